Context: an optimization exercise on an open-source flow, tuned for small area, a short achievable clock period and few clock cycles. The choices shown serve that exercise and are no tape-out recipe.
Where RTL was checked, it was by simulation tests only, not by an equivalence proof against the original.
The runs stand in the order in which they began. Some may have run side by side, so a run need not build on the results above it, and the first need not be the original design.
Not every run is shown, and edits may drop behaviour that the tests do not exercise.
No functional check of the RTL was part of runs 3 to 7 and 21 to 24.
Power figures rest on the tool's default switching activity, not on a simulated workload.

==> design.v <==
package sha256_pkg;
  localparam int SHA_BLOCK_W   = 512;
  localparam int SHA_DIGEST_W  = 256;
  localparam int BLK_BYTES     = SHA_BLOCK_W / 8;
  localparam int LEN_FIELD_OFS = 56;
  localparam logic [7:0] PAD_BYTE = 8'h80;
  typedef enum logic [2:0] {
    ST_FILL = 3'd0,
    ST_PAD  = 3'd1,
    ST_LEN  = 3'd2,
    ST_SEND = 3'd3,
    ST_WAIT = 3'd4
  } pad_state_t;
endpackage
import sha256_pkg::*;
module sha256_blk_buf (
  input  logic                   Clk,
  input  logic                   wr_en,
  input  logic [5:0]             wr_addr,
  input  logic [7:0]             wr_data,
  input  logic                   len_en,
  input  logic [63:0]            len_data,
  output logic [SHA_BLOCK_W-1:0] rd_data
);
  logic [7:0] mem [BLK_BYTES];
  always_ff @(posedge Clk) begin
    if (wr_en) begin
      mem[wr_addr] <= wr_data;
    end
    if (len_en) begin
      for (int i = 0; i < 8; i++) begin
        mem[6'(LEN_FIELD_OFS + i)] <= len_data[63 - 8*i -: 8];
      end
    end
  end
  for (genvar g = 0; g < BLK_BYTES; g++) begin : g_rd
    assign rd_data[SHA_BLOCK_W - 1 - 8*g -: 8] = mem[g];
  end
endmodule
import sha256_pkg::*;
module sha256_msg_padder #(
  parameter int LEN_W   = 64,
  parameter int TIMEOUT = 4096
) (
  input  logic                   Clk,
  input  logic                   Rst,
  input  logic [7:0]             i_Byte,
  input  logic                   i_fValid,
  input  logic                   i_fLast,
  output logic                   o_fReady,
  output logic [SHA_BLOCK_W-1:0] o_Data,
  output logic                   o_fStart,
  output logic                   o_fFirst,
  input  logic                   i_fDone,
  output logic                   o_fMsgDone,
  output logic                   o_fErr
);
  localparam int TMO_W = (TIMEOUT > 1) ? $clog2(TIMEOUT + 1) : 1;
  sha256_pkg::pad_state_t state_q, state_d;
  logic [6:0]             ptr_q, ptr_d;
  logic [LEN_W-1:0]       len_q, len_d;
  logic [LEN_W:0]         len_sum;
  logic [TMO_W-1:0]       wait_cnt_q, wait_cnt_d;
  logic                   first_q, first_d;
  logic                   need80_q, need80_d;
  logic                   pad_pend_q, pad_pend_d;
  logic                   final_q, final_d;
  logic                   err_q, err_d;
  logic                   msg_done_q, msg_done_d;
  logic                   rdy_en_q;
  logic [SHA_BLOCK_W-1:0] data_q, blk_rd;
  logic                   wr_en, len_en, ready, start, first_out, timed_out;
  logic [7:0]             wr_data;
  logic [63:0]            len_field;
  assign len_sum   = {1'b0, len_q} + (LEN_W + 1)'(8);
  assign len_field = 64'(len_q);
  assign timed_out = (TIMEOUT != 0) && (wait_cnt_q == TMO_W'(TIMEOUT));
  sha256_blk_buf u_buf (
    .Clk      (Clk),
    .wr_en    (wr_en),
    .wr_addr  (ptr_q[5:0]),
    .wr_data  (wr_data),
    .len_en   (len_en),
    .len_data (len_field),
    .rd_data  (blk_rd)
  );
  always_ff @(posedge Clk or posedge Rst) begin
    if (Rst) begin
      state_q    <= ST_FILL;
      ptr_q      <= '0;
      len_q      <= '0;
      wait_cnt_q <= '0;
      first_q    <= 1'b1;
      need80_q   <= 1'b0;
      pad_pend_q <= 1'b0;
      final_q    <= 1'b0;
      err_q      <= 1'b0;
      msg_done_q <= 1'b0;
      rdy_en_q   <= 1'b0;
      data_q     <= '0;
    end else begin
      state_q    <= state_d;
      ptr_q      <= ptr_d;
      len_q      <= len_d;
      wait_cnt_q <= wait_cnt_d;
      first_q    <= first_d;
      need80_q   <= need80_d;
      pad_pend_q <= pad_pend_d;
      final_q    <= final_d;
      err_q      <= err_d;
      msg_done_q <= msg_done_d;
      rdy_en_q   <= 1'b1;
      if (state_q == ST_SEND) begin
        data_q <= blk_rd;
      end
    end
  end
  always_comb begin
    state_d    = state_q;
    ptr_d      = ptr_q;
    len_d      = len_q;
    wait_cnt_d = wait_cnt_q;
    first_d    = first_q;
    need80_d   = need80_q;
    pad_pend_d = pad_pend_q;
    final_d    = final_q;
    err_d      = err_q;
    msg_done_d = 1'b0;
    wr_en      = 1'b0;
    wr_data    = i_Byte;
    len_en     = 1'b0;
    ready      = 1'b0;
    start      = 1'b0;
    first_out  = 1'b0;
    case (state_q)
      ST_FILL: begin
        ready = rdy_en_q;
        if (rdy_en_q && i_fValid) begin
          wr_en = 1'b1;
          ptr_d = ptr_q + 7'd1;
          len_d = len_sum[LEN_W-1:0];
          if (len_sum[LEN_W]) begin
            err_d = 1'b1;
          end
          if (i_fLast) begin
            need80_d = 1'b1;
            if (ptr_q == 7'd63) begin
              pad_pend_d = 1'b1;
              state_d    = ST_SEND;
            end else begin
              state_d = ST_PAD;
            end
          end else if (ptr_q == 7'd63) begin
            state_d = ST_SEND;
          end
        end
      end
      ST_PAD: begin
        wr_en    = 1'b1;
        wr_data  = need80_q ? PAD_BYTE : 8'h00;
        need80_d = 1'b0;
        ptr_d    = ptr_q + 7'd1;
        if (ptr_q == 7'(LEN_FIELD_OFS - 1)) begin
          state_d = ST_LEN;
        end else if (ptr_q == 7'd63) begin
          pad_pend_d = 1'b1;
          state_d    = ST_SEND;
        end
      end
      ST_LEN: begin
        len_en  = 1'b1;
        final_d = 1'b1;
        state_d = ST_SEND;
      end
      ST_SEND: begin
        start      = 1'b1;
        first_out  = first_q;
        first_d    = 1'b0;
        wait_cnt_d = '0;
        state_d    = ST_WAIT;
      end
      ST_WAIT: begin
        if (i_fDone) begin
          ptr_d = '0;
          if (final_q) begin
            msg_done_d = 1'b1;
            len_d      = '0;
            first_d    = 1'b1;
            final_d    = 1'b0;
            state_d    = ST_FILL;
          end else if (pad_pend_q) begin
            pad_pend_d = 1'b0;
            state_d    = ST_PAD;
          end else begin
            state_d = ST_FILL;
          end
        end else if (timed_out) begin
          err_d      = 1'b1;
          ptr_d      = '0;
          len_d      = '0;
          first_d    = 1'b1;
          final_d    = 1'b0;
          pad_pend_d = 1'b0;
          need80_d   = 1'b0;
          state_d    = ST_FILL;
        end else begin
          wait_cnt_d = wait_cnt_q + TMO_W'(1);
        end
      end
      default: begin
        state_d = ST_FILL;
      end
    endcase
  end
  assign o_Data     = (state_q == ST_SEND) ? blk_rd : data_q;
  assign o_fReady   = ready;
  assign o_fStart   = start;
  assign o_fFirst   = first_out;
  assign o_fMsgDone = msg_done_q;
  assign o_fErr     = err_q;
endmodule
==> run.sh <==
#!/bin/bash
# synth_recipe.tcl (not shown) runs the flow's synth.tcl, then flattens the netlist and writes it again
# the make line also repeats each setting of config.mk as NAME=value (left out here)
make -C /OpenROAD-flow-scripts/flow DESIGN_CONFIG=/design/flow/config.mk WORK_HOME=/design/flow/orfs CLKGATE_MAP_FILE= SYNTH_SCRIPT=/design/flow/synth_recipe.tcl finish
==> config.mk <==
export PLATFORM = sky130hd
export DESIGN_NAME = sha256_msg_padder
export DESIGN_NICKNAME = sha256_msg_padder
export VERILOG_FILES = /design/flow/design.v
export SDC_FILE = /design/flow/constraint.sdc
export NUM_CORES = 4
export LEC_CHECK = 0
export CAP_MARGIN = 20
export CORE_MARGIN = 2
export CORE_UTILIZATION = 40
export SLEW_MARGIN = 20
==> constraint.sdc <==
create_clock -name core_clock -period 5.0 [get_ports {Clk}]
set_input_delay 1.0000 -clock core_clock [delete_from_list [all_inputs] [get_ports {Clk}]]
set_output_delay 1.0000 -clock core_clock [all_outputs]
set_load 0.01 [all_outputs]
==> results of run 1 <==
-- power by group --
part	internal (W)	switching, W	leakage [nW]
clock network	0.00502	0.00362	1.89
logic	0.00163	0.00266	7.99
registers	0.0107	0.000302	13.0
-- timing repair --
item	4_1_cts	5_1_grt
resized for setup	0	1
endpoints found under the hold margin	0	0
endpoints found under the setup margin	0	1
-- sequential cells by signal, summed over array words and instances (netlist names) --
| signal | flops |
|---|---|
| data_q | 512 |
| u_buf.mem | 512 |
| len_q | 61 |
| wait_cnt_q | 13 |
| ptr_q | 7 |
| state_q | 3 |
| err_q | 1 |
| final_q | 1 |
| first_q | 1 |
| msg_done_q | 1 |
| need80_q | 1 |
| pad_pend_q | 1 |
| rdy_en_q | 1 |
-- synth_stat cells, types with 4 or more instances --
library cell / number / area, µm²
sky130_fd_sc_hd__nand2b_1: 6 / 37.5
sky130_fd_sc_hd__or3_1: 21 / 131
sky130_fd_sc_hd__nor2_1: 91 / 342
sky130_fd_sc_hd__or4_1: 29 / 218
sky130_fd_sc_hd__a21oi_1: 53 / 265
sky130_fd_sc_hd__o2111ai_1: 7 / 61.3
sky130_fd_sc_hd__o31ai_1: 30 / 225
sky130_fd_sc_hd__and4_1: 4 / 35.0
sky130_fd_sc_hd__nor3_1: 13 / 65.1
sky130_fd_sc_hd__edfxtp_1: 512 / 15400
sky130_fd_sc_hd__o21a_1: 11 / 82.6
sky130_fd_sc_hd__nand4_1: 19 / 119
sky130_fd_sc_hd__buf_1: 6 / 22.5
sky130_fd_sc_hd__xor2_1: 10 / 87.6
sky130_fd_sc_hd__o21ai_0: 42 / 210
sky130_fd_sc_hd__inv_1: 16 / 60.1
sky130_fd_sc_hd__xnor2_1: 4 / 35.0
sky130_fd_sc_hd__a31oi_1: 4 / 25.0
sky130_fd_sc_hd__o211ai_1: 6 / 45.0
sky130_fd_sc_hd__nand3_1: 35 / 175
sky130_fd_sc_hd__clkbuf_1: 124 / 465
sky130_fd_sc_hd__mux2i_1: 8 / 80.1
sky130_fd_sc_hd__a21o_1: 56 / 420
sky130_fd_sc_hd__ha_1: 4 / 50.1
sky130_fd_sc_hd__and2_1: 15 / 93.8
sky130_fd_sc_hd__nor4_1: 8 / 50.1
sky130_fd_sc_hd__and3_1: 15 / 93.8
sky130_fd_sc_hd__buf_2: 31 / 155
sky130_fd_sc_hd__nand2_1: 1597 / 5990
sky130_fd_sc_hd__dfrtp_1: 602 / 15100
-- worst paths after layout --
check / startpoint / end / slack [ns] / cells past startpoint
max in group asynchronous: Rst / data_q[483]$_DFF_PP0_ / 3.05 / 4
min in group asynchronous: Rst / data_q[231]$_DFF_PP0_ / 0.77 / 2
worst max-delay path: state_q[1]$_DFFE_PP0P_ / o_Data[208] / 0.41 / 7
worst min-delay path: u_buf.mem[1][4]$_DFFE_PP_ / data_q[500]$_DFF_PP0_ / 0.45 / 2
worst min register to register: u_buf.mem[1][4]$_DFFE_PP_ / data_q[500]$_DFF_PP0_ / 0.45 / 2
worst max register to register: state_q[1]$_DFFE_PP0P_ / u_buf.mem[15][5]$_DFFE_PP_ / 1.81 / 5
-- cell families after synthesis --
kind of cell,Yosys count,share of synthesized area
muxes,9,0.00224
buffers and inverters,182,0.0185
and+or+nand+nor,1881,0.189
adders and majority gates,4,0.00123
other,1,0.0000921
xor gates and xnor gates,14,0.00301
DFF,1115,0.748
AOI/OAI and AO/OA,228,0.0379
-- metal layers --
metal	wire length [µm]	track usage
met1	51000	0.312
met2	56100	0.363
met3	6940	0.0394
met4	3940	0.0752
met5	14	0
-- cell type report --
type | count | share of cell area
Sequential cell | 1115 | 0.588
Multi-Input combinational cell | 2137 | 0.184
Timing Repair Buffer | 613 | 0.119
Clock buffer | 161 | 0.0620
Tap cell | 1368 | 0.0330
Clock inverter | 61 | 0.0122
Inverter | 16 | 0.00147
Antenna cell | 1 | 0.0000483
-- per-stage QoR --
| stage | cell area [µm²] | std cells | TNS [ns] | utilization |
|---|---|---|---|---|
| final | 51800 | 5472 | 0 | 0.511 |
| after global routing | 51800 | 5471 | 0 | 0.511 |
| after CTS | 51800 | 5471 | 0 | 0.511 |
| after detailed placement | 47900 | 5249 | 0 | 0.473 |
| after global placement | 47900 | 5249 | 0 | 0.473 |
| after floorplan | 40700 | 3434 | -2544.98 | - |
-- critical path, delay by kind of cell, from the launching register on --
family / cells / cell delay, ns
buf+inv: 3 / 1.45
flops: 1 / 0.79
simple gates: 4 / 0.61
==> parameters.txt, run 1 <==
Parameter                              Value

Run status
  Status ... timing/DRC/antenna clean

Timing
  Final critical-path setup slack ... 0.409 ns
  Minimum clock period after layout ... 4.59 ns
  Final-layout worst hold slack ... 0.446 ns
  Share of the clock period used by the worst path ... 0.918
  Count of final max-slew check failures ... 0
  Final setup violation count ... 0
  Highest clock rate ... 0.218 GHz
  Final worst clock skew ... 0.0310 ns
  Worst max-slew margin expressed relative to the limit ... 0.284
  Measured slew at the worst slew-check pin ... 1.07 ns
  Final hold viol count ... 0
  Unrepaired setup endpoints after global routing ... no

CTS
  Post-CTS Setup Repair Bufs ... 0
  Clock root buffer master ... sky130_fd_sc_hd__clkbuf_16
  Clock Sink Count ... 1115
  Buffers from clock root to sink, at most ... 3
  Clock buffer count from CTS ... 116
  Clock tree from TritonCTS ... built
  Number of hold-repair buffers added at the cts stage ... 0
  Insertion delay to the later sink of the worst-skew pair ... 0.71 ns
  Number of H-tree levels ... 3
  Clock input transition at the sequential cells of the worst setup and hold paths ... 0.06 ns

Worst setup path
  Largest stage delay on the critical path ... 0.79 ns
  Kind of launch point of the worst setup path ... flop
  Required time of the worst setup path ... 4.00 ns
  Critical-path top delay cell ... sky130_fd_sc_hd__dfrtp_1
  Top cell by count, worst path ... sky130_fd_sc_hd__nand2_1
  Worst path arrival time ... 3.59 ns
  List of cells traversed by the critical path ... nand2_1 -> or2_4 -> clkinv_8 -> buf_4 -> nand2_1 -> nand2_1 -> clkdlybuf4s50_1
  Classification of the worst setup path ... reg -> out
  Largest fanout on the critical path ... 100
  Element type at the critical path end ... output pin

Drt
  DR pass1 iterations ... 7
  Vias post-DR ... 27.4k
  Via density ... 5.01
  Number of nets with antenna violations after routing ... 0
  Remaining design rule violation count ... 0
  Detailed router's first-iteration violation count ... 2581
  Total wirelength of the detailed-routed design ... 118000 µm
  Mean routed wirelength per cell ... 21.6 µm

Placement
  Setup WS pre-CTS ... 0.940 ns
  Count of buffers from port buffering ... 529
  Half-perimeter wire length after detailed placement ... 74400 µm
  Routability congestion estimate ... 0.799

Die
  Effective utilization at floorplan ... 0.402
  Die extent in x ... 323 µm
  Core area ... 0.101 mm²
  Height of the die ... 323 µm
  IO Count ... 530
  Row count ... 117
  Overall die area ... 0.104 mm²

Cells and area
  Combined area of the multi-input logic cells ... 0.00951 mm²
  Area added between synthesis and finish ... 27.2%
  Fill count ... 8881
  Share of final-layout standard cells stronger than drive strength 1 ... 0.0719
  Most frequent cells in the layout ... sky130_fd_sc_hd__nand2_1, sky130_fd_sc_hd__dfrtp_1, sky130_fd_sc_hd__clkdlybuf4s50_1, sky130_fd_sc_hd__edfxtp_1, sky130_fd_sc_hd__clkbuf_16
  Final-stage net count ... 4016
  Most common cell after layout, fill and taps aside ... sky130_fd_sc_hd__nand2_1
  Sequential standard cell area ... 0.0305 mm²

Power and ir drop
  Worst IR drop on VDD ... 277 µV
  Power per Cell Area ... 463 mW/mm²
  Power consumption ... 0.0240 W
  Leakage power of the design ... 22.9 nW

Yosys
  Synth Cell Area ... 0.0407 mm²
  Top_reg_cell synth ... sky130_fd_sc_hd__dfrtp_1
  Gate Count Post-Synth ... 3434
  Avg Inst Size Synth ... 11.9 µm²
  Share of synthesized flip-flops with an asynchronous set or reset ... 0.541
  Total nets after synthesis ... 3451
  Warning count from the yosys run ... 2
  Synthesized flop and latch total ... 1115
  Portion of the post-synthesis area used by sequential elements ... 0.748
  Count of different cell masters after synthesis ... 66
  Number of synthesized flops with an enable pin ... 512

Global routing
  Remaining Overflow, GRT ... 0
  Number of global-route vias before repair ... 27.1k
  Wire length of the first global-routing pass ... 175000 µm
  GRT Overall Usage ... 0.226
  Number of antenna violations at the first check in global routing ... 4
  Pin count of the biggest net entering global routing ... 192

Job
  Number of maximum-capacitance violations ... 0

Min path
  Type of the most critical hold path ... reg -> reg
Testbench counts, summed over its fixed seeds: cycles 106,432.
==> run 2, diff against run 1 <==
==> design.v (replaced) <==
package sha256_pkg;
  localparam int SHA_BLOCK_W   = 512;
  localparam int SHA_DIGEST_W  = 256;
  localparam int BLK_BYTES     = SHA_BLOCK_W / 8;
  localparam int LEN_FIELD_OFS = 56;
  localparam logic [7:0] PAD_BYTE = 8'h80;
  typedef enum logic [1:0] {
    PH_DATA = 2'd0,    
    PH_PAD  = 2'd1,    
    PH_LEN  = 2'd2     
  } pad_phase_t;
endpackage
import sha256_pkg::*;
module sha256_blk_buf (
  input  logic                   Clk,
  input  logic                   shift,      
  input  logic [7:0]             in_byte,
  input  logic                   load,       
  output logic [SHA_BLOCK_W-1:0] rd_data
);
  logic [SHA_BLOCK_W-1:0] stage_q;
  logic [SHA_BLOCK_W-1:0] out_q;
  always_ff @(posedge Clk) begin
    if (shift) begin
      stage_q <= {stage_q[SHA_BLOCK_W-9:0], in_byte};
    end
    if (load) begin
      out_q <= stage_q;
    end
  end
  assign rd_data = out_q;
endmodule
import sha256_pkg::*;
module sha256_msg_padder #(
  parameter int LEN_W   = 64,
  parameter int TIMEOUT = 4096
) (
  input  logic                   Clk,
  input  logic                   Rst,
  input  logic [7:0]             i_Byte,
  input  logic                   i_fValid,
  input  logic                   i_fLast,
  output logic                   o_fReady,
  output logic [SHA_BLOCK_W-1:0] o_Data,
  output logic                   o_fStart,
  output logic                   o_fFirst,
  input  logic                   i_fDone,
  output logic                   o_fMsgDone,
  output logic                   o_fErr
);
  localparam int TMO_W  = $clog2(TIMEOUT) + 1;    
  localparam int HI_W   = LEN_W - 9;              
  localparam int CH_W   = 8;                      
  localparam int N_CH   = (HI_W + CH_W - 1) / CH_W;
  sha256_pkg::pad_phase_t ph_q, ph_d;
  logic              need80_q, need80_d;
  logic [5:0]        pos_q, pos_d;           
  logic              full_q, full_d;         
  logic              s_final_q, s_final_d;   
  logic              first_pend_q, first_pend_d;
  logic              ready_q, ready_d;
  logic [5:0]        lo_q, lo_d;             
  logic [HI_W-1:0]   hi_q, hi_d;             
  logic [N_CH-1:0]   cy_q, cy_d;             
  logic              hi_ones_q;
  logic              start_q, out_q, out_d;
  logic              r_first_q, r_final_q;
  logic [TMO_W-1:0]  tcnt_q, tcnt_d;
  logic              msgdone_q, err_q, err_d;
  logic              accept, shift, xfer, ack, tmo, flush, near_tmo, len_end, clr, inc;
  logic [7:0]        in_byte, len_byte;
  logic [63:0]       len_field;
  assign len_field = {hi_q, lo_q, 3'b000};
  assign len_byte  = len_field[63 - 8*pos_q[2:0] -: 8];
  sha256_blk_buf u_buf (
    .Clk     (Clk),
    .shift   (shift),
    .in_byte (in_byte),
    .load    (xfer),
    .rd_data (o_Data)
  );
  always_comb begin
    accept   = i_fValid & ready_q;
    ack      = out_q & i_fDone;
    tmo      = out_q & ~i_fDone & tcnt_q[TMO_W-1];
    near_tmo = out_q & ~i_fDone & (tcnt_q == TMO_W'(TIMEOUT - 1));
    flush    = tmo & ~r_final_q;
    xfer     = full_q & (~(start_q | out_q) | ack);
    shift    = (ph_q == PH_DATA) ? accept : ~full_q;
    len_end  = (ph_q == PH_LEN) & shift & (pos_q == 6'd63);
    clr      = flush | len_end;
    inc      = (ph_q == PH_DATA) & accept;
    case (ph_q)
      PH_DATA: in_byte = i_Byte;
      PH_PAD:  in_byte = need80_q ? PAD_BYTE : 8'h00;
      default: in_byte = len_byte;
    endcase
    ph_d     = ph_q;
    need80_d = need80_q;
    case (ph_q)
      PH_DATA: if (accept && i_fLast) begin
        ph_d     = PH_PAD;
        need80_d = 1'b1;
      end
      PH_PAD: if (shift) begin
        need80_d = 1'b0;
        if (pos_q == 6'(LEN_FIELD_OFS - 1)) ph_d = PH_LEN;
      end
      default: if (len_end) ph_d = PH_DATA;
    endcase
    pos_d        = shift ? pos_q + 6'd1 : pos_q;
    full_d       = (shift & (pos_q == 6'd63)) | (full_q & ~xfer);
    s_final_d    = len_end | (s_final_q & ~xfer);
    first_pend_d = xfer ? s_final_q : first_pend_q;
    if (flush) begin
      ph_d         = PH_DATA;
      need80_d     = 1'b0;
      pos_d        = '0;
      full_d       = 1'b0;
      s_final_d    = 1'b0;
      first_pend_d = 1'b1;
    end
    ready_d = (ph_d == PH_DATA) & ~full_d & ~near_tmo;
    lo_d = lo_q + 6'(inc);
    hi_d = hi_inc;
    cy_d = cy_nxt;
    if (clr) begin
      lo_d = '0;
      hi_d = '0;
      cy_d = '0;
    end
    out_d  = start_q | (out_q & ~i_fDone & ~tcnt_q[TMO_W-1]);
    tcnt_d = start_q ? '0 : (out_q ? tcnt_q + TMO_W'(1) : tcnt_q);
    err_d  = err_q | tmo | (inc & (lo_q == 6'd63) & hi_ones_q);
  end
  logic [HI_W-1:0] hi_inc;
  logic [N_CH-1:0] cy_nxt;
  for (genvar c = 0; c < N_CH; c++) begin : g_hi
    localparam int W = (c == N_CH - 1) ? HI_W - CH_W * c : CH_W;
    logic cin;
    if (c == 0) begin : g_c0
      assign cin = inc & (lo_q == 6'd63);
    end else begin : g_cn
      assign cin = cy_q[c];
    end
    assign hi_inc[CH_W*c +: W] = hi_q[CH_W*c +: W] + W'(cin);
    if (c + 1 < N_CH) begin : g_cy
      assign cy_nxt[c + 1] = cin & (&hi_q[CH_W*c +: W]);
    end
  end
  assign cy_nxt[0] = 1'b0;
  always_ff @(posedge Clk or posedge Rst) begin
    if (Rst) begin
      ph_q         <= PH_DATA;
      need80_q     <= 1'b0;
      pos_q        <= '0;
      full_q       <= 1'b0;
      s_final_q    <= 1'b0;
      first_pend_q <= 1'b1;
      ready_q      <= 1'b1;
      lo_q         <= '0;
      hi_q         <= '0;
      cy_q         <= '0;
      hi_ones_q    <= 1'b0;
      start_q      <= 1'b0;
      out_q        <= 1'b0;
      msgdone_q    <= 1'b0;
      err_q        <= 1'b0;
    end else begin
      ph_q         <= ph_d;
      need80_q     <= need80_d;
      pos_q        <= pos_d;
      full_q       <= full_d;
      s_final_q    <= s_final_d;
      first_pend_q <= first_pend_d;
      ready_q      <= ready_d;
      lo_q         <= lo_d;
      hi_q         <= hi_d;
      cy_q         <= cy_d;
      hi_ones_q    <= &hi_q;
      start_q      <= xfer;
      out_q        <= out_d;
      msgdone_q    <= ack & r_final_q;
      err_q        <= err_d;
    end
  end
  always_ff @(posedge Clk) begin
    if (xfer) begin
      r_first_q <= first_pend_q;
      r_final_q <= s_final_q;
    end
    tcnt_q <= tcnt_d;
  end
  assign o_fReady   = ready_q;
  assign o_fStart   = start_q;
  assign o_fFirst   = r_first_q;
  assign o_fMsgDone = msgdone_q;
  assign o_fErr     = err_q;
endmodule
==> parameters.txt, run 2 <==
Parameter                              Value

Run status
  Status ... timing/DRC/antenna clean (unchanged)

CTS
  Insertion delay to the later sink of the worst-skew pair ... 0.67 ns (was 0.71 ns)
  Number of hold-repair buffers added at the cts stage ... 0 (unchanged)
  Clock root buffer master ... sky130_fd_sc_hd__clkbuf_16 (unchanged)
  Number of H-tree levels ... 3 (unchanged)
  CTS-repair resized insts ... 0 (unchanged)
  Buffers from clock root to sink, at most ... 3 (unchanged)
  Clock tree from TritonCTS ... built (unchanged)
  Clock input transition at the sequential cells of the worst setup and hold paths ... 0.06 ns (about the same)
  Post-CTS Setup Repair Bufs ... 0 (unchanged)
  Clock buffer count from CTS ... 107 (was 116)
  Clock Sink Count ... 1124 (was 1115)

Drt
  Remaining design rule violation count ... 0 (unchanged)
  Vias post-DR ... 16.2k (was 27.4k)
  Number of nets with antenna violations after routing ... 0 (unchanged)
  DR pass1 iterations ... 4 (was 7)
  Via density ... 4.72 (was 5.01)
  Detailed router's first-iteration violation count ... 1218 (was 2581)
  Total wirelength of the detailed-routed design ... 70100 µm (was 118000 µm)
  Mean routed wirelength per cell ... 20.4 µm (was 21.6 µm)

Placement
  Routability congestion estimate ... 0.799 (about the same)
  Count of buffers from port buffering ... 529 (unchanged)
  Half-perimeter wire length after detailed placement ... 47500 µm (was 74400 µm)
  Setup WS pre-CTS ... 1.44 ns (was 0.940 ns)
  Post-DP Area ... 0.0429 mm² (was 0.0479 mm²)

Timing
  Measured slew at the worst slew-check pin ... 0.914 ns (was 1.07 ns)
  Minimum clock period after layout ... 2.99 ns (was 4.59 ns)
  Final worst clock skew ... 0.0247 ns (was 0.0310 ns)
  Final critical-path setup slack ... 2.01 ns (was 0.409 ns)
  Highest clock rate ... 0.335 GHz (was 0.218 GHz)
  Unrepaired setup endpoints after global routing ... no (unchanged)
  Worst max-slew margin expressed relative to the limit ... 0.391 (was 0.284)
  Final setup violation count ... 0 (unchanged)
  Share of the clock period used by the worst path ... 0.598 (was 0.918)
  Final hold viol count ... 0 (unchanged)
  Count of final max-slew check failures ... 0 (unchanged)

Cells and area
  Final design instance area without fill ... 0.0465 mm² (was 0.0518 mm²)
  Most common cell after layout, fill and taps aside ... sky130_fd_sc_hd__edfxtp_1 (was sky130_fd_sc_hd__nand2_1)
  Diodes inserted ... 0 (was 1)
  Area added between synthesis and finish ... 29.4% (was 27.2%)
  Registers with the highest flip-flop counts ... u_buf.out_q (512), u_buf.stage_q (512), hi_q (55) (was data_q (512), u_buf.mem (512), len_q (61))
  Most frequent cells in the layout ... sky130_fd_sc_hd__edfxtp_1, sky130_fd_sc_hd__clkdlybuf4s50_1, sky130_fd_sc_hd__clkbuf_16, sky130_fd_sc_hd__nor2_1, sky130_fd_sc_hd__dfrtp_1 (was sky130_fd_sc_hd__nand2_1, sky130_fd_sc_hd__dfrtp_1, sky130_fd_sc_hd__clkdlybuf4s50_1, sky130_fd_sc_hd__edfxtp_1, sky130_fd_sc_hd__clkbuf_16)
  Final-stage net count ... 2205 (was 4016)
  Fill count ... 6852 (was 8881)
  Share of final-layout standard cells stronger than drive strength 1 ... 0.0940 (was 0.0719)

Yosys
  Area leader, netlist ... sky130_fd_sc_hd__edfxtp_1 (unchanged)
  Share of synthesized flip-flops with an asynchronous set or reset ... 0.0756 (was 0.541)
  Synth Cell Area ... 0.0359 mm² (was 0.0407 mm²)
  Warning count from the yosys run ... 2 (unchanged)
  Synthesized flop and latch total ... 1124 (was 1115)
  Avg Inst Size Synth ... 23.6 µm² (was 11.9 µm²)
  Gate Count Post-Synth ... 1524 (was 3434)
  Number of synthesized flops with an enable pin ... 1026 (was 512)
  Count of different cell masters after synthesis ... 54 (was 66)
  Synth top area cells ... sky130_fd_sc_hd__edfxtp_1, sky130_fd_sc_hd__dfrtp_1, sky130_fd_sc_hd__xnor2_1 (was sky130_fd_sc_hd__edfxtp_1, sky130_fd_sc_hd__dfrtp_1, sky130_fd_sc_hd__nand2_1)
  Total nets after synthesis ... 1556 (was 3451)
  Top_reg_cell synth ... sky130_fd_sc_hd__edfxtp_1 (was sky130_fd_sc_hd__dfrtp_1)
  Post-synth top area share ... 0.858 (was 0.378)
  Portion of the post-synthesis area used by sequential elements ... 0.924 (was 0.748)
  Most common cell in the synthesized netlist ... sky130_fd_sc_hd__edfxtp_1 (was sky130_fd_sc_hd__nand2_1)
  Leading cell types by count after synthesis ... sky130_fd_sc_hd__edfxtp_1, sky130_fd_sc_hd__nor2_1, sky130_fd_sc_hd__dfrtp_1 (was sky130_fd_sc_hd__nand2_1, sky130_fd_sc_hd__dfrtp_1, sky130_fd_sc_hd__edfxtp_1)

Die
  Core area ... 0.0886 mm² (was 0.101 mm²)
  IO Count ... 530 (unchanged)
  Overall die area ... 0.0922 mm² (was 0.104 mm²)
  Row count ... 109 (was 117)
  Die extent in x ... 304 µm (was 323 µm)
  Height of the die ... 304 µm (was 323 µm)
  Effective utilization at floorplan ... 0.405 (was 0.402)

Worst setup path
  Classification of the worst setup path ... reg -> out (unchanged)
  Worst path arrival time ... 1.99 ns (was 3.59 ns)
  Element type at the critical path end ... output pin (unchanged)
  CP Buf/Inv Count ... 1 (was 3)
  Kind of launch point of the worst setup path ... flop (unchanged)
  Largest fanout on the critical path ... 16 (was 100)
  Register-to-Register Setup Slack ... 2.16 ns (was 1.81 ns)
  Top delay family on crit path ... buffers and inverters (unchanged)
  Largest stage delay on the critical path ... 0.67 ns (was 0.79 ns)
  List of cells traversed by the critical path ... clkdlybuf4s50_1 (was nand2_1 -> or2_4 -> clkinv_8 -> buf_4 -> nand2_1 -> nand2_1 -> clkdlybuf4s50_1)
  Critical-path top delay cell ... sky130_fd_sc_hd__clkdlybuf4s50_1 (was sky130_fd_sc_hd__dfrtp_1)
  Required time of the worst setup path ... 4.00 ns (about the same)

Job
  Number of maximum-capacitance violations ... 0 (unchanged)

Global routing
  Number of global-route vias before repair ... 16.4k (was 27.1k)
  Number of antenna violations at the first check in global routing ... 1 (was 4)
  Wire length of the first global-routing pass ... 104000 µm (was 175000 µm)
  Remaining Overflow, GRT ... 0 (unchanged)
  GRT Overall Usage ... 0.148 (was 0.226)
  Pin count of the biggest net entering global routing ... 125 (was 192)

Min path
  Type of the most critical hold path ... reg -> reg (unchanged)
[run 2: cells by family after synthesis]
logic type | Yosys count | synth area share
muxes | 18 | 0.00798
xor gates and xnor gates | 62 | 0.0151
adders and majority gates | 19 | 0.00662
buffers and inverters | 29 | 0.00467
AOI/OAI and AO/OA | 56 | 0.0108
and+or+nand+nor | 216 | 0.0307
DFF | 1124 | 0.924
[run 2: stage by stage]
stage                     cells  setup TNS (ns)  hold slack, ns  utilization
final                      3431               0           0.407        0.525
after global routing       3431               0           0.420        0.525
after CTS                  3431               0           0.405        0.525
after detailed placement   3229               0           0.405        0.484
after global placement     3229               0           0.403        0.484
after floorplan            1524        -2302.15           0.400            -
[run 2: cell type report]
| cell class | instances | area, µm² | area share |
|---|---|---|---|
| Clock buffer | 133 | 2790 | 0.0599 |
| Clock inverter | 69 | 808 | 0.0174 |
| Inverter | 10 | 45.0 | 0.000969 |
| Multi-Input combinational cell | 371 | 2580 | 0.0556 |
| Sequential cell | 1124 | 33200 | 0.714 |
| Tap cell | 1165 | 1460 | 0.0313 |
| Timing Repair Buffer | 559 | 5620 | 0.121 |
[run 2: worst paths after layout]
path                                                   end                         start  cells after the start
min in group asynchronous                  out_q$_DFF_PP0_                           Rst                      2
worst max-delay path                              o_fStart             start_q$_DFF_PP0_                      1
max in group asynchronous               hi_q[25]$_DFF_PP0_                           Rst                      3
worst max register to register          hi_q[30]$_DFF_PP0_             ph_q[1]$_DFF_PP0_                      5
worst min-delay path            u_buf.out_q[508]$_DFFE_PP_  u_buf.stage_q[508]$_DFFE_PN_                      0
worst min register to register  u_buf.out_q[508]$_DFFE_PP_  u_buf.stage_q[508]$_DFFE_PN_                      0
[run 2: metal layers]
metal / share of wire / wire (µm) / global-route usage
met1: 0.41 / 29000 / 0.190
met2: 0.50 / 35200 / 0.250
met3: 0.066 / 4600 / 0.0383
met4: 0.019 / 1310 / 0.0439
met5: 0 / 0 / 0
Testbench counts for the RTL of run 2, summed over its fixed seeds: cycles 56,712.
Power of run 2 is not shown: the default activity estimate is doubtful for this run.
==> run 3, diff against run 2 <==
--- a/design.v
+++ b/design.v
@@ -130,7 +130,7 @@
       cy_d = '0;
     end
     out_d  = start_q | (out_q & ~i_fDone & ~tcnt_q[TMO_W-1]);
-    tcnt_d = start_q ? '0 : (out_q ? tcnt_q + TMO_W'(1) : tcnt_q);
+    tcnt_d = xfer ? '0 : (out_q ? tcnt_q + TMO_W'(1) : tcnt_q);
     err_d  = err_q | tmo | (inc & (lo_q == 6'd63) & hi_ones_q);
   end
   logic [HI_W-1:0] hi_inc;
--- a/config.mk
+++ b/config.mk
@@ -5,7 +5,9 @@
 export SDC_FILE = /design/flow/constraint.sdc
 export NUM_CORES = 4
 export LEC_CHECK = 0
+export ABC_CLOCK_PERIOD_IN_PS = 2000
 export CAP_MARGIN = 20
 export CORE_MARGIN = 2
-export CORE_UTILIZATION = 40
+export CORE_UTILIZATION = 55
+export SETUP_SLACK_MARGIN = 3.0
 export SLEW_MARGIN = 20
==> parameters.txt, run 3 <==
Parameter                              Value

Die
  Effective utilization at floorplan ... 0.556 (was 0.405)
  Die extent in x ... 260 µm (was 304 µm)
  Height of the die ... 260 µm (was 304 µm)
  Row count ... 93 (was 109)
  Core area ... 0.0646 mm² (was 0.0886 mm²)
  IO Count ... 530 (unchanged)
  Overall die area ... 0.0674 mm² (was 0.0922 mm²)

Cells and area
  Diodes inserted ... 0 (unchanged)
  Final design instance area without fill ... 0.0461 mm² (was 0.0465 mm²)
  Area added between synthesis and finish ... 28.2% (was 29.4%)
  Most frequent cells in the layout ... sky130_fd_sc_hd__edfxtp_1, sky130_fd_sc_hd__buf_2, sky130_fd_sc_hd__clkbuf_16, sky130_fd_sc_hd__buf_6, sky130_fd_sc_hd__nor2_1 (was sky130_fd_sc_hd__edfxtp_1, sky130_fd_sc_hd__clkdlybuf4s50_1, sky130_fd_sc_hd__clkbuf_16, sky130_fd_sc_hd__nor2_1, sky130_fd_sc_hd__dfrtp_1)
  Most common cell after layout, fill and taps aside ... sky130_fd_sc_hd__edfxtp_1 (unchanged)
  Number of cells in the finished layout apart from fillers ... 3214 (was 3431)
  Share of final-layout standard cells stronger than drive strength 1 ... 0.368 (was 0.0940)
  Registers with the highest flip-flop counts ... u_buf.out_q (512), u_buf.stage_q (512), hi_q (55) (unchanged)
  Final-stage net count ... 2306 (was 2205)

Drt
  DR pass1 iterations ... 5 (was 4)
  Number of nets with antenna violations after routing ... 0 (unchanged)
  Via density ... 5.35 (was 4.72)
  Total wirelength of the detailed-routed design ... 84700 µm (was 70100 µm)
  Remaining design rule violation count ... 0 (unchanged)
  Vias post-DR ... 17.2k (was 16.2k)
  Detailed router's first-iteration violation count ... 1687 (was 1218)
  Mean routed wirelength per cell ... 26.4 µm (was 20.4 µm)

Global routing
  Number of antenna violations at the first check in global routing ... 3 (was 1)
  Number of global-route vias before repair ... 16.5k (was 16.4k)
  Remaining Overflow, GRT ... 0 (unchanged)
  Pin count of the biggest net entering global routing ... 87 (was 125)
  GRT Overall Usage ... 0.237 (was 0.148)
  Wire length of the first global-routing pass ... 114000 µm (was 104000 µm)

Worst setup path
  Largest fanout on the critical path ... 1 (was 16)
  CP Buf/Inv Count ... 1 (unchanged)
  Register-to-Register Setup Slack ... 2.87 ns (was 2.16 ns)
  Critical-path top delay cell ... sky130_fd_sc_hd__edfxtp_1 (was sky130_fd_sc_hd__clkdlybuf4s50_1)
  Depth of the worst register-to-register path ... 10 (was 5)
  Kind of launch point of the worst setup path ... flop (unchanged)
  Worst path arrival time ... 1.34 ns (was 1.99 ns)
  Top delay family on crit path ... flip-flops (was buffers and inverters)
  Largest stage delay on the critical path ... 0.50 ns (was 0.67 ns)
  Launching point of the worst reg2reg path ... ready_q$_DFF_PP1_ (was ph_q[1]$_DFF_PP0_)
  Endpoint of the most critical register-to-register path ... hi_q[6]$_DFF_PP0_ (was hi_q[30]$_DFF_PP0_)
  Element type at the critical path end ... output pin (unchanged)
  List of cells traversed by the critical path ... buf_2 (was clkdlybuf4s50_1)
  Required time of the worst setup path ... 4.00 ns (about the same)
  Classification of the worst setup path ... reg -> out (unchanged)

CTS
  Clock tree from TritonCTS ... built (unchanged)
  Clock root buffer master ... sky130_fd_sc_hd__clkbuf_16 (unchanged)
  Number of hold-repair buffers added at the cts stage ... 0 (unchanged)
  Insertion delay to the later sink of the worst-skew pair ... 0.65 ns (was 0.67 ns)
  Buffers from clock root to sink, at most ... 3 (unchanged)
  Clock input transition at the sequential cells of the worst setup and hold paths ... 0.06 ns (about the same)
  Clock Sink Count ... 1124 (unchanged)
  Clock buffer count from CTS ... 105 (was 107)
  Number of H-tree levels ... 3 (unchanged)

Placement
  Cell total after placement ... 2906 (was 3229)
  Routability congestion estimate ... 0.872 (was 0.799)
  Count of buffers from port buffering ... 529 (unchanged)
  Setup WS pre-CTS ... 1.55 ns (was 1.44 ns)
  Half-perimeter wire length after detailed placement ... 51600 µm (was 47500 µm)
  Post-DP Area ... 0.0425 mm² (was 0.0429 mm²)

Timing
  Minimum clock period after layout ... 2.34 ns (was 2.99 ns)
  Measured slew at the worst slew-check pin ... 0.744 ns (was 0.914 ns)
  Count of final max-slew check failures ... 0 (unchanged)
  Unrepaired setup endpoints after global routing ... yes (was no)
  Final hold viol count ... 0 (unchanged)
  Share of the clock period used by the worst path ... 0.469 (was 0.598)
  Accumulated negative setup slack ... 0 ns (unchanged)
  Highest clock rate ... 0.427 GHz (was 0.335 GHz)
  Worst max-slew margin expressed relative to the limit ... 0.504 (was 0.391)
  Final critical-path setup slack ... 2.66 ns (was 2.01 ns)
  Final setup violation count ... 0 (unchanged)
  Final worst clock skew ... 0.0166 ns (was 0.0247 ns)

Yosys
  Gate Count Post-Synth ... 1523 (was 1524)
  Count of different cell masters after synthesis ... 55 (was 54)
  Share of synthesized flip-flops with an asynchronous set or reset ... 0.0756 (unchanged)
  Top_reg_cell synth ... sky130_fd_sc_hd__edfxtp_1 (unchanged)
  Avg Inst Size Synth ... 23.6 µm² (about the same)
  Synth Cell Area ... 0.0359 mm² (about the same)
  Leading cell types by count after synthesis ... sky130_fd_sc_hd__edfxtp_1, sky130_fd_sc_hd__nor2_1, sky130_fd_sc_hd__dfrtp_1 (unchanged)
  Area leader, netlist ... sky130_fd_sc_hd__edfxtp_1 (unchanged)
  Portion of the post-synthesis area used by sequential elements ... 0.924 (about the same)
  Post-synth top area share ... 0.857 (was 0.858)
  Warning count from the yosys run ... 2 (unchanged)
  Most common cell in the synthesized netlist ... sky130_fd_sc_hd__edfxtp_1 (unchanged)
  Synthesized flop and latch total ... 1124 (unchanged)
  Number of synthesized flops with an enable pin ... 1026 (unchanged)
  Synth top area cells ... sky130_fd_sc_hd__edfxtp_1, sky130_fd_sc_hd__dfrtp_1, sky130_fd_sc_hd__xnor2_1 (unchanged)
  Total nets after synthesis ... 1555 (was 1556)

Min path
  Instance count along the most critical hold path ... 0 (unchanged)
  WHS Endpoint ... u_buf.out_q[506]$_DFFE_PP_ (was u_buf.out_q[508]$_DFFE_PP_)
  Start point of the worst hold path ... u_buf.stage_q[506]$_DFFE_PN_ (was u_buf.stage_q[508]$_DFFE_PN_)
  Type of the most critical hold path ... reg -> reg (unchanged)

Job
  Number of maximum-capacitance violations ... 0 (unchanged)

Run status
  Status ... timing/DRC/antenna clean (unchanged)
run 3: metal layers:
layer | routed length, µm | share of wire | vias to the layer above | global-route usage
li1 | - | - | 7527 | -
met3 | 6150 | 0.073 | 122 | 0.0520
met5 | 11 | 0.00013 | - | 0
met2 | 43200 | 0.51 | 725 | 0.393
met1 | 33300 | 0.39 | 8827 | 0.320
met4 | 2110 | 0.025 | 2 | 0.0734
run 3: area by class of cell:
class | instances | area [µm²]
well taps | 855 | 1070
flip-flops and latches | 1124 | 33200
clock buffers | 126 | 2800
repair buffers | 654 | 5340
inverters | 9 | 48.8
clock inverters | 66 | 662
multi-input cells | 380 | 2940
fillers | 4010 | 18500
run 3: worst max-delay path by stage:
stage	startpoint	end	slack, ns	cells after the start
6_report	u_buf.out_q[195]$_DFFE_PP_	o_Data[195]	2.66	1
5_1_grt	u_buf.out_q[299]$_DFFE_PP_	o_Data[299]	2.63	1
4_1_cts	u_buf.out_q[195]$_DFFE_PP_	o_Data[195]	2.62	1
3_5_place_dp	i_fDone	u_buf.out_q[48]$_DFFE_PP_	1.55	5
3_3_place_gp	i_fDone	u_buf.out_q[56]$_DFFE_PP_	1.58	5
2_1_floorplan	i_fValid	u_buf.stage_q[0]$_DFFE_PN_	1.36	2
run 3: timing repair:
action	in CTS	in global routing
setup buffers	39	31
pin swaps	8	13
cloned	18	28
endpoints found under the setup margin	1599	1477
gates resized for setup	2263	109
run 3: logic make-up after synthesis:
logic type / after synthesis / share of synthesized area
multiplexers: 18 / 0.00797
AND/OR/NAND/NOR: 216 / 0.0309
flip-flops: 1124 / 0.924
XOR/XNOR: 62 / 0.0151
AO/OA/AOI/OAI: 56 / 0.0108
adder cells (fa/ha/maj): 19 / 0.00662
buffers and inverters: 28 / 0.00470
run 3: through the flow:
stage / hold slack (ns) / util
2_1_floorplan: 0.400 / -
3_3_place_gp: 0.401 / 0.657
3_5_place_dp: 0.405 / 0.657
4_1_cts: 0.418 / 0.693
5_1_grt: 0.424 / 0.713
6_report: 0.417 / 0.713
run 3: worst register-to-register path: stages (launching register included):
cell	delay (ns)
sky130_fd_sc_hd__dfstp_2	0.55
sky130_fd_sc_hd__buf_6	0.10
sky130_fd_sc_hd__buf_6	0.09
sky130_fd_sc_hd__nand4bb_4	0.20
sky130_fd_sc_hd__nor3_4	0.33
sky130_fd_sc_hd__ha_4	0.20
sky130_fd_sc_hd__ha_4	0.13
sky130_fd_sc_hd__nand3_2	0.10
sky130_fd_sc_hd__nor2_2	0.14
sky130_fd_sc_hd__xnor2_1	0.13
sky130_fd_sc_hd__nor2_1	0.05
Power of run 3 is not shown: the default activity estimate is doubtful for this run.
==> run 4, diff against run 3 <==
--- a/config.mk
+++ b/config.mk
@@ -5,9 +5,8 @@
 export SDC_FILE = /design/flow/constraint.sdc
 export NUM_CORES = 4
 export LEC_CHECK = 0
-export ABC_CLOCK_PERIOD_IN_PS = 2000
 export CAP_MARGIN = 20
 export CORE_MARGIN = 2
-export CORE_UTILIZATION = 55
+export CORE_UTILIZATION = 40
 export SETUP_SLACK_MARGIN = 3.0
 export SLEW_MARGIN = 20
==> parameters.txt, run 4 <==
Parameter                              Value

Run status
  Status ... timing/DRC/antenna clean (unchanged)

Drt
  Detailed router's first-iteration violation count ... 1387 (was 1687)
  Vias post-DR ... 16.9k (was 17.2k)
  Mean routed wirelength per cell ... 22.3 µm (was 26.4 µm)
  Number of nets with antenna violations after routing ... 0 (unchanged)
  Total wirelength of the detailed-routed design ... 78400 µm (was 84700 µm)
  Via density ... 4.79 (was 5.35)
  DR pass1 iterations ... 5 (unchanged)
  Remaining design rule violation count ... 0 (unchanged)

Worst setup path
  CP Buf/Inv Count ... 1 (unchanged)
  Largest stage delay on the critical path ... 0.55 ns (was 0.50 ns)
  Largest fanout on the critical path ... 2 (was 1)
  Element type at the critical path end ... output pin (unchanged)
  Top delay family on crit path ... flip-flops (unchanged)
  List of cells traversed by the critical path ... buf_6 (was buf_2)
  Critical-path top delay cell ... sky130_fd_sc_hd__dfstp_2 (was sky130_fd_sc_hd__edfxtp_1)
  Required time of the worst setup path ... 4.00 ns (about the same)
  Kind of launch point of the worst setup path ... flop (unchanged)
  Worst path arrival time ... 1.31 ns (was 1.34 ns)
  Classification of the worst setup path ... reg -> out (unchanged)

Timing
  Final critical-path setup slack ... 2.69 ns (was 2.66 ns)
  Final hold viol count ... 0 (unchanged)
  Final setup violation count ... 0 (unchanged)
  Measured slew at the worst slew-check pin ... 0.924 ns (was 0.744 ns)
  Final worst clock skew ... 0.0253 ns (was 0.0166 ns)
  Minimum clock period after layout ... 2.31 ns (was 2.34 ns)
  Unrepaired setup endpoints after global routing ... yes (unchanged)
  Highest clock rate ... 0.433 GHz (was 0.427 GHz)
  Accumulated negative setup slack ... 0 ns (unchanged)
  Share of the clock period used by the worst path ... 0.462 (was 0.469)
  Worst max-slew margin expressed relative to the limit ... 0.383 (was 0.504)
  Count of final max-slew check failures ... 0 (unchanged)

Cells and area
  Registers with the highest flip-flop counts ... u_buf.out_q (512), u_buf.stage_q (512), hi_q (55) (unchanged)
  Area added between synthesis and finish ... 28.7% (was 28.2%)
  Most common cell after layout, fill and taps aside ... sky130_fd_sc_hd__edfxtp_1 (unchanged)
  Share of final-layout standard cells stronger than drive strength 1 ... 0.363 (was 0.368)
  Fill count ... 7030 (was 4010)
  Diodes inserted ... 0 (unchanged)
  Final design instance area without fill ... 0.0463 mm² (was 0.0461 mm²)
  Combined area of the multi-input logic cells ... 0.00292 mm² (was 0.00294 mm²)
  Most frequent cells in the layout ... sky130_fd_sc_hd__edfxtp_1, sky130_fd_sc_hd__buf_2, sky130_fd_sc_hd__clkbuf_16, sky130_fd_sc_hd__nor2_1, sky130_fd_sc_hd__dfrtp_1 (was sky130_fd_sc_hd__edfxtp_1, sky130_fd_sc_hd__buf_2, sky130_fd_sc_hd__clkbuf_16, sky130_fd_sc_hd__buf_6, sky130_fd_sc_hd__nor2_1)
  Sequential standard cell area ... 0.0332 mm² (about the same)
  Final-stage net count ... 2291 (was 2306)

CTS
  Clock buffer count from CTS ... 109 (was 105)
  Buffers from clock root to sink, at most ... 3 (unchanged)
  Clock root buffer master ... sky130_fd_sc_hd__clkbuf_16 (unchanged)
  Clock Sink Count ... 1124 (unchanged)
  Number of H-tree levels ... 3 (unchanged)
  Clock tree from TritonCTS ... built (unchanged)
  Insertion delay to the later sink of the worst-skew pair ... 0.67 ns (was 0.65 ns)
  Number of hold-repair buffers added at the cts stage ... 0 (unchanged)
  Clock input transition at the sequential cells of the worst setup and hold paths ... 0.06 ns (about the same)

Yosys
  Leading cell types by count after synthesis ... sky130_fd_sc_hd__edfxtp_1, sky130_fd_sc_hd__nor2_1, sky130_fd_sc_hd__dfrtp_1 (unchanged)
  Share of synthesized flip-flops with an asynchronous set or reset ... 0.0756 (unchanged)
  Post-synth top area share ... 0.857 (unchanged)
  Synth Cell Area ... 0.0359 mm² (unchanged)
  Total nets after synthesis ... 1555 (unchanged)
  Synthesized flop and latch total ... 1124 (unchanged)
  Warning count from the yosys run ... 2 (unchanged)
  Synth top area cells ... sky130_fd_sc_hd__edfxtp_1, sky130_fd_sc_hd__dfrtp_1, sky130_fd_sc_hd__xnor2_1 (unchanged)
  Gate Count Post-Synth ... 1523 (unchanged)
  Count of different cell masters after synthesis ... 55 (unchanged)
  Area leader, netlist ... sky130_fd_sc_hd__edfxtp_1 (unchanged)
  Most common cell in the synthesized netlist ... sky130_fd_sc_hd__edfxtp_1 (unchanged)
  Portion of the post-synthesis area used by sequential elements ... 0.924 (unchanged)
  Number of synthesized flops with an enable pin ... 1026 (unchanged)
  Top_reg_cell synth ... sky130_fd_sc_hd__edfxtp_1 (unchanged)
  Avg Inst Size Synth ... 23.6 µm² (unchanged)

Die
  Overall die area ... 0.0923 mm² (was 0.0674 mm²)
  Effective utilization at floorplan ... 0.405 (was 0.556)
  Die extent in x ... 304 µm (was 260 µm)
  Core area ... 0.0886 mm² (was 0.0646 mm²)
  Height of the die ... 304 µm (was 260 µm)
  Row count ... 109 (was 93)
  IO Count ... 530 (unchanged)

Min path
  Type of the most critical hold path ... reg -> reg (unchanged)

Placement
  Post-DP Area ... 0.0430 mm² (was 0.0425 mm²)
  Half-perimeter wire length after detailed placement ... 47800 µm (was 51600 µm)
  Routability congestion estimate ... 0.807 (was 0.872)
  Count of buffers from port buffering ... 529 (unchanged)
  Setup WS pre-CTS ... 1.57 ns (was 1.55 ns)

Global routing
  Number of antenna violations at the first check in global routing ... 1 (was 3)
  GRT Overall Usage ... 0.164 (was 0.237)
  Remaining Overflow, GRT ... 0 (unchanged)
  Wire length of the first global-routing pass ... 113000 µm (was 114000 µm)
  Number of global-route vias before repair ... 17.1k (was 16.5k)
  Pin count of the biggest net entering global routing ... 59 (was 87)

Job
  Number of maximum-capacitance violations ... 0 (unchanged)
==> run 4: cell counts after synthesis <==
No cell type changed its count.
==> run 4: cells by family (layout without fill, tap and decap cells) <==
kind of cell,count (synthesis),after routing,share of synthesized area
buffers and inverters,28,849,0.00470
and+or+nand+nor,216,223,0.0309
AOI/OAI and AO/OA,56,57,0.0108
adders and majority gates,19,19,0.00662
xor gates and xnor gates,62,62,0.0151
DFF,1124,1124,0.924
muxes,18,18,0.00797
==> run 4: routing by layer <==
layer  up-vias  track usage  wire length (µm)
met3       128       0.0540              6010
met2       686        0.269             38500
met4         0       0.0484              1980
met5         -            0                 0
met1      8536        0.209             32000
li1       7508            -                 -
==> run 4: timing repair <==
action,CTS,global route
setup endpoints to repair,1639,1085
resized for setup,2187,98
pin swaps,13,13
setup buffers,40,14
cloned,23,5
==> run 4: worst paths after layout <==
check | startpoint | endpoint | slack (ns) | cells past startpoint
max | ready_q$_DFF_PP1_ | o_fReady | 2.69 | 1
min | u_buf.stage_q[504]$_DFFE_PN_ | u_buf.out_q[504]$_DFFE_PP_ | 0.42 | 0
max reg2reg | ready_q$_DFF_PP1_ | hi_q[6]$_DFF_PP0_ | 2.96 | 10
min reg2reg | u_buf.stage_q[504]$_DFFE_PN_ | u_buf.out_q[504]$_DFFE_PP_ | 0.42 | 0
max in group asynchronous | Rst | hi_q[11]$_DFF_PP0_ | 3.34 | 3
min in group asynchronous | Rst | msgdone_q$_DFF_PP0_ | 0.86 | 2
==> run 4: stage by stage <==
stage | utilization | hold WS [ns] | std cells
floorplan | - | 0.400 | 1523
global placement | 0.485 | 0.401 | 3231
detailed placement | 0.485 | 0.410 | 3231
CTS | 0.515 | 0.424 | 3498
global route | 0.522 | 0.430 | 3517
finish | 0.522 | 0.425 | 3517
==> run 4: layout make-up <==
type / count / share of cell area
Tap cell: 1165 / 0.0315
Clock inverter: 73 / 0.0212
Sequential cell: 1124 / 0.718
Timing Repair Buffer: 636 / 0.104
Clock buffer: 131 / 0.0614
Inverter: 9 / 0.00100
Multi-Input combinational cell: 379 / 0.0631
Power of run 4 is not shown: the default activity estimate is doubtful for this run.
==> run 5, diff against run 4 <==
--- a/design.v
+++ b/design.v
@@ -138,17 +138,13 @@
   for (genvar c = 0; c < N_CH; c++) begin : g_hi
     localparam int W = (c == N_CH - 1) ? HI_W - CH_W * c : CH_W;
     logic cin;
-    if (c == 0) begin : g_c0
-      assign cin = inc & (lo_q == 6'd63);
-    end else begin : g_cn
-      assign cin = cy_q[c];
-    end
+    assign cin = cy_q[c];
     assign hi_inc[CH_W*c +: W] = hi_q[CH_W*c +: W] + W'(cin);
     if (c + 1 < N_CH) begin : g_cy
       assign cy_nxt[c + 1] = cin & (&hi_q[CH_W*c +: W]);
     end
   end
-  assign cy_nxt[0] = 1'b0;
+  assign cy_nxt[0] = inc & (lo_q == 6'd63);
   always_ff @(posedge Clk or posedge Rst) begin
     if (Rst) begin
       ph_q         <= PH_DATA;
@@ -157,7 +153,7 @@
       full_q       <= 1'b0;
       s_final_q    <= 1'b0;
       first_pend_q <= 1'b1;
-      ready_q      <= 1'b1;
+      ready_q      <= 1'b0;
       lo_q         <= '0;
       hi_q         <= '0;
       cy_q         <= '0;
--- a/config.mk
+++ b/config.mk
@@ -7,6 +7,6 @@
 export LEC_CHECK = 0
 export CAP_MARGIN = 20
 export CORE_MARGIN = 2
-export CORE_UTILIZATION = 40
+export CORE_UTILIZATION = 55
 export SETUP_SLACK_MARGIN = 3.0
 export SLEW_MARGIN = 20
==> parameters.txt, run 5 <==
Parameter                              Value

Yosys
  Synth top area cells ... sky130_fd_sc_hd__edfxtp_1, sky130_fd_sc_hd__dfrtp_1, sky130_fd_sc_hd__xor2_1 (was sky130_fd_sc_hd__edfxtp_1, sky130_fd_sc_hd__dfrtp_1, sky130_fd_sc_hd__xnor2_1)
  Mux contribution to synthesized area ... 0.00796 (was 0.00797)
  Most common cell in the synthesized netlist ... sky130_fd_sc_hd__edfxtp_1 (unchanged)
  Leading cell types by count after synthesis ... sky130_fd_sc_hd__edfxtp_1, sky130_fd_sc_hd__dfrtp_1, sky130_fd_sc_hd__nor2_1 (was sky130_fd_sc_hd__edfxtp_1, sky130_fd_sc_hd__nor2_1, sky130_fd_sc_hd__dfrtp_1)
  Total nets after synthesis ... 1557 (was 1555)
  Synthesized-area fraction occupied by adder cells ... 0.00661 (was 0.00662)
  Avg Inst Size Synth ... 23.6 µm² (about the same)
  Number of synthesized flops with an enable pin ... 1026 (unchanged)
  Synthesized flop and latch total ... 1125 (was 1124)
  Portion of the post-synthesis area used by sequential elements ... 0.923 (was 0.924)
  Top_reg_cell synth ... sky130_fd_sc_hd__edfxtp_1 (unchanged)
  Simple-gate area share of the yosys netlist ... 0.0315 (was 0.0309)
  Warning count from the yosys run ... 2 (unchanged)
  Dominant combinational cell family by area after synthesis ... simple AND/OR/NAND/NOR gates (unchanged)
  Compound-gate portion of the synthesized area ... 0.0107 (was 0.0108)
  Share of synthesized flip-flops with an asynchronous set or reset ... 0.0764 (was 0.0756)
  Gate Count Post-Synth ... 1525 (was 1523)
  Post-synth top area share ... 0.856 (was 0.857)
  Count of different cell masters after synthesis ... 54 (was 55)
  Post-synthesis xor/xnor area fraction ... 0.0155 (was 0.0151)
  Synth Cell Area ... 0.0360 mm² (was 0.0359 mm²)
  Area leader, netlist ... sky130_fd_sc_hd__edfxtp_1 (unchanged)

Die
  Height of the die ... 260 µm (was 304 µm)
  Row count ... 93 (was 109)
  Overall die area ... 0.0675 mm² (was 0.0923 mm²)
  Die extent in x ... 260 µm (was 304 µm)
  Core area ... 0.0646 mm² (was 0.0886 mm²)
  IO Count ... 530 (unchanged)
  Effective utilization at floorplan ... 0.557 (was 0.405)

Timing
  Final critical-path setup slack ... 2.68 ns (was 2.69 ns)
  Highest clock rate ... 0.430 GHz (was 0.433 GHz)
  Final worst clock skew ... 0.0194 ns (was 0.0253 ns)
  Minimum clock period after layout ... 2.32 ns (was 2.31 ns)
  Worst max-slew margin expressed relative to the limit ... 0.564 (was 0.383)
  Final setup violation count ... 0 (unchanged)
  Accumulated negative setup slack ... 0 ns (unchanged)
  Unrepaired setup endpoints after global routing ... yes (unchanged)
  Final hold viol count ... 0 (unchanged)
  Share of the clock period used by the worst path ... 0.465 (was 0.462)
  Count of final max-slew check failures ... 0 (unchanged)
  Measured slew at the worst slew-check pin ... 0.654 ns (was 0.924 ns)

Worst setup path
  Required time of the worst setup path ... 4.00 ns (about the same)
  Launching point of the worst reg2reg path ... out_q$_DFF_PP0_ (was ready_q$_DFF_PP1_)
  Kind of launch point of the worst setup path ... flop (unchanged)
  Classification of the worst setup path ... reg -> out (unchanged)
  Register-to-Register Setup Slack ... 3.00 ns (was 2.96 ns)
  Worst path arrival time ... 1.32 ns (was 1.31 ns)
  CP Buf/Inv Count ... 1 (unchanged)
  Top delay family on crit path ... flip-flops (unchanged)
  List of cells traversed by the critical path ... buf_2 (was buf_6)
  Critical-path top delay cell ... sky130_fd_sc_hd__edfxtp_1 (was sky130_fd_sc_hd__dfstp_2)
  Timing startpoint of the critical path ... u_buf.out_q[171]$_DFFE_PP_ (was ready_q$_DFF_PP1_)
  Largest fanout on the critical path ... 1 (was 2)
  Largest stage delay on the critical path ... 0.49 ns (was 0.55 ns)
  Element type at the critical path end ... output pin (unchanged)
  Depth of the worst register-to-register path ... 5 (was 10)
  Endpoint of the most critical register-to-register path ... u_buf.out_q[97]$_DFFE_PP_ (was hi_q[6]$_DFF_PP0_)

Job
  Number of maximum-capacitance violations ... 0 (unchanged)

CTS
  Clock root buffer master ... sky130_fd_sc_hd__clkbuf_16 (unchanged)
  Insertion delay to the later sink of the worst-skew pair ... 0.66 ns (was 0.67 ns)
  Number of H-tree levels ... 3 (unchanged)
  Buffers from clock root to sink, at most ... 3 (unchanged)
  Clock tree from TritonCTS ... built (unchanged)
  Clock buffer count from CTS ... 106 (was 109)
  Clock input transition at the sequential cells of the worst setup and hold paths ... 0.06 ns (about the same)
  Clock Sink Count ... 1125 (was 1124)
  Number of hold-repair buffers added at the cts stage ... 0 (unchanged)

Min path
  Instance count along the most critical hold path ... 0 (unchanged)
  Type of the most critical hold path ... reg -> reg (unchanged)
  WHS Endpoint ... u_buf.out_q[506]$_DFFE_PP_ (was u_buf.out_q[504]$_DFFE_PP_)
  Start point of the worst hold path ... u_buf.stage_q[506]$_DFFE_PN_ (was u_buf.stage_q[504]$_DFFE_PN_)

Power and ir drop
  Sw Share ... 0.259
  Internal power summed over all cells ... 0.0209 W
  Clock power frac ... 0.276
  Net switching power ... 0.00730 W
  Combinational share of power ... 0.135
  Power share of the sequential group ... 0.590
  Power per Cell Area ... 625 mW/mm²
  Worst IR drop on VDD ... 877 µV
  Leakage power of the design ... 16.4 nW

Cells and area
  Fill count ... 4087 (was 7030)
  Final-stage net count ... 2252 (was 2291)
  Diodes inserted ... 0 (unchanged)
  Number of cells in the finished layout apart from fillers ... 3163 (was 3517)
  Registers with the highest flip-flop counts ... u_buf.out_q (512), u_buf.stage_q (512), hi_q (55) (unchanged)
  Share of final-layout standard cells stronger than drive strength 1 ... 0.340 (was 0.363)
  Final cell utilization of the core ... 0.699 (was 0.522)
  Most frequent cells in the layout ... sky130_fd_sc_hd__edfxtp_1, sky130_fd_sc_hd__buf_2, sky130_fd_sc_hd__buf_6, sky130_fd_sc_hd__clkbuf_16, sky130_fd_sc_hd__dfrtp_1 (was sky130_fd_sc_hd__edfxtp_1, sky130_fd_sc_hd__buf_2, sky130_fd_sc_hd__clkbuf_16, sky130_fd_sc_hd__nor2_1, sky130_fd_sc_hd__dfrtp_1)
  Most common cell after layout, fill and taps aside ... sky130_fd_sc_hd__edfxtp_1 (unchanged)
  Area added between synthesis and finish ... 25.5% (was 28.7%)

Global routing
  Pin count of the biggest net entering global routing ... 108 (was 59)
  Wire length of the first global-routing pass ... 113000 µm (about the same)
  Remaining Overflow, GRT ... 0 (unchanged)
  Number of global-route vias before repair ... 16.5k (was 17.1k)
  GRT Overall Usage ... 0.234 (was 0.164)
  Number of antenna violations at the first check in global routing ... 1 (unchanged)

Run status
  Status ... timing/DRC/antenna clean (unchanged)

Placement
  Count of buffers from port buffering ... 529 (unchanged)
  Setup WS pre-CTS ... 1.60 ns (was 1.57 ns)
  Half-perimeter wire length after detailed placement ... 51900 µm (was 47800 µm)
  Routability congestion estimate ... 0.862 (was 0.807)
  Cell total after placement ... 2907 (was 3231)

Drt
  Total wirelength of the detailed-routed design ... 81000 µm (was 78400 µm)
  Detailed router's first-iteration violation count ... 1433 (was 1387)
  Vias post-DR ... 16.7k (was 16.9k)
  Via density ... 5.29 (was 4.79)
  Mean routed wirelength per cell ... 25.6 µm (was 22.3 µm)
  Remaining design rule violation count ... 0 (unchanged)
  Number of nets with antenna violations after routing ... 0 (unchanged)
  DR pass1 iterations ... 5 (unchanged)
-- run 5: changes by cell type after synthesis, sizes merged, moves of 4 or more --
cell   change
and3      -16
nand3     +10
nand4      -4
xor2      +11
nor2       -7
xnor2     -10
and2      +16
and4       +4
-- run 5: timing repair --
action | in CTS | in global routing
gates cloned | 12 | 12
gates resized for setup | 2283 | 61
setup buffers | 28 | 8
endpoints found under the setup margin | 1602 | 1298
pin swaps | 8 | 7
-- run 5: cell type report --
class	count	area, µm²	area share
sequential	1125	33200	0.736
inverter	8	36.3	0.000803
multi-input combinational	375	2750	0.0608
clock buffer	140	2870	0.0636
tap	855	1070	0.0237
timing repair buffer	604	4680	0.104
clock inverter	56	537	0.0119
-- run 5: kinds of logic (layout without fill, tap and decap cells) --
group / count (synthesis) / count (layout)
flops: 1125 / 1125
simple gates: 219 / 222
xor+xnor: 63 / 63
compound gates: 53 / 53
buf+inv: 28 / 808
fa+ha+maj: 19 / 19
mux: 18 / 18
-- run 5: worst max path at each step --
stage	to	slack (ns)	cells after the start
global route	o_Data[363]	2.63	1
CTS	o_Data[363]	2.65	1
finish	o_Data[171]	2.68	1
global placement	u_buf.stage_q[421]$_DFFE_PN_	1.67	4
detailed placement	u_buf.stage_q[376]$_DFFE_PN_	1.60	4
floorplan	u_buf.stage_q[0]$_DFFE_PN_	1.37	2
-- run 5: power groups by stage --
stage | Sequential (W) | Clock (W) | Combinational [W]
finish | 0.0167 | 0.00778 | 0.00380
global route | 0.0170 | 0.00833 | 0.00409
CTS | 0.0167 | 0.00794 | 0.00349
detailed placement | 0.0168 | 0 | 0.00300
global placement | 0.0167 | 0 | 0.00292
floorplan | 0.0163 | 0 | 0.00180
-- run 5: through the flow --
stage	cell area, µm²	hold slack [ns]	total power [W]
floorplan	36100	0.400	0.0181
global placement	42500	0.401	0.0196
detailed placement	42500	0.405	0.0198
CTS	44600	0.419	0.0281
global route	45200	0.430	0.0294
finish	45200	0.420	0.0282
-- run 5: metal layers --
| metal | vias to the layer above | global-route usage | part of all wire |
|---|---|---|---|
| li1 | 7407 | - | - |
| met1 | 8605 | 0.317 | 0.40 |
| met2 | 605 | 0.376 | 0.50 |
| met3 | 124 | 0.0546 | 0.068 |
| met4 | 2 | 0.0829 | 0.031 |
| met5 | - | 0.00641 | 0.00070 |
==> run 6, diff against run 5 <==
--- a/config.mk
+++ b/config.mk
@@ -7,6 +7,8 @@
 export LEC_CHECK = 0
 export CAP_MARGIN = 20
 export CORE_MARGIN = 2
-export CORE_UTILIZATION = 55
+export CORE_UTILIZATION = 40
+export CTS_CLUSTER_DIAMETER = 150
+export CTS_CLUSTER_SIZE = 30
 export SETUP_SLACK_MARGIN = 3.0
 export SLEW_MARGIN = 20
==> parameters.txt, run 6 <==
Parameter                              Value

Die
  Row count ... 110 (was 93)
  Die extent in x ... 304 µm (was 260 µm)
  IO Count ... 530 (unchanged)
  Effective utilization at floorplan ... 0.402 (was 0.557)
  Overall die area ... 0.0924 mm² (was 0.0675 mm²)
  Height of the die ... 304 µm (was 260 µm)
  Core area ... 0.0896 mm² (was 0.0646 mm²)

Run status
  Status ... timing/DRC/antenna clean (unchanged)

Timing
  Highest clock rate ... 0.434 GHz (was 0.430 GHz)
  Final hold viol count ... 0 (unchanged)
  Measured slew at the worst slew-check pin ... 0.599 ns (was 0.654 ns)
  Count of final max-slew check failures ... 0 (unchanged)
  Worst max-slew margin expressed relative to the limit ... 0.601 (was 0.564)
  Accumulated negative setup slack ... 0 ns (unchanged)
  Final-layout worst hold slack ... 0.430 ns (was 0.420 ns)
  Final setup violation count ... 0 (unchanged)
  Final worst clock skew ... 0.0272 ns (was 0.0194 ns)
  Minimum clock period after layout ... 2.30 ns (was 2.32 ns)
  Share of the clock period used by the worst path ... 0.460 (was 0.465)
  Unrepaired setup endpoints after global routing ... yes (unchanged)

Yosys
  Synth top area cells ... sky130_fd_sc_hd__edfxtp_1, sky130_fd_sc_hd__dfrtp_1, sky130_fd_sc_hd__xor2_1 (unchanged)
  Leading cell types by count after synthesis ... sky130_fd_sc_hd__edfxtp_1, sky130_fd_sc_hd__dfrtp_1, sky130_fd_sc_hd__nor2_1 (unchanged)
  Most common cell in the synthesized netlist ... sky130_fd_sc_hd__edfxtp_1 (unchanged)
  Count of different cell masters after synthesis ... 54 (unchanged)
  Portion of the post-synthesis area used by sequential elements ... 0.923 (unchanged)
  Synthesized flop and latch total ... 1125 (unchanged)
  Top_reg_cell synth ... sky130_fd_sc_hd__edfxtp_1 (unchanged)
  Post-synth top area share ... 0.856 (unchanged)
  Warning count from the yosys run ... 2 (unchanged)
  Synth Cell Area ... 0.0360 mm² (unchanged)
  Area leader, netlist ... sky130_fd_sc_hd__edfxtp_1 (unchanged)
  Share of synthesized flip-flops with an asynchronous set or reset ... 0.0764 (unchanged)
  Avg Inst Size Synth ... 23.6 µm² (unchanged)
  Gate Count Post-Synth ... 1525 (unchanged)
  Number of synthesized flops with an enable pin ... 1026 (unchanged)
  Total nets after synthesis ... 1557 (unchanged)

Worst setup path
  Worst path arrival time ... 1.30 ns (was 1.32 ns)
  CP Buf/Inv Count ... 1 (unchanged)
  Classification of the worst setup path ... reg -> out (unchanged)
  Largest stage delay on the critical path ... 0.50 ns (was 0.49 ns)
  List of cells traversed by the critical path ... buf_2 (unchanged)
  Required time of the worst setup path ... 4.00 ns (about the same)
  Kind of launch point of the worst setup path ... flop (unchanged)
  Element type at the critical path end ... output pin (unchanged)
  Largest fanout on the critical path ... 1 (unchanged)
  Top delay family on crit path ... flip-flops (unchanged)
  Critical-path top delay cell ... sky130_fd_sc_hd__edfxtp_1 (unchanged)

Power and ir drop
  Power consumption ... 0.0247 W (was 0.0282 W)
  Leakage power of the design ... 15.1 nW (was 16.4 nW)
  Power per Cell Area ... 577 mW/mm² (was 625 mW/mm²)
  Worst IR drop on VDD ... 324 µV (was 877 µV)

CTS
  Clock buffer count from CTS ... 43 (was 106)
  Clock tree from TritonCTS ... built (unchanged)
  Clock input transition at the sequential cells of the worst setup and hold paths ... 0.10 ns (was 0.06 ns)
  Number of hold-repair buffers added at the cts stage ... 0 (unchanged)
  Insertion delay to the later sink of the worst-skew pair ... 0.62 ns (was 0.66 ns)
  Clock Sink Count ... 1125 (unchanged)
  Number of H-tree levels ... 2 (was 3)
  Clock root buffer master ... sky130_fd_sc_hd__clkbuf_16 (unchanged)
  Buffers from clock root to sink, at most ... 3 (unchanged)

Drt
  DR pass1 iterations ... 5 (unchanged)
  Vias post-DR ... 16.0k (was 16.7k)
  Via density ... 4.78 (was 5.29)
  Detailed router's first-iteration violation count ... 1359 (was 1433)
  Number of nets with antenna violations after routing ... 0 (unchanged)
  Mean routed wirelength per cell ... 21.8 µm (was 25.6 µm)
  Total wirelength of the detailed-routed design ... 73000 µm (was 81000 µm)
  Remaining design rule violation count ... 0 (unchanged)

Cells and area
  Final-stage net count ... 2186 (was 2252)
  Area added between synthesis and finish ... 19.2% (was 25.5%)
  Diodes inserted ... 0 (unchanged)
  Registers with the highest flip-flop counts ... u_buf.out_q (512), u_buf.stage_q (512), hi_q (55) (unchanged)
  Most frequent cells in the layout ... sky130_fd_sc_hd__edfxtp_1, sky130_fd_sc_hd__buf_2, sky130_fd_sc_hd__dfrtp_1, sky130_fd_sc_hd__nor2_1, sky130_fd_sc_hd__buf_6 (was sky130_fd_sc_hd__edfxtp_1, sky130_fd_sc_hd__buf_2, sky130_fd_sc_hd__buf_6, sky130_fd_sc_hd__clkbuf_16, sky130_fd_sc_hd__dfrtp_1)
  Final cell utilization of the core ... 0.479 (was 0.699)
  Number of cells in the finished layout apart from fillers ... 3354 (was 3163)
  Most common cell after layout, fill and taps aside ... sky130_fd_sc_hd__edfxtp_1 (unchanged)
  Share of final-layout standard cells stronger than drive strength 1 ... 0.313 (was 0.340)

Global routing
  Wire length of the first global-routing pass ... 107000 µm (was 113000 µm)
  GRT Overall Usage ... 0.154 (was 0.234)
  Pin count of the biggest net entering global routing ... 65 (was 108)
  Remaining Overflow, GRT ... 0 (unchanged)
  Number of antenna violations at the first check in global routing ... 1 (unchanged)
  Number of global-route vias before repair ... 16.2k (was 16.5k)

Min path
  Type of the most critical hold path ... reg -> reg (unchanged)

Placement
  Count of buffers from port buffering ... 529 (unchanged)
  Half-perimeter wire length after detailed placement ... 47500 µm (was 51900 µm)
  Cell total after placement ... 3245 (was 2907)
  Routability congestion estimate ... 0.817 (was 0.862)

Job
  Number of maximum-capacitance violations ... 0 (unchanged)
run 6: kinds of logic (layout without fill, tap and decap cells):
kind of cell               after synthesis  after routing  share of synthesized area
DFF                                   1125           1125                      0.923
and+or+nand+nor                        219            223                     0.0315
xor gates and xnor gates                63             63                     0.0155
AOI/OAI and AO/OA                       53             53                     0.0107
buffers and inverters                   28            677                    0.00435
adders and majority gates               19             19                    0.00661
muxes                                   18             18                    0.00796
run 6: path summary, 6_finish.rpt:
kind / startpoint / to / slack (ns) / cells after the start
max in group asynchronous: Rst / pos_q[1]$_DFFE_PP0P_ / 3.25 / 3
worst min register to register: u_buf.stage_q[510]$_DFFE_PN_ / u_buf.out_q[510]$_DFFE_PP_ / 0.43 / 0
worst min-delay path: u_buf.stage_q[510]$_DFFE_PN_ / u_buf.out_q[510]$_DFFE_PP_ / 0.43 / 0
worst max register to register: ph_q[1]$_DFF_PP0_ / u_buf.stage_q[470]$_DFFE_PN_ / 3.06 / 5
worst max-delay path: u_buf.out_q[310]$_DFFE_PP_ / o_Data[310] / 2.70 / 1
min in group asynchronous: Rst / need80_q$_DFFE_PP0P_ / 0.79 / 2
run 6: what timing repair did:
action                                  4_1_cts  5_1_grt
pin swaps                                     6        4
endpoints found under the hold margin         0        0
endpoints found under the setup margin     1683      959
setup buffers                                25        3
gates cloned                                 10        2
gates resized for setup                    2163       59
run 6: final cells by class:
type / instances / area [µm²]
clock buffer: 66 / 1160
clock inverter: 3 / 48.8
fill: 7429 / 46700
inverter: 8 / 36.3
multi-input combinational: 376 / 2790
sequential: 1125 / 33200
tap: 1176 / 1470
timing repair buffer: 600 / 4170
run 6: report_power, final:
part / switching (W) / internal, W / total (W)
sequential: 0.00171 / 0.0150 / 0.0167
clock: 0.00258 / 0.00165 / 0.00423
combinational: 0.00240 / 0.00142 / 0.00382
total: 0.00669 / 0.0181 / 0.0247
run 6: metal layers:
metal	part of all wire	vias to the layer above	track usage	wire, µm
li1	-	7176	-	-
met1	0.43	8280	0.206	31100
met2	0.49	504	0.257	36000
met3	0.064	71	0.0373	4670
met4	0.017	0	0.0292	1210
met5	0	-	0	0
run 6: stage by stage:
stage / setup slack [ns] / area, µm²
detailed placement: 1.45 / 43100
global placement: 1.47 / 43100
global route: 2.63 / 42900
CTS: 2.62 / 42600
floorplan: 1.37 / 36100
finish: 2.70 / 42900
==> run 7, diff against run 6 <==
--- a/config.mk
+++ b/config.mk
@@ -7,7 +7,7 @@
 export LEC_CHECK = 0
 export CAP_MARGIN = 20
 export CORE_MARGIN = 2
-export CORE_UTILIZATION = 40
+export CORE_UTILIZATION = 60
 export CTS_CLUSTER_DIAMETER = 150
 export CTS_CLUSTER_SIZE = 30
 export SETUP_SLACK_MARGIN = 3.0
==> parameters.txt, run 7 <==
Parameter                              Value

Cells and area
  Share of final-layout standard cells stronger than drive strength 1 ... 0.315 (was 0.313)
  Most frequent cells in the layout ... sky130_fd_sc_hd__edfxtp_1, sky130_fd_sc_hd__buf_2, sky130_fd_sc_hd__buf_6, sky130_fd_sc_hd__dfrtp_1, sky130_fd_sc_hd__nor2_1 (was sky130_fd_sc_hd__edfxtp_1, sky130_fd_sc_hd__buf_2, sky130_fd_sc_hd__dfrtp_1, sky130_fd_sc_hd__nor2_1, sky130_fd_sc_hd__buf_6)
  Diodes inserted ... 0 (unchanged)
  Most common cell after layout, fill and taps aside ... sky130_fd_sc_hd__edfxtp_1 (unchanged)
  Final-stage net count ... 2196 (was 2186)
  Registers with the highest flip-flop counts ... u_buf.out_q (512), u_buf.stage_q (512), hi_q (55) (unchanged)
  Area added between synthesis and finish ... 19.6% (was 19.2%)
  Number of cells in the finished layout apart from fillers ... 2953 (was 3354)
  Final cell utilization of the core ... 0.728 (was 0.479)

Yosys
  Synth Cell Area ... 0.0360 mm² (unchanged)
  Total nets after synthesis ... 1557 (unchanged)
  Portion of the post-synthesis area used by sequential elements ... 0.923 (unchanged)
  Top_reg_cell synth ... sky130_fd_sc_hd__edfxtp_1 (unchanged)
  Avg Inst Size Synth ... 23.6 µm² (unchanged)
  Leading cell types by count after synthesis ... sky130_fd_sc_hd__edfxtp_1, sky130_fd_sc_hd__dfrtp_1, sky130_fd_sc_hd__nor2_1 (unchanged)
  Count of different cell masters after synthesis ... 54 (unchanged)
  Most common cell in the synthesized netlist ... sky130_fd_sc_hd__edfxtp_1 (unchanged)
  Number of synthesized flops with an enable pin ... 1026 (unchanged)
  Area leader, netlist ... sky130_fd_sc_hd__edfxtp_1 (unchanged)
  Post-synth top area share ... 0.856 (unchanged)
  Gate Count Post-Synth ... 1525 (unchanged)
  Synthesized flop and latch total ... 1125 (unchanged)
  Share of synthesized flip-flops with an asynchronous set or reset ... 0.0764 (unchanged)
  Warning count from the yosys run ... 2 (unchanged)
  Synth top area cells ... sky130_fd_sc_hd__edfxtp_1, sky130_fd_sc_hd__dfrtp_1, sky130_fd_sc_hd__xor2_1 (unchanged)

Worst setup path
  Largest fanout on the critical path ... 1 (unchanged)
  CP Buf/Inv Count ... 1 (unchanged)
  Kind of launch point of the worst setup path ... flop (unchanged)
  Classification of the worst setup path ... reg -> out (unchanged)
  Largest stage delay on the critical path ... 0.49 ns (was 0.50 ns)
  Worst path arrival time ... 1.30 ns (about the same)
  List of cells traversed by the critical path ... buf_2 (unchanged)
  Top delay family on crit path ... flip-flops (unchanged)
  Depth of the worst register-to-register path ... 8 (was 5)
  Required time of the worst setup path ... 4.00 ns (about the same)
  Critical-path top delay cell ... sky130_fd_sc_hd__edfxtp_1 (unchanged)
  Instance count on the critical path ... 1 (unchanged)
  Element type at the critical path end ... output pin (unchanged)

Global routing
  Number of global-route vias before repair ... 15.8k (was 16.2k)
  Remaining Overflow, GRT ... 0 (unchanged)
  Pin count of the biggest net entering global routing ... 85 (was 65)
  Number of antenna violations at the first check in global routing ... 1 (unchanged)
  GRT Overall Usage ... 0.237 (was 0.154)
  Wire length of the first global-routing pass ... 106000 µm (was 107000 µm)

Min path
  Type of the most critical hold path ... reg -> reg (unchanged)
  Instance count along the most critical hold path ... 0 (unchanged)

Timing
  Final setup violation count ... 0 (unchanged)
  Share of the clock period used by the worst path ... 0.460 (about the same)
  Final worst clock skew ... 0.0286 ns (was 0.0272 ns)
  Accumulated negative setup slack ... 0 ns (unchanged)
  Minimum clock period after layout ... 2.30 ns (about the same)
  Final critical-path setup slack ... 2.70 ns (about the same)
  Highest clock rate ... 0.435 GHz (was 0.434 GHz)
  Unrepaired setup endpoints after global routing ... yes (unchanged)
  Final hold viol count ... 0 (unchanged)
  Worst max-slew margin expressed relative to the limit ... 0.636 (was 0.601)
  Count of final max-slew check failures ... 0 (unchanged)
  Measured slew at the worst slew-check pin ... 0.546 ns (was 0.599 ns)

Placement
  Count of buffers from port buffering ... 529 (unchanged)
  Routability congestion estimate ... 0.829 (was 0.817)
  Setup WS pre-CTS ... 1.72 ns (was 1.45 ns)
  Cell total after placement ... 2828 (was 3245)
  Half-perimeter wire length after detailed placement ... 48800 µm (was 47500 µm)

Die
  Die extent in x ... 249 µm (was 304 µm)
  Effective utilization at floorplan ... 0.608 (was 0.402)
  Overall die area ... 0.0619 mm² (was 0.0924 mm²)
  Core area ... 0.0591 mm² (was 0.0896 mm²)
  Row count ... 89 (was 110)
  Height of the die ... 249 µm (was 304 µm)
  IO Count ... 530 (unchanged)

CTS
  Insertion delay to the later sink of the worst-skew pair ... 0.62 ns (about the same)
  Clock root buffer master ... sky130_fd_sc_hd__clkbuf_16 (unchanged)
  Clock buffer count from CTS ... 43 (unchanged)
  Number of H-tree levels ... 2 (unchanged)
  Buffers from clock root to sink, at most ... 3 (unchanged)
  Clock Sink Count ... 1125 (unchanged)
  Clock input transition at the sequential cells of the worst setup and hold paths ... 0.11 ns (was 0.10 ns)
  Clock tree from TritonCTS ... built (unchanged)

Drt
  Remaining design rule violation count ... 0 (unchanged)
  DR pass1 iterations ... 5 (unchanged)
  Number of nets with antenna violations after routing ... 0 (unchanged)
  Vias post-DR ... 16.3k (was 16.0k)
  Detailed router's first-iteration violation count ... 1431 (was 1359)
  Via density ... 5.53 (was 4.78)
  Total wirelength of the detailed-routed design ... 76200 µm (was 73000 µm)
  Mean routed wirelength per cell ... 25.8 µm (was 21.8 µm)

Power and ir drop
  Worst IR drop on VDD ... 396 µV (was 324 µV)
  Leakage power of the design ... 15.4 nW (was 15.1 nW)
  Power per Cell Area ... 571 mW/mm² (was 577 mW/mm²)

Job
  Number of maximum-capacitance violations ... 0 (unchanged)

Run status
  Status ... timing/DRC/antenna clean (unchanged)
==> run 7: metal layers <==
| layer | vias to the layer above | global-route usage | share of wire |
|---|---|---|---|
| met5 | - | 0 | 0 |
| met4 | 0 | 0.0665 | 0.026 |
| met2 | 547 | 0.403 | 0.51 |
| met1 | 8508 | 0.310 | 0.39 |
| met3 | 83 | 0.0555 | 0.073 |
| li1 | 7203 | - | - |
==> run 7: repair_timing <==
item                       in CTS  in global routing
resized for setup            2258                 99
cloned                         12                 17
pin swaps                       5                  1
hold buffers                    0                  0
setup buffers                  26                  9
setup endpoints to repair    1629               1303
==> run 7: worst register-to-register path, delay by kind of cell, from the launching register on <==
kind / cells / cell delay (ns)
buffers and inverters: 6 / 0.86
flip-flops: 1 / 0.41
AND/OR/NAND/NOR: 2 / 0.41
==> run 7: per-stage QoR <==
stage / cell area [µm²] / total power, W / hold slack [ns]
2_1_floorplan: 36100 / 0.0181 / 0.400
3_3_place_gp: 42400 / 0.0195 / 0.401
3_5_place_dp: 42400 / 0.0198 / 0.405
4_1_cts: 42200 / 0.0245 / 0.429
5_1_grt: 43000 / 0.0256 / 0.437
6_report: 43000 / 0.0246 / 0.427
==> run 7: cell families after synthesis <==
group	Yosys count	share of synthesized area
muxes	18	0.00796
adders and majority gates	19	0.00661
buffers and inverters	28	0.00435
and+or+nand+nor	219	0.0315
AOI/OAI and AO/OA	53	0.0107
xor gates and xnor gates	63	0.0155
DFF	1125	0.923
==> run 7: worst paths after layout <==
path / slack (ns) / from / to
setup / recovery: 2.70 / u_buf.out_q[358]$_DFFE_PP_ / o_Data[358]
hold / removal: 0.43 / u_buf.stage_q[506]$_DFFE_PN_ / u_buf.out_q[506]$_DFFE_PP_
setup reg to reg: 3.02 / start_q$_DFF_PP0_ / u_buf.out_q[445]$_DFFE_PP_
hold reg to reg: 0.43 / u_buf.stage_q[506]$_DFFE_PN_ / u_buf.out_q[506]$_DFFE_PP_
max in group asynchronous: 3.48 / Rst / hi_q[44]$_DFF_PP0_
min in group asynchronous: 0.73 / Rst / ph_q[1]$_DFF_PP0_
==> run 7: layout make-up <==
| class | count | area, µm² |
|---|---|---|
| Inverter | 8 | 36.3 |
| Multi-Input combinational cell | 374 | 2740 |
| Timing Repair Buffer | 612 | 4870 |
| Clock buffer | 60 | 1180 |
| Tap cell | 773 | 967 |
| Sequential cell | 1125 | 33200 |
| Clock inverter | 1 | 16.3 |
| Fill cell | 3580 | 16100 |
==> run 7: power breakdown <==
group | leakage (nW) | total (W) | internal (W) | switching [W]
clock | 0.580 | 0.00421 | 0.00168 | 0.00254
combinational | 3.98 | 0.00375 | 0.00142 | 0.00233
sequential | 10.8 | 0.0166 | 0.0150 | 0.00164
==> run 8, diff against run 7 <==
--- a/design.v
+++ b/design.v
@@ -63,6 +63,7 @@
   logic [HI_W-1:0]   hi_q, hi_d;             
   logic [N_CH-1:0]   cy_q, cy_d;             
   logic              hi_ones_q;
+  logic              live_q;                 
   logic              start_q, out_q, out_d;
   logic              r_first_q, r_final_q;
   logic [TMO_W-1:0]  tcnt_q, tcnt_d;
@@ -88,7 +89,7 @@
     xfer     = full_q & (~(start_q | out_q) | ack);
     shift    = (ph_q == PH_DATA) ? accept : ~full_q;
     len_end  = (ph_q == PH_LEN) & shift & (pos_q == 6'd63);
-    clr      = flush | len_end;
+    clr      = flush | len_end | ~live_q;
     inc      = (ph_q == PH_DATA) & accept;
     case (ph_q)
       PH_DATA: in_byte = i_Byte;
@@ -154,10 +155,7 @@
       s_final_q    <= 1'b0;
       first_pend_q <= 1'b1;
       ready_q      <= 1'b0;
-      lo_q         <= '0;
-      hi_q         <= '0;
-      cy_q         <= '0;
-      hi_ones_q    <= 1'b0;
+      live_q       <= 1'b0;
       start_q      <= 1'b0;
       out_q        <= 1'b0;
       msgdone_q    <= 1'b0;
@@ -170,15 +168,18 @@
       s_final_q    <= s_final_d;
       first_pend_q <= first_pend_d;
       ready_q      <= ready_d;
-      lo_q         <= lo_d;
-      hi_q         <= hi_d;
-      cy_q         <= cy_d;
-      hi_ones_q    <= &hi_q;
+      live_q       <= 1'b1;
       start_q      <= xfer;
       out_q        <= out_d;
       msgdone_q    <= ack & r_final_q;
       err_q        <= err_d;
     end
+  end
+  always_ff @(posedge Clk) begin
+    lo_q      <= lo_d;
+    hi_q      <= hi_d;
+    cy_q      <= cy_d;
+    hi_ones_q <= &hi_q;
   end
   always_ff @(posedge Clk) begin
     if (xfer) begin
--- a/config.mk
+++ b/config.mk
@@ -7,7 +7,7 @@
 export LEC_CHECK = 0
 export CAP_MARGIN = 20
 export CORE_MARGIN = 2
-export CORE_UTILIZATION = 60
+export CORE_UTILIZATION = 40
 export CTS_CLUSTER_DIAMETER = 150
 export CTS_CLUSTER_SIZE = 30
 export SETUP_SLACK_MARGIN = 3.0
==> parameters.txt, run 8 <==
Parameter                              Value

Run status
  Status ... timing/DRC/antenna clean (unchanged)

Yosys
  Gate Count Post-Synth ... 1531 (was 1525)
  Most common cell in the synthesized netlist ... sky130_fd_sc_hd__edfxtp_1 (unchanged)
  Synthesized flop and latch total ... 1126 (was 1125)
  Post-synth top area share ... 0.865 (was 0.856)
  Warning count from the yosys run ... 2 (unchanged)
  Simple-gate area share of the yosys netlist ... 0.0324 (was 0.0315)
  Number of synthesized flops with an enable pin ... 1026 (unchanged)
  Synth Cell Area ... 0.0356 mm² (was 0.0360 mm²)
  Area leader, netlist ... sky130_fd_sc_hd__edfxtp_1 (unchanged)
  Dominant combinational cell family by area after synthesis ... simple AND/OR/NAND/NOR gates (unchanged)
  Avg Inst Size Synth ... 23.3 µm² (was 23.6 µm²)
  Synth top area cells ... sky130_fd_sc_hd__edfxtp_1, sky130_fd_sc_hd__dfxtp_1, sky130_fd_sc_hd__dfrtp_1 (was sky130_fd_sc_hd__edfxtp_1, sky130_fd_sc_hd__dfrtp_1, sky130_fd_sc_hd__xor2_1)
  Count of different cell masters after synthesis ... 53 (was 54)
  Mux contribution to synthesized area ... 0.00804 (was 0.00796)
  Leading cell types by count after synthesis ... sky130_fd_sc_hd__edfxtp_1, sky130_fd_sc_hd__dfxtp_1, sky130_fd_sc_hd__nor2_1 (was sky130_fd_sc_hd__edfxtp_1, sky130_fd_sc_hd__dfrtp_1, sky130_fd_sc_hd__nor2_1)
  Compound-gate portion of the synthesized area ... 0.00984 (was 0.0107)
  Post-synthesis xor/xnor area fraction ... 0.0155 (about the same)
  Total nets after synthesis ... 1563 (was 1557)
  Share of synthesized flip-flops with an asynchronous set or reset ... 0.0160 (was 0.0764)
  Synthesized-area fraction occupied by adder cells ... 0.00667 (was 0.00661)
  Top_reg_cell synth ... sky130_fd_sc_hd__edfxtp_1 (unchanged)
  Portion of the post-synthesis area used by sequential elements ... 0.924 (was 0.923)

Worst setup path
  Largest fanout on the critical path ... 1 (unchanged)
  Classification of the worst setup path ... reg -> out (unchanged)
  CP Buf/Inv Count ... 1 (unchanged)
  List of cells traversed by the critical path ... buf_6 (was buf_2)
  Register-to-Register Setup Slack ... 2.93 ns (was 3.02 ns)
  Worst path arrival time ... 1.28 ns (was 1.30 ns)
  Required time of the worst setup path ... 4.00 ns (about the same)
  Element type at the critical path end ... output pin (unchanged)
  Critical-path top delay cell ... sky130_fd_sc_hd__edfxtp_1 (unchanged)
  Endpoint of the worst setup timing path ... o_Data[352] (was o_Data[358])
  Kind of launch point of the worst setup path ... flop (unchanged)
  Endpoint of the most critical register-to-register path ... u_buf.stage_q[5]$_DFFE_PN_ (was u_buf.out_q[445]$_DFFE_PP_)
  Launching point of the worst reg2reg path ... pos_q[0]$_DFFE_PP0P_ (was start_q$_DFF_PP0_)
  Depth of the worst register-to-register path ... 6 (was 8)
  Instance count on the critical path ... 1 (unchanged)
  Top delay family on crit path ... flip-flops (unchanged)
  Largest stage delay on the critical path ... 0.51 ns (was 0.49 ns)
  Timing startpoint of the critical path ... u_buf.out_q[352]$_DFFE_PP_ (was u_buf.out_q[358]$_DFFE_PP_)

CTS
  Clock buffer count from CTS ... 43 (unchanged)
  Clock root buffer master ... sky130_fd_sc_hd__clkbuf_16 (unchanged)
  Insertion delay to the later sink of the worst-skew pair ... 0.61 ns (was 0.62 ns)
  Buffers from clock root to sink, at most ... 3 (unchanged)
  Clock input transition at the sequential cells of the worst setup and hold paths ... 0.10 ns (was 0.11 ns)
  Clock Sink Count ... 1126 (was 1125)
  Clock tree from TritonCTS ... built (unchanged)
  Number of H-tree levels ... 2 (unchanged)

Power and ir drop
  Worst IR drop on VDD ... 333 µV (was 396 µV)
  Leakage power of the design ... 15.1 nW (was 15.4 nW)
  Power per Cell Area ... 522 mW/mm² (was 571 mW/mm²)

Global routing
  Number of antenna violations at the first check in global routing ... 2 (was 1)
  Pin count of the biggest net entering global routing ... 105 (was 85)
  Remaining Overflow, GRT ... 0 (unchanged)
  GRT Overall Usage ... 0.153 (was 0.237)
  Wire length of the first global-routing pass ... 104000 µm (was 106000 µm)
  Number of global-route vias before repair ... 15.9k (was 15.8k)

Placement
  Cell total after placement ... 3239 (was 2828)
  Setup WS pre-CTS ... 1.25 ns (was 1.72 ns)
  Routability congestion estimate ... 0.805 (was 0.829)
  Half-perimeter wire length after detailed placement ... 46600 µm (was 48800 µm)
  Count of buffers from port buffering ... 529 (unchanged)

Drt
  Via density ... 4.82 (was 5.53)
  Number of nets with antenna violations after routing ... 0 (unchanged)
  Detailed router's first-iteration violation count ... 1324 (was 1431)
  Remaining design rule violation count ... 0 (unchanged)
  Vias post-DR ... 16.3k (about the same)
  Mean routed wirelength per cell ... 22.2 µm (was 25.8 µm)
  DR pass1 iterations ... 6 (was 5)
  Total wirelength of the detailed-routed design ... 75100 µm (was 76200 µm)

Timing
  Measured slew at the worst slew-check pin ... 0.774 ns (was 0.546 ns)
  Highest clock rate ... 0.439 GHz (was 0.435 GHz)
  Final critical-path setup slack ... 2.72 ns (was 2.70 ns)
  Final worst clock skew ... 0.0319 ns (was 0.0286 ns)
  Final hold viol count ... 0 (unchanged)
  Count of final max-slew check failures ... 0 (unchanged)
  Unrepaired setup endpoints after global routing ... yes (unchanged)
  Worst max-slew margin expressed relative to the limit ... 0.483 (was 0.636)
  Minimum clock period after layout ... 2.28 ns (was 2.30 ns)
  Final setup violation count ... 0 (unchanged)
  Accumulated negative setup slack ... 0 ns (unchanged)
  Share of the clock period used by the worst path ... 0.456 (was 0.460)

Cells and area
  Most common cell after layout, fill and taps aside ... sky130_fd_sc_hd__edfxtp_1 (unchanged)
  Registers with the highest flip-flop counts ... u_buf.out_q (512), u_buf.stage_q (512), hi_q (55) (unchanged)
  Fill count ... 7309 (was 3580)
  Area added between synthesis and finish ... 21.1% (was 19.6%)
  Number of cells in the finished layout apart from fillers ... 3386 (was 2953)
  Final-stage net count ... 2236 (was 2196)
  Most frequent cells in the layout ... sky130_fd_sc_hd__edfxtp_1, sky130_fd_sc_hd__buf_2, sky130_fd_sc_hd__nor2_1, sky130_fd_sc_hd__dfxtp_1, sky130_fd_sc_hd__buf_6 (was sky130_fd_sc_hd__edfxtp_1, sky130_fd_sc_hd__buf_2, sky130_fd_sc_hd__buf_6, sky130_fd_sc_hd__dfrtp_1, sky130_fd_sc_hd__nor2_1)
  Share of final-layout standard cells stronger than drive strength 1 ... 0.327 (was 0.315)

Min path
  Type of the most critical hold path ... reg -> reg (unchanged)

Die
  Height of the die ... 302 µm (was 249 µm)
  IO Count ... 530 (unchanged)
  Overall die area ... 0.0914 mm² (was 0.0619 mm²)
  Row count ... 109 (was 89)
  Die extent in x ... 302 µm (was 249 µm)
  Core area ... 0.0884 mm² (was 0.0591 mm²)
  Effective utilization at floorplan ... 0.403 (was 0.608)

Job
  Number of maximum-capacitance violations ... 0 (unchanged)
==> run 8: cell count changes in the layout (fill, tap and decap cells not counted), sizes merged, moves of 5 or more <==
cell    before  now
dfrtp       85   17
clkbuf      72   66
nand3       30   43
xor2        35   30
and3        14   20
dfxtp       13   82
xnor2       28   33
buf        587  615
==> run 8: where the power goes <==
| group | switching, W | leakage (nW) | total (W) | internal, W |
|---|---|---|---|---|
| clock network | 0.00257 | 0.559 | 0.00419 | 0.00162 |
| logic | 0.00197 | 4.04 | 0.00318 | 0.00121 |
| registers | 0.00125 | 10.5 | 0.0151 | 0.0139 |
| total | 0.00579 | 15.1 | 0.0225 | 0.0167 |
==> run 8: cell families (layout without fill, tap and decap cells) <==
family          Yosys count  after routing
flops                  1126           1126
simple gates            226            236
xor+xnor                 63             63
compound gates           51             51
buf+inv                  27            705
fa+ha+maj                19             19
mux                      18             18
other cells               1              3
==> run 8: area by class of cell <==
cell class	count	area, µm²	share of cell area
clock inverters	2	25.0	0.000580
well taps	1165	1460	0.0338
repair buffers	638	4660	0.108
flip-flops and latches	1126	32900	0.763
multi-input cells	388	2900	0.0673
diodes	2	5.00	0.000116
clock buffers	58	1130	0.0263
inverters	7	26.3	0.000609
==> run 8: worst min path at each step <==
stage / from / to / slack, ns / cells after the start
2_1_floorplan: u_buf.stage_q[504]$_DFFE_PN_ / u_buf.out_q[504]$_DFFE_PP_ / 0.40 / 0
3_3_place_gp: u_buf.stage_q[507]$_DFFE_PN_ / u_buf.out_q[507]$_DFFE_PP_ / 0.41 / 0
3_5_place_dp: u_buf.stage_q[504]$_DFFE_PN_ / u_buf.out_q[504]$_DFFE_PP_ / 0.41 / 0
4_1_cts: u_buf.stage_q[507]$_DFFE_PN_ / u_buf.out_q[507]$_DFFE_PP_ / 0.43 / 0
5_1_grt: u_buf.stage_q[511]$_DFFE_PN_ / u_buf.out_q[511]$_DFFE_PP_ / 0.44 / 0
6_report: u_buf.stage_q[505]$_DFFE_PN_ / u_buf.out_q[505]$_DFFE_PP_ / 0.43 / 0
==> run 8: what timing repair did <==
action	in CTS	in global routing
setup endpoints to repair	1581	788
gates cloned	17	13
resized for setup	2160	75
hold buffers	0	0
pin swaps	9	9
setup buffers	37	18
==> run 8: layer usage <==
metal,vias up,GRT usage,wire length (µm)
met5,-,0,0
met4,0,0.0348,1350
met3,66,0.0350,5230
met2,583,0.254,36900
met1,8365,0.206,31600
li1,7300,-,-
==> run 8: stage by stage <==
step	instance area (µm²)	power (W)	utilization	hold slack, ns
floorplan	35700	0.0162	-	0.400
global placement	42700	0.0178	0.483	0.405
detailed placement	42700	0.0179	0.483	0.406
CTS	42400	0.0225	0.480	0.431
global route	43100	0.0234	0.488	0.437
finish	43100	0.0225	0.488	0.431
Testbench counts for the RTL of run 8, summed over its fixed seeds: cycles 56,712.
==> run 9, diff against run 8 <==
--- a/config.mk
+++ b/config.mk
@@ -10,5 +10,6 @@
 export CORE_UTILIZATION = 40
 export CTS_CLUSTER_DIAMETER = 150
 export CTS_CLUSTER_SIZE = 30
-export SETUP_SLACK_MARGIN = 3.0
+export SETUP_SLACK_MARGIN = 4.0
 export SLEW_MARGIN = 20
+export TNS_END_PERCENT = 100
==> parameters.txt, run 9 <==
Parameter                              Value

Power and ir drop
  Power per Cell Area ... 532 mW/mm² (was 522 mW/mm²)
  Worst IR drop on VDD ... 332 µV (was 333 µV)
  Leakage power of the design ... 18.5 nW (was 15.1 nW)

CTS
  Clock tree from TritonCTS ... built (unchanged)
  Number of H-tree levels ... 2 (unchanged)
  Number of hold-repair buffers added at the cts stage ... 0 (unchanged)
  Insertion delay to the later sink of the worst-skew pair ... 0.62 ns (was 0.61 ns)
  Clock Sink Count ... 1126 (unchanged)
  Buffers from clock root to sink, at most ... 3 (unchanged)
  Clock buffer count from CTS ... 43 (unchanged)
  Clock root buffer master ... sky130_fd_sc_hd__clkbuf_16 (unchanged)
  Clock input transition at the sequential cells of the worst setup and hold paths ... 0.11 ns (was 0.10 ns)

Yosys
  Top_reg_cell synth ... sky130_fd_sc_hd__edfxtp_1 (unchanged)
  Synth top area cells ... sky130_fd_sc_hd__edfxtp_1, sky130_fd_sc_hd__dfxtp_1, sky130_fd_sc_hd__dfrtp_1 (unchanged)
  Count of different cell masters after synthesis ... 53 (unchanged)
  Leading cell types by count after synthesis ... sky130_fd_sc_hd__edfxtp_1, sky130_fd_sc_hd__dfxtp_1, sky130_fd_sc_hd__nor2_1 (unchanged)
  Post-synth top area share ... 0.865 (unchanged)
  Most common cell in the synthesized netlist ... sky130_fd_sc_hd__edfxtp_1 (unchanged)
  Synthesized flop and latch total ... 1126 (unchanged)
  Synth Cell Area ... 0.0356 mm² (unchanged)
  Total nets after synthesis ... 1563 (unchanged)
  Area leader, netlist ... sky130_fd_sc_hd__edfxtp_1 (unchanged)
  Number of synthesized flops with an enable pin ... 1026 (unchanged)
  Avg Inst Size Synth ... 23.3 µm² (unchanged)
  Gate Count Post-Synth ... 1531 (unchanged)
  Warning count from the yosys run ... 2 (unchanged)
  Portion of the post-synthesis area used by sequential elements ... 0.924 (unchanged)
  Share of synthesized flip-flops with an asynchronous set or reset ... 0.0160 (unchanged)

Global routing
  Number of global-route vias before repair ... 18.2k (was 15.9k)
  Pin count of the biggest net entering global routing ... 32 (was 105)
  GRT Overall Usage ... 0.190 (was 0.153)
  Number of antenna violations at the first check in global routing ... 0 (was 2)
  Remaining Overflow, GRT ... 0 (unchanged)
  Wire length of the first global-routing pass ... 126000 µm (was 104000 µm)

Cells and area
  Most common cell after layout, fill and taps aside ... sky130_fd_sc_hd__edfxtp_1 (unchanged)
  Share of final-layout standard cells stronger than drive strength 1 ... 0.475 (was 0.327)
  Final-stage net count ... 2578 (was 2236)
  Most frequent cells in the layout ... sky130_fd_sc_hd__edfxtp_1, sky130_fd_sc_hd__buf_2, sky130_fd_sc_hd__buf_6, sky130_fd_sc_hd__buf_16, sky130_fd_sc_hd__buf_12 (was sky130_fd_sc_hd__edfxtp_1, sky130_fd_sc_hd__buf_2, sky130_fd_sc_hd__nor2_1, sky130_fd_sc_hd__dfxtp_1, sky130_fd_sc_hd__buf_6)
  Final cell utilization of the core ... 0.577 (was 0.488)
  Final design instance area without fill ... 0.0510 mm² (was 0.0431 mm²)
  Area added between synthesis and finish ... 43.2% (was 21.1%)
  Diodes inserted ... 0 (was 2)
  Fill count ... 6355 (was 7309)
  Registers with the highest flip-flop counts ... u_buf.out_q (512), u_buf.stage_q (512), hi_q (55) (unchanged)

Drt
  Via density ... 4.90 (was 4.82)
  Vias post-DR ... 18.2k (was 16.3k)
  Remaining design rule violation count ... 0 (unchanged)
  Mean routed wirelength per cell ... 24.4 µm (was 22.2 µm)
  Detailed router's first-iteration violation count ... 1254 (was 1324)
  Total wirelength of the detailed-routed design ... 91000 µm (was 75100 µm)
  Number of nets with antenna violations after routing ... 0 (unchanged)
  DR pass1 iterations ... 7 (was 6)

Timing
  Worst max-slew margin expressed relative to the limit ... 0.338 (was 0.483)
  Minimum clock period after layout ... 2.25 ns (was 2.28 ns)
  Accumulated negative setup slack ... 0 ns (unchanged)
  Final hold viol count ... 0 (unchanged)
  Share of the clock period used by the worst path ... 0.451 (was 0.456)
  Measured slew at the worst slew-check pin ... 0.994 ns (was 0.774 ns)
  Final worst clock skew ... 0.0287 ns (was 0.0319 ns)
  Count of final max-slew check failures ... 0 (unchanged)
  Highest clock rate ... 0.443 GHz (was 0.439 GHz)
  Unrepaired setup endpoints after global routing ... yes (unchanged)
  Final setup violation count ... 0 (unchanged)

Die
  Height of the die ... 302 µm (unchanged)
  Die extent in x ... 302 µm (unchanged)
  IO Count ... 530 (unchanged)
  Overall die area ... 0.0914 mm² (unchanged)
  Core area ... 0.0884 mm² (unchanged)
  Effective utilization at floorplan ... 0.403 (unchanged)
  Row count ... 109 (unchanged)

Worst setup path
  CP Buf/Inv Count ... 1 (unchanged)
  Required time of the worst setup path ... 4.00 ns (about the same)
  Critical-path top delay cell ... sky130_fd_sc_hd__edfxtp_1 (unchanged)
  Worst path arrival time ... 1.25 ns (was 1.28 ns)
  Largest stage delay on the critical path ... 0.46 ns (was 0.51 ns)
  List of cells traversed by the critical path ... buf_2 (was buf_6)
  Classification of the worst setup path ... reg -> out (unchanged)
  Kind of launch point of the worst setup path ... flop (unchanged)
  Largest fanout on the critical path ... 1 (unchanged)
  Element type at the critical path end ... output pin (unchanged)
  Top delay family on crit path ... flip-flops (unchanged)

Min path
  Type of the most critical hold path ... reg -> reg (unchanged)

Run status
  Status ... timing/DRC/antenna clean (unchanged)

Placement
  Count of buffers from port buffering ... 529 (unchanged)
  Post-DP Area ... 0.0427 mm² (about the same)
  Half-perimeter wire length after detailed placement ... 47100 µm (was 46600 µm)
  Routability congestion estimate ... 0.789 (was 0.805)

Job
  Number of maximum-capacitance violations ... 0 (unchanged)
run 9: cell counts after synthesis:
Identical to the previous run, type by type.
run 9: report_power, final:
part	internal [W]	switching, W	leakage [nW]
Clock	0.00162	0.00263	0.566
Sequential	0.0139	0.00123	10.5
Combinational	0.00455	0.00322	7.46
Total	0.0200	0.00709	18.5
run 9: kinds of logic after synthesis:
family,share of synthesized area
XOR/XNOR,0.0155
multiplexers,0.00804
other,0.000105
AND/OR/NAND/NOR,0.0324
buffers and inverters,0.00365
flip-flops,0.924
adder cells (fa/ha/maj),0.00667
AO/OA/AOI/OAI,0.00984
run 9: metal layers:
layer | vias up | global-route usage | routed length [µm]
met5 | - | 0 | 0
met4 | 0 | 0.0428 | 2060
met3 | 100 | 0.0433 | 6680
met2 | 670 | 0.332 | 46900
met1 | 9417 | 0.242 | 35400
li1 | 8049 | - | -
run 9: path summary, 6_finish.rpt:
path | from | endpoint | slack [ns] | cells after the start
max | u_buf.out_q[288]$_DFFE_PP_ | o_Data[288] | 2.75 | 1
min | u_buf.stage_q[505]$_DFFE_PN_ | u_buf.out_q[505]$_DFFE_PP_ | 0.43 | 0
max reg2reg | start_q$_DFF_PP0_ | u_buf.out_q[198]$_DFFE_PP_ | 2.75 | 12
min reg2reg | u_buf.stage_q[505]$_DFFE_PN_ | u_buf.out_q[505]$_DFFE_PP_ | 0.43 | 0
max in group asynchronous | Rst | first_pend_q$_DFFE_PP1P_ | 3.97 | 3
min in group asynchronous | Rst | pos_q[2]$_DFFE_PP0P_ | 0.79 | 3
run 9: repair_timing:
item,4_1_cts,5_1_grt
hold endpoints to repair,0,0
endpoints found under the setup margin,1668,1649
resized for setup,2586,253
cloned,156,9
setup buffers,225,43
pin swaps,39,80
run 9: final cells by class:
class                   count  area (µm²)  share of cell area
clock buffers              56        1120              0.0221
inverters                   7        35.0            0.000687
well taps                1165        1460              0.0286
repair buffers            975       11800               0.231
flip-flops and latches   1126       33000               0.647
clock inverters             3        48.8            0.000957
multi-input cells         393        3560              0.0697
run 9: stage by stage:
step                      setup WS [ns]  hold slack [ns]  cells  total power [W]
after floorplan                    1.30            0.400   1531           0.0163
after global placement             1.43            0.404   3233           0.0178
after detailed placement           1.34            0.410   3233           0.0179
after CTS                          2.66            0.434   3673           0.0265
after global routing               2.67            0.434   3725           0.0281
final                              2.75            0.432   3725           0.0271
==> run 10, diff against run 9 <==
==> flow/run.sh (new file) <==
#!/bin/bash
# Own layout flow: the standard layout, with one change after global
# placement: each output port's buffer is moved next to the cell that drives
# it, so the register sees a short wire and the buffer drives the long one.
set -euo pipefail
WORK=$(cd "$(dirname "$0")/.." && pwd)
cd "$WORK"
bash standard.sh "POST_GLOBAL_PLACE_TCL=$WORK/flow/obuf_near_driver.tcl" finish \
  > "$WORK/standard_finish.log" 2>&1
==> flow/obuf_near_driver.tcl (new file) <==
# Move each output port's buffer onto its driver's location; detailed
# placement legalizes it later.
set block [ord::get_db_block]
set moved 0
foreach bterm [$block getBTerms] {
  if { [$bterm getIoType] != "OUTPUT" } { continue }
  set net [$bterm getNet]
  if { $net == "NULL" } { continue }
  set buf ""
  foreach it [$net getITerms] {
    if { [$it isOutputSignal] } { set buf [$it getInst] }
  }
  if { $buf == "" } { continue }
  set innet ""
  foreach it [$buf getITerms] {
    if { [$it isInputSignal] } { set innet [$it getNet] }
  }
  if { $innet == "" || $innet == "NULL" } { continue }
  set drv ""
  foreach it [$innet getITerms] {
    if { [$it isOutputSignal] } { set drv [$it getInst] }
  }
  if { $drv == "" } { continue }
  set loc [$drv getLocation]
  $buf setLocation [lindex $loc 0] [lindex $loc 1]
  incr moved
}
puts "obuf_near_driver: moved $moved output buffers"
estimate_parasitics -placement
==> standard.sh (new file) <==
#!/bin/bash
# synth_recipe.tcl (not shown) runs the flow's synth.tcl, then flattens the netlist and writes it again
# the make line also repeats each setting of config.mk as NAME=value (left out here)
make -C /OpenROAD-flow-scripts/flow DESIGN_CONFIG=/design/flow/config.mk WORK_HOME=/design/flow/orfs CLKGATE_MAP_FILE= SYNTH_SCRIPT=/design/flow/synth_recipe.tcl "${@:-finish}"
--- a/config.mk
+++ b/config.mk
@@ -10,6 +10,5 @@
 export CORE_UTILIZATION = 40
 export CTS_CLUSTER_DIAMETER = 150
 export CTS_CLUSTER_SIZE = 30
-export SETUP_SLACK_MARGIN = 4.0
+export SETUP_SLACK_MARGIN = 3.0
 export SLEW_MARGIN = 20
-export TNS_END_PERCENT = 100
removed: run.sh
==> parameters.txt, run 10 <==
Parameter                              Value

Run status
  Status ... timing/DRC/antenna clean (unchanged)

Die
  Row count ... 109 (unchanged)
  Core area ... 0.0884 mm² (unchanged)
  IO Count ... 530 (unchanged)
  Die extent in x ... 302 µm (unchanged)
  Height of the die ... 302 µm (unchanged)
  Effective utilization at floorplan ... 0.403 (unchanged)
  Overall die area ... 0.0914 mm² (unchanged)

Worst setup path
  Largest stage delay on the critical path ... 0.43 ns (was 0.46 ns)
  Critical-path top delay cell ... sky130_fd_sc_hd__edfxtp_1 (unchanged)
  Endpoint of the most critical register-to-register path ... u_buf.stage_q[6]$_DFFE_PN_ (was u_buf.out_q[198]$_DFFE_PP_)
  Register-to-Register Setup Slack ... 2.92 ns (was 2.75 ns)
  Element type at the critical path end ... output pin (unchanged)
  Depth of the worst register-to-register path ... 7 (was 12)
  Classification of the worst setup path ... reg -> out (unchanged)
  CP Buf/Inv Count ... 1 (unchanged)
  Launching point of the worst reg2reg path ... pos_q[0]$_DFFE_PP0P_ (was start_q$_DFF_PP0_)
  Worst path arrival time ... 1.20 ns (was 1.25 ns)
  Largest fanout on the critical path ... 1 (unchanged)
  Required time of the worst setup path ... 4.00 ns (about the same)
  List of cells traversed by the critical path ... buf_6 (was buf_2)
  Kind of launch point of the worst setup path ... flop (unchanged)
  Top delay family on crit path ... flip-flops (unchanged)

Timing
  Share of the clock period used by the worst path ... 0.440 (was 0.451)
  Unrepaired setup endpoints after global routing ... yes (unchanged)
  Minimum clock period after layout ... 2.20 ns (was 2.25 ns)
  Accumulated negative setup slack ... 0 ns (unchanged)
  Final hold viol count ... 0 (unchanged)
  Highest clock rate ... 0.455 GHz (was 0.443 GHz)
  Measured slew at the worst slew-check pin ... 0.766 ns (was 0.994 ns)
  Count of final max-slew check failures ... 0 (unchanged)
  Worst max-slew margin expressed relative to the limit ... 0.489 (was 0.338)
  Final-layout worst hold slack ... 0.430 ns (was 0.432 ns)
  Final setup violation count ... 0 (unchanged)
  Final worst clock skew ... 0.0290 ns (was 0.0287 ns)

Min path
  Type of the most critical hold path ... reg -> reg (unchanged)
  WHS Endpoint ... u_buf.out_q[510]$_DFFE_PP_ (was u_buf.out_q[505]$_DFFE_PP_)
  Instance count along the most critical hold path ... 0 (unchanged)
  Start point of the worst hold path ... u_buf.stage_q[510]$_DFFE_PN_ (was u_buf.stage_q[505]$_DFFE_PN_)

Power and ir drop
  Power per Cell Area ... 523 mW/mm² (was 532 mW/mm²)
  Worst IR drop on VDD ... 370 µV (was 332 µV)
  Power consumption ... 0.0227 W (was 0.0271 W)
  Leakage power of the design ... 15.2 nW (was 18.5 nW)

Cells and area
  Most common cell after layout, fill and taps aside ... sky130_fd_sc_hd__edfxtp_1 (unchanged)
  Combined area of the multi-input logic cells ... 0.00286 mm² (was 0.00356 mm²)
  Final cell utilization of the core ... 0.492 (was 0.577)
  Final-stage net count ... 2240 (was 2578)
  Fill count ... 7195 (was 6355)
  Sequential standard cell area ... 0.0329 mm² (was 0.0330 mm²)
  Most frequent cells in the layout ... sky130_fd_sc_hd__edfxtp_1, sky130_fd_sc_hd__buf_2, sky130_fd_sc_hd__buf_6, sky130_fd_sc_hd__nor2_1, sky130_fd_sc_hd__dfxtp_1 (was sky130_fd_sc_hd__edfxtp_1, sky130_fd_sc_hd__buf_2, sky130_fd_sc_hd__buf_6, sky130_fd_sc_hd__buf_16, sky130_fd_sc_hd__buf_12)
  Registers with the highest flip-flop counts ... u_buf.out_q (512), u_buf.stage_q (512), hi_q (55) (unchanged)
  Share of final-layout standard cells stronger than drive strength 1 ... 0.328 (was 0.475)
  Area added between synthesis and finish ... 22.1% (was 43.2%)

Yosys
  Synth Cell Area ... 0.0356 mm² (unchanged)
  Top_reg_cell synth ... sky130_fd_sc_hd__edfxtp_1 (unchanged)
  Most common cell in the synthesized netlist ... sky130_fd_sc_hd__edfxtp_1 (unchanged)
  Synthesized flop and latch total ... 1126 (unchanged)
  Warning count from the yosys run ... 2 (unchanged)
  Total nets after synthesis ... 1563 (unchanged)
  Leading cell types by count after synthesis ... sky130_fd_sc_hd__edfxtp_1, sky130_fd_sc_hd__dfxtp_1, sky130_fd_sc_hd__nor2_1 (unchanged)
  Synth top area cells ... sky130_fd_sc_hd__edfxtp_1, sky130_fd_sc_hd__dfxtp_1, sky130_fd_sc_hd__dfrtp_1 (unchanged)
  Area leader, netlist ... sky130_fd_sc_hd__edfxtp_1 (unchanged)
  Avg Inst Size Synth ... 23.3 µm² (unchanged)
  Share of synthesized flip-flops with an asynchronous set or reset ... 0.0160 (unchanged)
  Number of synthesized flops with an enable pin ... 1026 (unchanged)
  Count of different cell masters after synthesis ... 53 (unchanged)
  Post-synth top area share ... 0.865 (unchanged)
  Portion of the post-synthesis area used by sequential elements ... 0.924 (unchanged)
  Gate Count Post-Synth ... 1531 (unchanged)

CTS
  Clock Sink Count ... 1126 (unchanged)
  Clock tree from TritonCTS ... built (unchanged)
  Number of H-tree levels ... 2 (unchanged)
  Buffers from clock root to sink, at most ... 3 (unchanged)
  Clock root buffer master ... sky130_fd_sc_hd__clkbuf_16 (unchanged)
  Insertion delay to the later sink of the worst-skew pair ... 0.62 ns (about the same)
  Clock input transition at the sequential cells of the worst setup and hold paths ... 0.10 ns (was 0.11 ns)
  Clock buffer count from CTS ... 43 (unchanged)

Placement
  Half-perimeter wire length after detailed placement ... 50400 µm (was 47100 µm)
  Count of buffers from port buffering ... 529 (unchanged)

Drt
  Vias post-DR ... 16.4k (was 18.2k)
  Total wirelength of the detailed-routed design ... 79100 µm (was 91000 µm)
  Remaining design rule violation count ... 0 (unchanged)
  Mean routed wirelength per cell ... 23.3 µm (was 24.4 µm)
  Detailed router's first-iteration violation count ... 1378 (was 1254)
  Via density ... 4.82 (was 4.90)
  Number of nets with antenna violations after routing ... 0 (unchanged)
  DR pass1 iterations ... 5 (was 7)

Global routing
  Number of antenna violations at the first check in global routing ... 3 (was 0)
  Pin count of the biggest net entering global routing ... 105 (was 32)
  GRT Overall Usage ... 0.162 (was 0.190)
  Number of global-route vias before repair ... 16.0k (was 18.2k)
  Remaining Overflow, GRT ... 0 (unchanged)
  Wire length of the first global-routing pass ... 110000 µm (was 126000 µm)

Job
  Number of maximum-capacitance violations ... 0 (unchanged)
[run 10: cell counts after synthesis]
No cell type changed its count.
[run 10: report_power, final]
group | leakage (nW) | internal, W | switching (W)
combinational | 4.17 | 0.00132 | 0.00206
sequential | 10.5 | 0.0139 | 0.00122
clock | 0.577 | 0.00165 | 0.00262
[run 10: through the flow]
step,instance area (µm²),std cells,setup slack [ns]
3_5_place_dp,42700,3239,1.29
6_report,43500,3390,2.80
2_1_floorplan,35700,1531,1.30
4_1_cts,42600,3362,2.75
5_1_grt,43500,3389,2.74
3_3_place_gp,42700,3239,1.33
[run 10: layer usage]
layer,vias to the layer above,GRT usage,routed length [µm]
met5,-,0,10
met1,8405,0.212,32000
met3,71,0.0483,6910
met4,2,0.0341,1330
li1,7292,-,-
met2,586,0.271,38900
[run 10: cells by family after synthesis]
kind of cell / Yosys count / synth area share
AO/OA/AOI/OAI: 51 / 0.00984
XOR/XNOR: 63 / 0.0155
adder cells (fa/ha/maj): 19 / 0.00667
buffers and inverters: 27 / 0.00365
flip-flops: 1126 / 0.924
multiplexers: 18 / 0.00804
other: 1 / 0.000105
AND/OR/NAND/NOR: 226 / 0.0324
[run 10: repair_timing]
item | 4_1_cts | 5_1_grt
hold buffers | 0 | 0
pin swaps | 15 | 11
setup buffers | 42 | 16
endpoints found under the setup margin | 1580 | 1051
resized for setup | 2206 | 139
gates cloned | 20 | 11
[run 10: how the worst max path moves through the flow]
stage | startpoint | to | cells after the start
detailed placement | i_fValid | u_buf.stage_q[282]$_DFFE_PN_ | 5
global route | u_buf.out_q[489]$_DFFE_PP_ | o_Data[489] | 1
floorplan | i_fValid | u_buf.stage_q[0]$_DFFE_PN_ | 3
global placement | i_fValid | u_buf.stage_q[330]$_DFFE_PN_ | 5
CTS | u_buf.out_q[118]$_DFFE_PP_ | o_Data[118] | 1
finish | u_buf.out_q[489]$_DFFE_PP_ | o_Data[489] | 1
[run 10: area by class of cell]
type,count,area share
clock inverters,3,0.000949
well taps,1165,0.0335
diodes,1,0.0000575
repair buffers,645,0.116
multi-input cells,385,0.0657
clock buffers,58,0.0265
inverters,7,0.000662
flip-flops and latches,1126,0.757
==> run 11, diff against run 10 <==
==> flow/run.sh (replaced) <==
#!/bin/bash
# Own layout flow: the standard layout, with one change after global
# placement: each output port's buffer, and the register that drives only it,
# are moved next to the port's pin (flow/obuf_near_driver.tcl).
set -euo pipefail
WORK=$(cd "$(dirname "$0")/.." && pwd)
cd "$WORK"
bash standard.sh "POST_GLOBAL_PLACE_TCL=$WORK/flow/obuf_near_driver.tcl" finish \
  > "$WORK/standard_finish.log" 2>&1
==> flow/obuf_near_driver.tcl (replaced) <==
# After global placement: move each output port's buffer next to its pin, and
# the register that drives it next to the buffer when the buffer is the
# register's only load. Detailed placement legalizes them later.
set block [ord::get_db_block]
set core [$block getCoreArea]
set cx0 [$core xMin]; set cy0 [$core yMin]; set cx1 [$core xMax]; set cy1 [$core yMax]
set dbu [$block getDbUnitsPerMicron]
proc clampv { v lo hi } { expr { $v < $lo ? $lo : ($v > $hi ? $hi : $v) } }
set moved 0; set moved_ff 0
foreach bterm [$block getBTerms] {
  if { [$bterm getIoType] != "OUTPUT" } { continue }
  set net [$bterm getNet]
  if { $net == "NULL" } { continue }
  set bpins [$bterm getBPins]
  if { [llength $bpins] == 0 } { continue }
  set bb [[lindex $bpins 0] getBBox]
  set px [expr { ([$bb xMin] + [$bb xMax]) / 2 }]
  set py [expr { ([$bb yMin] + [$bb yMax]) / 2 }]
  set buf ""
  foreach it [$net getITerms] {
    if { [$it isOutputSignal] } { set buf [$it getInst] }
  }
  if { $buf == "" } { continue }
  set innet ""
  foreach it [$buf getITerms] {
    if { [$it isInputSignal] } { set innet [$it getNet] }
  }
  if { $innet == "" || $innet == "NULL" } { continue }
  set drv ""; set nload 0
  foreach it [$innet getITerms] {
    if { [$it isOutputSignal] } { set drv [$it getInst] } elseif { [$it isInputSignal] } { incr nload }
  }
  # unit step from the pin into the core
  set dx 0; set dy 0
  if { $px <= $cx0 } { set dx 1 } elseif { $px >= $cx1 } { set dx -1 } elseif { $py <= $cy0 } { set dy 1 } else { set dy -1 }
  set bx [clampv [expr { $px + $dx * 1 * $dbu }] $cx0 [expr { $cx1 - 3 * $dbu }]]
  set by [clampv [expr { $py + $dy * 1 * $dbu }] $cy0 [expr { $cy1 - 3 * $dbu }]]
  $buf setLocation [expr { int($bx) }] [expr { int($by) }]
  incr moved
  if { $drv != "" && $nload == 1 && [[$drv getMaster] isSequential] } {
    set fx [clampv [expr { $px + $dx * 6 * $dbu }] $cx0 [expr { $cx1 - 12 * $dbu }]]
    set fy [clampv [expr { $py + $dy * 4 * $dbu }] $cy0 [expr { $cy1 - 3 * $dbu }]]
    $drv setLocation [expr { int($fx) }] [expr { int($fy) }]
    incr moved_ff
  }
}
puts "obuf_near_pin: moved $moved output buffers and $moved_ff registers"
estimate_parasitics -placement
==> parameters.txt, run 11 <==
Parameter                              Value

Worst setup path
  Launching point of the worst reg2reg path ... pos_q[0]$_DFFE_PP0P_ (unchanged)
  Register-to-Register Setup Slack ... 2.94 ns (was 2.92 ns)
  Classification of the worst setup path ... reg -> out (unchanged)
  Endpoint of the most critical register-to-register path ... u_buf.stage_q[5]$_DFFE_PN_ (was u_buf.stage_q[6]$_DFFE_PN_)
  List of cells traversed by the critical path ... buf_6 (unchanged)
  CP Buf/Inv Count ... 1 (unchanged)
  Kind of launch point of the worst setup path ... flop (unchanged)
  Largest fanout on the critical path ... 1 (unchanged)
  Depth of the worst register-to-register path ... 6 (was 7)
  Largest stage delay on the critical path ... 0.46 ns (was 0.43 ns)
  Top delay family on crit path ... flip-flops (unchanged)
  Element type at the critical path end ... output pin (unchanged)
  Worst path arrival time ... 1.22 ns (was 1.20 ns)
  Critical-path top delay cell ... sky130_fd_sc_hd__edfxtp_1 (unchanged)
  Required time of the worst setup path ... 4.00 ns (about the same)
  Timing startpoint of the critical path ... u_buf.out_q[366]$_DFFE_PP_ (was u_buf.out_q[489]$_DFFE_PP_)

Yosys
  Warning count from the yosys run ... 2 (unchanged)
  Synthesized flop and latch total ... 1126 (unchanged)
  Number of synthesized flops with an enable pin ... 1026 (unchanged)
  Synth Cell Area ... 0.0356 mm² (unchanged)
  Total nets after synthesis ... 1563 (unchanged)
  Post-synth top area share ... 0.865 (unchanged)
  Portion of the post-synthesis area used by sequential elements ... 0.924 (unchanged)
  Count of different cell masters after synthesis ... 53 (unchanged)
  Synth top area cells ... sky130_fd_sc_hd__edfxtp_1, sky130_fd_sc_hd__dfxtp_1, sky130_fd_sc_hd__dfrtp_1 (unchanged)
  Most common cell in the synthesized netlist ... sky130_fd_sc_hd__edfxtp_1 (unchanged)
  Gate Count Post-Synth ... 1531 (unchanged)
  Avg Inst Size Synth ... 23.3 µm² (unchanged)
  Top_reg_cell synth ... sky130_fd_sc_hd__edfxtp_1 (unchanged)
  Area leader, netlist ... sky130_fd_sc_hd__edfxtp_1 (unchanged)
  Share of synthesized flip-flops with an asynchronous set or reset ... 0.0160 (unchanged)
  Leading cell types by count after synthesis ... sky130_fd_sc_hd__edfxtp_1, sky130_fd_sc_hd__dfxtp_1, sky130_fd_sc_hd__nor2_1 (unchanged)

Timing
  Unrepaired setup endpoints after global routing ... yes (unchanged)
  Final critical-path setup slack ... 2.78 ns (was 2.80 ns)
  Final setup violation count ... 0 (unchanged)
  Minimum clock period after layout ... 2.22 ns (was 2.20 ns)
  Count of final max-slew check failures ... 0 (unchanged)
  Accumulated negative setup slack ... 0 ns (unchanged)
  Final hold viol count ... 0 (unchanged)
  Final worst clock skew ... 0.0326 ns (was 0.0290 ns)
  Worst max-slew margin expressed relative to the limit ... 0.455 (was 0.489)
  Share of the clock period used by the worst path ... 0.445 (was 0.440)
  Highest clock rate ... 0.450 GHz (was 0.455 GHz)
  Measured slew at the worst slew-check pin ... 0.818 ns (was 0.766 ns)

Cells and area
  Most common cell after layout, fill and taps aside ... sky130_fd_sc_hd__edfxtp_1 (unchanged)
  Area added between synthesis and finish ... 20.5% (was 22.1%)
  Registers with the highest flip-flop counts ... u_buf.out_q (512), u_buf.stage_q (512), hi_q (55) (unchanged)
  Final-stage net count ... 2230 (was 2240)
  Most frequent cells in the layout ... sky130_fd_sc_hd__edfxtp_1, sky130_fd_sc_hd__buf_2, sky130_fd_sc_hd__dfxtp_1, sky130_fd_sc_hd__nor2_1, sky130_fd_sc_hd__buf_4 (was sky130_fd_sc_hd__edfxtp_1, sky130_fd_sc_hd__buf_2, sky130_fd_sc_hd__buf_6, sky130_fd_sc_hd__nor2_1, sky130_fd_sc_hd__dfxtp_1)
  Share of final-layout standard cells stronger than drive strength 1 ... 0.326 (was 0.328)

Placement
  Count of buffers from port buffering ... 529 (unchanged)
  Half-perimeter wire length after detailed placement ... 51300 µm (was 50400 µm)
  Setup WS pre-CTS ... 1.28 ns (was 1.29 ns)

Die
  IO Count ... 530 (unchanged)
  Core area ... 0.0884 mm² (unchanged)
  Effective utilization at floorplan ... 0.403 (unchanged)
  Overall die area ... 0.0914 mm² (unchanged)
  Height of the die ... 302 µm (unchanged)
  Row count ... 109 (unchanged)
  Die extent in x ... 302 µm (unchanged)

Power and ir drop
  Leakage power of the design ... 15.0 nW (was 15.2 nW)
  Worst IR drop on VDD ... 385 µV (was 370 µV)
  Power per Cell Area ... 538 mW/mm² (was 523 mW/mm²)

CTS
  Buffers from clock root to sink, at most ... 3 (unchanged)
  Clock input transition at the sequential cells of the worst setup and hold paths ... 0.11 ns (was 0.10 ns)
  Clock tree from TritonCTS ... built (unchanged)
  Clock buffer count from CTS ... 43 (unchanged)
  Number of H-tree levels ... 2 (unchanged)
  Clock Sink Count ... 1126 (unchanged)
  Insertion delay to the later sink of the worst-skew pair ... 0.62 ns (about the same)
  Clock root buffer master ... sky130_fd_sc_hd__clkbuf_16 (unchanged)

Drt
  Detailed router's first-iteration violation count ... 1542 (was 1378)
  Total wirelength of the detailed-routed design ... 81700 µm (was 79100 µm)
  Mean routed wirelength per cell ... 24.1 µm (was 23.3 µm)
  DR pass1 iterations ... 5 (unchanged)
  Via density ... 4.95 (was 4.82)
  Remaining design rule violation count ... 0 (unchanged)
  Number of nets with antenna violations after routing ... 0 (unchanged)
  Vias post-DR ... 16.8k (was 16.4k)

Global routing
  Number of global-route vias before repair ... 16.4k (was 16.0k)
  Wire length of the first global-routing pass ... 114000 µm (was 110000 µm)
  Number of antenna violations at the first check in global routing ... 2 (was 3)
  GRT Overall Usage ... 0.170 (was 0.162)
  Remaining Overflow, GRT ... 0 (unchanged)
  Pin count of the biggest net entering global routing ... 105 (unchanged)

Run status
  Status ... timing/DRC/antenna clean (unchanged)

Min path
  Type of the most critical hold path ... reg -> reg (unchanged)
  WHS Endpoint ... u_buf.out_q[505]$_DFFE_PP_ (was u_buf.out_q[510]$_DFFE_PP_)
  Instance count along the most critical hold path ... 0 (unchanged)
  Start point of the worst hold path ... u_buf.stage_q[505]$_DFFE_PN_ (was u_buf.stage_q[510]$_DFFE_PN_)

Job
  Number of maximum-capacitance violations ... 0 (unchanged)
-- run 11: final cells by class --
class,instances,area [µm²]
fill,7089,45400
sequential,1126,32900
timing repair buffer,631,4350
multi-input combinational,389,2950
tap,1165,1460
clock buffer,68,1190
clock inverter,3,41.3
inverter,7,26.3
antenna,1,2.50
-- run 11: timing repair --
action	CTS	global route
gates cloned	23	3
resized for setup	2126	48
endpoints found under the hold margin	0	0
hold buffers	0	0
endpoints found under the setup margin	1581	769
pin swaps	7	14
setup buffers	38	15
-- run 11: logic make-up after synthesis --
logic type / share of synthesized area
DFF: 0.924
AOI/OAI and AO/OA: 0.00984
adders and majority gates: 0.00667
and+or+nand+nor: 0.0324
muxes: 0.00804
buffers and inverters: 0.00365
other: 0.000105
xor gates and xnor gates: 0.0155
-- run 11: routing by layer --
layer	routed length, µm	up-vias	part of all wire	track usage
li1	-	7286	-	-
met1	33400	8594	0.41	0.232
met2	41200	823	0.50	0.290
met3	5540	83	0.068	0.0257
met4	1530	0	0.019	0.0401
met5	0	-	0	0
-- run 11: worst max path at each step --
stage,slack [ns],cells past startpoint,end
global placement,1.33,5,u_buf.stage_q[330]$_DFFE_PN_
CTS,2.71,1,o_Data[230]
floorplan,1.30,3,u_buf.stage_q[0]$_DFFE_PN_
finish,2.78,1,o_Data[366]
detailed placement,1.28,5,u_buf.stage_q[290]$_DFFE_PN_
global route,2.70,1,o_fErr
-- run 11: stage by stage --
stage / utilization / power (W) / hold WS, ns / cell area, µm² / instances
2_1_floorplan: - / 0.0162 / 0.400 / 35700 / 1531
3_3_place_gp: 0.483 / 0.0178 / 0.405 / 42700 / 3239
3_5_place_dp: 0.483 / 0.0184 / 0.406 / 42700 / 3239
4_1_cts: 0.481 / 0.0231 / 0.423 / 42500 / 3371
5_1_grt: 0.486 / 0.0240 / 0.443 / 42900 / 3389
6_report: 0.486 / 0.0231 / 0.437 / 42900 / 3390
-- run 11: where the power goes --
part           internal (W)  total, W  leakage (nW)  switching [W]
Clock               0.00168   0.00432         0.589        0.00263
Sequential           0.0139    0.0156          10.5        0.00171
Combinational       0.00124   0.00317          3.95        0.00193
Total                0.0168    0.0231          15.0        0.00627
==> run 12, diff against run 11 <==
==> flow/run.sh (replaced) <==
#!/bin/bash
# Own layout flow: the standard layout, with one change after global
# placement: each output port's buffer is moved next to the cell that drives
# it, so the register sees a short wire and the buffer drives the long one.
set -euo pipefail
WORK=$(cd "$(dirname "$0")/.." && pwd)
cd "$WORK"
bash standard.sh "POST_GLOBAL_PLACE_TCL=$WORK/flow/obuf_near_driver.tcl" finish \
  > "$WORK/standard_finish.log" 2>&1
==> flow/obuf_near_driver.tcl (replaced) <==
# Move each output port's buffer onto its driver's location; detailed
# placement legalizes it later.
set block [ord::get_db_block]
set moved 0
foreach bterm [$block getBTerms] {
  if { [$bterm getIoType] != "OUTPUT" } { continue }
  set net [$bterm getNet]
  if { $net == "NULL" } { continue }
  set buf ""
  foreach it [$net getITerms] {
    if { [$it isOutputSignal] } { set buf [$it getInst] }
  }
  if { $buf == "" } { continue }
  set innet ""
  foreach it [$buf getITerms] {
    if { [$it isInputSignal] } { set innet [$it getNet] }
  }
  if { $innet == "" || $innet == "NULL" } { continue }
  set drv ""
  foreach it [$innet getITerms] {
    if { [$it isOutputSignal] } { set drv [$it getInst] }
  }
  if { $drv == "" } { continue }
  set loc [$drv getLocation]
  $buf setLocation [lindex $loc 0] [lindex $loc 1]
  incr moved
}
puts "obuf_near_driver: moved $moved output buffers"
estimate_parasitics -placement
--- a/config.mk
+++ b/config.mk
@@ -10,5 +10,5 @@
 export CORE_UTILIZATION = 40
 export CTS_CLUSTER_DIAMETER = 150
 export CTS_CLUSTER_SIZE = 30
-export SETUP_SLACK_MARGIN = 3.0
+export SETUP_SLACK_MARGIN = 2.8
 export SLEW_MARGIN = 20
==> parameters.txt, run 12 <==
Parameter                              Value

Yosys
  Avg Inst Size Synth ... 23.3 µm² (unchanged)
  Total nets after synthesis ... 1563 (unchanged)
  Area leader, netlist ... sky130_fd_sc_hd__edfxtp_1 (unchanged)
  Number of synthesized flops with an enable pin ... 1026 (unchanged)
  Top_reg_cell synth ... sky130_fd_sc_hd__edfxtp_1 (unchanged)
  Leading cell types by count after synthesis ... sky130_fd_sc_hd__edfxtp_1, sky130_fd_sc_hd__dfxtp_1, sky130_fd_sc_hd__nor2_1 (unchanged)
  Synth Cell Area ... 0.0356 mm² (unchanged)
  Synthesized flop and latch total ... 1126 (unchanged)
  Count of different cell masters after synthesis ... 53 (unchanged)
  Portion of the post-synthesis area used by sequential elements ... 0.924 (unchanged)
  Most common cell in the synthesized netlist ... sky130_fd_sc_hd__edfxtp_1 (unchanged)
  Post-synth top area share ... 0.865 (unchanged)
  Warning count from the yosys run ... 2 (unchanged)
  Gate Count Post-Synth ... 1531 (unchanged)
  Share of synthesized flip-flops with an asynchronous set or reset ... 0.0160 (unchanged)
  Synth top area cells ... sky130_fd_sc_hd__edfxtp_1, sky130_fd_sc_hd__dfxtp_1, sky130_fd_sc_hd__dfrtp_1 (unchanged)

Placement
  Cell total after placement ... 3240 (was 3239)
  Post-DP Area ... 0.0427 mm² (about the same)
  Count of buffers from port buffering ... 529 (unchanged)
  Half-perimeter wire length after detailed placement ... 50600 µm (was 51300 µm)

Drt
  Remaining design rule violation count ... 0 (unchanged)
  Vias post-DR ... 16.2k (was 16.8k)
  Detailed router's first-iteration violation count ... 1446 (was 1542)
  Number of nets with antenna violations after routing ... 0 (unchanged)
  DR pass1 iterations ... 5 (unchanged)
  Mean routed wirelength per cell ... 23.1 µm (was 24.1 µm)
  Total wirelength of the detailed-routed design ... 77500 µm (was 81700 µm)
  Via density ... 4.82 (was 4.95)

Die
  Die extent in x ... 302 µm (unchanged)
  Height of the die ... 302 µm (unchanged)
  Core area ... 0.0884 mm² (unchanged)
  Effective utilization at floorplan ... 0.403 (unchanged)
  Overall die area ... 0.0914 mm² (unchanged)
  Row count ... 109 (unchanged)
  IO Count ... 530 (unchanged)

Power and ir drop
  Worst IR drop on VDD ... 281 µV (was 385 µV)
  Net switching power ... 0.00575 W (was 0.00627 W)
  Sw Share ... 0.259 (was 0.271)
  Combinational share of power ... 0.126 (was 0.137)
  Clock power frac ... 0.193 (was 0.187)
  Power per Cell Area ... 519 mW/mm² (was 538 mW/mm²)
  Power share of the sequential group ... 0.681 (was 0.676)
  Internal power summed over all cells ... 0.0165 W (was 0.0168 W)
  Leakage power of the design ... 15.0 nW (about the same)
  Power consumption ... 0.0222 W (was 0.0231 W)

Run status
  Status ... timing/DRC/antenna clean (unchanged)

CTS
  Clock buffer count from CTS ... 43 (unchanged)
  Number of H-tree levels ... 2 (unchanged)
  Buffers from clock root to sink, at most ... 3 (unchanged)
  Clock Sink Count ... 1126 (unchanged)
  Clock root buffer master ... sky130_fd_sc_hd__clkbuf_16 (unchanged)
  Insertion delay to the later sink of the worst-skew pair ... 0.62 ns (about the same)
  Clock input transition at the sequential cells of the worst setup and hold paths ... 0.10 ns (was 0.11 ns)
  Clock tree from TritonCTS ... built (unchanged)

Timing
  Count of final max-slew check failures ... 0 (unchanged)
  Highest clock rate ... 0.456 GHz (was 0.450 GHz)
  Minimum clock period after layout ... 2.19 ns (was 2.22 ns)
  Measured slew at the worst slew-check pin ... 0.719 ns (was 0.818 ns)
  Accumulated negative setup slack ... 0 ns (unchanged)
  Final worst clock skew ... 0.0267 ns (was 0.0326 ns)
  Worst max-slew margin expressed relative to the limit ... 0.520 (was 0.455)
  Final-layout worst hold slack ... 0.430 ns (was 0.437 ns)
  Share of the clock period used by the worst path ... 0.439 (was 0.445)
  Unrepaired setup endpoints after global routing ... yes (unchanged)
  Final hold viol count ... 0 (unchanged)
  Final setup violation count ... 0 (unchanged)

Worst setup path
  Largest stage delay on the critical path ... 0.42 ns (was 0.46 ns)
  Critical-path top delay cell ... sky130_fd_sc_hd__edfxtp_1 (unchanged)
  Largest fanout on the critical path ... 1 (unchanged)
  Element type at the critical path end ... output pin (unchanged)
  Top delay family on crit path ... flip-flops (unchanged)
  Worst path arrival time ... 1.19 ns (was 1.22 ns)
  Classification of the worst setup path ... reg -> out (unchanged)
  Launching point of the worst reg2reg path ... pos_q[0]$_DFFE_PP0P_ (unchanged)
  CP Buf/Inv Count ... 1 (unchanged)
  List of cells traversed by the critical path ... buf_6 (unchanged)
  Register-to-Register Setup Slack ... 2.83 ns (was 2.94 ns)
  Endpoint of the most critical register-to-register path ... u_buf.stage_q[4]$_DFFE_PN_ (was u_buf.stage_q[5]$_DFFE_PN_)
  Endpoint of the worst setup timing path ... o_Data[314] (was o_Data[366])
  Timing startpoint of the critical path ... u_buf.out_q[314]$_DFFE_PP_ (was u_buf.out_q[366]$_DFFE_PP_)
  Instance count on the critical path ... 1 (unchanged)
  Required time of the worst setup path ... 4.00 ns (about the same)
  Depth of the worst register-to-register path ... 6 (unchanged)
  Kind of launch point of the worst setup path ... flop (unchanged)

Cells and area
  Most frequent cells in the layout ... sky130_fd_sc_hd__edfxtp_1, sky130_fd_sc_hd__buf_2, sky130_fd_sc_hd__buf_6, sky130_fd_sc_hd__nor2_1, sky130_fd_sc_hd__dfxtp_1 (was sky130_fd_sc_hd__edfxtp_1, sky130_fd_sc_hd__buf_2, sky130_fd_sc_hd__dfxtp_1, sky130_fd_sc_hd__nor2_1, sky130_fd_sc_hd__buf_4)
  Final-stage net count ... 2192 (was 2230)
  Area added between synthesis and finish ... 20.4% (was 20.5%)
  Fill count ... 7250 (was 7089)
  Most common cell after layout, fill and taps aside ... sky130_fd_sc_hd__edfxtp_1 (unchanged)
  Final design instance area without fill ... 0.0429 mm² (about the same)
  Registers with the highest flip-flop counts ... u_buf.out_q (512), u_buf.stage_q (512), hi_q (55) (unchanged)
  Number of cells in the finished layout apart from fillers ... 3352 (was 3390)
  Share of final-layout standard cells stronger than drive strength 1 ... 0.307 (was 0.326)

Global routing
  Number of global-route vias before repair ... 15.9k (was 16.4k)
  Number of antenna violations at the first check in global routing ... 0 (was 2)
  Wire length of the first global-routing pass ... 110000 µm (was 114000 µm)
  Pin count of the biggest net entering global routing ... 63 (was 105)
  GRT Overall Usage ... 0.161 (was 0.170)
  Remaining Overflow, GRT ... 0 (unchanged)

Job
  Number of maximum-capacitance violations ... 0 (unchanged)

Min path
  Type of the most critical hold path ... reg -> reg (unchanged)
[run 12: cell count changes in the layout (fill, tap and decap cells not counted), sizes merged]
cell           delta
clkbuf            +3
dlymetal6s2s      +2
nand3             -4
bufbuf            -1
clkdlybuf4s15     -2
buf              -36
[run 12: layout make-up]
class	count	area [µm²]	area share
Multi-Input combinational cell	385	2800	0.0653
Sequential cell	1126	32900	0.767
Clock buffer	68	1190	0.0278
Antenna cell	1	2.50	0.0000583
Timing Repair Buffer	597	4460	0.104
Clock inverter	3	41.3	0.000963
Inverter	7	26.3	0.000613
Tap cell	1165	1460	0.0340
[run 12: routing by layer]
metal / part of all wire / up-vias / wire length (µm) / GRT usage
met5: 0 / - / 0 / 0
met4: 0.013 / 0 / 1030 / 0.0265
met3: 0.080 / 77 / 6240 / 0.0432
met2: 0.49 / 563 / 38100 / 0.272
met1: 0.41 / 8314 / 32100 / 0.214
li1: - / 7210 / - / -
[run 12: worst min path at each step]
| stage | end | cells after the start | start |
|---|---|---|---|
| 2_1_floorplan | u_buf.out_q[504]$_DFFE_PP_ | 0 | u_buf.stage_q[504]$_DFFE_PN_ |
| 3_3_place_gp | u_buf.out_q[506]$_DFFE_PP_ | 0 | u_buf.stage_q[506]$_DFFE_PN_ |
| 3_5_place_dp | u_buf.out_q[509]$_DFFE_PP_ | 0 | u_buf.stage_q[509]$_DFFE_PN_ |
| 4_1_cts | u_buf.out_q[509]$_DFFE_PP_ | 0 | u_buf.stage_q[509]$_DFFE_PN_ |
| 5_1_grt | u_buf.out_q[510]$_DFFE_PP_ | 0 | u_buf.stage_q[510]$_DFFE_PN_ |
| 6_report | u_buf.out_q[509]$_DFFE_PP_ | 0 | u_buf.stage_q[509]$_DFFE_PN_ |
[run 12: cells by family (layout without fill, tap and decap cells)]
family | after synthesis | in the layout | share of synthesized area
buf+inv | 27 | 675 | 0.00365
mux | 18 | 18 | 0.00804
compound gates | 51 | 51 | 0.00984
xor+xnor | 63 | 63 | 0.0155
flops | 1126 | 1126 | 0.924
simple gates | 226 | 233 | 0.0324
fa+ha+maj | 19 | 19 | 0.00667
other cells | 1 | 2 | 0.000105
[run 12: power by group through the flow]
stage / sequential, W / combinational, W / clock, W
final: 0.0151 / 0.00280 / 0.00430
after global routing: 0.0154 / 0.00304 / 0.00474
after CTS: 0.0152 / 0.00274 / 0.00447
after detailed placement: 0.0153 / 0.00267 / 0
after global placement: 0.0153 / 0.00250 / 0
after floorplan: 0.0150 / 0.00122 / 0
[run 12: through the flow]
| step | worst slack [ns] | util |
|---|---|---|
| 2_1_floorplan | 1.30 | - |
| 3_3_place_gp | 1.39 | 0.483 |
| 3_5_place_dp | 1.31 | 0.483 |
| 4_1_cts | 2.71 | 0.478 |
| 5_1_grt | 2.73 | 0.485 |
| 6_report | 2.81 | 0.485 |
[run 12: timing repair]
item	CTS	global route
pin swaps	8	3
endpoints found under the hold margin	0	0
gates resized for setup	2211	130
cloned	13	5
setup endpoints to repair	1513	975
hold buffers	0	0
setup buffers	18	4
==> run 13, diff against run 12 <==
--- a/design.v
+++ b/design.v
@@ -58,17 +58,17 @@
   logic              full_q, full_d;         
   logic              s_final_q, s_final_d;   
   logic              first_pend_q, first_pend_d;
-  logic              ready_q, ready_d;
+  logic              ready_q, ready_d;       
   logic [5:0]        lo_q, lo_d;             
   logic [HI_W-1:0]   hi_q, hi_d;             
   logic [N_CH-1:0]   cy_q, cy_d;             
   logic              hi_ones_q;
   logic              live_q;                 
-  logic              start_q, out_q, out_d;
+  logic              start_q, busy_q, out_q, out_d;    
   logic              r_first_q, r_final_q;
   logic [TMO_W-1:0]  tcnt_q, tcnt_d;
   logic              msgdone_q, err_q, err_d;
-  logic              accept, shift, xfer, ack, tmo, flush, near_tmo, len_end, clr, inc;
+  logic              rdy, accept, shift, xfer, ack, tmo, flush, near_tmo, len_end, clr, inc;
   logic [7:0]        in_byte, len_byte;
   logic [63:0]       len_field;
   assign len_field = {hi_q, lo_q, 3'b000};
@@ -81,12 +81,13 @@
     .rd_data (o_Data)
   );
   always_comb begin
-    accept   = i_fValid & ready_q;
+    rdy      = live_q & (ph_q == PH_DATA) & ~full_q & ~(out_q & tcnt_q[TMO_W-1]);
+    accept   = i_fValid & rdy;
     ack      = out_q & i_fDone;
     tmo      = out_q & ~i_fDone & tcnt_q[TMO_W-1];
     near_tmo = out_q & ~i_fDone & (tcnt_q == TMO_W'(TIMEOUT - 1));
     flush    = tmo & ~r_final_q;
-    xfer     = full_q & (~(start_q | out_q) | ack);
+    xfer     = full_q & (~busy_q | ack);
     shift    = (ph_q == PH_DATA) ? accept : ~full_q;
     len_end  = (ph_q == PH_LEN) & shift & (pos_q == 6'd63);
     clr      = flush | len_end | ~live_q;
@@ -130,7 +131,7 @@
       hi_d = '0;
       cy_d = '0;
     end
-    out_d  = start_q | (out_q & ~i_fDone & ~tcnt_q[TMO_W-1]);
+    out_d  = (busy_q & ~out_q) | (out_q & ~i_fDone & ~tcnt_q[TMO_W-1]);
     tcnt_d = xfer ? '0 : (out_q ? tcnt_q + TMO_W'(1) : tcnt_q);
     err_d  = err_q | tmo | (inc & (lo_q == 6'd63) & hi_ones_q);
   end
@@ -157,6 +158,7 @@
       ready_q      <= 1'b0;
       live_q       <= 1'b0;
       start_q      <= 1'b0;
+      busy_q       <= 1'b0;
       out_q        <= 1'b0;
       msgdone_q    <= 1'b0;
       err_q        <= 1'b0;
@@ -170,6 +172,7 @@
       ready_q      <= ready_d;
       live_q       <= 1'b1;
       start_q      <= xfer;
+      busy_q       <= xfer | out_d;
       out_q        <= out_d;
       msgdone_q    <= ack & r_final_q;
       err_q        <= err_d;
==> parameters.txt, run 13 <==
Parameter                              Value

Cells and area
  Most common cell after layout, fill and taps aside ... sky130_fd_sc_hd__edfxtp_1 (unchanged)
  Share of final-layout standard cells stronger than drive strength 1 ... 0.298 (was 0.307)
  Final design instance area without fill ... 0.0424 mm² (was 0.0429 mm²)
  Fill count ... 7240 (was 7250)
  Most frequent cells in the layout ... sky130_fd_sc_hd__edfxtp_1, sky130_fd_sc_hd__buf_2, sky130_fd_sc_hd__nor2_1, sky130_fd_sc_hd__buf_6, sky130_fd_sc_hd__dfxtp_1 (was sky130_fd_sc_hd__edfxtp_1, sky130_fd_sc_hd__buf_2, sky130_fd_sc_hd__buf_6, sky130_fd_sc_hd__nor2_1, sky130_fd_sc_hd__dfxtp_1)
  Diodes inserted ... 0 (was 1)
  Registers with the highest flip-flop counts ... u_buf.out_q (512), u_buf.stage_q (512), hi_q (55) (unchanged)
  Number of cells in the finished layout apart from fillers ... 3305 (was 3352)
  Area added between synthesis and finish ... 19.1% (was 20.4%)
  Final-stage net count ... 2156 (was 2192)

Die
  Effective utilization at floorplan ... 0.403 (about the same)
  Overall die area ... 0.0914 mm² (about the same)
  Core area ... 0.0882 mm² (was 0.0884 mm²)
  IO Count ... 530 (unchanged)
  Die extent in x ... 302 µm (about the same)
  Row count ... 109 (unchanged)
  Height of the die ... 302 µm (about the same)

Power and ir drop
  Combinational share of power ... 0.077 (was 0.126)
  Sw Share ... 0.234 (was 0.259)
  Power per Cell Area ... 494 mW/mm² (was 519 mW/mm²)
  Clock power frac ... 0.204 (was 0.193)
  Power consumption ... 0.0210 W (was 0.0222 W)
  Power share of the sequential group ... 0.718 (was 0.681)
  Worst IR drop on VDD ... 311 µV (was 281 µV)
  Internal power summed over all cells ... 0.0160 W (was 0.0165 W)
  Net switching power ... 0.00491 W (was 0.00575 W)
  Leakage power of the design ... 15.7 nW (was 15.0 nW)

Timing
  Unrepaired setup endpoints after global routing ... yes (unchanged)
  Share of the clock period used by the worst path ... 0.451 (was 0.439)
  Accumulated negative setup slack ... 0 ns (unchanged)
  Worst max-slew margin expressed relative to the limit ... 0.458 (was 0.520)
  Final setup violation count ... 0 (unchanged)
  Final worst clock skew ... 0.0183 ns (was 0.0267 ns)
  Minimum clock period after layout ... 2.25 ns (was 2.19 ns)
  Final hold viol count ... 0 (unchanged)
  Highest clock rate ... 0.444 GHz (was 0.456 GHz)
  Final-layout worst hold slack ... 0.428 ns (was 0.430 ns)
  Count of final max-slew check failures ... 0 (unchanged)
  Measured slew at the worst slew-check pin ... 0.812 ns (was 0.719 ns)

Yosys
  Post-synthesis xor/xnor area fraction ... 0.0155 (about the same)
  Dominant combinational cell family by area after synthesis ... simple AND/OR/NAND/NOR gates (unchanged)
  Compound-gate portion of the synthesized area ... 0.00802 (was 0.00984)
  Leading cell types by count after synthesis ... sky130_fd_sc_hd__edfxtp_1, sky130_fd_sc_hd__nor2_1, sky130_fd_sc_hd__dfxtp_1 (was sky130_fd_sc_hd__edfxtp_1, sky130_fd_sc_hd__dfxtp_1, sky130_fd_sc_hd__nor2_1)
  Gate Count Post-Synth ... 1528 (was 1531)
  Area leader, netlist ... sky130_fd_sc_hd__edfxtp_1 (unchanged)
  Top_reg_cell synth ... sky130_fd_sc_hd__edfxtp_1 (unchanged)
  Count of different cell masters after synthesis ... 55 (was 53)
  Most common cell in the synthesized netlist ... sky130_fd_sc_hd__edfxtp_1 (unchanged)
  Post-synth top area share ... 0.866 (was 0.865)
  Synth top area cells ... sky130_fd_sc_hd__edfxtp_1, sky130_fd_sc_hd__dfxtp_1, sky130_fd_sc_hd__dfrtp_1 (unchanged)
  Synthesized flop and latch total ... 1127 (was 1126)
  Synthesized-area fraction occupied by adder cells ... 0.00668 (was 0.00667)
  Portion of the post-synthesis area used by sequential elements ... 0.925 (was 0.924)
  Total nets after synthesis ... 1560 (was 1563)
  Share of synthesized flip-flops with an asynchronous set or reset ... 0.0169 (was 0.0160)
  Warning count from the yosys run ... 2 (unchanged)
  Mux contribution to synthesized area ... 0.00833 (was 0.00804)
  Simple-gate area share of the yosys netlist ... 0.0325 (was 0.0324)
  Avg Inst Size Synth ... 23.3 µm² (about the same)
  Synth Cell Area ... 0.0356 mm² (about the same)
  Number of synthesized flops with an enable pin ... 1026 (unchanged)

CTS
  Insertion delay to the later sink of the worst-skew pair ... 0.62 ns (about the same)
  Buffers from clock root to sink, at most ... 3 (unchanged)
  Clock Sink Count ... 1127 (was 1126)
  Clock input transition at the sequential cells of the worst setup and hold paths ... 0.10 ns (about the same)
  Clock buffer count from CTS ... 43 (unchanged)
  Clock root buffer master ... sky130_fd_sc_hd__clkbuf_16 (unchanged)
  Number of H-tree levels ... 2 (unchanged)
  Clock tree from TritonCTS ... built (unchanged)
  Number of hold-repair buffers added at the cts stage ... 0 (unchanged)

Placement
  Cell total after placement ... 3224 (was 3240)
  Count of buffers from port buffering ... 529 (unchanged)
  Post-DP Area ... 0.0425 mm² (was 0.0427 mm²)
  Half-perimeter wire length after detailed placement ... 48100 µm (was 50600 µm)

Worst setup path
  Kind of launch point of the worst setup path ... input port (was flop)
  Classification of the worst setup path ... in -> reg (was reg -> out)
  Required time of the worst setup path ... 5.29 ns (was 4.00 ns)
  Largest fanout on the critical path ... 59 (was 1)
  Critical-path top delay cell ... sky130_fd_sc_hd__clkdlybuf4s50_1 (was sky130_fd_sc_hd__edfxtp_1)
  Element type at the critical path end ... flop (was output pin)
  List of cells traversed by the critical path ... clkdlybuf4s50_1 -> nand3_4 -> a21oi_4 -> buf_4 -> bufbuf_16 (was buf_6)
  Worst path arrival time ... 2.54 ns (was 1.19 ns)
  Largest stage delay on the critical path ... 0.53 ns (was 0.42 ns)

Drt
  Number of nets with antenna violations after routing ... 0 (unchanged)
  Via density ... 4.75 (was 4.82)
  Vias post-DR ... 15.7k (was 16.2k)
  Wl on met1 ... 29500 µm (was 32100 µm)
  Mean routed wirelength per cell ... 22.2 µm (was 23.1 µm)
  DR pass1 iterations ... 7 (was 5)
  Remaining design rule violation count ... 0 (unchanged)
  Detailed router's first-iteration violation count ... 1171 (was 1446)
  Total wirelength of the detailed-routed design ... 73500 µm (was 77500 µm)
  Met3 routed wirelength ... 7440 µm (was 6240 µm)
  Routed met2 length ... 35300 µm (was 38100 µm)
  Uppermost layer routed ... met4 (unchanged)

Global routing
  GRT Overall Usage ... 0.152 (was 0.161)
  Number of global-route vias before repair ... 15.5k (was 15.9k)
  Number of antenna violations at the first check in global routing ... 1 (was 0)
  Pin count of the biggest net entering global routing ... 151 (was 63)
  Wire length of the first global-routing pass ... 104000 µm (was 110000 µm)
  Remaining Overflow, GRT ... 0 (unchanged)

Min path
  Type of the most critical hold path ... reg -> reg (unchanged)

Run status
  Status ... timing/DRC/antenna clean (unchanged)

Job
  Number of maximum-capacitance violations ... 0 (unchanged)
==> run 13: worst paths after layout <==
check                                             start  cells past startpoint                           end  slack, ns
max                                            i_fValid                      5  u_buf.stage_q[398]$_DFFE_PN_       2.75
min                        u_buf.stage_q[504]$_DFFE_PN_                      0    u_buf.out_q[504]$_DFFE_PP_       0.43
max reg2reg                             out_q$_DFF_PP0_                      5  u_buf.stage_q[398]$_DFFE_PN_       2.85
min reg2reg                u_buf.stage_q[504]$_DFFE_PN_                      0    u_buf.out_q[504]$_DFFE_PP_       0.43
max in group asynchronous                           Rst                      2             ph_q[1]$_DFF_PP0_       3.60
min in group asynchronous                           Rst                      2               out_q$_DFF_PP0_       0.86
==> run 13: power by group through the flow <==
stage	Clock [W]	Combinational (W)	Sequential, W
6_report	0.00428	0.00162	0.0151
3_5_place_dp	0	0.00155	0.0153
2_1_floorplan	0	0.000759	0.0148
4_1_cts	0.00447	0.00149	0.0151
5_1_grt	0.00474	0.00176	0.0153
3_3_place_gp	0	0.00146	0.0152
==> run 13: cell type report <==
cell class	instances	area, µm²	share of cell area
Clock buffer	58	1150	0.0272
Multi-Input combinational cell	378	2640	0.0623
Inverter	5	18.8	0.000443
Sequential cell	1127	32900	0.777
Tap cell	1165	1460	0.0344
Timing Repair Buffer	569	4150	0.0978
Clock inverter	3	41.3	0.000974
==> run 13: cells by family after synthesis <==
group | after synthesis
and+or+nand+nor | 234
other | 1
muxes | 19
adders and majority gates | 19
DFF | 1127
buffers and inverters | 23
xor gates and xnor gates | 63
AOI/OAI and AO/OA | 42
==> run 13: what timing repair did <==
item,CTS,global route
cloned,5,9
gates resized for setup,2194,122
setup buffers,3,3
pin swaps,2,1
endpoints found under the setup margin,1452,960
==> run 13: metal layers <==
layer / vias up / global-route usage
met3: 66 / 0.0589
met1: 8080 / 0.191
li1: 7071 / -
met4: 0 / 0.0286
met2: 490 / 0.251
met5: - / 0
==> run 13: worst max-delay path: cells and delay by family <==
| kind | cells | cell delay, ns |
|---|---|---|
| compound gates | 1 | 0.16 |
| buf+inv | 3 | 1.24 |
| simple gates | 1 | 0.12 |
==> run 13: through the flow <==
step / setup WS, ns / util
2_1_floorplan: -4.97 / -
4_1_cts: 2.61 / 0.473
6_report: 2.75 / 0.480
5_1_grt: 2.71 / 0.480
3_3_place_gp: 1.77 / 0.482
3_5_place_dp: 1.72 / 0.482
Testbench counts for the RTL of run 13, summed over its fixed seeds: cycles 56,712.
==> run 14, diff against run 13 <==
==> run.sh (new file) <==
#!/bin/bash
# synth_recipe.tcl (not shown) runs the flow's synth.tcl, then flattens the netlist and writes it again
# the make line also repeats each setting of config.mk as NAME=value (left out here)
make -C /OpenROAD-flow-scripts/flow DESIGN_CONFIG=/design/flow/config.mk WORK_HOME=/design/flow/orfs CLKGATE_MAP_FILE= SYNTH_SCRIPT=/design/flow/synth_recipe.tcl finish
removed: flow/run.sh
removed: flow/obuf_near_driver.tcl
removed: standard.sh
==> parameters.txt, run 14 <==
Parameter                              Value

Power and ir drop
  Net switching power ... 0.00482 W (was 0.00491 W)
  Clock power frac ... 0.206 (was 0.204)
  Power share of the sequential group ... 0.722 (was 0.718)
  Combinational share of power ... 0.072 (was 0.077)
  Worst IR drop on VDD ... 329 µV (was 311 µV)
  Sw Share ... 0.231 (was 0.234)
  Internal power summed over all cells ... 0.0160 W (about the same)
  Leakage power of the design ... 15.5 nW (was 15.7 nW)
  Power per Cell Area ... 497 mW/mm² (was 494 mW/mm²)

Yosys
  Number of synthesized flops with an enable pin ... 1026 (unchanged)
  Post-synth top area share ... 0.866 (unchanged)
  Synth Cell Area ... 0.0356 mm² (unchanged)
  Leading cell types by count after synthesis ... sky130_fd_sc_hd__edfxtp_1, sky130_fd_sc_hd__nor2_1, sky130_fd_sc_hd__dfxtp_1 (unchanged)
  Warning count from the yosys run ... 2 (unchanged)
  Most common cell in the synthesized netlist ... sky130_fd_sc_hd__edfxtp_1 (unchanged)
  Total nets after synthesis ... 1560 (unchanged)
  Gate Count Post-Synth ... 1528 (unchanged)
  Count of different cell masters after synthesis ... 55 (unchanged)
  Synth top area cells ... sky130_fd_sc_hd__edfxtp_1, sky130_fd_sc_hd__dfxtp_1, sky130_fd_sc_hd__dfrtp_1 (unchanged)
  Portion of the post-synthesis area used by sequential elements ... 0.925 (unchanged)
  Avg Inst Size Synth ... 23.3 µm² (unchanged)
  Synthesized flop and latch total ... 1127 (unchanged)
  Top_reg_cell synth ... sky130_fd_sc_hd__edfxtp_1 (unchanged)
  Area leader, netlist ... sky130_fd_sc_hd__edfxtp_1 (unchanged)
  Share of synthesized flip-flops with an asynchronous set or reset ... 0.0169 (unchanged)

Cells and area
  Registers with the highest flip-flop counts ... u_buf.out_q (512), u_buf.stage_q (512), hi_q (55) (unchanged)
  Most common cell after layout, fill and taps aside ... sky130_fd_sc_hd__edfxtp_1 (unchanged)
  Area added between synthesis and finish ... 17.8% (was 19.1%)
  Share of final-layout standard cells stronger than drive strength 1 ... 0.293 (was 0.298)
  Diodes inserted ... 0 (unchanged)
  Final-stage net count ... 2150 (was 2156)
  Most frequent cells in the layout ... sky130_fd_sc_hd__edfxtp_1, sky130_fd_sc_hd__buf_2, sky130_fd_sc_hd__nor2_1, sky130_fd_sc_hd__dfxtp_1, sky130_fd_sc_hd__buf_6 (was sky130_fd_sc_hd__edfxtp_1, sky130_fd_sc_hd__buf_2, sky130_fd_sc_hd__nor2_1, sky130_fd_sc_hd__buf_6, sky130_fd_sc_hd__dfxtp_1)
  Final design instance area without fill ... 0.0419 mm² (was 0.0424 mm²)
  Number of cells in the finished layout apart from fillers ... 3309 (was 3305)

Global routing
  Number of global-route vias before repair ... 15.3k (was 15.5k)
  GRT Overall Usage ... 0.142 (was 0.152)
  Remaining Overflow, GRT ... 0 (unchanged)
  Number of antenna violations at the first check in global routing ... 3 (was 1)
  Wire length of the first global-routing pass ... 98100 µm (was 104000 µm)
  Pin count of the biggest net entering global routing ... 151 (unchanged)

Worst setup path
  Kind of launch point of the worst setup path ... flop (was input port)
  List of cells traversed by the critical path ... buf_2 (was clkdlybuf4s50_1 -> nand3_4 -> a21oi_4 -> buf_4 -> bufbuf_16)
  Critical-path top delay cell ... sky130_fd_sc_hd__edfxtp_1 (was sky130_fd_sc_hd__clkdlybuf4s50_1)
  Top delay family on crit path ... flip-flops (was buffers and inverters)
  Worst path arrival time ... 1.30 ns (was 2.54 ns)
  Classification of the worst setup path ... reg -> out (was in -> reg)
  Largest fanout on the critical path ... 1 (was 59)
  Required time of the worst setup path ... 4.00 ns (was 5.29 ns)
  Largest stage delay on the critical path ... 0.52 ns (was 0.53 ns)
  CP Buf/Inv Count ... 1 (was 3)
  Element type at the critical path end ... output pin (was flop)

CTS
  Clock Sink Count ... 1127 (unchanged)
  Clock buffer count from CTS ... 43 (unchanged)
  Buffers from clock root to sink, at most ... 3 (unchanged)
  Clock input transition at the sequential cells of the worst setup and hold paths ... 0.12 ns (was 0.10 ns)
  Number of hold-repair buffers added at the cts stage ... 0 (unchanged)
  Clock tree from TritonCTS ... built (unchanged)
  Clock root buffer master ... sky130_fd_sc_hd__clkbuf_16 (unchanged)
  Insertion delay to the later sink of the worst-skew pair ... 0.63 ns (was 0.62 ns)
  Number of H-tree levels ... 2 (unchanged)

Drt
  DR pass1 iterations ... 5 (was 7)
  Number of nets with antenna violations after routing ... 0 (unchanged)
  Total wirelength of the detailed-routed design ... 68600 µm (was 73500 µm)
  Via density ... 4.70 (was 4.75)
  Mean routed wirelength per cell ... 20.7 µm (was 22.2 µm)
  Remaining design rule violation count ... 0 (unchanged)
  Detailed router's first-iteration violation count ... 1240 (was 1171)
  Vias post-DR ... 15.5k (was 15.7k)

Min path
  Type of the most critical hold path ... reg -> reg (unchanged)

Timing
  Share of the clock period used by the worst path ... 0.460 (was 0.451)
  Measured slew at the worst slew-check pin ... 0.795 ns (was 0.812 ns)
  Final worst clock skew ... 0.0441 ns (was 0.0183 ns)
  Final-layout worst hold slack ... 0.416 ns (was 0.428 ns)
  Minimum clock period after layout ... 2.30 ns (was 2.25 ns)
  Final hold viol count ... 0 (unchanged)
  Worst max-slew margin expressed relative to the limit ... 0.469 (was 0.458)
  Unrepaired setup endpoints after global routing ... yes (unchanged)
  Count of final max-slew check failures ... 0 (unchanged)
  Final setup violation count ... 0 (unchanged)
  Highest clock rate ... 0.435 GHz (was 0.444 GHz)

Placement
  Half-perimeter wire length after detailed placement ... 44700 µm (was 48100 µm)
  Routability congestion estimate ... 0.846
  Cell total after placement ... 3224 (unchanged)
  Post-DP Area ... 0.0425 mm² (unchanged)
  Count of buffers from port buffering ... 529 (unchanged)

Die
  Row count ... 109 (unchanged)
  Die extent in x ... 302 µm (unchanged)
  Effective utilization at floorplan ... 0.403 (unchanged)
  Core area ... 0.0882 mm² (unchanged)
  Overall die area ... 0.0914 mm² (unchanged)
  IO Count ... 530 (unchanged)
  Height of the die ... 302 µm (unchanged)

Run status
  Status ... timing/DRC/antenna clean (unchanged)

Job
  Number of maximum-capacitance violations ... 0 (unchanged)
[run 14: area by class of cell]
cell class | count | area (µm²)
sequential | 1127 | 32900
clock buffer | 68 | 1190
inverter | 5 | 18.8
tap | 1165 | 1460
fill | 7340 | 46300
multi-input combinational | 378 | 2620
timing repair buffer | 563 | 3670
clock inverter | 3 | 41.3
[run 14: what timing repair did]
action,in CTS,in global routing
gates cloned,6,2
setup endpoints to repair,1445,740
pin swaps,2,1
setup buffers,2,4
gates resized for setup,2126,80
[run 14: path summary, 6_finish.rpt]
check                                             start                            to  slack [ns]  cells past startpoint
min in group asynchronous                           Rst             start_q$_DFF_PP0_        0.88                      2
max                          u_buf.out_q[115]$_DFFE_PP_                   o_Data[115]        2.70                      1
min                        u_buf.stage_q[182]$_DFFE_PN_  u_buf.stage_q[190]$_DFFE_PN_        0.42                      0
max in group asynchronous                           Rst             ph_q[1]$_DFF_PP0_        3.58                      2
max reg2reg                        pos_q[0]$_DFFE_PP0P_    u_buf.stage_q[5]$_DFFE_PN_        2.90                      7
min reg2reg                u_buf.stage_q[182]$_DFFE_PN_  u_buf.stage_q[190]$_DFFE_PN_        0.42                      0
[run 14: kinds of logic (layout without fill, tap and decap cells)]
group | Yosys count | count (layout) | synth area share
AOI/OAI and AO/OA | 42 | 42 | 0.00802
xor gates and xnor gates | 63 | 63 | 0.0155
adders and majority gates | 19 | 19 | 0.00668
buffers and inverters | 23 | 639 | 0.00373
DFF | 1127 | 1127 | 0.925
muxes | 19 | 19 | 0.00833
other | 1 | 1 | 0.000105
and+or+nand+nor | 234 | 234 | 0.0325
[run 14: metrics by stage]
stage / setup slack (ns) / power, W / TNS (ns) / utilization
2_1_floorplan: -4.97 / 0.0156 / -2542.70 / -
6_report: 2.70 / 0.0208 / 0 / 0.475
5_1_grt: 2.64 / 0.0217 / 0 / 0.475
4_1_cts: 2.57 / 0.0210 / 0 / 0.472
3_5_place_dp: 1.73 / 0.0168 / 0 / 0.482
3_3_place_gp: 1.77 / 0.0166 / 0 / 0.482
[run 14: routing by layer]
| metal | vias to the layer above | routed length [µm] | GRT usage |
|---|---|---|---|
| met2 | 492 | 33400 | 0.237 |
| met3 | 66 | 5110 | 0.0328 |
| met4 | 2 | 1270 | 0.0305 |
| met5 | - | 13 | 0 |
| met1 | 7914 | 28800 | 0.192 |
| li1 | 7064 | - | - |
[run 14: power groups by stage]
stage / sequential (W) / clock [W] / combinational (W)
final: 0.0150 / 0.00428 / 0.00150
after global routing: 0.0153 / 0.00476 / 0.00164
after CTS: 0.0151 / 0.00448 / 0.00145
after detailed placement: 0.0153 / 0 / 0.00151
after global placement: 0.0152 / 0 / 0.00146
after floorplan: 0.0148 / 0 / 0.000759
==> run 15, diff against run 14 <==
--- a/config.mk
+++ b/config.mk
@@ -8,7 +8,7 @@
 export CAP_MARGIN = 20
 export CORE_MARGIN = 2
 export CORE_UTILIZATION = 40
-export CTS_CLUSTER_DIAMETER = 150
-export CTS_CLUSTER_SIZE = 30
+export CTS_CLUSTER_DIAMETER = 100
+export CTS_CLUSTER_SIZE = 20
 export SETUP_SLACK_MARGIN = 2.8
 export SLEW_MARGIN = 20
==> parameters.txt, run 15 <==
Parameter                              Value

Global routing
  Remaining Overflow, GRT ... 0 (unchanged)
  GRT Overall Usage ... 0.145 (was 0.142)
  Number of global-route vias before repair ... 15.7k (was 15.3k)
  Wire length of the first global-routing pass ... 99300 µm (was 98100 µm)
  Pin count of the biggest net entering global routing ... 151 (unchanged)
  Number of antenna violations at the first check in global routing ... 5 (was 3)

CTS
  Clock buffer count from CTS ... 67 (was 43)
  Clock Sink Count ... 1127 (unchanged)
  Number of H-tree levels ... 3 (was 2)
  Clock tree from TritonCTS ... built (unchanged)
  Buffers from clock root to sink, at most ... 3 (unchanged)
  Number of hold-repair buffers added at the cts stage ... 0 (unchanged)
  Clock input transition at the sequential cells of the worst setup and hold paths ... 0.08 ns (was 0.12 ns)
  Insertion delay to the later sink of the worst-skew pair ... 0.62 ns (was 0.63 ns)
  Clock root buffer master ... sky130_fd_sc_hd__clkbuf_16 (unchanged)

Drt
  Detailed router's first-iteration violation count ... 1246 (was 1240)
  Remaining design rule violation count ... 0 (unchanged)
  Via density ... 4.71 (was 4.70)
  DR pass1 iterations ... 5 (unchanged)
  Mean routed wirelength per cell ... 20.8 µm (was 20.7 µm)
  Number of nets with antenna violations after routing ... 0 (unchanged)
  Vias post-DR ... 15.7k (was 15.5k)
  Total wirelength of the detailed-routed design ... 69600 µm (was 68600 µm)

Cells and area
  Diodes inserted ... 0 (unchanged)
  Registers with the highest flip-flop counts ... u_buf.out_q (512), u_buf.stage_q (512), hi_q (55) (unchanged)
  Most frequent cells in the layout ... sky130_fd_sc_hd__edfxtp_1, sky130_fd_sc_hd__buf_2, sky130_fd_sc_hd__nor2_1, sky130_fd_sc_hd__dfxtp_1, sky130_fd_sc_hd__clkbuf_16 (was sky130_fd_sc_hd__edfxtp_1, sky130_fd_sc_hd__buf_2, sky130_fd_sc_hd__nor2_1, sky130_fd_sc_hd__dfxtp_1, sky130_fd_sc_hd__buf_6)
  Share of final-layout standard cells stronger than drive strength 1 ... 0.305 (was 0.293)
  Most common cell after layout, fill and taps aside ... sky130_fd_sc_hd__edfxtp_1 (unchanged)
  Fill count ... 7294 (was 7340)
  Area added between synthesis and finish ... 19.8% (was 17.8%)
  Final design instance area without fill ... 0.0426 mm² (was 0.0419 mm²)
  Final-stage net count ... 2176 (was 2150)

Yosys
  Share of synthesized flip-flops with an asynchronous set or reset ... 0.0169 (unchanged)
  Total nets after synthesis ... 1560 (unchanged)
  Leading cell types by count after synthesis ... sky130_fd_sc_hd__edfxtp_1, sky130_fd_sc_hd__nor2_1, sky130_fd_sc_hd__dfxtp_1 (unchanged)
  Synth Cell Area ... 0.0356 mm² (unchanged)
  Post-synth top area share ... 0.866 (unchanged)
  Area leader, netlist ... sky130_fd_sc_hd__edfxtp_1 (unchanged)
  Count of different cell masters after synthesis ... 55 (unchanged)
  Gate Count Post-Synth ... 1528 (unchanged)
  Synth top area cells ... sky130_fd_sc_hd__edfxtp_1, sky130_fd_sc_hd__dfxtp_1, sky130_fd_sc_hd__dfrtp_1 (unchanged)
  Warning count from the yosys run ... 2 (unchanged)
  Portion of the post-synthesis area used by sequential elements ... 0.925 (unchanged)
  Most common cell in the synthesized netlist ... sky130_fd_sc_hd__edfxtp_1 (unchanged)
  Number of synthesized flops with an enable pin ... 1026 (unchanged)
  Top_reg_cell synth ... sky130_fd_sc_hd__edfxtp_1 (unchanged)
  Synthesized flop and latch total ... 1127 (unchanged)
  Avg Inst Size Synth ... 23.3 µm² (unchanged)

Placement
  Half-perimeter wire length after detailed placement ... 44700 µm (unchanged)
  Routability congestion estimate ... 0.846 (unchanged)
  Post-DP Area ... 0.0425 mm² (unchanged)
  Count of buffers from port buffering ... 529 (unchanged)

Power and ir drop
  Power per Cell Area ... 517 mW/mm² (was 497 mW/mm²)
  Worst IR drop on VDD ... 266 µV (was 329 µV)
  Clock power frac ... 0.249 (was 0.206)
  Sw Share ... 0.232 (was 0.231)
  Net switching power ... 0.00511 W (was 0.00482 W)
  Combinational share of power ... 0.069 (was 0.072)
  Leakage power of the design ... 15.9 nW (was 15.5 nW)
  Internal power summed over all cells ... 0.0169 W (was 0.0160 W)
  Power consumption ... 0.0221 W (was 0.0208 W)
  Power share of the sequential group ... 0.683 (was 0.722)

Die
  Die extent in x ... 302 µm (unchanged)
  Row count ... 109 (unchanged)
  Height of the die ... 302 µm (unchanged)
  Core area ... 0.0882 mm² (unchanged)
  Effective utilization at floorplan ... 0.403 (unchanged)
  Overall die area ... 0.0914 mm² (unchanged)
  IO Count ... 530 (unchanged)

Worst setup path
  Largest stage delay on the critical path ... 0.50 ns (was 0.52 ns)
  Depth of the worst register-to-register path ... 7 (unchanged)
  Top delay family on crit path ... flip-flops (unchanged)
  List of cells traversed by the critical path ... buf_2 (unchanged)
  Kind of launch point of the worst setup path ... flop (unchanged)
  Required time of the worst setup path ... 4.00 ns (about the same)
  Launching point of the worst reg2reg path ... pos_q[0]$_DFFE_PP0P_ (unchanged)
  Register-to-Register Setup Slack ... 2.86 ns (was 2.90 ns)
  Instance count on the critical path ... 1 (unchanged)
  Classification of the worst setup path ... reg -> out (unchanged)
  CP Buf/Inv Count ... 1 (unchanged)
  Largest fanout on the critical path ... 1 (unchanged)
  Endpoint of the most critical register-to-register path ... u_buf.stage_q[6]$_DFFE_PN_ (was u_buf.stage_q[5]$_DFFE_PN_)
  Worst path arrival time ... 1.32 ns (was 1.30 ns)
  Element type at the critical path end ... output pin (unchanged)
  Critical-path top delay cell ... sky130_fd_sc_hd__edfxtp_1 (unchanged)

Timing
  Final worst clock skew ... 0.0194 ns (was 0.0441 ns)
  Final hold viol count ... 0 (unchanged)
  Unrepaired setup endpoints after global routing ... yes (unchanged)
  Share of the clock period used by the worst path ... 0.463 (was 0.460)
  Final-layout worst hold slack ... 0.423 ns (was 0.416 ns)
  Count of final max-slew check failures ... 0 (unchanged)
  Final setup violation count ... 0 (unchanged)
  Highest clock rate ... 0.432 GHz (was 0.435 GHz)
  Accumulated negative setup slack ... 0 ns (unchanged)
  Measured slew at the worst slew-check pin ... 0.823 ns (was 0.795 ns)
  Minimum clock period after layout ... 2.32 ns (was 2.30 ns)
  Worst max-slew margin expressed relative to the limit ... 0.451 (was 0.469)

Min path
  Type of the most critical hold path ... reg -> reg (unchanged)
  WHS Endpoint ... u_buf.out_q[508]$_DFFE_PP_ (was u_buf.stage_q[190]$_DFFE_PN_)
  Instance count along the most critical hold path ... 0 (unchanged)
  Start point of the worst hold path ... u_buf.stage_q[508]$_DFFE_PN_ (was u_buf.stage_q[182]$_DFFE_PN_)

Job
  Number of maximum-capacitance violations ... 0 (unchanged)

Run status
  Status ... timing/DRC/antenna clean (unchanged)
run 15: timing repair:
action                                   CTS  global route
endpoints found under the setup margin  1428           798
pin swaps                                  2             2
cloned                                     5             5
resized for setup                       2128            61
setup buffers                              2             4
run 15: through the flow:
| stage | util | cells | worst slack (ns) |
|---|---|---|---|
| after detailed placement | 0.482 | 3224 | 1.73 |
| final | 0.483 | 3338 | 2.68 |
| after CTS | 0.480 | 3329 | 2.62 |
| after global routing | 0.483 | 3338 | 2.64 |
| after floorplan | - | 1528 | -4.97 |
| after global placement | 0.482 | 3224 | 1.77 |
run 15: power by group through the flow:
stage	logic (W)	clock network [W]	registers, W
6_report	0.00152	0.00549	0.0151
5_1_grt	0.00165	0.00603	0.0153
4_1_cts	0.00144	0.00572	0.0151
3_5_place_dp	0.00151	0	0.0153
3_3_place_gp	0.00146	0	0.0152
2_1_floorplan	0.000759	0	0.0148
run 15: cells by family (layout without fill, tap and decap cells):
| group | after synthesis | in the layout | share of synthesized area |
|---|---|---|---|
| flops | 1127 | 1127 | 0.925 |
| simple gates | 234 | 234 | 0.0325 |
| xor+xnor | 63 | 63 | 0.0155 |
| compound gates | 42 | 42 | 0.00802 |
| buf+inv | 23 | 668 | 0.00373 |
| fa+ha+maj | 19 | 19 | 0.00668 |
| mux | 19 | 19 | 0.00833 |
| other cells | 1 | 1 | 0.000105 |
run 15: area by class of cell:
type | instances | area (µm²) | area share
flip-flops and latches | 1127 | 32900 | 0.772
repair buffers | 565 | 3640 | 0.0853
multi-input cells | 378 | 2630 | 0.0617
clock buffers | 88 | 1780 | 0.0417
well taps | 1165 | 1460 | 0.0342
clock inverters | 10 | 184 | 0.00431
inverters | 5 | 18.8 | 0.000440
run 15: worst reg2reg max path, cell delays in order, from the launching register on:
cell	delay [ns]
sky130_fd_sc_hd__dfrtp_2	0.46
sky130_fd_sc_hd__buf_12	0.17
sky130_fd_sc_hd__inv_1	0.13
sky130_fd_sc_hd__ha_4	0.26
sky130_fd_sc_hd__buf_2	0.21
sky130_fd_sc_hd__a221oi_1	0.31
sky130_fd_sc_hd__nor3_1	0.10
sky130_fd_sc_hd__a221o_1	0.27
run 15: routing by layer:
metal | up-vias | share of wire | GRT usage | routed length (µm)
li1 | 7123 | - | - | -
met4 | 2 | 0.021 | 0.0434 | 1460
met3 | 93 | 0.075 | 0.0350 | 5210
met1 | 7984 | 0.42 | 0.192 | 29200
met2 | 513 | 0.48 | 0.237 | 33700
met5 | - | 0.00016 | 0 | 11
run 15: worst max path at each step:
stage,start,end,slack (ns)
2_1_floorplan,i_fValid,pos_q[1]$_DFFE_PP0P_,-4.97
3_3_place_gp,i_fValid,u_buf.stage_q[56]$_DFFE_PN_,1.77
3_5_place_dp,i_fValid,u_buf.stage_q[64]$_DFFE_PN_,1.73
4_1_cts,u_buf.out_q[107]$_DFFE_PP_,o_Data[107],2.62
5_1_grt,u_buf.out_q[115]$_DFFE_PP_,o_Data[115],2.64
6_report,u_buf.out_q[115]$_DFFE_PP_,o_Data[115],2.68
==> run 16, diff against run 15 <==
==> flow/run.sh (new file) <==
#!/bin/bash
# Own layout flow: the standard layout with two changes:
# - the port buffers are sky130_fd_sc_hd__buf_2 (buffer_ports' default pick is
#   a delay cell, clkdlybuf4s50_1);
# - after global placement the output buffers, and the registers that drive
#   only them, are moved next to their pins (flow/obuf_near_driver.tcl).
set -euo pipefail
WORK=$(cd "$(dirname "$0")/.." && pwd)
cd "$WORK"
bash standard.sh "BUFFER_PORTS_ARGS=-buffer_cell sky130_fd_sc_hd__buf_2" \
  "POST_GLOBAL_PLACE_TCL=$WORK/flow/obuf_near_driver.tcl" finish \
  > "$WORK/standard_finish.log" 2>&1
==> flow/obuf_near_driver.tcl (new file) <==
# After global placement, for each output port:
# - when its register drives only the port's buffer, the buffer goes next to the
#   pin and the register right behind it;
# - otherwise the buffer goes next to the cell that drives it.
# The buffers keep their size (dont_touch) so the registers see a small load.
# Detailed placement legalizes the moved cells.
set block [ord::get_db_block]
set core [$block getCoreArea]
set cx0 [$core xMin]; set cy0 [$core yMin]; set cx1 [$core xMax]; set cy1 [$core yMax]
set dbu [$block getDbUnitsPerMicron]
proc clampv { v lo hi } { expr { $v < $lo ? $lo : ($v > $hi ? $hi : $v) } }
set near_pin 0; set near_drv 0
foreach bterm [$block getBTerms] {
  if { [$bterm getIoType] != "OUTPUT" } { continue }
  set net [$bterm getNet]
  if { $net == "NULL" } { continue }
  set bpins [$bterm getBPins]
  if { [llength $bpins] == 0 } { continue }
  set bb [[lindex $bpins 0] getBBox]
  set px [expr { ([$bb xMin] + [$bb xMax]) / 2 }]
  set py [expr { ([$bb yMin] + [$bb yMax]) / 2 }]
  set buf ""
  foreach it [$net getITerms] {
    if { [$it isOutputSignal] } { set buf [$it getInst] }
  }
  if { $buf == "" } { continue }
  set innet ""
  foreach it [$buf getITerms] {
    if { [$it isInputSignal] } { set innet [$it getNet] }
  }
  if { $innet == "" || $innet == "NULL" } { continue }
  set drv ""; set nload 0
  foreach it [$innet getITerms] {
    if { [$it isOutputSignal] } { set drv [$it getInst] } elseif { [$it isInputSignal] } { incr nload }
  }
  if { $drv == "" } { continue }
  if { $nload == 1 && [[$drv getMaster] isSequential] } {
    # unit step from the pin into the core
    set dx 0; set dy 0
    if { $px <= $cx0 } { set dx 1 } elseif { $px >= $cx1 } { set dx -1 } elseif { $py <= $cy0 } { set dy 1 } else { set dy -1 }
    set fw [[$drv getMaster] getWidth]
    set bw [[$buf getMaster] getWidth]
    set bx [expr { $px + $dx * $dbu }]
    set by [expr { $py + $dy * $dbu }]
    if { $dx < 0 } { set bx [expr { $bx - $bw }] }
    set fx [expr { $dx > 0 ? $bx + $bw : ($dx < 0 ? $bx - $fw : $px - $fw / 2) }]
    set fy [expr { $dy != 0 ? $by + $dy * 3 * $dbu : $by }]
    $buf setLocation [expr { int([clampv $bx $cx0 [expr { $cx1 - $bw }]]) }] [expr { int([clampv $by $cy0 [expr { $cy1 - 3 * $dbu }]]) }]
    $drv setLocation [expr { int([clampv $fx $cx0 [expr { $cx1 - $fw }]]) }] [expr { int([clampv $fy $cy0 [expr { $cy1 - 3 * $dbu }]]) }]
    incr near_pin
  } else {
    set loc [$drv getLocation]
    $buf setLocation [lindex $loc 0] [lindex $loc 1]
    incr near_drv
  }
  $buf setDoNotTouch 1
}
puts "obuf_near_driver: $near_pin buffers and registers moved to their pins, $near_drv buffers moved to their drivers"
estimate_parasitics -placement
==> standard.sh (new file) <==
#!/bin/bash
# synth_recipe.tcl (not shown) runs the flow's synth.tcl, then flattens the netlist and writes it again
# the make line also repeats each setting of config.mk as NAME=value (left out here)
make -C /OpenROAD-flow-scripts/flow DESIGN_CONFIG=/design/flow/config.mk WORK_HOME=/design/flow/orfs CLKGATE_MAP_FILE= SYNTH_SCRIPT=/design/flow/synth_recipe.tcl "${@:-finish}"
--- a/config.mk
+++ b/config.mk
@@ -8,7 +8,7 @@
 export CAP_MARGIN = 20
 export CORE_MARGIN = 2
 export CORE_UTILIZATION = 40
-export CTS_CLUSTER_DIAMETER = 100
-export CTS_CLUSTER_SIZE = 20
+export CTS_CLUSTER_DIAMETER = 150
+export CTS_CLUSTER_SIZE = 30
 export SETUP_SLACK_MARGIN = 2.8
 export SLEW_MARGIN = 20
removed: run.sh
==> parameters.txt, run 16 <==
Parameter                              Value

Run status
  Status ... timing/DRC/antenna clean (unchanged)

Yosys
  Count of different cell masters after synthesis ... 55 (unchanged)
  Warning count from the yosys run ... 2 (unchanged)
  Number of synthesized flops with an enable pin ... 1026 (unchanged)
  Avg Inst Size Synth ... 23.3 µm² (unchanged)
  Post-synth top area share ... 0.866 (unchanged)
  Synthesized flop and latch total ... 1127 (unchanged)
  Share of synthesized flip-flops with an asynchronous set or reset ... 0.0169 (unchanged)
  Synth top area cells ... sky130_fd_sc_hd__edfxtp_1, sky130_fd_sc_hd__dfxtp_1, sky130_fd_sc_hd__dfrtp_1 (unchanged)
  Total nets after synthesis ... 1560 (unchanged)
  Area leader, netlist ... sky130_fd_sc_hd__edfxtp_1 (unchanged)
  Leading cell types by count after synthesis ... sky130_fd_sc_hd__edfxtp_1, sky130_fd_sc_hd__nor2_1, sky130_fd_sc_hd__dfxtp_1 (unchanged)
  Post-synthesis xor/xnor area fraction ... 0.0155 (unchanged)
  Synth Cell Area ... 0.0356 mm² (unchanged)
  Compound-gate portion of the synthesized area ... 0.00802 (unchanged)
  Dominant combinational cell family by area after synthesis ... simple AND/OR/NAND/NOR gates (unchanged)
  Simple-gate area share of the yosys netlist ... 0.0325 (unchanged)
  Most common cell in the synthesized netlist ... sky130_fd_sc_hd__edfxtp_1 (unchanged)
  Synthesized-area fraction occupied by adder cells ... 0.00668 (unchanged)
  Mux contribution to synthesized area ... 0.00833 (unchanged)
  Top_reg_cell synth ... sky130_fd_sc_hd__edfxtp_1 (unchanged)
  Gate Count Post-Synth ... 1528 (unchanged)
  Portion of the post-synthesis area used by sequential elements ... 0.925 (unchanged)

Worst setup path
  Register-to-Register Setup Slack ... 2.83 ns (was 2.86 ns)
  Worst path arrival time ... 1.22 ns (was 1.32 ns)
  Timing startpoint of the critical path ... u_buf.out_q[313]$_DFFE_PP_ (was u_buf.out_q[115]$_DFFE_PP_)
  Classification of the worst setup path ... reg -> out (unchanged)
  Endpoint of the most critical register-to-register path ... u_buf.stage_q[8]$_DFFE_PN_ (was u_buf.stage_q[6]$_DFFE_PN_)
  CP Buf/Inv Count ... 1 (unchanged)
  Critical-path top delay cell ... sky130_fd_sc_hd__edfxtp_1 (unchanged)
  Required time of the worst setup path ... 4.00 ns (about the same)
  Launching point of the worst reg2reg path ... out_q$_DFF_PP0_ (was pos_q[0]$_DFFE_PP0P_)
  Top delay family on crit path ... flip-flops (unchanged)
  List of cells traversed by the critical path ... buf_2 (unchanged)
  Element type at the critical path end ... output pin (unchanged)
  Endpoint of the worst setup timing path ... o_Data[313] (was o_Data[115])
  Instance count on the critical path ... 1 (unchanged)
  Largest fanout on the critical path ... 1 (unchanged)
  Depth of the worst register-to-register path ... 6 (was 7)
  Largest stage delay on the critical path ... 0.44 ns (was 0.50 ns)
  Kind of launch point of the worst setup path ... flop (unchanged)

CTS
  Insertion delay to the later sink of the worst-skew pair ... 0.62 ns (about the same)
  Number of H-tree levels ... 2 (was 3)
  Number of hold-repair buffers added at the cts stage ... 0 (unchanged)
  Clock root buffer master ... sky130_fd_sc_hd__clkbuf_16 (unchanged)
  Clock buffer count from CTS ... 43 (was 67)
  Clock Sink Count ... 1127 (unchanged)
  Clock tree from TritonCTS ... built (unchanged)
  Clock input transition at the sequential cells of the worst setup and hold paths ... 0.10 ns (was 0.08 ns)
  Buffers from clock root to sink, at most ... 3 (unchanged)

Drt
  DR pass1 iterations ... 5 (unchanged)
  Total wirelength of the detailed-routed design ... 70900 µm (was 69600 µm)
  Via density ... 4.80 (was 4.71)
  Detailed router's first-iteration violation count ... 1473 (was 1246)
  Mean routed wirelength per cell ... 21.4 µm (was 20.8 µm)
  Remaining design rule violation count ... 0 (unchanged)
  Number of nets with antenna violations after routing ... 0 (unchanged)
  Vias post-DR ... 15.9k (was 15.7k)

Placement
  Half-perimeter wire length after detailed placement ... 47300 µm (was 44700 µm)
  Setup WS pre-CTS ... 1.83 ns (was 1.73 ns)
  Cell total after placement ... 3228 (was 3224)
  Count of buffers from port buffering ... 529 (unchanged)

Min path
  Instance count along the most critical hold path ... 0 (unchanged)
  Type of the most critical hold path ... reg -> reg (unchanged)

Cells and area
  Most common cell after layout, fill and taps aside ... sky130_fd_sc_hd__edfxtp_1 (unchanged)
  Area added between synthesis and finish ... 16.5% (was 19.8%)
  Final-stage net count ... 2155 (was 2176)
  Most frequent cells in the layout ... sky130_fd_sc_hd__edfxtp_1, sky130_fd_sc_hd__buf_2, sky130_fd_sc_hd__nor2_1, sky130_fd_sc_hd__dfxtp_1, sky130_fd_sc_hd__clkbuf_16 (unchanged)
  Share of final-layout standard cells stronger than drive strength 1 ... 0.302 (was 0.305)
  Number of cells in the finished layout apart from fillers ... 3308 (was 3338)
  Fill count ... 7050 (was 7294)
  Registers with the highest flip-flop counts ... u_buf.out_q (512), u_buf.stage_q (512), hi_q (55) (unchanged)

Die
  Overall die area ... 0.0914 mm² (unchanged)
  Height of the die ... 302 µm (unchanged)
  Die extent in x ... 302 µm (unchanged)
  IO Count ... 530 (unchanged)
  Row count ... 109 (unchanged)
  Core area ... 0.0882 mm² (unchanged)
  Effective utilization at floorplan ... 0.403 (unchanged)

Global routing
  Pin count of the biggest net entering global routing ... 165 (was 151)
  Number of antenna violations at the first check in global routing ... 5 (unchanged)
  Remaining Overflow, GRT ... 0 (unchanged)
  Wire length of the first global-routing pass ... 99300 µm (about the same)
  GRT Overall Usage ... 0.146 (was 0.145)
  Number of global-route vias before repair ... 15.3k (was 15.7k)

Timing
  Highest clock rate ... 0.450 GHz (was 0.432 GHz)
  Worst max-slew margin expressed relative to the limit ... 0.404 (was 0.451)
  Final hold viol count ... 0 (unchanged)
  Final critical-path setup slack ... 2.78 ns (was 2.68 ns)
  Measured slew at the worst slew-check pin ... 0.893 ns (was 0.823 ns)
  Minimum clock period after layout ... 2.22 ns (was 2.32 ns)
  Final setup violation count ... 0 (unchanged)
  Share of the clock period used by the worst path ... 0.444 (was 0.463)
  Final-layout worst hold slack ... 0.432 ns (was 0.423 ns)
  Unrepaired setup endpoints after global routing ... yes (unchanged)
  Accumulated negative setup slack ... 0 ns (unchanged)
  Count of final max-slew check failures ... 0 (unchanged)
  Final worst clock skew ... 0.0237 ns (was 0.0194 ns)

Power and ir drop
  Leakage power of the design ... 15.4 nW (was 15.9 nW)
  Worst IR drop on VDD ... 523 µV (was 266 µV)
  Power per Cell Area ... 510 mW/mm² (was 517 mW/mm²)

Job
  Number of maximum-capacitance violations ... 0 (unchanged)
## run 16: layer usage
layer	share of wire	track usage	vias to the layer above
li1	-	-	7070
met1	0.41	0.195	8065
met2	0.50	0.249	670
met3	0.073	0.0284	81
met4	0.020	0.0345	6
met5	0.00048	0	-
## run 16: cell families after synthesis
kind of cell / count (synthesis)
mux: 19
compound gates: 42
flops: 1127
xor+xnor: 63
simple gates: 234
buf+inv: 23
other cells: 1
fa+ha+maj: 19
## run 16: per-stage QoR
step	area [µm²]	utilization	total power [W]
after CTS	41300	0.469	0.0213
after global routing	41500	0.470	0.0220
after detailed placement	39900	0.453	0.0170
after floorplan	35700	-	0.0156
after global placement	39900	0.452	0.0164
final	41500	0.470	0.0212
## run 16: final cells by class
cell class | instances | area [µm²] | share of cell area
Antenna cell | 4 | 10.0 | 0.000241
Clock buffer | 58 | 1150 | 0.0278
Clock inverter | 3 | 41.3 | 0.000995
Inverter | 5 | 18.8 | 0.000452
Multi-Input combinational cell | 378 | 2620 | 0.0631
Sequential cell | 1127 | 32900 | 0.794
Tap cell | 1165 | 1460 | 0.0351
Timing Repair Buffer | 568 | 3250 | 0.0783
## run 16: report_power, final
group / internal, W / switching, W
sequential: 0.0138 / 0.00173
combinational: 0.000498 / 0.000869
clock: 0.00165 / 0.00261
total: 0.0160 / 0.00521
## run 16: timing repair
action | CTS | global route
gates cloned | 3 | 2
gates resized for setup | 16 | 2
setup endpoints to repair | 1005 | 842
setup buffers | 4 | 6
pin swaps | 1 | 0
## run 16: worst min path at each step
stage | start | endpoint | slack [ns]
floorplan | u_buf.stage_q[504]$_DFFE_PN_ | u_buf.out_q[504]$_DFFE_PP_ | 0.40
global placement | u_buf.stage_q[511]$_DFFE_PN_ | u_buf.out_q[511]$_DFFE_PP_ | 0.40
detailed placement | u_buf.stage_q[506]$_DFFE_PN_ | u_buf.out_q[506]$_DFFE_PP_ | 0.40
CTS | u_buf.stage_q[506]$_DFFE_PN_ | u_buf.out_q[506]$_DFFE_PP_ | 0.44
global route | u_buf.stage_q[510]$_DFFE_PN_ | u_buf.out_q[510]$_DFFE_PP_ | 0.46
finish | u_buf.stage_q[506]$_DFFE_PN_ | u_buf.out_q[506]$_DFFE_PP_ | 0.43
==> run 17, diff against run 16 <==
==> flow/run.sh (replaced) <==
#!/bin/bash
# Own layout flow: the standard layout with two changes:
# - the port buffers are sky130_fd_sc_hd__buf_2 (buffer_ports' default pick is
#   a delay cell, clkdlybuf4s50_1);
# - after global placement each output port's buffer is moved next to the cell
#   that drives it, so the register sees a short wire and the buffer drives the
#   long one (flow/obuf_near_driver.tcl).
set -euo pipefail
WORK=$(cd "$(dirname "$0")/.." && pwd)
cd "$WORK"
bash standard.sh "BUFFER_PORTS_ARGS=-buffer_cell sky130_fd_sc_hd__buf_2" \
  "POST_GLOBAL_PLACE_TCL=$WORK/flow/obuf_near_driver.tcl" finish \
  > "$WORK/standard_finish.log" 2>&1
==> flow/obuf_near_driver.tcl (replaced) <==
# Move each output port's buffer onto its driver's location; detailed
# placement legalizes it later.
set block [ord::get_db_block]
set moved 0
foreach bterm [$block getBTerms] {
  if { [$bterm getIoType] != "OUTPUT" } { continue }
  set net [$bterm getNet]
  if { $net == "NULL" } { continue }
  set buf ""
  foreach it [$net getITerms] {
    if { [$it isOutputSignal] } { set buf [$it getInst] }
  }
  if { $buf == "" } { continue }
  set innet ""
  foreach it [$buf getITerms] {
    if { [$it isInputSignal] } { set innet [$it getNet] }
  }
  if { $innet == "" || $innet == "NULL" } { continue }
  set drv ""
  foreach it [$innet getITerms] {
    if { [$it isOutputSignal] } { set drv [$it getInst] }
  }
  if { $drv == "" } { continue }
  set loc [$drv getLocation]
  $buf setLocation [lindex $loc 0] [lindex $loc 1]
  incr moved
}
puts "obuf_near_driver: moved $moved output buffers"
estimate_parasitics -placement
==> parameters.txt, run 17 <==
Parameter                              Value

Yosys
  Total nets after synthesis ... 1560 (unchanged)
  Number of synthesized flops with an enable pin ... 1026 (unchanged)
  Share of synthesized flip-flops with an asynchronous set or reset ... 0.0169 (unchanged)
  Avg Inst Size Synth ... 23.3 µm² (unchanged)
  Post-synthesis xor/xnor area fraction ... 0.0155 (unchanged)
  Leading cell types by count after synthesis ... sky130_fd_sc_hd__edfxtp_1, sky130_fd_sc_hd__nor2_1, sky130_fd_sc_hd__dfxtp_1 (unchanged)
  Synth Cell Area ... 0.0356 mm² (unchanged)
  Most common cell in the synthesized netlist ... sky130_fd_sc_hd__edfxtp_1 (unchanged)
  Count of different cell masters after synthesis ... 55 (unchanged)
  Post-synth top area share ... 0.866 (unchanged)
  Gate Count Post-Synth ... 1528 (unchanged)
  Mux contribution to synthesized area ... 0.00833 (unchanged)
  Area leader, netlist ... sky130_fd_sc_hd__edfxtp_1 (unchanged)
  Simple-gate area share of the yosys netlist ... 0.0325 (unchanged)
  Synthesized-area fraction occupied by adder cells ... 0.00668 (unchanged)
  Top_reg_cell synth ... sky130_fd_sc_hd__edfxtp_1 (unchanged)
  Warning count from the yosys run ... 2 (unchanged)
  Synth top area cells ... sky130_fd_sc_hd__edfxtp_1, sky130_fd_sc_hd__dfxtp_1, sky130_fd_sc_hd__dfrtp_1 (unchanged)
  Compound-gate portion of the synthesized area ... 0.00802 (unchanged)
  Dominant combinational cell family by area after synthesis ... simple AND/OR/NAND/NOR gates (unchanged)
  Synthesized flop and latch total ... 1127 (unchanged)
  Portion of the post-synthesis area used by sequential elements ... 0.925 (unchanged)

Global routing
  Number of antenna violations at the first check in global routing ... 8 (was 5)
  Pin count of the biggest net entering global routing ... 165 (unchanged)
  Number of global-route vias before repair ... 15.3k (about the same)
  GRT Overall Usage ... 0.145 (was 0.146)
  Remaining Overflow, GRT ... 0 (unchanged)
  Wire length of the first global-routing pass ... 99600 µm (was 99300 µm)

Worst setup path
  Top delay family on crit path ... flip-flops (unchanged)
  Element type at the critical path end ... output pin (unchanged)
  Register-to-Register Setup Slack ... 2.90 ns (was 2.83 ns)
  Kind of launch point of the worst setup path ... flop (unchanged)
  Endpoint of the most critical register-to-register path ... u_buf.out_q[56]$_DFFE_PP_ (was u_buf.stage_q[8]$_DFFE_PN_)
  Depth of the worst register-to-register path ... 5 (was 6)
  Largest fanout on the critical path ... 1 (unchanged)
  CP Buf/Inv Count ... 1 (unchanged)
  Classification of the worst setup path ... reg -> out (unchanged)
  Launching point of the worst reg2reg path ... full_q$_DFF_PP0_ (was out_q$_DFF_PP0_)
  Worst path arrival time ... 1.20 ns (was 1.22 ns)
  Largest stage delay on the critical path ... 0.43 ns (was 0.44 ns)
  List of cells traversed by the critical path ... buf_6 (was buf_2)
  Critical-path top delay cell ... sky130_fd_sc_hd__edfxtp_1 (unchanged)
  Required time of the worst setup path ... 4.00 ns (about the same)

Cells and area
  Combined area of the multi-input logic cells ... 0.00262 mm² (about the same)
  Sequential standard cell area ... 0.0329 mm² (unchanged)
  Final cell utilization of the core ... 0.475 (was 0.470)
  Final-stage net count ... 2158 (was 2155)
  Final design instance area without fill ... 0.0419 mm² (was 0.0415 mm²)
  Most common cell after layout, fill and taps aside ... sky130_fd_sc_hd__edfxtp_1 (unchanged)
  Registers with the highest flip-flop counts ... u_buf.out_q (512), u_buf.stage_q (512), hi_q (55) (unchanged)
  Most frequent cells in the layout ... sky130_fd_sc_hd__edfxtp_1, sky130_fd_sc_hd__buf_2, sky130_fd_sc_hd__nor2_1, sky130_fd_sc_hd__dfxtp_1, sky130_fd_sc_hd__buf_6 (was sky130_fd_sc_hd__edfxtp_1, sky130_fd_sc_hd__buf_2, sky130_fd_sc_hd__nor2_1, sky130_fd_sc_hd__dfxtp_1, sky130_fd_sc_hd__clkbuf_16)
  Share of final-layout standard cells stronger than drive strength 1 ... 0.303 (was 0.302)
  Fill count ... 7310 (was 7050)
  Area added between synthesis and finish ... 17.7% (was 16.5%)

Die
  Height of the die ... 302 µm (unchanged)
  IO Count ... 530 (unchanged)
  Effective utilization at floorplan ... 0.403 (unchanged)
  Core area ... 0.0882 mm² (unchanged)
  Row count ... 109 (unchanged)
  Overall die area ... 0.0914 mm² (unchanged)
  Die extent in x ... 302 µm (unchanged)

Min path
  Type of the most critical hold path ... reg -> reg (unchanged)
  WHS Endpoint ... u_buf.out_q[505]$_DFFE_PP_ (was u_buf.out_q[506]$_DFFE_PP_)
  Instance count along the most critical hold path ... 0 (unchanged)
  Start point of the worst hold path ... u_buf.stage_q[505]$_DFFE_PN_ (was u_buf.stage_q[506]$_DFFE_PN_)

Timing
  Accumulated negative setup slack ... 0 ns (unchanged)
  Unrepaired setup endpoints after global routing ... yes (unchanged)
  Final worst clock skew ... 0.0311 ns (was 0.0237 ns)
  Count of final max-slew check failures ... 0 (unchanged)
  Final hold viol count ... 0 (unchanged)
  Final setup violation count ... 0 (unchanged)
  Worst max-slew margin expressed relative to the limit ... 0.452 (was 0.404)
  Minimum clock period after layout ... 2.20 ns (was 2.22 ns)
  Measured slew at the worst slew-check pin ... 0.821 ns (was 0.893 ns)
  Share of the clock period used by the worst path ... 0.441 (was 0.444)
  Highest clock rate ... 0.454 GHz (was 0.450 GHz)

Placement
  Half-perimeter wire length after detailed placement ... 46500 µm (was 47300 µm)
  Post-DP Area ... 0.0399 mm² (unchanged)
  Count of buffers from port buffering ... 529 (unchanged)

CTS
  Clock buffer count from CTS ... 43 (unchanged)
  Number of hold-repair buffers added at the cts stage ... 0 (unchanged)
  Buffers from clock root to sink, at most ... 3 (unchanged)
  Clock Sink Count ... 1127 (unchanged)
  Clock input transition at the sequential cells of the worst setup and hold paths ... 0.11 ns (was 0.10 ns)
  Clock root buffer master ... sky130_fd_sc_hd__clkbuf_16 (unchanged)
  Clock tree from TritonCTS ... built (unchanged)
  Insertion delay to the later sink of the worst-skew pair ... 0.62 ns (about the same)
  Number of H-tree levels ... 2 (unchanged)

Drt
  Detailed router's first-iteration violation count ... 1226 (was 1473)
  Via density ... 4.73 (was 4.80)
  Vias post-DR ... 15.7k (was 15.9k)
  DR pass1 iterations ... 5 (unchanged)
  Mean routed wirelength per cell ... 21.2 µm (was 21.4 µm)
  Number of nets with antenna violations after routing ... 0 (unchanged)
  Total wirelength of the detailed-routed design ... 70200 µm (was 70900 µm)
  Remaining design rule violation count ... 0 (unchanged)

Run status
  Status ... timing/DRC/antenna clean (unchanged)

Job
  Number of maximum-capacitance violations ... 0 (unchanged)

Power and ir drop
  Power per Cell Area ... 497 mW/mm² (was 510 mW/mm²)
  Leakage power of the design ... 15.5 nW (was 15.4 nW)
  Worst IR drop on VDD ... 342 µV (was 523 µV)
==> run 17: cell types whose count changed in the layout (fill, tap and decap cells not counted), sizes merged <==
| cell | before | now |
|---|---|---|
| diode | 4 | 1 |
| buf | 563 | 566 |
| clkbuf | 60 | 59 |
| bufbuf | 3 | 4 |
==> run 17: how the worst max path moves through the flow <==
stage                                       to  cells past startpoint                        from  slack (ns)
detailed placement  u_buf.stage_q[3]$_DFFE_PN_                      6        pos_q[0]$_DFFE_PP0P_        1.83
global route                       o_Data[115]                      1  u_buf.out_q[115]$_DFFE_PP_        2.71
floorplan                 pos_q[1]$_DFFE_PP0P_                      4                    i_fValid       -4.97
finish                             o_Data[115]                      1  u_buf.out_q[115]$_DFFE_PP_        2.80
global placement    u_buf.stage_q[4]$_DFFE_PN_                      6        pos_q[0]$_DFFE_PP0P_        2.01
CTS                                o_Data[117]                      1  u_buf.out_q[117]$_DFFE_PP_        2.72
==> run 17: what timing repair did <==
action / CTS / global route
setup buffers: 9 / 3
resized for setup: 55 / 88
setup endpoints to repair: 1142 / 756
endpoints found under the hold margin: 0 / 0
pin swaps: 1 / 0
cloned: 5 / 1
==> run 17: cells by family (layout without fill, tap and decap cells) <==
logic type,after synthesis,in the layout
DFF,1127,1127
xor gates and xnor gates,63,63
buffers and inverters,23,637
other,1,2
AOI/OAI and AO/OA,42,42
and+or+nand+nor,234,234
muxes,19,19
adders and majority gates,19,19
==> run 17: routing by layer <==
metal / part of all wire / track usage / up-vias
li1: - / - / 7080
met2: 0.49 / 0.244 / 481
met1: 0.40 / 0.184 / 8004
met4: 0.019 / 0.0324 / 12
met5: 0.0011 / 0 / -
met3: 0.088 / 0.0454 / 83
==> run 17: report_power, final <==
| part | total [W] | internal, W | leakage, nW | switching [W] |
|---|---|---|---|---|
| combinational | 0.00147 | 0.000532 | 3.55 | 0.000943 |
| clock | 0.00426 | 0.00165 | 0.577 | 0.00261 |
| sequential | 0.0151 | 0.0138 | 11.4 | 0.00129 |
| total | 0.0208 | 0.0160 | 15.5 | 0.00484 |
==> run 17: stage by stage <==
| step | hold WS, ns | worst slack [ns] | instances | power (W) |
|---|---|---|---|---|
| after floorplan | 0.400 | -4.97 | 1528 | 0.0156 |
| after global placement | 0.403 | 2.01 | 3228 | 0.0164 |
| after detailed placement | 0.407 | 1.83 | 3228 | 0.0166 |
| after CTS | 0.433 | 2.72 | 3303 | 0.0210 |
| after global routing | 0.446 | 2.71 | 3307 | 0.0217 |
| final | 0.430 | 2.80 | 3308 | 0.0208 |
==> run 17: final cells by class <==
class / instances / area share
inverters: 5 / 0.000448
clock inverters: 3 / 0.000986
clock buffers: 58 / 0.0275
flip-flops and latches: 1127 / 0.786
multi-input cells: 378 / 0.0624
diodes: 1 / 0.0000598
well taps: 1165 / 0.0348
repair buffers: 571 / 0.0873
==> run 18, diff against run 17 <==
==> flow/run.sh (replaced) <==
#!/bin/bash
# Own layout flow: the standard layout with two changes:
# - the port buffers are sky130_fd_sc_hd__buf_2 (buffer_ports' default pick is
#   a delay cell, clkdlybuf4s50_1);
# - after global placement the output buffers, and the registers that drive
#   only them, are moved next to their pins (flow/obuf_near_driver.tcl).
set -euo pipefail
WORK=$(cd "$(dirname "$0")/.." && pwd)
cd "$WORK"
bash standard.sh "BUFFER_PORTS_ARGS=-buffer_cell sky130_fd_sc_hd__buf_2" \
  "POST_GLOBAL_PLACE_TCL=$WORK/flow/obuf_near_driver.tcl" \
  "POST_DETAIL_ROUTE_TCL=$WORK/flow/unfirm.tcl" finish \
  > "$WORK/standard_finish.log" 2>&1
==> flow/obuf_near_driver.tcl (replaced) <==
# After global placement, for each output port:
# - when its register drives only the port's buffer, the buffer goes next to the
#   pin and the register right behind it;
# - otherwise the buffer goes next to the cell that drives it.
# The buffers keep their size (dont_touch) so the registers see a small load.
# The moved cells are legalized here and then held (FIRM) so that later
# placement steps do not pull them back; flow/unfirm.tcl releases them after
# detailed routing.
set block [ord::get_db_block]
set core [$block getCoreArea]
set cx0 [$core xMin]; set cy0 [$core yMin]; set cx1 [$core xMax]; set cy1 [$core yMax]
set dbu [$block getDbUnitsPerMicron]
proc clampv { v lo hi } { expr { $v < $lo ? $lo : ($v > $hi ? $hi : $v) } }
set near_pin 0; set near_drv 0; set firm {}
foreach bterm [$block getBTerms] {
  if { [$bterm getIoType] != "OUTPUT" } { continue }
  set net [$bterm getNet]
  if { $net == "NULL" } { continue }
  set bpins [$bterm getBPins]
  if { [llength $bpins] == 0 } { continue }
  set bb [[lindex $bpins 0] getBBox]
  set px [expr { ([$bb xMin] + [$bb xMax]) / 2 }]
  set py [expr { ([$bb yMin] + [$bb yMax]) / 2 }]
  set buf ""
  foreach it [$net getITerms] {
    if { [$it isOutputSignal] } { set buf [$it getInst] }
  }
  if { $buf == "" } { continue }
  set innet ""
  foreach it [$buf getITerms] {
    if { [$it isInputSignal] } { set innet [$it getNet] }
  }
  if { $innet == "" || $innet == "NULL" } { continue }
  set drv ""; set nload 0
  foreach it [$innet getITerms] {
    if { [$it isOutputSignal] } { set drv [$it getInst] } elseif { [$it isInputSignal] } { incr nload }
  }
  if { $drv == "" } { continue }
  if { $nload == 1 && [[$drv getMaster] isSequential] } {
    # unit step from the pin into the core
    set dx 0; set dy 0
    if { $px <= $cx0 } { set dx 1 } elseif { $px >= $cx1 } { set dx -1 } elseif { $py <= $cy0 } { set dy 1 } else { set dy -1 }
    set fw [[$drv getMaster] getWidth]
    set bw [[$buf getMaster] getWidth]
    set bx [expr { $px + $dx * $dbu }]
    set by [expr { $py + $dy * $dbu }]
    if { $dx < 0 } { set bx [expr { $bx - $bw }] }
    set fx [expr { $dx > 0 ? $bx + $bw : ($dx < 0 ? $bx - $fw : $px - $fw / 2) }]
    set fy [expr { $dy != 0 ? $by + $dy * 3 * $dbu : $by }]
    $buf setLocation [expr { int([clampv $bx $cx0 [expr { $cx1 - $bw }]]) }] [expr { int([clampv $by $cy0 [expr { $cy1 - 3 * $dbu }]]) }]
    $drv setLocation [expr { int([clampv $fx $cx0 [expr { $cx1 - $fw }]]) }] [expr { int([clampv $fy $cy0 [expr { $cy1 - 3 * $dbu }]]) }]
    lappend firm $buf $drv
    incr near_pin
  } else {
    set loc [$drv getLocation]
    $buf setLocation [lindex $loc 0] [lindex $loc 1]
    incr near_drv
  }
  $buf setDoNotTouch 1
}
puts "obuf_near_driver: $near_pin buffers and registers moved to their pins, $near_drv buffers moved to their drivers"
detailed_placement
foreach inst $firm { $inst setPlacementStatus FIRM }
estimate_parasitics -placement
==> flow/unfirm.tcl (new file) <==
# Release the cells obuf_near_driver.tcl held in place.
foreach inst [[ord::get_db_block] getInsts] {
  if { [$inst getPlacementStatus] == "FIRM" } { $inst setPlacementStatus PLACED }
}
==> parameters.txt, run 18 <==
Parameter                              Value

Run status
  Status ... timing/DRC/antenna clean (unchanged)

Yosys
  Most common cell in the synthesized netlist ... sky130_fd_sc_hd__edfxtp_1 (unchanged)
  Portion of the post-synthesis area used by sequential elements ... 0.925 (unchanged)
  Synth Cell Area ... 0.0356 mm² (unchanged)
  Leading cell types by count after synthesis ... sky130_fd_sc_hd__edfxtp_1, sky130_fd_sc_hd__nor2_1, sky130_fd_sc_hd__dfxtp_1 (unchanged)
  Share of synthesized flip-flops with an asynchronous set or reset ... 0.0169 (unchanged)
  Top_reg_cell synth ... sky130_fd_sc_hd__edfxtp_1 (unchanged)
  Count of different cell masters after synthesis ... 55 (unchanged)
  Number of synthesized flops with an enable pin ... 1026 (unchanged)
  Avg Inst Size Synth ... 23.3 µm² (unchanged)
  Simple-gate area share of the yosys netlist ... 0.0325 (unchanged)
  Synth top area cells ... sky130_fd_sc_hd__edfxtp_1, sky130_fd_sc_hd__dfxtp_1, sky130_fd_sc_hd__dfrtp_1 (unchanged)
  Gate Count Post-Synth ... 1528 (unchanged)
  Mux contribution to synthesized area ... 0.00833 (unchanged)
  Dominant combinational cell family by area after synthesis ... simple AND/OR/NAND/NOR gates (unchanged)
  Post-synth top area share ... 0.866 (unchanged)
  Synthesized-area fraction occupied by adder cells ... 0.00668 (unchanged)
  Warning count from the yosys run ... 2 (unchanged)
  Synthesized flop and latch total ... 1127 (unchanged)
  Total nets after synthesis ... 1560 (unchanged)
  Compound-gate portion of the synthesized area ... 0.00802 (unchanged)
  Area leader, netlist ... sky130_fd_sc_hd__edfxtp_1 (unchanged)
  Post-synthesis xor/xnor area fraction ... 0.0155 (unchanged)

Global routing
  Number of global-route vias before repair ... 15.2k (was 15.3k)
  Wire length of the first global-routing pass ... 101000 µm (was 99600 µm)
  GRT Overall Usage ... 0.148 (was 0.145)
  Number of antenna violations at the first check in global routing ... 8 (unchanged)
  Pin count of the biggest net entering global routing ... 165 (unchanged)
  Remaining Overflow, GRT ... 0 (unchanged)

Drt
  Number of nets with antenna violations after routing ... 0 (unchanged)
  Vias post-DR ... 16.0k (was 15.7k)
  Mean routed wirelength per cell ... 21.7 µm (was 21.2 µm)
  Via density ... 4.83 (was 4.73)
  DR pass1 iterations ... 5 (unchanged)
  Total wirelength of the detailed-routed design ... 71800 µm (was 70200 µm)
  Remaining design rule violation count ... 0 (unchanged)
  Detailed router's first-iteration violation count ... 1432 (was 1226)

Die
  Die extent in x ... 302 µm (unchanged)
  Overall die area ... 0.0914 mm² (unchanged)
  Row count ... 109 (unchanged)
  Effective utilization at floorplan ... 0.403 (unchanged)
  Core area ... 0.0882 mm² (unchanged)
  IO Count ... 530 (unchanged)
  Height of the die ... 302 µm (unchanged)

Worst setup path
  Top delay family on crit path ... flip-flops (unchanged)
  Element type at the critical path end ... output pin (unchanged)
  Timing startpoint of the critical path ... u_buf.out_q[236]$_DFFE_PP_ (was u_buf.out_q[115]$_DFFE_PP_)
  Largest fanout on the critical path ... 1 (unchanged)
  Classification of the worst setup path ... reg -> out (unchanged)
  Kind of launch point of the worst setup path ... flop (unchanged)
  Launching point of the worst reg2reg path ... out_q$_DFF_PP0_ (was full_q$_DFF_PP0_)
  Critical-path top delay cell ... sky130_fd_sc_hd__edfxtp_1 (unchanged)
  Largest stage delay on the critical path ... 0.44 ns (was 0.43 ns)
  Worst path arrival time ... 1.22 ns (was 1.20 ns)
  CP Buf/Inv Count ... 1 (unchanged)
  Required time of the worst setup path ... 4.00 ns (about the same)
  List of cells traversed by the critical path ... buf_2 (was buf_6)

CTS
  Clock tree from TritonCTS ... built (unchanged)
  Clock Sink Count ... 1127 (unchanged)
  Number of hold-repair buffers added at the cts stage ... 0 (unchanged)
  Clock root buffer master ... sky130_fd_sc_hd__clkbuf_16 (unchanged)
  Insertion delay to the later sink of the worst-skew pair ... 0.61 ns (was 0.62 ns)
  Clock buffer count from CTS ... 43 (unchanged)
  Number of H-tree levels ... 2 (unchanged)
  Clock input transition at the sequential cells of the worst setup and hold paths ... 0.11 ns (about the same)
  Buffers from clock root to sink, at most ... 3 (unchanged)

Cells and area
  Most common cell after layout, fill and taps aside ... sky130_fd_sc_hd__edfxtp_1 (unchanged)
  Most frequent cells in the layout ... sky130_fd_sc_hd__edfxtp_1, sky130_fd_sc_hd__buf_2, sky130_fd_sc_hd__nor2_1, sky130_fd_sc_hd__dfxtp_1, sky130_fd_sc_hd__clkbuf_16 (was sky130_fd_sc_hd__edfxtp_1, sky130_fd_sc_hd__buf_2, sky130_fd_sc_hd__nor2_1, sky130_fd_sc_hd__dfxtp_1, sky130_fd_sc_hd__buf_6)
  Final design instance area without fill ... 0.0415 mm² (was 0.0419 mm²)
  Final-stage net count ... 2154 (was 2158)
  Share of final-layout standard cells stronger than drive strength 1 ... 0.302 (was 0.303)
  Area added between synthesis and finish ... 16.5% (was 17.7%)
  Registers with the highest flip-flop counts ... u_buf.out_q (512), u_buf.stage_q (512), hi_q (55) (unchanged)

Power and ir drop
  Power per Cell Area ... 510 mW/mm² (was 497 mW/mm²)
  Worst IR drop on VDD ... 394 µV (was 342 µV)
  Leakage power of the design ... 15.4 nW (was 15.5 nW)
  Power consumption ... 0.0212 W (was 0.0208 W)

Timing
  Final setup violation count ... 0 (unchanged)
  Unrepaired setup endpoints after global routing ... yes (unchanged)
  Final-layout worst hold slack ... 0.435 ns (was 0.430 ns)
  Share of the clock period used by the worst path ... 0.444 (was 0.441)
  Final hold viol count ... 0 (unchanged)
  Highest clock rate ... 0.451 GHz (was 0.454 GHz)
  Minimum clock period after layout ... 2.22 ns (was 2.20 ns)
  Final worst clock skew ... 0.0283 ns (was 0.0311 ns)
  Accumulated negative setup slack ... 0 ns (unchanged)
  Worst max-slew margin expressed relative to the limit ... 0.460 (was 0.452)
  Measured slew at the worst slew-check pin ... 0.810 ns (was 0.821 ns)
  Count of final max-slew check failures ... 0 (unchanged)

Job
  Number of maximum-capacitance violations ... 0 (unchanged)

Min path
  Start point of the worst hold path ... u_buf.stage_q[506]$_DFFE_PN_ (was u_buf.stage_q[505]$_DFFE_PN_)
  Type of the most critical hold path ... reg -> reg (unchanged)

Placement
  Half-perimeter wire length after detailed placement ... 51000 µm (was 46500 µm)
  Post-DP Area ... 0.0399 mm² (unchanged)
  Count of buffers from port buffering ... 529 (unchanged)
[run 18: changes by cell type in the layout (fill, tap and decap cells not counted), moves of 2 or more]
cell                        before  now
sky130_fd_sc_hd__buf_2         469  529
sky130_fd_sc_hd__clkbuf_16      45   47
sky130_fd_sc_hd__buf_4          21   17
sky130_fd_sc_hd__buf_8           2    0
sky130_fd_sc_hd__buf_12          4    6
sky130_fd_sc_hd__bufbuf_16       4    2
sky130_fd_sc_hd__buf_6          64    4
[run 18: worst register-to-register path: stages (launching register included)]
cell and delay (ns):
sky130_fd_sc_hd__dfrtp_2 0.53, sky130_fd_sc_hd__nand2_2 0.18, sky130_fd_sc_hd__nand3_4 0.12, sky130_fd_sc_hd__a21oi_4 0.21, sky130_fd_sc_hd__buf_12 0.24, sky130_fd_sc_hd__buf_12 0.41
[run 18: kinds of logic after synthesis]
| group | after synthesis |
|---|---|
| muxes | 19 |
| adders and majority gates | 19 |
| and+or+nand+nor | 234 |
| DFF | 1127 |
| buffers and inverters | 23 |
| AOI/OAI and AO/OA | 42 |
| xor gates and xnor gates | 63 |
| other | 1 |
[run 18: area by class of cell]
type	count	area [µm²]
sequential	1127	32900
timing repair buffer	567	3230
clock inverter	3	41.3
inverter	5	18.8
clock buffer	58	1150
antenna	1	2.50
fill	6946	46800
multi-input combinational	378	2620
tap	1165	1460
[run 18: final timing paths]
path / to / slack, ns / depth (start not counted)
setup / recovery: o_Data[236] / 2.78 / 1
hold / removal: u_buf.out_q[506]$_DFFE_PP_ / 0.43 / 0
setup reg to reg: u_buf.stage_q[510]$_DFFE_PN_ / 2.91 / 5
hold reg to reg: u_buf.out_q[506]$_DFFE_PP_ / 0.43 / 0
max in group asynchronous: pos_q[0]$_DFFE_PP0P_ / 3.86 / 2
min in group asynchronous: start_q$_DFF_PP0_ / 0.55 / 2
[run 18: report_power, final]
part	switching, W	internal [W]
sequential	0.00179	0.0138
clock	0.00254	0.00165
combinational	0.000867	0.000492
[run 18: timing repair]
item	4_1_cts	5_1_grt
cloned	3	3
endpoints found under the setup margin	905	741
pin swaps	1	0
setup buffers	4	4
gates resized for setup	16	9
[run 18: per-stage QoR]
stage,util,worst slack [ns],std cells
after floorplan,-,-4.97,1528
after global placement,0.452,2.01,3228
after detailed placement,0.453,1.89,3228
after CTS,0.469,2.73,3296
after global routing,0.470,2.73,3303
final,0.470,2.78,3304
[run 18: routing by layer]
| metal | track usage | up-vias | part of all wire |
|---|---|---|---|
| met5 | 0 | - | 0.00096 |
| met4 | 0.0348 | 12 | 0.021 |
| met3 | 0.0233 | 86 | 0.064 |
| met2 | 0.253 | 695 | 0.50 |
| met1 | 0.202 | 8125 | 0.41 |
| li1 | - | 7054 | - |
==> run 19, diff against run 18 <==
==> flow/obuf_near_driver.tcl (replaced) <==
# After global placement, for each output port whose register drives only the
# port's buffer, the register and the buffer are placed side by side in a band
# of rows along the die edge, next to the port's pin; any other output buffer
# goes next to the cell that drives it. The buffers keep their size
# (dont_touch) so the registers see a small load. The moved cells are
# legalized here and then held (FIRM) so that later placement steps do not
# pull them back; flow/unfirm.tcl releases them after detailed routing.
set block [ord::get_db_block]
set core [$block getCoreArea]
set cx0 [$core xMin]; set cy0 [$core yMin]; set cx1 [$core xMax]; set cy1 [$core yMax]
set row0 [lindex [$block getRows] 0]
set rowh [[$row0 getSite] getHeight]
set sitew [[$row0 getSite] getWidth]
set nrows [expr { ($cy1 - $cy0) / $rowh }]
proc snapx { x } {
  global cx0 sitew
  expr { $cx0 + int(($x - $cx0) / $sitew) * $sitew }
}
set pairs {}
set near_drv 0
foreach bterm [$block getBTerms] {
  if { [$bterm getIoType] != "OUTPUT" } { continue }
  set net [$bterm getNet]
  if { $net == "NULL" } { continue }
  set bpins [$bterm getBPins]
  if { [llength $bpins] == 0 } { continue }
  set bb [[lindex $bpins 0] getBBox]
  set px [expr { ([$bb xMin] + [$bb xMax]) / 2 }]
  set py [expr { ([$bb yMin] + [$bb yMax]) / 2 }]
  set buf ""
  foreach it [$net getITerms] {
    if { [$it isOutputSignal] } { set buf [$it getInst] }
  }
  if { $buf == "" } { continue }
  $buf setDoNotTouch 1
  set innet ""
  foreach it [$buf getITerms] {
    if { [$it isInputSignal] } { set innet [$it getNet] }
  }
  if { $innet == "" || $innet == "NULL" } { continue }
  set drv ""; set nload 0
  foreach it [$innet getITerms] {
    if { [$it isOutputSignal] } { set drv [$it getInst] } elseif { [$it isInputSignal] } { incr nload }
  }
  if { $drv == "" } { continue }
  if { $nload == 1 && [[$drv getMaster] isSequential] } {
    if { $px <= $cx0 } { set side L } elseif { $px >= $cx1 } { set side R } elseif { $py <= $cy0 } { set side B } else { set side T }
    lappend pairs [list $side $px $py $buf $drv]
  } else {
    set loc [$drv getLocation]
    $buf setLocation [lindex $loc 0] [lindex $loc 1]
    incr near_drv
  }
}

# Top and bottom: pairs sorted along the edge, each put in the row nearest the
# edge that still has room at its pin's x.
set firm {}
foreach side {B T} {
  set list {}
  foreach p $pairs { if { [lindex $p 0] == $side } { lappend list $p } }
  set list [lsort -integer -index 1 $list]
  array unset nextx
  for { set r 0 } { $r < 12 } { incr r } { set nextx($r) $cx0 }
  foreach p $list {
    lassign $p s px py buf drv
    set w [expr { [[$drv getMaster] getWidth] + [[$buf getMaster] getWidth] }]
    set want [expr { $px - $w / 2 }]
    set best -1
    for { set r 0 } { $r < 12 } { incr r } {
      if { $nextx($r) <= $want } { set best $r; break }
    }
    if { $best < 0 } {
      set best 0
      for { set r 1 } { $r < 12 } { incr r } {
        if { $nextx($r) < $nextx($best) } { set best $r }
      }
    }
    set x [snapx [expr { max($want, $nextx($best)) }]]
    if { $x + $w > $cx1 } { set x [snapx [expr { $cx1 - $w }]] }
    set y [expr { $side == "B" ? $cy0 + $best * $rowh : $cy0 + ($nrows - 1 - $best) * $rowh }]
    $drv setLocation $x $y
    $buf setLocation [expr { $x + [[$drv getMaster] getWidth] }] $y
    set nextx($best) [expr { $x + $w }]
    lappend firm $buf $drv
  }
}
# Left and right: each pair goes in the row nearest its pin, buffer at the edge
# side, register behind it, deeper when the row is already taken.
foreach side {L R} {
  array unset depth
  foreach p $pairs {
    if { [lindex $p 0] != $side } { continue }
    lassign $p s px py buf drv
    set fw [[$drv getMaster] getWidth]
    set bw [[$buf getMaster] getWidth]
    set r0 [expr { int(($py - $cy0) / $rowh) }]
    set best ""
    foreach d {0 1 -1 2 -2} {
      set r [expr { min(max($r0 + $d, 0), $nrows - 1) }]
      if { ![info exists depth($r)] } { set depth($r) 0 }
      if { $best == "" || $depth($r) < $depth($best) } { set best $r }
      if { $depth($r) == 0 } { set best $r; break }
    }
    set y [expr { $cy0 + $best * $rowh }]
    set d $depth($best)
    if { $side == "L" } {
      set bx [snapx [expr { $cx0 + $d }]]
      set fx [expr { $bx + $bw }]
    } else {
      set bx [snapx [expr { $cx1 - $d - $bw }]]
      set fx [expr { $bx - $fw }]
    }
    $buf setLocation $bx $y
    $drv setLocation $fx $y
    set depth($best) [expr { $d + $fw + $bw }]
    lappend firm $buf $drv
  }
}
puts "obuf_near_driver: [llength $pairs] registers and buffers put by their pins, $near_drv buffers moved to their drivers"
detailed_placement
foreach inst $firm { $inst setPlacementStatus FIRM }
estimate_parasitics -placement
==> parameters.txt, run 19 <==
Parameter                              Value

Placement
  Count of buffers from port buffering ... 529 (unchanged)

Die
  IO Count ... 530 (unchanged)
  Row count ... 109 (unchanged)
  Height of the die ... 302 µm (unchanged)
  Die extent in x ... 302 µm (unchanged)
  Effective utilization at floorplan ... 0.403 (unchanged)

Yosys
  Total nets after synthesis ... 1560 (unchanged)
  Warning count from the yosys run ... 2 (unchanged)
  Portion of the post-synthesis area used by sequential elements ... 0.925 (unchanged)
  Area leader, netlist ... sky130_fd_sc_hd__edfxtp_1 (unchanged)
  Number of synthesized flops with an enable pin ... 1026 (unchanged)
  Synthesized flop and latch total ... 1127 (unchanged)
  Top_reg_cell synth ... sky130_fd_sc_hd__edfxtp_1 (unchanged)
  Most common cell in the synthesized netlist ... sky130_fd_sc_hd__edfxtp_1 (unchanged)
  Synth top area cells ... sky130_fd_sc_hd__edfxtp_1, sky130_fd_sc_hd__dfxtp_1, sky130_fd_sc_hd__dfrtp_1 (unchanged)
  Synth Cell Area ... 0.0356 mm² (unchanged)
  Post-synth top area share ... 0.866 (unchanged)
  Count of different cell masters after synthesis ... 55 (unchanged)
  Gate Count Post-Synth ... 1528 (unchanged)
  Share of synthesized flip-flops with an asynchronous set or reset ... 0.0169 (unchanged)
  Avg Inst Size Synth ... 23.3 µm² (unchanged)
  Leading cell types by count after synthesis ... sky130_fd_sc_hd__edfxtp_1, sky130_fd_sc_hd__nor2_1, sky130_fd_sc_hd__dfxtp_1 (unchanged)

Run status
  Status ... stopped before the end (was timing/DRC/antenna clean)
  Step where the flow halted ... 3_3_place_gp
  Stop Error ... Error: global_place.tcl, 78 can't read "cx0": no such variable
==> run 19: cell counts after synthesis <==
Identical to the previous run, type by type.
==> run 19: logic make-up after synthesis <==
family                   share of synthesized area
flip-flops                                   0.925
AND/OR/NAND/NOR                             0.0325
XOR/XNOR                                    0.0155
AO/OA/AOI/OAI                              0.00802
buffers and inverters                      0.00373
adder cells (fa/ha/maj)                    0.00668
multiplexers                               0.00833
other                                     0.000105
==> run 20, diff against run 19 <==
--- a/flow/obuf_near_driver.tcl
+++ b/flow/obuf_near_driver.tcl
@@ -12,9 +12,8 @@
 set rowh [[$row0 getSite] getHeight]
 set sitew [[$row0 getSite] getWidth]
 set nrows [expr { ($cy1 - $cy0) / $rowh }]
-proc snapx { x } {
-  global cx0 sitew
-  expr { $cx0 + int(($x - $cx0) / $sitew) * $sitew }
+proc snapx { x x0 w } {
+  expr { $x0 + int(($x - $x0) / $w) * $w }
 }
 set pairs {}
 set near_drv 0
@@ -76,8 +75,8 @@
         if { $nextx($r) < $nextx($best) } { set best $r }
       }
     }
-    set x [snapx [expr { max($want, $nextx($best)) }]]
-    if { $x + $w > $cx1 } { set x [snapx [expr { $cx1 - $w }]] }
+    set x [snapx [expr { max($want, $nextx($best)) }] $cx0 $sitew]
+    if { $x + $w > $cx1 } { set x [snapx [expr { $cx1 - $w }] $cx0 $sitew] }
     set y [expr { $side == "B" ? $cy0 + $best * $rowh : $cy0 + ($nrows - 1 - $best) * $rowh }]
     $drv setLocation $x $y
     $buf setLocation [expr { $x + [[$drv getMaster] getWidth] }] $y
@@ -105,10 +104,10 @@
     set y [expr { $cy0 + $best * $rowh }]
     set d $depth($best)
     if { $side == "L" } {
-      set bx [snapx [expr { $cx0 + $d }]]
+      set bx [snapx [expr { $cx0 + $d }] $cx0 $sitew]
       set fx [expr { $bx + $bw }]
     } else {
-      set bx [snapx [expr { $cx1 - $d - $bw }]]
+      set bx [snapx [expr { $cx1 - $d - $bw }] $cx0 $sitew]
       set fx [expr { $bx - $fw }]
     }
     $buf setLocation $bx $y
==> parameters.txt, run 20 <==
Parameter                              Value

Cells and area
  Most common cell after layout, fill and taps aside ... sky130_fd_sc_hd__edfxtp_1
  Combined area of the multi-input logic cells ... 0.00263 mm²
  Sequential standard cell area ... 0.0329 mm²
  Final-stage net count ... 2151
  Most frequent cells in the layout ... sky130_fd_sc_hd__edfxtp_1, sky130_fd_sc_hd__buf_2, sky130_fd_sc_hd__nor2_1, sky130_fd_sc_hd__dfxtp_1, sky130_fd_sc_hd__clkbuf_16
  Area added between synthesis and finish ... 16.3%
  Registers with the highest flip-flop counts ... u_buf.out_q (512), u_buf.stage_q (512), hi_q (55)
  Final design instance area without fill ... 0.0414 mm²
  Fill count ... 6956
  Number of cells in the finished layout apart from fillers ... 3302
  Share of final-layout standard cells stronger than drive strength 1 ... 0.301

Worst setup path
  Classification of the worst setup path ... reg -> out
  Worst path arrival time ... 1.21 ns
  Largest fanout on the critical path ... 1
  Top delay family on crit path ... flip-flops
  Largest stage delay on the critical path ... 0.42 ns
  List of cells traversed by the critical path ... buf_2
  Kind of launch point of the worst setup path ... flop
  Critical-path top delay cell ... sky130_fd_sc_hd__edfxtp_1
  Required time of the worst setup path ... 4.00 ns
  Element type at the critical path end ... output pin
  CP Buf/Inv Count ... 1

Timing
  Final worst clock skew ... 0.0259 ns
  Count of final max-slew check failures ... 0
  Share of the clock period used by the worst path ... 0.442
  Final setup violation count ... 0
  Accumulated negative setup slack ... 0 ns
  Final hold viol count ... 0
  Measured slew at the worst slew-check pin ... 0.963 ns
  Highest clock rate ... 0.453 GHz
  Unrepaired setup endpoints after global routing ... yes
  Minimum clock period after layout ... 2.21 ns
  Final critical-path setup slack ... 2.79 ns
  Final-layout worst hold slack ... 0.438 ns
  Worst max-slew margin expressed relative to the limit ... 0.358

Yosys
  Top_reg_cell synth ... sky130_fd_sc_hd__edfxtp_1 (unchanged)
  Gate Count Post-Synth ... 1528 (unchanged)
  Number of synthesized flops with an enable pin ... 1026 (unchanged)
  Most common cell in the synthesized netlist ... sky130_fd_sc_hd__edfxtp_1 (unchanged)
  Portion of the post-synthesis area used by sequential elements ... 0.925 (unchanged)
  Post-synth top area share ... 0.866 (unchanged)
  Area leader, netlist ... sky130_fd_sc_hd__edfxtp_1 (unchanged)
  Avg Inst Size Synth ... 23.3 µm² (unchanged)
  Total nets after synthesis ... 1560 (unchanged)
  Share of synthesized flip-flops with an asynchronous set or reset ... 0.0169 (unchanged)
  Warning count from the yosys run ... 2 (unchanged)
  Count of different cell masters after synthesis ... 55 (unchanged)
  Synth Cell Area ... 0.0356 mm² (unchanged)
  Leading cell types by count after synthesis ... sky130_fd_sc_hd__edfxtp_1, sky130_fd_sc_hd__nor2_1, sky130_fd_sc_hd__dfxtp_1 (unchanged)
  Synth top area cells ... sky130_fd_sc_hd__edfxtp_1, sky130_fd_sc_hd__dfxtp_1, sky130_fd_sc_hd__dfrtp_1 (unchanged)
  Synthesized flop and latch total ... 1127 (unchanged)

Power and ir drop
  Clock power frac ... 0.200
  Combinational share of power ... 0.065
  Worst IR drop on VDD ... 474 µV
  Power share of the sequential group ... 0.735
  Sw Share ... 0.250
  Internal power summed over all cells ... 0.0160 W
  Net switching power ... 0.00531 W
  Leakage power of the design ... 15.3 nW
  Power per Cell Area ... 514 mW/mm²

Placement
  Half-perimeter wire length after detailed placement ... 52000 µm
  Cell total after placement ... 3228
  Post-DP Area ... 0.0399 mm²
  Count of buffers from port buffering ... 529 (unchanged)
  Setup WS pre-CTS ... 1.85 ns

CTS
  Insertion delay to the later sink of the worst-skew pair ... 0.62 ns
  Number of H-tree levels ... 2
  Buffers from clock root to sink, at most ... 3
  Clock tree from TritonCTS ... built
  Clock Sink Count ... 1127
  Clock input transition at the sequential cells of the worst setup and hold paths ... 0.11 ns
  Clock root buffer master ... sky130_fd_sc_hd__clkbuf_16
  Clock buffer count from CTS ... 43

Drt
  Detailed router's first-iteration violation count ... 1438
  Vias post-DR ... 15.9k
  Remaining design rule violation count ... 0
  Total wirelength of the detailed-routed design ... 74200 µm
  Mean routed wirelength per cell ... 22.5 µm
  Number of nets with antenna violations after routing ... 0
  DR pass1 iterations ... 5
  Via density ... 4.81

Global routing
  Wire length of the first global-routing pass ... 104000 µm
  GRT Overall Usage ... 0.153
  Number of antenna violations at the first check in global routing ... 8
  Remaining Overflow, GRT ... 0
  Number of global-route vias before repair ... 15.5k
  Pin count of the biggest net entering global routing ... 165

Die
  Core area ... 0.0882 mm²
  Effective utilization at floorplan ... 0.403 (unchanged)
  Overall die area ... 0.0914 mm²
  Height of the die ... 302 µm (unchanged)
  Die extent in x ... 302 µm (unchanged)
  IO Count ... 530 (unchanged)
  Row count ... 109 (unchanged)

Job
  Number of maximum-capacitance violations ... 0

Run status
  Status ... timing/DRC/antenna clean (was stopped before the end)

Min path
  Type of the most critical hold path ... reg -> reg
## run 20: timing repair
item | CTS | global route
gates resized for setup | 15 | 9
setup buffers | 6 | 0
hold endpoints to repair | 0 | 0
pin swaps | 1 | 0
hold buffers | 0 | 0
cloned | 2 | 3
setup endpoints to repair | 988 | 794
## run 20: power by group through the flow
stage	sequential, W	clock (W)	combinational, W
finish	0.0156	0.00424	0.00138
global placement	0.0152	0	0.00123
CTS	0.0157	0.00440	0.00138
floorplan	0.0148	0	0.000759
global route	0.0159	0.00468	0.00151
detailed placement	0.0159	0	0.00125
## run 20: worst paths after layout
check                                        startpoint                      endpoint  slack (ns)  depth (start not counted)
hold reg to reg            u_buf.stage_q[510]$_DFFE_PN_    u_buf.out_q[510]$_DFFE_PP_        0.44                          0
setup / recovery             u_buf.out_q[389]$_DFFE_PP_                   o_Data[389]        2.79                          1
hold / removal             u_buf.stage_q[510]$_DFFE_PN_    u_buf.out_q[510]$_DFFE_PP_        0.44                          0
min in group asynchronous                           Rst           s_final_q$_DFF_PP0_        0.54                          2
setup reg to reg                        out_q$_DFF_PP0_  u_buf.stage_q[471]$_DFFE_PN_        2.87                          5
max in group asynchronous                           Rst          pos_q[0]$_DFFE_PP0P_        3.87                          2
## run 20: cell type report
type,instances,share of cell area
Sequential cell,1127,0.796
Timing Repair Buffer,563,0.0764
Multi-Input combinational cell,379,0.0635
Tap cell,1165,0.0352
Clock buffer,58,0.0279
Clock inverter,3,0.000997
Inverter,5,0.000453
Antenna cell,2,0.000121
## run 20: cells by family (layout without fill, tap and decap cells)
group / count (synthesis) / count (layout) / share of synthesized area
AOI/OAI and AO/OA: 42 / 42 / 0.00802
xor gates and xnor gates: 63 / 63 / 0.0155
adders and majority gates: 19 / 19 / 0.00668
buffers and inverters: 23 / 629 / 0.00373
DFF: 1127 / 1127 / 0.925
muxes: 19 / 19 / 0.00833
other: 1 / 3 / 0.000105
and+or+nand+nor: 234 / 235 / 0.0325
## run 20: through the flow
stage          total power, W  utilization
2_1_floorplan          0.0156            -
3_3_place_gp           0.0164        0.452
3_5_place_dp           0.0171        0.453
4_1_cts                0.0215        0.468
5_1_grt                0.0221        0.469
6_report               0.0213        0.469
## run 20: per-layer routing
metal,global-route usage,routed length (µm)
met4,0.0404,1880
met3,0.0394,6250
met2,0.251,36000
met1,0.203,30000
met5,0,57
==> run 21, diff against run 20 <==
--- a/design.v
+++ b/design.v
@@ -65,6 +65,7 @@
   logic              hi_ones_q;
   logic              live_q;                 
   logic              start_q, busy_q, out_q, out_d;    
+  logic              go_idle_q, go_ack_q, pad_go_q;
   logic              r_first_q, r_final_q;
   logic [TMO_W-1:0]  tcnt_q, tcnt_d;
   logic              msgdone_q, err_q, err_d;
@@ -87,8 +88,8 @@
     tmo      = out_q & ~i_fDone & tcnt_q[TMO_W-1];
     near_tmo = out_q & ~i_fDone & (tcnt_q == TMO_W'(TIMEOUT - 1));
     flush    = tmo & ~r_final_q;
-    xfer     = full_q & (~busy_q | ack);
-    shift    = (ph_q == PH_DATA) ? accept : ~full_q;
+    xfer     = go_idle_q | (go_ack_q & i_fDone);    
+    shift    = accept | pad_go_q;                    
     len_end  = (ph_q == PH_LEN) & shift & (pos_q == 6'd63);
     clr      = flush | len_end | ~live_q;
     inc      = (ph_q == PH_DATA) & accept;
@@ -159,6 +160,9 @@
       live_q       <= 1'b0;
       start_q      <= 1'b0;
       busy_q       <= 1'b0;
+      go_idle_q    <= 1'b0;
+      go_ack_q     <= 1'b0;
+      pad_go_q     <= 1'b0;
       out_q        <= 1'b0;
       msgdone_q    <= 1'b0;
       err_q        <= 1'b0;
@@ -173,6 +177,9 @@
       live_q       <= 1'b1;
       start_q      <= xfer;
       busy_q       <= xfer | out_d;
+      go_idle_q    <= full_d & ~(xfer | out_d);
+      go_ack_q     <= full_d & out_d;
+      pad_go_q     <= (ph_d != PH_DATA) & ~full_d;
       out_q        <= out_d;
       msgdone_q    <= ack & r_final_q;
       err_q        <= err_d;
==> parameters.txt, run 21 <==
Parameter                              Value

Run status
  Status ... timing/DRC/antenna clean (unchanged)

Die
  Effective utilization at floorplan ... 0.404 (was 0.403)
  Row count ... 109 (unchanged)
  Overall die area ... 0.0919 mm² (was 0.0914 mm²)
  Core area ... 0.0885 mm² (was 0.0882 mm²)
  Die extent in x ... 303 µm (was 302 µm)
  Height of the die ... 303 µm (was 302 µm)
  IO Count ... 530 (unchanged)

Yosys
  Synth top area cells ... sky130_fd_sc_hd__edfxtp_1, sky130_fd_sc_hd__dfxtp_1, sky130_fd_sc_hd__dfrtp_1 (unchanged)
  Total nets after synthesis ... 1566 (was 1560)
  Number of synthesized flops with an enable pin ... 1026 (unchanged)
  Most common cell in the synthesized netlist ... sky130_fd_sc_hd__edfxtp_1 (unchanged)
  Count of different cell masters after synthesis ... 58 (was 55)
  Share of synthesized flip-flops with an asynchronous set or reset ... 0.0195 (was 0.0169)
  Post-synth top area share ... 0.861 (was 0.866)
  Gate Count Post-Synth ... 1534 (was 1528)
  Area leader, netlist ... sky130_fd_sc_hd__edfxtp_1 (unchanged)
  Avg Inst Size Synth ... 23.3 µm² (about the same)
  Portion of the post-synthesis area used by sequential elements ... 0.922 (was 0.925)
  Synthesized flop and latch total ... 1130 (was 1127)
  Synth Cell Area ... 0.0358 mm² (was 0.0356 mm²)
  Leading cell types by count after synthesis ... sky130_fd_sc_hd__edfxtp_1, sky130_fd_sc_hd__nor2_1, sky130_fd_sc_hd__dfxtp_1 (unchanged)
  Top_reg_cell synth ... sky130_fd_sc_hd__edfxtp_1 (unchanged)
  Warning count from the yosys run ... 2 (unchanged)

Cells and area
  Most common cell after layout, fill and taps aside ... sky130_fd_sc_hd__edfxtp_1 (unchanged)
  Number of cells in the finished layout apart from fillers ... 3290 (was 3302)
  Most frequent cells in the layout ... sky130_fd_sc_hd__edfxtp_1, sky130_fd_sc_hd__buf_2, sky130_fd_sc_hd__nor2_1, sky130_fd_sc_hd__dfxtp_1, sky130_fd_sc_hd__clkbuf_16 (unchanged)
  Share of final-layout standard cells stronger than drive strength 1 ... 0.298 (was 0.301)
  Area added between synthesis and finish ... 15.5% (was 16.3%)
  Registers with the highest flip-flop counts ... u_buf.out_q (512), u_buf.stage_q (512), hi_q (55) (unchanged)
  Final-stage net count ... 2137 (was 2151)

Timing
  Final hold viol count ... 0 (unchanged)
  Final-layout worst hold slack ... 0.434 ns (was 0.438 ns)
  Final worst clock skew ... 0.0286 ns (was 0.0259 ns)
  Accumulated negative setup slack ... 0 ns (unchanged)
  Share of the clock period used by the worst path ... 0.442 (about the same)
  Final setup violation count ... 0 (unchanged)
  Unrepaired setup endpoints after global routing ... yes (unchanged)
  Count of final max-slew check failures ... 0 (unchanged)
  Highest clock rate ... 0.453 GHz (about the same)
  Measured slew at the worst slew-check pin ... 0.872 ns (was 0.963 ns)
  Worst max-slew margin expressed relative to the limit ... 0.418 (was 0.358)
  Minimum clock period after layout ... 2.21 ns (about the same)

Drt
  Met3 routed wirelength ... 5880 µm (was 6250 µm)
  Via density ... 4.86 (was 4.81)
  Number of nets with antenna violations after routing ... 0 (unchanged)
  Total wirelength of the detailed-routed design ... 73200 µm (was 74200 µm)
  Wl on met1 ... 29700 µm (was 30000 µm)
  Routed met2 length ... 36300 µm (was 36000 µm)
  Remaining design rule violation count ... 0 (unchanged)
  Uppermost layer routed ... met5 (unchanged)
  Mean routed wirelength per cell ... 22.3 µm (was 22.5 µm)
  Vias post-DR ... 16.0k (was 15.9k)
  Detailed router's first-iteration violation count ... 1735 (was 1438)
  DR pass1 iterations ... 5 (unchanged)

Worst setup path
  Required time of the worst setup path ... 4.00 ns (about the same)
  Top delay family on crit path ... flip-flops (unchanged)
  Largest stage delay on the critical path ... 0.43 ns (was 0.42 ns)
  Kind of launch point of the worst setup path ... flop (unchanged)
  Worst path arrival time ... 1.21 ns (about the same)
  Critical-path top delay cell ... sky130_fd_sc_hd__edfxtp_1 (unchanged)
  List of cells traversed by the critical path ... buf_2 (unchanged)
  Element type at the critical path end ... output pin (unchanged)
  Largest fanout on the critical path ... 1 (unchanged)
  Depth of the worst register-to-register path ... 4 (was 5)
  Classification of the worst setup path ... reg -> out (unchanged)
  Instance count on the critical path ... 1 (unchanged)
  CP Buf/Inv Count ... 1 (unchanged)

Power and ir drop
  Power per Cell Area ... 564 mW/mm² (was 514 mW/mm²)
  Leakage power of the design ... 13.8 nW (was 15.3 nW)
  Worst IR drop on VDD ... 348 µV (was 474 µV)

Global routing
  Pin count of the biggest net entering global routing ... 128 (was 165)
  Number of global-route vias before repair ... 15.4k (was 15.5k)
  GRT Overall Usage ... 0.151 (was 0.153)
  Number of antenna violations at the first check in global routing ... 9 (was 8)
  Remaining Overflow, GRT ... 0 (unchanged)
  Wire length of the first global-routing pass ... 104000 µm (about the same)

CTS
  Clock input transition at the sequential cells of the worst setup and hold paths ... 0.11 ns (about the same)
  Clock tree from TritonCTS ... built (unchanged)
  Number of hold-repair buffers added at the cts stage ... 0 (unchanged)
  Clock Sink Count ... 1130 (was 1127)
  Insertion delay to the later sink of the worst-skew pair ... 0.62 ns (about the same)
  Clock buffer count from CTS ... 43 (unchanged)
  Number of H-tree levels ... 2 (unchanged)
  Buffers from clock root to sink, at most ... 3 (unchanged)
  Clock root buffer master ... sky130_fd_sc_hd__clkbuf_16 (unchanged)

Job
  Number of maximum-capacitance violations ... 0 (unchanged)

Placement
  Cell total after placement ... 3218 (was 3228)
  Half-perimeter wire length after detailed placement ... 50700 µm (was 52000 µm)
  Count of buffers from port buffering ... 529 (unchanged)

Min path
  Instance count along the most critical hold path ... 0 (unchanged)
  Type of the most critical hold path ... reg -> reg (unchanged)
## run 21: cell families after synthesis
group	Yosys count	synth area share
compound gates	45	0.0101
flops	1130	0.922
other cells	1	0.000105
fa+ha+maj	19	0.00664
simple gates	231	0.0339
buf+inv	30	0.00454
xor+xnor	58	0.0142
mux	20	0.00860
## run 21: final timing paths
check | startpoint | to | slack [ns]
setup / recovery | u_buf.out_q[400]$_DFFE_PP_ | o_Data[400] | 2.79
hold / removal | u_buf.stage_q[504]$_DFFE_PN_ | u_buf.out_q[504]$_DFFE_PP_ | 0.43
setup reg to reg | live_q$_DFF_PP0_ | u_buf.stage_q[235]$_DFFE_PN_ | 2.87
hold reg to reg | u_buf.stage_q[504]$_DFFE_PN_ | u_buf.out_q[504]$_DFFE_PP_ | 0.43
max in group asynchronous | Rst | pos_q[0]$_DFFE_PP0P_ | 3.81
min in group asynchronous | Rst | pos_q[2]$_DFFE_PP0P_ | 0.56
## run 21: power by group
group          internal, W  leakage [nW]  switching, W
clock network      0.00165         0.576       0.00260
registers           0.0144          10.2       0.00180
logic             0.000819          3.05       0.00208
## run 21: layer usage
layer / vias to the layer above / GRT usage
li1: 7069 / -
met2: 778 / 0.258
met5: - / 0
met4: 8 / 0.0299
met3: 86 / 0.0323
met1: 8042 / 0.202
## run 21: repair_timing
action | 4_1_cts | 5_1_grt
gates cloned | 3 | 0
setup buffers | 4 | 0
endpoints found under the setup margin | 938 | 584
pin swaps | 1 | 0
resized for setup | 10 | 5
## run 21: cell type report
type / instances / area (µm²)
Antenna cell: 4 / 10.0
Clock buffer: 58 / 1150
Clock inverter: 3 / 36.3
Fill cell: 6990 / 47200
Inverter: 11 / 80.1
Multi-Input combinational cell: 374 / 2680
Sequential cell: 1130 / 33000
Tap cell: 1165 / 1460
Timing Repair Buffer: 544 / 2900
Timing Repair inverter: 1 / 20.0
## run 21: through the flow
stage               instance area [µm²]   util  worst slack, ns  total power (W)
global placement                  40000  0.452             1.72           0.0185
finish                            41300  0.467             2.79           0.0233
floorplan                         35900      -             2.04           0.0170
CTS                               41300  0.467             2.71           0.0236
detailed placement                40000  0.452             1.65           0.0192
global route                      41300  0.467             2.70           0.0243
==> run 22, diff against run 21 <==
==> flow/obuf_near_driver.tcl (replaced) <==
# After global placement, for each output port whose register drives only the
# port's buffer, the register and the buffer are placed side by side on free,
# legal sites in the rows next to the port's pin; any other output buffer goes
# next to the cell that drives it. The buffers keep their size (dont_touch) so
# the registers see a small load. The placed pairs are held (FIRM) while
# detailed placement legalizes the rest around them and in later steps;
# flow/unfirm.tcl releases them after detailed routing.
set block [ord::get_db_block]
set core [$block getCoreArea]
set cx0 [$core xMin]; set cy0 [$core yMin]; set cx1 [$core xMax]; set cy1 [$core yMax]
set rows [$block getRows]
set row0 [lindex $rows 0]
set rowh [[$row0 getSite] getHeight]
set sitew [[$row0 getSite] getWidth]
set nrows [llength $rows]
foreach row $rows {
  set r [expr { ([lindex [$row getOrigin] 1] - $cy0) / $rowh }]
  set orient($r) [$row getOrient]
  set occ($r) {}
}
foreach inst [$block getInsts] {
  if { [$inst isFixed] } {
    set l [$inst getLocation]
    set r [expr { ([lindex $l 1] - $cy0) / $rowh }]
    if { [info exists occ($r)] } {
      lappend occ($r) [list [lindex $l 0] [expr { [lindex $l 0] + [[$inst getMaster] getWidth] }]]
    }
  }
}
proc snapdn { x x0 w } { expr { $x0 + int(floor(double($x - $x0) / $w)) * $w } }
proc snapup { x x0 w } { expr { $x0 + int(ceil(double($x - $x0) / $w)) * $w } }
# first free x >= x for width w in a row's interval list, or "" past hi
proc free_right { ivs x w hi x0 sw } {
  set x [snapup $x $x0 $sw]
  set moved 1
  while { $moved } {
    set moved 0
    foreach iv $ivs {
      if { [lindex $iv 0] < $x + $w && [lindex $iv 1] > $x } {
        set x [snapup [lindex $iv 1] $x0 $sw]; set moved 1
      }
    }
  }
  if { $x + $w > $hi } { return "" }
  return $x
}
# last free x <= x for width w, or "" below lo
proc free_left { ivs x w lo x0 sw } {
  set x [snapdn $x $x0 $sw]
  set moved 1
  while { $moved } {
    set moved 0
    foreach iv $ivs {
      if { [lindex $iv 0] < $x + $w && [lindex $iv 1] > $x } {
        set x [snapdn [expr { [lindex $iv 0] - $w }] $x0 $sw]; set moved 1
      }
    }
  }
  if { $x < $lo } { return "" }
  return $x
}

set pairs {}
set near_drv 0
foreach bterm [$block getBTerms] {
  if { [$bterm getIoType] != "OUTPUT" } { continue }
  set net [$bterm getNet]
  if { $net == "NULL" } { continue }
  set bpins [$bterm getBPins]
  if { [llength $bpins] == 0 } { continue }
  set bb [[lindex $bpins 0] getBBox]
  set px [expr { ([$bb xMin] + [$bb xMax]) / 2 }]
  set py [expr { ([$bb yMin] + [$bb yMax]) / 2 }]
  set buf ""
  foreach it [$net getITerms] {
    if { [$it isOutputSignal] } { set buf [$it getInst] }
  }
  if { $buf == "" } { continue }
  $buf setDoNotTouch 1
  set innet ""
  foreach it [$buf getITerms] {
    if { [$it isInputSignal] } { set innet [$it getNet] }
  }
  if { $innet == "" || $innet == "NULL" } { continue }
  set drv ""; set nload 0
  foreach it [$innet getITerms] {
    if { [$it isOutputSignal] } { set drv [$it getInst] } elseif { [$it isInputSignal] } { incr nload }
  }
  if { $drv == "" } { continue }
  if { $nload == 1 && [[$drv getMaster] isSequential] } {
    if { $px <= $cx0 } { set side L } elseif { $px >= $cx1 } { set side R } elseif { $py <= $cy0 } { set side B } else { set side T }
    set key [expr { $side == "L" || $side == "R" ? $py : $px }]
    lappend pairs [list $side $key $px $py $buf $drv]
  } else {
    set loc [$drv getLocation]
    $buf setLocation [lindex $loc 0] [lindex $loc 1]
    incr near_drv
  }
}

set firm {}
set placed 0
foreach p [lsort -integer -index 1 $pairs] {
  lassign $p side key px py buf drv
  set fw [[$drv getMaster] getWidth]
  set bw [[$buf getMaster] getWidth]
  set w [expr { $fw + $bw }]
  set r0 [expr { min(max(int(($py - $cy0) / $rowh), 0), $nrows - 1) }]
  set best ""; set bestcost 0
  if { $side == "B" || $side == "T" } {
    set want [expr { $px - $w / 2 }]
    for { set k 0 } { $k < 20 } { incr k } {
      set r [expr { $side == "B" ? $k : $nrows - 1 - $k }]
      foreach x [list [free_right $occ($r) $want $w $cx1 $cx0 $sitew] [free_left $occ($r) $want $w $cx0 $cx0 $sitew]] {
        if { $x == "" } { continue }
        set cost [expr { abs($x - $want) + $k * $rowh }]
        if { $best == "" || $cost < $bestcost } { set best [list $r $x]; set bestcost $cost }
      }
    }
  } else {
    for { set k -6 } { $k <= 6 } { incr k } {
      set r [expr { $r0 + $k }]
      if { $r < 0 || $r >= $nrows } { continue }
      if { $side == "L" } {
        set x [free_right $occ($r) $cx0 $w $cx1 $cx0 $sitew]
        if { $x == "" } { continue }
        set cost [expr { ($x - $cx0) + abs($k) * $rowh }]
      } else {
        set x [free_left $occ($r) [expr { $cx1 - $w }] $w $cx0 $cx0 $sitew]
        if { $x == "" } { continue }
        set cost [expr { ($cx1 - $w - $x) + abs($k) * $rowh }]
      }
      if { $best == "" || $cost < $bestcost } { set best [list $r $x]; set bestcost $cost }
    }
  }
  if { $best == "" } { continue }
  lassign $best r x
  set y [expr { $cy0 + $r * $rowh }]
  # the buffer on the pin's side of the register
  if { $side == "L" || (($side == "B" || $side == "T") && $px < $x + $w / 2) } {
    set bx $x; set fx [expr { $x + $bw }]
  } else {
    set fx $x; set bx [expr { $x + $fw }]
  }
  foreach {inst ix} [list $drv $fx $buf $bx] {
    $inst setOrient $orient($r)
    $inst setLocation $ix $y
    $inst setPlacementStatus FIRM
  }
  lappend occ($r) [list $x [expr { $x + $w }]]
  incr placed
}
puts "obuf_near_driver: $placed of [llength $pairs] registers and buffers put by their pins, $near_drv buffers moved to their drivers"
detailed_placement
estimate_parasitics -placement
==> parameters.txt, run 22 <==
Parameter                              Value

Run status
  Status ... timing/DRC/antenna clean (unchanged)

Die
  Height of the die ... 303 µm (unchanged)
  Row count ... 109 (unchanged)
  Core area ... 0.0885 mm² (unchanged)
  Effective utilization at floorplan ... 0.404 (unchanged)
  Overall die area ... 0.0919 mm² (unchanged)
  IO Count ... 530 (unchanged)
  Die extent in x ... 303 µm (unchanged)

Global routing
  Remaining Overflow, GRT ... 0 (unchanged)
  GRT Overall Usage ... 0.156 (was 0.151)
  Wire length of the first global-routing pass ... 104000 µm (about the same)
  Pin count of the biggest net entering global routing ... 128 (unchanged)
  Number of antenna violations at the first check in global routing ... 7 (was 9)
  Number of global-route vias before repair ... 14.7k (was 15.4k)

Drt
  Routed met2 length ... 34000 µm (was 36300 µm)
  DR pass1 iterations ... 5 (unchanged)
  Vias post-DR ... 15.4k (was 16.0k)
  Number of nets with antenna violations after routing ... 0 (unchanged)
  Mean routed wirelength per cell ... 23.0 µm (was 22.3 µm)
  Detailed router's first-iteration violation count ... 1982 (was 1735)
  Met3 routed wirelength ... 7080 µm (was 5880 µm)
  Via density ... 4.67 (was 4.86)
  Uppermost layer routed ... met5 (unchanged)
  Wl on met1 ... 32600 µm (was 29700 µm)
  Remaining design rule violation count ... 0 (unchanged)
  Total wirelength of the detailed-routed design ... 75500 µm (was 73200 µm)

Timing
  Highest clock rate ... 0.452 GHz (was 0.453 GHz)
  Unrepaired setup endpoints after global routing ... yes (unchanged)
  Final setup violation count ... 0 (unchanged)
  Worst max-slew margin expressed relative to the limit ... 0.404 (was 0.418)
  Final hold viol count ... 0 (unchanged)
  Minimum clock period after layout ... 2.21 ns (about the same)
  Final worst clock skew ... 0.0282 ns (was 0.0286 ns)
  Accumulated negative setup slack ... 0 ns (unchanged)
  Count of final max-slew check failures ... 0 (unchanged)
  Share of the clock period used by the worst path ... 0.443 (was 0.442)
  Measured slew at the worst slew-check pin ... 0.893 ns (was 0.872 ns)
  Final-layout worst hold slack ... 0.433 ns (was 0.434 ns)

CTS
  Clock Sink Count ... 1130 (unchanged)
  Clock root buffer master ... sky130_fd_sc_hd__clkbuf_16 (unchanged)
  Insertion delay to the later sink of the worst-skew pair ... 0.62 ns (about the same)
  Clock input transition at the sequential cells of the worst setup and hold paths ... 0.11 ns (about the same)
  Number of H-tree levels ... 2 (unchanged)
  Clock tree from TritonCTS ... built (unchanged)
  Clock buffer count from CTS ... 43 (unchanged)
  Buffers from clock root to sink, at most ... 3 (unchanged)

Yosys
  Avg Inst Size Synth ... 23.3 µm² (unchanged)
  Gate Count Post-Synth ... 1534 (unchanged)
  Area leader, netlist ... sky130_fd_sc_hd__edfxtp_1 (unchanged)
  Warning count from the yosys run ... 2 (unchanged)
  Share of synthesized flip-flops with an asynchronous set or reset ... 0.0195 (unchanged)
  Synth top area cells ... sky130_fd_sc_hd__edfxtp_1, sky130_fd_sc_hd__dfxtp_1, sky130_fd_sc_hd__dfrtp_1 (unchanged)
  Synthesized flop and latch total ... 1130 (unchanged)
  Most common cell in the synthesized netlist ... sky130_fd_sc_hd__edfxtp_1 (unchanged)
  Synth Cell Area ... 0.0358 mm² (unchanged)
  Top_reg_cell synth ... sky130_fd_sc_hd__edfxtp_1 (unchanged)
  Count of different cell masters after synthesis ... 58 (unchanged)
  Portion of the post-synthesis area used by sequential elements ... 0.922 (unchanged)
  Leading cell types by count after synthesis ... sky130_fd_sc_hd__edfxtp_1, sky130_fd_sc_hd__nor2_1, sky130_fd_sc_hd__dfxtp_1 (unchanged)
  Post-synth top area share ... 0.861 (unchanged)
  Number of synthesized flops with an enable pin ... 1026 (unchanged)
  Total nets after synthesis ... 1566 (unchanged)

Worst setup path
  Worst path arrival time ... 1.21 ns (about the same)
  Element type at the critical path end ... output pin (unchanged)
  CP Buf/Inv Count ... 1 (unchanged)
  Largest fanout on the critical path ... 1 (unchanged)
  Largest stage delay on the critical path ... 0.33 ns (was 0.43 ns)
  Top delay family on crit path ... flip-flops (unchanged)
  Critical-path top delay cell ... sky130_fd_sc_hd__edfxtp_1 (unchanged)
  Kind of launch point of the worst setup path ... flop (unchanged)
  Required time of the worst setup path ... 4.00 ns (about the same)
  Classification of the worst setup path ... reg -> out (unchanged)
  List of cells traversed by the critical path ... buf_2 (unchanged)

Cells and area
  Most common cell after layout, fill and taps aside ... sky130_fd_sc_hd__edfxtp_1 (unchanged)
  Area added between synthesis and finish ... 15.6% (was 15.5%)
  Final design instance area without fill ... 0.0414 mm² (was 0.0413 mm²)
  Registers with the highest flip-flop counts ... u_buf.out_q (512), u_buf.stage_q (512), hi_q (55) (unchanged)
  Most frequent cells in the layout ... sky130_fd_sc_hd__edfxtp_1, sky130_fd_sc_hd__buf_2, sky130_fd_sc_hd__nor2_1, sky130_fd_sc_hd__dfxtp_1, sky130_fd_sc_hd__clkbuf_16 (unchanged)
  Number of cells in the finished layout apart from fillers ... 3290 (unchanged)
  Final-stage net count ... 2140 (was 2137)
  Share of final-layout standard cells stronger than drive strength 1 ... 0.298 (about the same)

Placement
  Post-DP Area ... 0.0400 mm² (unchanged)
  Half-perimeter wire length after detailed placement ... 55200 µm (was 50700 µm)
  Cell total after placement ... 3218 (unchanged)
  Count of buffers from port buffering ... 529 (unchanged)

Power and ir drop
  Worst IR drop on VDD ... 316 µV (was 348 µV)
  Leakage power of the design ... 13.9 nW (was 13.8 nW)
  Power per Cell Area ... 564 mW/mm² (about the same)

Job
  Number of maximum-capacitance violations ... 0 (unchanged)

Min path
  Type of the most critical hold path ... reg -> reg (unchanged)
## run 22: changes by cell type in the layout (fill, tap and decap cells not counted)
cell | before | now
sky130_fd_sc_hd__clkinv_8 | 1 | 2
sky130_fd_sc_hd__buf_4 | 6 | 7
sky130_fd_sc_hd__bufbuf_16 | 0 | 2
sky130_fd_sc_hd__buf_16 | 5 | 4
sky130_fd_sc_hd__inv_16 | 1 | 0
sky130_fd_sc_hd__inv_8 | 1 | 2
sky130_fd_sc_hd__nor3_4 | 0 | 1
sky130_fd_sc_hd__diode_2 | 4 | 1
sky130_fd_sc_hd__nor3_2 | 1 | 0
## run 22: cells by family after synthesis
kind of cell	after synthesis	share of synthesized area
xor gates and xnor gates	58	0.0142
buffers and inverters	30	0.00454
DFF	1130	0.922
other	1	0.000105
and+or+nand+nor	231	0.0339
adders and majority gates	19	0.00664
AOI/OAI and AO/OA	45	0.0101
muxes	20	0.00860
## run 22: per-stage QoR
| stage | setup WS (ns) | utilization | total power [W] |
|---|---|---|---|
| 2_1_floorplan | 2.04 | - | 0.0170 |
| 4_1_cts | 2.75 | 0.467 | 0.0235 |
| 3_3_place_gp | 1.72 | 0.452 | 0.0185 |
| 3_5_place_dp | 1.70 | 0.452 | 0.0193 |
| 5_1_grt | 2.73 | 0.468 | 0.0243 |
| 6_report | 2.79 | 0.468 | 0.0234 |
## run 22: path summary, 6_finish.rpt
kind / startpoint / endpoint / slack, ns / cells past startpoint
max: u_buf.out_q[447]$_DFFE_PP_ / o_Data[447] / 2.79 / 1
min: u_buf.stage_q[504]$_DFFE_PN_ / u_buf.out_q[504]$_DFFE_PP_ / 0.43 / 0
max reg2reg: pos_q[0]$_DFFE_PP0P_ / u_buf.stage_q[6]$_DFFE_PN_ / 2.87 / 6
min reg2reg: u_buf.stage_q[504]$_DFFE_PN_ / u_buf.out_q[504]$_DFFE_PP_ / 0.43 / 0
max in group asynchronous: Rst / pos_q[0]$_DFFE_PP0P_ / 3.79 / 2
min in group asynchronous: Rst / s_final_q$_DFF_PP0_ / 0.57 / 2
## run 22: timing repair
item,CTS,global route
cloned,3,1
pin swaps,1,1
setup endpoints to repair,681,422
setup buffers,4,2
hold buffers,0,0
gates resized for setup,10,4
## run 22: final cells by class
class	count	area (µm²)
antenna	1	2.50
clock buffer	58	1150
clock inverter	3	36.3
fill	6902	47100
inverter	11	80.1
multi-input combinational	374	2680
sequential	1130	33000
tap	1165	1460
timing repair buffer	546	2950
timing repair inverter	2	27.5
## run 22: routing by layer
layer / global-route usage / vias to the layer above
li1: - / 7064
met1: 0.225 / 7305
met5: 0 / -
met3: 0.0340 / 98
met4: 0.0402 / 10
met2: 0.241 / 903
## run 22: power by group
part	internal [W]	total [W]	switching (W)	leakage (nW)
clock network	0.00165	0.00418	0.00254	0.576
registers	0.0144	0.0163	0.00190	10.2
logic	0.000852	0.00292	0.00206	3.09
total	0.0169	0.0234	0.00650	13.9
==> run 23, diff against run 22 <==
--- a/flow/obuf_near_driver.tcl
+++ b/flow/obuf_near_driver.tcl
@@ -118,7 +118,7 @@
       }
     }
   } else {
-    for { set k -6 } { $k <= 6 } { incr k } {
+    for { set k -24 } { $k <= 24 } { incr k } {
       set r [expr { $r0 + $k }]
       if { $r < 0 || $r >= $nrows } { continue }
       if { $side == "L" } {
==> parameters.txt, run 23 <==
Parameter                              Value

CTS
  Buffers from clock root to sink, at most ... 3 (unchanged)
  Insertion delay to the later sink of the worst-skew pair ... 0.62 ns (about the same)
  Clock Sink Count ... 1130 (unchanged)
  Clock input transition at the sequential cells of the worst setup and hold paths ... 0.10 ns (was 0.11 ns)
  Clock buffer count from CTS ... 43 (unchanged)
  Clock root buffer master ... sky130_fd_sc_hd__clkbuf_16 (unchanged)
  Number of H-tree levels ... 2 (unchanged)
  Clock tree from TritonCTS ... built (unchanged)

Cells and area
  Most common cell after layout, fill and taps aside ... sky130_fd_sc_hd__edfxtp_1 (unchanged)
  Area added between synthesis and finish ... 15.7% (was 15.6%)
  Sequential standard cell area ... 0.0330 mm² (unchanged)
  Combined area of the multi-input logic cells ... 0.00268 mm² (about the same)
  Fill count ... 6880 (was 6902)
  Final design instance area without fill ... 0.0414 mm² (about the same)
  Most frequent cells in the layout ... sky130_fd_sc_hd__edfxtp_1, sky130_fd_sc_hd__buf_2, sky130_fd_sc_hd__nor2_1, sky130_fd_sc_hd__dfxtp_1, sky130_fd_sc_hd__clkbuf_16 (unchanged)
  Final-stage net count ... 2139 (was 2140)
  Share of final-layout standard cells stronger than drive strength 1 ... 0.297 (was 0.298)
  Final cell utilization of the core ... 0.468 (about the same)
  Registers with the highest flip-flop counts ... u_buf.out_q (512), u_buf.stage_q (512), hi_q (55) (unchanged)

Global routing
  Pin count of the biggest net entering global routing ... 128 (unchanged)
  Wire length of the first global-routing pass ... 104000 µm (about the same)
  Remaining Overflow, GRT ... 0 (unchanged)
  Number of global-route vias before repair ... 14.8k (was 14.7k)
  GRT Overall Usage ... 0.155 (was 0.156)
  Number of antenna violations at the first check in global routing ... 8 (was 7)

Die
  Effective utilization at floorplan ... 0.404 (unchanged)
  Height of the die ... 303 µm (unchanged)
  Core area ... 0.0885 mm² (unchanged)
  Row count ... 109 (unchanged)
  IO Count ... 530 (unchanged)
  Die extent in x ... 303 µm (unchanged)
  Overall die area ... 0.0919 mm² (unchanged)

Drt
  Mean routed wirelength per cell ... 22.7 µm (was 23.0 µm)
  Total wirelength of the detailed-routed design ... 75000 µm (was 75500 µm)
  Remaining design rule violation count ... 0 (unchanged)
  Vias post-DR ... 15.3k (was 15.4k)
  Via density ... 4.65 (was 4.67)
  DR pass1 iterations ... 5 (unchanged)
  Detailed router's first-iteration violation count ... 2008 (was 1982)
  Number of nets with antenna violations after routing ... 0 (unchanged)

Yosys
  Total nets after synthesis ... 1566 (unchanged)
  Synth Cell Area ... 0.0358 mm² (unchanged)
  Gate Count Post-Synth ... 1534 (unchanged)
  Top_reg_cell synth ... sky130_fd_sc_hd__edfxtp_1 (unchanged)
  Warning count from the yosys run ... 2 (unchanged)
  Most common cell in the synthesized netlist ... sky130_fd_sc_hd__edfxtp_1 (unchanged)
  Avg Inst Size Synth ... 23.3 µm² (unchanged)
  Post-synth top area share ... 0.861 (unchanged)
  Leading cell types by count after synthesis ... sky130_fd_sc_hd__edfxtp_1, sky130_fd_sc_hd__nor2_1, sky130_fd_sc_hd__dfxtp_1 (unchanged)
  Share of synthesized flip-flops with an asynchronous set or reset ... 0.0195 (unchanged)
  Synth top area cells ... sky130_fd_sc_hd__edfxtp_1, sky130_fd_sc_hd__dfxtp_1, sky130_fd_sc_hd__dfrtp_1 (unchanged)
  Number of synthesized flops with an enable pin ... 1026 (unchanged)
  Portion of the post-synthesis area used by sequential elements ... 0.922 (unchanged)
  Count of different cell masters after synthesis ... 58 (unchanged)
  Area leader, netlist ... sky130_fd_sc_hd__edfxtp_1 (unchanged)
  Synthesized flop and latch total ... 1130 (unchanged)

Timing
  Final worst clock skew ... 0.0236 ns (was 0.0282 ns)
  Highest clock rate ... 0.462 GHz (was 0.452 GHz)
  Minimum clock period after layout ... 2.17 ns (was 2.21 ns)
  Share of the clock period used by the worst path ... 0.433 (was 0.443)
  Final setup violation count ... 0 (unchanged)
  Final-layout worst hold slack ... 0.432 ns (was 0.433 ns)
  Accumulated negative setup slack ... 0 ns (unchanged)
  Measured slew at the worst slew-check pin ... 0.888 ns (was 0.893 ns)
  Count of final max-slew check failures ... 0 (unchanged)
  Final hold viol count ... 0 (unchanged)
  Worst max-slew margin expressed relative to the limit ... 0.407 (was 0.404)
  Unrepaired setup endpoints after global routing ... yes (unchanged)

Worst setup path
  List of cells traversed by the critical path ... buf_2 -> and3b_2 -> a21oi_4 -> clkinv_16 -> buf_16 (was buf_2)
  Classification of the worst setup path ... in -> reg (was reg -> out)
  Kind of launch point of the worst setup path ... input port (was flop)
  Critical-path top delay cell ... sky130_fd_sc_hd__buf_16 (was sky130_fd_sc_hd__edfxtp_1)
  Required time of the worst setup path ... 5.33 ns (was 4.00 ns)
  Worst path arrival time ... 2.50 ns (was 1.21 ns)
  Largest fanout on the critical path ... 86 (was 1)
  Largest stage delay on the critical path ... 0.37 ns (was 0.33 ns)
  Element type at the critical path end ... flop (was output pin)

Power and ir drop
  Leakage power of the design ... 13.9 nW (about the same)
  Power per Cell Area ... 566 mW/mm² (was 564 mW/mm²)
  Power consumption ... 0.0234 W (about the same)
  Worst IR drop on VDD ... 419 µV (was 316 µV)

Placement
  Count of buffers from port buffering ... 529 (unchanged)
  Post-DP Area ... 0.0400 mm² (unchanged)
  Half-perimeter wire length after detailed placement ... 54400 µm (was 55200 µm)

Job
  Number of maximum-capacitance violations ... 0 (unchanged)

Run status
  Status ... timing/DRC/antenna clean (unchanged)

Min path
  Type of the most critical hold path ... reg -> reg (unchanged)
==> run 23: cell counts after synthesis <==
Identical to the previous run, type by type.
==> run 23: power breakdown <==
group	internal (W)	switching [W]	leakage [nW]
Sequential	0.0144	0.00192	10.2
Clock	0.00166	0.00259	0.588
Combinational	0.000842	0.00207	3.07
Total	0.0169	0.00657	13.9
==> run 23: cell type report <==
cell class / instances / area share
inverters: 11 / 0.00193
clock inverters: 4 / 0.00145
repair inverters: 1 / 0.000484
diodes: 3 / 0.000181
flip-flops and latches: 1130 / 0.797
repair buffers: 546 / 0.0707
multi-input cells: 374 / 0.0646
clock buffers: 67 / 0.0282
well taps: 1165 / 0.0352
==> run 23: what timing repair did <==
item,in CTS,in global routing
pin swaps,1,1
gates cloned,3,0
hold buffers,0,0
gates resized for setup,10,5
setup endpoints to repair,751,568
setup buffers,5,1
==> run 23: logic make-up after synthesis <==
family / synth area share
flip-flops: 0.922
AND/OR/NAND/NOR: 0.0339
XOR/XNOR: 0.0142
AO/OA/AOI/OAI: 0.0101
buffers and inverters: 0.00454
multiplexers: 0.00860
adder cells (fa/ha/maj): 0.00664
other: 0.000105
==> run 23: final timing paths <==
kind / from / to / slack [ns] / cells after the start
max in group asynchronous: Rst / pos_q[0]$_DFFE_PP0P_ / 3.80 / 2
min: u_buf.stage_q[504]$_DFFE_PN_ / u_buf.out_q[504]$_DFFE_PP_ / 0.43 / 0
max: i_fValid / u_buf.stage_q[243]$_DFFE_PN_ / 2.83 / 5
max reg2reg: live_q$_DFF_PP0_ / u_buf.stage_q[243]$_DFFE_PN_ / 2.84 / 4
min in group asynchronous: Rst / s_final_q$_DFF_PP0_ / 0.56 / 2
min reg2reg: u_buf.stage_q[504]$_DFFE_PN_ / u_buf.out_q[504]$_DFFE_PP_ / 0.43 / 0
==> run 23: through the flow <==
| stage | std cells | worst slack [ns] |
|---|---|---|
| global route | 3298 | 2.76 |
| finish | 3301 | 2.83 |
| global placement | 3218 | 1.72 |
| CTS | 3297 | 2.77 |
| floorplan | 1534 | 2.04 |
| detailed placement | 3218 | 1.68 |
==> run 23: per-layer routing <==
| layer | wire, µm | up-vias | share of wire | global-route usage |
|---|---|---|---|---|
| li1 | - | 7082 | - | - |
| met1 | 31900 | 7291 | 0.42 | 0.218 |
| met2 | 34800 | 866 | 0.46 | 0.247 |
| met3 | 6360 | 95 | 0.085 | 0.0296 |
| met4 | 1970 | 6 | 0.026 | 0.0436 |
| met5 | 34 | - | 0.00045 | 0 |
==> run 23: critical path: cells and delay by family <==
kind	cells	cell delay [ns]
AOI/OAI and AO/OA	1	0.34
buffers and inverters	3	0.71
and+or+nand+nor	1	0.23
==> run 24, diff against run 23 <==
--- a/design.v
+++ b/design.v
@@ -65,11 +65,11 @@
   logic              hi_ones_q;
   logic              live_q;                 
   logic              start_q, busy_q, out_q, out_d;    
-  logic              go_idle_q, go_ack_q, pad_go_q;
+  logic              go_idle_q, go_ack_q, pad_go_q, shift_en_q;
   logic              r_first_q, r_final_q;
   logic [TMO_W-1:0]  tcnt_q, tcnt_d;
   logic              msgdone_q, err_q, err_d;
-  logic              rdy, accept, shift, xfer, ack, tmo, flush, near_tmo, len_end, clr, inc;
+  logic              accept, shift, xfer, ack, tmo, flush, near_tmo, len_end, clr, inc;
   logic [7:0]        in_byte, len_byte;
   logic [63:0]       len_field;
   assign len_field = {hi_q, lo_q, 3'b000};
@@ -82,14 +82,13 @@
     .rd_data (o_Data)
   );
   always_comb begin
-    rdy      = live_q & (ph_q == PH_DATA) & ~full_q & ~(out_q & tcnt_q[TMO_W-1]);
-    accept   = i_fValid & rdy;
+    accept   = i_fValid & shift_en_q & ~pad_go_q;
     ack      = out_q & i_fDone;
     tmo      = out_q & ~i_fDone & tcnt_q[TMO_W-1];
     near_tmo = out_q & ~i_fDone & (tcnt_q == TMO_W'(TIMEOUT - 1));
     flush    = tmo & ~r_final_q;
     xfer     = go_idle_q | (go_ack_q & i_fDone);    
-    shift    = accept | pad_go_q;                    
+    shift    = (i_fValid | pad_go_q) & shift_en_q;   
     len_end  = (ph_q == PH_LEN) & shift & (pos_q == 6'd63);
     clr      = flush | len_end | ~live_q;
     inc      = (ph_q == PH_DATA) & accept;
@@ -163,6 +162,7 @@
       go_idle_q    <= 1'b0;
       go_ack_q     <= 1'b0;
       pad_go_q     <= 1'b0;
+      shift_en_q   <= 1'b0;
       out_q        <= 1'b0;
       msgdone_q    <= 1'b0;
       err_q        <= 1'b0;
@@ -180,6 +180,7 @@
       go_idle_q    <= full_d & ~(xfer | out_d);
       go_ack_q     <= full_d & out_d;
       pad_go_q     <= (ph_d != PH_DATA) & ~full_d;
+      shift_en_q   <= ready_d | ((ph_d != PH_DATA) & ~full_d);
       out_q        <= out_d;
       msgdone_q    <= ack & r_final_q;
       err_q        <= err_d;
==> parameters.txt, run 24 <==
Parameter                              Value

Die
  Effective utilization at floorplan ... 0.404 (about the same)
  Die extent in x ... 303 µm (about the same)
  IO Count ... 530 (unchanged)
  Row count ... 109 (unchanged)
  Height of the die ... 303 µm (about the same)
  Overall die area ... 0.0917 mm² (was 0.0919 mm²)
  Core area ... 0.0884 mm² (was 0.0885 mm²)

Yosys
  Total nets after synthesis ... 1579 (was 1566)
  Area leader, netlist ... sky130_fd_sc_hd__edfxtp_1 (unchanged)
  Synth top area cells ... sky130_fd_sc_hd__edfxtp_1, sky130_fd_sc_hd__dfxtp_1, sky130_fd_sc_hd__dfrtp_1 (unchanged)
  Leading cell types by count after synthesis ... sky130_fd_sc_hd__edfxtp_1, sky130_fd_sc_hd__nor2_1, sky130_fd_sc_hd__dfxtp_1 (unchanged)
  Avg Inst Size Synth ... 23.1 µm² (was 23.3 µm²)
  Top_reg_cell synth ... sky130_fd_sc_hd__edfxtp_1 (unchanged)
  Post-synth top area share ... 0.863 (was 0.861)
  Warning count from the yosys run ... 2 (unchanged)
  Most common cell in the synthesized netlist ... sky130_fd_sc_hd__edfxtp_1 (unchanged)
  Gate Count Post-Synth ... 1547 (was 1534)
  Synthesized flop and latch total ... 1131 (was 1130)
  Number of synthesized flops with an enable pin ... 1026 (unchanged)
  Share of synthesized flip-flops with an asynchronous set or reset ... 0.0203 (was 0.0195)
  Synth Cell Area ... 0.0357 mm² (was 0.0358 mm²)
  Portion of the post-synthesis area used by sequential elements ... 0.925 (was 0.922)
  Count of different cell masters after synthesis ... 51 (was 58)

Timing
  Worst max-slew margin expressed relative to the limit ... 0.385 (was 0.407)
  Count of final max-slew check failures ... 0 (unchanged)
  Share of the clock period used by the worst path ... 0.436 (was 0.433)
  Unrepaired setup endpoints after global routing ... yes (unchanged)
  Minimum clock period after layout ... 2.18 ns (was 2.17 ns)
  Final setup violation count ... 0 (unchanged)
  Measured slew at the worst slew-check pin ... 0.922 ns (was 0.888 ns)
  Final worst clock skew ... 0.0314 ns (was 0.0236 ns)
  Highest clock rate ... 0.459 GHz (was 0.462 GHz)
  Final hold viol count ... 0 (unchanged)
  Accumulated negative setup slack ... 0 ns (unchanged)

Power and ir drop
  Net switching power ... 0.00622 W (was 0.00657 W)
  Power consumption ... 0.0227 W (was 0.0234 W)
  Leakage power of the design ... 14.1 nW (was 13.9 nW)
  Worst IR drop on VDD ... 284 µV (was 419 µV)
  Sw Share ... 0.275 (was 0.281)
  Combinational share of power ... 0.113 (was 0.124)
  Power share of the sequential group ... 0.706 (was 0.695)
  Internal power summed over all cells ... 0.0164 W (was 0.0169 W)
  Power per Cell Area ... 548 mW/mm² (was 566 mW/mm²)
  Clock power frac ... 0.182 (was 0.181)

CTS
  Clock tree from TritonCTS ... built (unchanged)
  Number of hold-repair buffers added at the cts stage ... 0 (unchanged)
  Insertion delay to the later sink of the worst-skew pair ... 0.61 ns (was 0.62 ns)
  Clock input transition at the sequential cells of the worst setup and hold paths ... 0.12 ns (was 0.10 ns)
  Buffers from clock root to sink, at most ... 3 (unchanged)
  Clock Sink Count ... 1131 (was 1130)
  Number of H-tree levels ... 2 (unchanged)
  Clock buffer count from CTS ... 43 (unchanged)
  Clock root buffer master ... sky130_fd_sc_hd__clkbuf_16 (unchanged)

Placement
  Half-perimeter wire length after detailed placement ... 56500 µm (was 54400 µm)
  Cell total after placement ... 3244 (was 3218)
  Count of buffers from port buffering ... 529 (unchanged)

Cells and area
  Final-stage net count ... 2164 (was 2139)
  Combined area of the multi-input logic cells ... 0.00266 mm² (was 0.00268 mm²)
  Most frequent cells in the layout ... sky130_fd_sc_hd__edfxtp_1, sky130_fd_sc_hd__buf_2, sky130_fd_sc_hd__nor2_1, sky130_fd_sc_hd__dfxtp_1, sky130_fd_sc_hd__clkbuf_16 (unchanged)
  Number of cells in the finished layout apart from fillers ... 3304 (was 3301)
  Fill count ... 6970 (was 6880)
  Area added between synthesis and finish ... 15.7% (about the same)
  Share of final-layout standard cells stronger than drive strength 1 ... 0.296 (was 0.297)
  Diodes inserted ... 0 (was 3)
  Most common cell after layout, fill and taps aside ... sky130_fd_sc_hd__edfxtp_1 (unchanged)
  Sequential standard cell area ... 0.0330 mm² (about the same)
  Final cell utilization of the core ... 0.468 (about the same)
  Registers with the highest flip-flop counts ... u_buf.out_q (512), u_buf.stage_q (512), hi_q (55) (unchanged)

Global routing
  Remaining Overflow, GRT ... 0 (unchanged)
  Pin count of the biggest net entering global routing ... 154 (was 128)
  Number of antenna violations at the first check in global routing ... 1 (was 8)
  GRT Overall Usage ... 0.158 (was 0.155)
  Number of global-route vias before repair ... 14.7k (was 14.8k)
  Wire length of the first global-routing pass ... 105000 µm (was 104000 µm)

Drt
  Number of nets with antenna violations after routing ... 0 (unchanged)
  Via density ... 4.73 (was 4.65)
  Detailed router's first-iteration violation count ... 1865 (was 2008)
  Mean routed wirelength per cell ... 23.1 µm (was 22.7 µm)
  DR pass1 iterations ... 5 (unchanged)
  Remaining design rule violation count ... 0 (unchanged)
  Total wirelength of the detailed-routed design ... 76300 µm (was 75000 µm)
  Vias post-DR ... 15.6k (was 15.3k)

Worst setup path
  Largest fanout on the critical path ... 24 (was 86)
  Worst path arrival time ... 2.69 ns (was 2.50 ns)
  Kind of launch point of the worst setup path ... flop (was input port)
  CP Buf/Inv Count ... 1 (was 3)
  Largest stage delay on the critical path ... 0.62 ns (was 0.37 ns)
  List of cells traversed by the critical path ... buf_8 -> ha_2 -> o211ai_4 -> or4_4 -> and3_4 -> and3_1 (was buf_2 -> and3b_2 -> a21oi_4 -> clkinv_16 -> buf_16)
  Required time of the worst setup path ... 5.51 ns (was 5.33 ns)
  Top delay family on crit path ... simple AND/OR/NAND/NOR gates (was buffers and inverters)
  Classification of the worst setup path ... reg -> reg (was in -> reg)
  Critical-path top delay cell ... sky130_fd_sc_hd__or4_4 (was sky130_fd_sc_hd__buf_16)
  Element type at the critical path end ... flop (unchanged)

Run status
  Status ... timing/DRC/antenna clean (unchanged)

Min path
  Type of the most critical hold path ... reg -> reg (unchanged)

Job
  Number of maximum-capacitance violations ... 0 (unchanged)
## run 24: cell type report
cell class | count | share of cell area
multi-input combinational | 390 | 0.0644
clock inverter | 3 | 0.00106
clock buffer | 49 | 0.0266
sequential | 1131 | 0.799
inverter | 10 | 0.00145
tap | 1165 | 0.0353
timing repair buffer | 556 | 0.0723
## run 24: cells by family after synthesis
kind of cell,Yosys count,synth area share
AO/OA/AOI/OAI,52,0.00949
buffers and inverters,27,0.00413
other,1,0.000105
AND/OR/NAND/NOR,236,0.0326
adder cells (fa/ha/maj),19,0.00666
XOR/XNOR,61,0.0152
multiplexers,20,0.00718
flip-flops,1131,0.925
## run 24: metrics by stage
stage                     area [µm²]  hold WS (ns)  setup WS [ns]
after floorplan                35800         0.400          -4.31
after global placement         40000         0.401           2.15
after detailed placement       40000         0.412           2.07
after CTS                      41300         0.437           2.75
after global routing           41300         0.447           2.76
final                          41300         0.430           2.82
## run 24: per-layer routing
metal  global-route usage  part of all wire  vias up
met5                    0           0.00017        -
met4               0.0333             0.019        2
met3               0.0274             0.089       78
met2                0.247              0.46      928
met1                0.234              0.43     7495
li1                     -                 -     7118
## run 24: final timing paths
check	start	to	slack, ns	cells past startpoint
max	pos_q[0]$_DFFE_PP0P_	cy_q[3]$_SDFF_PP0_	2.82	6
max in group asynchronous	Rst	pos_q[2]$_DFFE_PP0P_	3.80	2
min in group asynchronous	Rst	ready_q$_DFF_PP0_	0.58	2
min reg2reg	u_buf.stage_q[506]$_DFFE_PN_	u_buf.out_q[506]$_DFFE_PP_	0.43	0
max reg2reg	pos_q[0]$_DFFE_PP0P_	cy_q[3]$_SDFF_PP0_	2.82	6
min	u_buf.stage_q[506]$_DFFE_PN_	u_buf.out_q[506]$_DFFE_PP_	0.43	0
## run 24: power groups by stage
stage | registers [W] | clock network [W] | logic [W]
6_report | 0.0160 | 0.00411 | 0.00255
5_1_grt | 0.0162 | 0.00450 | 0.00279
4_1_cts | 0.0160 | 0.00424 | 0.00257
3_5_place_dp | 0.0162 | 0 | 0.00245
3_3_place_gp | 0.0154 | 0 | 0.00245
2_1_floorplan | 0.0155 | 0 | 0.00126
## run 24: repair_timing
item,4_1_cts,5_1_grt
gates resized for setup,7,11
endpoints found under the hold margin,0,0
cloned,1,0
pin swaps,2,0
setup endpoints to repair,350,346
setup buffers,7,0
==> run 25, diff against run 24 <==
--- a/design.v
+++ b/design.v
@@ -66,6 +66,8 @@
   logic              live_q;                 
   logic              start_q, busy_q, out_q, out_d;    
   logic              go_idle_q, go_ack_q, pad_go_q, shift_en_q;
+  logic              tmo_pre_q;              
+  logic              len_last_q;             
   logic              r_first_q, r_final_q;
   logic [TMO_W-1:0]  tcnt_q, tcnt_d;
   logic              msgdone_q, err_q, err_d;
@@ -84,12 +86,12 @@
   always_comb begin
     accept   = i_fValid & shift_en_q & ~pad_go_q;
     ack      = out_q & i_fDone;
-    tmo      = out_q & ~i_fDone & tcnt_q[TMO_W-1];
+    tmo      = tmo_pre_q & ~i_fDone;                  
     near_tmo = out_q & ~i_fDone & (tcnt_q == TMO_W'(TIMEOUT - 1));
     flush    = tmo & ~r_final_q;
     xfer     = go_idle_q | (go_ack_q & i_fDone);    
     shift    = (i_fValid | pad_go_q) & shift_en_q;   
-    len_end  = (ph_q == PH_LEN) & shift & (pos_q == 6'd63);
+    len_end  = len_last_q & pad_go_q;                 
     clr      = flush | len_end | ~live_q;
     inc      = (ph_q == PH_DATA) & accept;
     case (ph_q)
@@ -163,6 +165,8 @@
       go_ack_q     <= 1'b0;
       pad_go_q     <= 1'b0;
       shift_en_q   <= 1'b0;
+      tmo_pre_q    <= 1'b0;
+      len_last_q   <= 1'b0;
       out_q        <= 1'b0;
       msgdone_q    <= 1'b0;
       err_q        <= 1'b0;
@@ -181,6 +185,8 @@
       go_ack_q     <= full_d & out_d;
       pad_go_q     <= (ph_d != PH_DATA) & ~full_d;
       shift_en_q   <= ready_d | ((ph_d != PH_DATA) & ~full_d);
+      tmo_pre_q    <= near_tmo;
+      len_last_q   <= (ph_d == PH_LEN) & (pos_d == 6'd63);
       out_q        <= out_d;
       msgdone_q    <= ack & r_final_q;
       err_q        <= err_d;
--- a/config.mk
+++ b/config.mk
@@ -10,5 +10,5 @@
 export CORE_UTILIZATION = 40
 export CTS_CLUSTER_DIAMETER = 150
 export CTS_CLUSTER_SIZE = 30
-export SETUP_SLACK_MARGIN = 2.8
+export SETUP_SLACK_MARGIN = 3.0
 export SLEW_MARGIN = 20
==> parameters.txt, run 25 <==
Parameter                              Value

Timing
  Count of final max-slew check failures ... 0 (unchanged)
  Minimum clock period after layout ... 2.16 ns (was 2.18 ns)
  Accumulated negative setup slack ... 0 ns (unchanged)
  Final worst clock skew ... 0.0198 ns (was 0.0314 ns)
  Worst max-slew margin expressed relative to the limit ... 0.374 (was 0.385)
  Unrepaired setup endpoints after global routing ... yes (unchanged)
  Highest clock rate ... 0.464 GHz (was 0.459 GHz)
  Measured slew at the worst slew-check pin ... 0.938 ns (was 0.922 ns)
  Final setup violation count ... 0 (unchanged)
  Final critical-path setup slack ... 2.84 ns (was 2.82 ns)
  Final hold viol count ... 0 (unchanged)
  Share of the clock period used by the worst path ... 0.431 (was 0.436)

Cells and area
  Registers with the highest flip-flop counts ... u_buf.out_q (512), u_buf.stage_q (512), hi_q (55) (unchanged)
  Sequential standard cell area ... 0.0331 mm² (was 0.0330 mm²)
  Number of cells in the finished layout apart from fillers ... 3325 (was 3304)
  Fill count ... 6957 (was 6970)
  Share of final-layout standard cells stronger than drive strength 1 ... 0.304 (was 0.296)
  Area added between synthesis and finish ... 16.3% (was 15.7%)
  Final design instance area without fill ... 0.0417 mm² (was 0.0413 mm²)
  Combined area of the multi-input logic cells ... 0.00274 mm² (was 0.00266 mm²)
  Final-stage net count ... 2175 (was 2164)
  Most frequent cells in the layout ... sky130_fd_sc_hd__edfxtp_1, sky130_fd_sc_hd__buf_2, sky130_fd_sc_hd__nor2_1, sky130_fd_sc_hd__dfxtp_1, sky130_fd_sc_hd__clkbuf_16 (unchanged)
  Most common cell after layout, fill and taps aside ... sky130_fd_sc_hd__edfxtp_1 (unchanged)

Worst setup path
  List of cells traversed by the critical path ... buf_2 (was buf_8 -> ha_2 -> o211ai_4 -> or4_4 -> and3_4 -> and3_1)
  Required time of the worst setup path ... 4.00 ns (was 5.51 ns)
  Largest stage delay on the critical path ... 0.40 ns (was 0.62 ns)
  Worst path arrival time ... 1.16 ns (was 2.69 ns)
  Classification of the worst setup path ... reg -> out (was reg -> reg)
  Element type at the critical path end ... output pin (was flop)
  Top delay family on crit path ... flip-flops (was simple AND/OR/NAND/NOR gates)
  Critical-path top delay cell ... sky130_fd_sc_hd__dfrtp_1 (was sky130_fd_sc_hd__or4_4)
  Largest fanout on the critical path ... 2 (was 24)
  Kind of launch point of the worst setup path ... flop (unchanged)
  CP Buf/Inv Count ... 1 (unchanged)

Drt
  DR pass1 iterations ... 5 (unchanged)
  Remaining design rule violation count ... 0 (unchanged)
  Via density ... 4.77 (was 4.73)
  Number of nets with antenna violations after routing ... 0 (unchanged)
  Detailed router's first-iteration violation count ... 2122 (was 1865)
  Vias post-DR ... 15.9k (was 15.6k)
  Mean routed wirelength per cell ... 23.7 µm (was 23.1 µm)
  Total wirelength of the detailed-routed design ... 78900 µm (was 76300 µm)

Die
  Overall die area ... 0.0920 mm² (was 0.0917 mm²)
  IO Count ... 530 (unchanged)
  Core area ... 0.0886 mm² (was 0.0884 mm²)
  Effective utilization at floorplan ... 0.404 (about the same)
  Height of the die ... 303 µm (about the same)
  Row count ... 109 (unchanged)
  Die extent in x ... 303 µm (about the same)

Yosys
  Number of synthesized flops with an enable pin ... 1026 (unchanged)
  Gate Count Post-Synth ... 1546 (was 1547)
  Area leader, netlist ... sky130_fd_sc_hd__edfxtp_1 (unchanged)
  Total nets after synthesis ... 1578 (was 1579)
  Top_reg_cell synth ... sky130_fd_sc_hd__edfxtp_1 (unchanged)
  Compound-gate portion of the synthesized area ... 0.00988 (was 0.00949)
  Simple-gate area share of the yosys netlist ... 0.0332 (was 0.0326)
  Synthesized-area fraction occupied by adder cells ... 0.00663 (was 0.00666)
  Mux contribution to synthesized area ... 0.00810 (was 0.00718)
  Most common cell in the synthesized netlist ... sky130_fd_sc_hd__edfxtp_1 (unchanged)
  Dominant combinational cell family by area after synthesis ... simple AND/OR/NAND/NOR gates (unchanged)
  Post-synth top area share ... 0.860 (was 0.863)
  Synth top area cells ... sky130_fd_sc_hd__edfxtp_1, sky130_fd_sc_hd__dfxtp_1, sky130_fd_sc_hd__dfrtp_1 (unchanged)
  Post-synthesis xor/xnor area fraction ... 0.0154 (was 0.0152)
  Synth Cell Area ... 0.0358 mm² (was 0.0357 mm²)
  Count of different cell masters after synthesis ... 58 (was 51)
  Leading cell types by count after synthesis ... sky130_fd_sc_hd__edfxtp_1, sky130_fd_sc_hd__nor2_1, sky130_fd_sc_hd__dfxtp_1 (unchanged)
  Portion of the post-synthesis area used by sequential elements ... 0.923 (was 0.925)
  Warning count from the yosys run ... 2 (unchanged)
  Avg Inst Size Synth ... 23.2 µm² (was 23.1 µm²)
  Share of synthesized flip-flops with an asynchronous set or reset ... 0.0221 (was 0.0203)
  Synthesized flop and latch total ... 1133 (was 1131)

Global routing
  Pin count of the biggest net entering global routing ... 111 (was 154)
  Number of antenna violations at the first check in global routing ... 4 (was 1)
  Remaining Overflow, GRT ... 0 (unchanged)
  GRT Overall Usage ... 0.161 (was 0.158)
  Number of global-route vias before repair ... 15.0k (was 14.7k)
  Wire length of the first global-routing pass ... 108000 µm (was 105000 µm)

CTS
  Insertion delay to the later sink of the worst-skew pair ... 0.60 ns (was 0.61 ns)
  Clock root buffer master ... sky130_fd_sc_hd__clkbuf_16 (unchanged)
  Clock input transition at the sequential cells of the worst setup and hold paths ... 0.12 ns (about the same)
  Number of H-tree levels ... 2 (unchanged)
  Buffers from clock root to sink, at most ... 3 (unchanged)
  Clock Sink Count ... 1133 (was 1131)
  Clock buffer count from CTS ... 43 (unchanged)
  Clock tree from TritonCTS ... built (unchanged)

Placement
  Post-DP Area ... 0.0401 mm² (was 0.0400 mm²)
  Half-perimeter wire length after detailed placement ... 57300 µm (was 56500 µm)
  Setup WS pre-CTS ... 1.85 ns (was 2.07 ns)
  Cell total after placement ... 3237 (was 3244)
  Count of buffers from port buffering ... 529 (unchanged)

Job
  Number of maximum-capacitance violations ... 0 (unchanged)

Run status
  Status ... timing/DRC/antenna clean (unchanged)

Min path
  Type of the most critical hold path ... reg -> reg (unchanged)
==> run 25: cell types whose count changed in the layout (fill, tap and decap cells not counted), sizes merged, moves of 5 or more <==
cell | previous run | this run
mux2 | 5 | 0
xnor2 | 29 | 34
nor2 | 88 | 96
nand3 | 36 | 28
clkbuf | 49 | 58
buf | 556 | 567
==> run 25: area by class of cell <==
type                       count  share of cell area
tap                         1165              0.0350
sequential                  1133               0.793
clock inverter                 3            0.000810
timing repair buffer         567              0.0743
antenna                        1           0.0000600
timing repair inverter         2            0.000660
multi-input combinational    385              0.0658
clock buffer                  58              0.0277
inverter                      11             0.00243
==> run 25: layer usage <==
layer / up-vias / track usage / share of wire
met5: - / 0 / 0.00016
met3: 88 / 0.0263 / 0.085
li1: 7154 / - / -
met2: 974 / 0.259 / 0.47
met1: 7639 / 0.233 / 0.42
met4: 2 / 0.0372 / 0.020
==> run 25: worst paths after layout <==
kind / from / end / cells after the start / slack [ns]
setup / recovery: err_q$_DFF_PP0_ / o_fErr / 1 / 2.84
hold / removal: u_buf.stage_q[130]$_DFFE_PN_ / u_buf.stage_q[138]$_DFFE_PN_ / 0 / 0.45
setup reg to reg: pos_q[0]$_DFF_PP0_ / u_buf.stage_q[5]$_DFFE_PN_ / 6 / 3.07
hold reg to reg: u_buf.stage_q[130]$_DFFE_PN_ / u_buf.stage_q[138]$_DFFE_PN_ / 0 / 0.45
max in group asynchronous: Rst / pos_q[0]$_DFF_PP0_ / 2 / 3.73
min in group asynchronous: Rst / pos_q[3]$_DFF_PP0_ / 2 / 0.60
==> run 25: repair_timing <==
item / in CTS / in global routing
setup endpoints to repair: 1402 / 796
gates resized for setup: 14 / 14
hold endpoints to repair: 0 / 0
pin swaps: 3 / 6
hold buffers: 0 / 0
cloned: 2 / 1
setup buffers: 9 / 14
==> run 25: cell families after synthesis <==
logic type / Yosys count
simple gates: 236
buf+inv: 28
other cells: 1
fa+ha+maj: 19
mux: 19
compound gates: 48
xor+xnor: 62
flops: 1133
==> run 25: stage by stage <==
step                       util  hold slack, ns
after floorplan               -           0.400
after global placement    0.453           0.401
after detailed placement  0.453           0.432
after CTS                 0.468           0.458
after global routing      0.470           0.468
final                     0.470           0.450
Testbench counts for the RTL of run 25, summed over its fixed seeds: cycles 56,712.
Power of run 25 is not shown: the default activity estimate is doubtful for this run.
==> run 26, diff against run 25 <==
--- a/config.mk
+++ b/config.mk
@@ -10,5 +10,5 @@
 export CORE_UTILIZATION = 40
 export CTS_CLUSTER_DIAMETER = 150
 export CTS_CLUSTER_SIZE = 30
-export SETUP_SLACK_MARGIN = 3.0
+export SETUP_SLACK_MARGIN = 2.6
 export SLEW_MARGIN = 20
==> parameters.txt, run 26 <==
Parameter                              Value

Drt
  Detailed router's first-iteration violation count ... 1949 (was 2122)
  Total wirelength of the detailed-routed design ... 78700 µm (was 78900 µm)
  DR pass1 iterations ... 5 (unchanged)
  Vias post-DR ... 15.7k (was 15.9k)
  Via density ... 4.74 (was 4.77)
  Number of nets with antenna violations after routing ... 0 (unchanged)
  Remaining design rule violation count ... 0 (unchanged)
  Mean routed wirelength per cell ... 23.8 µm (was 23.7 µm)

CTS
  Clock root buffer master ... sky130_fd_sc_hd__clkbuf_16 (unchanged)
  Clock input transition at the sequential cells of the worst setup and hold paths ... 0.10 ns (was 0.12 ns)
  Buffers from clock root to sink, at most ... 3 (unchanged)
  Clock Sink Count ... 1133 (unchanged)
  Insertion delay to the later sink of the worst-skew pair ... 0.62 ns (was 0.60 ns)
  Number of H-tree levels ... 2 (unchanged)
  Number of hold-repair buffers added at the cts stage ... 0 (unchanged)
  Clock tree from TritonCTS ... built (unchanged)
  Clock buffer count from CTS ... 43 (unchanged)

Cells and area
  Registers with the highest flip-flop counts ... u_buf.out_q (512), u_buf.stage_q (512), hi_q (55) (unchanged)
  Number of cells in the finished layout apart from fillers ... 3304 (was 3325)
  Final-stage net count ... 2156 (was 2175)
  Most common cell after layout, fill and taps aside ... sky130_fd_sc_hd__edfxtp_1 (unchanged)
  Most frequent cells in the layout ... sky130_fd_sc_hd__edfxtp_1, sky130_fd_sc_hd__buf_2, sky130_fd_sc_hd__nor2_1, sky130_fd_sc_hd__dfxtp_1, sky130_fd_sc_hd__clkbuf_16 (unchanged)
  Area added between synthesis and finish ... 15.4% (was 16.3%)
  Share of final-layout standard cells stronger than drive strength 1 ... 0.292 (was 0.304)

Yosys
  Portion of the post-synthesis area used by sequential elements ... 0.923 (unchanged)
  Synth Cell Area ... 0.0358 mm² (unchanged)
  Avg Inst Size Synth ... 23.2 µm² (unchanged)
  Synthesized flop and latch total ... 1133 (unchanged)
  Leading cell types by count after synthesis ... sky130_fd_sc_hd__edfxtp_1, sky130_fd_sc_hd__nor2_1, sky130_fd_sc_hd__dfxtp_1 (unchanged)
  Share of synthesized flip-flops with an asynchronous set or reset ... 0.0221 (unchanged)
  Top_reg_cell synth ... sky130_fd_sc_hd__edfxtp_1 (unchanged)
  Area leader, netlist ... sky130_fd_sc_hd__edfxtp_1 (unchanged)
  Most common cell in the synthesized netlist ... sky130_fd_sc_hd__edfxtp_1 (unchanged)
  Post-synth top area share ... 0.860 (unchanged)
  Total nets after synthesis ... 1578 (unchanged)
  Number of synthesized flops with an enable pin ... 1026 (unchanged)
  Warning count from the yosys run ... 2 (unchanged)
  Count of different cell masters after synthesis ... 58 (unchanged)
  Gate Count Post-Synth ... 1546 (unchanged)
  Synth top area cells ... sky130_fd_sc_hd__edfxtp_1, sky130_fd_sc_hd__dfxtp_1, sky130_fd_sc_hd__dfrtp_1 (unchanged)

Placement
  Cell total after placement ... 3239 (was 3237)
  Half-perimeter wire length after detailed placement ... 58000 µm (was 57300 µm)
  Count of buffers from port buffering ... 529 (unchanged)

Die
  Core area ... 0.0886 mm² (unchanged)
  Height of the die ... 303 µm (unchanged)
  Overall die area ... 0.0920 mm² (unchanged)
  Row count ... 109 (unchanged)
  IO Count ... 530 (unchanged)
  Die extent in x ... 303 µm (unchanged)
  Effective utilization at floorplan ... 0.404 (unchanged)

Global routing
  Number of global-route vias before repair ... 14.9k (was 15.0k)
  Number of antenna violations at the first check in global routing ... 3 (was 4)
  Pin count of the biggest net entering global routing ... 181 (was 111)
  GRT Overall Usage ... 0.162 (was 0.161)
  Wire length of the first global-routing pass ... 108000 µm (about the same)
  Remaining Overflow, GRT ... 0 (unchanged)

Timing
  Worst max-slew margin expressed relative to the limit ... 0.278 (was 0.374)
  Unrepaired setup endpoints after global routing ... no (was yes)
  Share of the clock period used by the worst path ... 0.459 (was 0.431)
  Minimum clock period after layout ... 2.29 ns (was 2.16 ns)
  Count of final max-slew check failures ... 0 (unchanged)
  Final worst clock skew ... 0.0235 ns (was 0.0198 ns)
  Final-layout worst hold slack ... 0.433 ns (was 0.450 ns)
  Final setup violation count ... 0 (unchanged)
  Final hold viol count ... 0 (unchanged)
  Accumulated negative setup slack ... 0 ns (unchanged)
  Measured slew at the worst slew-check pin ... 1.08 ns (was 0.938 ns)
  Highest clock rate ... 0.436 GHz (was 0.464 GHz)

Worst setup path
  Required time of the worst setup path ... 5.27 ns (was 4.00 ns)
  Worst path arrival time ... 2.56 ns (was 1.16 ns)
  Largest fanout on the critical path ... 107 (was 2)
  Classification of the worst setup path ... in -> reg (was reg -> out)
  Element type at the critical path end ... flop (was output pin)
  Kind of launch point of the worst setup path ... input port (was flop)

Run status
  Status ... timing/DRC/antenna clean (unchanged)

Job
  Number of maximum-capacitance violations ... 0 (unchanged)

Min path
  Type of the most critical hold path ... reg -> reg (unchanged)
==> run 26: critical path: stages <==
cell	delay, ns
sky130_fd_sc_hd__buf_2	0.17
sky130_fd_sc_hd__a21oi_4	0.12
sky130_fd_sc_hd__inv_8	0.51
sky130_fd_sc_hd__buf_4	0.50
==> run 26: stage by stage <==
stage                     setup WS (ns)  cell area [µm²]   util
after global routing               2.61            41400  0.467
after floorplan                    1.99            35900      -
final                              2.71            41400  0.467
after CTS                          2.70            41400  0.467
after detailed placement           1.65            40100  0.453
after global placement             1.74            40100  0.453
==> run 26: final cells by class <==
type,instances,area [µm²]
Timing Repair Buffer,549,2900
Sequential cell,1133,33100
Antenna cell,1,2.50
Tap cell,1165,1460
Fill cell,6960,47300
Inverter,11,75.1
Multi-Input combinational cell,385,2680
Clock buffer,56,1120
Clock inverter,3,41.3
Timing Repair inverter,1,16.3
==> run 26: metal layers <==
layer / global-route usage / vias up / wire, µm
li1: - / 7104 / -
met1: 0.233 / 7529 / 33300
met2: 0.257 / 937 / 36300
met3: 0.0273 / 103 / 6950
met4: 0.0469 / 2 / 2120
met5: 0 / - / 11
==> run 26: path summary, 6_finish.rpt <==
kind,startpoint,to,slack [ns],depth (start not counted)
max in group asynchronous,Rst,pos_q[0]$_DFF_PP0_,4.06,2
min in group asynchronous,Rst,full_q$_DFF_PP0_,0.46,2
setup / recovery,i_fDone,u_buf.out_q[88]$_DFFE_PP_,2.71,4
setup reg to reg,pos_q[1]$_DFF_PP0_,u_buf.stage_q[6]$_DFFE_PN_,2.72,6
hold / removal,u_buf.stage_q[511]$_DFFE_PN_,u_buf.out_q[511]$_DFFE_PP_,0.43,0
hold reg to reg,u_buf.stage_q[511]$_DFFE_PN_,u_buf.out_q[511]$_DFFE_PP_,0.43,0
==> run 26: kinds of logic after synthesis <==
logic type               after synthesis  synth area share
AO/OA/AOI/OAI                         48           0.00988
XOR/XNOR                              62            0.0154
adder cells (fa/ha/maj)               19           0.00663
buffers and inverters                 28           0.00394
flip-flops                          1133             0.923
multiplexers                          19           0.00810
other                                  1          0.000105
AND/OR/NAND/NOR                      236            0.0332
==> run 26: repair_timing <==
action / in CTS / in global routing
endpoints found under the setup margin: 10 / 2
resized for setup: 5 / 1
cloned: 1 / 0
pin swaps: 1 / 1
setup buffers: 3 / 1
Power of run 26 is not shown: the default activity estimate is doubtful for this run.
==> run 27, diff against run 26 <==
--- a/flow/obuf_near_driver.tcl
+++ b/flow/obuf_near_driver.tcl
@@ -4,7 +4,8 @@
 # next to the cell that drives it. The buffers keep their size (dont_touch) so
 # the registers see a small load. The placed pairs are held (FIRM) while
 # detailed placement legalizes the rest around them and in later steps;
-# flow/unfirm.tcl releases them after detailed routing.
+# flow/unfirm.tcl releases them (placement and dont_touch) after detailed
+# routing, before the final global_connect.
 set block [ord::get_db_block]
 set core [$block getCoreArea]
 set cx0 [$core xMin]; set cy0 [$core yMin]; set cx1 [$core xMax]; set cy1 [$core yMax]
==> flow/unfirm.tcl (replaced) <==
# Release the cells obuf_near_driver.tcl held in place and kept from resizing,
# so that the final global_connect hooks up their supply pins too.
foreach inst [[ord::get_db_block] getInsts] {
  if { [$inst getPlacementStatus] == "FIRM" } { $inst setPlacementStatus PLACED }
  if { [$inst isDoNotTouch] } { $inst setDoNotTouch 0 }
}
global_connect
--- a/config.mk
+++ b/config.mk
@@ -10,5 +10,5 @@
 export CORE_UTILIZATION = 40
 export CTS_CLUSTER_DIAMETER = 150
 export CTS_CLUSTER_SIZE = 30
-export SETUP_SLACK_MARGIN = 2.6
+export SETUP_SLACK_MARGIN = 2.8
 export SLEW_MARGIN = 20
==> parameters.txt, run 27 <==
Parameter                              Value

Worst setup path
  List of cells traversed by the critical path ... buf_2 (was buf_2 -> a21oi_4 -> inv_8 -> buf_4)
  Worst path arrival time ... 1.16 ns (was 2.56 ns)
  Top delay family on crit path ... flip-flops (was buffers and inverters)
  Instance count on the critical path ... 1 (was 4)
  Largest fanout on the critical path ... 1 (was 107)
  Critical-path top delay cell ... sky130_fd_sc_hd__edfxtp_1 (was sky130_fd_sc_hd__inv_8)
  CP Buf/Inv Count ... 1 (was 3)
  Required time of the worst setup path ... 4.00 ns (was 5.27 ns)
  Kind of launch point of the worst setup path ... flop (was input port)
  Element type at the critical path end ... output pin (was flop)
  Depth of the worst register-to-register path ... 5 (was 6)
  Largest stage delay on the critical path ... 0.39 ns (was 0.51 ns)
  Classification of the worst setup path ... reg -> out (was in -> reg)

Global routing
  Met3 global-route usage ... 0.0278 (was 0.0273)
  Pin count of the biggest net entering global routing ... 161 (was 181)
  Number of global-route vias before repair ... 14.8k (was 14.9k)
  Fraction of met1 tracks used by global routing ... 0.227 (was 0.233)
  GRT Overall Usage ... 0.159 (was 0.162)
  Remaining Overflow, GRT ... 0 (unchanged)
  Most crowded layer after global routing ... met2 (unchanged)
  Met2 capacity usage during global routing ... 0.252 (was 0.257)
  Wire length of the first global-routing pass ... 106000 µm (was 108000 µm)
  Number of antenna violations at the first check in global routing ... 5 (was 3)

Yosys
  Synthesized flop and latch total ... 1133 (unchanged)
  Post-synth top area share ... 0.860 (unchanged)
  Top_reg_cell synth ... sky130_fd_sc_hd__edfxtp_1 (unchanged)
  Area leader, netlist ... sky130_fd_sc_hd__edfxtp_1 (unchanged)
  Leading cell types by count after synthesis ... sky130_fd_sc_hd__edfxtp_1, sky130_fd_sc_hd__nor2_1, sky130_fd_sc_hd__dfxtp_1 (unchanged)
  Share of synthesized flip-flops with an asynchronous set or reset ... 0.0221 (unchanged)
  Warning count from the yosys run ... 2 (unchanged)
  Most common cell in the synthesized netlist ... sky130_fd_sc_hd__edfxtp_1 (unchanged)
  Count of different cell masters after synthesis ... 58 (unchanged)
  Gate Count Post-Synth ... 1546 (unchanged)
  Synth Cell Area ... 0.0358 mm² (unchanged)
  Number of synthesized flops with an enable pin ... 1026 (unchanged)
  Total nets after synthesis ... 1578 (unchanged)
  Avg Inst Size Synth ... 23.2 µm² (unchanged)
  Portion of the post-synthesis area used by sequential elements ... 0.923 (unchanged)
  Synth top area cells ... sky130_fd_sc_hd__edfxtp_1, sky130_fd_sc_hd__dfxtp_1, sky130_fd_sc_hd__dfrtp_1 (unchanged)

Drt
  Detailed router's first-iteration violation count ... 1952 (was 1949)
  Vias post-DR ... 15.5k (was 15.7k)
  DR pass1 iterations ... 6 (was 5)
  Mean routed wirelength per cell ... 23.4 µm (was 23.8 µm)
  Via density ... 4.70 (was 4.74)
  Total wirelength of the detailed-routed design ... 77400 µm (was 78700 µm)
  Remaining design rule violation count ... 0 (unchanged)
  Number of nets with antenna violations after routing ... 0 (unchanged)

Timing
  Measured slew at the worst slew-check pin ... 0.962 ns (was 1.08 ns)
  Final setup violation count ... 0 (unchanged)
  Highest clock rate ... 0.463 GHz (was 0.436 GHz)
  Minimum clock period after layout ... 2.16 ns (was 2.29 ns)
  Unrepaired setup endpoints after global routing ... yes (was no)
  Worst max-slew margin expressed relative to the limit ... 0.355 (was 0.278)
  Final hold viol count ... 0 (unchanged)
  Final worst clock skew ... 0.0302 ns (was 0.0235 ns)
  Share of the clock period used by the worst path ... 0.432 (was 0.459)
  Count of final max-slew check failures ... 0 (unchanged)
  Accumulated negative setup slack ... 0 ns (unchanged)

Cells and area
  Most common cell after layout, fill and taps aside ... sky130_fd_sc_hd__edfxtp_1 (unchanged)
  Registers with the highest flip-flop counts ... u_buf.out_q (512), u_buf.stage_q (512), hi_q (55) (unchanged)
  Fill count ... 7014 (was 6960)
  Most frequent cells in the layout ... sky130_fd_sc_hd__edfxtp_1, sky130_fd_sc_hd__buf_2, sky130_fd_sc_hd__nor2_1, sky130_fd_sc_hd__dfxtp_1, sky130_fd_sc_hd__clkbuf_16 (unchanged)
  Share of final-layout standard cells stronger than drive strength 1 ... 0.293 (was 0.292)
  Area added between synthesis and finish ... 15.6% (was 15.4%)
  Final-stage net count ... 2157 (was 2156)

Die
  Overall die area ... 0.0920 mm² (unchanged)
  Effective utilization at floorplan ... 0.404 (unchanged)
  Height of the die ... 303 µm (unchanged)
  IO Count ... 530 (unchanged)
  Die extent in x ... 303 µm (unchanged)
  Core area ... 0.0886 mm² (unchanged)
  Row count ... 109 (unchanged)

CTS
  Number of H-tree levels ... 2 (unchanged)
  Clock input transition at the sequential cells of the worst setup and hold paths ... 0.10 ns (about the same)
  Insertion delay to the later sink of the worst-skew pair ... 0.62 ns (about the same)
  Clock root buffer master ... sky130_fd_sc_hd__clkbuf_16 (unchanged)
  Number of hold-repair buffers added at the cts stage ... 0 (unchanged)
  Buffers from clock root to sink, at most ... 3 (unchanged)
  Clock tree from TritonCTS ... built (unchanged)
  Clock Sink Count ... 1133 (unchanged)
  Clock buffer count from CTS ... 43 (unchanged)

Min path
  Type of the most critical hold path ... reg -> reg (unchanged)
  Instance count along the most critical hold path ... 0 (unchanged)

Placement
  Count of buffers from port buffering ... 529 (unchanged)
  Half-perimeter wire length after detailed placement ... 57400 µm (was 58000 µm)

Run status
  Status ... timing/DRC/antenna clean (unchanged)

Job
  Number of maximum-capacitance violations ... 0 (unchanged)
[run 27: routing by layer]
metal  share of wire  up-vias
li1                -     7118
met1            0.42     7390
met2            0.47      924
met3           0.087      106
met4           0.029        4
met5         0.00030        -
[run 27: cells by family after synthesis]
group | Yosys count | share of synthesized area
xor+xnor | 62 | 0.0154
fa+ha+maj | 19 | 0.00663
buf+inv | 28 | 0.00394
mux | 19 | 0.00810
compound gates | 48 | 0.00988
simple gates | 236 | 0.0332
other cells | 1 | 0.000105
flops | 1133 | 0.923
[run 27: final timing paths]
path                                         startpoint                    endpoint  slack [ns]
setup / recovery             u_buf.out_q[275]$_DFFE_PP_                 o_Data[275]        2.84
hold / removal             u_buf.stage_q[506]$_DFFE_PN_  u_buf.out_q[506]$_DFFE_PP_        0.43
min in group asynchronous                           Rst            full_q$_DFF_PP0_        0.47
hold reg to reg            u_buf.stage_q[506]$_DFFE_PN_  u_buf.out_q[506]$_DFFE_PP_        0.43
max in group asynchronous                           Rst          pos_q[0]$_DFF_PP0_        4.02
setup reg to reg                     pos_q[0]$_DFF_PP0_  u_buf.stage_q[4]$_DFFE_PN_        2.94
[run 27: timing repair]
| item | 4_1_cts | 5_1_grt |
|---|---|---|
| pin swaps | 1 | 2 |
| hold endpoints to repair | 0 | 0 |
| gates resized for setup | 7 | 4 |
| setup endpoints to repair | 353 | 328 |
| setup buffers | 4 | 3 |
| cloned | 1 | 0 |
[run 27: stage by stage]
| step | instances | area, µm² | utilization | worst slack [ns] | hold WS, ns |
|---|---|---|---|---|---|
| 6_report | 3308 | 41400 | 0.467 | 2.84 | 0.432 |
| 3_3_place_gp | 3237 | 40100 | 0.452 | 1.77 | 0.401 |
| 4_1_cts | 3302 | 41400 | 0.467 | 2.78 | 0.432 |
| 5_1_grt | 3306 | 41400 | 0.467 | 2.76 | 0.440 |
| 3_5_place_dp | 3237 | 40100 | 0.452 | 1.76 | 0.408 |
| 2_1_floorplan | 1546 | 35900 | - | 1.99 | 0.400 |
[run 27: final cells by class]
type	count	area [µm²]	area share
sequential	1133	33100	0.799
timing repair buffer	550	2920	0.0705
multi-input combinational	385	2670	0.0645
tap	1165	1460	0.0352
clock buffer	56	1120	0.0272
inverter	11	83.8	0.00202
clock inverter	4	57.6	0.00139
timing repair inverter	1	16.3	0.000393
antenna	3	7.51	0.000181
Power of run 27 is not shown: the default activity estimate is doubtful for this run.
==> run 28, diff against run 27 <==
--- a/flow/run.sh
+++ b/flow/run.sh
@@ -9,5 +9,6 @@
 cd "$WORK"
 bash standard.sh "BUFFER_PORTS_ARGS=-buffer_cell sky130_fd_sc_hd__buf_2" \
   "POST_GLOBAL_PLACE_TCL=$WORK/flow/obuf_near_driver.tcl" \
-  "POST_DETAIL_ROUTE_TCL=$WORK/flow/unfirm.tcl" finish \
+  "POST_DETAIL_ROUTE_TCL=$WORK/flow/unfirm.tcl" \
+  "CTS_ARGS=-sink_clustering_enable -repair_clock_nets -sink_clustering_size 30 -sink_clustering_max_diameter 150 -sink_clustering_levels 2" finish \
   > "$WORK/standard_finish.log" 2>&1
==> parameters.txt, run 28 <==
Parameter                              Value

CTS
  Insertion delay to the later sink of the worst-skew pair ... 0.62 ns (about the same)
  Number of H-tree levels ... 2 (unchanged)
  Clock tree from TritonCTS ... built (unchanged)
  Clock Sink Count ... 1133 (unchanged)
  Clock input transition at the sequential cells of the worst setup and hold paths ... 0.10 ns (about the same)
  Clock root buffer master ... sky130_fd_sc_hd__clkbuf_16 (unchanged)
  Buffers from clock root to sink, at most ... 3 (unchanged)
  Clock buffer count from CTS ... 43 (unchanged)
  Number of hold-repair buffers added at the cts stage ... 0 (unchanged)

Yosys
  Portion of the post-synthesis area used by sequential elements ... 0.923 (unchanged)
  Post-synth top area share ... 0.860 (unchanged)
  Total nets after synthesis ... 1578 (unchanged)
  Synth Cell Area ... 0.0358 mm² (unchanged)
  Warning count from the yosys run ... 2 (unchanged)
  Most common cell in the synthesized netlist ... sky130_fd_sc_hd__edfxtp_1 (unchanged)
  Number of synthesized flops with an enable pin ... 1026 (unchanged)
  Top_reg_cell synth ... sky130_fd_sc_hd__edfxtp_1 (unchanged)
  Share of synthesized flip-flops with an asynchronous set or reset ... 0.0221 (unchanged)
  Count of different cell masters after synthesis ... 58 (unchanged)
  Gate Count Post-Synth ... 1546 (unchanged)
  Area leader, netlist ... sky130_fd_sc_hd__edfxtp_1 (unchanged)
  Synth top area cells ... sky130_fd_sc_hd__edfxtp_1, sky130_fd_sc_hd__dfxtp_1, sky130_fd_sc_hd__dfrtp_1 (unchanged)
  Leading cell types by count after synthesis ... sky130_fd_sc_hd__edfxtp_1, sky130_fd_sc_hd__nor2_1, sky130_fd_sc_hd__dfxtp_1 (unchanged)
  Avg Inst Size Synth ... 23.2 µm² (unchanged)
  Synthesized flop and latch total ... 1133 (unchanged)

Timing
  Minimum clock period after layout ... 2.16 ns (unchanged)
  Accumulated negative setup slack ... 0 ns (unchanged)
  Final hold viol count ... 0 (unchanged)
  Count of final max-slew check failures ... 0 (unchanged)
  Measured slew at the worst slew-check pin ... 0.962 ns (unchanged)
  Unrepaired setup endpoints after global routing ... yes (unchanged)
  Final worst clock skew ... 0.0302 ns (unchanged)
  Final setup violation count ... 0 (unchanged)
  Highest clock rate ... 0.463 GHz (unchanged)
  Share of the clock period used by the worst path ... 0.432 (unchanged)
  Worst max-slew margin expressed relative to the limit ... 0.355 (unchanged)

Worst setup path
  Register-to-Register Setup Slack ... 2.94 ns (about the same)
  Kind of launch point of the worst setup path ... flop (unchanged)
  Classification of the worst setup path ... reg -> out (unchanged)
  Top delay family on crit path ... flip-flops (unchanged)
  Element type at the critical path end ... output pin (unchanged)
  CP Buf/Inv Count ... 1 (unchanged)
  Required time of the worst setup path ... 4.00 ns (about the same)
  List of cells traversed by the critical path ... buf_2 (unchanged)
  Largest fanout on the critical path ... 1 (unchanged)
  Launching point of the worst reg2reg path ... pos_q[0]$_DFF_PP0_ (unchanged)
  Largest stage delay on the critical path ... 0.39 ns (about the same)
  Depth of the worst register-to-register path ... 5 (unchanged)
  Worst path arrival time ... 1.16 ns (about the same)
  Critical-path top delay cell ... sky130_fd_sc_hd__edfxtp_1 (unchanged)
  Endpoint of the most critical register-to-register path ... u_buf.stage_q[4]$_DFFE_PN_ (unchanged)
  Timing startpoint of the critical path ... u_buf.out_q[275]$_DFFE_PP_ (unchanged)

Global routing
  Number of global-route vias before repair ... 14.8k (unchanged)
  Number of antenna violations at the first check in global routing ... 5 (unchanged)
  GRT Overall Usage ... 0.159 (unchanged)
  Remaining Overflow, GRT ... 0 (unchanged)
  Pin count of the biggest net entering global routing ... 161 (unchanged)
  Wire length of the first global-routing pass ... 106000 µm (unchanged)

Min path
  Instance count along the most critical hold path ... 0 (unchanged)
  Type of the most critical hold path ... reg -> reg (unchanged)
  WHS Endpoint ... u_buf.out_q[506]$_DFFE_PP_ (unchanged)
  Start point of the worst hold path ... u_buf.stage_q[506]$_DFFE_PN_ (unchanged)

Die
  Effective utilization at floorplan ... 0.404 (unchanged)
  Die extent in x ... 303 µm (unchanged)
  Core area ... 0.0886 mm² (unchanged)
  Height of the die ... 303 µm (unchanged)
  Overall die area ... 0.0920 mm² (unchanged)
  Row count ... 109 (unchanged)
  IO Count ... 530 (unchanged)

Drt
  Via density ... 4.70 (unchanged)
  DR pass1 iterations ... 6 (unchanged)
  Mean routed wirelength per cell ... 23.4 µm (unchanged)
  Number of nets with antenna violations after routing ... 0 (unchanged)
  Remaining design rule violation count ... 0 (unchanged)
  Total wirelength of the detailed-routed design ... 77400 µm (unchanged)
  Detailed router's first-iteration violation count ... 1952 (unchanged)
  Vias post-DR ... 15.5k (unchanged)

Cells and area
  Combined area of the multi-input logic cells ... 0.00267 mm² (unchanged)
  Most frequent cells in the layout ... sky130_fd_sc_hd__edfxtp_1, sky130_fd_sc_hd__buf_2, sky130_fd_sc_hd__nor2_1, sky130_fd_sc_hd__dfxtp_1, sky130_fd_sc_hd__clkbuf_16 (unchanged)
  Registers with the highest flip-flop counts ... u_buf.out_q (512), u_buf.stage_q (512), hi_q (55) (unchanged)
  Final-stage net count ... 2157 (unchanged)
  Fill count ... 7014 (unchanged)
  Share of final-layout standard cells stronger than drive strength 1 ... 0.293 (unchanged)
  Most common cell after layout, fill and taps aside ... sky130_fd_sc_hd__edfxtp_1 (unchanged)
  Area added between synthesis and finish ... 15.6% (unchanged)
  Sequential standard cell area ... 0.0331 mm² (unchanged)

Placement
  Half-perimeter wire length after detailed placement ... 57400 µm (unchanged)
  Count of buffers from port buffering ... 529 (unchanged)

Job
  Number of maximum-capacitance violations ... 0 (unchanged)

Run status
  Status ... timing/DRC/antenna clean (unchanged)
run 28: cell counts in the layout (fill, tap and decap cells not counted):
No cell type changed its count.
run 28: logic make-up (layout without fill, tap and decap cells):
kind of cell,after synthesis,in the layout,synth area share
buffers and inverters,28,622,0.00394
other,1,4,0.000105
xor gates and xnor gates,62,62,0.0154
muxes,19,19,0.00810
DFF,1133,1133,0.923
and+or+nand+nor,236,236,0.0332
AOI/OAI and AO/OA,48,48,0.00988
adders and majority gates,19,19,0.00663
run 28: per-layer routing:
metal	GRT usage	share of wire
met3	0.0278	0.087
met1	0.227	0.42
met5	0	0.00030
met4	0.0483	0.029
met2	0.252	0.47
run 28: how the worst max path moves through the flow:
stage | slack (ns) | endpoint | depth (start not counted)
6_report | 2.84 | o_Data[275] | 1
5_1_grt | 2.76 | o_Data[55] | 1
4_1_cts | 2.78 | o_Data[111] | 1
3_5_place_dp | 1.76 | u_buf.stage_q[6]$_DFFE_PN_ | 5
3_3_place_gp | 1.77 | u_buf.stage_q[6]$_DFFE_PN_ | 5
2_1_floorplan | 1.99 | len_last_q$_DFF_PP0_ | 5
run 28: final cells by class:
| cell class | instances | area share |
|---|---|---|
| Antenna cell | 3 | 0.000181 |
| Timing Repair Buffer | 550 | 0.0705 |
| Inverter | 11 | 0.00202 |
| Multi-Input combinational cell | 385 | 0.0645 |
| Timing Repair inverter | 1 | 0.000393 |
| Sequential cell | 1133 | 0.799 |
| Clock inverter | 4 | 0.00139 |
| Clock buffer | 56 | 0.0272 |
| Tap cell | 1165 | 0.0352 |
run 28: per-stage QoR:
stage          instances  utilization  area [µm²]  hold WS, ns  worst slack, ns
2_1_floorplan       1546            -       35900        0.400             1.99
3_3_place_gp        3237        0.452       40100        0.401             1.77
3_5_place_dp        3237        0.452       40100        0.408             1.76
4_1_cts             3302        0.467       41400        0.432             2.78
5_1_grt             3306        0.467       41400        0.440             2.76
6_report            3308        0.467       41400        0.432             2.84
run 28: timing repair:
| item | CTS | global route |
|---|---|---|
| resized for setup | 7 | 4 |
| gates cloned | 1 | 0 |
| endpoints found under the setup margin | 353 | 328 |
| setup buffers | 4 | 3 |
| pin swaps | 1 | 2 |
Power of run 28 is not shown: the default activity estimate is doubtful for this run.
==> run 29, diff against run 28 <==
==> flow/run.sh (replaced) <==
#!/bin/bash
# Own layout flow: the standard layout with two changes:
# - the port buffers are sky130_fd_sc_hd__buf_1 (buffer_ports' default pick is
#   a delay cell, clkdlybuf4s50_1);
# - after global placement the output buffers, and the registers that drive
#   only them, are moved next to their pins (flow/obuf_near_driver.tcl).
set -euo pipefail
WORK=$(cd "$(dirname "$0")/.." && pwd)
cd "$WORK"
bash standard.sh "BUFFER_PORTS_ARGS=-buffer_cell sky130_fd_sc_hd__buf_1" \
  "POST_GLOBAL_PLACE_TCL=$WORK/flow/obuf_near_driver.tcl" \
  "POST_DETAIL_ROUTE_TCL=$WORK/flow/unfirm.tcl" finish \
  > "$WORK/standard_finish.log" 2>&1
==> parameters.txt, run 29 <==
Parameter                              Value

Cells and area
  Final-stage net count ... 2168 (was 2157)
  Most frequent cells in the layout ... sky130_fd_sc_hd__edfxtp_1, sky130_fd_sc_hd__buf_1, sky130_fd_sc_hd__nor2_1, sky130_fd_sc_hd__dfxtp_1, sky130_fd_sc_hd__clkbuf_16 (was sky130_fd_sc_hd__edfxtp_1, sky130_fd_sc_hd__buf_2, sky130_fd_sc_hd__nor2_1, sky130_fd_sc_hd__dfxtp_1, sky130_fd_sc_hd__clkbuf_16)
  Fill count ... 6935 (was 7014)
  Combined area of the multi-input logic cells ... 0.00268 mm² (was 0.00267 mm²)
  Share of final-layout standard cells stronger than drive strength 1 ... 0.0516 (was 0.293)
  Registers with the highest flip-flop counts ... u_buf.out_q (512), u_buf.stage_q (512), hi_q (55) (unchanged)
  Sequential standard cell area ... 0.0331 mm² (unchanged)
  Most common cell after layout, fill and taps aside ... sky130_fd_sc_hd__edfxtp_1 (unchanged)
  Area added between synthesis and finish ... 14.0% (was 15.6%)

CTS
  Clock buffer count from CTS ... 43 (unchanged)
  Clock root buffer master ... sky130_fd_sc_hd__clkbuf_16 (unchanged)
  Number of hold-repair buffers added at the cts stage ... 0 (unchanged)
  Insertion delay to the later sink of the worst-skew pair ... 0.62 ns (about the same)
  Number of H-tree levels ... 2 (unchanged)
  Clock input transition at the sequential cells of the worst setup and hold paths ... 0.10 ns (about the same)
  Buffers from clock root to sink, at most ... 3 (unchanged)
  Clock Sink Count ... 1133 (unchanged)
  Clock tree from TritonCTS ... built (unchanged)

Yosys
  Leading cell types by count after synthesis ... sky130_fd_sc_hd__edfxtp_1, sky130_fd_sc_hd__nor2_1, sky130_fd_sc_hd__dfxtp_1 (unchanged)
  Area leader, netlist ... sky130_fd_sc_hd__edfxtp_1 (unchanged)
  Most common cell in the synthesized netlist ... sky130_fd_sc_hd__edfxtp_1 (unchanged)
  Post-synth top area share ... 0.860 (unchanged)
  Synth Cell Area ... 0.0358 mm² (unchanged)
  Count of different cell masters after synthesis ... 58 (unchanged)
  Portion of the post-synthesis area used by sequential elements ... 0.923 (unchanged)
  Warning count from the yosys run ... 2 (unchanged)
  Avg Inst Size Synth ... 23.2 µm² (unchanged)
  Synthesized flop and latch total ... 1133 (unchanged)
  Gate Count Post-Synth ... 1546 (unchanged)
  Top_reg_cell synth ... sky130_fd_sc_hd__edfxtp_1 (unchanged)
  Synth top area cells ... sky130_fd_sc_hd__edfxtp_1, sky130_fd_sc_hd__dfxtp_1, sky130_fd_sc_hd__dfrtp_1 (unchanged)
  Share of synthesized flip-flops with an asynchronous set or reset ... 0.0221 (unchanged)
  Number of synthesized flops with an enable pin ... 1026 (unchanged)
  Total nets after synthesis ... 1578 (unchanged)

Worst setup path
  Top delay family on crit path ... flip-flops (unchanged)
  Classification of the worst setup path ... reg -> out (unchanged)
  Depth of the worst register-to-register path ... 6 (was 5)
  Critical-path top delay cell ... sky130_fd_sc_hd__dfrtp_1 (was sky130_fd_sc_hd__edfxtp_1)
  Required time of the worst setup path ... 4.00 ns (about the same)
  Largest stage delay on the critical path ... 0.37 ns (was 0.39 ns)
  Kind of launch point of the worst setup path ... flop (unchanged)
  CP Buf/Inv Count ... 1 (unchanged)
  Largest fanout on the critical path ... 2 (was 1)
  Launching point of the worst reg2reg path ... pos_q[0]$_DFF_PP0_ (unchanged)
  Register-to-Register Setup Slack ... 2.91 ns (was 2.94 ns)
  List of cells traversed by the critical path ... buf_1 (was buf_2)
  Endpoint of the most critical register-to-register path ... len_last_q$_DFF_PP0_ (was u_buf.stage_q[4]$_DFFE_PN_)
  Element type at the critical path end ... output pin (unchanged)
  Worst path arrival time ... 1.17 ns (was 1.16 ns)

Timing
  Accumulated negative setup slack ... 0 ns (unchanged)
  Final worst clock skew ... 0.0222 ns (was 0.0302 ns)
  Final setup violation count ... 0 (unchanged)
  Count of final max-slew check failures ... 0 (unchanged)
  Worst max-slew margin expressed relative to the limit ... 0.341 (was 0.355)
  Measured slew at the worst slew-check pin ... 0.983 ns (was 0.962 ns)
  Minimum clock period after layout ... 2.17 ns (was 2.16 ns)
  Final critical-path setup slack ... 2.83 ns (was 2.84 ns)
  Share of the clock period used by the worst path ... 0.434 (was 0.432)
  Highest clock rate ... 0.461 GHz (was 0.463 GHz)
  Unrepaired setup endpoints after global routing ... yes (unchanged)
  Final hold viol count ... 0 (unchanged)

Global routing
  Number of antenna violations at the first check in global routing ... 7 (was 5)
  Remaining Overflow, GRT ... 0 (unchanged)
  Number of global-route vias before repair ... 15.1k (was 14.8k)
  Pin count of the biggest net entering global routing ... 176 (was 161)
  Most crowded layer after global routing ... met2 (unchanged)
  Met2 capacity usage during global routing ... 0.265 (was 0.252)
  Met3 global-route usage ... 0.0292 (was 0.0278)
  Fraction of met1 tracks used by global routing ... 0.224 (was 0.227)
  Wire length of the first global-routing pass ... 107000 µm (was 106000 µm)
  GRT Overall Usage ... 0.161 (was 0.159)

Drt
  Remaining design rule violation count ... 0 (unchanged)
  Detailed router's first-iteration violation count ... 2062 (was 1952)
  Number of nets with antenna violations after routing ... 0 (unchanged)
  Via density ... 4.77 (was 4.70)
  Mean routed wirelength per cell ... 23.8 µm (was 23.4 µm)
  DR pass1 iterations ... 5 (was 6)
  Vias post-DR ... 15.8k (was 15.5k)
  Total wirelength of the detailed-routed design ... 78900 µm (was 77400 µm)

Run status
  Status ... timing/DRC/antenna clean (unchanged)

Placement
  Setup WS pre-CTS ... 1.66 ns (was 1.76 ns)
  Half-perimeter wire length after detailed placement ... 56900 µm (was 57400 µm)
  Count of buffers from port buffering ... 529 (unchanged)

Die
  Core area ... 0.0886 mm² (unchanged)
  Height of the die ... 303 µm (unchanged)
  Die extent in x ... 303 µm (unchanged)
  Row count ... 109 (unchanged)
  IO Count ... 530 (unchanged)
  Overall die area ... 0.0920 mm² (unchanged)
  Effective utilization at floorplan ... 0.404 (unchanged)

Min path
  Instance count along the most critical hold path ... 0 (unchanged)
  Start point of the worst hold path ... u_buf.stage_q[508]$_DFFE_PN_ (was u_buf.stage_q[506]$_DFFE_PN_)
  WHS Endpoint ... u_buf.out_q[508]$_DFFE_PP_ (was u_buf.out_q[506]$_DFFE_PP_)
  Type of the most critical hold path ... reg -> reg (unchanged)

Job
  Number of maximum-capacitance violations ... 0 (unchanged)
[run 29: changes by cell type in the layout (fill, tap and decap cells not counted), moves of 2 or more]
cell and delta:
sky130_fd_sc_hd__diode_2 -2, sky130_fd_sc_hd__buf_1 +529, sky130_fd_sc_hd__buf_4 +9, sky130_fd_sc_hd__buf_12 -3
sky130_fd_sc_hd__buf_2 -529
[run 29: routing by layer]
metal	wire, µm	vias to the layer above
li1	-	7131
met5	54	-
met1	32400	7547
met2	37800	1021
met4	1600	8
met3	7030	106
[run 29: worst max-delay path by stage]
| stage | start | endpoint | slack [ns] | cells past startpoint |
|---|---|---|---|---|
| floorplan | i_fValid | len_last_q$_DFF_PP0_ | 1.99 | 5 |
| global placement | pos_q[0]$_DFF_PP0_ | u_buf.stage_q[6]$_DFFE_PN_ | 1.72 | 5 |
| detailed placement | pos_q[0]$_DFF_PP0_ | u_buf.stage_q[6]$_DFFE_PN_ | 1.66 | 5 |
| CTS | err_q$_DFF_PP0_ | o_fErr | 2.77 | 1 |
| global route | err_q$_DFF_PP0_ | o_fErr | 2.74 | 1 |
| finish | err_q$_DFF_PP0_ | o_fErr | 2.83 | 1 |
[run 29: layout make-up]
type                       count  share of cell area
timing repair inverter         3             0.00101
sequential                  1133               0.810
tap                         1165              0.0357
clock inverter                 4             0.00141
antenna                        1           0.0000612
clock buffer                  56              0.0275
inverter                      11             0.00205
timing repair buffer         559              0.0570
multi-input combinational    385              0.0657
[run 29: kinds of logic (layout without fill, tap and decap cells)]
logic type / count (synthesis) / count (layout) / synth area share
buffers and inverters: 28 / 633 / 0.00394
other: 1 / 2 / 0.000105
XOR/XNOR: 62 / 62 / 0.0154
AO/OA/AOI/OAI: 48 / 48 / 0.00988
AND/OR/NAND/NOR: 236 / 236 / 0.0332
adder cells (fa/ha/maj): 19 / 19 / 0.00663
multiplexers: 19 / 19 / 0.00810
flip-flops: 1133 / 1133 / 0.923
[run 29: metrics by stage]
step,util,instance area (µm²),hold slack [ns],instances
CTS,0.460,40800,0.435,3310
global route,0.461,40900,0.444,3316
finish,0.461,40900,0.430,3317
floorplan,-,35900,0.400,1546
detailed placement,0.445,39500,0.410,3241
global placement,0.445,39500,0.402,3241
[run 29: timing repair]
action,4_1_cts,5_1_grt
endpoints found under the setup margin,830,444
gates cloned,3,1
resized for setup,11,4
setup buffers,6,5
pin swaps,1,2
Power of run 29 is not shown: the default activity estimate is doubtful for this run.
==> run 30, diff against run 29 <==
==> flow/run.sh (replaced) <==
#!/bin/bash
# Own layout flow: the standard layout with two changes:
# - the port buffers are sky130_fd_sc_hd__buf_2 (buffer_ports' default pick is
#   a delay cell, clkdlybuf4s50_1);
# - after global placement the output buffers, and the registers that drive
#   only them, are moved next to their pins (flow/obuf_near_driver.tcl).
set -euo pipefail
WORK=$(cd "$(dirname "$0")/.." && pwd)
cd "$WORK"
bash standard.sh "BUFFER_PORTS_ARGS=-buffer_cell sky130_fd_sc_hd__buf_2" \
  "POST_GLOBAL_PLACE_TCL=$WORK/flow/obuf_near_driver.tcl" \
  "POST_DETAIL_ROUTE_TCL=$WORK/flow/unfirm.tcl" finish \
  > "$WORK/standard_finish.log" 2>&1
--- a/config.mk
+++ b/config.mk
@@ -8,6 +8,7 @@
 export CAP_MARGIN = 20
 export CORE_MARGIN = 2
 export CORE_UTILIZATION = 40
+export CTS_BUF_LIST = sky130_fd_sc_hd__clkbuf_8 sky130_fd_sc_hd__clkbuf_16
 export CTS_CLUSTER_DIAMETER = 150
 export CTS_CLUSTER_SIZE = 30
 export SETUP_SLACK_MARGIN = 2.8
==> parameters.txt, run 30 <==
Parameter                              Value

Yosys
  Avg Inst Size Synth ... 23.2 µm² (unchanged)
  Portion of the post-synthesis area used by sequential elements ... 0.923 (unchanged)
  Post-synth top area share ... 0.860 (unchanged)
  Share of synthesized flip-flops with an asynchronous set or reset ... 0.0221 (unchanged)
  Number of synthesized flops with an enable pin ... 1026 (unchanged)
  Total nets after synthesis ... 1578 (unchanged)
  Synth Cell Area ... 0.0358 mm² (unchanged)
  Top_reg_cell synth ... sky130_fd_sc_hd__edfxtp_1 (unchanged)
  Gate Count Post-Synth ... 1546 (unchanged)
  Warning count from the yosys run ... 2 (unchanged)
  Leading cell types by count after synthesis ... sky130_fd_sc_hd__edfxtp_1, sky130_fd_sc_hd__nor2_1, sky130_fd_sc_hd__dfxtp_1 (unchanged)
  Count of different cell masters after synthesis ... 58 (unchanged)
  Synthesized flop and latch total ... 1133 (unchanged)
  Synth top area cells ... sky130_fd_sc_hd__edfxtp_1, sky130_fd_sc_hd__dfxtp_1, sky130_fd_sc_hd__dfrtp_1 (unchanged)
  Area leader, netlist ... sky130_fd_sc_hd__edfxtp_1 (unchanged)
  Most common cell in the synthesized netlist ... sky130_fd_sc_hd__edfxtp_1 (unchanged)

Timing
  Accumulated negative setup slack ... 0 ns (unchanged)
  Final critical-path setup slack ... 2.84 ns (was 2.83 ns)
  Minimum clock period after layout ... 2.16 ns (was 2.17 ns)
  Measured slew at the worst slew-check pin ... 0.963 ns (was 0.983 ns)
  Highest clock rate ... 0.464 GHz (was 0.461 GHz)
  Share of the clock period used by the worst path ... 0.431 (was 0.434)
  Worst max-slew margin expressed relative to the limit ... 0.354 (was 0.341)
  Unrepaired setup endpoints after global routing ... yes (unchanged)
  Count of final max-slew check failures ... 0 (unchanged)
  Final setup violation count ... 0 (unchanged)
  Final worst clock skew ... 0.0299 ns (was 0.0222 ns)
  Final hold viol count ... 0 (unchanged)

Die
  Overall die area ... 0.0920 mm² (unchanged)
  Die extent in x ... 303 µm (unchanged)
  Row count ... 109 (unchanged)
  Effective utilization at floorplan ... 0.404 (unchanged)
  IO Count ... 530 (unchanged)
  Height of the die ... 303 µm (unchanged)
  Core area ... 0.0886 mm² (unchanged)

Worst setup path
  Endpoint of the worst setup timing path ... o_Data[275] (was o_fErr)
  Depth of the worst register-to-register path ... 5 (was 6)
  Worst path arrival time ... 1.16 ns (was 1.17 ns)
  Timing startpoint of the critical path ... u_buf.out_q[275]$_DFFE_PP_ (was err_q$_DFF_PP0_)
  Required time of the worst setup path ... 4.00 ns (about the same)
  Kind of launch point of the worst setup path ... flop (unchanged)
  Endpoint of the most critical register-to-register path ... u_buf.stage_q[4]$_DFFE_PN_ (was len_last_q$_DFF_PP0_)
  Top delay family on crit path ... flip-flops (unchanged)
  Launching point of the worst reg2reg path ... pos_q[0]$_DFF_PP0_ (unchanged)
  Largest fanout on the critical path ... 1 (was 2)
  Element type at the critical path end ... output pin (unchanged)
  Critical-path top delay cell ... sky130_fd_sc_hd__edfxtp_1 (was sky130_fd_sc_hd__dfrtp_1)
  List of cells traversed by the critical path ... buf_2 (was buf_1)
  Register-to-Register Setup Slack ... 2.94 ns (was 2.91 ns)
  CP Buf/Inv Count ... 1 (unchanged)
  Largest stage delay on the critical path ... 0.38 ns (was 0.37 ns)
  Classification of the worst setup path ... reg -> out (unchanged)
  Instance count on the critical path ... 1 (unchanged)

Drt
  Number of nets with antenna violations after routing ... 0 (unchanged)
  Vias post-DR ... 15.6k (was 15.8k)
  Detailed router's first-iteration violation count ... 2118 (was 2062)
  DR pass1 iterations ... 7 (was 5)
  Mean routed wirelength per cell ... 23.4 µm (was 23.8 µm)
  Remaining design rule violation count ... 0 (unchanged)
  Via density ... 4.73 (was 4.77)
  Total wirelength of the detailed-routed design ... 77300 µm (was 78900 µm)

CTS
  Buffers from clock root to sink, at most ... 3 (unchanged)
  Clock buffer count from CTS ... 43 (unchanged)
  Number of hold-repair buffers added at the cts stage ... 0 (unchanged)
  Number of H-tree levels ... 2 (unchanged)
  Clock input transition at the sequential cells of the worst setup and hold paths ... 0.10 ns (about the same)
  Clock Sink Count ... 1133 (unchanged)
  Clock root buffer master ... sky130_fd_sc_hd__clkbuf_16 (unchanged)
  Clock tree from TritonCTS ... built (unchanged)
  Insertion delay to the later sink of the worst-skew pair ... 0.62 ns (about the same)

Job
  Number of maximum-capacitance violations ... 0 (unchanged)

Global routing
  Number of antenna violations at the first check in global routing ... 5 (was 7)
  Wire length of the first global-routing pass ... 106000 µm (was 107000 µm)
  Pin count of the biggest net entering global routing ... 161 (was 176)
  GRT Overall Usage ... 0.159 (was 0.161)
  Number of global-route vias before repair ... 14.8k (was 15.1k)
  Remaining Overflow, GRT ... 0 (unchanged)

Placement
  Count of buffers from port buffering ... 529 (unchanged)
  Post-DP Area ... 0.0401 mm² (was 0.0395 mm²)
  Setup WS pre-CTS ... 1.76 ns (was 1.66 ns)
  Half-perimeter wire length after detailed placement ... 57400 µm (was 56900 µm)

Cells and area
  Area added between synthesis and finish ... 15.6% (was 14.0%)
  Most common cell after layout, fill and taps aside ... sky130_fd_sc_hd__edfxtp_1 (unchanged)
  Registers with the highest flip-flop counts ... u_buf.out_q (512), u_buf.stage_q (512), hi_q (55) (unchanged)
  Final cell utilization of the core ... 0.467 (was 0.461)
  Most frequent cells in the layout ... sky130_fd_sc_hd__edfxtp_1, sky130_fd_sc_hd__buf_2, sky130_fd_sc_hd__nor2_1, sky130_fd_sc_hd__dfxtp_1, sky130_fd_sc_hd__clkbuf_16 (was sky130_fd_sc_hd__edfxtp_1, sky130_fd_sc_hd__buf_1, sky130_fd_sc_hd__nor2_1, sky130_fd_sc_hd__dfxtp_1, sky130_fd_sc_hd__clkbuf_16)
  Final design instance area without fill ... 0.0414 mm² (was 0.0409 mm²)
  Share of final-layout standard cells stronger than drive strength 1 ... 0.293 (was 0.0516)
  Fill count ... 7014 (was 6935)
  Final-stage net count ... 2157 (was 2168)

Min path
  Type of the most critical hold path ... reg -> reg (unchanged)

Run status
  Status ... timing/DRC/antenna clean (unchanged)
run 30: cell counts after synthesis:
No cell type changed its count.
run 30: per-layer routing:
metal,up-vias,wire length [µm],track usage
met5,-,23,0
met1,7472,32400,0.227
met2,925,36000,0.252
met4,4,2230,0.0483
met3,107,6570,0.0278
li1,7127,-,-
run 30: stage by stage:
step,std cells,hold WS (ns)
2_1_floorplan,1546,0.400
3_3_place_gp,3237,0.401
3_5_place_dp,3237,0.408
4_1_cts,3302,0.432
5_1_grt,3306,0.440
6_report,3308,0.431
run 30: repair_timing:
action | CTS | global route
endpoints found under the setup margin | 358 | 328
cloned | 1 | 0
pin swaps | 1 | 2
resized for setup | 7 | 4
endpoints found under the hold margin | 0 | 0
setup buffers | 4 | 3
run 30: worst min path at each step:
stage / from / cells past startpoint / to
final: u_buf.stage_q[506]$_DFFE_PN_ / 0 / u_buf.out_q[506]$_DFFE_PP_
after global routing: u_buf.stage_q[508]$_DFFE_PN_ / 0 / u_buf.out_q[508]$_DFFE_PP_
after CTS: u_buf.stage_q[506]$_DFFE_PN_ / 0 / u_buf.out_q[506]$_DFFE_PP_
after detailed placement: u_buf.stage_q[506]$_DFFE_PN_ / 0 / u_buf.out_q[506]$_DFFE_PP_
after floorplan: u_buf.stage_q[504]$_DFFE_PN_ / 0 / u_buf.out_q[504]$_DFFE_PP_
after global placement: u_buf.stage_q[510]$_DFFE_PN_ / 0 / u_buf.out_q[510]$_DFFE_PP_
run 30: kinds of logic (layout without fill, tap and decap cells):
group | after synthesis | in the layout | synth area share
flops | 1133 | 1133 | 0.923
simple gates | 236 | 236 | 0.0332
xor+xnor | 62 | 62 | 0.0154
compound gates | 48 | 48 | 0.00988
buf+inv | 28 | 622 | 0.00394
fa+ha+maj | 19 | 19 | 0.00663
mux | 19 | 19 | 0.00810
other cells | 1 | 4 | 0.000105
run 30: cell type report:
class | count | area (µm²) | share of cell area
timing repair inverter | 1 | 16.3 | 0.000393
sequential | 1133 | 33100 | 0.799
multi-input combinational | 385 | 2670 | 0.0645
inverter | 11 | 83.8 | 0.00202
tap | 1165 | 1460 | 0.0352
clock buffer | 43 | 1080 | 0.0260
antenna | 3 | 7.51 | 0.000181
timing repair buffer | 550 | 2920 | 0.0705
clock inverter | 17 | 106 | 0.00257
Power of run 30 is not shown: the default activity estimate is doubtful for this run.
==> run 31, diff against run 30 <==
==> flow/run.sh (replaced) <==
#!/bin/bash
# Own layout flow: the standard layout with two changes:
# - the port buffers are sky130_fd_sc_hd__buf_1 (buffer_ports' default pick is
#   a delay cell, clkdlybuf4s50_1);
# - after global placement the output buffers, and the registers that drive
#   only them, are moved next to their pins (flow/obuf_near_driver.tcl).
set -euo pipefail
WORK=$(cd "$(dirname "$0")/.." && pwd)
cd "$WORK"
bash standard.sh "BUFFER_PORTS_ARGS=-buffer_cell sky130_fd_sc_hd__buf_1" \
  "POST_GLOBAL_PLACE_TCL=$WORK/flow/obuf_near_driver.tcl" \
  "POST_DETAIL_ROUTE_TCL=$WORK/flow/unfirm.tcl" finish \
  > "$WORK/standard_finish.log" 2>&1
--- a/flow/obuf_near_driver.tcl
+++ b/flow/obuf_near_driver.tcl
@@ -1,8 +1,9 @@
 # After global placement, for each output port whose register drives only the
-# port's buffer, the register and the buffer are placed side by side on free,
+# port's buffer (and perhaps the one gate that feeds its own D pin), the
+# register and the buffer (and that gate) are placed side by side on free,
 # legal sites in the rows next to the port's pin; any other output buffer goes
 # next to the cell that drives it. The buffers keep their size (dont_touch) so
-# the registers see a small load. The placed pairs are held (FIRM) while
+# the registers see a small load; the cells placed by the pins keep theirs too. The placed pairs are held (FIRM) while
 # detailed placement legalizes the rest around them and in later steps;
 # flow/unfirm.tcl releases them (placement and dont_touch) after detailed
 # routing, before the final global_connect.
@@ -83,15 +84,32 @@
     if { [$it isInputSignal] } { set innet [$it getNet] }
   }
   if { $innet == "" || $innet == "NULL" } { continue }
-  set drv ""; set nload 0
+  set drv ""; set nload 0; set others {}
   foreach it [$innet getITerms] {
-    if { [$it isOutputSignal] } { set drv [$it getInst] } elseif { [$it isInputSignal] } { incr nload }
+    if { [$it isOutputSignal] } { set drv [$it getInst] } elseif { [$it isInputSignal] } {
+      incr nload
+      if { [$it getInst] != $buf } { lappend others [$it getInst] }
+    }
   }
   if { $drv == "" } { continue }
-  if { $nload == 1 && [[$drv getMaster] isSequential] } {
+  # a register whose other load is the gate driving its own D pin
+  set fb ""
+  if { $nload == 2 && [[$drv getMaster] isSequential] } {
+    set g [lindex $others 0]
+    set dnet ""
+    foreach it [$drv getITerms] {
+      if { [[$it getMTerm] getName] == "D" } { set dnet [$it getNet] }
+    }
+    if { $dnet != "" && $dnet != "NULL" } {
+      foreach it [$dnet getITerms] {
+        if { [$it isOutputSignal] && [$it getInst] == $g } { set fb $g }
+      }
+    }
+  }
+  if { ($nload == 1 || $fb != "") && [[$drv getMaster] isSequential] } {
     if { $px <= $cx0 } { set side L } elseif { $px >= $cx1 } { set side R } elseif { $py <= $cy0 } { set side B } else { set side T }
     set key [expr { $side == "L" || $side == "R" ? $py : $px }]
-    lappend pairs [list $side $key $px $py $buf $drv]
+    lappend pairs [list $side $key $px $py $buf $drv $fb]
   } else {
     set loc [$drv getLocation]
     $buf setLocation [lindex $loc 0] [lindex $loc 1]
@@ -102,10 +120,11 @@
 set firm {}
 set placed 0
 foreach p [lsort -integer -index 1 $pairs] {
-  lassign $p side key px py buf drv
+  lassign $p side key px py buf drv fb
   set fw [[$drv getMaster] getWidth]
+  set gw [expr { $fb == "" ? 0 : [[$fb getMaster] getWidth] }]
   set bw [[$buf getMaster] getWidth]
-  set w [expr { $fw + $bw }]
+  set w [expr { $fw + $bw + $gw }]
   set r0 [expr { min(max(int(($py - $cy0) / $rowh), 0), $nrows - 1) }]
   set best ""; set bestcost 0
   if { $side == "B" || $side == "T" } {
@@ -137,16 +156,19 @@
   if { $best == "" } { continue }
   lassign $best r x
   set y [expr { $cy0 + $r * $rowh }]
-  # the buffer on the pin's side of the register
+  # the buffer on the pin's side of the register, the feedback gate on the other
   if { $side == "L" || (($side == "B" || $side == "T") && $px < $x + $w / 2) } {
-    set bx $x; set fx [expr { $x + $bw }]
+    set bx $x; set fx [expr { $x + $bw }]; set gx [expr { $fx + $fw }]
   } else {
-    set fx $x; set bx [expr { $x + $fw }]
+    set gx $x; set fx [expr { $x + $gw }]; set bx [expr { $fx + $fw }]
   }
-  foreach {inst ix} [list $drv $fx $buf $bx] {
+  set moves [list $drv $fx $buf $bx]
+  if { $fb != "" } { lappend moves $fb $gx }
+  foreach {inst ix} $moves {
     $inst setOrient $orient($r)
     $inst setLocation $ix $y
     $inst setPlacementStatus FIRM
+    $inst setDoNotTouch 1
   }
   lappend occ($r) [list $x [expr { $x + $w }]]
   incr placed
--- a/config.mk
+++ b/config.mk
@@ -8,7 +8,6 @@
 export CAP_MARGIN = 20
 export CORE_MARGIN = 2
 export CORE_UTILIZATION = 40
-export CTS_BUF_LIST = sky130_fd_sc_hd__clkbuf_8 sky130_fd_sc_hd__clkbuf_16
 export CTS_CLUSTER_DIAMETER = 150
 export CTS_CLUSTER_SIZE = 30
 export SETUP_SLACK_MARGIN = 2.8
==> parameters.txt, run 31 <==
Parameter                              Value

CTS
  Clock Sink Count ... 1133 (unchanged)

Yosys
  Gate Count Post-Synth ... 1546 (unchanged)
  Count of different cell masters after synthesis ... 58 (unchanged)
  Portion of the post-synthesis area used by sequential elements ... 0.923 (unchanged)
  Synthesized flop and latch total ... 1133 (unchanged)
  Synth Cell Area ... 0.0358 mm² (unchanged)
  Warning count from the yosys run ... 2 (unchanged)
  Top_reg_cell synth ... sky130_fd_sc_hd__edfxtp_1 (unchanged)
  Area leader, netlist ... sky130_fd_sc_hd__edfxtp_1 (unchanged)
  Total nets after synthesis ... 1578 (unchanged)
  Leading cell types by count after synthesis ... sky130_fd_sc_hd__edfxtp_1, sky130_fd_sc_hd__nor2_1, sky130_fd_sc_hd__dfxtp_1 (unchanged)
  Most common cell in the synthesized netlist ... sky130_fd_sc_hd__edfxtp_1 (unchanged)
  Number of synthesized flops with an enable pin ... 1026 (unchanged)
  Avg Inst Size Synth ... 23.2 µm² (unchanged)
  Synth top area cells ... sky130_fd_sc_hd__edfxtp_1, sky130_fd_sc_hd__dfxtp_1, sky130_fd_sc_hd__dfrtp_1 (unchanged)
  Share of synthesized flip-flops with an asynchronous set or reset ... 0.0221 (unchanged)
  Post-synth top area share ... 0.860 (unchanged)

Placement
  Cell total after placement ... 3241 (was 3237)
  Half-perimeter wire length after detailed placement ... 57000 µm (was 57400 µm)
  Count of buffers from port buffering ... 529 (unchanged)

Die
  IO Count ... 530 (unchanged)
  Effective utilization at floorplan ... 0.404 (unchanged)
  Die extent in x ... 303 µm (unchanged)
  Row count ... 109 (unchanged)
  Height of the die ... 303 µm (unchanged)

Run status
  Step where the flow halted ... 4_1_cts
  Status ... stopped before the end (was timing/DRC/antenna clean)
  Stop Error ... [ERROR ODB-0370] Attempt to disconnect term CLK of dont_touch instance u_buf.out_q\[9\]$_DFFE_PP_
-- run 31: per-stage QoR --
| step | setup slack (ns) | cell area [µm²] |
|---|---|---|
| floorplan | 1.99 | 35900 |
| global placement | 1.72 | 39500 |
| detailed placement | 1.66 | 39500 |
-- run 31: kinds of logic after synthesis --
group	synth area share
other cells	0.000105
fa+ha+maj	0.00663
compound gates	0.00988
mux	0.00810
xor+xnor	0.0154
buf+inv	0.00394
simple gates	0.0332
flops	0.923
-- run 31: worst max-delay path by stage --
stage	endpoint	slack, ns
after floorplan	len_last_q$_DFF_PP0_	1.99
after global placement	u_buf.stage_q[6]$_DFFE_PN_	1.72
after detailed placement	u_buf.stage_q[6]$_DFFE_PN_	1.66
-- run 31: power by group through the flow --
stage               registers, W  clock network [W]  logic (W)
floorplan                 0.0104                  0  0.0000108
global placement          0.0104                  0  0.0000200
detailed placement        0.0104                  0  0.0000205
==> run 32, diff against run 31 <==
--- a/flow/obuf_near_driver.tcl
+++ b/flow/obuf_near_driver.tcl
@@ -3,8 +3,9 @@
 # register and the buffer (and that gate) are placed side by side on free,
 # legal sites in the rows next to the port's pin; any other output buffer goes
 # next to the cell that drives it. The buffers keep their size (dont_touch) so
-# the registers see a small load; the cells placed by the pins keep theirs too. The placed pairs are held (FIRM) while
-# detailed placement legalizes the rest around them and in later steps;
+# the registers see a small load; the feedback gates placed by the pins keep
+# theirs too. The placed cells are held (FIRM) while detailed placement legalizes the
+# rest around them and in later steps;
 # flow/unfirm.tcl releases them (placement and dont_touch) after detailed
 # routing, before the final global_connect.
 set block [ord::get_db_block]
@@ -168,7 +169,8 @@
     $inst setOrient $orient($r)
     $inst setLocation $ix $y
     $inst setPlacementStatus FIRM
-    $inst setDoNotTouch 1
+    # (not the register: clock tree synthesis rewires its clock pin)
+    if { $inst != $drv } { $inst setDoNotTouch 1 }
   }
   lappend occ($r) [list $x [expr { $x + $w }]]
   incr placed
==> parameters.txt, run 32 <==
Parameter                              Value

Worst setup path
  Top delay family on crit path ... flip-flops
  Register-to-Register Setup Slack ... 2.93 ns
  Kind of launch point of the worst setup path ... flop
  Required time of the worst setup path ... 4.00 ns
  Timing startpoint of the critical path ... u_buf.out_q[412]$_DFFE_PP_
  Element type at the critical path end ... output pin
  Largest fanout on the critical path ... 1
  Worst path arrival time ... 1.17 ns
  Depth of the worst register-to-register path ... 5
  Endpoint of the most critical register-to-register path ... u_buf.stage_q[6]$_DFFE_PN_
  Endpoint of the worst setup timing path ... o_Data[412]
  Instance count on the critical path ... 1
  CP Buf/Inv Count ... 1
  Critical-path top delay cell ... sky130_fd_sc_hd__edfxtp_1
  List of cells traversed by the critical path ... buf_1
  Launching point of the worst reg2reg path ... pos_q[0]$_DFF_PP0_
  Largest stage delay on the critical path ... 0.33 ns
  Classification of the worst setup path ... reg -> out

Cells and area
  Registers with the highest flip-flop counts ... u_buf.out_q (512), u_buf.stage_q (512), hi_q (55)
  Most frequent cells in the layout ... sky130_fd_sc_hd__edfxtp_1, sky130_fd_sc_hd__buf_1, sky130_fd_sc_hd__nor2_1, sky130_fd_sc_hd__dfxtp_1, sky130_fd_sc_hd__clkbuf_16
  Most common cell after layout, fill and taps aside ... sky130_fd_sc_hd__edfxtp_1
  Number of cells in the finished layout apart from fillers ... 3316
  Final-stage net count ... 2167
  Share of final-layout standard cells stronger than drive strength 1 ... 0.0521
  Area added between synthesis and finish ... 14.0%

Placement
  Count of buffers from port buffering ... 529 (unchanged)
  Half-perimeter wire length after detailed placement ... 57000 µm (unchanged)
  Setup WS pre-CTS ... 1.66 ns (unchanged)
  Cell total after placement ... 3241 (unchanged)

Global routing
  Number of global-route vias before repair ... 15.1k
  Pin count of the biggest net entering global routing ... 176
  Remaining Overflow, GRT ... 0
  Wire length of the first global-routing pass ... 108000 µm
  Number of antenna violations at the first check in global routing ... 6
  GRT Overall Usage ... 0.161

Drt
  DR pass1 iterations ... 5
  Mean routed wirelength per cell ... 23.8 µm
  Vias post-DR ... 15.8k
  Remaining design rule violation count ... 0
  Number of nets with antenna violations after routing ... 0
  Detailed router's first-iteration violation count ... 1938
  Via density ... 4.76
  Total wirelength of the detailed-routed design ... 78800 µm

Die
  IO Count ... 530 (unchanged)
  Row count ... 109 (unchanged)
  Effective utilization at floorplan ... 0.404 (unchanged)
  Overall die area ... 0.0920 mm²
  Die extent in x ... 303 µm (unchanged)
  Height of the die ... 303 µm (unchanged)
  Core area ... 0.0886 mm²

Timing
  Minimum clock period after layout ... 2.17 ns
  Final critical-path setup slack ... 2.83 ns
  Accumulated negative setup slack ... 0 ns
  Final worst clock skew ... 0.0322 ns
  Worst max-slew margin expressed relative to the limit ... 0.347
  Share of the clock period used by the worst path ... 0.435
  Highest clock rate ... 0.460 GHz
  Final setup violation count ... 0
  Measured slew at the worst slew-check pin ... 0.974 ns
  Count of final max-slew check failures ... 0
  Unrepaired setup endpoints after global routing ... yes
  Final-layout worst hold slack ... 0.437 ns
  Final hold viol count ... 0

Yosys
  Area leader, netlist ... sky130_fd_sc_hd__edfxtp_1 (unchanged)
  Gate Count Post-Synth ... 1546 (unchanged)
  Share of synthesized flip-flops with an asynchronous set or reset ... 0.0221 (unchanged)
  Synth Cell Area ... 0.0358 mm² (unchanged)
  Post-synth top area share ... 0.860 (unchanged)
  Synth top area cells ... sky130_fd_sc_hd__edfxtp_1, sky130_fd_sc_hd__dfxtp_1, sky130_fd_sc_hd__dfrtp_1 (unchanged)
  Most common cell in the synthesized netlist ... sky130_fd_sc_hd__edfxtp_1 (unchanged)
  Synthesized flop and latch total ... 1133 (unchanged)
  Avg Inst Size Synth ... 23.2 µm² (unchanged)
  Total nets after synthesis ... 1578 (unchanged)
  Leading cell types by count after synthesis ... sky130_fd_sc_hd__edfxtp_1, sky130_fd_sc_hd__nor2_1, sky130_fd_sc_hd__dfxtp_1 (unchanged)
  Portion of the post-synthesis area used by sequential elements ... 0.923 (unchanged)
  Top_reg_cell synth ... sky130_fd_sc_hd__edfxtp_1 (unchanged)
  Count of different cell masters after synthesis ... 58 (unchanged)
  Number of synthesized flops with an enable pin ... 1026 (unchanged)
  Warning count from the yosys run ... 2 (unchanged)

Min path
  Type of the most critical hold path ... in -> async

CTS
  Clock buffer count from CTS ... 43
  Buffers from clock root to sink, at most ... 3
  Number of H-tree levels ... 2
  Clock root buffer master ... sky130_fd_sc_hd__clkbuf_16
  Clock input transition at the sequential cells of the worst setup and hold paths ... 0.12 ns
  Clock Sink Count ... 1133 (unchanged)
  Clock tree from TritonCTS ... built
  Insertion delay to the later sink of the worst-skew pair ... 0.63 ns

Job
  Number of maximum-capacitance violations ... 0

Run status
  Status ... timing/DRC/antenna clean (was stopped before the end)
==> run 32: cell counts after synthesis <==
Identical to the previous run, type by type.
==> run 32: cells by family (layout without fill, tap and decap cells) <==
| family | Yosys count | count (layout) | synth area share |
|---|---|---|---|
| buffers and inverters | 28 | 632 | 0.00394 |
| XOR/XNOR | 62 | 62 | 0.0154 |
| multiplexers | 19 | 19 | 0.00810 |
| adder cells (fa/ha/maj) | 19 | 19 | 0.00663 |
| AND/OR/NAND/NOR | 236 | 236 | 0.0332 |
| other | 1 | 2 | 0.000105 |
| flip-flops | 1133 | 1133 | 0.923 |
| AO/OA/AOI/OAI | 48 | 48 | 0.00988 |
==> run 32: per-stage QoR <==
| stage | utilization | cell area, µm² |
|---|---|---|
| final | 0.461 | 40900 |
| after floorplan | - | 35900 |
| after global routing | 0.461 | 40900 |
| after global placement | 0.445 | 39500 |
| after detailed placement | 0.445 | 39500 |
| after CTS | 0.460 | 40800 |
==> run 32: metal layers <==
metal,routed length (µm),track usage
met5,30,0
met4,1390,0.0333
met3,6410,0.0253
met2,38100,0.267
met1,32900,0.226
==> run 32: area by class of cell <==
type                       count  area [µm²]
antenna                        1        2.50
clock buffer                  56        1120
fill                        6905       47800
multi-input combinational    385        2700
clock inverter                 4        57.6
timing repair inverter         3        41.3
sequential                  1133       33100
timing repair buffer         558        2320
inverter                      11        83.8
tap                         1165        1460
==> run 32: worst min-delay path by stage <==
| stage | start | endpoint | cells after the start |
|---|---|---|---|
| final | Rst | pos_q[5]$_DFF_PP0_ | 2 |
| after global routing | u_buf.stage_q[510]$_DFFE_PN_ | u_buf.out_q[510]$_DFFE_PP_ | 0 |
| after CTS | u_buf.stage_q[506]$_DFFE_PN_ | u_buf.out_q[506]$_DFFE_PP_ | 0 |
| after detailed placement | u_buf.stage_q[508]$_DFFE_PN_ | u_buf.out_q[508]$_DFFE_PP_ | 0 |
| after global placement | u_buf.stage_q[510]$_DFFE_PN_ | u_buf.out_q[510]$_DFFE_PP_ | 0 |
| after floorplan | u_buf.stage_q[504]$_DFFE_PN_ | u_buf.out_q[504]$_DFFE_PP_ | 0 |
==> run 32: what timing repair did <==
item | in CTS | in global routing
resized for setup | 10 | 7
setup buffers | 6 | 4
hold buffers | 0 | 0
setup endpoints to repair | 834 | 481
cloned | 3 | 1
pin swaps | 1 | 2
Power of run 32 is not shown: the default activity estimate is doubtful for this run.
==> run 33, diff against run 32 <==
--- a/flow/obuf_near_driver.tcl
+++ b/flow/obuf_near_driver.tcl
@@ -4,8 +4,9 @@
 # legal sites in the rows next to the port's pin; any other output buffer goes
 # next to the cell that drives it. The buffers keep their size (dont_touch) so
 # the registers see a small load; the feedback gates placed by the pins keep
-# theirs too. The placed cells are held (FIRM) while detailed placement legalizes the
-# rest around them and in later steps;
+# theirs too; a buffer whose pair lands more than 20 um from its pin is made a
+# buf_4. The placed cells are held (FIRM) while detailed placement legalizes
+# the rest around them and in later steps;
 # flow/unfirm.tcl releases them (placement and dont_touch) after detailed
 # routing, before the final global_connect.
 set block [ord::get_db_block]
@@ -118,13 +119,15 @@
   }
 }
 
+# room is kept for a stronger buffer, used when a pair lands far from its pin
+set bigbuf [[ord::get_db] findMaster sky130_fd_sc_hd__buf_4]
 set firm {}
-set placed 0
+set placed 0; set upsized 0
 foreach p [lsort -integer -index 1 $pairs] {
   lassign $p side key px py buf drv fb
   set fw [[$drv getMaster] getWidth]
   set gw [expr { $fb == "" ? 0 : [[$fb getMaster] getWidth] }]
-  set bw [[$buf getMaster] getWidth]
+  set bw [expr { max([[$buf getMaster] getWidth], [$bigbuf getWidth]) }]
   set w [expr { $fw + $bw + $gw }]
   set r0 [expr { min(max(int(($py - $cy0) / $rowh), 0), $nrows - 1) }]
   set best ""; set bestcost 0
@@ -173,8 +176,12 @@
     if { $inst != $drv } { $inst setDoNotTouch 1 }
   }
   lappend occ($r) [list $x [expr { $x + $w }]]
+  if { abs($bx - $px) + abs($y - $py) > 20 * [$block getDbUnitsPerMicron] } {
+    $buf swapMaster $bigbuf
+    incr upsized
+  }
   incr placed
 }
-puts "obuf_near_driver: $placed of [llength $pairs] registers and buffers put by their pins, $near_drv buffers moved to their drivers"
+puts "obuf_near_driver: $placed of [llength $pairs] registers and buffers put by their pins ($upsized buffers upsized), $near_drv buffers moved to their drivers"
 detailed_placement
 estimate_parasitics -placement
==> parameters.txt, run 33 <==
Parameter                              Value

Yosys
  Count of different cell masters after synthesis ... 58 (unchanged)
  Synthesized flop and latch total ... 1133 (unchanged)
  Top_reg_cell synth ... sky130_fd_sc_hd__edfxtp_1 (unchanged)
  Leading cell types by count after synthesis ... sky130_fd_sc_hd__edfxtp_1, sky130_fd_sc_hd__nor2_1, sky130_fd_sc_hd__dfxtp_1 (unchanged)
  Gate Count Post-Synth ... 1546 (unchanged)
  Total nets after synthesis ... 1578 (unchanged)
  Synth top area cells ... sky130_fd_sc_hd__edfxtp_1, sky130_fd_sc_hd__dfxtp_1, sky130_fd_sc_hd__dfrtp_1 (unchanged)
  Number of synthesized flops with an enable pin ... 1026 (unchanged)
  Avg Inst Size Synth ... 23.2 µm² (unchanged)
  Synth Cell Area ... 0.0358 mm² (unchanged)
  Post-synth top area share ... 0.860 (unchanged)
  Most common cell in the synthesized netlist ... sky130_fd_sc_hd__edfxtp_1 (unchanged)
  Share of synthesized flip-flops with an asynchronous set or reset ... 0.0221 (unchanged)
  Warning count from the yosys run ... 2 (unchanged)
  Area leader, netlist ... sky130_fd_sc_hd__edfxtp_1 (unchanged)
  Portion of the post-synthesis area used by sequential elements ... 0.923 (unchanged)

Die
  Die extent in x ... 303 µm (unchanged)
  Effective utilization at floorplan ... 0.404 (unchanged)
  Height of the die ... 303 µm (unchanged)
  IO Count ... 530 (unchanged)
  Row count ... 109 (unchanged)

Run status
  Stop Error ... [ERROR ODB-0368] Attempt to change master of dont_touch instance output339
  Status ... stopped before the end (was timing/DRC/antenna clean)
  Step where the flow halted ... 3_3_place_gp

Placement
  Count of buffers from port buffering ... 529 (unchanged)
[run 33: cell counts after synthesis]
Identical to the previous run, type by type.
[run 33: logic make-up after synthesis]
group | share of synthesized area
muxes | 0.00810
xor gates and xnor gates | 0.0154
and+or+nand+nor | 0.0332
AOI/OAI and AO/OA | 0.00988
other | 0.000105
adders and majority gates | 0.00663
DFF | 0.923
buffers and inverters | 0.00394
==> run 34, diff against run 33 <==
--- a/flow/obuf_near_driver.tcl
+++ b/flow/obuf_near_driver.tcl
@@ -177,7 +177,9 @@
   }
   lappend occ($r) [list $x [expr { $x + $w }]]
   if { abs($bx - $px) + abs($y - $py) > 20 * [$block getDbUnitsPerMicron] } {
+    $buf setDoNotTouch 0
     $buf swapMaster $bigbuf
+    $buf setDoNotTouch 1
     incr upsized
   }
   incr placed
==> parameters.txt, run 34 <==
Parameter                              Value

Run status
  Status ... timing/DRC/antenna clean (was stopped before the end)

CTS
  Clock input transition at the sequential cells of the worst setup and hold paths ... 0.12 ns
  Clock tree from TritonCTS ... built
  Clock buffer count from CTS ... 43
  Clock Sink Count ... 1133
  Clock root buffer master ... sky130_fd_sc_hd__clkbuf_16
  Buffers from clock root to sink, at most ... 3
  Insertion delay to the later sink of the worst-skew pair ... 0.64 ns
  Number of H-tree levels ... 2

Worst setup path
  Worst path arrival time ... 2.49 ns
  Depth of the worst register-to-register path ... 3
  Largest fanout on the critical path ... 175
  Required time of the worst setup path ... 5.23 ns
  Classification of the worst setup path ... in -> reg
  Element type at the critical path end ... flop
  Kind of launch point of the worst setup path ... input port

Cells and area
  Share of final-layout standard cells stronger than drive strength 1 ... 0.262
  Fill count ... 6854
  Registers with the highest flip-flop counts ... u_buf.out_q (512), u_buf.stage_q (512), hi_q (55)
  Final-stage net count ... 2163
  Area added between synthesis and finish ... 18.6%
  Most common cell after layout, fill and taps aside ... sky130_fd_sc_hd__edfxtp_1
  Number of cells in the finished layout apart from fillers ... 3313
  Most frequent cells in the layout ... sky130_fd_sc_hd__edfxtp_1, sky130_fd_sc_hd__buf_4, sky130_fd_sc_hd__nor2_1, sky130_fd_sc_hd__dfxtp_1, sky130_fd_sc_hd__buf_1

Global routing
  Pin count of the biggest net entering global routing ... 176
  Fraction of met1 tracks used by global routing ... 0.285
  Number of antenna violations at the first check in global routing ... 12
  Met3 global-route usage ... 0.0734
  Number of global-route vias before repair ... 15.5k
  GRT Overall Usage ... 0.205
  Met2 capacity usage during global routing ... 0.315
  Most crowded layer after global routing ... met2
  Wire length of the first global-routing pass ... 130000 µm
  Remaining Overflow, GRT ... 0

Yosys
  Post-synth top area share ... 0.860 (unchanged)
  Area leader, netlist ... sky130_fd_sc_hd__edfxtp_1 (unchanged)
  Gate Count Post-Synth ... 1546 (unchanged)
  Synthesized flop and latch total ... 1133 (unchanged)
  Leading cell types by count after synthesis ... sky130_fd_sc_hd__edfxtp_1, sky130_fd_sc_hd__nor2_1, sky130_fd_sc_hd__dfxtp_1 (unchanged)
  Share of synthesized flip-flops with an asynchronous set or reset ... 0.0221 (unchanged)
  Avg Inst Size Synth ... 23.2 µm² (unchanged)
  Portion of the post-synthesis area used by sequential elements ... 0.923 (unchanged)
  Synth top area cells ... sky130_fd_sc_hd__edfxtp_1, sky130_fd_sc_hd__dfxtp_1, sky130_fd_sc_hd__dfrtp_1 (unchanged)
  Warning count from the yosys run ... 2 (unchanged)
  Number of synthesized flops with an enable pin ... 1026 (unchanged)
  Count of different cell masters after synthesis ... 58 (unchanged)
  Top_reg_cell synth ... sky130_fd_sc_hd__edfxtp_1 (unchanged)
  Synth Cell Area ... 0.0358 mm² (unchanged)
  Most common cell in the synthesized netlist ... sky130_fd_sc_hd__edfxtp_1 (unchanged)
  Total nets after synthesis ... 1578 (unchanged)

Drt
  Vias post-DR ... 16.8k
  Total wirelength of the detailed-routed design ... 98100 µm
  Mean routed wirelength per cell ... 29.6 µm
  Number of nets with antenna violations after routing ... 0
  Via density ... 5.07
  Detailed router's first-iteration violation count ... 2717
  DR pass1 iterations ... 6
  Remaining design rule violation count ... 0

Die
  Height of the die ... 303 µm (unchanged)
  Overall die area ... 0.0920 mm²
  Die extent in x ... 303 µm (unchanged)
  Row count ... 109 (unchanged)
  Effective utilization at floorplan ... 0.404 (unchanged)
  Core area ... 0.0886 mm²
  IO Count ... 530 (unchanged)

Placement
  Count of buffers from port buffering ... 529 (unchanged)
  Half-perimeter wire length after detailed placement ... 75000 µm
  Cell total after placement ... 3241

Timing
  Unrepaired setup endpoints after global routing ... yes
  Measured slew at the worst slew-check pin ... 0.844 ns
  Count of final max-slew check failures ... 0
  Minimum clock period after layout ... 2.26 ns
  Final setup violation count ... 0
  Worst max-slew margin expressed relative to the limit ... 0.437
  Final worst clock skew ... 0.0448 ns
  Final hold viol count ... 0
  Share of the clock period used by the worst path ... 0.452
  Accumulated negative setup slack ... 0 ns
  Highest clock rate ... 0.443 GHz

Min path
  Type of the most critical hold path ... in -> async

Job
  Number of maximum-capacitance violations ... 0
-- run 34: worst paths after layout --
path / endpoint / slack (ns) / from
worst min register to register: u_buf.out_q[505]$_DFFE_PP_ / 0.44 / u_buf.stage_q[505]$_DFFE_PN_
max in group asynchronous: pos_q[0]$_DFF_PP0_ / 4.19 / Rst
worst max-delay path: u_buf.stage_q[165]$_DFFE_PN_ / 2.74 / i_fValid
worst max register to register: u_buf.stage_q[165]$_DFFE_PN_ / 2.78 / pad_go_q$_DFF_PP0_
worst min-delay path: pos_q[3]$_DFF_PP0_ / 0.34 / Rst
min in group core_clock: u_buf.out_q[505]$_DFFE_PP_ / 0.44 / u_buf.stage_q[505]$_DFFE_PN_
-- run 34: critical path, cell delays in order --
cell	delay (ns)
sky130_fd_sc_hd__buf_1	0.16
sky130_fd_sc_hd__o21ai_4	0.34
sky130_fd_sc_hd__clkinv_16	0.25
sky130_fd_sc_hd__buf_16	0.49
-- run 34: what timing repair did --
action	4_1_cts	5_1_grt
gates cloned	2	0
pin swaps	1	3
setup buffers	3	4
setup endpoints to repair	1051	707
endpoints found under the hold margin	0	0
gates resized for setup	12	3
hold buffers	0	0
-- run 34: cell type report --
class	instances	area [µm²]	share of cell area
tap	1165	1460	0.0343
clock inverter	4	57.6	0.00135
clock buffer	56	1120	0.0265
timing repair inverter	2	25.0	0.000589
inverter	11	83.8	0.00197
sequential	1133	33100	0.778
multi-input combinational	385	2690	0.0633
timing repair buffer	555	3980	0.0937
antenna	2	5.00	0.000118
-- run 34: layer usage --
metal / wire (µm) / vias up
li1: - / 7123
met1: 36500 / 8078
met2: 44600 / 1459
met3: 15000 / 115
met4: 1800 / 10
met5: 190 / -
-- run 34: kinds of logic (layout without fill, tap and decap cells) --
kind of cell               Yosys count  in the layout  share of synthesized area
DFF                               1133           1133                      0.923
and+or+nand+nor                    236            236                     0.0332
xor gates and xnor gates            62             62                     0.0154
AOI/OAI and AO/OA                   48             48                    0.00988
buffers and inverters               28            628                    0.00394
adders and majority gates           19             19                    0.00663
muxes                               19             19                    0.00810
other                                1              3                   0.000105
-- run 34: metrics by stage --
step                utilization  setup WS [ns]  hold WS [ns]  area, µm²
floorplan                     -           1.99         0.400      35900
global placement          0.445           1.72         0.402      39500
detailed placement        0.464           1.68         0.408      41200
CTS                       0.479           2.76         0.445      42500
global route              0.479           2.65         0.330      42500
finish                    0.480           2.74         0.345      42500
Power of run 34 is not shown: the default activity estimate is doubtful for this run.
==> run 35, diff against run 34 <==
--- a/flow/obuf_near_driver.tcl
+++ b/flow/obuf_near_driver.tcl
@@ -4,9 +4,8 @@
 # legal sites in the rows next to the port's pin; any other output buffer goes
 # next to the cell that drives it. The buffers keep their size (dont_touch) so
 # the registers see a small load; the feedback gates placed by the pins keep
-# theirs too; a buffer whose pair lands more than 20 um from its pin is made a
-# buf_4. The placed cells are held (FIRM) while detailed placement legalizes
-# the rest around them and in later steps;
+# theirs too. The placed cells are held (FIRM) while detailed placement
+# legalizes the rest around them and in later steps;
 # flow/unfirm.tcl releases them (placement and dont_touch) after detailed
 # routing, before the final global_connect.
 set block [ord::get_db_block]
@@ -119,15 +118,13 @@
   }
 }
 
-# room is kept for a stronger buffer, used when a pair lands far from its pin
-set bigbuf [[ord::get_db] findMaster sky130_fd_sc_hd__buf_4]
 set firm {}
-set placed 0; set upsized 0
+set placed 0
 foreach p [lsort -integer -index 1 $pairs] {
   lassign $p side key px py buf drv fb
   set fw [[$drv getMaster] getWidth]
   set gw [expr { $fb == "" ? 0 : [[$fb getMaster] getWidth] }]
-  set bw [expr { max([[$buf getMaster] getWidth], [$bigbuf getWidth]) }]
+  set bw [[$buf getMaster] getWidth]
   set w [expr { $fw + $bw + $gw }]
   set r0 [expr { min(max(int(($py - $cy0) / $rowh), 0), $nrows - 1) }]
   set best ""; set bestcost 0
@@ -176,14 +173,8 @@
     if { $inst != $drv } { $inst setDoNotTouch 1 }
   }
   lappend occ($r) [list $x [expr { $x + $w }]]
-  if { abs($bx - $px) + abs($y - $py) > 20 * [$block getDbUnitsPerMicron] } {
-    $buf setDoNotTouch 0
-    $buf swapMaster $bigbuf
-    $buf setDoNotTouch 1
-    incr upsized
-  }
   incr placed
 }
-puts "obuf_near_driver: $placed of [llength $pairs] registers and buffers put by their pins ($upsized buffers upsized), $near_drv buffers moved to their drivers"
+puts "obuf_near_driver: $placed of [llength $pairs] registers and buffers put by their pins, $near_drv buffers moved to their drivers"
 detailed_placement
 estimate_parasitics -placement
==> parameters.txt, run 35 <==
Parameter                              Value

Yosys
  Synth Cell Area ... 0.0358 mm² (unchanged)
  Gate Count Post-Synth ... 1546 (unchanged)
  Post-synth top area share ... 0.860 (unchanged)
  Count of different cell masters after synthesis ... 58 (unchanged)
  Area leader, netlist ... sky130_fd_sc_hd__edfxtp_1 (unchanged)
  Portion of the post-synthesis area used by sequential elements ... 0.923 (unchanged)
  Leading cell types by count after synthesis ... sky130_fd_sc_hd__edfxtp_1, sky130_fd_sc_hd__nor2_1, sky130_fd_sc_hd__dfxtp_1 (unchanged)
  Avg Inst Size Synth ... 23.2 µm² (unchanged)
  Top_reg_cell synth ... sky130_fd_sc_hd__edfxtp_1 (unchanged)
  Most common cell in the synthesized netlist ... sky130_fd_sc_hd__edfxtp_1 (unchanged)
  Synthesized flop and latch total ... 1133 (unchanged)
  Total nets after synthesis ... 1578 (unchanged)
  Warning count from the yosys run ... 2 (unchanged)
  Synth top area cells ... sky130_fd_sc_hd__edfxtp_1, sky130_fd_sc_hd__dfxtp_1, sky130_fd_sc_hd__dfrtp_1 (unchanged)
  Share of synthesized flip-flops with an asynchronous set or reset ... 0.0221 (unchanged)
  Number of synthesized flops with an enable pin ... 1026 (unchanged)

Run status
  Status ... timing/DRC/antenna clean (unchanged)

Cells and area
  Final-stage net count ... 2167 (was 2163)
  Share of final-layout standard cells stronger than drive strength 1 ... 0.0521 (was 0.262)
  Area added between synthesis and finish ... 14.0% (was 18.6%)
  Most common cell after layout, fill and taps aside ... sky130_fd_sc_hd__edfxtp_1 (unchanged)
  Most frequent cells in the layout ... sky130_fd_sc_hd__edfxtp_1, sky130_fd_sc_hd__buf_1, sky130_fd_sc_hd__nor2_1, sky130_fd_sc_hd__dfxtp_1, sky130_fd_sc_hd__clkbuf_16 (was sky130_fd_sc_hd__edfxtp_1, sky130_fd_sc_hd__buf_4, sky130_fd_sc_hd__nor2_1, sky130_fd_sc_hd__dfxtp_1, sky130_fd_sc_hd__buf_1)
  Registers with the highest flip-flop counts ... u_buf.out_q (512), u_buf.stage_q (512), hi_q (55) (unchanged)

Timing
  Measured slew at the worst slew-check pin ... 0.974 ns (was 0.844 ns)
  Worst max-slew margin expressed relative to the limit ... 0.347 (was 0.437)
  Count of final max-slew check failures ... 0 (unchanged)
  Minimum clock period after layout ... 2.17 ns (was 2.26 ns)
  Share of the clock period used by the worst path ... 0.435 (was 0.452)
  Highest clock rate ... 0.460 GHz (was 0.443 GHz)
  Accumulated negative setup slack ... 0 ns (unchanged)
  Final worst clock skew ... 0.0322 ns (was 0.0448 ns)
  Final-layout worst hold slack ... 0.437 ns (was 0.345 ns)
  Final critical-path setup slack ... 2.83 ns (was 2.74 ns)
  Final setup violation count ... 0 (unchanged)
  Unrepaired setup endpoints after global routing ... yes (unchanged)
  Final hold viol count ... 0 (unchanged)

Drt
  Detailed router's first-iteration violation count ... 1938 (was 2717)
  Number of nets with antenna violations after routing ... 0 (unchanged)
  DR pass1 iterations ... 5 (was 6)
  Remaining design rule violation count ... 0 (unchanged)
  Mean routed wirelength per cell ... 23.8 µm (was 29.6 µm)
  Total wirelength of the detailed-routed design ... 78800 µm (was 98100 µm)
  Vias post-DR ... 15.8k (was 16.8k)
  Via density ... 4.76 (was 5.07)

Die
  Overall die area ... 0.0920 mm² (unchanged)
  Effective utilization at floorplan ... 0.404 (unchanged)
  Height of the die ... 303 µm (unchanged)
  IO Count ... 530 (unchanged)
  Core area ... 0.0886 mm² (unchanged)
  Die extent in x ... 303 µm (unchanged)
  Row count ... 109 (unchanged)

Worst setup path
  Worst path arrival time ... 1.17 ns (was 2.49 ns)
  Element type at the critical path end ... output pin (was flop)
  Classification of the worst setup path ... reg -> out (was in -> reg)
  Required time of the worst setup path ... 4.00 ns (was 5.23 ns)
  Kind of launch point of the worst setup path ... flop (was input port)
  List of cells traversed by the critical path ... buf_1 (was buf_1 -> o21ai_4 -> clkinv_16 -> buf_16)
  CP Buf/Inv Count ... 1 (was 3)
  Critical-path top delay cell ... sky130_fd_sc_hd__edfxtp_1 (was sky130_fd_sc_hd__buf_16)
  Top delay family on crit path ... flip-flops (was buffers and inverters)
  Largest fanout on the critical path ... 1 (was 175)
  Largest stage delay on the critical path ... 0.33 ns (was 0.49 ns)

Placement
  Count of buffers from port buffering ... 529 (unchanged)
  Setup WS pre-CTS ... 1.66 ns (was 1.68 ns)
  Half-perimeter wire length after detailed placement ... 57000 µm (was 75000 µm)

CTS
  Clock tree from TritonCTS ... built (unchanged)
  Number of hold-repair buffers added at the cts stage ... 0 (unchanged)
  Insertion delay to the later sink of the worst-skew pair ... 0.63 ns (was 0.64 ns)
  Clock Sink Count ... 1133 (unchanged)
  Buffers from clock root to sink, at most ... 3 (unchanged)
  Clock buffer count from CTS ... 43 (unchanged)
  Clock input transition at the sequential cells of the worst setup and hold paths ... 0.12 ns (about the same)
  Number of H-tree levels ... 2 (unchanged)
  Clock root buffer master ... sky130_fd_sc_hd__clkbuf_16 (unchanged)

Job
  Number of maximum-capacitance violations ... 0 (unchanged)

Global routing
  Remaining Overflow, GRT ... 0 (unchanged)
  Pin count of the biggest net entering global routing ... 176 (unchanged)
  Number of global-route vias before repair ... 15.1k (was 15.5k)
  Number of antenna violations at the first check in global routing ... 6 (was 12)
  Wire length of the first global-routing pass ... 108000 µm (was 130000 µm)
  GRT Overall Usage ... 0.161 (was 0.205)

Min path
  Type of the most critical hold path ... in -> async (unchanged)
==> run 35: cells by family after synthesis <==
kind of cell / after synthesis / share of synthesized area
compound gates: 48 / 0.00988
xor+xnor: 62 / 0.0154
fa+ha+maj: 19 / 0.00663
buf+inv: 28 / 0.00394
flops: 1133 / 0.923
mux: 19 / 0.00810
other cells: 1 / 0.000105
simple gates: 236 / 0.0332
==> run 35: final cells by class <==
cell class                      count  area [µm²]
Multi-Input combinational cell    385        2700
Inverter                           11        83.8
Fill cell                        6905       47800
Sequential cell                  1133       33100
Tap cell                         1165        1460
Clock inverter                      4        57.6
Timing Repair inverter              3        41.3
Timing Repair Buffer              558        2320
Antenna cell                        1        2.50
Clock buffer                       56        1120
==> run 35: final timing paths <==
kind,startpoint,end,slack (ns),cells after the start
setup / recovery,u_buf.out_q[412]$_DFFE_PP_,o_Data[412],2.83,1
hold / removal,Rst,pos_q[5]$_DFF_PP0_,0.44,2
setup reg to reg,pos_q[0]$_DFF_PP0_,u_buf.stage_q[6]$_DFFE_PN_,2.93,5
hold reg to reg,u_buf.stage_q[506]$_DFFE_PN_,u_buf.out_q[506]$_DFFE_PP_,0.44,0
max in group asynchronous,Rst,pos_q[0]$_DFF_PP0_,4.05,2
min in group core_clock,u_buf.stage_q[506]$_DFFE_PN_,u_buf.out_q[506]$_DFFE_PP_,0.44,0
==> run 35: timing repair <==
action                                  in CTS  in global routing
gates resized for setup                     10                  7
pin swaps                                    1                  2
endpoints found under the setup margin     834                481
gates cloned                                 3                  1
setup buffers                                6                  4
==> run 35: per-stage QoR <==
| step | util | area, µm² | std cells |
|---|---|---|---|
| global route | 0.461 | 40900 | 3315 |
| global placement | 0.445 | 39500 | 3241 |
| floorplan | - | 35900 | 1546 |
| finish | 0.461 | 40900 | 3316 |
| detailed placement | 0.445 | 39500 | 3241 |
| CTS | 0.460 | 40800 | 3310 |
==> run 35: metal layers <==
layer / routed length [µm] / global-route usage
met5: 30 / 0
met2: 38100 / 0.267
met3: 6410 / 0.0253
met1: 32900 / 0.226
met4: 1390 / 0.0333
Power of run 35 is not shown: the default activity estimate is doubtful for this run.
==> run 36, diff against run 35 <==
==> flow/run.sh (replaced) <==
#!/bin/bash
# Own layout flow: the standard layout with two changes:
# - the port buffers are sky130_fd_sc_hd__buf_1 (buffer_ports' default pick is
#   a delay cell, clkdlybuf4s50_1);
# - after global placement the output buffers, and the registers that drive
#   only them, are moved next to their pins (flow/obuf_near_driver.tcl);
# - the pins are spread at least 2.2 um apart, so that the registers and
#   buffers placed by them crowd less.
set -euo pipefail
WORK=$(cd "$(dirname "$0")/.." && pwd)
cd "$WORK"
bash standard.sh "BUFFER_PORTS_ARGS=-buffer_cell sky130_fd_sc_hd__buf_1" \
  "POST_GLOBAL_PLACE_TCL=$WORK/flow/obuf_near_driver.tcl" \
  "POST_DETAIL_ROUTE_TCL=$WORK/flow/unfirm.tcl" \
  "PLACE_PINS_ARGS=-min_distance 2.2" finish \
  > "$WORK/standard_finish.log" 2>&1
==> parameters.txt, run 36 <==
Parameter                              Value

Run status
  Status ... stopped before the end (was timing/DRC/antenna clean)
  Step where the flow halted ... 3_2_place_iop
  Stop Error ... [ERROR PPL-0024] Number of IO pins (530) exceeds maximum number of available positions (484). Increase the die perimeter from 1213.40um to 1441.60um.

Yosys
  Area leader, netlist ... sky130_fd_sc_hd__edfxtp_1 (unchanged)
  Count of different cell masters after synthesis ... 58 (unchanged)
  Leading cell types by count after synthesis ... sky130_fd_sc_hd__edfxtp_1, sky130_fd_sc_hd__nor2_1, sky130_fd_sc_hd__dfxtp_1 (unchanged)
  Number of synthesized flops with an enable pin ... 1026 (unchanged)
  Post-synth top area share ... 0.860 (unchanged)
  Synth top area cells ... sky130_fd_sc_hd__edfxtp_1, sky130_fd_sc_hd__dfxtp_1, sky130_fd_sc_hd__dfrtp_1 (unchanged)
  Top_reg_cell synth ... sky130_fd_sc_hd__edfxtp_1 (unchanged)
  Warning count from the yosys run ... 2 (unchanged)
  Avg Inst Size Synth ... 23.2 µm² (unchanged)
  Most common cell in the synthesized netlist ... sky130_fd_sc_hd__edfxtp_1 (unchanged)
  Gate Count Post-Synth ... 1546 (unchanged)
  Synth Cell Area ... 0.0358 mm² (unchanged)
  Portion of the post-synthesis area used by sequential elements ... 0.923 (unchanged)
  Total nets after synthesis ... 1578 (unchanged)
  Share of synthesized flip-flops with an asynchronous set or reset ... 0.0221 (unchanged)
  Synthesized flop and latch total ... 1133 (unchanged)

Die
  Row count ... 109 (unchanged)
  Effective utilization at floorplan ... 0.404 (unchanged)
  Height of the die ... 303 µm (unchanged)
  Die extent in x ... 303 µm (unchanged)
## run 36: cell counts after synthesis
No cell type changed its count.
## run 36: kinds of logic after synthesis
| group | after synthesis | synth area share |
|---|---|---|
| fa+ha+maj | 19 | 0.00663 |
| flops | 1133 | 0.923 |
| other cells | 1 | 0.000105 |
| compound gates | 48 | 0.00988 |
| simple gates | 236 | 0.0332 |
| buf+inv | 28 | 0.00394 |
| mux | 19 | 0.00810 |
| xor+xnor | 62 | 0.0154 |
==> run 37, diff against run 36 <==
==> flow/run.sh (replaced) <==
#!/bin/bash
# Own layout flow: the standard layout with these changes:
# - the port buffers are sky130_fd_sc_hd__buf_1 (buffer_ports' default pick is
#   a delay cell, clkdlybuf4s50_1);
# - after global placement the output buffers, and the registers that drive
#   only them, are moved next to their pins (flow/obuf_near_driver.tcl);
# - the pins are spread at least 1.9 um apart, so that the registers and
#   buffers placed by them crowd less.
set -euo pipefail
WORK=$(cd "$(dirname "$0")/.." && pwd)
cd "$WORK"
bash standard.sh "BUFFER_PORTS_ARGS=-buffer_cell sky130_fd_sc_hd__buf_1" \
  "POST_GLOBAL_PLACE_TCL=$WORK/flow/obuf_near_driver.tcl" \
  "POST_DETAIL_ROUTE_TCL=$WORK/flow/unfirm.tcl" \
  "PLACE_PINS_ARGS=-min_distance 1.9" finish \
  > "$WORK/standard_finish.log" 2>&1
==> parameters.txt, run 37 <==
Parameter                              Value

Run status
  Status ... stopped before the end (unchanged)
  Step where the flow halted ... 3_5_place_dp (was 3_2_place_iop)
  Stop Error ... [ERROR DPL-0033] detailed placement checks failed during check placement. (was [ERROR PPL-0024] Number of IO pins (530) exceeds maximum number of available positions (484). Increase the die perimeter from 1213.40um to 1441.60um.)

Yosys
  Synthesized-area fraction occupied by adder cells ... 0.00663 (unchanged)
  Share of synthesized flip-flops with an asynchronous set or reset ... 0.0221 (unchanged)
  Avg Inst Size Synth ... 23.2 µm² (unchanged)
  Count of different cell masters after synthesis ... 58 (unchanged)
  Synth top area cells ... sky130_fd_sc_hd__edfxtp_1, sky130_fd_sc_hd__dfxtp_1, sky130_fd_sc_hd__dfrtp_1 (unchanged)
  Most common cell in the synthesized netlist ... sky130_fd_sc_hd__edfxtp_1 (unchanged)
  Number of synthesized flops with an enable pin ... 1026 (unchanged)
  Post-synth top area share ... 0.860 (unchanged)
  Leading cell types by count after synthesis ... sky130_fd_sc_hd__edfxtp_1, sky130_fd_sc_hd__nor2_1, sky130_fd_sc_hd__dfxtp_1 (unchanged)
  Gate Count Post-Synth ... 1546 (unchanged)
  Area leader, netlist ... sky130_fd_sc_hd__edfxtp_1 (unchanged)
  Top_reg_cell synth ... sky130_fd_sc_hd__edfxtp_1 (unchanged)
  Portion of the post-synthesis area used by sequential elements ... 0.923 (unchanged)
  Mux contribution to synthesized area ... 0.00810 (unchanged)
  Synthesized flop and latch total ... 1133 (unchanged)
  Compound-gate portion of the synthesized area ... 0.00988 (unchanged)
  Simple-gate area share of the yosys netlist ... 0.0332 (unchanged)
  Dominant combinational cell family by area after synthesis ... simple AND/OR/NAND/NOR gates (unchanged)
  Warning count from the yosys run ... 2 (unchanged)
  Post-synthesis xor/xnor area fraction ... 0.0154 (unchanged)
  Total nets after synthesis ... 1578 (unchanged)
  Synth Cell Area ... 0.0358 mm² (unchanged)

Placement
  Count of buffers from port buffering ... 529
  Half-perimeter wire length after detailed placement ... 62300 µm

Die
  IO Count ... 530
  Effective utilization at floorplan ... 0.404 (unchanged)
  Die extent in x ... 303 µm (unchanged)
  Row count ... 109 (unchanged)
  Height of the die ... 303 µm (unchanged)
[run 37: per-stage QoR]
| step | setup slack [ns] | instance area (µm²) | total power, W | instances | hold WS [ns] |
|---|---|---|---|---|---|
| floorplan | 1.99 | 35900 | 0.0104 | 1546 | 0.400 |
| global placement | 1.76 | 39500 | 0.0104 | 3245 | 0.405 |
[run 37: cells by family after synthesis]
group | Yosys count
other cells | 1
compound gates | 48
buf+inv | 28
flops | 1133
mux | 19
xor+xnor | 62
fa+ha+maj | 19
simple gates | 236
[run 37: power groups by stage]
stage | logic, W | clock network [W] | registers [W]
2_1_floorplan | 0.0000108 | 0 | 0.0104
3_3_place_gp | 0.0000207 | 0 | 0.0104
[run 37: worst max-delay path by stage]
stage,from,end
floorplan,i_fValid,len_last_q$_DFF_PP0_
global placement,pos_q[0]$_DFF_PP0_,u_buf.stage_q[6]$_DFFE_PN_
==> run 38, diff against run 37 <==
--- a/flow/obuf_near_driver.tcl
+++ b/flow/obuf_near_driver.tcl
@@ -129,7 +129,7 @@
   set r0 [expr { min(max(int(($py - $cy0) / $rowh), 0), $nrows - 1) }]
   set best ""; set bestcost 0
   if { $side == "B" || $side == "T" } {
-    set want [expr { $px - $w / 2 }]
+    set want [expr { min(max($px - $w / 2, $cx0), $cx1 - $w) }]
     for { set k 0 } { $k < 20 } { incr k } {
       set r [expr { $side == "B" ? $k : $nrows - 1 - $k }]
       foreach x [list [free_right $occ($r) $want $w $cx1 $cx0 $sitew] [free_left $occ($r) $want $w $cx0 $cx0 $sitew]] {
==> parameters.txt, run 38 <==
Parameter                              Value

Min path
  Type of the most critical hold path ... in -> async

CTS
  Buffers from clock root to sink, at most ... 3
  Clock root buffer master ... sky130_fd_sc_hd__clkbuf_16
  Clock input transition at the sequential cells of the worst setup and hold paths ... 0.11 ns
  Number of H-tree levels ... 2
  Insertion delay to the later sink of the worst-skew pair ... 0.62 ns
  Number of hold-repair buffers added at the cts stage ... 0
  Clock tree from TritonCTS ... built
  Clock Sink Count ... 1133
  Clock buffer count from CTS ... 43

Run status
  Status ... timing/DRC/antenna clean (was stopped before the end)

Cells and area
  Area added between synthesis and finish ... 14.1%
  Final-stage net count ... 2169
  Registers with the highest flip-flop counts ... u_buf.out_q (512), u_buf.stage_q (512), hi_q (55)
  Share of final-layout standard cells stronger than drive strength 1 ... 0.0515
  Combined area of the multi-input logic cells ... 0.00270 mm²
  Most common cell after layout, fill and taps aside ... sky130_fd_sc_hd__edfxtp_1
  Fill count ... 7016
  Most frequent cells in the layout ... sky130_fd_sc_hd__edfxtp_1, sky130_fd_sc_hd__buf_1, sky130_fd_sc_hd__nor2_1, sky130_fd_sc_hd__dfxtp_1, sky130_fd_sc_hd__clkbuf_16
  Sequential standard cell area ... 0.0331 mm²

Timing
  Unrepaired setup endpoints after global routing ... yes
  Final worst clock skew ... 0.0330 ns
  Accumulated negative setup slack ... 0 ns
  Final setup violation count ... 0
  Highest clock rate ... 0.459 GHz
  Share of the clock period used by the worst path ... 0.435
  Measured slew at the worst slew-check pin ... 0.760 ns
  Final hold viol count ... 0
  Worst max-slew margin expressed relative to the limit ... 0.491
  Minimum clock period after layout ... 2.18 ns
  Final-layout worst hold slack ... 0.300 ns
  Count of final max-slew check failures ... 0

Job
  Number of maximum-capacitance violations ... 0

Yosys
  Portion of the post-synthesis area used by sequential elements ... 0.923 (unchanged)
  Synth top area cells ... sky130_fd_sc_hd__edfxtp_1, sky130_fd_sc_hd__dfxtp_1, sky130_fd_sc_hd__dfrtp_1 (unchanged)
  Avg Inst Size Synth ... 23.2 µm² (unchanged)
  Synth Cell Area ... 0.0358 mm² (unchanged)
  Warning count from the yosys run ... 2 (unchanged)
  Count of different cell masters after synthesis ... 58 (unchanged)
  Area leader, netlist ... sky130_fd_sc_hd__edfxtp_1 (unchanged)
  Share of synthesized flip-flops with an asynchronous set or reset ... 0.0221 (unchanged)
  Post-synth top area share ... 0.860 (unchanged)
  Number of synthesized flops with an enable pin ... 1026 (unchanged)
  Top_reg_cell synth ... sky130_fd_sc_hd__edfxtp_1 (unchanged)
  Leading cell types by count after synthesis ... sky130_fd_sc_hd__edfxtp_1, sky130_fd_sc_hd__nor2_1, sky130_fd_sc_hd__dfxtp_1 (unchanged)
  Total nets after synthesis ... 1578 (unchanged)
  Gate Count Post-Synth ... 1546 (unchanged)
  Synthesized flop and latch total ... 1133 (unchanged)
  Most common cell in the synthesized netlist ... sky130_fd_sc_hd__edfxtp_1 (unchanged)

Global routing
  Number of antenna violations at the first check in global routing ... 14
  Pin count of the biggest net entering global routing ... 125
  Wire length of the first global-routing pass ... 114000 µm
  GRT Overall Usage ... 0.176
  Number of global-route vias before repair ... 15.0k
  Remaining Overflow, GRT ... 0

Die
  Row count ... 109 (unchanged)
  Overall die area ... 0.0920 mm²
  IO Count ... 530 (unchanged)
  Die extent in x ... 303 µm (unchanged)
  Core area ... 0.0886 mm²
  Height of the die ... 303 µm (unchanged)
  Effective utilization at floorplan ... 0.404 (unchanged)

Drt
  Wl on met1 ... 37400 µm
  Total wirelength of the detailed-routed design ... 84900 µm
  Uppermost layer routed ... met5
  Vias post-DR ... 16.1k
  Remaining design rule violation count ... 0
  Routed met2 length ... 37500 µm
  DR pass1 iterations ... 5
  Mean routed wirelength per cell ... 25.6 µm
  Number of nets with antenna violations after routing ... 0
  Detailed router's first-iteration violation count ... 1817
  Via density ... 4.85
  Met3 routed wirelength ... 8730 µm

Worst setup path
  Worst path arrival time ... 1.18 ns
  List of cells traversed by the critical path ... buf_1
  Classification of the worst setup path ... reg -> out
  Kind of launch point of the worst setup path ... flop
  Element type at the critical path end ... output pin
  Critical-path top delay cell ... sky130_fd_sc_hd__edfxtp_1
  Required time of the worst setup path ... 4.00 ns
  Largest stage delay on the critical path ... 0.33 ns
  Top delay family on crit path ... flip-flops
  Largest fanout on the critical path ... 1
  CP Buf/Inv Count ... 1
  Register-to-Register Setup Slack ... 2.86 ns

Placement
  Count of buffers from port buffering ... 529 (unchanged)
  Half-perimeter wire length after detailed placement ... 62300 µm (about the same)
-- run 38: metal layers --
layer | global-route usage | vias up
met5 | 0 | -
met2 | 0.261 | 1065
met1 | 0.265 | 7800
met4 | 0.0315 | 4
li1 | - | 7152
met3 | 0.0450 | 81
-- run 38: layout make-up --
type / instances / area share
sequential: 1133 / 0.809
multi-input combinational: 385 / 0.0659
timing repair buffer: 561 / 0.0574
tap: 1165 / 0.0356
clock buffer: 62 / 0.0291
inverter: 11 / 0.00229
timing repair inverter: 2 / 0.000673
clock inverter: 1 / 0.000214
antenna: 3 / 0.000184
-- run 38: worst paths after layout --
path                                         startpoint  cells past startpoint                         end
min reg2reg                u_buf.stage_q[351]$_DFFE_PN_                      0  u_buf.out_q[351]$_DFFE_PP_
min in group core_clock    u_buf.stage_q[351]$_DFFE_PN_                      0  u_buf.out_q[351]$_DFFE_PP_
max in group asynchronous                           Rst                      3    first_pend_q$_DFFE_PP1P_
max reg2reg                          pos_q[1]$_DFF_PP0_                      5  u_buf.stage_q[6]$_DFFE_PN_
max                          u_buf.out_q[498]$_DFFE_PP_                      1                 o_Data[498]
min                                                 Rst                      2         go_idle_q$_DFF_PP0_
-- run 38: stage by stage --
| step | cells | utilization | instance area (µm²) | setup WS, ns |
|---|---|---|---|---|
| floorplan | 1546 | - | 35900 | 1.99 |
| global placement | 3245 | 0.445 | 39500 | 1.76 |
| detailed placement | 3245 | 0.445 | 39500 | 1.70 |
| CTS | 3313 | 0.460 | 40800 | 2.74 |
| global route | 3320 | 0.461 | 40900 | 2.74 |
| finish | 3323 | 0.461 | 40900 | 2.82 |
-- run 38: timing repair --
item / CTS / global route
setup buffers: 4 / 4
setup endpoints to repair: 915 / 765
pin swaps: 1 / 2
cloned: 1 / 2
resized for setup: 11 / 8
-- run 38: logic make-up after synthesis --
kind of cell / synth area share
and+or+nand+nor: 0.0332
other: 0.000105
buffers and inverters: 0.00394
AOI/OAI and AO/OA: 0.00988
muxes: 0.00810
xor gates and xnor gates: 0.0154
DFF: 0.923
adders and majority gates: 0.00663
Power of run 38 is not shown: the default activity estimate is doubtful for this run.
==> run 39, diff against run 38 <==
==> flow/run.sh (replaced) <==
#!/bin/bash
# Own layout flow: the standard layout with two changes:
# - the port buffers are sky130_fd_sc_hd__buf_1 (buffer_ports' default pick is
#   a delay cell, clkdlybuf4s50_1);
# - after global placement the output buffers, and the registers that drive
#   only them, are moved next to their pins (flow/obuf_near_driver.tcl).
set -euo pipefail
WORK=$(cd "$(dirname "$0")/.." && pwd)
cd "$WORK"
bash standard.sh "BUFFER_PORTS_ARGS=-buffer_cell sky130_fd_sc_hd__buf_1" \
  "POST_GLOBAL_PLACE_TCL=$WORK/flow/obuf_near_driver.tcl" \
  "POST_DETAIL_ROUTE_TCL=$WORK/flow/unfirm.tcl" finish \
  > "$WORK/standard_finish.log" 2>&1
--- a/flow/obuf_near_driver.tcl
+++ b/flow/obuf_near_driver.tcl
@@ -4,8 +4,9 @@
 # legal sites in the rows next to the port's pin; any other output buffer goes
 # next to the cell that drives it. The buffers keep their size (dont_touch) so
 # the registers see a small load; the feedback gates placed by the pins keep
-# theirs too. The placed cells are held (FIRM) while detailed placement
-# legalizes the rest around them and in later steps;
+# theirs too; a buffer whose pair lands more than 25 um from its pin is made a
+# buf_2. The placed cells are held (FIRM) while detailed placement legalizes
+# the rest around them and in later steps;
 # flow/unfirm.tcl releases them (placement and dont_touch) after detailed
 # routing, before the final global_connect.
 set block [ord::get_db_block]
@@ -118,13 +119,15 @@
   }
 }
 
+# room is kept for a stronger buffer, used when a pair lands far from its pin
+set bigbuf [[ord::get_db] findMaster sky130_fd_sc_hd__buf_2]
 set firm {}
-set placed 0
+set placed 0; set upsized 0
 foreach p [lsort -integer -index 1 $pairs] {
   lassign $p side key px py buf drv fb
   set fw [[$drv getMaster] getWidth]
   set gw [expr { $fb == "" ? 0 : [[$fb getMaster] getWidth] }]
-  set bw [[$buf getMaster] getWidth]
+  set bw [expr { max([[$buf getMaster] getWidth], [$bigbuf getWidth]) }]
   set w [expr { $fw + $bw + $gw }]
   set r0 [expr { min(max(int(($py - $cy0) / $rowh), 0), $nrows - 1) }]
   set best ""; set bestcost 0
@@ -173,8 +176,14 @@
     if { $inst != $drv } { $inst setDoNotTouch 1 }
   }
   lappend occ($r) [list $x [expr { $x + $w }]]
+  if { abs($bx - $px) + abs($y - $py) > 25 * [$block getDbUnitsPerMicron] } {
+    $buf setDoNotTouch 0
+    $buf swapMaster $bigbuf
+    $buf setDoNotTouch 1
+    incr upsized
+  }
   incr placed
 }
-puts "obuf_near_driver: $placed of [llength $pairs] registers and buffers put by their pins, $near_drv buffers moved to their drivers"
+puts "obuf_near_driver: $placed of [llength $pairs] registers and buffers put by their pins ($upsized buffers upsized), $near_drv buffers moved to their drivers"
 detailed_placement
 estimate_parasitics -placement
==> parameters.txt, run 39 <==
Parameter                              Value

Global routing
  Wire length of the first global-routing pass ... 108000 µm (was 114000 µm)
  Remaining Overflow, GRT ... 0 (unchanged)
  Number of global-route vias before repair ... 15.0k (about the same)
  Number of antenna violations at the first check in global routing ... 6 (was 14)
  GRT Overall Usage ... 0.162 (was 0.176)
  Pin count of the biggest net entering global routing ... 176 (was 125)

Timing
  Highest clock rate ... 0.460 GHz (was 0.459 GHz)
  Share of the clock period used by the worst path ... 0.435 (about the same)
  Minimum clock period after layout ... 2.17 ns (was 2.18 ns)
  Final critical-path setup slack ... 2.83 ns (was 2.82 ns)
  Count of final max-slew check failures ... 0 (unchanged)
  Worst max-slew margin expressed relative to the limit ... 0.507 (was 0.491)
  Final worst clock skew ... 0.0368 ns (was 0.0330 ns)
  Final setup violation count ... 0 (unchanged)
  Accumulated negative setup slack ... 0 ns (unchanged)
  Unrepaired setup endpoints after global routing ... yes (unchanged)
  Final hold viol count ... 0 (unchanged)
  Measured slew at the worst slew-check pin ... 0.736 ns (was 0.760 ns)

Worst setup path
  Depth of the worst register-to-register path ... 5 (unchanged)
  Endpoint of the most critical register-to-register path ... u_buf.stage_q[6]$_DFFE_PN_ (unchanged)
  Kind of launch point of the worst setup path ... flop (unchanged)
  Largest stage delay on the critical path ... 0.40 ns (was 0.33 ns)
  Classification of the worst setup path ... reg -> out (unchanged)
  Critical-path top delay cell ... sky130_fd_sc_hd__edfxtp_1 (unchanged)
  Required time of the worst setup path ... 4.00 ns (about the same)
  Element type at the critical path end ... output pin (unchanged)
  Top delay family on crit path ... flip-flops (unchanged)
  List of cells traversed by the critical path ... buf_2 (was buf_1)
  Largest fanout on the critical path ... 1 (unchanged)
  Register-to-Register Setup Slack ... 2.86 ns (about the same)
  Worst path arrival time ... 1.17 ns (was 1.18 ns)
  Launching point of the worst reg2reg path ... pos_q[1]$_DFF_PP0_ (unchanged)
  CP Buf/Inv Count ... 1 (unchanged)

Placement
  Setup WS pre-CTS ... 1.68 ns (was 1.70 ns)
  Post-DP Area ... 0.0398 mm² (was 0.0395 mm²)
  Cell total after placement ... 3241 (was 3245)
  Half-perimeter wire length after detailed placement ... 57500 µm (was 62300 µm)
  Count of buffers from port buffering ... 529 (unchanged)

CTS
  Clock root buffer master ... sky130_fd_sc_hd__clkbuf_16 (unchanged)
  Buffers from clock root to sink, at most ... 3 (unchanged)
  Clock Sink Count ... 1133 (unchanged)
  Clock tree from TritonCTS ... built (unchanged)
  Clock buffer count from CTS ... 43 (unchanged)
  Clock input transition at the sequential cells of the worst setup and hold paths ... 0.12 ns (was 0.11 ns)
  Number of H-tree levels ... 2 (unchanged)
  Insertion delay to the later sink of the worst-skew pair ... 0.63 ns (was 0.62 ns)
  Number of hold-repair buffers added at the cts stage ... 0 (unchanged)

Drt
  Number of nets with antenna violations after routing ... 0 (unchanged)
  Total wirelength of the detailed-routed design ... 79400 µm (was 84900 µm)
  DR pass1 iterations ... 5 (unchanged)
  Detailed router's first-iteration violation count ... 2034 (was 1817)
  Via density ... 4.72 (was 4.85)
  Mean routed wirelength per cell ... 23.9 µm (was 25.6 µm)
  Remaining design rule violation count ... 0 (unchanged)
  Vias post-DR ... 15.7k (was 16.1k)

Cells and area
  Final-stage net count ... 2170 (was 2169)
  Most frequent cells in the layout ... sky130_fd_sc_hd__edfxtp_1, sky130_fd_sc_hd__buf_2, sky130_fd_sc_hd__buf_1, sky130_fd_sc_hd__nor2_1, sky130_fd_sc_hd__dfxtp_1 (was sky130_fd_sc_hd__edfxtp_1, sky130_fd_sc_hd__buf_1, sky130_fd_sc_hd__nor2_1, sky130_fd_sc_hd__dfxtp_1, sky130_fd_sc_hd__clkbuf_16)
  Most common cell after layout, fill and taps aside ... sky130_fd_sc_hd__edfxtp_1 (unchanged)
  Combined area of the multi-input logic cells ... 0.00270 mm² (unchanged)
  Share of final-layout standard cells stronger than drive strength 1 ... 0.190 (was 0.0515)
  Number of cells in the finished layout apart from fillers ... 3319 (was 3323)
  Final design instance area without fill ... 0.0413 mm² (was 0.0409 mm²)
  Fill count ... 7184 (was 7016)
  Area added between synthesis and finish ... 15.2% (was 14.1%)
  Sequential standard cell area ... 0.0331 mm² (unchanged)
  Registers with the highest flip-flop counts ... u_buf.out_q (512), u_buf.stage_q (512), hi_q (55) (unchanged)

Yosys
  Top_reg_cell synth ... sky130_fd_sc_hd__edfxtp_1 (unchanged)
  Warning count from the yosys run ... 2 (unchanged)
  Post-synthesis xor/xnor area fraction ... 0.0154 (unchanged)
  Count of different cell masters after synthesis ... 58 (unchanged)
  Gate Count Post-Synth ... 1546 (unchanged)
  Synthesized-area fraction occupied by adder cells ... 0.00663 (unchanged)
  Share of synthesized flip-flops with an asynchronous set or reset ... 0.0221 (unchanged)
  Most common cell in the synthesized netlist ... sky130_fd_sc_hd__edfxtp_1 (unchanged)
  Portion of the post-synthesis area used by sequential elements ... 0.923 (unchanged)
  Leading cell types by count after synthesis ... sky130_fd_sc_hd__edfxtp_1, sky130_fd_sc_hd__nor2_1, sky130_fd_sc_hd__dfxtp_1 (unchanged)
  Avg Inst Size Synth ... 23.2 µm² (unchanged)
  Number of synthesized flops with an enable pin ... 1026 (unchanged)
  Synthesized flop and latch total ... 1133 (unchanged)
  Synth top area cells ... sky130_fd_sc_hd__edfxtp_1, sky130_fd_sc_hd__dfxtp_1, sky130_fd_sc_hd__dfrtp_1 (unchanged)
  Total nets after synthesis ... 1578 (unchanged)
  Simple-gate area share of the yosys netlist ... 0.0332 (unchanged)
  Dominant combinational cell family by area after synthesis ... simple AND/OR/NAND/NOR gates (unchanged)
  Compound-gate portion of the synthesized area ... 0.00988 (unchanged)
  Synth Cell Area ... 0.0358 mm² (unchanged)
  Mux contribution to synthesized area ... 0.00810 (unchanged)
  Area leader, netlist ... sky130_fd_sc_hd__edfxtp_1 (unchanged)
  Post-synth top area share ... 0.860 (unchanged)

Die
  Core area ... 0.0886 mm² (unchanged)
  IO Count ... 530 (unchanged)
  Die extent in x ... 303 µm (unchanged)
  Overall die area ... 0.0920 mm² (unchanged)
  Row count ... 109 (unchanged)
  Effective utilization at floorplan ... 0.404 (unchanged)
  Height of the die ... 303 µm (unchanged)

Run status
  Status ... timing/DRC/antenna clean (unchanged)

Job
  Number of maximum-capacitance violations ... 0 (unchanged)

Min path
  Type of the most critical hold path ... in -> async (unchanged)
run 39: cell counts after synthesis:
Identical to the previous run, type by type.
run 39: cell families (layout without fill, tap and decap cells):
kind of cell | count (synthesis) | after routing
buf+inv | 28 | 635
simple gates | 236 | 236
fa+ha+maj | 19 | 19
xor+xnor | 62 | 62
other cells | 1 | 2
compound gates | 48 | 48
flops | 1133 | 1133
mux | 19 | 19
run 39: final cells by class:
cell class | count | share of cell area
sequential | 1133 | 0.801
timing repair buffer | 561 | 0.0665
multi-input combinational | 385 | 0.0653
tap | 1165 | 0.0353
clock buffer | 56 | 0.0272
inverter | 11 | 0.00227
clock inverter | 4 | 0.00139
timing repair inverter | 3 | 0.00106
antenna | 1 | 0.0000606
run 39: worst max path at each step:
stage,startpoint,endpoint,cells after the start
global placement,pos_q[0]$_DFF_PP0_,u_buf.stage_q[6]$_DFFE_PN_,5
finish,u_buf.out_q[156]$_DFFE_PP_,o_Data[156],1
global route,pos_q[1]$_DFF_PP0_,u_buf.stage_q[6]$_DFFE_PN_,5
floorplan,i_fValid,len_last_q$_DFF_PP0_,5
CTS,u_buf.out_q[111]$_DFFE_PP_,o_Data[111],1
detailed placement,pos_q[0]$_DFF_PP0_,u_buf.stage_q[6]$_DFFE_PN_,5
run 39: through the flow:
| stage | hold WS, ns | utilization |
|---|---|---|
| 6_report | 0.337 | 0.466 |
| 5_1_grt | 0.325 | 0.466 |
| 4_1_cts | 0.432 | 0.464 |
| 3_5_place_dp | 0.408 | 0.449 |
| 3_3_place_gp | 0.402 | 0.445 |
| 2_1_floorplan | 0.400 | - |
run 39: routing by layer:
layer / wire, µm / vias to the layer above / global-route usage
met1: 32800 / 7458 / 0.229
li1: - / 7154 / -
met2: 37300 / 933 / 0.258
met3: 7120 / 113 / 0.0301
met4: 2040 / 8 / 0.0434
met5: 48 / - / 0
run 39: timing repair:
item	4_1_cts	5_1_grt
gates cloned	2	2
gates resized for setup	10	6
setup buffers	5	7
endpoints found under the setup margin	826	480
pin swaps	1	3
Power of run 39 is not shown: the default activity estimate is doubtful for this run.
==> run 40, diff against run 39 <==
--- a/flow/obuf_near_driver.tcl
+++ b/flow/obuf_near_driver.tcl
@@ -4,7 +4,7 @@
 # legal sites in the rows next to the port's pin; any other output buffer goes
 # next to the cell that drives it. The buffers keep their size (dont_touch) so
 # the registers see a small load; the feedback gates placed by the pins keep
-# theirs too; a buffer whose pair lands more than 25 um from its pin is made a
+# theirs too; a buffer whose pair lands more than 15 um from its pin is made a
 # buf_2. The placed cells are held (FIRM) while detailed placement legalizes
 # the rest around them and in later steps;
 # flow/unfirm.tcl releases them (placement and dont_touch) after detailed
@@ -176,7 +176,7 @@
     if { $inst != $drv } { $inst setDoNotTouch 1 }
   }
   lappend occ($r) [list $x [expr { $x + $w }]]
-  if { abs($bx - $px) + abs($y - $py) > 25 * [$block getDbUnitsPerMicron] } {
+  if { abs($bx - $px) + abs($y - $py) > 15 * [$block getDbUnitsPerMicron] } {
     $buf setDoNotTouch 0
     $buf swapMaster $bigbuf
     $buf setDoNotTouch 1
==> parameters.txt, run 40 <==
Parameter                              Value

Yosys
  Avg Inst Size Synth ... 23.2 µm² (unchanged)
  Synth top area cells ... sky130_fd_sc_hd__edfxtp_1, sky130_fd_sc_hd__dfxtp_1, sky130_fd_sc_hd__dfrtp_1 (unchanged)
  Post-synth top area share ... 0.860 (unchanged)
  Leading cell types by count after synthesis ... sky130_fd_sc_hd__edfxtp_1, sky130_fd_sc_hd__nor2_1, sky130_fd_sc_hd__dfxtp_1 (unchanged)
  Portion of the post-synthesis area used by sequential elements ... 0.923 (unchanged)
  Most common cell in the synthesized netlist ... sky130_fd_sc_hd__edfxtp_1 (unchanged)
  Number of synthesized flops with an enable pin ... 1026 (unchanged)
  Gate Count Post-Synth ... 1546 (unchanged)
  Synth Cell Area ... 0.0358 mm² (unchanged)
  Top_reg_cell synth ... sky130_fd_sc_hd__edfxtp_1 (unchanged)
  Count of different cell masters after synthesis ... 58 (unchanged)
  Area leader, netlist ... sky130_fd_sc_hd__edfxtp_1 (unchanged)
  Warning count from the yosys run ... 2 (unchanged)
  Synthesized flop and latch total ... 1133 (unchanged)
  Share of synthesized flip-flops with an asynchronous set or reset ... 0.0221 (unchanged)
  Total nets after synthesis ... 1578 (unchanged)

Global routing
  Number of antenna violations at the first check in global routing ... 7 (was 6)
  Met2 capacity usage during global routing ... 0.260 (was 0.258)
  Pin count of the biggest net entering global routing ... 176 (unchanged)
  Met3 global-route usage ... 0.0296 (was 0.0301)
  Most crowded layer after global routing ... met2 (unchanged)
  Remaining Overflow, GRT ... 0 (unchanged)
  Wire length of the first global-routing pass ... 107000 µm (was 108000 µm)
  GRT Overall Usage ... 0.161 (was 0.162)
  Number of global-route vias before repair ... 14.9k (was 15.0k)
  Fraction of met1 tracks used by global routing ... 0.229 (about the same)

Placement
  Count of buffers from port buffering ... 529 (unchanged)
  Half-perimeter wire length after detailed placement ... 57500 µm (about the same)

Worst setup path
  Critical-path top delay cell ... sky130_fd_sc_hd__edfxtp_1 (unchanged)
  List of cells traversed by the critical path ... buf_2 (unchanged)
  Top delay family on crit path ... flip-flops (unchanged)
  Largest stage delay on the critical path ... 0.39 ns (was 0.40 ns)
  Classification of the worst setup path ... reg -> out (unchanged)
  Kind of launch point of the worst setup path ... flop (unchanged)
  Required time of the worst setup path ... 4.00 ns (about the same)
  CP Buf/Inv Count ... 1 (unchanged)
  Largest fanout on the critical path ... 1 (unchanged)
  Worst path arrival time ... 1.17 ns (about the same)
  Element type at the critical path end ... output pin (unchanged)

Cells and area
  Final-stage net count ... 2168 (was 2170)
  Registers with the highest flip-flop counts ... u_buf.out_q (512), u_buf.stage_q (512), hi_q (55) (unchanged)
  Most common cell after layout, fill and taps aside ... sky130_fd_sc_hd__edfxtp_1 (unchanged)
  Area added between synthesis and finish ... 15.7% (was 15.2%)
  Sequential standard cell area ... 0.0331 mm² (about the same)
  Combined area of the multi-input logic cells ... 0.00270 mm² (unchanged)
  Share of final-layout standard cells stronger than drive strength 1 ... 0.259 (was 0.190)
  Most frequent cells in the layout ... sky130_fd_sc_hd__edfxtp_1, sky130_fd_sc_hd__buf_2, sky130_fd_sc_hd__nor2_1, sky130_fd_sc_hd__buf_1, sky130_fd_sc_hd__dfxtp_1 (was sky130_fd_sc_hd__edfxtp_1, sky130_fd_sc_hd__buf_2, sky130_fd_sc_hd__buf_1, sky130_fd_sc_hd__nor2_1, sky130_fd_sc_hd__dfxtp_1)
  Fill count ... 7064 (was 7184)
  Diodes inserted ... 0 (was 1)

Drt
  Mean routed wirelength per cell ... 23.9 µm (about the same)
  DR pass1 iterations ... 5 (unchanged)
  Number of nets with antenna violations after routing ... 0 (unchanged)
  Via density ... 4.75 (was 4.72)
  Detailed router's first-iteration violation count ... 1954 (was 2034)
  Total wirelength of the detailed-routed design ... 79200 µm (was 79400 µm)
  Remaining design rule violation count ... 0 (unchanged)
  Vias post-DR ... 15.7k (about the same)

CTS
  Clock Sink Count ... 1133 (unchanged)
  Clock input transition at the sequential cells of the worst setup and hold paths ... 0.12 ns (about the same)
  Clock tree from TritonCTS ... built (unchanged)
  Number of H-tree levels ... 2 (unchanged)
  Number of hold-repair buffers added at the cts stage ... 0 (unchanged)
  Clock root buffer master ... sky130_fd_sc_hd__clkbuf_16 (unchanged)
  Clock buffer count from CTS ... 43 (unchanged)
  Buffers from clock root to sink, at most ... 3 (unchanged)
  Insertion delay to the later sink of the worst-skew pair ... 0.63 ns (about the same)

Timing
  Final worst clock skew ... 0.0303 ns (was 0.0368 ns)
  Count of final max-slew check failures ... 0 (unchanged)
  Measured slew at the worst slew-check pin ... 0.869 ns (was 0.736 ns)
  Unrepaired setup endpoints after global routing ... yes (unchanged)
  Final setup violation count ... 0 (unchanged)
  Final hold viol count ... 0 (unchanged)
  Worst max-slew margin expressed relative to the limit ... 0.421 (was 0.507)
  Share of the clock period used by the worst path ... 0.434 (was 0.435)
  Highest clock rate ... 0.461 GHz (was 0.460 GHz)
  Accumulated negative setup slack ... 0 ns (unchanged)
  Minimum clock period after layout ... 2.17 ns (about the same)

Run status
  Status ... timing/DRC/antenna clean (unchanged)

Die
  Overall die area ... 0.0920 mm² (unchanged)
  Height of the die ... 303 µm (unchanged)
  Effective utilization at floorplan ... 0.404 (unchanged)
  IO Count ... 530 (unchanged)
  Row count ... 109 (unchanged)
  Die extent in x ... 303 µm (unchanged)
  Core area ... 0.0886 mm² (unchanged)

Job
  Number of maximum-capacitance violations ... 0 (unchanged)

Min path
  Type of the most critical hold path ... in -> async (unchanged)
## run 40: per-layer routing
metal / part of all wire / up-vias
li1: - / 7152
met4: 0.023 / 8
met5: 0.00071 / -
met2: 0.47 / 939
met1: 0.42 / 7553
met3: 0.084 / 90
## run 40: what timing repair did
action,4_1_cts,5_1_grt
setup buffers,5,6
gates resized for setup,10,7
setup endpoints to repair,820,760
gates cloned,2,1
pin swaps,1,3
## run 40: kinds of logic after synthesis
group / count (synthesis) / share of synthesized area
adder cells (fa/ha/maj): 19 / 0.00663
buffers and inverters: 28 / 0.00394
AND/OR/NAND/NOR: 236 / 0.0332
AO/OA/AOI/OAI: 48 / 0.00988
flip-flops: 1133 / 0.923
XOR/XNOR: 62 / 0.0154
other: 1 / 0.000105
multiplexers: 19 / 0.00810
## run 40: area by class of cell
cell class,instances,share of cell area
timing repair inverter,3,0.00106
timing repair buffer,559,0.0699
clock inverter,4,0.00139
inverter,11,0.00226
tap,1165,0.0352
clock buffer,56,0.0271
multi-input combinational,385,0.0650
sequential,1133,0.798
## run 40: path summary, 6_finish.rpt
path / startpoint / end / slack [ns] / cells past startpoint
max in group asynchronous: Rst / first_pend_q$_DFFE_PP1P_ / 4.19 / 3
min: Rst / msgdone_q$_DFF_PP0_ / 0.32 / 2
min reg2reg: u_buf.stage_q[508]$_DFFE_PN_ / u_buf.out_q[508]$_DFFE_PP_ / 0.44 / 0
min in group core_clock: u_buf.stage_q[508]$_DFFE_PN_ / u_buf.out_q[508]$_DFFE_PP_ / 0.44 / 0
max reg2reg: pos_q[0]$_DFF_PP0_ / u_buf.stage_q[6]$_DFFE_PN_ / 2.92 / 5
max: u_buf.out_q[95]$_DFFE_PP_ / o_Data[95] / 2.83 / 1
## run 40: metrics by stage
step / instance area, µm² / hold WS (ns) / setup WS [ns] / utilization / std cells
detailed placement: 40000 / 0.408 / 1.69 / 0.451 / 3241
global placement: 39500 / 0.402 / 1.72 / 0.445 / 3241
finish: 41500 / 0.318 / 2.83 / 0.468 / 3316
floorplan: 35900 / 0.400 / 1.99 / - / 1546
global route: 41500 / 0.302 / 2.76 / 0.468 / 3316
CTS: 41300 / 0.433 / 2.78 / 0.466 / 3308
Power of run 40 is not shown: the default activity estimate is doubtful for this run.

==> what the ideal ports hide <==
The flow's constraints put no driver on any port. The routed layouts listed below were extracted and timed again, unchanged, in two steps. Step 1 (the two cells are an assumption about what drives the block):
set clk [get_ports {Clk}]
set_driving_cell -lib_cell sky130_fd_sc_hd__clkbuf_16 $clk
set_driving_cell -lib_cell sky130_fd_sc_hd__buf_2 [delete_from_list [all_inputs] $clk]
Step 2, shift: input delay + t, output delay - t, t = (earliest + latest rising clock arrival at the registers) / 2. This alone moves slack from input paths to output paths. Three values: no drivers, after step 1, after step 2; two values: the first two.
| run | shift t [ns] | slack for setup (ns) | hold WS [ns] | clock arrival spread, ns | worst data-port slew with drivers (ns) |
|---|---|---|---|---|---|
| run 1 | 0.762 | 0.409 / 0.341 / 0.968 | 0.446 / 0.446 / 0.446 | 0.038 / 0.038 | 0.10 |
| run 2 | 0.708 | 2.011 / 1.953 / 1.396 | 0.407 / 0.407 / 0.407 | 0.031 / 0.032 | 0.06 |
| run 3 | 0.706 | 2.656 / 2.592 / 2.242 | 0.417 / 0.417 / 0.417 | 0.020 / 0.020 | 0.03 |
| run 4 | 0.714 | 2.688 / 2.628 / 2.379 | 0.425 / 0.425 / 0.425 | 0.033 / 0.033 | 0.05 |
| run 5 | 0.709 | 2.676 / 2.611 / 2.255 | 0.420 / 0.420 / 0.420 | 0.024 / 0.024 | 0.05 |
| run 6 | 0.659 | 2.698 / 2.639 / 2.342 | 0.430 / 0.430 / 0.430 | 0.044 / 0.044 | 0.05 |
| run 7 | 0.665 | 2.701 / 2.637 / 2.394 | 0.427 / 0.427 / 0.427 | 0.031 / 0.031 | 0.04 |
| run 8 | 0.651 | 2.722 / 2.664 / 2.347 | 0.431 / 0.431 / 0.431 | 0.032 / 0.032 | 0.05 |
| run 9 | 0.664 | 2.745 / 2.684 / 2.304 | 0.432 / 0.432 / 0.432 | 0.031 / 0.032 | 0.12 |
| run 10 | 0.659 | 2.802 / 2.745 / 2.371 | 0.430 / 0.430 / 0.430 | 0.032 / 0.032 | 0.05 |
| run 11 | 0.657 | 2.777 / 2.720 / 2.371 | 0.437 / 0.437 / 0.437 | 0.034 / 0.035 | 0.05 |
| run 12 | 0.667 | 2.807 / 2.749 / 2.434 | 0.430 / 0.430 / 0.430 | 0.027 / 0.027 | 0.06 |
| run 13 | 0.667 | 2.747 / 2.751 / 2.084 | 0.428 / 0.428 / 0.428 | 0.025 / 0.024 | 0.06 |
| run 14 | 0.661 | 2.702 / 2.644 / 2.151 | 0.416 / 0.416 / 0.416 | 0.049 / 0.049 | 0.06 |
| run 15 | 0.671 | 2.685 / 2.627 / 2.147 | 0.423 / 0.423 / 0.423 | 0.024 / 0.024 | 0.06 |
| run 16 | 0.664 | 2.778 / 2.721 / 2.322 | 0.432 / 0.432 / 0.432 | 0.030 / 0.030 | 0.07 |
| run 17 | 0.669 | 2.795 / 2.736 / 2.368 | 0.430 / 0.430 / 0.430 | 0.034 / 0.034 | 0.07 |
| run 18 | 0.655 | 2.781 / 2.724 / 2.299 | 0.435 / 0.435 / 0.435 | 0.031 / 0.031 | 0.07 |
| run 20 | 0.665 | 2.792 / 2.731 / 2.240 | 0.438 / 0.438 / 0.438 | 0.032 / 0.031 | 0.07 |
| run 21 | 0.653 | 2.791 / 2.737 / 2.180 | 0.434 / 0.434 / 0.434 | 0.031 / 0.031 | 0.09 |
| run 22 | 0.653 | 2.786 / 2.731 / 2.228 | 0.433 / 0.433 / 0.433 | 0.033 / 0.033 | 0.09 |
| run 23 | 0.663 | 2.833 / 2.780 / 2.176 | 0.432 / 0.432 / 0.432 | 0.026 / 0.026 | 0.08 |
| run 24 | 0.645 | 2.822 / 2.804 / 2.247 | 0.430 / 0.430 / 0.430 | 0.037 / 0.037 | 0.06 |
| run 25 | 0.649 | 2.843 / 2.787 / 2.472 | 0.450 / 0.450 / 0.450 | 0.023 / 0.023 | 0.04 |
| run 26 | 0.655 | 2.706 / 2.707 / 2.051 | 0.433 / 0.432 / 0.433 | 0.028 / 0.029 | 0.06 |
| run 27 | 0.663 | 2.840 / 2.782 / 2.286 | 0.432 / 0.432 / 0.432 | 0.031 / 0.032 | 0.07 |
| run 28 | 0.663 | 2.840 / 2.782 / 2.286 | 0.432 / 0.432 / 0.432 | 0.031 / 0.032 | 0.07 |
| run 29 | 0.665 | 2.831 / 2.771 / 2.291 | 0.430 / 0.430 / 0.430 | 0.024 / 0.024 | 0.08 |
| run 30 | 0.665 | 2.844 / 2.786 / 2.298 | 0.431 / 0.431 / 0.431 | 0.033 / 0.033 | 0.07 |
| run 32 | 0.671 | 2.827 / 2.768 / 2.247 | 0.437 / 0.419 / 0.437 | 0.035 / 0.035 | 0.09 |
| run 34 | 0.676 | 2.741 / 2.743 / 2.076 | 0.345 / 0.308 / 0.441 | 0.045 / 0.046 | 0.09 |
| run 35 | 0.671 | 2.827 / 2.768 / 2.247 | 0.437 / 0.419 / 0.437 | 0.035 / 0.035 | 0.09 |
| run 38 | 0.670 | 2.823 / 2.758 / 2.320 | 0.300 / 0.261 / 0.455 | 0.043 / 0.042 | 0.08 |
| run 39 | 0.670 | 2.826 / 2.766 / 2.309 | 0.337 / 0.315 / 0.425 | 0.037 / 0.037 | 0.09 |
| run 40 | 0.669 | 2.830 / 2.770 / 2.185 | 0.318 / 0.296 / 0.437 | 0.031 / 0.031 | 0.09 |
After both steps every run listed still meets setup and hold. For run 34, which loses most, drivers alone change the setup slack by +0.002 ns; drivers and shift together by -0.665 ns.
